From an optimization exercise on the open Yosys and OpenROAD flow, aimed at small area, a short achievable clock period and few clock cycles per item; shortcuts taken in it are not production practice.
At most, simulation tests tie the RTL to the original design; equivalence was not proved.
Order is by start time. A run may have started before the one above it ended, and the first run may already hold edits.
The series may have gaps, and a smaller design here may also do less where the tests do not look.
Only the layout flow was run in runs 2 to 7 and 18; the RTL was not checked for function there.
Power and IR drop assume default switching activity.

### flow/config.mk
export PLATFORM = sky130hd
export DESIGN_NAME = gray_quantizer_with_dither
export DESIGN_NICKNAME = gray_quantizer_with_dither
export VERILOG_FILES = /design/flow/design.v
export SDC_FILE = /design/flow/constraint.sdc
export NUM_CORES = 4
export LEC_CHECK = 0
export CAP_MARGIN = 20
export CORE_MARGIN = 2
export CORE_UTILIZATION = 45
export SLEW_MARGIN = 20
### flow/constraint.sdc
create_clock -name core_clock -period 8.0 [get_ports {clk}]
set_input_delay 1.6000 -clock core_clock [delete_from_list [all_inputs] [get_ports {clk}]]
set_output_delay 1.6000 -clock core_clock [all_outputs]
set_load 0.01 [all_outputs]
### flow/design.v
`default_nettype none
package gqd_pkg;
  localparam int GRAY_RANGE  = 256;
  localparam int PIX_W       = 8;
  localparam int NOISE_W     = 16;
  localparam int LVL_W       = 9;
  localparam int DIM_W       = 13;
  localparam int NUM_W       = 17;
  localparam int NOISE_DEPTH = 129;
  localparam int NZ_ADDR_W   = 8;
  localparam int ADDR_W      = 4;
  localparam int DATA_W      = 32;
  localparam logic [NZ_ADDR_W-1:0] NOISE_LAST = NZ_ADDR_W'(NOISE_DEPTH - 1);
  localparam logic [16:0]          NOISE_DIV  = 17'd65535;
  localparam logic [LVL_W-1:0] LEVELS_RST = 9'd16;
  localparam logic [DIM_W-1:0] WIDTH_RST  = 13'd640;
  localparam logic [DIM_W-1:0] HEIGHT_RST = 13'd480;
  typedef enum logic [1:0] {
    REG_LEVELS = 2'd0,
    REG_DITHER = 2'd1,
    REG_WIDTH  = 2'd2,
    REG_HEIGHT = 2'd3
  } gqd_reg_t;
  typedef enum logic [1:0] {
    BLD_IDLE,
    BLD_SETUP,
    BLD_DIV,
    BLD_WRITE
  } gqd_state_t;
  typedef struct packed {
    logic [PIX_W-1:0]   pixel_in;
    logic [NOISE_W-1:0] noise_fraction;
  } gqd_in_t;
  typedef struct packed {
    logic [PIX_W-1:0] pixel_out;
    logic             plane_end;
  } gqd_out_t;
  typedef struct packed {
    logic             dither_enable;
    logic [DIM_W-1:0] image_width;
    logic [DIM_W-1:0] image_height;
  } gqd_cfg_t;
  typedef struct packed {
    logic                 busy;
    logic                 lvl_we;
    logic                 nz_we;
    logic [PIX_W-1:0]     addr;
    logic [PIX_W-1:0]     lvl_data;
    logic [PIX_W-1:0]     nz_quo;
    logic                 nz_frac;
  } gqd_wr_t;
endpackage
`default_nettype wire
`default_nettype none
module gqd_div
(
  input  wire logic             clk,
  input  wire logic             rst_n,
  input  wire logic             start,
  input  wire logic [gqd_pkg::NUM_W-1:0] num,
  input  wire logic [gqd_pkg::LVL_W-1:0] den,
  output logic                  busy,
  output logic [gqd_pkg::NUM_W-1:0]      quo
);
  localparam int CNT_W = $clog2(gqd_pkg::NUM_W + 1);
  logic [CNT_W-1:0] cnt_r, cnt_nxt;
  logic             busy_r, busy_nxt;
  logic [gqd_pkg::NUM_W-1:0] quo_r, quo_nxt;
  logic [gqd_pkg::LVL_W-1:0] rem_r, rem_nxt;
  logic [gqd_pkg::LVL_W-1:0] den_r, den_nxt;
  logic [gqd_pkg::LVL_W:0]   trial;
  logic             ge;
  always_comb begin
    trial    = {rem_r, quo_r[gqd_pkg::NUM_W-1]};
    ge       = trial >= {1'b0, den_r};
    cnt_nxt  = cnt_r;
    busy_nxt = busy_r;
    quo_nxt  = quo_r;
    rem_nxt  = rem_r;
    den_nxt  = den_r;
    if (start) begin
      cnt_nxt  = CNT_W'(gqd_pkg::NUM_W);
      busy_nxt = 1'b1;
      quo_nxt  = num;
      rem_nxt  = '0;
      den_nxt  = den;
    end else if (busy_r) begin
      quo_nxt = {quo_r[gqd_pkg::NUM_W-2:0], ge};
      rem_nxt = ge ? gqd_pkg::LVL_W'(trial - {1'b0, den_r}) : trial[gqd_pkg::LVL_W-1:0];
      cnt_nxt = cnt_r - 1'b1;
      if (cnt_r == CNT_W'(1)) begin
        busy_nxt = 1'b0;
      end
    end
  end
  always_ff @(posedge clk) begin
    if (!rst_n) begin
      busy_r <= 1'b0;
      cnt_r  <= '0;
    end else begin
      busy_r <= busy_nxt;
      cnt_r  <= cnt_nxt;
    end
    quo_r <= quo_nxt;
    rem_r <= rem_nxt;
    den_r <= den_nxt;
  end
  assign busy = busy_r;
  assign quo  = quo_r;
endmodule
`default_nettype wire
`default_nettype none
module gqd_build
(
  input  wire logic             clk,
  input  wire logic             rst_n,
  input  wire logic             start,
  input  wire logic [gqd_pkg::LVL_W-1:0] levels,
  output logic [27:0]           wr_o
);
  gqd_pkg::gqd_wr_t wr;
  assign wr_o = wr;
  gqd_pkg::gqd_state_t       state_r, state_nxt;
  logic [gqd_pkg::PIX_W-1:0] idx_r, idx_nxt;
  logic [gqd_pkg::PIX_W-1:0] nz_quo_r, nz_quo_nxt;
  logic [gqd_pkg::LVL_W-1:0] nz_rem_r, nz_rem_nxt;
  logic [gqd_pkg::LVL_W-1:0] n;
  logic [gqd_pkg::NUM_W-1:0] prod;
  logic [gqd_pkg::NUM_W-1:0] num;
  logic [gqd_pkg::LVL_W:0]   rem_p1;
  logic             div_start;
  logic             div_busy;
  logic [gqd_pkg::NUM_W-1:0] div_quo;
  assign n    = (levels == '0) ? gqd_pkg::LVL_W'(1) : levels;
  assign prod = gqd_pkg::NUM_W'(idx_r) * gqd_pkg::NUM_W'(n);
  assign num  = {prod[gqd_pkg::NUM_W-1:gqd_pkg::PIX_W], 8'h80};
  gqd_div u_div (
    .clk   (clk),
    .rst_n (rst_n),
    .start (div_start),
    .num   (num),
    .den   (n),
    .busy  (div_busy),
    .quo   (div_quo)
  );
  always_comb begin
    state_nxt   = state_r;
    idx_nxt     = idx_r;
    nz_quo_nxt  = nz_quo_r;
    nz_rem_nxt  = nz_rem_r;
    div_start   = 1'b0;
    rem_p1      = {1'b0, nz_rem_r} + 1'b1;
    wr.busy     = state_r != gqd_pkg::BLD_IDLE;
    wr.lvl_we   = 1'b0;
    wr.nz_we    = 1'b0;
    wr.addr     = idx_r;
    wr.lvl_data = (div_quo > gqd_pkg::NUM_W'(gqd_pkg::GRAY_RANGE - 1)) ? 8'hFF : div_quo[gqd_pkg::PIX_W-1:0];
    wr.nz_quo   = nz_quo_r;
    wr.nz_frac  = nz_rem_r != '0;
    case (state_r)
      gqd_pkg::BLD_SETUP: begin
        div_start = 1'b1;
        state_nxt = gqd_pkg::BLD_DIV;
      end
      gqd_pkg::BLD_DIV: begin
        if (!div_busy) begin
          state_nxt = gqd_pkg::BLD_WRITE;
        end
      end
      gqd_pkg::BLD_WRITE: begin
        wr.lvl_we = 1'b1;
        if (idx_r <= gqd_pkg::NOISE_LAST) begin
          wr.nz_we = 1'b1;
          if (rem_p1 == {1'b0, n}) begin
            nz_rem_nxt = '0;
            nz_quo_nxt = nz_quo_r + 1'b1;
          end else begin
            nz_rem_nxt = rem_p1[gqd_pkg::LVL_W-1:0];
          end
        end
        idx_nxt   = idx_r + 1'b1;
        state_nxt = (idx_r == gqd_pkg::PIX_W'(gqd_pkg::GRAY_RANGE - 1)) ? gqd_pkg::BLD_IDLE : gqd_pkg::BLD_SETUP;
      end
      gqd_pkg::BLD_IDLE: begin
        state_nxt = gqd_pkg::BLD_IDLE;
      end
      default: begin
        state_nxt = gqd_pkg::BLD_IDLE;
      end
    endcase
    if (start) begin
      state_nxt  = gqd_pkg::BLD_SETUP;
      idx_nxt    = '0;
      nz_quo_nxt = '0;
      nz_rem_nxt = '0;
    end
  end
  always_ff @(posedge clk) begin
    if (!rst_n) begin
      state_r  <= gqd_pkg::BLD_SETUP;
      idx_r    <= '0;
      nz_quo_r <= '0;
      nz_rem_r <= '0;
    end else begin
      state_r  <= state_nxt;
      idx_r    <= idx_nxt;
      nz_quo_r <= nz_quo_nxt;
      nz_rem_r <= nz_rem_nxt;
    end
  end
endmodule
`default_nettype wire
`default_nettype none
module gqd_pipe
#(
  parameter int MAX_DIMENSION = 4096
) (
  input  wire logic    clk,
  input  wire logic    rst_n,
  input  wire logic [26:0] cfg_i,
  input  wire logic [27:0] wr_i,
  input  wire logic    in_valid,
  output logic         in_ready,
  input  wire logic [23:0] in_data_i,
  output logic         out_valid,
  input  wire logic    out_ready,
  output logic [8:0]   out_data_o
);
  gqd_pkg::gqd_cfg_t cfg;
  gqd_pkg::gqd_wr_t  wr;
  gqd_pkg::gqd_in_t  in_data;
  gqd_pkg::gqd_out_t out_data;
  assign cfg        = cfg_i;
  assign wr         = wr_i;
  assign in_data    = in_data_i;
  assign out_data_o = out_data;
  localparam int CW   = $clog2(MAX_DIMENSION);
  localparam int CMPW = (CW + 1 > gqd_pkg::DIM_W) ? CW + 1 : gqd_pkg::DIM_W;
  localparam logic [CMPW-1:0] MAXD = CMPW'(MAX_DIMENSION);
  logic [gqd_pkg::PIX_W-1:0]  lvl_mem [gqd_pkg::GRAY_RANGE];
  logic [gqd_pkg::PIX_W:0]    nz_mem  [gqd_pkg::NOISE_DEPTH];
  logic [CW-1:0]     col_r, col_nxt;
  logic [CW-1:0]     row_r, row_nxt;
  logic [CMPW-1:0]   w_raw, h_raw, eff_w, eff_h, col_p1, row_p1;
  logic              row_end, plane_end;
  logic              accept, pos;
  logic [gqd_pkg::NUM_W-1:0]  rsum, rfix;
  logic [gqd_pkg::PIX_W-1:0]  t_f, t_c;
  logic [gqd_pkg::NZ_ADDR_W-1:0] nz_addr;
  logic              s1_valid_r, s1_valid_nxt;
  logic [gqd_pkg::PIX_W-1:0]  s1_pix_r;
  logic              s1_pos_r, s1_dith_r, s1_end_r;
  logic [gqd_pkg::PIX_W:0]    nz_rd_r;
  logic              s1_adv;
  logic [gqd_pkg::LVL_W-1:0]  mag;
  logic [gqd_pkg::PIX_W+1:0]  up_sum;
  logic [gqd_pkg::PIX_W-1:0]  v_up, v_dn, lidx;
  logic              out_valid_r, out_valid_nxt;
  logic [gqd_pkg::PIX_W-1:0]  out_pix_r;
  logic              out_end_r;
  always_comb begin
    w_raw     = CMPW'(cfg.image_width);
    h_raw     = CMPW'(cfg.image_height);
    eff_w     = (w_raw == '0) ? CMPW'(1) : ((w_raw > MAXD) ? MAXD : w_raw);
    eff_h     = (h_raw == '0) ? CMPW'(1) : ((h_raw > MAXD) ? MAXD : h_raw);
    col_p1    = CMPW'(col_r) + 1'b1;
    row_p1    = CMPW'(row_r) + 1'b1;
    row_end   = col_p1 >= eff_w;
    plane_end = row_end && (row_p1 >= eff_h);
    col_nxt   = row_end ? '0 : CW'(col_p1);
    row_nxt   = row_r;
    if (row_end) begin
      row_nxt = plane_end ? '0 : CW'(row_p1);
    end
    pos = ~(col_r[0] ^ row_r[0]);
  end
  always_comb begin
    rsum    = gqd_pkg::NUM_W'({in_data.noise_fraction[8:0], 7'b0}) +
              gqd_pkg::NUM_W'(in_data.noise_fraction[15:9]);
    t_f     = gqd_pkg::PIX_W'(in_data.noise_fraction[15:9]);
    rfix    = rsum;
    if (rsum >= gqd_pkg::NOISE_DIV) begin
      t_f  = t_f + 1'b1;
      rfix = rsum - gqd_pkg::NOISE_DIV;
    end
    t_c     = t_f + gqd_pkg::PIX_W'(rfix != '0);
    nz_addr = pos ? t_c : t_f;
  end
  assign s1_adv   = s1_valid_r && (!out_valid_r || out_ready);
  assign in_ready = !wr.busy && (!s1_valid_r || s1_adv);
  assign accept   = in_valid && in_ready;
  always_comb begin
    mag    = gqd_pkg::LVL_W'(nz_rd_r[gqd_pkg::PIX_W:1]) + gqd_pkg::LVL_W'(s1_pos_r & nz_rd_r[0]);
    up_sum = (gqd_pkg::PIX_W + 2)'(s1_pix_r) + (gqd_pkg::PIX_W + 2)'(mag);
    v_up   = (up_sum > (gqd_pkg::PIX_W + 2)'(gqd_pkg::GRAY_RANGE - 1)) ? 8'hFF : up_sum[gqd_pkg::PIX_W-1:0];
    v_dn   = (mag > gqd_pkg::LVL_W'(s1_pix_r)) ? '0 : gqd_pkg::PIX_W'(gqd_pkg::LVL_W'(s1_pix_r) - mag);
    lidx   = !s1_dith_r ? s1_pix_r : (s1_pos_r ? v_up : v_dn);
  end
  always_comb begin
    s1_valid_nxt = accept ? 1'b1 : (s1_adv ? 1'b0 : s1_valid_r);
    out_valid_nxt = s1_adv ? 1'b1 : (out_ready ? 1'b0 : out_valid_r);
  end
  always_ff @(posedge clk) begin
    if (wr.lvl_we) begin
      lvl_mem[wr.addr] <= wr.lvl_data;
    end
    if (s1_adv) begin
      out_pix_r <= lvl_mem[lidx];
    end
  end
  always_ff @(posedge clk) begin
    if (wr.nz_we) begin
      nz_mem[wr.addr] <= {wr.nz_quo, wr.nz_frac};
    end
    if (accept) begin
      nz_rd_r <= nz_mem[nz_addr];
    end
  end
  always_ff @(posedge clk) begin
    if (!rst_n) begin
      col_r       <= '0;
      row_r       <= '0;
      s1_valid_r  <= 1'b0;
      out_valid_r <= 1'b0;
    end else begin
      if (accept) begin
        col_r <= col_nxt;
        row_r <= row_nxt;
      end
      s1_valid_r  <= s1_valid_nxt;
      out_valid_r <= out_valid_nxt;
    end
    if (accept) begin
      s1_pix_r  <= in_data.pixel_in;
      s1_pos_r  <= pos;
      s1_dith_r <= cfg.dither_enable;
      s1_end_r  <= plane_end;
    end
    if (s1_adv) begin
      out_end_r <= s1_end_r;
    end
  end
  assign out_valid          = out_valid_r;
  assign out_data.pixel_out = out_pix_r;
  assign out_data.plane_end = out_end_r;
endmodule
`default_nettype wire
`default_nettype none
module gray_quantizer_with_dither
#(
  parameter int MAX_DIMENSION = 4096
) (
  input  wire logic              clk,
  input  wire logic              rst_n,
  input  wire logic              in_valid,
  output logic                   in_ready,
  input  wire logic [23:0]       in_data,
  output logic                   out_valid,
  input  wire logic              out_ready,
  output logic [8:0]             out_data,
  input  wire logic              psel,
  input  wire logic              penable,
  input  wire logic              pwrite,
  input  wire logic [gqd_pkg::ADDR_W-1:0] paddr,
  input  wire logic [gqd_pkg::DATA_W-1:0] pwdata,
  output logic [gqd_pkg::DATA_W-1:0]      prdata,
  output logic                   pready
);
  logic [gqd_pkg::LVL_W-1:0] levels_r;
  logic             dither_r;
  logic [gqd_pkg::DIM_W-1:0] width_r;
  logic [gqd_pkg::DIM_W-1:0] height_r;
  gqd_pkg::gqd_reg_t         reg_idx;
  logic             wr_en;
  logic             build_start;
  gqd_pkg::gqd_cfg_t cfg;
  gqd_pkg::gqd_wr_t  wr;
  assign pready      = 1'b1;
  assign reg_idx     = gqd_pkg::gqd_reg_t'(paddr[gqd_pkg::ADDR_W-1:2]);
  assign wr_en       = psel && penable && pwrite && pready;
  assign build_start = wr_en && (reg_idx == gqd_pkg::REG_LEVELS);
  always_ff @(posedge clk) begin
    if (!rst_n) begin
      levels_r <= gqd_pkg::LEVELS_RST;
      dither_r <= 1'b0;
      width_r  <= gqd_pkg::WIDTH_RST;
      height_r <= gqd_pkg::HEIGHT_RST;
    end else if (wr_en) begin
      case (reg_idx)
        gqd_pkg::REG_LEVELS: levels_r <= pwdata[gqd_pkg::LVL_W-1:0];
        gqd_pkg::REG_DITHER: dither_r <= pwdata[0];
        gqd_pkg::REG_WIDTH:  width_r  <= pwdata[gqd_pkg::DIM_W-1:0];
        gqd_pkg::REG_HEIGHT: height_r <= pwdata[gqd_pkg::DIM_W-1:0];
        default: begin
        end
      endcase
    end
  end
  always_comb begin
    case (reg_idx)
      gqd_pkg::REG_LEVELS: prdata = gqd_pkg::DATA_W'(levels_r);
      gqd_pkg::REG_DITHER: prdata = gqd_pkg::DATA_W'(dither_r);
      gqd_pkg::REG_WIDTH:  prdata = gqd_pkg::DATA_W'(width_r);
      gqd_pkg::REG_HEIGHT: prdata = gqd_pkg::DATA_W'(height_r);
      default:    prdata = '0;
    endcase
  end
  assign cfg.dither_enable = dither_r;
  assign cfg.image_width   = width_r;
  assign cfg.image_height  = height_r;
  gqd_build u_build (
    .clk    (clk),
    .rst_n  (rst_n),
    .start  (build_start),
    .levels (levels_r),
    .wr_o   (wr)
  );
  gqd_pipe #(
    .MAX_DIMENSION (MAX_DIMENSION)
  ) u_pipe (
    .clk       (clk),
    .rst_n     (rst_n),
    .cfg_i     (cfg),
    .wr_i      (wr),
    .in_valid  (in_valid),
    .in_ready  (in_ready),
    .in_data_i (in_data),
    .out_valid (out_valid),
    .out_ready (out_ready),
    .out_data_o(out_data)
  );
endmodule
`default_nettype wire
### flow/run.sh
#!/bin/bash
# synth_recipe.tcl (not shown) runs the flow's synth.tcl, then flattens the netlist and writes it again
# the make line also repeats each setting of config.mk as NAME=value (left out here)
make -C /OpenROAD-flow-scripts/flow DESIGN_CONFIG=/design/flow/config.mk WORK_HOME=/design/flow/orfs CLKGATE_MAP_FILE= SYNTH_SCRIPT=/design/flow/synth_recipe.tcl finish
==> impl_metrics.toml, run 1 <==
[grt]
first_global_vias = 86300
grt_antenna_before_repair = 17
gr-usage-all-layers_pct = 25.5
grt_max_degree = 221
globalRouteOverflowTotal = 0
global_route_wire_length_before_repair_um = 598000

[die]
coreArea_sq_mm = 0.311
starting_density_of_the_core_pct = 45.2
fp.dieArea_sq_mm = 0.317
floorplan.die.width_um = 563
io_pins = 111
rows = 205
die_height_um = 563

[routing]
detail_route.vias_per_cell = 5.99
drtIter0Drc = 11000
wl_um = 414000
wl_per_cell_um = 27.4
routed-via-count = 90500
drtAntennaViolNets = 0
drt_pre_antenna_iters = 8
detail_route.drc_violations = 0

[worst_setup_path]
slowest_delay_ns = 0.80
timing.reg2reg.setup_slack_ns = 0.82
worst-path-max-fanout = 29
critPathKind = "reg -> reg"
crit_path_cells = "and2_1 -> ha_1 -> ha_1 -> nand2_1 -> xnor2_1 -> ha_1 -> or3b_4 -> or4_4 -> o211ai_2 -> o211ai_2 -> a21o_4 -> nor2_4 -> buf_12 -> a32oi_1 -> o2111ai_1 -> nand4_1 -> nor4_1 -> buf_4 -> a31o_1 -> buf_4 -> mux2i_1"
slowest_stage = "sky130_fd_sc_hd__nor2_4"
worst-endpoint-arrival_ns = 7.79
critical_path.most_common_cell = "sky130_fd_sc_hd__ha_1"
cp-end-kind = "flip-flop"
start_kind = "flip-flop"
critPathRequiredTime_ns = 8.61

[clock_tree]
ctsHtreeMaxLevel = 5
clock_tree.buffer_depth = 4
clock-sinks = 3368
cts_resized = 0
number_of_buffers_inserted_to_repair_setup_after_cts = 0
cts_buffers = 349
hold_buffers = 0
worstSkewPairLatency_ns = 0.91
cts_root_buf = "sky130_fd_sc_hd__clkbuf_16"
cts_tree = "done"
clock_slew_at_the_register_clock_pins_of_the_worst_setup_and_hold_paths_ns = 0.06

[final_layout]
fillers = 26100
mostFrequentLayoutCells = "sky130_fd_sc_hd__edfxtp_1, sky130_fd_sc_hd__nand2_1, sky130_fd_sc_hd__nand3_1"
finalNetCount = 10900
seqCellArea_sq_mm = 0.100
share_of_post_route_cells_with_drive_strength_above_1_pct = 9.33
most_common_library_cell_in_the_layout_ignoring_fill_and_taps = "sky130_fd_sc_hd__edfxtp_1"
multi_input_comb_area_sq_mm = 0.0370
syn_to_final_growth_pct = 12.4

[synth]
postSynth.asyncResetShare_pct = 0
ys_dominant_reg_cell = "sky130_fd_sc_hd__edfxtp_1"
cell_count_after_synthesis = 10600
post_synth_instance_area_sq_mm = 0.141
yosys_warnings = 4
netlist-cell-type-count = 105
synthesis.area_per_instance_sq_um = 13.3
seq_area_frac_synth_pct = 71.1
post_synth_edffs = 3256
synth.ff_latch_count = 3368

[timing]
report.final.slew_viol_count = 0
worst_slack_ns = 0.820
final.setup_skew_ns = 0.0389
timing.final.crit_share_pct = 89.8
max_freq_mhz = 139
transition_time_at_the_pin_with_the_least_slew_margin_ns = 1.25
setup_total_negative_slack_ns = 0
min_period_ns = 7.18
grt_setup_unrepaired = "no"
finalHoldViolations = 0
setup_viol = 0
whs_ns = 0.427
slew_limit_headroom_pct = 16.6

[pwr]
leakagePower_nw = 51.4
power_density_mw_per_mm2 = 266
peakVddDrop_mv = 0.189

[placement]
place_ws_ns = 0.365
buffer_ports.inserted = 69
post_detailed_placement_half_perimeter_wirelength_um = 254000
routabilityCongestion = 0.881

[outcome]
run_status = "no timing/DRC/antenna violations"

[worst_hold_path]
timing.hold.worst.class = "reg -> reg"

[flow_run]
max_capacitance_violation_count = 0
[sequential cells by signal, summed over array words and instances, names as in the netlist, 2 cells and up]
name                 cells
u_build.u_div.quo_r     17
u_build.u_div.rem_r      9
width_r                 13
u_build.state_r          2
u_pipe.col_r            12
u_pipe.lvl_mem        2048
u_build.nz_rem_r         9
height_r                13
u_build.idx_r            8
levels_r                 9
u_pipe.nz_mem         1161
u_build.nz_quo_r         8
u_build.u_div.den_r      9
u_pipe.nz_rd_r           9
u_build.u_div.cnt_r      5
u_pipe.out_pix_r         8
u_pipe.row_r            12
u_pipe.s1_pix_r          8
[routing by layer]
metal	routed length, um	track usage, %	vias up	part of all wire (%)
li1	-	-	39800	-
met1	169000	35.2	45700	41
met2	194000	40.9	4252	47
met4	17100	9.86	8	4.1
met3	34300	3.83	744	8.3
met5	64	0	-	0.015
[metrics by stage]
step                      std cells  util, %  cell area (sq um)  total power [W]
after floorplan               10600        -             141000           0.0237
after global placement        14500     47.2             147000           0.0261
after detailed placement      14500     47.2             147000           0.0262
after CTS                     15100     50.7             158000           0.0421
after global routing          15100     50.8             158000           0.0432
final                         15100     50.8             158000           0.0420
[kinds of logic (layout without fill, tap and decap cells)]
family	Yosys count	after routing	synth area share, %
simple gates	4099	4099	12.6
fa+ha+maj	162	162	1.68
compound gates	1614	1614	7.77
xor+xnor	82	82	0.516
flops	3368	3368	71.1
other cells	2	26	0.00534
mux	433	433	3.44
buf+inv	847	1173	2.87
[Yosys cell counts (all sizes together), types with 14 or more instances]
cell / number / area [sq um]
edfxtp: 3256 / 97800
nand2: 2235 / 8410
nand3: 762 / 3820
nor2: 629 / 2380
buf: 458 / 2570
mux2i: 376 / 3760
a21oi: 348 / 1760
clkbuf: 271 / 1020
a31oi: 244 / 1530
a211oi: 185 / 1390
o21ai: 178 / 902
ha: 118 / 1480
and3: 117 / 732
inv: 117 / 439
dfxtp: 112 / 2240
a22oi: 110 / 826
o22ai: 101 / 632
nand4: 83 / 519
a32oi: 73 / 639
and2: 51 / 319
nor4: 50 / 404
nor3: 47 / 274
fa: 44 / 881
a311oi: 42 / 368
o211ai: 42 / 335
xnor2: 42 / 368
xor2: 40 / 358
mux4: 39 / 878
a21boi: 38 / 285
o221ai: 37 / 337
nor2b: 36 / 225
o2111ai: 33 / 289
a2111oi: 25 / 238
a21o: 18 / 135
mux2: 18 / 203
o21a: 18 / 135
or2: 15 / 93.8
a221oi: 14 / 123
a22o: 14 / 123
or3: 14 / 92.6
[critical path: cells and delay by family, from the launching register on]
family	cells	cell delay [ns]
mux	1	0.15
xor+xnor	1	0.38
simple gates	7	2.95
flops	1	0.51
fa+ha+maj	3	0.77
compound gates	6	1.36
buf+inv	3	0.70
[layout make-up]
| cell class | instances | area share [%] |
|---|---|---|
| clock inverters | 195 | 1.28 |
| well taps | 4140 | 3.28 |
| inverters | 118 | 0.280 |
| diodes | 6 | 0.00949 |
| flip-flops and latches | 3368 | 63.3 |
| repair buffers | 431 | 2.74 |
| clock buffers | 429 | 5.75 |
| multi-input cells | 6410 | 23.4 |
[power breakdown]
group | internal (W) | switching (W) | total (W)
Clock | 0.00934 | 0.00678 | 0.0161
Combinational | 0.00185 | 0.00441 | 0.00626
Sequential | 0.0196 | 0.0000711 | 0.0196
Total | 0.0308 | 0.0113 | 0.0420
[path summary, 6_finish.rpt]
check	startpoint	end	cells past startpoint
worst max-delay path	u_pipe.s1_pos_r	u_pipe.out_pix_r[7]	21
worst min-delay path	u_pipe.s1_end_r	u_pipe.out_end_r	0
worst max register to register	u_pipe.s1_pos_r	u_pipe.out_pix_r[7]	21
worst min register to register	u_pipe.s1_end_r	u_pipe.out_end_r	0
Testbench counts, summed over its fixed seeds: cycles 295,264, pixels 131,072.
==> inputs of run 2 (changes only) <==
==> flow/design.v (replaced) <==
`default_nettype none
package gqd_pkg;
  localparam int PIX_W       = 8;
  localparam int NOISE_W     = 16;
  localparam int LVL_W       = 9;
  localparam int DIM_W       = 13;
  localparam int POS_W       = 12;
  localparam int ADDR_W      = 4;
  localparam int DATA_W      = 32;
  localparam logic [LVL_W-1:0] LEVELS_RST = 9'd16;
  localparam logic [DIM_W-1:0] WIDTH_RST  = 13'd640;
  localparam logic [DIM_W-1:0] HEIGHT_RST = 13'd480;
  typedef enum logic [1:0] {
    REG_LEVELS = 2'd0,
    REG_DITHER = 2'd1,
    REG_WIDTH  = 2'd2,
    REG_HEIGHT = 2'd3
  } gqd_reg_t;
endpackage
`default_nettype wire
`default_nettype none
module gqd_div
(
  input  wire logic [7:0] a,           
  input  wire logic [6:0] mul_frac,
  output logic      [8:0] prod
);
  logic [15:0] full;
  assign full = {8'd0, a} * {8'd0, 1'b1, mul_frac};
  assign prod = full[15:7];
endmodule
`default_nettype wire
`default_nettype none
module gqd_build
(
  input  wire logic [8:0] levels,
  output logic [2:0]      shift,
  output logic [6:0]      mul,
  output logic            big,
  output logic            pow2
);
  logic [8:0] n;
  logic [9:0] rec;
  always_comb begin
    n = (levels == 9'd0) ? 9'd1 : levels;
    case (n)
      8'd1: rec = {3'd0, 7'd0};
      8'd2: rec = {3'd1, 7'd0};
      8'd3: rec = {3'd2, 7'd43};
      8'd4: rec = {3'd2, 7'd0};
      8'd5: rec = {3'd3, 7'd77};
      8'd6: rec = {3'd3, 7'd43};
      8'd7: rec = {3'd3, 7'd19};
      8'd8: rec = {3'd3, 7'd0};
      8'd9: rec = {3'd4, 7'd100};
      8'd10: rec = {3'd4, 7'd77};
      8'd11: rec = {3'd4, 7'd59};
      8'd12: rec = {3'd4, 7'd43};
      8'd13: rec = {3'd4, 7'd30};
      8'd14: rec = {3'd4, 7'd19};
      8'd15: rec = {3'd4, 7'd9};
      8'd16: rec = {3'd4, 7'd0};
      8'd17: rec = {3'd5, 7'd113};
      8'd18: rec = {3'd5, 7'd100};
      8'd19: rec = {3'd5, 7'd88};
      8'd20: rec = {3'd5, 7'd77};
      8'd21: rec = {3'd5, 7'd68};
      8'd22: rec = {3'd5, 7'd59};
      8'd23: rec = {3'd5, 7'd51};
      8'd24: rec = {3'd5, 7'd43};
      8'd25: rec = {3'd5, 7'd36};
      8'd26: rec = {3'd5, 7'd30};
      8'd27: rec = {3'd5, 7'd24};
      8'd28: rec = {3'd5, 7'd19};
      8'd29: rec = {3'd5, 7'd14};
      8'd30: rec = {3'd5, 7'd9};
      8'd31: rec = {3'd5, 7'd5};
      8'd32: rec = {3'd5, 7'd0};
      8'd33: rec = {3'd6, 7'd121};
      8'd34: rec = {3'd6, 7'd113};
      8'd35: rec = {3'd6, 7'd107};
      8'd36: rec = {3'd6, 7'd100};
      8'd37: rec = {3'd6, 7'd94};
      8'd38: rec = {3'd6, 7'd88};
      8'd39: rec = {3'd6, 7'd83};
      8'd40: rec = {3'd6, 7'd77};
      8'd41: rec = {3'd6, 7'd72};
      8'd42: rec = {3'd6, 7'd68};
      8'd43: rec = {3'd6, 7'd63};
      8'd44: rec = {3'd6, 7'd59};
      8'd45: rec = {3'd6, 7'd55};
      8'd46: rec = {3'd6, 7'd51};
      8'd47: rec = {3'd6, 7'd47};
      8'd48: rec = {3'd6, 7'd43};
      8'd49: rec = {3'd6, 7'd40};
      8'd50: rec = {3'd6, 7'd36};
      8'd51: rec = {3'd6, 7'd33};
      8'd52: rec = {3'd6, 7'd30};
      8'd53: rec = {3'd6, 7'd27};
      8'd54: rec = {3'd6, 7'd24};
      8'd55: rec = {3'd6, 7'd21};
      8'd56: rec = {3'd6, 7'd19};
      8'd57: rec = {3'd6, 7'd16};
      8'd58: rec = {3'd6, 7'd14};
      8'd59: rec = {3'd6, 7'd11};
      8'd60: rec = {3'd6, 7'd9};
      8'd61: rec = {3'd6, 7'd7};
      8'd62: rec = {3'd6, 7'd5};
      8'd63: rec = {3'd6, 7'd3};
      8'd64: rec = {3'd6, 7'd0};
      8'd65: rec = {3'd7, 7'd125};
      8'd66: rec = {3'd7, 7'd121};
      8'd67: rec = {3'd7, 7'd117};
      8'd68: rec = {3'd7, 7'd113};
      8'd69: rec = {3'd7, 7'd110};
      8'd70: rec = {3'd7, 7'd107};
      8'd71: rec = {3'd7, 7'd103};
      8'd72: rec = {3'd7, 7'd100};
      8'd73: rec = {3'd7, 7'd97};
      8'd74: rec = {3'd7, 7'd94};
      8'd75: rec = {3'd7, 7'd91};
      8'd76: rec = {3'd7, 7'd88};
      8'd77: rec = {3'd7, 7'd85};
      8'd78: rec = {3'd7, 7'd83};
      8'd79: rec = {3'd7, 7'd80};
      8'd80: rec = {3'd7, 7'd77};
      8'd81: rec = {3'd7, 7'd75};
      8'd82: rec = {3'd7, 7'd72};
      8'd83: rec = {3'd7, 7'd70};
      8'd84: rec = {3'd7, 7'd68};
      8'd85: rec = {3'd7, 7'd65};
      8'd86: rec = {3'd7, 7'd63};
      8'd87: rec = {3'd7, 7'd61};
      8'd88: rec = {3'd7, 7'd59};
      8'd89: rec = {3'd7, 7'd57};
      8'd90: rec = {3'd7, 7'd55};
      8'd91: rec = {3'd7, 7'd53};
      8'd92: rec = {3'd7, 7'd51};
      8'd93: rec = {3'd7, 7'd49};
      8'd94: rec = {3'd7, 7'd47};
      8'd95: rec = {3'd7, 7'd45};
      8'd96: rec = {3'd7, 7'd43};
      8'd97: rec = {3'd7, 7'd41};
      8'd98: rec = {3'd7, 7'd40};
      8'd99: rec = {3'd7, 7'd38};
      8'd100: rec = {3'd7, 7'd36};
      8'd101: rec = {3'd7, 7'd35};
      8'd102: rec = {3'd7, 7'd33};
      8'd103: rec = {3'd7, 7'd32};
      8'd104: rec = {3'd7, 7'd30};
      8'd105: rec = {3'd7, 7'd29};
      8'd106: rec = {3'd7, 7'd27};
      8'd107: rec = {3'd7, 7'd26};
      8'd108: rec = {3'd7, 7'd24};
      8'd109: rec = {3'd7, 7'd23};
      8'd110: rec = {3'd7, 7'd21};
      8'd111: rec = {3'd7, 7'd20};
      8'd112: rec = {3'd7, 7'd19};
      8'd113: rec = {3'd7, 7'd17};
      8'd114: rec = {3'd7, 7'd16};
      8'd115: rec = {3'd7, 7'd15};
      8'd116: rec = {3'd7, 7'd14};
      8'd117: rec = {3'd7, 7'd13};
      8'd118: rec = {3'd7, 7'd11};
      8'd119: rec = {3'd7, 7'd10};
      8'd120: rec = {3'd7, 7'd9};
      8'd121: rec = {3'd7, 7'd8};
      8'd122: rec = {3'd7, 7'd7};
      8'd123: rec = {3'd7, 7'd6};
      8'd124: rec = {3'd7, 7'd5};
      8'd125: rec = {3'd7, 7'd4};
      8'd126: rec = {3'd7, 7'd3};
      8'd127: rec = {3'd7, 7'd2};
      8'd128: rec = {3'd7, 7'd0};
      default: rec = '0;
    endcase
    shift = rec[9:7];
    mul   = rec[6:0];
    big   = n > 9'd128;
    pow2  = !big && ((n & (n - 1'b1)) == 9'd0);
  end
endmodule
`default_nettype wire
`default_nettype none
module gqd_pipe
(
  input  wire logic        clk,
  input  wire logic        rst_n,
  input  wire logic [7:0]  n_lo_i,      
  input  wire logic [2:0]  shift_i,     
  input  wire logic [6:0]  mul_i,
  input  wire logic        big_i,
  input  wire logic        pow2_i,
  input  wire logic        dither_i,
  input  wire logic [12:0] width_i,
  input  wire logic [12:0] height_i,
  input  wire logic        in_valid,
  output logic             in_ready,
  input  wire logic [23:0] in_data,
  output logic             out_valid,
  input  wire logic        out_ready,
  output logic [8:0]       out_data
);
  localparam int PW = gqd_pkg::POS_W;
  logic en, accept;
  logic sk_valid_r;
  assign en       = !sk_valid_r;
  assign in_ready = en;
  assign accept   = in_valid && en;
  logic [PW-1:0] col_r, row_r;
  logic [PW:0]   col_p1, row_p1;
  logic          row_end, plane_end, pos;
  always_comb begin
    col_p1    = {1'b0, col_r} + 1'b1;
    row_p1    = {1'b0, row_r} + 1'b1;
    row_end   = col_p1[PW] || (col_p1 >= width_i);
    plane_end = row_end && (row_p1[PW] || (row_p1 >= height_i));
    pos       = !(col_r[0] ^ row_r[0]);
  end
  always_ff @(posedge clk) begin
    if (!rst_n) begin
      col_r <= '0;
      row_r <= '0;
    end else if (accept) begin
      col_r <= row_end ? '0 : col_p1[PW-1:0];
      if (row_end) begin
        row_r <= plane_end ? '0 : row_p1[PW-1:0];
      end
    end
  end
  logic       s1_v, s1_pe, s1_up, s1_incu, s1_incd;
  logic [7:0] s1_p;
  logic [6:0] s1_fh;
  always_ff @(posedge clk) begin
    if (!rst_n) begin
      s1_v <= 1'b0;
    end else if (en) begin
      s1_v <= accept;
    end
    if (en) begin
      s1_pe   <= plane_end;
      s1_p    <= in_data[23:16];
      s1_fh   <= dither_i ? in_data[15:9] : 7'd0;
      s1_up   <= dither_i && pos;
      s1_incu <= dither_i && pos && (in_data[15:0] != 16'd0);
      s1_incd <= dither_i && !pos && (in_data[15:0] == 16'hFFFF);
    end
  end
  logic [8:0] p1;
  gqd_div u_div1 (
    .a        ({1'b0, s1_fh}),
    .mul_frac (mul_i),
    .prod     (p1)
  );
  logic       s2_v, s2_pe, s2_up, s2_inc;
  logic [7:0] s2_p;
  logic [7:0] s2_prod;
  always_ff @(posedge clk) begin
    if (!rst_n) begin
      s2_v <= 1'b0;
    end else if (en) begin
      s2_v <= s1_v;
    end
    if (en) begin
      s2_pe   <= s1_pe;
      s2_p    <= s1_p;
      s2_up   <= s1_up;
      s2_inc  <= s1_incu || (s1_incd && pow2_i);
      s2_prod <= big_i ? 8'd0 : p1[7:0];       
    end
  end
  logic [6:0] q1;
  logic [9:0] vsum;
  logic [7:0] v;
  always_comb begin
    q1 = 7'(s2_prod >> shift_i);
    if (s2_up) begin
      vsum = {2'b00, s2_p} + {3'b000, q1} + {9'd0, s2_inc};
      v    = vsum[8] ? 8'hFF : vsum[7:0];
    end else begin
      vsum = {2'b00, s2_p} - {3'b000, q1} - {9'd0, s2_inc};
      v    = vsum[9] ? 8'h00 : vsum[7:0];
    end
  end
  logic       s3_v, s3_pe;
  logic [7:0] s3_vp;
  always_ff @(posedge clk) begin
    if (!rst_n) begin
      s3_v <= 1'b0;
    end else if (en) begin
      s3_v <= s2_v;
    end
    if (en) begin
      s3_pe <= s2_pe;
      s3_vp <= v;
    end
  end
  logic [7:0] r, y;
  logic       sgn;
  always_comb begin
    r   = 8'(s3_vp * n_lo_i);
    sgn = r > 8'd128;
    y   = sgn ? 8'(r - 8'd129) : 8'(8'd128 - r);
  end
  logic       s4_v, s4_pe, s4_sgn;
  logic [7:0] s4_vp, s4_y;
  always_ff @(posedge clk) begin
    if (!rst_n) begin
      s4_v <= 1'b0;
    end else if (en) begin
      s4_v <= s3_v;
    end
    if (en) begin
      s4_pe  <= s3_pe;
      s4_vp  <= s3_vp;
      s4_y   <= y;
      s4_sgn <= sgn;
    end
  end
  logic [8:0] p2;
  gqd_div u_div2 (
    .a        (s4_y),
    .mul_frac (mul_i),
    .prod     (p2)
  );
  logic       s5_v, s5_pe, s5_sgn;
  logic [7:0] s5_vp;
  logic [7:0] s5_prod;
  always_ff @(posedge clk) begin
    if (!rst_n) begin
      s5_v <= 1'b0;
    end else if (en) begin
      s5_v <= s4_v;
    end
    if (en) begin
      s5_pe   <= s4_pe;
      s5_vp   <= s4_vp;
      s5_sgn  <= s4_sgn;
      s5_prod <= big_i ? 8'd0 : p2[7:0];       
    end
  end
  logic [7:0] q2;
  logic [8:0] osum;
  logic [7:0] opix;
  always_comb begin
    q2 = 8'(s5_prod >> shift_i);
    if (s5_sgn) begin
      osum = {1'b0, s5_vp} - {1'b0, q2} - 9'd1;    
    end else begin
      osum = {1'b0, s5_vp} + {1'b0, q2};
    end
    opix = osum[8] ? 8'hFF : osum[7:0];
  end
  logic       out_valid_r;
  logic [8:0] out_data_r, sk_data_r;
  always_ff @(posedge clk) begin
    if (!rst_n) begin
      out_valid_r <= 1'b0;
      sk_valid_r  <= 1'b0;
    end else if (en) begin
      if (!out_valid_r || out_ready) begin
        out_valid_r <= s5_v;
      end else begin
        sk_valid_r  <= s5_v;
      end
    end else if (out_ready) begin
      sk_valid_r  <= 1'b0;
    end
    if (en) begin
      if (!out_valid_r || out_ready) begin
        out_data_r <= {opix, s5_pe};
      end else begin
        sk_data_r  <= {opix, s5_pe};
      end
    end else if (out_ready) begin
      out_data_r <= sk_data_r;
    end
  end
  assign out_valid = out_valid_r;
  assign out_data  = out_data_r;
endmodule
`default_nettype wire
`default_nettype none
module gray_quantizer_with_dither
(
  input  wire logic              clk,
  input  wire logic              rst_n,
  input  wire logic              in_valid,
  output logic                   in_ready,
  input  wire logic [23:0]       in_data,
  output logic                   out_valid,
  input  wire logic              out_ready,
  output logic [8:0]             out_data,
  input  wire logic              psel,
  input  wire logic              penable,
  input  wire logic              pwrite,
  input  wire logic [gqd_pkg::ADDR_W-1:0] paddr,
  input  wire logic [gqd_pkg::DATA_W-1:0] pwdata,
  output logic [gqd_pkg::DATA_W-1:0]      prdata,
  output logic                   pready
);
  logic [gqd_pkg::LVL_W-1:0] levels_r;
  logic                      dither_r;
  logic [gqd_pkg::DIM_W-1:0] width_r;
  logic [gqd_pkg::DIM_W-1:0] height_r;
  logic [7:0]                n_lo;
  logic [2:0]                shift_r;
  logic [6:0]                mul_r;
  gqd_pkg::gqd_reg_t         reg_idx;
  logic                      wr_en;
  assign pready  = 1'b1;
  assign reg_idx = gqd_pkg::gqd_reg_t'(paddr[gqd_pkg::ADDR_W-1:2]);
  assign wr_en   = psel && penable && pwrite;
  always_ff @(posedge clk) begin
    if (!rst_n) begin
      levels_r <= gqd_pkg::LEVELS_RST;
      dither_r <= 1'b0;
      width_r  <= gqd_pkg::WIDTH_RST;
      height_r <= gqd_pkg::HEIGHT_RST;
    end else if (wr_en) begin
      case (reg_idx)
        gqd_pkg::REG_LEVELS: levels_r <= pwdata[gqd_pkg::LVL_W-1:0];
        gqd_pkg::REG_DITHER: dither_r <= pwdata[0];
        gqd_pkg::REG_WIDTH:  width_r  <= pwdata[gqd_pkg::DIM_W-1:0];
        gqd_pkg::REG_HEIGHT: height_r <= pwdata[gqd_pkg::DIM_W-1:0];
        default: begin
        end
      endcase
    end
  end
  logic [2:0] shift_c;
  logic [6:0] mul_c;
  logic       big_c, pow2_c;
  gqd_build u_build (
    .levels (levels_r),
    .shift  (shift_c),
    .mul    (mul_c),
    .big    (big_c),
    .pow2   (pow2_c)
  );
  always_ff @(posedge clk) begin
    shift_r <= shift_c;
    mul_r   <= mul_c;
  end
  assign n_lo = (levels_r == '0) ? 8'd1 : levels_r[7:0];
  always_comb begin
    case (reg_idx)
      gqd_pkg::REG_LEVELS: prdata = gqd_pkg::DATA_W'(levels_r);
      gqd_pkg::REG_DITHER: prdata = gqd_pkg::DATA_W'(dither_r);
      gqd_pkg::REG_WIDTH:  prdata = gqd_pkg::DATA_W'(width_r);
      gqd_pkg::REG_HEIGHT: prdata = gqd_pkg::DATA_W'(height_r);
      default:             prdata = '0;
    endcase
  end
  gqd_pipe u_pipe (
    .clk       (clk),
    .rst_n     (rst_n),
    .n_lo_i    (n_lo),
    .shift_i   (shift_r),
    .mul_i     (mul_r),
    .big_i     (big_c),
    .pow2_i    (pow2_c),
    .dither_i  (dither_r),
    .width_i   (width_r),
    .height_i  (height_r),
    .in_valid  (in_valid),
    .in_ready  (in_ready),
    .in_data   (in_data),
    .out_valid (out_valid),
    .out_ready (out_ready),
    .out_data  (out_data)
  );
endmodule
`default_nettype wire
--- a/flow/config.mk
+++ b/flow/config.mk
@@ -9,3 +9,4 @@
 export CORE_MARGIN = 2
 export CORE_UTILIZATION = 45
+export SETUP_SLACK_MARGIN = 4.5
 export SLEW_MARGIN = 20
==> run 2 against run 1 <==
Net effect: utilization increased by 5.3 points; worst setup slack improved by 2.9 ns; flip-flop and latch count decreased by 3190; largest cell class is now multi-input gates; highest routed layer unchanged; register-to-register slack improved by 2.9 ns; critical path depth decreased by 3.
==> impl_metrics.toml, run 2 <==
[outcome]
run_status = "no timing/DRC/antenna violations"

[routing]
detail_route.drc_violations = 0
routed-via-count = 13200
wl_um = 41300
wl_per_cell_um = 17.5
drtAntennaViolNets = 0
drtIter0Drc = 894
detail_route.vias_per_cell = 5.56
drt_pre_antenna_iters = 5

[clock_tree]
worstSkewPairLatency_ns = 0.45
cts_root_buf = "sky130_fd_sc_hd__clkbuf_16"
clock_slew_at_the_register_clock_pins_of_the_worst_setup_and_hold_paths_ns = 0.08
clock_tree.buffer_depth = 2
ctsHtreeMaxLevel = 4
cts_tree = "done"
cts_buffers = 17
clock-sinks = 178

[worst_hold_path]
timing.hold.worst.class = "reg -> reg"

[pwr]
power_report.internal_total_w = 0.00206
clkPwrFrac_pct = 27.3
peakVddDrop_mv = 0.166
power.sequential.fraction_pct = 38.5
comb_power_share_pct = 34.2
sw_frac_of_total_pct = 34.1
switching_power_w = 0.00107
leakagePower_nw = 8.48
power_density_mw_per_mm2 = 161

[worst_setup_path]
worst-path-max-fanout = 2
critPathRequiredTime_ns = 8.21
critical_path.most_common_cell = "sky130_fd_sc_hd__fa_1"
cp-end-kind = "flip-flop"
path_buf_inv = 5
start_kind = "flip-flop"
slowest_stage = "sky130_fd_sc_hd__fa_1"
crit_path_cells = "buf_4 -> buf_6 -> and2_4 -> fa_2 -> fa_1 -> inv_1 -> fa_1 -> fa_1 -> inv_1 -> ha_4 -> a21o_1 -> a21o_1 -> a21oi_4 -> buf_4 -> o21ai_1 -> nand4_1 -> a31oi_1 -> and2_1"
slowest_delay_ns = 0.54
critPathKind = "reg -> reg"
worst-endpoint-arrival_ns = 4.53
critical-path-top-delay-family = "adder cells"

[timing]
transition_time_at_the_pin_with_the_least_slew_margin_ns = 1.06
finalHoldViolations = 0
setup_total_negative_slack_ns = 0
final.setup_skew_ns = 0.0167
setup_viol = 0
slew_limit_headroom_pct = 29.2
max_freq_mhz = 232
grt_setup_unrepaired = "yes"
report.final.slew_viol_count = 0
min_period_ns = 4.32
timing.final.crit_share_pct = 54.0

[grt]
grt_max_degree = 63
first_global_vias = 13000
global_route_wire_length_before_repair_um = 67200
gr-usage-all-layers_pct = 23.0
globalRouteOverflowTotal = 0
grt_antenna_before_repair = 2

[die]
rows = 68
die_height_um = 192
fp.dieArea_sq_mm = 0.0369
floorplan.die.width_um = 192
io_pins = 111
starting_density_of_the_core_pct = 45.9
coreArea_sq_mm = 0.0347

[synth]
synthesis.area_per_instance_sq_um = 8.94
post_synth_instance_area_sq_mm = 0.0159
cell_count_after_synthesis = 1782
yosys.area.top_type = "sky130_fd_sc_hd__edfxtp_1"
postSynth.asyncResetShare_pct = 0
post_synth_edffs = 101
synth_most_common_cell = "sky130_fd_sc_hd__nand2_1"
ys_dominant_reg_cell = "sky130_fd_sc_hd__edfxtp_1"
synth.ff_latch_count = 178
netlist_top_cells_count = "sky130_fd_sc_hd__nand2_1, sky130_fd_sc_hd__inv_1, sky130_fd_sc_hd__ha_1"
seq_area_frac_synth_pct = 28.7
synth_top_area_share_pct = 19.0
netlist-cell-type-count = 85
yosys_warnings = 3
ys_top_cells_by_area = "sky130_fd_sc_hd__edfxtp_1, sky130_fd_sc_hd__ha_1, sky130_fd_sc_hd__fa_1, sky130_fd_sc_hd__dfxtp_1, sky130_fd_sc_hd__nand2_1"

[final_layout]
ant_diodes = 0
mostFrequentLayoutCells = "sky130_fd_sc_hd__nand2_1, sky130_fd_sc_hd__inv_1, sky130_fd_sc_hd__ha_1"
syn_to_final_growth_pct = 22.3
seqCellArea_sq_mm = 0.00464
multi_input_comb_area_sq_mm = 0.0110
fillers = 3108
share_of_post_route_cells_with_drive_strength_above_1_pct = 19.4
finish.instance_area_sq_mm = 0.0195
most_common_library_cell_in_the_layout_ignoring_fill_and_taps = "sky130_fd_sc_hd__nand2_1"
top_regs = "height_r: 13 flops, width_r: 13 flops"
finalNetCount = 2196

[flow_run]
max_capacitance_violation_count = 0

[placement]
dpl_cell_area_sq_mm = 0.0171
routabilityCongestion = 0.882
post_detailed_placement_half_perimeter_wirelength_um = 28000
buffer_ports.inserted = 69
run 2: kinds of logic (layout without fill, tap and decap cells):
group                    count (synthesis)  after routing  share of synthesized area, %
AO/OA/AOI/OAI                          364            364                          15.6
other                                    2             20                        0.0472
flip-flops                             178            178                          28.7
AND/OR/NAND/NOR                        592            593                          18.3
adder cells (fa/ha/maj)                229            229                          21.8
multiplexers                            48             48                          3.44
XOR/XNOR                                88             88                          4.93
buffers and inverters                  281            393                          7.26
run 2: routing by layer:
layer	vias to the layer above	share of wire [%]	GRT usage, %
met1	6361	45	30.8
met5	-	0.027	0
li1	6362	-	-
met2	382	47	38.5
met4	2	2.2	6.90
met3	68	5.6	3.45
run 2: area by class of cell:
class                   count  area share (%)
flip-flops and latches    178            23.8
repair buffers            187            10.1
inverters                 174            3.44
clock inverters            15           0.829
clock buffers              17            2.19
well taps                 455            2.92
multi-input cells        1342            56.7
run 2: timing repair:
item                                    CTS  global route
hold buffers                              0             0
pin swaps                                68            63
endpoints found under the setup margin  100            73
resized for setup                       196            85
gates cloned                             11             0
setup buffers                            77            21
run 2: power groups by stage:
stage	sequential, W	combinational (W)	clock (W)
3_3_place_gp	0.00124	0.000858	0
5_1_grt	0.00122	0.00120	0.000911
6_report	0.00120	0.00107	0.000854
2_1_floorplan	0.00118	0.000688	0
3_5_place_dp	0.00124	0.000878	0
4_1_cts	0.00120	0.00101	0.000872
run 2: final timing paths:
kind | endpoint | slack [ns] | from | cells past startpoint
max | u_pipe.s5_prod[6] | 3.68 | u_pipe.s4_y[1] | 18
min | u_pipe.s5_pe | 0.42 | u_pipe.s4_pe | 0
max reg2reg | u_pipe.s5_prod[6] | 3.68 | u_pipe.s4_y[1] | 18
min reg2reg | u_pipe.s5_pe | 0.42 | u_pipe.s4_pe | 0
run 2: metrics by stage:
stage / total power, W / hold WS [ns] / util, % / std cells / worst slack (ns)
after CTS: 0.00309 / 0.419 / 54.8 / 2347 / 3.67
after detailed placement: 0.00212 / 0.405 / 49.2 / 2227 / 2.56
after global placement: 0.00209 / 0.401 / 49.2 / 2227 / 2.60
final: 0.00313 / 0.420 / 56.1 / 2368 / 3.68
after global routing: 0.00334 / 0.423 / 56.1 / 2368 / 3.49
after floorplan: 0.00187 / 0.400 / - / 1800 / 3.65
==> inputs of run 3 (changes only) <==
--- a/flow/config.mk
+++ b/flow/config.mk
@@ -9,4 +9,3 @@
 export CORE_MARGIN = 2
 export CORE_UTILIZATION = 45
-export SETUP_SLACK_MARGIN = 4.5
 export SLEW_MARGIN = 20
==> run 3 against run 2 <==
Net effect: still clean; via count down 5.5%; clock skew down 0.0033 ns; sequential power about the same; critical path depth down 14; power down 8.6%; critical path type is now in -> out.
==> impl_metrics.toml, run 3 <==
[outcome]
run_status = "no timing/DRC/antenna violations"

[worst_setup_path]
critical_path_depth = 4
crit_path_cells = "clkdlybuf4s50_1 -> nor2_1 -> a22o_1 -> clkdlybuf4s50_1"
critPathKind = "in -> out"
slowest_delay_ns = 0.89
critPathRequiredTime_ns = 6.40
ff2ff_path_depth = 15
start_kind = "input pin"
path_buf_inv = 2
critical_path.most_common_cell = "sky130_fd_sc_hd__clkdlybuf4s50_1"
cp-end-kind = "output port"
worst-endpoint-arrival_ns = 4.05
critical-path-top-delay-family = "buffers and inverters"
worst-path-max-fanout = 27
timing.reg2reg.setup_slack_ns = 2.65
slowest_stage = "sky130_fd_sc_hd__clkdlybuf4s50_1"

[placement]
place_ws_ns = 2.37
dpl_cell_area_sq_mm = 0.0168
routabilityCongestion = 0.867
post_detailed_placement_half_perimeter_wirelength_um = 27400
buffer_ports.inserted = 69

[clock_tree]
number_of_buffers_inserted_to_repair_setup_after_cts = 0
cts_buffers = 17
ctsHtreeMaxLevel = 4
clock-sinks = 178
worstSkewPairLatency_ns = 0.44
cts_root_buf = "sky130_fd_sc_hd__clkbuf_16"
cts_tree = "done"
hold_buffers = 0
cts_resized = 0
clock_slew_at_the_register_clock_pins_of_the_worst_setup_and_hold_paths_ns = 0.07
clock_tree.buffer_depth = 2

[die]
die_height_um = 192
fp.dieArea_sq_mm = 0.0369
io_pins = 111
coreArea_sq_mm = 0.0347
floorplan.die.width_um = 192
starting_density_of_the_core_pct = 45.9
rows = 68

[routing]
wl_um = 37100
drt_pre_antenna_iters = 8
detail_route.vias_per_cell = 5.50
wl_per_cell_um = 16.4
drtAntennaViolNets = 0
drtIter0Drc = 848
detail_route.drc_violations = 0
routed-via-count = 12400

[timing]
worst_slack_ns = 2.35
report.final.slew_viol_count = 0
max_freq_mhz = 177
final.setup_skew_ns = 0.0134
timing.final.crit_share_pct = 70.6
slew_limit_headroom_pct = 29.8
grt_setup_unrepaired = "no"
min_period_ns = 5.65
setup_viol = 0
setup_total_negative_slack_ns = 0
transition_time_at_the_pin_with_the_least_slew_margin_ns = 1.05
finalHoldViolations = 0

[grt]
gr-usage-all-layers_pct = 21.0
first_global_vias = 12300
grt_antenna_before_repair = 0
grt_max_degree = 74
global_route_wire_length_before_repair_um = 62300
globalRouteOverflowTotal = 0

[final_layout]
finalNetCount = 2089
finish.instance_area_sq_mm = 0.0174
most_common_library_cell_in_the_layout_ignoring_fill_and_taps = "sky130_fd_sc_hd__nand2_1"
syn_to_final_growth_pct = 9.35
mostFrequentLayoutCells = "sky130_fd_sc_hd__nand2_1, sky130_fd_sc_hd__inv_1, sky130_fd_sc_hd__ha_1"
ant_diodes = 0
top_regs = "height_r: 13 flops, width_r: 13 flops"
share_of_post_route_cells_with_drive_strength_above_1_pct = 5.54

[synth]
yosys_warnings = 3
netlist-cell-type-count = 85
post_synth_edffs = 101
ys_dominant_reg_cell = "sky130_fd_sc_hd__edfxtp_1"
synthesis.area_per_instance_sq_um = 8.94
yosys.area.top_type = "sky130_fd_sc_hd__edfxtp_1"
postSynth.asyncResetShare_pct = 0
seq_area_frac_synth_pct = 28.7
synth_most_common_cell = "sky130_fd_sc_hd__nand2_1"
cell_count_after_synthesis = 1782
ys_top_cells_by_area = "sky130_fd_sc_hd__edfxtp_1, sky130_fd_sc_hd__ha_1, sky130_fd_sc_hd__fa_1, sky130_fd_sc_hd__dfxtp_1, sky130_fd_sc_hd__nand2_1"
synth_top_area_share_pct = 19.0
post_synth_instance_area_sq_mm = 0.0159
synth.ff_latch_count = 178
netlist_top_cells_count = "sky130_fd_sc_hd__nand2_1, sky130_fd_sc_hd__inv_1, sky130_fd_sc_hd__ha_1"

[flow_run]
max_capacitance_violation_count = 0

[pwr]
peakVddDrop_mv = 0.157
power_density_mw_per_mm2 = 164
leakagePower_nw = 7.64

[worst_hold_path]
timing.hold.worst.class = "reg -> reg"
timing.hold.worst_path_depth = 0
run 3: cell counts after synthesis:
Identical to the previous run, type by type.
run 3: worst paths after layout:
check / start / to
hold reg to reg: u_pipe.s4_vp[7] / u_pipe.s5_vp[7]
setup reg to reg: levels_r[7] / u_pipe.s4_y[1]
setup / recovery: paddr[2] / prdata[7]
hold / removal: u_pipe.s4_vp[7] / u_pipe.s5_vp[7]
run 3: stage by stage:
stage / cells / util, % / hold WS, ns / power [W]
final: 2261 / 50.2 / 0.421 / 0.00286
after global routing: 2261 / 50.2 / 0.431 / 0.00306
after CTS: 2261 / 50.2 / 0.423 / 0.00290
after detailed placement: 2229 / 48.5 / 0.406 / 0.00207
after global placement: 2229 / 48.5 / 0.401 / 0.00205
after floorplan: 1800 / - / 0.400 / 0.00183
run 3: worst reg2reg max path: cells and delay by family, from the launching register on:
family                   cells  cell delay, ns
AND/OR/NAND/NOR              3            0.77
buffers and inverters        3            0.15
adder cells (fa/ha/maj)      4            1.81
AO/OA/AOI/OAI                2            0.76
flip-flops                   1            0.56
XOR/XNOR                     3            1.03
run 3: area by class of cell:
type                    count  area (sq um)
well taps                 455           569
clock buffers              17           425
fillers                  3284         17300
inverters                 174           656
multi-input cells        1341         10300
flip-flops and latches    178          4580
clock inverters            15           144
repair buffers             81           781
run 3: per-layer routing:
| metal | up-vias | share of wire (%) | GRT usage, % |
|---|---|---|---|
| met3 | 39 | 3.6 | 2.94 |
| met4 | 0 | 1.4 | 5.49 |
| li1 | 6136 | - | - |
| met1 | 6014 | 47 | 28.4 |
| met5 | - | 0 | 0 |
| met2 | 255 | 48 | 35.4 |
run 3: logic make-up (layout without fill, tap and decap cells):
group	Yosys count	in the layout	synth area share [%]
and+or+nand+nor	592	592	18.3
AOI/OAI and AO/OA	364	364	15.6
buffers and inverters	281	287	7.26
adders and majority gates	229	229	21.8
DFF	178	178	28.7
xor gates and xnor gates	88	88	4.93
muxes	48	48	3.44
other	2	20	0.0472
run 3: power breakdown:
group | total (W) | switching, W | internal (W)
registers | 0.00122 | 0.000115 | 0.00110
logic | 0.000829 | 0.000435 | 0.000394
clock network | 0.000814 | 0.000403 | 0.000411
total | 0.00286 | 0.000952 | 0.00191
==> inputs of run 4 (changes only) <==
--- a/flow/design.v
+++ b/flow/design.v
@@ -444,11 +444,11 @@
   end
   assign n_lo = (levels_r == '0) ? 8'd1 : levels_r[7:0];
-  always_comb begin
+  always_ff @(posedge clk) begin
     case (reg_idx)
-      gqd_pkg::REG_LEVELS: prdata = gqd_pkg::DATA_W'(levels_r);
-      gqd_pkg::REG_DITHER: prdata = gqd_pkg::DATA_W'(dither_r);
-      gqd_pkg::REG_WIDTH:  prdata = gqd_pkg::DATA_W'(width_r);
-      gqd_pkg::REG_HEIGHT: prdata = gqd_pkg::DATA_W'(height_r);
-      default:             prdata = '0;
+      gqd_pkg::REG_LEVELS: prdata <= gqd_pkg::DATA_W'(levels_r);
+      gqd_pkg::REG_DITHER: prdata <= gqd_pkg::DATA_W'(dither_r);
+      gqd_pkg::REG_WIDTH:  prdata <= gqd_pkg::DATA_W'(width_r);
+      gqd_pkg::REG_HEIGHT: prdata <= gqd_pkg::DATA_W'(height_r);
+      default:             prdata <= '0;
     endcase
   end
--- a/flow/config.mk
+++ b/flow/config.mk
@@ -9,3 +9,4 @@
 export CORE_MARGIN = 2
 export CORE_UTILIZATION = 45
+export SETUP_SLACK_MARGIN = 4.5
 export SLEW_MARGIN = 20
==> run 4 against run 3 <==
Net effect: still clean on timing, DRC and antenna; cell area is 11% higher; non-clock buffer count is 102 higher; power is 12% higher; global-route usage is 1.4 points higher; worst setup slack better by 1.2 ns; die area hardly changed; clock power is 6.8% higher.
==> impl_metrics.toml, run 4 <==
[final_layout]
layout.cells.non_filler = 2379
final_core_util_pct = 55.5
finalNetCount = 2207
most_common_library_cell_in_the_layout_ignoring_fill_and_taps = "sky130_fd_sc_hd__nand2_1"
top_regs = "height_r: 13 flops, prdata: 13 flops, width_r: 13 flops"
syn_to_final_growth_pct = 21.0
share_of_post_route_cells_with_drive_strength_above_1_pct = 17.4
mostFrequentLayoutCells = "sky130_fd_sc_hd__nand2_1, sky130_fd_sc_hd__inv_1, sky130_fd_sc_hd__ha_1"
fillers = 3117
ant_diodes = 0

[synth]
netlist-cell-type-count = 76
synth-simple-area-share_pct = 18.2
synthesized_area_fraction_occupied_by_ao_oa_aoi_and_oai_cells_pct = 14.1
yosys.area_share.adder_pct = 21.8
yosys_warnings = 3
fraction_of_synthesized_area_in_multiplexers_pct = 3.48
cell_count_after_synthesis = 1800
postSynth.asyncResetShare_pct = 0
synth_most_common_cell = "sky130_fd_sc_hd__nand2_1"
yosys.area.top_type = "sky130_fd_sc_hd__edfxtp_1"
post_synth_instance_area_sq_mm = 0.0159
synth-xor-area-share_pct = 4.66
synthesis.area_per_instance_sq_um = 8.84
synth.ff_latch_count = 191
synth_top_area_share_pct = 19.1
post_synth_edffs = 101
synth_comb_area_leader = "adder cells"
netlist_top_cells_count = "sky130_fd_sc_hd__nand2_1, sky130_fd_sc_hd__inv_1, sky130_fd_sc_hd__ha_1"
ys_dominant_reg_cell = "sky130_fd_sc_hd__edfxtp_1"
seq_area_frac_synth_pct = 30.4
ys_top_cells_by_area = "sky130_fd_sc_hd__edfxtp_1, sky130_fd_sc_hd__ha_1, sky130_fd_sc_hd__dfxtp_1, sky130_fd_sc_hd__fa_1, sky130_fd_sc_hd__nand2_1"

[die]
fp.dieArea_sq_mm = 0.0369
io_pins = 111
rows = 68
starting_density_of_the_core_pct = 45.8
floorplan.die.width_um = 192
coreArea_sq_mm = 0.0347
die_height_um = 192

[pwr]
total_power_w = 0.00319
peakVddDrop_mv = 0.170
power_density_mw_per_mm2 = 166
leakagePower_nw = 8.30

[worst_hold_path]
timing.hold.worst.class = "reg -> reg"
timing.hold.worst_path_depth = 0

[routing]
drtAntennaViolNets = 0
drt_pre_antenna_iters = 5
routed-via-count = 13200
detail_route.vias_per_cell = 5.53
drtIter0Drc = 945
wl_per_cell_um = 17.3
wl_um = 41100
detail_route.drc_violations = 0

[grt]
global_route.peak_usage_layer = "met2"
grt_util_met3_pct = 3.34
grt_antenna_before_repair = 0
first_global_vias = 12900
grt_max_degree = 54
gr-usage-all-layers_pct = 22.4
global_route_wire_length_before_repair_um = 65600
globalRouteOverflowTotal = 0
globalRouteMet1Util_pct = 28.6
grt.met2_usage_pct = 38.6

[worst_setup_path]
critical-path-top-delay-family = "adder cells"
timing.reg2reg.setup_slack_ns = 3.59
cp-end-kind = "flip-flop"
start_kind = "flip-flop"
critical_path_depth = 15
critPathRequiredTime_ns = 8.19
crit_path_cells = "and2_4 -> fa_1 -> inv_1 -> fa_1 -> inv_1 -> fa_1 -> fa_1 -> ha_4 -> a21o_1 -> a21o_1 -> a21oi_2 -> a21oi_2 -> or3_4 -> xnor2_2 -> nor2_1"
path_buf_inv = 2
critical_path.most_common_cell = "sky130_fd_sc_hd__fa_1"
slowest_delay_ns = 0.57
worst-endpoint-arrival_ns = 4.60
critPathKind = "reg -> reg"
ff2ff_path_depth = 15
worst-path-max-fanout = 3
slowest_stage = "sky130_fd_sc_hd__fa_1"

[timing]
transition_time_at_the_pin_with_the_least_slew_margin_ns = 1.00
finalHoldViolations = 0
setup_viol = 0
whs_ns = 0.420
max_freq_mhz = 227
grt_setup_unrepaired = "yes"
slew_limit_headroom_pct = 33.2
setup_total_negative_slack_ns = 0
min_period_ns = 4.41
report.final.slew_viol_count = 0
timing.final.crit_share_pct = 55.1
final.setup_skew_ns = 0.0191

[placement]
buffer_ports.inserted = 69
routabilityCongestion = 0.844
placed_cells_incl_taps = 2242
post_detailed_placement_half_perimeter_wirelength_um = 27900

[clock_tree]
cts_root_buf = "sky130_fd_sc_hd__clkbuf_16"
clock-sinks = 191
worstSkewPairLatency_ns = 0.46
cts_tree = "done"
cts_buffers = 17
clock_tree.buffer_depth = 2
ctsHtreeMaxLevel = 4
clock_slew_at_the_register_clock_pins_of_the_worst_setup_and_hold_paths_ns = 0.08

[outcome]
run_status = "no timing/DRC/antenna violations"

[flow_run]
max_capacitance_violation_count = 0
run 4: metal layers:
metal | up-vias | share of wire (%)
met5 | - | 0
li1 | 6353 | -
met3 | 82 | 4.2
met1 | 6383 | 44
met4 | 0 | 2.4
met2 | 343 | 49
run 4: cells by family after synthesis:
kind of cell             Yosys count
other                              2
flip-flops                       191
multiplexers                      49
AO/OA/AOI/OAI                    355
XOR/XNOR                          83
AND/OR/NAND/NOR                  604
adder cells (fa/ha/maj)          230
buffers and inverters            286
run 4: metrics by stage:
step | setup slack (ns) | instance area [sq um]
after floorplan | 3.68 | 16200
after global placement | 3.23 | 16900
after detailed placement | 3.14 | 16900
after CTS | 3.51 | 18600
after global routing | 3.43 | 19300
final | 3.59 | 19300
run 4: report_power, final:
group,internal (W),switching (W),total [W]
Combinational,0.000532,0.000514,0.00105
Sequential,0.00117,0.000114,0.00128
Clock,0.000422,0.000446,0.000869
Total,0.00212,0.00107,0.00319
run 4: final cells by class:
cell class	instances	area, sq um	area share [%]
Clock inverter	15	168	0.871
Inverter	177	679	3.53
Multi-Input combinational cell	1341	10700	55.3
Clock buffer	17	425	2.21
Timing Repair Buffer	183	1860	9.65
Tap cell	455	569	2.96
Sequential cell	191	4900	25.4
run 4: worst paths after layout:
path | start | to
hold / removal | u_pipe.s1_p[5] | u_pipe.s2_p[5]
setup reg to reg | u_pipe.s4_y[1] | u_pipe.s5_prod[6]
hold reg to reg | u_pipe.s1_p[5] | u_pipe.s2_p[5]
setup / recovery | u_pipe.s4_y[1] | u_pipe.s5_prod[6]
run 4: worst register-to-register path, cell delays in order (launching register included):
cell	delay, ns
sky130_fd_sc_hd__edfxtp_1	0.44
sky130_fd_sc_hd__and2_4	0.19
sky130_fd_sc_hd__fa_1	0.52
sky130_fd_sc_hd__inv_1	0.04
sky130_fd_sc_hd__fa_1	0.47
sky130_fd_sc_hd__inv_1	0.05
sky130_fd_sc_hd__fa_1	0.48
sky130_fd_sc_hd__fa_1	0.57
sky130_fd_sc_hd__ha_4	0.22
sky130_fd_sc_hd__a21o_1	0.15
sky130_fd_sc_hd__a21o_1	0.19
sky130_fd_sc_hd__a21oi_2	0.17
sky130_fd_sc_hd__a21oi_2	0.10
sky130_fd_sc_hd__or3_4	0.38
sky130_fd_sc_hd__xnor2_2	0.13
sky130_fd_sc_hd__nor2_1	0.05
run 4: timing repair:
| item | 4_1_cts | 5_1_grt |
|---|---|---|
| cloned | 6 | 0 |
| pin swaps | 71 | 50 |
| hold buffers | 0 | 0 |
| resized for setup | 104 | 111 |
| setup endpoints to repair | 80 | 83 |
| setup buffers | 70 | 29 |
==> inputs of run 5 (changes only) <==
--- a/flow/config.mk
+++ b/flow/config.mk
@@ -6,4 +6,5 @@
 export NUM_CORES = 4
 export LEC_CHECK = 0
+export ABC_AREA = 1
 export CAP_MARGIN = 20
 export CORE_MARGIN = 2
==> run 5 against run 4 <==
Net effect: sequential share of layout area decreased by 0.58 points; count of clock-buffer cells in the layout unchanged; flip-flop and latch count unchanged; power is 22% higher; utilization up 0.12 points; wire length grew 5.1%; via count is 9.3% higher; hold slack improved by 0.0025 ns; combinational power rose by 64%; largest power group is now combinational logic.
==> impl_metrics.toml, run 5 <==
[clock_tree]
cts_tree = "done"
clock-sinks = 191
cts_buffers = 17
clock_slew_at_the_register_clock_pins_of_the_worst_setup_and_hold_paths_ns = 0.08
clock_tree.buffer_depth = 2
cts_root_buf = "sky130_fd_sc_hd__clkbuf_16"
ctsHtreeMaxLevel = 4
worstSkewPairLatency_ns = 0.45

[outcome]
run_status = "no timing/DRC/antenna violations"

[timing]
report.final.slew_viol_count = 0
timing.final.crit_share_pct = 52.3
worst_slack_ns = 3.82
grt_setup_unrepaired = "yes"
transition_time_at_the_pin_with_the_least_slew_margin_ns = 0.992
final.setup_skew_ns = 0.0115
finalHoldViolations = 0
setup_total_negative_slack_ns = 0
slew_limit_headroom_pct = 33.9
min_period_ns = 4.18
max_freq_mhz = 239
setup_viol = 0

[synth]
seq_area_frac_synth_pct = 30.0
postSynth.asyncResetShare_pct = 0
ys_top_cells_by_area = "sky130_fd_sc_hd__edfxtp_1, sky130_fd_sc_hd__nand2_1, sky130_fd_sc_hd__ha_1, sky130_fd_sc_hd__dfxtp_1, sky130_fd_sc_hd__fa_1"
post_synth_edffs = 101
synth.ff_latch_count = 191
netlist_top_cells_count = "sky130_fd_sc_hd__nand2_1, sky130_fd_sc_hd__inv_1, sky130_fd_sc_hd__ha_1"
yosys.area.top_type = "sky130_fd_sc_hd__edfxtp_1"
synth_most_common_cell = "sky130_fd_sc_hd__nand2_1"
yosys_warnings = 3
ys_dominant_reg_cell = "sky130_fd_sc_hd__edfxtp_1"
cell_count_after_synthesis = 2120
netlist-cell-type-count = 61
synthesis.area_per_instance_sq_um = 7.61
synth_top_area_share_pct = 18.8
post_synth_instance_area_sq_mm = 0.0161

[die]
floorplan.die.width_um = 193
fp.dieArea_sq_mm = 0.0374
io_pins = 111
die_height_um = 193
coreArea_sq_mm = 0.0354
rows = 69
starting_density_of_the_core_pct = 45.6

[routing]
drt_pre_antenna_iters = 5
wl_um = 43200
wl_per_cell_um = 15.9
detail_route.vias_per_cell = 5.29
routed-via-count = 14400
drtIter0Drc = 1059
detail_route.drc_violations = 0
drtAntennaViolNets = 0

[worst_setup_path]
cp-end-kind = "flip-flop"
timing.reg2reg.setup_slack_ns = 3.82
ff2ff_path_depth = 23
critical_path.reg2reg.startpoint = "levels_r[2]"
critical-path-top-delay-family = "adder cells"
worst-path-max-fanout = 14
crit-reg2reg-capture = "u_pipe.s4_y[5]"
start_kind = "flip-flop"
crit_path_cells = "buf_12 -> nor2_4 -> nand4_4 -> nand2_8 -> nand2_4 -> fa_1 -> inv_1 -> fa_1 -> inv_1 -> fa_1 -> inv_2 -> ha_4 -> a21oi_2 -> nand2_1 -> nand2_1 -> nand2_2 -> xnor2_2 -> nand2_2 -> nand2_2 -> nand2_4 -> nand3_4 -> nor2_1 -> nor2_1"
worst-endpoint-arrival_ns = 4.39
slowest_delay_ns = 0.53
path_buf_inv = 4
slowest_stage = "sky130_fd_sc_hd__fa_1"
critPathKind = "reg -> reg"
critPathRequiredTime_ns = 8.20

[placement]
routabilityCongestion = 0.902
place_ws_ns = 3.00
buffer_ports.inserted = 69
dpl_cell_area_sq_mm = 0.0173
placed_cells_incl_taps = 2586
post_detailed_placement_half_perimeter_wirelength_um = 31200

[flow_run]
max_capacitance_violation_count = 0

[final_layout]
mostFrequentLayoutCells = "sky130_fd_sc_hd__nand2_1, sky130_fd_sc_hd__inv_1, sky130_fd_sc_hd__ha_1"
ant_diodes = 0
finalNetCount = 2543
final_core_util_pct = 55.6
layout.cells.non_filler = 2721
finish.instance_area_sq_mm = 0.0197
share_of_post_route_cells_with_drive_strength_above_1_pct = 16.2
top_regs = "height_r: 13 flops, prdata: 13 flops, width_r: 13 flops"
most_common_library_cell_in_the_layout_ignoring_fill_and_taps = "sky130_fd_sc_hd__nand2_1"
syn_to_final_growth_pct = 22.0

[pwr]
power_density_mw_per_mm2 = 198
peakVddDrop_mv = 0.225
leakagePower_nw = 9.63

[grt]
grt_antenna_before_repair = 0
gr-usage-all-layers_pct = 22.9
globalRouteOverflowTotal = 0
first_global_vias = 13900
grt_max_degree = 83
global_route_wire_length_before_repair_um = 70000

[worst_hold_path]
timing.hold.worst.start = "u_pipe.s3_pe"
timing.hold.worst.class = "reg -> reg"
hold_end = "u_pipe.s4_pe"
timing.hold.worst_path_depth = 0
## run 5: layout make-up
| cell class | instances | area, sq um |
|---|---|---|
| fill | 3287 | 15700 |
| clock inverter | 15 | 168 |
| clock buffer | 17 | 425 |
| timing repair buffer | 177 | 1710 |
| tap | 461 | 577 |
| multi-input combinational | 1477 | 10400 |
| inverter | 383 | 1470 |
| sequential | 191 | 4890 |
## run 5: worst max-delay path by stage
| stage | from | end | slack (ns) | cells after the start |
|---|---|---|---|---|
| floorplan | levels_r[6] | u_pipe.s4_y[0] | 3.96 | 26 |
| global placement | levels_r[5] | u_pipe.s4_y[0] | 3.07 | 21 |
| detailed placement | levels_r[5] | u_pipe.s4_y[1] | 3.00 | 21 |
| CTS | levels_r[4] | u_pipe.s4_y[1] | 3.87 | 20 |
| global route | levels_r[4] | u_pipe.s4_y[5] | 3.69 | 24 |
| finish | levels_r[2] | u_pipe.s4_y[5] | 3.82 | 23 |
## run 5: routing by layer
metal	vias to the layer above	wire length, um	track usage, %
li1	7089	-	-
met1	6839	19500	30.8
met2	385	20800	38.7
met3	74	1960	2.89
met4	0	869	6.64
met5	-	0	0
## run 5: cells by family (layout without fill, tap and decap cells)
family	count (synthesis)	count (layout)	share of synthesized area [%]
XOR/XNOR	48	48	2.70
AND/OR/NAND/NOR	825	826	21.5
flip-flops	191	191	30.0
other	2	20	0.0466
AO/OA/AOI/OAI	354	354	12.6
buffers and inverters	471	592	11.8
adder cells (fa/ha/maj)	229	229	21.5
## run 5: through the flow
step	power, W	hold slack [ns]
global route	0.00418	0.428
finish	0.00391	0.423
CTS	0.00381	0.424
floorplan	0.00230	0.400
detailed placement	0.00268	0.405
global placement	0.00266	0.406
## run 5: what timing repair did
item / 4_1_cts / 5_1_grt
gates cloned: 4 / 0
hold buffers: 0 / 0
setup buffers: 80 / 19
resized for setup: 121 / 120
setup endpoints to repair: 77 / 84
pin swaps: 69 / 54
endpoints found under the hold margin: 0 / 0
## run 5: report_power, final
group	internal (W)	switching (W)	total (W)
clock network	0.000446	0.000427	0.000872
registers	0.00120	0.000113	0.00131
logic	0.000759	0.000959	0.00172
## run 5: worst reg2reg max path: cells and delay by family (launching register included)
kind                     cells  cell delay (ns)
AO/OA/AOI/OAI                1             0.15
XOR/XNOR                     1             0.14
adder cells (fa/ha/maj)      4             1.72
buffers and inverters        4             0.30
flip-flops                   1             0.36
AND/OR/NAND/NOR             13             1.29
==> inputs of run 6 (changes only) <==
--- a/flow/design.v
+++ b/flow/design.v
@@ -444,11 +444,11 @@
   end
   assign n_lo = (levels_r == '0) ? 8'd1 : levels_r[7:0];
-  always_ff @(posedge clk) begin
+  always_comb begin
     case (reg_idx)
-      gqd_pkg::REG_LEVELS: prdata <= gqd_pkg::DATA_W'(levels_r);
-      gqd_pkg::REG_DITHER: prdata <= gqd_pkg::DATA_W'(dither_r);
-      gqd_pkg::REG_WIDTH:  prdata <= gqd_pkg::DATA_W'(width_r);
-      gqd_pkg::REG_HEIGHT: prdata <= gqd_pkg::DATA_W'(height_r);
-      default:             prdata <= '0;
+      gqd_pkg::REG_LEVELS: prdata = gqd_pkg::DATA_W'(levels_r);
+      gqd_pkg::REG_DITHER: prdata = gqd_pkg::DATA_W'(dither_r);
+      gqd_pkg::REG_WIDTH:  prdata = gqd_pkg::DATA_W'(width_r);
+      gqd_pkg::REG_HEIGHT: prdata = gqd_pkg::DATA_W'(height_r);
+      default:             prdata = '0;
     endcase
   end
--- a/flow/config.mk
+++ b/flow/config.mk
@@ -9,5 +9,5 @@
 export CAP_MARGIN = 20
 export CORE_MARGIN = 2
-export CORE_UTILIZATION = 45
+export CORE_UTILIZATION = 70
 export SETUP_SLACK_MARGIN = 4.5
 export SLEW_MARGIN = 20
==> run 6 against run 5 <==
Net effect: still clean; first-iteration DRC count rose by 88%; die area fell by 36%; worst setup slack worse by 0.34 ns; cell count fell by 6.6%; flip-flop and latch count fell by 13; cell area decreased by 0.39%; utilization grew 32 points; largest power group unchanged.
==> impl_metrics.toml, run 6 <==
[routing]
wl_per_cell_um = 19.9
drtIter0Drc = 1993
wl_um = 50700
detail_route.drc_violations = 0
drtAntennaViolNets = 0
routedLengthMet1_um = 18100
met2_wirelength_um = 24200
routed.top_layer = "met4"
drt_pre_antenna_iters = 9
routed-via-count = 16000
detail_route.vias_per_cell = 6.29
met3_wirelength_um = 5270

[worst_setup_path]
critPathKind = "reg -> reg"
slowest_delay_ns = 0.61
crit_path_cells = "nand2_1 -> fa_1 -> inv_1 -> ha_4 -> fa_1 -> inv_1 -> fa_1 -> inv_2 -> ha_4 -> a21oi_2 -> nand2_1 -> or2_4 -> nand2_2 -> nand2_2 -> nand2_4 -> inv_2 -> nand3_4 -> nand3b_4 -> nand2_1 -> nand2_1"
critPathRequiredTime_ns = 8.19
worst-endpoint-arrival_ns = 4.72
worst-path-max-fanout = 7
cp-end-kind = "flip-flop"
start_kind = "flip-flop"
ff2ff_path_depth = 20
worst_setup_path_startpoint = "u_pipe.s3_vp[2]"
crit-reg2reg-capture = "u_pipe.s4_y[5]"
critical_path.most_common_cell = "sky130_fd_sc_hd__nand2_1"
timing.reg2reg.setup_slack_ns = 3.47
critical_path.reg2reg.startpoint = "u_pipe.s3_vp[2]"
slowest_stage = "sky130_fd_sc_hd__fa_1"

[pwr]
leakagePower_nw = 9.72
peakVddDrop_mv = 0.152
total_power_w = 0.00396
power_density_mw_per_mm2 = 202

[timing]
setup_viol = 0
final.setup_skew_ns = 0.0224
report.final.slew_viol_count = 0
min_period_ns = 4.53
max_freq_mhz = 221
timing.final.crit_share_pct = 56.6
grt_setup_unrepaired = "yes"
transition_time_at_the_pin_with_the_least_slew_margin_ns = 0.793
setup_total_negative_slack_ns = 0
finalHoldViolations = 0
slew_limit_headroom_pct = 47.1

[synth]
postSynth.asyncResetShare_pct = 0
ys_dominant_reg_cell = "sky130_fd_sc_hd__edfxtp_1"
post_synth_edffs = 101
netlist-cell-type-count = 56
synth.ff_latch_count = 178
synthesis.area_per_instance_sq_um = 7.57
post_synth_instance_area_sq_mm = 0.0159
yosys_warnings = 3
synth_top_area_share_pct = 19.1
synth_most_common_cell = "sky130_fd_sc_hd__nand2_1"
cell_count_after_synthesis = 2096
yosys.area.top_type = "sky130_fd_sc_hd__edfxtp_1"
seq_area_frac_synth_pct = 28.8
ys_top_cells_by_area = "sky130_fd_sc_hd__edfxtp_1, sky130_fd_sc_hd__ha_1, sky130_fd_sc_hd__nand2_1, sky130_fd_sc_hd__fa_1, sky130_fd_sc_hd__dfxtp_1"
netlist_top_cells_count = "sky130_fd_sc_hd__nand2_1, sky130_fd_sc_hd__inv_1, sky130_fd_sc_hd__ha_1"

[final_layout]
final_core_util_pct = 87.4
most_common_library_cell_in_the_layout_ignoring_fill_and_taps = "sky130_fd_sc_hd__nand2_1"
finalNetCount = 2540
seqCellArea_sq_mm = 0.00463
multi_input_comb_area_sq_mm = 0.0107
ant_diodes = 0
top_regs = "height_r: 13 flops, width_r: 13 flops"
mostFrequentLayoutCells = "sky130_fd_sc_hd__nand2_1, sky130_fd_sc_hd__inv_1, sky130_fd_sc_hd__ha_1"
share_of_post_route_cells_with_drive_strength_above_1_pct = 18.6
syn_to_final_growth_pct = 23.6
fillers = 1120

[clock_tree]
clock_slew_at_the_register_clock_pins_of_the_worst_setup_and_hold_paths_ns = 0.08
clock-sinks = 178
cts_tree = "done"
clock_tree.buffer_depth = 2
cts_root_buf = "sky130_fd_sc_hd__clkbuf_16"
cts_buffers = 17
ctsHtreeMaxLevel = 4
worstSkewPairLatency_ns = 0.46

[grt]
first_global_vias = 14900
gr-usage-all-layers_pct = 37.0
globalRouteOverflowTotal = 0
global_route_wire_length_before_repair_um = 71000
grt_antenna_before_repair = 0
grt_max_degree = 65

[die]
rows = 55
die_height_um = 155
starting_density_of_the_core_pct = 70.7
fp.dieArea_sq_mm = 0.0239
coreArea_sq_mm = 0.0224
io_pins = 111
floorplan.die.width_um = 155

[placement]
routabilityCongestion = 0.998
buffer_ports.inserted = 69
post_detailed_placement_half_perimeter_wirelength_um = 29300

[worst_hold_path]
hold_end = "u_pipe.s2_up"
timing.hold.worst.class = "reg -> reg"
timing.hold.worst_path_depth = 0
timing.hold.worst.start = "u_pipe.s1_up"

[outcome]
run_status = "no timing/DRC/antenna violations"

[flow_run]
max_capacitance_violation_count = 0
[run 6: logic make-up after synthesis]
group                    count (synthesis)  share of synthesized area, %
flip-flops                             178                          28.8
AO/OA/AOI/OAI                          339                          12.0
AND/OR/NAND/NOR                        830                          22.6
XOR/XNOR                                52                          2.87
buffers and inverters                  466                          11.8
adder cells (fa/ha/maj)                229                          21.9
other                                    2                        0.0474
[run 6: cell type report]
type | instances | share of cell area, %
Clock inverter | 14 | 0.817
Inverter | 382 | 7.71
Tap cell | 285 | 1.82
Timing Repair Buffer | 194 | 9.38
Multi-Input combinational cell | 1471 | 54.4
Sequential cell | 178 | 23.6
Clock buffer | 18 | 2.19
[run 6: metal layers]
metal | GRT usage [%] | vias to the layer above
li1 | - | 7059
met1 | 45.6 | 7353
met2 | 63.1 | 1244
met3 | 7.09 | 336
met4 | 17.3 | 0
met5 | 0 | -
[run 6: worst max-delay path by stage]
| stage | depth (start not counted) | to | slack (ns) |
|---|---|---|---|
| finish | 20 | u_pipe.s4_y[5] | 3.47 |
| global route | 21 | u_pipe.s4_y[5] | 3.41 |
| CTS | 25 | u_pipe.s4_y[4] | 3.85 |
| detailed placement | 6 | prdata[0] | 2.74 |
| global placement | 6 | prdata[10] | 2.78 |
| floorplan | 23 | u_pipe.s4_y[0] | 3.94 |
[run 6: per-stage QoR]
| stage | setup WS (ns) | cell area [sq um] | instances | hold WS (ns) |
|---|---|---|---|---|
| final | 3.47 | 19600 | 2542 | 0.411 |
| after global routing | 3.41 | 19600 | 2542 | 0.428 |
| after CTS | 3.85 | 18700 | 2497 | 0.411 |
| after detailed placement | 2.74 | 17100 | 2390 | 0.405 |
| after global placement | 2.78 | 17100 | 2390 | 0.401 |
| after floorplan | 3.94 | 16600 | 2114 | 0.389 |
[run 6: where the power goes]
group	leakage, nW	internal, W	total, W	switching (W)
logic	7.69	0.000773	0.00184	0.00106
registers	1.75	0.00114	0.00126	0.000120
clock network	0.288	0.000424	0.000867	0.000443
[run 6: worst max-delay path: cells and delay by family (launching register included)]
kind / cells / cell delay, ns
adder cells (fa/ha/maj): 5 / 2.13
buffers and inverters: 4 / 0.25
flip-flops: 1 / 0.55
AND/OR/NAND/NOR: 10 / 1.20
AO/OA/AOI/OAI: 1 / 0.12
[run 6: timing repair]
item | 4_1_cts | 5_1_grt
setup endpoints to repair | 82 | 88
pin swaps | 46 | 62
setup buffers | 72 | 45
hold buffers | 0 | 0
gates resized for setup | 179 | 139
gates cloned | 3 | 0
==> inputs of run 7 (changes only) <==
--- a/flow/config.mk
+++ b/flow/config.mk
@@ -9,5 +9,7 @@
 export CAP_MARGIN = 20
 export CORE_MARGIN = 2
-export CORE_UTILIZATION = 70
+export CORE_UTILIZATION = 45
+export CTS_BUF_LIST = sky130_fd_sc_hd__clkbuf_4 sky130_fd_sc_hd__clkbuf_8
+export CTS_CLUSTER_SIZE = 40
 export SETUP_SLACK_MARGIN = 4.5
 export SLEW_MARGIN = 20
==> run 7 against run 6 <==
Net effect: still clean; flip-flop and latch count unchanged; synthesized area unchanged; count of clock-buffer cells in the layout unchanged; cell area about the same; cell count up 6.6%; utilization down 31 points; clock skew down 0.0062 ns; register-to-register slack better by 0.39 ns; sequential share of layout area about the same; via count down 11%; clock power down 17%; largest cell class unchanged.
==> impl_metrics.toml, run 7 <==
[outcome]
run_status = "no timing/DRC/antenna violations"

[worst_hold_path]
hold_end = "u_pipe.s2_p[4]"
timing.hold.worst.start = "u_pipe.s1_p[4]"
timing.hold.worst.class = "reg -> reg"
timing.hold.worst_path_depth = 0

[final_layout]
share_of_post_route_cells_with_drive_strength_above_1_pct = 18.2
mostFrequentLayoutCells = "sky130_fd_sc_hd__nand2_1, sky130_fd_sc_hd__inv_1, sky130_fd_sc_hd__ha_1"
most_common_library_cell_in_the_layout_ignoring_fill_and_taps = "sky130_fd_sc_hd__nand2_1"
layout.cells.non_filler = 2710
syn_to_final_growth_pct = 23.7
finalNetCount = 2538
ant_diodes = 0
fillers = 3183
top_regs = "height_r: 13 flops, width_r: 13 flops"

[synth]
synth.ff_latch_count = 178
synth_top_area_share_pct = 19.1
ys_top_cells_by_area = "sky130_fd_sc_hd__edfxtp_1, sky130_fd_sc_hd__ha_1, sky130_fd_sc_hd__nand2_1, sky130_fd_sc_hd__fa_1, sky130_fd_sc_hd__dfxtp_1"
netlist-cell-type-count = 56
synth_most_common_cell = "sky130_fd_sc_hd__nand2_1"
yosys_warnings = 3
synthesis.area_per_instance_sq_um = 7.57
netlist_top_cells_count = "sky130_fd_sc_hd__nand2_1, sky130_fd_sc_hd__inv_1, sky130_fd_sc_hd__ha_1"
post_synth_instance_area_sq_mm = 0.0159
cell_count_after_synthesis = 2096
seq_area_frac_synth_pct = 28.8
postSynth.asyncResetShare_pct = 0
yosys.area.top_type = "sky130_fd_sc_hd__edfxtp_1"
ys_dominant_reg_cell = "sky130_fd_sc_hd__edfxtp_1"
post_synth_edffs = 101

[die]
starting_density_of_the_core_pct = 45.8
die_height_um = 192
rows = 68
floorplan.die.width_um = 192
fp.dieArea_sq_mm = 0.0368
coreArea_sq_mm = 0.0346
io_pins = 111

[timing]
final.setup_skew_ns = 0.0162
timing.final.crit_share_pct = 51.7
finalHoldViolations = 0
whs_ns = 0.413
report.final.slew_viol_count = 0
slew_limit_headroom_pct = 41.6
setup_total_negative_slack_ns = 0
min_period_ns = 4.14
setup_viol = 0
transition_time_at_the_pin_with_the_least_slew_margin_ns = 0.876
max_freq_mhz = 242
grt_setup_unrepaired = "yes"

[worst_setup_path]
worst-endpoint-arrival_ns = 4.51
cp-end-kind = "flip-flop"
critPathKind = "reg -> reg"
ff2ff_path_depth = 22
critPathRequiredTime_ns = 8.37
critical_path.reg2reg.startpoint = "levels_r[2]"
worst-path-max-fanout = 7
timing.reg2reg.setup_slack_ns = 3.86
crit-reg2reg-capture = "u_pipe.s4_y[2]"
start_kind = "flip-flop"

[clock_tree]
worstSkewPairLatency_ns = 0.50
cts_buffers = 17
cts_tree = "done"
hold_buffers = 0
clock_slew_at_the_register_clock_pins_of_the_worst_setup_and_hold_paths_ns = 0.11
cts_root_buf = "sky130_fd_sc_hd__clkbuf_8"
ctsHtreeMaxLevel = 4
clock-sinks = 178
clock_tree.buffer_depth = 2

[routing]
wl_um = 42600
drtIter0Drc = 984
wl_per_cell_um = 15.7
routed-via-count = 14300
drt_pre_antenna_iters = 6
detail_route.vias_per_cell = 5.26
drtAntennaViolNets = 0
detail_route.drc_violations = 0

[placement]
placed_cells_incl_taps = 2561
routabilityCongestion = 0.912
post_detailed_placement_half_perimeter_wirelength_um = 30700
buffer_ports.inserted = 69

[grt]
global_route_wire_length_before_repair_um = 69100
grt_max_degree = 65
first_global_vias = 13800
grt_antenna_before_repair = 0
globalRouteOverflowTotal = 0
gr-usage-all-layers_pct = 23.6

[pwr]
power_density_mw_per_mm2 = 189
peakVddDrop_mv = 0.122
leakagePower_nw = 9.67

[flow_run]
max_capacitance_violation_count = 0
==> run 7: layout make-up <==
class	count	area (sq um)	area share [%]
Clock buffer	18	248	1.26
Clock inverter	14	208	1.06
Inverter	382	1500	7.66
Multi-Input combinational cell	1470	10600	54.0
Sequential cell	178	4630	23.6
Tap cell	455	569	2.90
Timing Repair Buffer	193	1870	9.54
==> run 7: worst max-delay path by stage <==
stage,end,from,slack (ns)
2_1_floorplan,u_pipe.s4_y[0],levels_r[3],3.94
3_3_place_gp,prdata[10],paddr[3],2.75
3_5_place_dp,prdata[10],paddr[3],2.72
4_1_cts,u_pipe.s4_y[2],u_pipe.s3_vp[2],3.86
5_1_grt,u_pipe.s4_y[2],levels_r[2],3.66
6_report,u_pipe.s4_y[2],levels_r[2],3.86
==> run 7: routing by layer <==
layer  wire length, um  GRT usage [%]
met5                 0              0
met4               953           6.27
met3              1910           3.47
met2             20200           39.4
met1             19500           32.0
==> run 7: cells by family after synthesis <==
logic type	Yosys count	share of synthesized area (%)
simple gates	830	22.6
buf+inv	466	11.8
flops	178	28.8
other cells	2	0.0474
compound gates	339	12.0
xor+xnor	52	2.87
fa+ha+maj	229	21.9
==> run 7: critical path: stages, from the launching register on <==
cell                       delay (ns)
sky130_fd_sc_hd__dfxtp_4         0.37
sky130_fd_sc_hd__buf_12          0.14
sky130_fd_sc_hd__inv_8           0.06
sky130_fd_sc_hd__nand2_8         0.06
sky130_fd_sc_hd__nor2_4          0.12
sky130_fd_sc_hd__nand2_4         0.08
sky130_fd_sc_hd__nand2_8         0.11
sky130_fd_sc_hd__clkinv_8        0.07
sky130_fd_sc_hd__nor2_4          0.08
sky130_fd_sc_hd__fa_1            0.42
sky130_fd_sc_hd__ha_1            0.30
sky130_fd_sc_hd__inv_2           0.04
sky130_fd_sc_hd__fa_1            0.50
sky130_fd_sc_hd__fa_2            0.58
sky130_fd_sc_hd__inv_1           0.06
sky130_fd_sc_hd__nor2_2          0.13
sky130_fd_sc_hd__inv_2           0.07
sky130_fd_sc_hd__nor3_4          0.16
sky130_fd_sc_hd__inv_1           0.10
sky130_fd_sc_hd__nor2_4          0.19
sky130_fd_sc_hd__nand3b_4        0.22
sky130_fd_sc_hd__nand2_1         0.06
sky130_fd_sc_hd__nand2_1         0.07
==> run 7: metrics by stage <==
| step | total power, W | util (%) | cell area [sq um] | worst slack [ns] |
|---|---|---|---|---|
| 6_report | 0.00370 | 56.6 | 19600 | 3.86 |
| 5_1_grt | 0.00398 | 56.6 | 19600 | 3.66 |
| 4_1_cts | 0.00361 | 55.0 | 19100 | 3.86 |
| 3_5_place_dp | 0.00266 | 50.1 | 17300 | 2.72 |
| 3_3_place_gp | 0.00264 | 50.1 | 17300 | 2.75 |
| 2_1_floorplan | 0.00229 | - | 16600 | 3.94 |
==> run 7: timing repair <==
item	4_1_cts	5_1_grt
gates resized for setup	188	124
setup buffers	96	19
gates cloned	2	0
setup endpoints to repair	85	88
pin swaps	68	56
==> run 7: power by group <==
group          internal, W  switching, W
clock network     0.000334      0.000381
logic             0.000761      0.000980
registers          0.00114      0.000108
total              0.00223       0.00147
==> inputs of run 8 (changes only) <==
--- a/flow/design.v
+++ b/flow/design.v
@@ -20,13 +20,257 @@
 `default_nettype wire
 `default_nettype none
-module gqd_div
-(
-  input  wire logic [7:0] a,           
-  input  wire logic [6:0] mul_frac,
-  output logic      [8:0] prod
+module gqd_div (
+  input  wire logic [7:0] a,
+  input  wire logic [6:0] mf,
+  output logic      [7:0] prod
+);
+  logic ws1;
+  logic wc1;
+  logic ws2;
+  logic wc2;
+  logic ws3;
+  logic wc3;
+  logic ws4;
+  logic wc4;
+  logic ws5;
+  logic wc5;
+  logic ws6;
+  logic wc6;
+  logic ws7;
+  logic wc7;
+  logic ws8;
+  logic wc8;
+  logic ws9;
+  logic wc9;
+  logic ws10;
+  logic wc10;
+  logic ws11;
+  logic wc11;
+  logic ws12;
+  logic wc12;
+  logic ws13;
+  logic wc13;
+  logic ws14;
+  logic wc14;
+  logic ws15;
+  logic wc15;
+  logic ws16;
+  logic wc16;
+  logic ws17;
+  logic wc17;
+  logic ws18;
+  logic wc18;
+  logic ws19;
+  logic wc19;
+  logic ws20;
+  logic wc20;
+  logic ws21;
+  logic wc21;
+  logic ws22;
+  logic wc22;
+  logic ws23;
+  logic wc23;
+  logic ws24;
+  logic wc24;
+  logic ws25;
+  logic wc25;
+  logic ws26;
+  logic wc26;
+  logic ws27;
+  logic wc27;
+  logic ws28;
+  logic wc28;
+  logic ws29;
+  logic wc29;
+  logic ws30;
+  logic wc30;
+  logic ws31;
+  logic wc31;
+  logic ws32;
+  logic wc32;
+  logic ws33;
+  logic wc33;
+  logic ws34;
+  logic wc34;
+  logic ws35;
+  logic wc35;
+  assign ws1 = (a[0] & mf[6]) ^ (a[1] & mf[5]);
+  assign wc1 = (a[0] & mf[6]) & (a[1] & mf[5]);
+  assign ws2 = (a[1] & mf[6]) ^ (a[2] & mf[5]) ^ (a[3] & mf[4]);
+  assign wc2 = ((a[1] & mf[6]) & (a[2] & mf[5])) | ((a[1] & mf[6]) & (a[3] & mf[4])) | ((a[2] & mf[5]) & (a[3] & mf[4]));
+  assign ws3 = (a[2] & mf[6]) ^ (a[3] & mf[5]);
+  assign wc3 = (a[2] & mf[6]) & (a[3] & mf[5]);
+  assign ws4 = (a[0] & mf[4]) ^ (a[1] & mf[3]);
+  assign wc4 = (a[0] & mf[4]) & (a[1] & mf[3]);
+  assign ws5 = (a[0] & mf[5]) ^ (a[1] & mf[4]) ^ (a[2] & mf[3]);
+  assign wc5 = ((a[0] & mf[5]) & (a[1] & mf[4])) | ((a[0] & mf[5]) & (a[2] & mf[3])) | ((a[1] & mf[4]) & (a[2] & mf[3]));
+  assign ws6 = (a[3] & mf[2]) ^ (a[4] & mf[1]);
+  assign wc6 = (a[3] & mf[2]) & (a[4] & mf[1]);
+  assign ws7 = (a[2] & mf[4]) ^ (a[3] & mf[3]) ^ (a[4] & mf[2]);
+  assign wc7 = ((a[2] & mf[4]) & (a[3] & mf[3])) | ((a[2] & mf[4]) & (a[4] & mf[2])) | ((a[3] & mf[3]) & (a[4] & mf[2]));
+  assign ws8 = (a[5] & mf[1]) ^ (a[6] & mf[0]) ^ ws1;
+  assign wc8 = ((a[5] & mf[1]) & (a[6] & mf[0])) | ((a[5] & mf[1]) & ws1) | ((a[6] & mf[0]) & ws1);
+  assign ws9 = (a[4] & mf[3]) ^ (a[5] & mf[2]) ^ (a[6] & mf[1]);
+  assign wc9 = ((a[4] & mf[3]) & (a[5] & mf[2])) | ((a[4] & mf[3]) & (a[6] & mf[1])) | ((a[5] & mf[2]) & (a[6] & mf[1]));
+  assign ws10 = (a[0] | (a[7] & mf[0])) ^ wc1 ^ ws2;
+  assign wc10 = ((a[0] | (a[7] & mf[0])) & wc1) | ((a[0] | (a[7] & mf[0])) & ws2) | (wc1 & ws2);
+  assign ws11 = (a[4] & mf[4]) ^ (a[5] & mf[3]) ^ (a[6] & mf[2]);
+  assign wc11 = ((a[4] & mf[4]) & (a[5] & mf[3])) | ((a[4] & mf[4]) & (a[6] & mf[2])) | ((a[5] & mf[3]) & (a[6] & mf[2]));
+  assign ws12 = (a[1] | (a[7] & mf[1])) ^ wc2 ^ ws3;
+  assign wc12 = ((a[1] | (a[7] & mf[1])) & wc2) | ((a[1] | (a[7] & mf[1])) & ws3) | (wc2 & ws3);
+  assign ws13 = (a[3] & mf[6]) ^ (a[4] & mf[5]) ^ (a[5] & mf[4]);
+  assign wc13 = ((a[3] & mf[6]) & (a[4] & mf[5])) | ((a[3] & mf[6]) & (a[5] & mf[4])) | ((a[4] & mf[5]) & (a[5] & mf[4]));
+  assign ws14 = (a[6] & mf[3]) ^ (a[2] | (a[7] & mf[2])) ^ wc3;
+  assign wc14 = ((a[6] & mf[3]) & (a[2] | (a[7] & mf[2]))) | ((a[6] & mf[3]) & wc3) | ((a[2] | (a[7] & mf[2])) & wc3);
+  assign ws15 = (a[4] & mf[6]) ^ (a[5] & mf[5]) ^ (a[6] & mf[4]);
+  assign wc15 = ((a[4] & mf[6]) & (a[5] & mf[5])) | ((a[4] & mf[6]) & (a[6] & mf[4])) | ((a[5] & mf[5]) & (a[6] & mf[4]));
+  assign ws16 = (a[0] & mf[3]) ^ (a[1] & mf[2]);
+  assign wc16 = (a[0] & mf[3]) & (a[1] & mf[2]);
+  assign ws17 = (a[2] & mf[2]) ^ (a[3] & mf[1]) ^ (a[4] & mf[0]);
+  assign wc17 = ((a[2] & mf[2]) & (a[3] & mf[1])) | ((a[2] & mf[2]) & (a[4] & mf[0])) | ((a[3] & mf[1]) & (a[4] & mf[0]));
+  assign ws18 = (a[5] & mf[0]) ^ wc4 ^ ws5;
+  assign wc18 = ((a[5] & mf[0]) & wc4) | ((a[5] & mf[0]) & ws5) | (wc4 & ws5);
+  assign ws19 = wc5 ^ wc6 ^ ws7;
+  assign wc19 = (wc5 & wc6) | (wc5 & ws7) | (wc6 & ws7);
+  assign ws20 = wc7 ^ wc8 ^ ws9;
+  assign wc20 = (wc7 & wc8) | (wc7 & ws9) | (wc8 & ws9);
+  assign ws21 = wc9 ^ wc10 ^ ws11;
+  assign wc21 = (wc9 & wc10) | (wc9 & ws11) | (wc10 & ws11);
+  assign ws22 = wc11 ^ wc12 ^ ws13;
+  assign wc22 = (wc11 & wc12) | (wc11 & ws13) | (wc12 & ws13);
+  assign ws23 = (a[3] | (a[7] & mf[3])) ^ wc13 ^ wc14;
+  assign wc23 = ((a[3] | (a[7] & mf[3])) & wc13) | ((a[3] | (a[7] & mf[3])) & wc14) | (wc13 & wc14);
+  assign ws24 = (a[5] & mf[6]) ^ (a[6] & mf[5]) ^ (a[4] | (a[7] & mf[4]));
+  assign wc24 = ((a[5] & mf[6]) & (a[6] & mf[5])) | ((a[5] & mf[6]) & (a[4] | (a[7] & mf[4]))) | ((a[6] & mf[5]) & (a[4] | (a[7] & mf[4])));
+  assign ws25 = (a[0] & mf[2]) ^ (a[1] & mf[1]);
+  assign wc25 = (a[0] & mf[2]) & (a[1] & mf[1]);
+  assign ws26 = (a[2] & mf[1]) ^ (a[3] & mf[0]) ^ ws16;
+  assign wc26 = ((a[2] & mf[1]) & (a[3] & mf[0])) | ((a[2] & mf[1]) & ws16) | ((a[3] & mf[0]) & ws16);
+  assign ws27 = ws4 ^ wc16 ^ ws17;
+  assign wc27 = (ws4 & wc16) | (ws4 & ws17) | (wc16 & ws17);
+  assign ws28 = ws6 ^ wc17 ^ ws18;
+  assign wc28 = (ws6 & wc17) | (ws6 & ws18) | (wc17 & ws18);
+  assign ws29 = ws8 ^ wc18 ^ ws19;
+  assign wc29 = (ws8 & wc18) | (ws8 & ws19) | (wc18 & ws19);
+  assign ws30 = ws10 ^ wc19 ^ ws20;
+  assign wc30 = (ws10 & wc19) | (ws10 & ws20) | (wc19 & ws20);
+  assign ws31 = ws12 ^ wc20 ^ ws21;
+  assign wc31 = (ws12 & wc20) | (ws12 & ws21) | (wc20 & ws21);
+  assign ws32 = ws14 ^ wc21 ^ ws22;
+  assign wc32 = (ws14 & wc21) | (ws14 & ws22) | (wc21 & ws22);
+  assign ws33 = ws15 ^ wc22 ^ ws23;
+  assign wc33 = (ws15 & wc22) | (ws15 & ws23) | (wc22 & ws23);
+  assign ws34 = wc15 ^ wc23 ^ ws24;
+  assign wc34 = (wc15 & wc23) | (wc15 & ws24) | (wc23 & ws24);
+  assign ws35 = (a[6] & mf[6]) ^ (a[5] | (a[7] & mf[5])) ^ wc24;
+  assign wc35 = ((a[6] & mf[6]) & (a[5] | (a[7] & mf[5]))) | ((a[6] & mf[6]) & wc24) | ((a[5] | (a[7] & mf[5])) & wc24);
+  logic [14:0] row_a, row_b;
+  assign row_a = {a[7], (a[6] | (a[7] & mf[6])), wc34, wc33, wc32, wc31, wc30, wc29, wc28, wc27, wc26, wc25, (a[2] & mf[0]), (a[0] & mf[1]), (a[0] & mf[0])};
+  assign row_b = {1'b0, wc35, ws35, ws34, ws33, ws32, ws31, ws30, ws29, ws28, ws27, ws26, ws25, (a[1] & mf[0]), 1'b0};
+  logic [14:0] sum;
+  assign sum  = row_a + row_b;
+  assign prod = sum[14:7];
+endmodule
+module gqd_mulr (
+  input  wire logic [7:0] v,
+  input  wire logic [7:0] n,
+  output logic      [7:0] r
 );
-  logic [15:0] full;
-  assign full = {8'd0, a} * {8'd0, 1'b1, mul_frac};
-  assign prod = full[15:7];
+  logic ws1;
+  logic wc1;
+  logic ws2;
+  logic wc2;
+  logic ws3;
+  logic wc3;
+  logic ws4;
+  logic wc4;
+  logic ws5;
+  logic wc5;
+  logic ws6;
+  logic wc6;
+  logic ws7;
+  logic wc7;
+  logic ws8;
+  logic wc8;
+  logic ws9;
+  logic wc9;
+  logic ws10;
+  logic wc10;
+  logic ws11;
+  logic wc11;
+  logic ws12;
+  logic wc12;
+  logic ws13;
+  logic wc13;
+  logic ws14;
+  logic wc14;
+  logic ws15;
+  logic wc15;
+  logic ws16;
+  logic wc16;
+  logic ws17;
+  logic wc17;
+  logic ws18;
+  logic wc18;
+  logic ws19;
+  logic wc19;
+  logic ws20;
+  logic wc20;
+  logic ws21;
+  logic wc21;
+  logic ws22;
+  logic wc22;
+  logic ws23;
+  logic wc23;
+  assign ws1 = (v[0] & n[6]) ^ (v[1] & n[5]);
+  assign wc1 = (v[0] & n[6]) & (v[1] & n[5]);
+  assign ws2 = (v[0] & n[7]) ^ (v[1] & n[6]) ^ (v[2] & n[5]);
+  assign wc2 = ((v[0] & n[7]) & (v[1] & n[6])) | ((v[0] & n[7]) & (v[2] & n[5])) | ((v[1] & n[6]) & (v[2] & n[5]));
+  assign ws3 = (v[3] & n[4]) ^ (v[4] & n[3]);
+  assign wc3 = (v[3] & n[4]) & (v[4] & n[3]);
+  assign ws4 = (v[0] & n[4]) ^ (v[1] & n[3]);
+  assign wc4 = (v[0] & n[4]) & (v[1] & n[3]);
+  assign ws5 = (v[0] & n[5]) ^ (v[1] & n[4]) ^ (v[2] & n[3]);
+  assign wc5 = ((v[0] & n[5]) & (v[1] & n[4])) | ((v[0] & n[5]) & (v[2] & n[3])) | ((v[1] & n[4]) & (v[2] & n[3]));
+  assign ws6 = (v[3] & n[2]) ^ (v[4] & n[1]);
+  assign wc6 = (v[3] & n[2]) & (v[4] & n[1]);
+  assign ws7 = (v[2] & n[4]) ^ (v[3] & n[3]) ^ (v[4] & n[2]);
+  assign wc7 = ((v[2] & n[4]) & (v[3] & n[3])) | ((v[2] & n[4]) & (v[4] & n[2])) | ((v[3] & n[3]) & (v[4] & n[2]));
+  assign ws8 = (v[5] & n[1]) ^ (v[6] & n[0]) ^ ws1;
+  assign wc8 = ((v[5] & n[1]) & (v[6] & n[0])) | ((v[5] & n[1]) & ws1) | ((v[6] & n[0]) & ws1);
+  assign ws9 = (v[5] & n[2]) ^ (v[6] & n[1]) ^ (v[7] & n[0]);
+  assign wc9 = ((v[5] & n[2]) & (v[6] & n[1])) | ((v[5] & n[2]) & (v[7] & n[0])) | ((v[6] & n[1]) & (v[7] & n[0]));
+  assign ws10 = wc1 ^ ws2 ^ ws3;
+  assign wc10 = (wc1 & ws2) | (wc1 & ws3) | (ws2 & ws3);
+  assign ws11 = (v[0] & n[3]) ^ (v[1] & n[2]);
+  assign wc11 = (v[0] & n[3]) & (v[1] & n[2]);
+  assign ws12 = (v[2] & n[2]) ^ (v[3] & n[1]) ^ (v[4] & n[0]);
+  assign wc12 = ((v[2] & n[2]) & (v[3] & n[1])) | ((v[2] & n[2]) & (v[4] & n[0])) | ((v[3] & n[1]) & (v[4] & n[0]));
+  assign ws13 = (v[5] & n[0]) ^ wc4 ^ ws5;
+  assign wc13 = ((v[5] & n[0]) & wc4) | ((v[5] & n[0]) & ws5) | (wc4 & ws5);
+  assign ws14 = wc5 ^ wc6 ^ ws7;
+  assign wc14 = (wc5 & wc6) | (wc5 & ws7) | (wc6 & ws7);
+  assign ws15 = wc7 ^ wc8 ^ ws9;
+  assign wc15 = (wc7 & wc8) | (wc7 & ws9) | (wc8 & ws9);
+  assign ws16 = wc2 ^ wc3 ^ wc9;
+  assign wc16 = (wc2 & wc3) | (wc2 & wc9) | (wc3 & wc9);
+  assign ws17 = (v[0] & n[2]) ^ (v[1] & n[1]);
+  assign wc17 = (v[0] & n[2]) & (v[1] & n[1]);
+  assign ws18 = (v[2] & n[1]) ^ (v[3] & n[0]) ^ ws11;
+  assign wc18 = ((v[2] & n[1]) & (v[3] & n[0])) | ((v[2] & n[1]) & ws11) | ((v[3] & n[0]) & ws11);
+  assign ws19 = ws4 ^ wc11 ^ ws12;
+  assign wc19 = (ws4 & wc11) | (ws4 & ws12) | (wc11 & ws12);
+  assign ws20 = ws6 ^ wc12 ^ ws13;
+  assign wc20 = (ws6 & wc12) | (ws6 & ws13) | (wc12 & ws13);
+  assign ws21 = ws8 ^ wc13 ^ ws14;
+  assign wc21 = (ws8 & wc13) | (ws8 & ws14) | (wc13 & ws14);
+  assign ws22 = ws10 ^ wc14 ^ ws15;
+  assign wc22 = (ws10 & wc14) | (ws10 & ws15) | (wc14 & ws15);
+  assign ws23 = wc10 ^ wc15 ^ ws16;
+  assign wc23 = (wc10 & wc15) | (wc10 & ws16) | (wc15 & ws16);
+  logic [7:0] row_a, row_b;
+  assign row_a = {wc21, wc20, wc19, wc18, wc17, (v[2] & n[0]), (v[0] & n[1]), (v[0] & n[0])};
+  assign row_b = {ws22, ws21, ws20, ws19, ws18, ws17, (v[1] & n[0]), 1'b0};
+  assign r = row_a + row_b;
 endmodule
 `default_nettype wire
@@ -40,143 +284,83 @@
   output logic            pow2
 );
-  logic [8:0] n;
-  logic [9:0] rec;
+  logic [7:0] nm1;
+  logic [7:0] d;
   always_comb begin
-    n = (levels == 9'd0) ? 9'd1 : levels;
-    case (n)
-      8'd1: rec = {3'd0, 7'd0};
-      8'd2: rec = {3'd1, 7'd0};
-      8'd3: rec = {3'd2, 7'd43};
-      8'd4: rec = {3'd2, 7'd0};
-      8'd5: rec = {3'd3, 7'd77};
-      8'd6: rec = {3'd3, 7'd43};
-      8'd7: rec = {3'd3, 7'd19};
-      8'd8: rec = {3'd3, 7'd0};
-      8'd9: rec = {3'd4, 7'd100};
-      8'd10: rec = {3'd4, 7'd77};
-      8'd11: rec = {3'd4, 7'd59};
-      8'd12: rec = {3'd4, 7'd43};
-      8'd13: rec = {3'd4, 7'd30};
-      8'd14: rec = {3'd4, 7'd19};
-      8'd15: rec = {3'd4, 7'd9};
-      8'd16: rec = {3'd4, 7'd0};
-      8'd17: rec = {3'd5, 7'd113};
-      8'd18: rec = {3'd5, 7'd100};
-      8'd19: rec = {3'd5, 7'd88};
-      8'd20: rec = {3'd5, 7'd77};
-      8'd21: rec = {3'd5, 7'd68};
-      8'd22: rec = {3'd5, 7'd59};
-      8'd23: rec = {3'd5, 7'd51};
-      8'd24: rec = {3'd5, 7'd43};
-      8'd25: rec = {3'd5, 7'd36};
-      8'd26: rec = {3'd5, 7'd30};
-      8'd27: rec = {3'd5, 7'd24};
-      8'd28: rec = {3'd5, 7'd19};
-      8'd29: rec = {3'd5, 7'd14};
-      8'd30: rec = {3'd5, 7'd9};
-      8'd31: rec = {3'd5, 7'd5};
-      8'd32: rec = {3'd5, 7'd0};
-      8'd33: rec = {3'd6, 7'd121};
-      8'd34: rec = {3'd6, 7'd113};
-      8'd35: rec = {3'd6, 7'd107};
-      8'd36: rec = {3'd6, 7'd100};
-      8'd37: rec = {3'd6, 7'd94};
-      8'd38: rec = {3'd6, 7'd88};
-      8'd39: rec = {3'd6, 7'd83};
-      8'd40: rec = {3'd6, 7'd77};
-      8'd41: rec = {3'd6, 7'd72};
-      8'd42: rec = {3'd6, 7'd68};
-      8'd43: rec = {3'd6, 7'd63};
-      8'd44: rec = {3'd6, 7'd59};
-      8'd45: rec = {3'd6, 7'd55};
-      8'd46: rec = {3'd6, 7'd51};
-      8'd47: rec = {3'd6, 7'd47};
-      8'd48: rec = {3'd6, 7'd43};
-      8'd49: rec = {3'd6, 7'd40};
-      8'd50: rec = {3'd6, 7'd36};
-      8'd51: rec = {3'd6, 7'd33};
-      8'd52: rec = {3'd6, 7'd30};
-      8'd53: rec = {3'd6, 7'd27};
-      8'd54: rec = {3'd6, 7'd24};
-      8'd55: rec = {3'd6, 7'd21};
-      8'd56: rec = {3'd6, 7'd19};
-      8'd57: rec = {3'd6, 7'd16};
-      8'd58: rec = {3'd6, 7'd14};
-      8'd59: rec = {3'd6, 7'd11};
-      8'd60: rec = {3'd6, 7'd9};
-      8'd61: rec = {3'd6, 7'd7};
-      8'd62: rec = {3'd6, 7'd5};
-      8'd63: rec = {3'd6, 7'd3};
-      8'd64: rec = {3'd6, 7'd0};
-      8'd65: rec = {3'd7, 7'd125};
-      8'd66: rec = {3'd7, 7'd121};
-      8'd67: rec = {3'd7, 7'd117};
-      8'd68: rec = {3'd7, 7'd113};
-      8'd69: rec = {3'd7, 7'd110};
-      8'd70: rec = {3'd7, 7'd107};
-      8'd71: rec = {3'd7, 7'd103};
-      8'd72: rec = {3'd7, 7'd100};
-      8'd73: rec = {3'd7, 7'd97};
-      8'd74: rec = {3'd7, 7'd94};
-      8'd75: rec = {3'd7, 7'd91};
-      8'd76: rec = {3'd7, 7'd88};
-      8'd77: rec = {3'd7, 7'd85};
-      8'd78: rec = {3'd7, 7'd83};
-      8'd79: rec = {3'd7, 7'd80};
-      8'd80: rec = {3'd7, 7'd77};
-      8'd81: rec = {3'd7, 7'd75};
-      8'd82: rec = {3'd7, 7'd72};
-      8'd83: rec = {3'd7, 7'd70};
-      8'd84: rec = {3'd7, 7'd68};
-      8'd85: rec = {3'd7, 7'd65};
-      8'd86: rec = {3'd7, 7'd63};
-      8'd87: rec = {3'd7, 7'd61};
-      8'd88: rec = {3'd7, 7'd59};
-      8'd89: rec = {3'd7, 7'd57};
-      8'd90: rec = {3'd7, 7'd55};
-      8'd91: rec = {3'd7, 7'd53};
-      8'd92: rec = {3'd7, 7'd51};
-      8'd93: rec = {3'd7, 7'd49};
-      8'd94: rec = {3'd7, 7'd47};
-      8'd95: rec = {3'd7, 7'd45};
-      8'd96: rec = {3'd7, 7'd43};
-      8'd97: rec = {3'd7, 7'd41};
-      8'd98: rec = {3'd7, 7'd40};
-      8'd99: rec = {3'd7, 7'd38};
-      8'd100: rec = {3'd7, 7'd36};
-      8'd101: rec = {3'd7, 7'd35};
-      8'd102: rec = {3'd7, 7'd33};
-      8'd103: rec = {3'd7, 7'd32};
-      8'd104: rec = {3'd7, 7'd30};
-      8'd105: rec = {3'd7, 7'd29};
-      8'd106: rec = {3'd7, 7'd27};
-      8'd107: rec = {3'd7, 7'd26};
-      8'd108: rec = {3'd7, 7'd24};
-      8'd109: rec = {3'd7, 7'd23};
-      8'd110: rec = {3'd7, 7'd21};
-      8'd111: rec = {3'd7, 7'd20};
-      8'd112: rec = {3'd7, 7'd19};
-      8'd113: rec = {3'd7, 7'd17};
-      8'd114: rec = {3'd7, 7'd16};
-      8'd115: rec = {3'd7, 7'd15};
-      8'd116: rec = {3'd7, 7'd14};
-      8'd117: rec = {3'd7, 7'd13};
-      8'd118: rec = {3'd7, 7'd11};
-      8'd119: rec = {3'd7, 7'd10};
-      8'd120: rec = {3'd7, 7'd9};
-      8'd121: rec = {3'd7, 7'd8};
-      8'd122: rec = {3'd7, 7'd7};
-      8'd123: rec = {3'd7, 7'd6};
-      8'd124: rec = {3'd7, 7'd5};
-      8'd125: rec = {3'd7, 7'd4};
-      8'd126: rec = {3'd7, 7'd3};
-      8'd127: rec = {3'd7, 7'd2};
-      8'd128: rec = {3'd7, 7'd0};
-      default: rec = '0;
+    nm1   = levels[7:0] - 1'b1;           
+    big   = levels > 9'd128;
+    pow2  = !big && ((levels & (levels - 1'b1)) == 9'd0);
+    shift = nm1[6] ? 3'd7 : nm1[5] ? 3'd6 : nm1[4] ? 3'd5 : nm1[3] ? 3'd4 :
+            nm1[2] ? 3'd3 : nm1[1] ? 3'd2 : nm1[0] ? 3'd1 : 3'd0;
+    if (levels == 9'd0) begin
+      shift = 3'd0;
+    end
+    d = (levels == 9'd0) ? 8'd128 : 8'(levels[7:0] << (3'd7 - shift));
+    case (6'(d - 8'd65))
+      6'd0: mul = 7'd125;
+      6'd1: mul = 7'd121;
+      6'd2: mul = 7'd117;
+      6'd3: mul = 7'd113;
+      6'd4: mul = 7'd110;
+      6'd5: mul = 7'd107;
+      6'd6: mul = 7'd103;
+      6'd7: mul = 7'd100;
+      6'd8: mul = 7'd97;
+      6'd9: mul = 7'd94;
+      6'd10: mul = 7'd91;
+      6'd11: mul = 7'd88;
+      6'd12: mul = 7'd85;
+      6'd13: mul = 7'd83;
+      6'd14: mul = 7'd80;
+      6'd15: mul = 7'd77;
+      6'd16: mul = 7'd75;
+      6'd17: mul = 7'd72;
+      6'd18: mul = 7'd70;
+      6'd19: mul = 7'd68;
+      6'd20: mul = 7'd65;
+      6'd21: mul = 7'd63;
+      6'd22: mul = 7'd61;
+      6'd23: mul = 7'd59;
+      6'd24: mul = 7'd57;
+      6'd25: mul = 7'd55;
+      6'd26: mul = 7'd53;
+      6'd27: mul = 7'd51;
+      6'd28: mul = 7'd49;
+      6'd29: mul = 7'd47;
+      6'd30: mul = 7'd45;
+      6'd31: mul = 7'd43;
+      6'd32: mul = 7'd41;
+      6'd33: mul = 7'd40;
+      6'd34: mul = 7'd38;
+      6'd35: mul = 7'd36;
+      6'd36: mul = 7'd35;
+      6'd37: mul = 7'd33;
+      6'd38: mul = 7'd32;
+      6'd39: mul = 7'd30;
+      6'd40: mul = 7'd29;
+      6'd41: mul = 7'd27;
+      6'd42: mul = 7'd26;
+      6'd43: mul = 7'd24;
+      6'd44: mul = 7'd23;
+      6'd45: mul = 7'd21;
+      6'd46: mul = 7'd20;
+      6'd47: mul = 7'd19;
+      6'd48: mul = 7'd17;
+      6'd49: mul = 7'd16;
+      6'd50: mul = 7'd15;
+      6'd51: mul = 7'd14;
+      6'd52: mul = 7'd13;
+      6'd53: mul = 7'd11;
+      6'd54: mul = 7'd10;
+      6'd55: mul = 7'd9;
+      6'd56: mul = 7'd8;
+      6'd57: mul = 7'd7;
+      6'd58: mul = 7'd6;
+      6'd59: mul = 7'd5;
+      6'd60: mul = 7'd4;
+      6'd61: mul = 7'd3;
+      6'd62: mul = 7'd2;
+      6'd63: mul = 7'd0;
+      default: mul = '0;
     endcase
-    shift = rec[9:7];
-    mul   = rec[6:0];
-    big   = n > 9'd128;
-    pow2  = !big && ((n & (n - 1'b1)) == 9'd0);
   end
 endmodule
@@ -247,9 +431,9 @@
     end
   end
-  logic [8:0] p1;
+  logic [7:0] p1;
   gqd_div u_div1 (
-    .a        ({1'b0, s1_fh}),
-    .mul_frac (mul_i),
-    .prod     (p1)
+    .a    ({1'b0, s1_fh}),
+    .mf   (mul_i),
+    .prod (p1)
   );
   logic       s2_v, s2_pe, s2_up, s2_inc;
@@ -267,5 +451,5 @@
       s2_up   <= s1_up;
       s2_inc  <= s1_incu || (s1_incd && pow2_i);
-      s2_prod <= big_i ? 8'd0 : p1[7:0];       
+      s2_prod <= big_i ? 8'd0 : p1;
     end
   end
@@ -298,6 +482,10 @@
   logic [7:0] r, y;
   logic       sgn;
+  gqd_mulr u_mulr (
+    .v (s3_vp),
+    .n (n_lo_i),
+    .r (r)
+  );
   always_comb begin
-    r   = 8'(s3_vp * n_lo_i);
     sgn = r > 8'd128;
     y   = sgn ? 8'(r - 8'd129) : 8'(8'd128 - r);
@@ -318,9 +506,9 @@
     end
   end
-  logic [8:0] p2;
+  logic [7:0] p2;
   gqd_div u_div2 (
-    .a        (s4_y),
-    .mul_frac (mul_i),
-    .prod     (p2)
+    .a    (s4_y),
+    .mf   (mul_i),
+    .prod (p2)
   );
   logic       s5_v, s5_pe, s5_sgn;
@@ -337,5 +525,5 @@
       s5_vp   <= s4_vp;
       s5_sgn  <= s4_sgn;
-      s5_prod <= big_i ? 8'd0 : p2[7:0];       
+      s5_prod <= big_i ? 8'd0 : p2;
     end
   end
--- a/flow/config.mk
+++ b/flow/config.mk
@@ -6,5 +6,4 @@
 export NUM_CORES = 4
 export LEC_CHECK = 0
-export ABC_AREA = 1
 export CAP_MARGIN = 20
 export CORE_MARGIN = 2
==> run 8 against run 7 <==
Net effect: wire length decreased by 8.6%; critical path type unchanged; count of clock-buffer cells in the layout fell by 1; synthesized cell count is 21% lower; clock power shrank 8.1%; still clean.
==> impl_metrics.toml, run 8 <==
[outcome]
run_status = "no timing/DRC/antenna violations"

[routing]
drtAntennaViolNets = 0
drt_pre_antenna_iters = 5
detail_route.drc_violations = 0
detail_route.vias_per_cell = 5.41
wl_um = 38900
routed-via-count = 12500
drtIter0Drc = 897
wl_per_cell_um = 16.8

[worst_hold_path]
timing.hold.worst.start = "u_pipe.s4_vp[4]"
timing.hold.worst_path_depth = 0
hold_end = "u_pipe.s5_vp[4]"
timing.hold.worst.class = "reg -> reg"

[timing]
max_freq_mhz = 250
grt_setup_unrepaired = "yes"
timing.final.crit_share_pct = 50.1
setup_total_negative_slack_ns = 0
setup_viol = 0
report.final.slew_viol_count = 0
min_period_ns = 4.01
transition_time_at_the_pin_with_the_least_slew_margin_ns = 0.943
final.setup_skew_ns = 0.0261
slew_limit_headroom_pct = 36.9
finalHoldViolations = 0

[pwr]
clkPwrFrac_pct = 17.3
power_density_mw_per_mm2 = 194
power.sequential.fraction_pct = 33.9
sw_frac_of_total_pct = 37.8
total_power_w = 0.00380
peakVddDrop_mv = 0.118
leakagePower_nw = 8.33
comb_power_share_pct = 48.8
switching_power_w = 0.00144
power_report.internal_total_w = 0.00236

[synth]
yosys_warnings = 3
yosys.area.top_type = "sky130_fd_sc_hd__edfxtp_1"
netlist_top_cells_count = "sky130_fd_sc_hd__nand2_1, sky130_fd_sc_hd__inv_1, sky130_fd_sc_hd__ha_1"
seq_area_frac_synth_pct = 30.5
netlist-cell-type-count = 88
cell_count_after_synthesis = 1654
ys_dominant_reg_cell = "sky130_fd_sc_hd__edfxtp_1"
post_synth_edffs = 101
synth_top_area_share_pct = 20.2
synth.ff_latch_count = 178
synth_most_common_cell = "sky130_fd_sc_hd__nand2_1"
ys_top_cells_by_area = "sky130_fd_sc_hd__edfxtp_1, sky130_fd_sc_hd__ha_1, sky130_fd_sc_hd__dfxtp_1, sky130_fd_sc_hd__fa_1, sky130_fd_sc_hd__nand2_1"
synthesis.area_per_instance_sq_um = 9.08
post_synth_instance_area_sq_mm = 0.0150
postSynth.asyncResetShare_pct = 0

[grt]
first_global_vias = 12600
globalRouteOverflowTotal = 0
gr-usage-all-layers_pct = 21.8
grt_antenna_before_repair = 0
grt_max_degree = 68
global_route_wire_length_before_repair_um = 62300

[worst_setup_path]
worst-path-max-fanout = 4
critical_path.reg2reg.startpoint = "u_pipe.s4_y[2]"
cp-end-kind = "flip-flop"
critPathRequiredTime_ns = 8.25
start_kind = "flip-flop"
ff2ff_path_depth = 14
worst-endpoint-arrival_ns = 4.26
critPathKind = "reg -> reg"
timing.reg2reg.setup_slack_ns = 3.99
crit-reg2reg-capture = "u_pipe.s5_prod[7]"

[clock_tree]
worstSkewPairLatency_ns = 0.50
clock_tree.buffer_depth = 2
ctsHtreeMaxLevel = 4
cts_tree = "done"
clock-sinks = 178
clock_slew_at_the_register_clock_pins_of_the_worst_setup_and_hold_paths_ns = 0.11
cts_root_buf = "sky130_fd_sc_hd__clkbuf_8"
cts_buffers = 17

[placement]
buffer_ports.inserted = 69
placed_cells_incl_taps = 2105
post_detailed_placement_half_perimeter_wirelength_um = 25300
routabilityCongestion = 0.859
dpl_cell_area_sq_mm = 0.0163

[die]
floorplan.die.width_um = 187
io_pins = 111
coreArea_sq_mm = 0.0327
die_height_um = 187
fp.dieArea_sq_mm = 0.0348
rows = 66
starting_density_of_the_core_pct = 45.9

[final_layout]
finalNetCount = 2130
layout.cells.non_filler = 2317
finish.instance_area_sq_mm = 0.0195
share_of_post_route_cells_with_drive_strength_above_1_pct = 28.3
most_common_library_cell_in_the_layout_ignoring_fill_and_taps = "sky130_fd_sc_hd__nand2_1"
fillers = 2812
syn_to_final_growth_pct = 30.1
top_regs = "height_r: 13 flops, width_r: 13 flops"
mostFrequentLayoutCells = "sky130_fd_sc_hd__nand2_1, sky130_fd_sc_hd__inv_1, sky130_fd_sc_hd__buf_4"
ant_diodes = 0

[flow_run]
max_capacitance_violation_count = 0
==> run 8: cell count changes in the layout (fill, tap and decap cells not counted), sizes merged, moves of 25 or more <==
cell    previous run  this run
a21boi             0        49
a21oi            140        60
and2               2        89
buf              137       195
inv              383       190
mux2i              0        25
nand2            496       204
nand3            106        22
nand4             41         8
nor2             146        77
nor2b              0        30
o21ai            121        83
xnor2             14        48
==> run 8: power groups by stage <==
stage	sequential (W)	clock [W]	combinational, W
6_report	0.00129	0.000658	0.00185
5_1_grt	0.00131	0.000706	0.00210
4_1_cts	0.00128	0.000676	0.00174
3_5_place_dp	0.00134	0	0.00141
3_3_place_gp	0.00134	0	0.00138
2_1_floorplan	0.00125	0	0.00118
==> run 8: worst max-delay path by stage <==
stage                    from                 to  cells past startpoint
2_1_floorplan        mul_r[4]  u_pipe.s5_prod[7]                     16
3_3_place_gp         paddr[2]          prdata[6]                      4
3_5_place_dp         paddr[2]          prdata[2]                      4
4_1_cts              paddr[3]          prdata[0]                      3
5_1_grt        u_pipe.s4_y[2]  u_pipe.s5_prod[7]                     15
6_report       u_pipe.s4_y[2]  u_pipe.s5_prod[7]                     14
==> run 8: worst max-delay path, stage by stage, from the launching register on <==
cell and delay [ns]:
sky130_fd_sc_hd__edfxtp_1 0.47, sky130_fd_sc_hd__and2_4 0.20, sky130_fd_sc_hd__fa_2 0.53, sky130_fd_sc_hd__inv_2 0.04
sky130_fd_sc_hd__fa_2 0.42, sky130_fd_sc_hd__fa_1 0.51, sky130_fd_sc_hd__inv_1 0.04, sky130_fd_sc_hd__ha_2 0.17
sky130_fd_sc_hd__or3_1 0.36, sky130_fd_sc_hd__o211ai_1 0.26, sky130_fd_sc_hd__a21oi_2 0.14, sky130_fd_sc_hd__o41ai_4 0.30
sky130_fd_sc_hd__o21ai_1 0.14, sky130_fd_sc_hd__xnor2_1 0.14, sky130_fd_sc_hd__nor2_1 0.05
==> run 8: area by class of cell <==
class,instances,area (sq um),area share [%]
clock buffer,17,234,1.20
tap,442,553,2.83
clock inverter,15,180,0.922
timing repair buffer,250,2340,12.0
sequential,178,4630,23.7
multi-input combinational,1232,10900,55.6
inverter,183,723,3.70
==> run 8: timing repair <==
action                     CTS  global route
cloned                       9             1
setup endpoints to repair   95            91
setup buffers              128            41
hold buffers                 0             0
resized for setup          282           151
pin swaps                   89           106
==> run 8: stage by stage <==
stage               hold WS, ns  util, %  worst slack [ns]
finish                    0.425     59.7              3.99
detailed placement        0.405     49.8              2.58
CTS                       0.427     56.9              4.02
global placement          0.401     49.8              2.56
global route              0.435     59.7              3.77
floorplan                 0.400        -              4.10
==> run 8: kinds of logic after synthesis <==
group | Yosys count | share of synthesized area [%]
and+or+nand+nor | 546 | 18.4
muxes | 47 | 3.39
other | 2 | 0.0500
xor gates and xnor gates | 83 | 4.93
DFF | 178 | 30.5
buffers and inverters | 267 | 7.38
AOI/OAI and AO/OA | 330 | 14.9
adders and majority gates | 201 | 20.5
==> run 8: layer usage <==
| layer | GRT usage [%] | vias up | wire, um |
|---|---|---|---|
| li1 | - | 6019 | - |
| met1 | 26.8 | 6090 | 16700 |
| met2 | 39.0 | 343 | 19300 |
| met3 | 3.01 | 89 | 1640 |
| met4 | 8.03 | 0 | 1220 |
| met5 | 0 | - | 0 |
Testbench counts for the RTL of run 8, summed over its fixed seeds: cycles 131,552, pixels 131,072.
==> inputs of run 9 (changes only) <==
--- a/flow/config.mk
+++ b/flow/config.mk
@@ -6,4 +6,5 @@
 export NUM_CORES = 4
 export LEC_CHECK = 0
+export ABC_AREA = 1
 export CAP_MARGIN = 20
 export CORE_MARGIN = 2
==> run 9 against run 8 <==
Net effect: clock skew fell by 0.0097 ns; via count rose by 0.80%; combinational power rose by 66%; largest cell class unchanged; count of clock-buffer cells in the layout unchanged; sequential power increased by 5%; non-clock buffer count shrank 87; critical path depth decreased by 9; synthesized cell count is 17% higher; critical path type is now in -> out; largest power group unchanged; clock power decreased by 6.7%; wire length down 7.9%; hold slack lost 0.0023 ns.
==> impl_metrics.toml, run 9 <==
[outcome]
run_status = "no timing/DRC/antenna violations"

[synth]
yosys_warnings = 3
post_synth_edffs = 101
postSynth.asyncResetShare_pct = 0
cell_count_after_synthesis = 1935
synth_top_area_share_pct = 20.2
netlist_top_cells_count = "sky130_fd_sc_hd__nand2_1, sky130_fd_sc_hd__inv_1, sky130_fd_sc_hd__ha_1"
yosys.area.top_type = "sky130_fd_sc_hd__edfxtp_1"
synthesis.area_per_instance_sq_um = 7.74
synth_most_common_cell = "sky130_fd_sc_hd__nand2_1"
post_synth_instance_area_sq_mm = 0.0150
ys_top_cells_by_area = "sky130_fd_sc_hd__edfxtp_1, sky130_fd_sc_hd__nand2_1, sky130_fd_sc_hd__ha_1, sky130_fd_sc_hd__dfxtp_1, sky130_fd_sc_hd__fa_1"
netlist-cell-type-count = 58
synth.ff_latch_count = 178
seq_area_frac_synth_pct = 30.5
ys_dominant_reg_cell = "sky130_fd_sc_hd__edfxtp_1"

[worst_setup_path]
critical_path.reg2reg.startpoint = "levels_r[1]"
ff2ff_path_depth = 26
timing.reg2reg.setup_slack_ns = 4.07
critPathKind = "in -> out"
crit-reg2reg-capture = "u_pipe.s4_y[0]"
start_kind = "input pin"
critical-path-top-delay-family = "buffers and inverters"
worst-path-max-fanout = 7
crit_path_cells = "buf_12 -> nor2_4 -> clkinv_4 -> o221ai_4 -> buf_2"
cp-end-kind = "output port"
path_buf_inv = 3
worst_setup_path_startpoint = "paddr[3]"
slowest_delay_ns = 0.19
slowest_stage = "sky130_fd_sc_hd__o221ai_4"
critPathRequiredTime_ns = 6.40
worst-endpoint-arrival_ns = 2.43

[routing]
detail_route.drc_violations = 0
drtIter0Drc = 677
wl_per_cell_um = 14.2
routed-via-count = 12600
drtAntennaViolNets = 0
wl_um = 35800
detail_route.vias_per_cell = 5.02
drt_pre_antenna_iters = 5

[worst_hold_path]
timing.hold.worst.start = "u_pipe.s4_vp[5]"
hold_end = "u_pipe.s5_vp[5]"
timing.hold.worst.class = "reg -> reg"
timing.hold.worst_path_depth = 0

[grt]
grt_antenna_before_repair = 0
gr-usage-all-layers_pct = 20.8
first_global_vias = 12200
grt_max_degree = 79
global_route_wire_length_before_repair_um = 59600
globalRouteOverflowTotal = 0

[timing]
grt_setup_unrepaired = "yes"
max_freq_mhz = 248
setup_total_negative_slack_ns = 0
report.final.slew_viol_count = 0
setup_viol = 0
transition_time_at_the_pin_with_the_least_slew_margin_ns = 1.02
slew_limit_headroom_pct = 32.0
timing.final.crit_share_pct = 50.4
final.setup_skew_ns = 0.0164
finalHoldViolations = 0
min_period_ns = 4.03

[pwr]
total_power_w = 0.00505
power_density_mw_per_mm2 = 278
peakVddDrop_mv = 0.334
leakagePower_nw = 8.76

[final_layout]
share_of_post_route_cells_with_drive_strength_above_1_pct = 18.0
syn_to_final_growth_pct = 21.0
top_regs = "height_r: 13 flops, width_r: 13 flops"
ant_diodes = 0
fillers = 2983
most_common_library_cell_in_the_layout_ignoring_fill_and_taps = "sky130_fd_sc_hd__nand2_1"
mostFrequentLayoutCells = "sky130_fd_sc_hd__nand2_1, sky130_fd_sc_hd__inv_1, sky130_fd_sc_hd__ha_1"
multi_input_comb_area_sq_mm = 0.00965
seqCellArea_sq_mm = 0.00463
finalNetCount = 2332

[die]
die_height_um = 186
io_pins = 111
rows = 66
starting_density_of_the_core_pct = 45.9
coreArea_sq_mm = 0.0326
fp.dieArea_sq_mm = 0.0348
floorplan.die.width_um = 186

[clock_tree]
clock-sinks = 178
clock_slew_at_the_register_clock_pins_of_the_worst_setup_and_hold_paths_ns = 0.09
cts_buffers = 17
ctsHtreeMaxLevel = 4
hold_buffers = 0
cts_tree = "done"
worstSkewPairLatency_ns = 0.49
clock_tree.buffer_depth = 2
cts_root_buf = "sky130_fd_sc_hd__clkbuf_8"

[flow_run]
max_capacitance_violation_count = 0

[placement]
post_detailed_placement_half_perimeter_wirelength_um = 26100
routabilityCongestion = 0.869
buffer_ports.inserted = 69
run 9: changes by cell type in the layout (fill, tap and decap cells not counted), sizes merged, moves of 60 or more:
cell / change
nand2: +299
buf: -86
a21oi: +60
inv: +174
and2: -86
nand3: +71
run 9: timing repair:
action                     4_1_cts  5_1_grt
gates resized for setup        181      109
setup endpoints to repair      101       91
setup buffers                   64       25
hold endpoints to repair         0        0
pin swaps                       47       54
gates cloned                     0        1
run 9: cell families (layout without fill, tap and decap cells):
| family | count (synthesis) | in the layout | share of synthesized area (%) |
|---|---|---|---|
| simple gates | 764 | 765 | 22.5 |
| buf+inv | 437 | 560 | 11.8 |
| compound gates | 299 | 299 | 11.3 |
| fa+ha+maj | 201 | 201 | 20.5 |
| flops | 178 | 178 | 30.5 |
| xor+xnor | 54 | 54 | 3.21 |
| other cells | 2 | 20 | 0.0501 |
run 9: routing by layer:
metal | up-vias | global-route usage, % | share of wire (%) | wire length (um)
li1 | 6405 | - | - | -
met1 | 5952 | 28.9 | 48 | 17100
met2 | 254 | 34.5 | 47 | 16900
met3 | 30 | 2.76 | 3.9 | 1400
met4 | 0 | 5.13 | 1.2 | 425
met5 | - | 0 | 0 | 0
run 9: through the flow:
| step | instances | hold slack (ns) | worst slack [ns] | area, sq um | utilization, % |
|---|---|---|---|---|---|
| after floorplan | 1953 | 0.400 | 4.22 | 15500 | - |
| after global placement | 2397 | 0.401 | 2.75 | 16400 | 50.2 |
| after detailed placement | 2397 | 0.405 | 2.72 | 16400 | 50.2 |
| after CTS | 2493 | 0.421 | 4.03 | 17600 | 53.8 |
| after global routing | 2519 | 0.424 | 3.90 | 18100 | 55.6 |
| final | 2519 | 0.423 | 3.97 | 18100 | 55.6 |
run 9: worst max path at each step:
stage	end	slack, ns	cells after the start
floorplan	u_pipe.s5_prod[7]	4.22	16
global placement	prdata[5]	2.75	6
detailed placement	prdata[0]	2.72	6
CTS	u_pipe.s4_y[0]	4.03	26
global route	u_pipe.s4_y[5]	3.90	27
finish	prdata[1]	3.97	5
run 9: cell type report:
class | instances | share of cell area (%)
Clock inverter | 15 | 0.807
Multi-Input combinational cell | 1339 | 53.2
Timing Repair Buffer | 163 | 7.98
Tap cell | 442 | 3.05
Clock buffer | 17 | 1.29
Sequential cell | 178 | 25.5
Inverter | 365 | 8.12
run 9: where the power goes:
| part | switching [W] | total [W] | internal, W |
|---|---|---|---|
| Combinational | 0.00173 | 0.00307 | 0.00134 |
| Clock | 0.000385 | 0.000614 | 0.000230 |
| Sequential | 0.000153 | 0.00136 | 0.00121 |
| Total | 0.00226 | 0.00505 | 0.00278 |
==> inputs of run 10 (changes only) <==
--- a/flow/config.mk
+++ b/flow/config.mk
@@ -12,4 +12,4 @@
 export CTS_BUF_LIST = sky130_fd_sc_hd__clkbuf_4 sky130_fd_sc_hd__clkbuf_8
 export CTS_CLUSTER_SIZE = 40
-export SETUP_SLACK_MARGIN = 4.5
+export SETUP_SLACK_MARGIN = 3.8
 export SLEW_MARGIN = 20
==> run 10 against run 9 <==
Net effect: still clean; non-clock buffer count is 54 lower; cell count is 2.1% lower; utilization is 4.0 points lower; die area stayed put; power is 13% lower; sequential share of layout area is 1.9 points higher; clock skew hardly changed; via count is 2.5% lower; largest power group unchanged.
==> impl_metrics.toml, run 10 <==
[worst_setup_path]
cp-end-kind = "output port"
critPathRequiredTime_ns = 6.40
slowest_stage = "sky130_fd_sc_hd__clkinvlp_4"
ff2ff_path_depth = 15
worst-endpoint-arrival_ns = 2.58
start_kind = "input pin"
slowest_delay_ns = 0.18
worst_setup_path_startpoint = "paddr[3]"
setup.worst_path.end = "prdata[2]"
timing.reg2reg.setup_slack_ns = 3.92
worst-path-max-fanout = 5
critPathKind = "in -> out"
crit-reg2reg-capture = "u_pipe.s5_prod[7]"
critical-path-top-delay-family = "buffers and inverters"
critical_path.reg2reg.startpoint = "u_pipe.s4_y[1]"
crit_path_cells = "buf_4 -> nor2_4 -> clkinvlp_4 -> buf_6 -> o221ai_4 -> buf_2"
critical_path_depth = 6
path_buf_inv = 4

[die]
io_pins = 111
floorplan.die.width_um = 186
starting_density_of_the_core_pct = 45.9
coreArea_sq_mm = 0.0326
die_height_um = 186
rows = 66
fp.dieArea_sq_mm = 0.0348

[synth]
synth.ff_latch_count = 178
ys_top_cells_by_area = "sky130_fd_sc_hd__edfxtp_1, sky130_fd_sc_hd__nand2_1, sky130_fd_sc_hd__ha_1, sky130_fd_sc_hd__dfxtp_1, sky130_fd_sc_hd__fa_1"
yosys.area.top_type = "sky130_fd_sc_hd__edfxtp_1"
post_synth_instance_area_sq_mm = 0.0150
synth_top_area_share_pct = 20.2
ys_dominant_reg_cell = "sky130_fd_sc_hd__edfxtp_1"
synth_most_common_cell = "sky130_fd_sc_hd__nand2_1"
synthesis.area_per_instance_sq_um = 7.74
post_synth_edffs = 101
netlist-cell-type-count = 58
postSynth.asyncResetShare_pct = 0
cell_count_after_synthesis = 1935
netlist_top_cells_count = "sky130_fd_sc_hd__nand2_1, sky130_fd_sc_hd__inv_1, sky130_fd_sc_hd__ha_1"
seq_area_frac_synth_pct = 30.5
yosys_warnings = 3

[clock_tree]
hold_buffers = 0
ctsHtreeMaxLevel = 4
clock-sinks = 178
clock_slew_at_the_register_clock_pins_of_the_worst_setup_and_hold_paths_ns = 0.10
clock_tree.buffer_depth = 2
cts_buffers = 17
worstSkewPairLatency_ns = 0.47
cts_root_buf = "sky130_fd_sc_hd__clkbuf_8"
cts_tree = "done"

[placement]
post_detailed_placement_half_perimeter_wirelength_um = 25500
routabilityCongestion = 0.880
buffer_ports.inserted = 69
placed_cells_incl_taps = 2397

[grt]
grt_max_degree = 78
global_route_wire_length_before_repair_um = 55800
gr-usage-all-layers_pct = 19.5
globalRouteMet1Util_pct = 27.0
globalRouteOverflowTotal = 0
grt.met2_usage_pct = 32.3
first_global_vias = 11600
global_route.peak_usage_layer = "met2"
grt_util_met3_pct = 3.10
grt_antenna_before_repair = 0

[routing]
drt_pre_antenna_iters = 5
detail_route.drc_violations = 0
detail_route.vias_per_cell = 5.00
wl_per_cell_um = 13.6
drtAntennaViolNets = 0
routed-via-count = 12300
drtIter0Drc = 751
wl_um = 33600

[timing]
report.final.slew_viol_count = 0
min_period_ns = 4.18
timing.final.crit_share_pct = 52.3
grt_setup_unrepaired = "yes"
finalHoldViolations = 0
setup_total_negative_slack_ns = 0
setup_viol = 0
max_freq_mhz = 239
slew_limit_headroom_pct = 30.5
transition_time_at_the_pin_with_the_least_slew_margin_ns = 1.04
final.setup_skew_ns = 0.0160

[worst_hold_path]
timing.hold.worst.class = "reg -> reg"

[pwr]
comb_power_share_pct = 53.9
peakVddDrop_mv = 0.218
leakagePower_nw = 8.37
power.sequential.fraction_pct = 32.1
sw_frac_of_total_pct = 45.0
power_report.internal_total_w = 0.00240
power_density_mw_per_mm2 = 259
clkPwrFrac_pct = 14.1
total_power_w = 0.00437
switching_power_w = 0.00196

[final_layout]
mostFrequentLayoutCells = "sky130_fd_sc_hd__nand2_1, sky130_fd_sc_hd__inv_1, sky130_fd_sc_hd__ha_1"
seqCellArea_sq_mm = 0.00461
syn_to_final_growth_pct = 12.3
share_of_post_route_cells_with_drive_strength_above_1_pct = 9.24
ant_diodes = 0
fillers = 3136
multi_input_comb_area_sq_mm = 0.00890
finalNetCount = 2278
layout.cells.non_filler = 2465
top_regs = "height_r: 13 flops, width_r: 13 flops"
most_common_library_cell_in_the_layout_ignoring_fill_and_taps = "sky130_fd_sc_hd__nand2_1"

[flow_run]
max_capacitance_violation_count = 0

[outcome]
run_status = "no timing/DRC/antenna violations"
[run 10: kinds of logic after synthesis]
| logic type | count (synthesis) | share of synthesized area, % |
|---|---|---|
| adders and majority gates | 201 | 20.5 |
| DFF | 178 | 30.5 |
| AOI/OAI and AO/OA | 299 | 11.3 |
| other | 2 | 0.0501 |
| buffers and inverters | 437 | 11.8 |
| xor gates and xnor gates | 54 | 3.21 |
| and+or+nand+nor | 764 | 22.5 |
[run 10: metal layers]
layer  wire [um]  share of wire (%)
met4         339                1.0
met2       15600                 46
met3        1410                4.2
met1       16300                 48
met5           0                  0
[run 10: area by class of cell]
class	instances	area share [%]
Inverter	365	8.30
Sequential cell	178	27.4
Multi-Input combinational cell	1338	52.9
Clock buffer	18	1.47
Timing Repair Buffer	109	5.78
Tap cell	442	3.29
Clock inverter	14	0.840
Timing Repair inverter	1	0.0297
[run 10: worst min-delay path by stage]
stage,startpoint,end,slack [ns],depth (start not counted)
after floorplan,u_pipe.s1_p[0],u_pipe.s2_p[0],0.40,0
after global placement,u_pipe.s4_vp[4],u_pipe.s5_vp[4],0.40,0
after detailed placement,u_pipe.s4_vp[2],u_pipe.s5_vp[2],0.41,0
after CTS,u_pipe.s4_vp[2],u_pipe.s5_vp[2],0.43,0
after global routing,u_pipe.s4_vp[3],u_pipe.s5_vp[3],0.44,0
final,u_pipe.s4_vp[4],u_pipe.s5_vp[4],0.43,0
[run 10: timing repair]
action,in CTS,in global routing
gates resized for setup,85,45
endpoints found under the setup margin,31,40
gates cloned,0,1
setup buffers,13,22
pin swaps,3,12
[run 10: worst reg2reg max path, delay by kind of cell, from the launching register on]
kind | cells | cell delay, ns
adder cells (fa/ha/maj) | 5 | 2.26
AO/OA/AOI/OAI | 4 | 0.79
flip-flops | 1 | 0.43
AND/OR/NAND/NOR | 3 | 0.22
buffers and inverters | 3 | 0.14
[run 10: power by group through the flow]
stage / registers (W) / clock network (W) / logic [W]
global placement: 0.00143 / 0 / 0.00219
CTS: 0.00141 / 0.000638 / 0.00227
detailed placement: 0.00143 / 0 / 0.00223
finish: 0.00140 / 0.000614 / 0.00235
floorplan: 0.00130 / 0 / 0.00182
global route: 0.00142 / 0.000675 / 0.00275
[run 10: through the flow]
step / hold slack [ns] / util (%) / area (sq um) / setup slack [ns]
after floorplan: 0.400 / - / 15000 / 3.90
after global placement: 0.402 / 48.9 / 15900 / 2.53
after detailed placement: 0.405 / 48.9 / 15900 / 2.53
after CTS: 0.429 / 50.6 / 16500 / 3.78
after global routing: 0.436 / 51.6 / 16800 / 3.74
final: 0.427 / 51.6 / 16800 / 3.82
==> inputs of run 11 (changes only) <==
--- a/flow/config.mk
+++ b/flow/config.mk
@@ -12,4 +12,4 @@
 export CTS_BUF_LIST = sky130_fd_sc_hd__clkbuf_4 sky130_fd_sc_hd__clkbuf_8
 export CTS_CLUSTER_SIZE = 40
-export SETUP_SLACK_MARGIN = 3.8
+export SETUP_SLACK_MARGIN = 4.0
 export SLEW_MARGIN = 20
==> run 11 against run 10 <==
Net effect: count of clock-buffer cells in the layout did not move; clock power up 26%; sequential power hardly changed; critical endpoint unchanged; largest power group unchanged.
==> impl_metrics.toml, run 11 <==
[worst_setup_path]
worst-path-max-fanout = 4
critical-path-top-delay-family = "buffers and inverters"
critPathRequiredTime_ns = 6.40
start_kind = "input pin"
critical_path_depth = 6
slowest_stage = "sky130_fd_sc_hd__buf_2"
critPathKind = "in -> out"
timing.reg2reg.setup_slack_ns = 3.99
path_buf_inv = 4
ff2ff_path_depth = 22
cp-end-kind = "output port"
crit_path_cells = "buf_12 -> nor2_4 -> clkinvlp_4 -> buf_6 -> o221ai_4 -> buf_2"
critical_path.reg2reg.startpoint = "levels_r[0]"
slowest_delay_ns = 0.17
worst-endpoint-arrival_ns = 2.51
crit-reg2reg-capture = "u_pipe.s4_y[1]"

[worst_hold_path]
timing.hold.worst.start = "u_pipe.s1_p[6]"
hold_end = "u_pipe.s2_p[6]"
timing.hold.worst_path_depth = 0
timing.hold.worst.class = "reg -> reg"

[synth]
ys_dominant_reg_cell = "sky130_fd_sc_hd__edfxtp_1"
cell_count_after_synthesis = 1935
seq_area_frac_synth_pct = 30.5
yosys.area.top_type = "sky130_fd_sc_hd__edfxtp_1"
postSynth.asyncResetShare_pct = 0
netlist_top_cells_count = "sky130_fd_sc_hd__nand2_1, sky130_fd_sc_hd__inv_1, sky130_fd_sc_hd__ha_1"
post_synth_instance_area_sq_mm = 0.0150
synth.ff_latch_count = 178
synth_top_area_share_pct = 20.2
synth_most_common_cell = "sky130_fd_sc_hd__nand2_1"
yosys_warnings = 3
synthesis.area_per_instance_sq_um = 7.74
post_synth_edffs = 101
ys_top_cells_by_area = "sky130_fd_sc_hd__edfxtp_1, sky130_fd_sc_hd__nand2_1, sky130_fd_sc_hd__ha_1, sky130_fd_sc_hd__dfxtp_1, sky130_fd_sc_hd__fa_1"
netlist-cell-type-count = 58

[routing]
drtIter0Drc = 693
detail_route.vias_per_cell = 5.04
wl_um = 35700
drt_pre_antenna_iters = 6
routed-via-count = 12600
detail_route.drc_violations = 0
wl_per_cell_um = 14.3
drtAntennaViolNets = 0

[grt]
global_route_wire_length_before_repair_um = 57700
grt_max_degree = 54
first_global_vias = 12100
gr-usage-all-layers_pct = 20.1
globalRouteOverflowTotal = 0
grt_antenna_before_repair = 0

[final_layout]
syn_to_final_growth_pct = 17.0
mostFrequentLayoutCells = "sky130_fd_sc_hd__nand2_1, sky130_fd_sc_hd__inv_1, sky130_fd_sc_hd__ha_1"
finish.instance_area_sq_mm = 0.0175
finalNetCount = 2304
top_regs = "height_r: 13 flops, width_r: 13 flops"
most_common_library_cell_in_the_layout_ignoring_fill_and_taps = "sky130_fd_sc_hd__nand2_1"
ant_diodes = 0
share_of_post_route_cells_with_drive_strength_above_1_pct = 13.4
layout.cells.non_filler = 2491
fillers = 3041

[timing]
slew_limit_headroom_pct = 43.8
final.setup_skew_ns = 0.0141
report.final.slew_viol_count = 0
finalHoldViolations = 0
setup_viol = 0
max_freq_mhz = 243
grt_setup_unrepaired = "yes"
timing.final.crit_share_pct = 51.4
transition_time_at_the_pin_with_the_least_slew_margin_ns = 0.837
whs_ns = 0.431
min_period_ns = 4.11
setup_total_negative_slack_ns = 0

[clock_tree]
cts_root_buf = "sky130_fd_sc_hd__clkbuf_8"
clock_tree.buffer_depth = 2
cts_buffers = 17
cts_tree = "done"
clock-sinks = 178
ctsHtreeMaxLevel = 4
clock_slew_at_the_register_clock_pins_of_the_worst_setup_and_hold_paths_ns = 0.09
worstSkewPairLatency_ns = 0.47
hold_buffers = 0

[placement]
post_detailed_placement_half_perimeter_wirelength_um = 25800
routabilityCongestion = 0.891
dpl_cell_area_sq_mm = 0.0159
buffer_ports.inserted = 69
placed_cells_incl_taps = 2397

[pwr]
leakagePower_nw = 8.61
peakVddDrop_mv = 0.380
power_density_mw_per_mm2 = 277

[die]
fp.dieArea_sq_mm = 0.0348
rows = 66
starting_density_of_the_core_pct = 45.9
floorplan.die.width_um = 186
die_height_um = 186
io_pins = 111
coreArea_sq_mm = 0.0326

[outcome]
run_status = "no timing/DRC/antenna violations"

[flow_run]
max_capacitance_violation_count = 0
[run 11: per-stage QoR]
step,total power [W],setup slack [ns],utilization (%)
3_5_place_dp,0.00366,2.53,48.9
3_3_place_gp,0.00362,2.53,48.9
2_1_floorplan,0.00311,4.01,-
5_1_grt,0.00532,3.85,53.7
6_report,0.00485,3.89,53.7
4_1_cts,0.00456,3.92,51.6
[run 11: report_power, final]
part	leakage [nW]	switching [W]	internal, W
registers	1.74	0.000180	0.00121
clock network	0.250	0.000356	0.000417
logic	6.61	0.00156	0.00113
[run 11: final cells by class]
class / count / area, sq um / area share [%]
clock buffers: 18 / 248 / 1.41
repair inverters: 1 / 7.51 / 0.0428
multi-input cells: 1338 / 9230 / 52.7
flip-flops and latches: 178 / 4620 / 26.4
inverters: 365 / 1420 / 8.08
well taps: 442 / 553 / 3.15
repair buffers: 135 / 1210 / 6.90
clock inverters: 14 / 245 / 1.40
[run 11: worst max path at each step]
stage / start / endpoint / slack, ns
3_3_place_gp: paddr[3] / prdata[6] / 2.53
4_1_cts: paddr[2] / prdata[4] / 3.92
2_1_floorplan: levels_r[1] / u_pipe.s4_y[3] / 4.01
6_report: paddr[3] / prdata[2] / 3.89
3_5_place_dp: paddr[3] / prdata[6] / 2.53
5_1_grt: levels_r[0] / u_pipe.s4_y[2] / 3.85
[run 11: timing repair]
item	4_1_cts	5_1_grt
setup buffers	26	35
cloned	0	1
pin swaps	8	42
endpoints found under the setup margin	60	54
resized for setup	135	109
[run 11: metal layers]
layer | part of all wire (%) | global-route usage, % | up-vias
met4 | 0.97 | 4.52 | 0
met5 | 0 | 0 | -
li1 | - | - | 6344
met1 | 48 | 27.4 | 5958
met2 | 48 | 34.2 | 234
met3 | 3.4 | 2.84 | 25
[run 11: cells by family after synthesis]
kind of cell    Yosys count  synth area share, %
compound gates          299                 11.3
xor+xnor                 54                 3.21
fa+ha+maj               201                 20.5
buf+inv                 437                 11.8
flops                   178                 30.5
other cells               2               0.0501
simple gates            764                 22.5
[run 11: worst reg2reg max path, delay by kind of cell, from the launching register on]
family	cells	cell delay, ns
AO/OA/AOI/OAI	1	0.07
XOR/XNOR	1	0.29
AND/OR/NAND/NOR	11	1.18
flip-flops	1	0.40
adder cells (fa/ha/maj)	4	1.46
buffers and inverters	5	0.38
==> inputs of run 12 (changes only) <==
--- a/flow/config.mk
+++ b/flow/config.mk
@@ -12,4 +12,4 @@
 export CTS_BUF_LIST = sky130_fd_sc_hd__clkbuf_4 sky130_fd_sc_hd__clkbuf_8
 export CTS_CLUSTER_SIZE = 40
-export SETUP_SLACK_MARGIN = 4.0
+export SETUP_SLACK_MARGIN = 3.5
 export SLEW_MARGIN = 20
==> run 12 against run 11 <==
Net effect: still clean on timing, DRC and antenna; non-clock buffer count down 47; clock power down about 20%; hold slack worse by 0.0023 ns; first-iteration DRC count up 13%; flip-flop and latch count unchanged; wire length down 6.7%; critical endpoint unchanged; largest power group unchanged; worst setup slack worse by 0.32 ns; highest routed layer unchanged; sequential power about the same.
==> impl_metrics.toml, run 12 <==
[outcome]
run_status = "no timing/DRC/antenna violations"

[clock_tree]
clock_tree.buffer_depth = 2
cts_tree = "done"
cts_buffers = 17
cts_root_buf = "sky130_fd_sc_hd__clkbuf_8"
ctsHtreeMaxLevel = 4
clock-sinks = 178
worstSkewPairLatency_ns = 0.48
clock_slew_at_the_register_clock_pins_of_the_worst_setup_and_hold_paths_ns = 0.10

[final_layout]
top_regs = "height_r: 13 flops, width_r: 13 flops"
mostFrequentLayoutCells = "sky130_fd_sc_hd__nand2_1, sky130_fd_sc_hd__inv_1, sky130_fd_sc_hd__ha_1"
ant_diodes = 0
finalNetCount = 2256
finish.instance_area_sq_mm = 0.0166
share_of_post_route_cells_with_drive_strength_above_1_pct = 6.60
layout.cells.non_filler = 2443
most_common_library_cell_in_the_layout_ignoring_fill_and_taps = "sky130_fd_sc_hd__nand2_1"
syn_to_final_growth_pct = 10.5

[routing]
detail_route.vias_per_cell = 5.02
wl_per_cell_um = 13.6
drt_pre_antenna_iters = 5
routed-via-count = 12300
wl_um = 33300
detail_route.drc_violations = 0
drtAntennaViolNets = 0
drtIter0Drc = 786

[die]
rows = 66
io_pins = 111
floorplan.die.width_um = 186
starting_density_of_the_core_pct = 45.9
coreArea_sq_mm = 0.0326
die_height_um = 186
fp.dieArea_sq_mm = 0.0348

[placement]
routabilityCongestion = 0.880
post_detailed_placement_half_perimeter_wirelength_um = 25500
placed_cells_incl_taps = 2397
dpl_cell_area_sq_mm = 0.0159
buffer_ports.inserted = 69

[worst_setup_path]
critPathKind = "in -> out"
critical-path-top-delay-family = "buffers and inverters"
cp-end-kind = "output port"
critical_path.most_common_cell = "sky130_fd_sc_hd__clkdlybuf4s15_2"
slowest_delay_ns = 0.27
worst-endpoint-arrival_ns = 2.83
slowest_stage = "sky130_fd_sc_hd__clkdlybuf4s15_2"
path_buf_inv = 4
crit_path_cells = "clkdlybuf4s15_2 -> nor2_4 -> clkinvlp_4 -> buf_4 -> o221ai_2 -> clkdlybuf4s15_2"
worst-path-max-fanout = 6
start_kind = "input pin"
critPathRequiredTime_ns = 6.40

[grt]
first_global_vias = 11600
global_route_wire_length_before_repair_um = 55600
globalRouteOverflowTotal = 0
grt_max_degree = 78
grt_antenna_before_repair = 0
gr-usage-all-layers_pct = 19.4

[pwr]
power_density_mw_per_mm2 = 259
total_power_w = 0.00428
peakVddDrop_mv = 0.214
leakagePower_nw = 8.27

[synth]
yosys_warnings = 3
netlist-cell-type-count = 58
yosys.area.top_type = "sky130_fd_sc_hd__edfxtp_1"
synth_top_area_share_pct = 20.2
post_synth_instance_area_sq_mm = 0.0150
synth.ff_latch_count = 178
cell_count_after_synthesis = 1935
ys_top_cells_by_area = "sky130_fd_sc_hd__edfxtp_1, sky130_fd_sc_hd__nand2_1, sky130_fd_sc_hd__ha_1, sky130_fd_sc_hd__dfxtp_1, sky130_fd_sc_hd__fa_1"
postSynth.asyncResetShare_pct = 0
ys_dominant_reg_cell = "sky130_fd_sc_hd__edfxtp_1"
seq_area_frac_synth_pct = 30.5
synth_most_common_cell = "sky130_fd_sc_hd__nand2_1"
synthesis.area_per_instance_sq_um = 7.74
netlist_top_cells_count = "sky130_fd_sc_hd__nand2_1, sky130_fd_sc_hd__inv_1, sky130_fd_sc_hd__ha_1"
post_synth_edffs = 101

[worst_hold_path]
timing.hold.worst.class = "reg -> reg"

[timing]
transition_time_at_the_pin_with_the_least_slew_margin_ns = 1.02
timing.final.crit_share_pct = 55.4
max_freq_mhz = 226
final.setup_skew_ns = 0.0155
slew_limit_headroom_pct = 31.8
setup_total_negative_slack_ns = 0
grt_setup_unrepaired = "yes"
finalHoldViolations = 0
setup_viol = 0
min_period_ns = 4.43
report.final.slew_viol_count = 0

[flow_run]
max_capacitance_violation_count = 0
-- run 12: timing repair --
item                                    in CTS  in global routing
endpoints found under the setup margin      20                 41
hold buffers                                 0                  0
pin swaps                                    3                  0
resized for setup                           41                 21
setup buffers                                4                 10
-- run 12: cells by family after synthesis --
family / count (synthesis) / synth area share (%)
and+or+nand+nor: 764 / 22.5
other: 2 / 0.0501
DFF: 178 / 30.5
xor gates and xnor gates: 54 / 3.21
AOI/OAI and AO/OA: 299 / 11.3
adders and majority gates: 201 / 20.5
buffers and inverters: 437 / 11.8
-- run 12: per-stage QoR --
stage,utilization (%),hold WS (ns),setup slack (ns)
2_1_floorplan,-,0.400,3.90
3_3_place_gp,48.9,0.402,2.53
3_5_place_dp,48.9,0.405,2.53
4_1_cts,50.4,0.429,3.50
5_1_grt,50.8,0.436,3.49
6_report,50.8,0.428,3.57
-- run 12: layout make-up --
class                      count  area, sq um
clock buffer                  18          248
clock inverter                14          141
fill                        3173        16100
inverter                     365         1390
multi-input combinational   1338         8790
sequential                   178         4600
tap                          442          553
timing repair buffer          88          835
-- run 12: path summary, 6_finish.rpt --
check,from,slack (ns),to,cells after the start
setup / recovery,paddr[2],3.57,prdata[2],6
hold / removal,u_pipe.s4_vp[4],0.43,u_pipe.s5_vp[4],0
setup reg to reg,levels_r[0],3.78,u_pipe.s4_y[0],27
hold reg to reg,u_pipe.s4_vp[4],0.43,u_pipe.s5_vp[4],0
-- run 12: layer usage --
layer / vias to the layer above / GRT usage [%] / share of wire [%]
met4: 0 / 3.79 / 1.0
li1: 6256 / - / -
met1: 5748 / 26.9 / 49
met2: 226 / 32.3 / 46
met5: - / 0 / 0
met3: 26 / 3.10 / 3.9
-- run 12: power breakdown --
| part | total [W] | internal (W) | switching, W | leakage, nW |
|---|---|---|---|---|
| clock network | 0.000615 | 0.000239 | 0.000375 | 0.195 |
| registers | 0.00141 | 0.00121 | 0.000201 | 1.74 |
| logic | 0.00226 | 0.000903 | 0.00136 | 6.33 |
| total | 0.00428 | 0.00235 | 0.00194 | 8.27 |
==> inputs of run 13 (changes only) <==
--- a/flow/config.mk
+++ b/flow/config.mk
@@ -12,4 +12,4 @@
 export CTS_BUF_LIST = sky130_fd_sc_hd__clkbuf_4 sky130_fd_sc_hd__clkbuf_8
 export CTS_CLUSTER_SIZE = 40
-export SETUP_SLACK_MARGIN = 3.5
+export SETUP_SLACK_MARGIN = 3.0
 export SLEW_MARGIN = 20
==> run 13 against run 12 <==
Net effect: count of clock-buffer cells in the layout increased by 1; register-to-register slack got worse by 0.35 ns; clock skew increased by 0.0026 ns; combinational power about the same; critical path depth increased by 1.
==> impl_metrics.toml, run 13 <==
[synth]
yosys_warnings = 3
netlist_top_cells_count = "sky130_fd_sc_hd__nand2_1, sky130_fd_sc_hd__inv_1, sky130_fd_sc_hd__ha_1"
post_synth_edffs = 101
ys_top_cells_by_area = "sky130_fd_sc_hd__edfxtp_1, sky130_fd_sc_hd__nand2_1, sky130_fd_sc_hd__ha_1, sky130_fd_sc_hd__dfxtp_1, sky130_fd_sc_hd__fa_1"
synth_top_area_share_pct = 20.2
yosys.area.top_type = "sky130_fd_sc_hd__edfxtp_1"
cell_count_after_synthesis = 1935
synth.ff_latch_count = 178
netlist-cell-type-count = 58
synth_most_common_cell = "sky130_fd_sc_hd__nand2_1"
synthesis.area_per_instance_sq_um = 7.74
seq_area_frac_synth_pct = 30.5
ys_dominant_reg_cell = "sky130_fd_sc_hd__edfxtp_1"
post_synth_instance_area_sq_mm = 0.0150
postSynth.asyncResetShare_pct = 0

[timing]
final.setup_skew_ns = 0.0181
report.final.slew_viol_count = 0
worst_slack_ns = 3.19
min_period_ns = 4.81
grt_setup_unrepaired = "no"
finalHoldViolations = 0
timing.final.crit_share_pct = 60.2
whs_ns = 0.424
slew_limit_headroom_pct = 34.4
transition_time_at_the_pin_with_the_least_slew_margin_ns = 0.984
setup_total_negative_slack_ns = 0
max_freq_mhz = 208
setup_viol = 0

[placement]
buffer_ports.inserted = 69
dpl_cell_area_sq_mm = 0.0159
place_ws_ns = 2.53
post_detailed_placement_half_perimeter_wirelength_um = 25700
routabilityCongestion = 0.898

[worst_setup_path]
critPathKind = "in -> out"
start_kind = "input pin"
worst_setup_path_startpoint = "paddr[3]"
critPathRequiredTime_ns = 6.40
timing.reg2reg.setup_slack_ns = 3.43
worst-path-max-fanout = 6
cp-end-kind = "output port"
critical_path.reg2reg.startpoint = "levels_r[0]"
ff2ff_path_depth = 27
worst-endpoint-arrival_ns = 3.21

[final_layout]
most_common_library_cell_in_the_layout_ignoring_fill_and_taps = "sky130_fd_sc_hd__nand2_1"
top_regs = "height_r: 13 flops, width_r: 13 flops"
share_of_post_route_cells_with_drive_strength_above_1_pct = 4.97
fillers = 3207
ant_diodes = 0
finalNetCount = 2246
multi_input_comb_area_sq_mm = 0.00873
syn_to_final_growth_pct = 9.29
seqCellArea_sq_mm = 0.00458
mostFrequentLayoutCells = "sky130_fd_sc_hd__nand2_1, sky130_fd_sc_hd__inv_1, sky130_fd_sc_hd__ha_1"
finish.instance_area_sq_mm = 0.0164

[routing]
wl_per_cell_um = 13.7
drt_pre_antenna_iters = 7
wl_um = 33400
drtIter0Drc = 767
detail_route.vias_per_cell = 5.02
drtAntennaViolNets = 0
routed-via-count = 12200
detail_route.drc_violations = 0

[clock_tree]
clock_tree.buffer_depth = 2
hold_buffers = 0
ctsHtreeMaxLevel = 4
worstSkewPairLatency_ns = 0.49
cts_tree = "done"
clock-sinks = 178
clock_slew_at_the_register_clock_pins_of_the_worst_setup_and_hold_paths_ns = 0.09
cts_buffers = 17
cts_root_buf = "sky130_fd_sc_hd__clkbuf_8"

[grt]
global_route_wire_length_before_repair_um = 56300
gr-usage-all-layers_pct = 19.6
grt_antenna_before_repair = 0
first_global_vias = 11800
globalRouteOverflowTotal = 0
grt_max_degree = 77

[die]
die_height_um = 186
floorplan.die.width_um = 186
coreArea_sq_mm = 0.0326
fp.dieArea_sq_mm = 0.0348
io_pins = 111
rows = 66
starting_density_of_the_core_pct = 45.9

[worst_hold_path]
timing.hold.worst_path_depth = 0
timing.hold.worst.class = "reg -> reg"
timing.hold.worst.start = "u_pipe.s4_vp[4]"

[outcome]
run_status = "no timing/DRC/antenna violations"

[pwr]
leakagePower_nw = 8.14
power_density_mw_per_mm2 = 261
peakVddDrop_mv = 0.266
total_power_w = 0.00427

[flow_run]
max_capacitance_violation_count = 0
-- run 13: cell counts after synthesis --
No cell type changed its count.
-- run 13: critical path: stages --
cell	delay [ns]
sky130_fd_sc_hd__dlygate4sd2_1	0.38
sky130_fd_sc_hd__inv_1	0.14
sky130_fd_sc_hd__nor2_4	0.17
sky130_fd_sc_hd__buf_4	0.17
sky130_fd_sc_hd__nand2_1	0.05
sky130_fd_sc_hd__o221ai_1	0.10
sky130_fd_sc_hd__clkdlybuf4s50_1	0.60
-- run 13: timing repair --
| item | 4_1_cts | 5_1_grt |
|---|---|---|
| setup buffers | 1 | 3 |
| gates resized for setup | 8 | 4 |
| pin swaps | 1 | 0 |
| setup endpoints to repair | 13 | 6 |
-- run 13: final timing paths --
path                      to
max                prdata[1]
min          u_pipe.s5_vp[4]
max reg2reg   u_pipe.s4_y[2]
min reg2reg  u_pipe.s5_vp[4]
-- run 13: cell families after synthesis --
family / synth area share [%]
and+or+nand+nor: 22.5
DFF: 30.5
other: 0.0501
xor gates and xnor gates: 3.21
AOI/OAI and AO/OA: 11.3
buffers and inverters: 11.8
adders and majority gates: 20.5
-- run 13: where the power goes --
group	total, W	internal, W	switching [W]
Combinational	0.00223	0.000890	0.00134
Sequential	0.00142	0.00120	0.000214
Clock	0.000615	0.000259	0.000356
Total	0.00427	0.00235	0.00191
-- run 13: layout make-up --
class | count | area share (%)
clock buffer | 19 | 1.52
clock inverter | 13 | 0.780
inverter | 365 | 8.45
multi-input combinational | 1338 | 53.3
sequential | 178 | 27.9
tap | 442 | 3.38
timing repair buffer | 78 | 4.62
-- run 13: stage by stage --
step / util, % / std cells
4_1_cts: 50.1 / 2430
3_5_place_dp: 48.9 / 2397
2_1_floorplan: - / 1953
3_3_place_gp: 48.9 / 2397
6_report: 50.2 / 2433
5_1_grt: 50.2 / 2433
-- run 13: routing by layer --
metal / vias up / routed length [um] / track usage (%)
met3: 41 / 1310 / 3.01
met2: 239 / 15300 / 32.6
met4: 0 / 559 / 5.53
met1: 5688 / 16200 / 26.6
li1: 6238 / - / -
met5: - / 0 / 0
==> inputs of run 14 (changes only) <==
--- a/flow/config.mk
+++ b/flow/config.mk
@@ -7,9 +7,9 @@
 export LEC_CHECK = 0
 export ABC_AREA = 1
-export CAP_MARGIN = 20
+export CAP_MARGIN = 0
 export CORE_MARGIN = 2
 export CORE_UTILIZATION = 45
 export CTS_BUF_LIST = sky130_fd_sc_hd__clkbuf_4 sky130_fd_sc_hd__clkbuf_8
 export CTS_CLUSTER_SIZE = 40
-export SETUP_SLACK_MARGIN = 3.0
-export SLEW_MARGIN = 20
+export SETUP_SLACK_MARGIN = 3.8
+export SLEW_MARGIN = 0
==> run 14 against run 13 <==
Net effect: combinational power rose by 5%; hold slack better by 0.0029 ns; sequential share of layout area down 0.55 points; critical path depth is 1 lower; cell area rose by 2.8%; sequential power is essentially flat; critical endpoint is now prdata[2].
==> impl_metrics.toml, run 14 <==
[clock_tree]
cts_buffers = 17
cts_root_buf = "sky130_fd_sc_hd__clkbuf_8"
clock-sinks = 178
clock_slew_at_the_register_clock_pins_of_the_worst_setup_and_hold_paths_ns = 0.10
ctsHtreeMaxLevel = 4
clock_tree.buffer_depth = 2
cts_tree = "done"
worstSkewPairLatency_ns = 0.47

[worst_setup_path]
slowest_delay_ns = 0.18
worst-path-max-fanout = 5
critical_path.reg2reg.startpoint = "u_pipe.s4_y[1]"
start_kind = "input pin"
critPathKind = "in -> out"
crit_path_cells = "buf_4 -> nor2_4 -> clkinvlp_4 -> buf_6 -> o221ai_4 -> buf_2"
critPathRequiredTime_ns = 6.40
worst-endpoint-arrival_ns = 2.58
slowest_stage = "sky130_fd_sc_hd__clkinvlp_4"
worst_setup_path_startpoint = "paddr[3]"
cp-end-kind = "output port"

[synth]
ys_dominant_reg_cell = "sky130_fd_sc_hd__edfxtp_1"
synth_comb_area_leader = "simple AND/OR/NAND/NOR gates"
post_synth_edffs = 101
seq_area_frac_synth_pct = 30.5
yosys_warnings = 3
synth_most_common_cell = "sky130_fd_sc_hd__nand2_1"
synth_top_area_share_pct = 20.2
synthesis.area_per_instance_sq_um = 7.74
netlist-cell-type-count = 58
yosys.area_share.adder_pct = 20.5
cell_count_after_synthesis = 1935
fraction_of_synthesized_area_in_multiplexers_pct = 0
netlist_top_cells_count = "sky130_fd_sc_hd__nand2_1, sky130_fd_sc_hd__inv_1, sky130_fd_sc_hd__ha_1"
post_synth_instance_area_sq_mm = 0.0150
synth-xor-area-share_pct = 3.21
synth-simple-area-share_pct = 22.5
postSynth.asyncResetShare_pct = 0
ys_top_cells_by_area = "sky130_fd_sc_hd__edfxtp_1, sky130_fd_sc_hd__nand2_1, sky130_fd_sc_hd__ha_1, sky130_fd_sc_hd__dfxtp_1, sky130_fd_sc_hd__fa_1"
synthesized_area_fraction_occupied_by_ao_oa_aoi_and_oai_cells_pct = 11.3
synth.ff_latch_count = 178
yosys.area.top_type = "sky130_fd_sc_hd__edfxtp_1"

[timing]
setup_viol = 0
setup_total_negative_slack_ns = 0
report.final.slew_viol_count = 0
finalHoldViolations = 0
transition_time_at_the_pin_with_the_least_slew_margin_ns = 1.04
timing.final.crit_share_pct = 52.3
min_period_ns = 4.18
grt_setup_unrepaired = "yes"
max_freq_mhz = 239
slew_limit_headroom_pct = 30.5
final.setup_skew_ns = 0.0160
worst_slack_ns = 3.82

[final_layout]
most_common_library_cell_in_the_layout_ignoring_fill_and_taps = "sky130_fd_sc_hd__nand2_1"
share_of_post_route_cells_with_drive_strength_above_1_pct = 9.24
top_regs = "height_r: 13 flops, width_r: 13 flops"
layout.cells.non_filler = 2465
finalNetCount = 2278
ant_diodes = 0
mostFrequentLayoutCells = "sky130_fd_sc_hd__nand2_1, sky130_fd_sc_hd__inv_1, sky130_fd_sc_hd__ha_1"
syn_to_final_growth_pct = 12.3
fillers = 3136

[pwr]
peakVddDrop_mv = 0.218
power_density_mw_per_mm2 = 259
leakagePower_nw = 8.37

[grt]
global_route_wire_length_before_repair_um = 55800
grt_max_degree = 78
gr-usage-all-layers_pct = 19.5
grt_antenna_before_repair = 0
globalRouteOverflowTotal = 0
first_global_vias = 11600

[outcome]
run_status = "no timing/DRC/antenna violations"

[die]
coreArea_sq_mm = 0.0326
fp.dieArea_sq_mm = 0.0348
starting_density_of_the_core_pct = 45.9
io_pins = 111
floorplan.die.width_um = 186
die_height_um = 186
rows = 66

[routing]
routed-via-count = 12300
drtIter0Drc = 751
wl_um = 33600
detail_route.drc_violations = 0
drtAntennaViolNets = 0
wl_per_cell_um = 13.6
drt_pre_antenna_iters = 5
detail_route.vias_per_cell = 5.00

[worst_hold_path]
timing.hold.worst.start = "u_pipe.s4_vp[4]"
timing.hold.worst.class = "reg -> reg"

[placement]
post_detailed_placement_half_perimeter_wirelength_um = 25500
place_ws_ns = 2.53
routabilityCongestion = 0.880
placed_cells_incl_taps = 2397
buffer_ports.inserted = 69

[flow_run]
max_capacitance_violation_count = 0
==> run 14: cell counts after synthesis <==
No cell type changed its count.
==> run 14: metal layers <==
layer	GRT usage, %	routed length, um	up-vias
li1	-	-	6296
met1	27.0	16300	5769
met2	32.3	15600	240
met3	3.10	1410	23
met4	3.91	339	0
met5	0	0	-
==> run 14: final timing paths <==
| check | to | slack (ns) | cells after the start |
|---|---|---|---|
| max | prdata[2] | 3.82 | 6 |
| min | u_pipe.s5_vp[4] | 0.43 | 0 |
| max reg2reg | u_pipe.s5_prod[7] | 3.92 | 15 |
| min reg2reg | u_pipe.s5_vp[4] | 0.43 | 0 |
==> run 14: where the power goes <==
group          internal [W]  total [W]  switching (W)
combinational      0.000954    0.00235        0.00140
sequential          0.00121    0.00140       0.000191
clock              0.000239   0.000614       0.000375
total               0.00240    0.00437        0.00196
==> run 14: kinds of logic after synthesis <==
group	Yosys count
flops	178
buf+inv	437
xor+xnor	54
other cells	2
compound gates	299
simple gates	764
fa+ha+maj	201
==> run 14: final cells by class <==
type	count	area (sq um)	area share (%)
Timing Repair inverter	1	5.00	0.0297
Tap cell	442	553	3.29
Timing Repair Buffer	109	973	5.78
Inverter	365	1400	8.30
Multi-Input combinational cell	1338	8900	52.9
Clock inverter	14	141	0.840
Sequential cell	178	4610	27.4
Clock buffer	18	248	1.47
==> run 14: critical path: cells and delay by family <==
family / cells / cell delay [ns]
compound gates: 1 / 0.17
simple gates: 1 / 0.16
buf+inv: 4 / 0.65
==> run 14: metrics by stage <==
step	utilization (%)	hold WS (ns)	area [sq um]	total power [W]
CTS	50.6	0.429	16500	0.00432
detailed placement	48.9	0.405	15900	0.00366
global route	51.6	0.436	16800	0.00485
global placement	48.9	0.402	15900	0.00362
floorplan	-	0.400	15000	0.00311
finish	51.6	0.427	16800	0.00437
==> run 14: timing repair <==
item,4_1_cts,5_1_grt
endpoints found under the setup margin,31,40
pin swaps,3,12
gates resized for setup,85,45
gates cloned,0,1
setup buffers,13,22
hold buffers,0,0
hold endpoints to repair,0,0
==> inputs of run 15 (changes only) <==
--- a/flow/config.mk
+++ b/flow/config.mk
@@ -7,5 +7,5 @@
 export LEC_CHECK = 0
 export ABC_AREA = 1
-export CAP_MARGIN = 0
+export CAP_MARGIN = 20
 export CORE_MARGIN = 2
 export CORE_UTILIZATION = 45
@@ -13,3 +13,4 @@
 export CTS_CLUSTER_SIZE = 40
 export SETUP_SLACK_MARGIN = 3.8
-export SLEW_MARGIN = 0
+export SLEW_MARGIN = 20
+export TNS_END_PERCENT = 50
==> run 15 against run 14 <==
Net effect: worst setup slack worse by 0.026 ns; utilization is 0.17 points lower; synthesized area stayed put; sequential power hardly changed; count of clock-buffer cells in the layout stayed put; flip-flop and latch count stayed put; largest cell class unchanged.
==> impl_metrics.toml, run 15 <==
[outcome]
run_status = "no timing/DRC/antenna violations"

[die]
io_pins = 111
die_height_um = 186
fp.dieArea_sq_mm = 0.0348
coreArea_sq_mm = 0.0326
starting_density_of_the_core_pct = 45.9
floorplan.die.width_um = 186
rows = 66

[worst_setup_path]
setup.worst_path.end = "prdata[2]"
worst-endpoint-arrival_ns = 2.61
crit-reg2reg-capture = "u_pipe.s5_prod[7]"
critPathRequiredTime_ns = 6.40
ff2ff_path_depth = 15
critical_path.reg2reg.startpoint = "u_pipe.s4_y[1]"
cp-end-kind = "output port"
timing.reg2reg.setup_slack_ns = 3.96
worst-path-max-fanout = 6
worst_setup_path_startpoint = "paddr[2]"
start_kind = "input pin"
critPathKind = "in -> out"

[synth]
synth_most_common_cell = "sky130_fd_sc_hd__nand2_1"
post_synth_edffs = 101
postSynth.asyncResetShare_pct = 0
synthesis.area_per_instance_sq_um = 7.74
netlist_top_cells_count = "sky130_fd_sc_hd__nand2_1, sky130_fd_sc_hd__inv_1, sky130_fd_sc_hd__ha_1"
cell_count_after_synthesis = 1935
netlist-cell-type-count = 58
ys_top_cells_by_area = "sky130_fd_sc_hd__edfxtp_1, sky130_fd_sc_hd__nand2_1, sky130_fd_sc_hd__ha_1, sky130_fd_sc_hd__dfxtp_1, sky130_fd_sc_hd__fa_1"
synth.ff_latch_count = 178
yosys.area.top_type = "sky130_fd_sc_hd__edfxtp_1"
yosys_warnings = 3
synth_top_area_share_pct = 20.2
ys_dominant_reg_cell = "sky130_fd_sc_hd__edfxtp_1"
post_synth_instance_area_sq_mm = 0.0150
seq_area_frac_synth_pct = 30.5

[pwr]
peakVddDrop_mv = 0.225
power_report.internal_total_w = 0.00240
comb_power_share_pct = 53.6
leakagePower_nw = 8.34
power_density_mw_per_mm2 = 260
power.sequential.fraction_pct = 32.3
clkPwrFrac_pct = 14.1
total_power_w = 0.00436
switching_power_w = 0.00196
sw_frac_of_total_pct = 45.0

[routing]
drt_pre_antenna_iters = 5
drtAntennaViolNets = 0
detail_route.drc_violations = 0
wl_per_cell_um = 13.6
detail_route.vias_per_cell = 4.99
routed-via-count = 12300
wl_um = 33500
drtIter0Drc = 767

[clock_tree]
cts_tree = "done"
worstSkewPairLatency_ns = 0.48
cts_buffers = 17
ctsHtreeMaxLevel = 4
clock_tree.buffer_depth = 2
clock_slew_at_the_register_clock_pins_of_the_worst_setup_and_hold_paths_ns = 0.10
clock-sinks = 178
cts_root_buf = "sky130_fd_sc_hd__clkbuf_8"

[grt]
gr-usage-all-layers_pct = 19.4
first_global_vias = 11600
global_route_wire_length_before_repair_um = 55800
grt_max_degree = 78
grt_antenna_before_repair = 0
globalRouteOverflowTotal = 0

[worst_hold_path]
timing.hold.worst.class = "reg -> reg"

[final_layout]
share_of_post_route_cells_with_drive_strength_above_1_pct = 9.11
ant_diodes = 0
seqCellArea_sq_mm = 0.00461
most_common_library_cell_in_the_layout_ignoring_fill_and_taps = "sky130_fd_sc_hd__nand2_1"
syn_to_final_growth_pct = 12.0
finalNetCount = 2275
multi_input_comb_area_sq_mm = 0.00889
fillers = 3156
mostFrequentLayoutCells = "sky130_fd_sc_hd__nand2_1, sky130_fd_sc_hd__inv_1, sky130_fd_sc_hd__ha_1"
top_regs = "height_r: 13 flops, width_r: 13 flops"

[flow_run]
max_capacitance_violation_count = 0

[placement]
routabilityCongestion = 0.880
post_detailed_placement_half_perimeter_wirelength_um = 25500
buffer_ports.inserted = 69
place_ws_ns = 2.53

[timing]
final.setup_skew_ns = 0.0175
grt_setup_unrepaired = "yes"
setup_total_negative_slack_ns = 0
setup_viol = 0
finalHoldViolations = 0
timing.final.crit_share_pct = 52.6
report.final.slew_viol_count = 0
slew_limit_headroom_pct = 31.9
worst_slack_ns = 3.79
max_freq_mhz = 238
min_period_ns = 4.21
transition_time_at_the_pin_with_the_least_slew_margin_ns = 1.02
run 15: cell counts after synthesis:
No cell type changed its count.
run 15: worst min-delay path by stage:
stage                     depth (start not counted)             from               to  slack (ns)
after CTS                                         0  u_pipe.s4_vp[2]  u_pipe.s5_vp[2]        0.43
after detailed placement                          0  u_pipe.s4_vp[2]  u_pipe.s5_vp[2]        0.41
after global placement                            0  u_pipe.s4_vp[4]  u_pipe.s5_vp[4]        0.40
final                                             0  u_pipe.s4_vp[4]  u_pipe.s5_vp[4]        0.43
after global routing                              0  u_pipe.s4_vp[3]  u_pipe.s5_vp[3]        0.44
after floorplan                                   0   u_pipe.s1_p[0]   u_pipe.s2_p[0]        0.40
run 15: layer usage:
layer  track usage, %  up-vias  part of all wire [%]
li1                 -     6296                     -
met1             27.0     5743                    49
met2             32.3      221                    46
met3             3.10       26                   3.7
met4             3.91        0                   1.1
met5                0        -                     0
run 15: cells by family after synthesis:
family | share of synthesized area [%]
AOI/OAI and AO/OA | 11.3
xor gates and xnor gates | 3.21
adders and majority gates | 20.5
buffers and inverters | 11.8
DFF | 30.5
other | 0.0501
and+or+nand+nor | 22.5
run 15: repair_timing:
item                                    CTS  global route
cloned                                    0             1
hold buffers                              0             0
setup buffers                             8            24
endpoints found under the setup margin   31            57
resized for setup                        83            38
pin swaps                                 3             8
run 15: worst max-delay path, cell delays in order:
cell and delay, ns:
sky130_fd_sc_hd__buf_2 0.17, sky130_fd_sc_hd__nor2_4 0.17, sky130_fd_sc_hd__clkinvlp_4 0.15, sky130_fd_sc_hd__buf_4 0.16
sky130_fd_sc_hd__o221ai_2 0.18, sky130_fd_sc_hd__buf_2 0.17
run 15: stage by stage:
stage	cell area (sq um)	instances	hold slack, ns	utilization (%)
2_1_floorplan	15000	1953	0.400	-
3_3_place_gp	15900	2397	0.402	48.9
3_5_place_dp	15900	2397	0.405	48.9
4_1_cts	16500	2437	0.429	50.5
5_1_grt	16800	2462	0.436	51.4
6_report	16800	2462	0.426	51.4
run 15: power groups by stage:
| stage | Combinational (W) | Sequential (W) | Clock (W) |
|---|---|---|---|
| after detailed placement | 0.00223 | 0.00143 | 0 |
| after global placement | 0.00219 | 0.00143 | 0 |
| after global routing | 0.00274 | 0.00143 | 0.000675 |
| after floorplan | 0.00182 | 0.00130 | 0 |
| final | 0.00234 | 0.00141 | 0.000613 |
| after CTS | 0.00225 | 0.00142 | 0.000638 |
run 15: area by class of cell:
class	count	area share, %
clock buffer	18	1.48
clock inverter	14	0.843
inverter	365	8.33
multi-input combinational	1338	53.0
sequential	178	27.5
tap	442	3.30
timing repair buffer	106	5.53
timing repair inverter	1	0.0298
==> inputs of run 16 (changes only) <==
--- a/flow/design.v
+++ b/flow/design.v
@@ -175,5 +175,5 @@
   input  wire logic [7:0] v,
   input  wire logic [7:0] n,
-  output logic      [7:0] r
+  output logic      [7:0] x
 );
   logic ws1;
@@ -272,5 +272,10 @@
   assign row_a = {wc21, wc20, wc19, wc18, wc17, (v[2] & n[0]), (v[0] & n[1]), (v[0] & n[0])};
   assign row_b = {ws22, ws21, ws20, ws19, ws18, ws17, (v[1] & n[0]), 1'b0};
-  assign r = row_a + row_b;
+  logic [7:0] na, nb, csa_s, csa_c;
+  assign na = ~row_a;
+  assign nb = ~row_b;
+  assign csa_s = na ^ nb ^ 8'd130;
+  assign csa_c = (na & nb) | ((na | nb) & 8'd130);
+  assign x = csa_s + (csa_c << 1);
 endmodule
 `default_nettype wire
@@ -413,5 +418,5 @@
     end
   end
-  logic       s1_v, s1_pe, s1_up, s1_incu, s1_incd;
+  logic       s1_v, s1_pe, s1_up, s1_inc;
   logic [7:0] s1_p;
   logic [6:0] s1_fh;
@@ -427,6 +432,6 @@
       s1_fh   <= dither_i ? in_data[15:9] : 7'd0;
       s1_up   <= dither_i && pos;
-      s1_incu <= dither_i && pos && (in_data[15:0] != 16'd0);
-      s1_incd <= dither_i && !pos && (in_data[15:0] == 16'hFFFF);
+      s1_inc  <= dither_i && (pos ? (in_data[15:0] != 16'd0) :
+                                    (in_data[15:0] == 16'hFFFF && pow2_i));
     end
   end
@@ -450,20 +455,15 @@
       s2_p    <= s1_p;
       s2_up   <= s1_up;
-      s2_inc  <= s1_incu || (s1_incd && pow2_i);
+      s2_inc  <= s1_inc;
       s2_prod <= big_i ? 8'd0 : p1;
     end
   end
   logic [6:0] q1;
-  logic [9:0] vsum;
+  logic [8:0] vsum;
   logic [7:0] v;
   always_comb begin
-    q1 = 7'(s2_prod >> shift_i);
-    if (s2_up) begin
-      vsum = {2'b00, s2_p} + {3'b000, q1} + {9'd0, s2_inc};
-      v    = vsum[8] ? 8'hFF : vsum[7:0];
-    end else begin
-      vsum = {2'b00, s2_p} - {3'b000, q1} - {9'd0, s2_inc};
-      v    = vsum[9] ? 8'h00 : vsum[7:0];
-    end
+    q1   = 7'(s2_prod >> shift_i);
+    vsum = {1'b0, s2_p} + ({2'b00, q1} ^ {9{!s2_up}}) + {8'd0, s2_up ? s2_inc : !s2_inc};
+    v    = vsum[8] ? {8{s2_up}} : vsum[7:0];
   end
   logic       s3_v, s3_pe;
@@ -480,14 +480,14 @@
     end
   end
-  logic [7:0] r, y;
+  logic [7:0] x, y;
   logic       sgn;
   gqd_mulr u_mulr (
     .v (s3_vp),
     .n (n_lo_i),
-    .r (r)
+    .x (x)
   );
   always_comb begin
-    sgn = r > 8'd128;
-    y   = sgn ? 8'(r - 8'd129) : 8'(8'd128 - r);
+    sgn = x[7] && (x[6:0] != 7'd0);
+    y   = x ^ {8{sgn}};
   end
   logic       s4_v, s4_pe, s4_sgn;
@@ -532,10 +532,6 @@
   logic [7:0] opix;
   always_comb begin
-    q2 = 8'(s5_prod >> shift_i);
-    if (s5_sgn) begin
-      osum = {1'b0, s5_vp} - {1'b0, q2} - 9'd1;    
-    end else begin
-      osum = {1'b0, s5_vp} + {1'b0, q2};
-    end
+    q2   = 8'(s5_prod >> shift_i);
+    osum = {1'b0, s5_vp} + ({1'b0, q2} ^ {9{s5_sgn}});
     opix = osum[8] ? 8'hFF : osum[7:0];
   end
--- a/flow/config.mk
+++ b/flow/config.mk
@@ -14,3 +14,2 @@
 export SETUP_SLACK_MARGIN = 3.8
 export SLEW_MARGIN = 20
-export TNS_END_PERCENT = 50
==> run 16 against run 15 <==
Net effect: still clean; sequential share of layout area grew 0.59 points; combinational power grew 18%; synthesized area shrank 3.8%; critical endpoint is now prdata[3]; highest routed layer unchanged.
==> impl_metrics.toml, run 16 <==
[timing]
setup_total_negative_slack_ns = 0
transition_time_at_the_pin_with_the_least_slew_margin_ns = 1.09
setup_viol = 0
final.setup_skew_ns = 0.0165
finalHoldViolations = 0
slew_limit_headroom_pct = 26.8
report.final.slew_viol_count = 0
min_period_ns = 4.15
timing.final.crit_share_pct = 51.9
grt_setup_unrepaired = "yes"
max_freq_mhz = 241

[grt]
gr-usage-all-layers_pct = 19.9
grt_antenna_before_repair = 0
first_global_vias = 11000
global_route_wire_length_before_repair_um = 53500
globalRouteOverflowTotal = 0
grt_max_degree = 79

[clock_tree]
clock_tree.buffer_depth = 2
ctsHtreeMaxLevel = 4
cts_buffers = 17
clock-sinks = 177
cts_tree = "done"
cts_root_buf = "sky130_fd_sc_hd__clkbuf_8"
worstSkewPairLatency_ns = 0.49
clock_slew_at_the_register_clock_pins_of_the_worst_setup_and_hold_paths_ns = 0.10
hold_buffers = 0

[synth]
post_synth_edffs = 100
ys_top_cells_by_area = "sky130_fd_sc_hd__edfxtp_1, sky130_fd_sc_hd__nand2_1, sky130_fd_sc_hd__dfxtp_1, sky130_fd_sc_hd__fa_1, sky130_fd_sc_hd__ha_1"
yosys.area_share.adder_pct = 20.0
synthesis.area_per_instance_sq_um = 7.89
yosys.area.top_type = "sky130_fd_sc_hd__edfxtp_1"
ys_dominant_reg_cell = "sky130_fd_sc_hd__edfxtp_1"
synthesized_area_fraction_occupied_by_ao_oa_aoi_and_oai_cells_pct = 10.9
seq_area_frac_synth_pct = 31.5
synth_top_area_share_pct = 20.8
yosys_warnings = 3
synth.ff_latch_count = 177
netlist_top_cells_count = "sky130_fd_sc_hd__nand2_1, sky130_fd_sc_hd__inv_1, sky130_fd_sc_hd__ha_1"
netlist-cell-type-count = 59
fraction_of_synthesized_area_in_multiplexers_pct = 0.0694
synth_comb_area_leader = "simple AND/OR/NAND/NOR gates"
synth-simple-area-share_pct = 21.5
cell_count_after_synthesis = 1828
synth-xor-area-share_pct = 3.91
postSynth.asyncResetShare_pct = 0
synth_most_common_cell = "sky130_fd_sc_hd__nand2_1"
post_synth_instance_area_sq_mm = 0.0144

[worst_setup_path]
ff2ff_path_depth = 21
worst-path-max-fanout = 7
worst-endpoint-arrival_ns = 2.55
critPathRequiredTime_ns = 6.40
start_kind = "input pin"
critPathKind = "in -> out"
cp-end-kind = "output port"

[routing]
wl_um = 32900
routed-via-count = 11800
drtAntennaViolNets = 0
drtIter0Drc = 598
detail_route.vias_per_cell = 5.08
drt_pre_antenna_iters = 6
wl_per_cell_um = 14.2
detail_route.drc_violations = 0

[final_layout]
ant_diodes = 0
share_of_post_route_cells_with_drive_strength_above_1_pct = 10.3
top_regs = "height_r: 13 flops, width_r: 13 flops"
syn_to_final_growth_pct = 13.4
finalNetCount = 2158
most_common_library_cell_in_the_layout_ignoring_fill_and_taps = "sky130_fd_sc_hd__nand2_1"
fillers = 3057
mostFrequentLayoutCells = "sky130_fd_sc_hd__nand2_1, sky130_fd_sc_hd__inv_1, sky130_fd_sc_hd__a21oi_1"

[flow_run]
max_capacitance_violation_count = 0

[placement]
post_detailed_placement_half_perimeter_wirelength_um = 25300
buffer_ports.inserted = 69
routabilityCongestion = 0.871

[pwr]
leakagePower_nw = 8.09
total_power_w = 0.00485
peakVddDrop_mv = 0.336
power_density_mw_per_mm2 = 297

[outcome]
run_status = "no timing/DRC/antenna violations"

[worst_hold_path]
timing.hold.worst_path_depth = 0
timing.hold.worst.class = "reg -> reg"

[die]
rows = 65
io_pins = 111
fp.dieArea_sq_mm = 0.0335
coreArea_sq_mm = 0.0316
die_height_um = 183
floorplan.die.width_um = 183
starting_density_of_the_core_pct = 45.7
-- run 16: cell types whose count changed after synthesis, moves of 5 or more --
cell,before,now
sky130_fd_sc_hd__ha_1,126,115
sky130_fd_sc_hd__nor2_1,103,87
sky130_fd_sc_hd__clkbuf_1,42,47
sky130_fd_sc_hd__inv_1,357,338
sky130_fd_sc_hd__o21ai_0,104,98
sky130_fd_sc_hd__a21oi_1,120,110
sky130_fd_sc_hd__nand2_1,484,427
sky130_fd_sc_hd__nand3_1,84,94
-- run 16: kinds of logic (layout without fill, tap and decap cells) --
logic type,count (synthesis),after routing
AOI/OAI and AO/OA,279,279
and+or+nand+nor,692,692
xor gates and xnor gates,62,62
muxes,1,1
adders and majority gates,187,187
DFF,177,177
other,2,20
buffers and inverters,428,499
-- run 16: area by class of cell --
| type | count | area, sq um | share of cell area, % |
|---|---|---|---|
| well taps | 402 | 503 | 3.08 |
| inverters | 351 | 1360 | 8.32 |
| multi-input cells | 1241 | 8460 | 51.8 |
| clock inverters | 15 | 196 | 1.20 |
| flip-flops and latches | 177 | 4590 | 28.1 |
| repair buffers | 116 | 1000 | 6.12 |
| clock buffers | 17 | 234 | 1.43 |
-- run 16: timing repair --
action                     4_1_cts  5_1_grt
pin swaps                        9       14
setup endpoints to repair       40       49
setup buffers                   13       30
gates resized for setup         72       66
-- run 16: worst paths after layout --
path	startpoint	to	slack, ns
setup / recovery	paddr[3]	prdata[3]	3.85
hold / removal	u_pipe.s4_vp[4]	u_pipe.s5_vp[4]	0.42
setup reg to reg	u_pipe.s3_vp[1]	u_pipe.s4_y[2]	3.91
hold reg to reg	u_pipe.s4_vp[4]	u_pipe.s5_vp[4]	0.42
-- run 16: metal layers --
layer	vias up	track usage, %	routed length [um]
met1	5529	27.8	15500
met5	-	0	0
li1	5981	-	-
met3	29	3.02	1560
met2	234	32.1	15300
met4	0	5.86	546
-- run 16: report_power, final --
part	switching [W]	internal (W)	total (W)
Sequential	0.000196	0.00123	0.00143
Clock	0.000374	0.000293	0.000667
Combinational	0.00164	0.00112	0.00276
-- run 16: worst max-delay path, cell delays in order --
cell and delay [ns]:
sky130_fd_sc_hd__buf_2 0.16, sky130_fd_sc_hd__inv_1 0.10, sky130_fd_sc_hd__nor2_4 0.15, sky130_fd_sc_hd__inv_2 0.10
sky130_fd_sc_hd__o221ai_1 0.19, sky130_fd_sc_hd__clkdlybuf4s15_2 0.26
-- run 16: stage by stage --
step	cells	cell area [sq um]	hold WS (ns)	util, %	setup WS [ns]
after CTS	2289	16000	0.425	50.6	3.80
final	2319	16300	0.423	51.8	3.85
after global routing	2319	16300	0.415	51.8	3.71
after detailed placement	2244	15300	0.407	48.5	2.74
after global placement	2244	15300	0.400	48.5	2.77
after floorplan	1846	14500	0.400	-	3.80
Testbench counts for the RTL of run 16, summed over its fixed seeds: cycles 131,552, pixels 131,072.
==> inputs of run 17 (changes only) <==
==> flow/flow/run.sh (new file) <==
#!/bin/bash
# The standard layout (standard.sh: ORFS synthesis to final layout), with the
# ports buffered by buf_2 cells instead of the resizer's default choice.
export BUFFER_PORTS_ARGS="-buffer_cell sky130_fd_sc_hd__buf_2"
bash standard.sh > standard_flow.log 2>&1
==> flow/standard.sh (new file) <==
#!/bin/bash
# synth_recipe.tcl (not shown) runs the flow's synth.tcl, then flattens the netlist and writes it again
# the make line also repeats each setting of config.mk as NAME=value (left out here)
make -C /OpenROAD-flow-scripts/flow DESIGN_CONFIG=/design/flow/config.mk WORK_HOME=/design/flow/orfs CLKGATE_MAP_FILE= SYNTH_SCRIPT=/design/flow/synth_recipe.tcl "${@:-finish}"
removed: flow/run.sh
==> run 17 against run 16 <==
Net effect: utilization shrank 1.2 points; synthesized cell count is the same; wire length is essentially flat; critical endpoint unchanged; highest routed layer unchanged.
==> impl_metrics.toml, run 17 <==
[grt]
grt_antenna_before_repair = 0
first_global_vias = 11100
gr-usage-all-layers_pct = 20.0
global_route_wire_length_before_repair_um = 53900
globalRouteOverflowTotal = 0
grt_max_degree = 80

[pwr]
clkPwrFrac_pct = 13.0
peakVddDrop_mv = 0.266
comb_power_share_pct = 57.0
switching_power_w = 0.00222
leakagePower_nw = 8.00
sw_frac_of_total_pct = 46.5
power_density_mw_per_mm2 = 298
power_report.internal_total_w = 0.00255
power.sequential.fraction_pct = 30.0

[worst_setup_path]
critical-path-top-delay-family = "buffers and inverters"
worst-endpoint-arrival_ns = 2.54
worst_setup_path_startpoint = "paddr[2]"
slowest_delay_ns = 0.23
worst-path-max-fanout = 7
start_kind = "input pin"
crit_path_cells = "buf_4 -> nor2_4 -> clkinvlp_4 -> o221ai_2 -> buf_2"
crit-reg2reg-capture = "u_pipe.s4_y[0]"
path_buf_inv = 3
slowest_stage = "sky130_fd_sc_hd__clkinvlp_4"
critPathRequiredTime_ns = 6.40
setup.worst_path.end = "prdata[3]"
timing.reg2reg.setup_slack_ns = 3.86
critical_path.reg2reg.startpoint = "levels_r[2]"
critPathKind = "in -> out"
ff2ff_path_depth = 26
cp-end-kind = "output port"
critical_path_depth = 5

[timing]
final.setup_skew_ns = 0.0243
max_freq_mhz = 241
min_period_ns = 4.14
grt_setup_unrepaired = "yes"
slew_limit_headroom_pct = 22.0
setup_viol = 0
worst_slack_ns = 3.86
report.final.slew_viol_count = 0
timing.final.crit_share_pct = 51.8
finalHoldViolations = 0
setup_total_negative_slack_ns = 0
transition_time_at_the_pin_with_the_least_slew_margin_ns = 1.16

[final_layout]
finalNetCount = 2150
layout.cells.non_filler = 2311
top_regs = "height_r: 13 flops, width_r: 13 flops"
mostFrequentLayoutCells = "sky130_fd_sc_hd__nand2_1, sky130_fd_sc_hd__inv_1, sky130_fd_sc_hd__ha_1"
share_of_post_route_cells_with_drive_strength_above_1_pct = 13.2
ant_diodes = 0
fillers = 3077
most_common_library_cell_in_the_layout_ignoring_fill_and_taps = "sky130_fd_sc_hd__nand2_1"
syn_to_final_growth_pct = 10.7

[placement]
routabilityCongestion = 0.889
post_detailed_placement_half_perimeter_wirelength_um = 24900
placed_cells_incl_taps = 2243
place_ws_ns = 3.23
buffer_ports.inserted = 69

[routing]
routed-via-count = 11800
drtAntennaViolNets = 0
detail_route.drc_violations = 0
detail_route.vias_per_cell = 5.09
drt_pre_antenna_iters = 7
wl_per_cell_um = 14.2
wl_um = 32900
drtIter0Drc = 632

[clock_tree]
cts_buffers = 17
worstSkewPairLatency_ns = 0.48
clock-sinks = 177
cts_tree = "done"
ctsHtreeMaxLevel = 4
clock_slew_at_the_register_clock_pins_of_the_worst_setup_and_hold_paths_ns = 0.10
cts_root_buf = "sky130_fd_sc_hd__clkbuf_8"
clock_tree.buffer_depth = 2

[die]
rows = 65
die_height_um = 183
fp.dieArea_sq_mm = 0.0335
starting_density_of_the_core_pct = 45.7
floorplan.die.width_um = 183
io_pins = 111
coreArea_sq_mm = 0.0316

[synth]
synth_top_area_share_pct = 20.8
ys_top_cells_by_area = "sky130_fd_sc_hd__edfxtp_1, sky130_fd_sc_hd__nand2_1, sky130_fd_sc_hd__dfxtp_1, sky130_fd_sc_hd__fa_1, sky130_fd_sc_hd__ha_1"
synth.ff_latch_count = 177
yosys.area.top_type = "sky130_fd_sc_hd__edfxtp_1"
postSynth.asyncResetShare_pct = 0
netlist-cell-type-count = 59
netlist_top_cells_count = "sky130_fd_sc_hd__nand2_1, sky130_fd_sc_hd__inv_1, sky130_fd_sc_hd__ha_1"
ys_dominant_reg_cell = "sky130_fd_sc_hd__edfxtp_1"
post_synth_edffs = 100
synth_most_common_cell = "sky130_fd_sc_hd__nand2_1"
cell_count_after_synthesis = 1828
yosys_warnings = 3
seq_area_frac_synth_pct = 31.5
post_synth_instance_area_sq_mm = 0.0144
synthesis.area_per_instance_sq_um = 7.89

[worst_hold_path]
timing.hold.worst.class = "reg -> reg"

[outcome]
run_status = "no timing/DRC/antenna violations"

[flow_run]
max_capacitance_violation_count = 0
-- run 17: cell counts after synthesis --
No cell type changed its count.
-- run 17: area by class of cell --
type,instances,area [sq um],share of cell area (%)
repair buffers,108,651,4.08
clock buffers,19,249,1.56
well taps,402,503,3.15
multi-input cells,1241,8460,53.0
flip-flops and latches,177,4580,28.7
inverters,351,1370,8.60
clock inverters,13,144,0.902
-- run 17: cells by family after synthesis --
| group | synth area share [%] |
|---|---|
| adders and majority gates | 20.0 |
| muxes | 0.0694 |
| DFF | 31.5 |
| other | 0.0521 |
| AOI/OAI and AO/OA | 10.9 |
| xor gates and xnor gates | 3.91 |
| buffers and inverters | 12.0 |
| and+or+nand+nor | 21.5 |
-- run 17: per-layer routing --
| layer | part of all wire (%) | global-route usage [%] | routed length (um) |
|---|---|---|---|
| met1 | 48 | 28.3 | 15900 |
| met2 | 45 | 31.7 | 14800 |
| met3 | 4.5 | 2.74 | 1500 |
| met4 | 2.2 | 6.21 | 714 |
| met5 | 0 | 0 | 0 |
-- run 17: timing repair --
item / CTS / global route
hold endpoints to repair: 0 / 0
setup buffers: 9 / 27
gates resized for setup: 26 / 73
endpoints found under the setup margin: 33 / 43
pin swaps: 4 / 14
hold buffers: 0 / 0
gates cloned: 0 / 0
-- run 17: power by group through the flow --
stage	clock network [W]	logic [W]	registers, W
after CTS	0.000641	0.00258	0.00143
after floorplan	0	0.00213	0.00131
after detailed placement	0	0.00253	0.00146
final	0.000621	0.00271	0.00143
after global routing	0.000676	0.00316	0.00145
after global placement	0	0.00250	0.00146
-- run 17: how the worst min path moves through the flow --
stage                    start               to  slack (ns)  cells past startpoint
6_report       u_pipe.s4_vp[5]  u_pipe.s5_vp[5]        0.42                      0
5_1_grt        u_pipe.s4_vp[5]  u_pipe.s5_vp[5]        0.42                      0
4_1_cts        u_pipe.s4_vp[5]  u_pipe.s5_vp[5]        0.41                      0
3_5_place_dp      u_pipe.s3_pe     u_pipe.s4_pe        0.40                      0
3_3_place_gp      u_pipe.s3_pe     u_pipe.s4_pe        0.40                      0
2_1_floorplan    u_pipe.s1_inc    u_pipe.s2_inc        0.40                      0
-- run 17: metrics by stage --
stage          total power [W]  hold WS, ns  cell area [sq um]  utilization, %
6_report               0.00476        0.417              16000            50.6
5_1_grt                0.00529        0.419              16000            50.6
4_1_cts                0.00465        0.414              15500            49.1
3_5_place_dp           0.00399        0.405              15000            47.4
3_3_place_gp           0.00396        0.400              15000            47.4
2_1_floorplan          0.00344        0.400              14500               -
==> inputs of run 18 (changes only) <==
--- a/flow/design.v
+++ b/flow/design.v
@@ -23,5 +23,7 @@
   input  wire logic [7:0] a,
   input  wire logic [6:0] mf,
-  output logic      [7:0] prod
+  output logic      [7:0] hi_a,
+  output logic      [7:0] hi_b,
+  output logic            c7
 );
   logic ws1;
@@ -168,7 +170,9 @@
   assign row_a = {a[7], (a[6] | (a[7] & mf[6])), wc34, wc33, wc32, wc31, wc30, wc29, wc28, wc27, wc26, wc25, (a[2] & mf[0]), (a[0] & mf[1]), (a[0] & mf[0])};
   assign row_b = {1'b0, wc35, ws35, ws34, ws33, ws32, ws31, ws30, ws29, ws28, ws27, ws26, ws25, (a[1] & mf[0]), 1'b0};
-  logic [14:0] sum;
-  assign sum  = row_a + row_b;
-  assign prod = sum[14:7];
+  logic [7:0] lo;
+  assign lo   = row_a[6:0] + row_b[6:0];
+  assign c7   = lo[7];
+  assign hi_a = row_a[14:7];
+  assign hi_b = row_b[14:7];
 endmodule
 module gqd_mulr (
@@ -393,7 +397,7 @@
   localparam int PW = gqd_pkg::POS_W;
   logic en, accept;
-  logic sk_valid_r;
+  logic sk_valid_r, rdy_r;
   assign en       = !sk_valid_r;
-  assign in_ready = en;
+  assign in_ready = rdy_r;             
   assign accept   = in_valid && en;
   logic [PW-1:0] col_r, row_r;
@@ -430,5 +434,5 @@
       s1_pe   <= plane_end;
       s1_p    <= in_data[23:16];
-      s1_fh   <= dither_i ? in_data[15:9] : 7'd0;
+      s1_fh   <= (dither_i && !big_i) ? in_data[15:9] : 7'd0;    
       s1_up   <= dither_i && pos;
       s1_inc  <= dither_i && (pos ? (in_data[15:0] != 16'd0) :
@@ -436,13 +440,15 @@
     end
   end
-  logic [7:0] p1;
+  logic [7:0] p1a, p1b;
+  logic       p1c;
   gqd_div u_div1 (
     .a    ({1'b0, s1_fh}),
     .mf   (mul_i),
-    .prod (p1)
+    .hi_a (p1a),
+    .hi_b (p1b),
+    .c7   (p1c)
   );
-  logic       s2_v, s2_pe, s2_up, s2_inc;
-  logic [7:0] s2_p;
-  logic [7:0] s2_prod;
+  logic       s2_v, s2_pe, s2_up, s2_inc, s2_pc;
+  logic [7:0] s2_p, s2_pa, s2_pb;
   always_ff @(posedge clk) begin
     if (!rst_n) begin
@@ -452,9 +458,11 @@
     end
     if (en) begin
-      s2_pe   <= s1_pe;
-      s2_p    <= s1_p;
-      s2_up   <= s1_up;
-      s2_inc  <= s1_inc;
-      s2_prod <= big_i ? 8'd0 : p1;
+      s2_pe  <= s1_pe;
+      s2_p   <= s1_p;
+      s2_up  <= s1_up;
+      s2_inc <= s1_inc;
+      s2_pa  <= p1a;
+      s2_pb  <= p1b;
+      s2_pc  <= p1c;
     end
   end
@@ -463,5 +471,5 @@
   logic [7:0] v;
   always_comb begin
-    q1   = 7'(s2_prod >> shift_i);
+    q1   = 7'(8'(9'({s2_pa, 1'b1} + {s2_pb, s2_pc}) >> 1) >> shift_i);
     vsum = {1'b0, s2_p} + ({2'b00, q1} ^ {9{!s2_up}}) + {8'd0, s2_up ? s2_inc : !s2_inc};
     v    = vsum[8] ? {8{s2_up}} : vsum[7:0];
@@ -487,10 +495,6 @@
     .x (x)
   );
-  always_comb begin
-    sgn = x[7] && (x[6:0] != 7'd0);
-    y   = x ^ {8{sgn}};
-  end
-  logic       s4_v, s4_pe, s4_sgn;
-  logic [7:0] s4_vp, s4_y;
+  logic       s4_v, s4_pe;
+  logic [7:0] s4_vp, s4_x;
   always_ff @(posedge clk) begin
     if (!rst_n) begin
@@ -500,19 +504,24 @@
     end
     if (en) begin
-      s4_pe  <= s3_pe;
-      s4_vp  <= s3_vp;
-      s4_y   <= y;
-      s4_sgn <= sgn;
+      s4_pe <= s3_pe;
+      s4_vp <= s3_vp;
+      s4_x  <= x;
     end
   end
-  logic [7:0] p2;
+  always_comb begin
+    sgn = s4_x[7] && (s4_x[6:0] != 7'd0);
+    y   = s4_x ^ {8{sgn}};
+  end
+  logic [7:0] p2a, p2b;
+  logic       p2c;
   gqd_div u_div2 (
-    .a    (s4_y),
+    .a    (y),
     .mf   (mul_i),
-    .prod (p2)
+    .hi_a (p2a),
+    .hi_b (p2b),
+    .c7   (p2c)
   );
-  logic       s5_v, s5_pe, s5_sgn;
-  logic [7:0] s5_vp;
-  logic [7:0] s5_prod;
+  logic       s5_v, s5_pe, s5_sgn, s5_pc;
+  logic [7:0] s5_vp, s5_pa, s5_pb;
   always_ff @(posedge clk) begin
     if (!rst_n) begin
@@ -522,8 +531,10 @@
     end
     if (en) begin
-      s5_pe   <= s4_pe;
-      s5_vp   <= s4_vp;
-      s5_sgn  <= s4_sgn;
-      s5_prod <= big_i ? 8'd0 : p2;
+      s5_pe  <= s4_pe;
+      s5_vp  <= s4_vp;
+      s5_sgn <= sgn;
+      s5_pa  <= p2a;
+      s5_pb  <= p2b;
+      s5_pc  <= p2c;
     end
   end
@@ -532,5 +543,5 @@
   logic [7:0] opix;
   always_comb begin
-    q2   = 8'(s5_prod >> shift_i);
+    q2   = big_i ? 8'd0 : 8'(8'(9'({s5_pa, 1'b1} + {s5_pb, s5_pc}) >> 1) >> shift_i);
     osum = {1'b0, s5_vp} + ({1'b0, q2} ^ {9{s5_sgn}});
     opix = osum[8] ? 8'hFF : osum[7:0];
@@ -542,4 +553,5 @@
       out_valid_r <= 1'b0;
       sk_valid_r  <= 1'b0;
+      rdy_r       <= 1'b1;
     end else if (en) begin
       if (!out_valid_r || out_ready) begin
@@ -547,7 +559,9 @@
       end else begin
         sk_valid_r  <= s5_v;
+        rdy_r       <= !s5_v;
       end
     end else if (out_ready) begin
       sk_valid_r  <= 1'b0;
+      rdy_r       <= 1'b1;
     end
     if (en) begin
@@ -628,11 +642,11 @@
   end
   assign n_lo = (levels_r == '0) ? 8'd1 : levels_r[7:0];
-  always_comb begin
+  always_ff @(posedge clk) begin
     case (reg_idx)
-      gqd_pkg::REG_LEVELS: prdata = gqd_pkg::DATA_W'(levels_r);
-      gqd_pkg::REG_DITHER: prdata = gqd_pkg::DATA_W'(dither_r);
-      gqd_pkg::REG_WIDTH:  prdata = gqd_pkg::DATA_W'(width_r);
-      gqd_pkg::REG_HEIGHT: prdata = gqd_pkg::DATA_W'(height_r);
-      default:             prdata = '0;
+      gqd_pkg::REG_LEVELS: prdata <= gqd_pkg::DATA_W'(levels_r);
+      gqd_pkg::REG_DITHER: prdata <= gqd_pkg::DATA_W'(dither_r);
+      gqd_pkg::REG_WIDTH:  prdata <= gqd_pkg::DATA_W'(width_r);
+      gqd_pkg::REG_HEIGHT: prdata <= gqd_pkg::DATA_W'(height_r);
+      default:             prdata <= '0;
     endcase
   end
==> flow/run.sh (new file) <==
#!/bin/bash
# synth_recipe.tcl (not shown) runs the flow's synth.tcl, then flattens the netlist and writes it again
# the make line also repeats each setting of config.mk as NAME=value (left out here)
make -C /OpenROAD-flow-scripts/flow DESIGN_CONFIG=/design/flow/config.mk WORK_HOME=/design/flow/orfs CLKGATE_MAP_FILE= SYNTH_SCRIPT=/design/flow/synth_recipe.tcl finish
--- a/flow/config.mk
+++ b/flow/config.mk
@@ -12,4 +12,4 @@
 export CTS_BUF_LIST = sky130_fd_sc_hd__clkbuf_4 sky130_fd_sc_hd__clkbuf_8
 export CTS_CLUSTER_SIZE = 40
-export SETUP_SLACK_MARGIN = 3.8
+export SETUP_SLACK_MARGIN = 4.5
 export SLEW_MARGIN = 20
removed: flow/flow/run.sh
removed: flow/standard.sh
==> run 18 against run 17 <==
Net effect: count of clock-buffer cells in the layout increased by 34; synthesized cell count increased by 0.49%; power increased by 5.3%; utilization increased by 4.6 points; critical path depth increased by 17; largest cell class unchanged; critical path type is now reg -> reg; synthesized area increased by 3.2%; combinational power decreased by about 10%; maximum frequency increased by 0.33%; clock power increased by 74%.
==> impl_metrics.toml, run 18 <==
[timing]
grt_setup_unrepaired = "yes"
setup_total_negative_slack_ns = 0
final.setup_skew_ns = 0.0309
report.final.slew_viol_count = 0
min_period_ns = 4.13
transition_time_at_the_pin_with_the_least_slew_margin_ns = 0.899
setup_viol = 0
max_freq_mhz = 242
slew_limit_headroom_pct = 40.0
timing.final.crit_share_pct = 51.6
finalHoldViolations = 0
whs_ns = 0.395

[routing]
drt_pre_antenna_iters = 5
wl_um = 34600
routed-via-count = 12300
wl_per_cell_um = 14.1
detail_route.drc_violations = 0
drtAntennaViolNets = 0
detail_route.vias_per_cell = 5.02
drtIter0Drc = 658

[pwr]
power_report.internal_total_w = 0.00304
comb_power_share_pct = 48.6
power.sequential.fraction_pct = 29.8
power_density_mw_per_mm2 = 279
clkPwrFrac_pct = 21.6
sw_frac_of_total_pct = 39.3
leakagePower_nw = 8.57
peakVddDrop_mv = 0.158
switching_power_w = 0.00197

[synth]
cell_count_after_synthesis = 1837
synth.ff_latch_count = 205
netlist_top_cells_count = "sky130_fd_sc_hd__nand2_1, sky130_fd_sc_hd__inv_1, sky130_fd_sc_hd__nor2_1"
yosys.area.top_type = "sky130_fd_sc_hd__edfxtp_1"
netlist-cell-type-count = 55
synth_most_common_cell = "sky130_fd_sc_hd__nand2_1"
ys_top_cells_by_area = "sky130_fd_sc_hd__edfxtp_1, sky130_fd_sc_hd__dfxtp_1, sky130_fd_sc_hd__nand2_1, sky130_fd_sc_hd__fa_1, sky130_fd_sc_hd__ha_1"
synth_top_area_share_pct = 23.0
post_synth_edffs = 114
yosys_warnings = 3
postSynth.asyncResetShare_pct = 0
seq_area_frac_synth_pct = 35.2
synthesis.area_per_instance_sq_um = 8.10
ys_dominant_reg_cell = "sky130_fd_sc_hd__edfxtp_1"
post_synth_instance_area_sq_mm = 0.0149

[outcome]
run_status = "no timing/DRC/antenna violations"

[final_layout]
layout.cells.non_filler = 2446
ant_diodes = 0
share_of_post_route_cells_with_drive_strength_above_1_pct = 16.0
syn_to_final_growth_pct = 20.7
finish.instance_area_sq_mm = 0.0180
finalNetCount = 2229
most_common_library_cell_in_the_layout_ignoring_fill_and_taps = "sky130_fd_sc_hd__nand2_1"
final_core_util_pct = 55.2
mostFrequentLayoutCells = "sky130_fd_sc_hd__nand2_1, sky130_fd_sc_hd__inv_1, sky130_fd_sc_hd__nor2_1"
top_regs = "height_r: 13 flops, prdata: 13 flops, width_r: 13 flops"

[clock_tree]
cts_root_buf = "sky130_fd_sc_hd__clkbuf_8"
worstSkewPairLatency_ns = 0.54
clock-sinks = 205
clock_tree.buffer_depth = 3
cts_buffers = 37
ctsHtreeMaxLevel = 2
clock_slew_at_the_register_clock_pins_of_the_worst_setup_and_hold_paths_ns = 0.06
cts_tree = "done"

[placement]
buffer_ports.inserted = 69
dpl_cell_area_sq_mm = 0.0161
placed_cells_incl_taps = 2308
post_detailed_placement_half_perimeter_wirelength_um = 25200
routabilityCongestion = 0.862

[die]
starting_density_of_the_core_pct = 45.7
fp.dieArea_sq_mm = 0.0345
die_height_um = 186
rows = 66
io_pins = 111
coreArea_sq_mm = 0.0325
floorplan.die.width_um = 186

[worst_setup_path]
worst-path-max-fanout = 5
start_kind = "flip-flop"
worst_setup_path_startpoint = "u_pipe.s2_pb[5]"
cp-end-kind = "flip-flop"
worst-endpoint-arrival_ns = 4.41
critPathKind = "reg -> reg"
critical_path.reg2reg.startpoint = "u_pipe.s2_pb[5]"
critPathRequiredTime_ns = 8.28

[grt]
globalRouteOverflowTotal = 0
grt_antenna_before_repair = 0
grt_max_degree = 73
first_global_vias = 12000
global_route_wire_length_before_repair_um = 57000
gr-usage-all-layers_pct = 20.4

[worst_hold_path]
timing.hold.worst.start = "u_pipe.s4_vp[2]"
timing.hold.worst.class = "reg -> reg"

[flow_run]
max_capacitance_violation_count = 0
-- run 18: final cells by class --
type	instances	area [sq um]
clock buffers	53	667
clock inverters	15	158
fillers	3011	14600
inverters	350	1350
multi-input cells	1240	8720
flip-flops and latches	205	5260
well taps	442	553
repair buffers	140	1240
repair inverters	1	7.51
-- run 18: repair_timing --
action / CTS / global route
hold buffers: 0 / 0
gates cloned: 1 / 1
pin swaps: 42 / 21
gates resized for setup: 75 / 63
setup buffers: 37 / 31
endpoints found under the setup margin: 73 / 84
-- run 18: kinds of logic after synthesis --
group                    count (synthesis)  synth area share, %
adder cells (fa/ha/maj)                187                 19.5
XOR/XNOR                                63                 3.71
buffers and inverters                  411                 11.0
other                                    2               0.0505
AND/OR/NAND/NOR                        724                 21.3
flip-flops                             205                 35.2
AO/OA/AOI/OAI                          245                 9.28
-- run 18: path summary, 6_finish.rpt --
check | to | slack [ns] | depth (start not counted)
worst max-delay path | u_pipe.s3_vp[4] | 3.87 | 22
worst min-delay path | u_pipe.s5_vp[2] | 0.39 | 0
worst max register to register | u_pipe.s3_vp[4] | 3.87 | 22
worst min register to register | u_pipe.s5_vp[2] | 0.39 | 0
-- run 18: through the flow --
step	power (W)	setup slack [ns]
CTS	0.00490	3.91
detailed placement	0.00347	3.72
global placement	0.00340	3.79
floorplan	0.00298	4.07
global route	0.00547	3.60
finish	0.00501	3.87
-- run 18: critical path: stages, from the launching register on --
cell and delay (ns):
sky130_fd_sc_hd__edfxtp_1 0.37, sky130_fd_sc_hd__ha_1 0.34, sky130_fd_sc_hd__inv_1 0.08, sky130_fd_sc_hd__o311ai_0 0.55, sky130_fd_sc_hd__nand2_1 0.09, sky130_fd_sc_hd__o21ai_0 0.12
sky130_fd_sc_hd__inv_1 0.08, sky130_fd_sc_hd__nand2_1 0.10, sky130_fd_sc_hd__nand3_2 0.09, sky130_fd_sc_hd__nand3_1 0.09, sky130_fd_sc_hd__nand2_1 0.09, sky130_fd_sc_hd__fa_2 0.36
sky130_fd_sc_hd__fa_2 0.36, sky130_fd_sc_hd__a21oi_2 0.17, sky130_fd_sc_hd__o21ai_2 0.08, sky130_fd_sc_hd__a21oi_2 0.16, sky130_fd_sc_hd__o21bai_2 0.08, sky130_fd_sc_hd__nand2_1 0.06
sky130_fd_sc_hd__nand2_1 0.06, sky130_fd_sc_hd__a21oi_2 0.19, sky130_fd_sc_hd__nand2_2 0.13, sky130_fd_sc_hd__nand2_2 0.13, sky130_fd_sc_hd__o21ai_1 0.07
-- run 18: per-layer routing --
| layer | wire [um] | GRT usage (%) |
|---|---|---|
| met5 | 0 | 0 |
| met4 | 1000 | 7.12 |
| met3 | 1630 | 3.19 |
| met2 | 16100 | 34.2 |
| met1 | 15900 | 26.8 |
-- run 18: power by group through the flow --
stage / logic, W / clock network, W / registers (W)
after floorplan: 0.00156 / 0 / 0.00142
after global placement: 0.00190 / 0 / 0.00150
after detailed placement: 0.00196 / 0 / 0.00150
after CTS: 0.00230 / 0.00111 / 0.00149
after global routing: 0.00280 / 0.00116 / 0.00151
final: 0.00243 / 0.00108 / 0.00150
==> inputs of run 19 (changes only) <==
==> flow/design.v: back to that of run 16 <==
==> flow/flow/run.sh (new file) <==
#!/bin/bash
# The standard layout (standard.sh: ORFS synthesis to final layout), with the
# ports buffered by buf_2 cells instead of the resizer's default choice.
export BUFFER_PORTS_ARGS="-buffer_cell sky130_fd_sc_hd__buf_2"
bash standard.sh > standard_flow.log 2>&1
==> flow/standard.sh (new file) <==
#!/bin/bash
# synth_recipe.tcl (not shown) runs the flow's synth.tcl, then flattens the netlist and writes it again
# the make line also repeats each setting of config.mk as NAME=value (left out here)
make -C /OpenROAD-flow-scripts/flow DESIGN_CONFIG=/design/flow/config.mk WORK_HOME=/design/flow/orfs CLKGATE_MAP_FILE= SYNTH_SCRIPT=/design/flow/synth_recipe.tcl "${@:-finish}"
--- a/flow/config.mk
+++ b/flow/config.mk
@@ -9,7 +9,7 @@
 export CAP_MARGIN = 20
 export CORE_MARGIN = 2
-export CORE_UTILIZATION = 45
+export CORE_UTILIZATION = 55
 export CTS_BUF_LIST = sky130_fd_sc_hd__clkbuf_4 sky130_fd_sc_hd__clkbuf_8
-export CTS_CLUSTER_SIZE = 40
-export SETUP_SLACK_MARGIN = 4.5
+export CTS_CLUSTER_SIZE = 80
+export SETUP_SLACK_MARGIN = 3.8
 export SLEW_MARGIN = 20
removed: flow/run.sh
==> run 19 against run 18 <==
Net effect: still clean on timing, DRC and antenna; worst setup slack improved by 0.020 ns; critical path depth down 16; sequential share of layout area down 0.42 points; first-iteration DRC count increased by 12%; critical endpoint is now prdata[6].
==> impl_metrics.toml, run 19 <==
[outcome]
run_status = "no timing/DRC/antenna violations"

[clock_tree]
worstSkewPairLatency_ns = 0.48
cts_buffers = 17
clock_tree.buffer_depth = 2
clock_slew_at_the_register_clock_pins_of_the_worst_setup_and_hold_paths_ns = 0.11
cts_tree = "done"
ctsHtreeMaxLevel = 4
cts_root_buf = "sky130_fd_sc_hd__clkbuf_8"
clock-sinks = 177

[timing]
slew_limit_headroom_pct = 33.8
setup_total_negative_slack_ns = 0
report.final.slew_viol_count = 0
max_freq_mhz = 243
timing.final.crit_share_pct = 51.4
grt_setup_unrepaired = "yes"
worst_slack_ns = 3.89
final.setup_skew_ns = 0.0237
min_period_ns = 4.11
setup_viol = 0
finalHoldViolations = 0
transition_time_at_the_pin_with_the_least_slew_margin_ns = 0.993

[routing]
wl_um = 32400
detail_route.drc_violations = 0
drtAntennaViolNets = 0
wl_per_cell_um = 14.4
drtIter0Drc = 739
drt_pre_antenna_iters = 5
detail_route.vias_per_cell = 5.19
routed-via-count = 11700

[flow_run]
max_capacitance_violation_count = 0

[synth]
yosys_warnings = 3
netlist_top_cells_count = "sky130_fd_sc_hd__nand2_1, sky130_fd_sc_hd__inv_1, sky130_fd_sc_hd__ha_1"
yosys.area.top_type = "sky130_fd_sc_hd__edfxtp_1"
synth_most_common_cell = "sky130_fd_sc_hd__nand2_1"
synth_top_area_share_pct = 20.8
ys_top_cells_by_area = "sky130_fd_sc_hd__edfxtp_1, sky130_fd_sc_hd__nand2_1, sky130_fd_sc_hd__dfxtp_1, sky130_fd_sc_hd__fa_1, sky130_fd_sc_hd__ha_1"
ys_dominant_reg_cell = "sky130_fd_sc_hd__edfxtp_1"
seq_area_frac_synth_pct = 31.5
synth.ff_latch_count = 177
cell_count_after_synthesis = 1828
netlist-cell-type-count = 59
synthesis.area_per_instance_sq_um = 7.89
postSynth.asyncResetShare_pct = 0
post_synth_instance_area_sq_mm = 0.0144
post_synth_edffs = 100

[final_layout]
most_common_library_cell_in_the_layout_ignoring_fill_and_taps = "sky130_fd_sc_hd__nand2_1"
top_regs = "height_r: 13 flops, width_r: 13 flops"
layout.cells.non_filler = 2247
ant_diodes = 0
mostFrequentLayoutCells = "sky130_fd_sc_hd__nand2_1, sky130_fd_sc_hd__inv_1, sky130_fd_sc_hd__a21oi_1, sky130_fd_sc_hd__ha_1, sky130_fd_sc_hd__edfxtp_1"
syn_to_final_growth_pct = 10.1
fillers = 2399
finalNetCount = 2153
share_of_post_route_cells_with_drive_strength_above_1_pct = 12.3

[placement]
buffer_ports.inserted = 69
routabilityCongestion = 0.848
placed_cells_incl_taps = 2176
place_ws_ns = 3.33
post_detailed_placement_half_perimeter_wirelength_um = 24700

[grt]
grt_max_degree = 81
global_route_wire_length_before_repair_um = 53000
grt_util_met3_pct = 2.81
first_global_vias = 10900
gr-usage-all-layers_pct = 23.4
grt_antenna_before_repair = 3
globalRouteMet1Util_pct = 33.1
grt.met2_usage_pct = 38.5
global_route.peak_usage_layer = "met2"
globalRouteOverflowTotal = 0

[worst_hold_path]
timing.hold.worst.class = "reg -> reg"

[pwr]
peakVddDrop_mv = 0.281
power_density_mw_per_mm2 = 301
leakagePower_nw = 8.02

[die]
fp.dieArea_sq_mm = 0.0275
die_height_um = 166
starting_density_of_the_core_pct = 55.6
rows = 59
floorplan.die.width_um = 166
coreArea_sq_mm = 0.0259
io_pins = 111

[worst_setup_path]
worst-path-max-fanout = 8
slowest_delay_ns = 0.21
start_kind = "input pin"
crit_path_cells = "buf_2 -> inv_1 -> nor2_4 -> inv_2 -> o221ai_1 -> buf_2"
worst-endpoint-arrival_ns = 2.51
timing.reg2reg.setup_slack_ns = 3.97
cp-end-kind = "output port"
critical_path.most_common_cell = "sky130_fd_sc_hd__buf_2"
slowest_stage = "sky130_fd_sc_hd__o221ai_1"
critPathKind = "in -> out"
critPathRequiredTime_ns = 6.40
run 19: cell families (layout without fill, tap and decap cells):
family | Yosys count | count (layout) | share of synthesized area, %
AND/OR/NAND/NOR | 692 | 692 | 21.5
adder cells (fa/ha/maj) | 187 | 187 | 20.0
multiplexers | 1 | 1 | 0.0694
flip-flops | 177 | 177 | 31.5
AO/OA/AOI/OAI | 279 | 279 | 10.9
buffers and inverters | 428 | 494 | 12.0
XOR/XNOR | 62 | 62 | 3.91
other | 2 | 20 | 0.0521
run 19: timing repair:
item	in CTS	in global routing
resized for setup	29	45
endpoints found under the hold margin	0	0
hold buffers	0	0
endpoints found under the setup margin	28	48
pin swaps	3	12
setup buffers	13	26
run 19: area by class of cell:
cell class / instances / area [sq um] / share of cell area [%]
well taps: 335 / 419 / 2.64
inverters: 351 / 1370 / 8.61
clock inverters: 15 / 186 / 1.17
flip-flops and latches: 177 / 4580 / 28.9
clock buffers: 17 / 234 / 1.47
repair buffers: 111 / 686 / 4.32
multi-input cells: 1241 / 8390 / 52.9
run 19: power breakdown:
group | leakage, nW | switching [W] | internal, W
Sequential | 1.73 | 0.000176 | 0.00123
Clock | 0.207 | 0.000405 | 0.000245
Combinational | 6.08 | 0.00164 | 0.00108
run 19: routing by layer:
layer	share of wire [%]	routed length (um)	up-vias
li1	-	-	5951
met1	48	15500	5451
met2	47	15000	227
met3	4.1	1320	36
met4	1.5	484	0
met5	0	0	-
run 19: metrics by stage:
stage | hold WS, ns | total power (W) | instance area, sq um | utilization, %
finish | 0.417 | 0.00478 | 15900 | 61.2
global route | 0.419 | 0.00528 | 15900 | 61.2
CTS | 0.419 | 0.00471 | 15500 | 59.7
detailed placement | 0.405 | 0.00401 | 14900 | 57.4
global placement | 0.402 | 0.00398 | 14900 | 57.4
floorplan | 0.400 | 0.00344 | 14500 | -
run 19: path summary, 6_finish.rpt:
| check | start | endpoint | cells past startpoint |
|---|---|---|---|
| max reg2reg | levels_r[1] | u_pipe.s4_y[4] | 25 |
| max | paddr[3] | prdata[6] | 6 |
| min | u_pipe.s4_vp[2] | u_pipe.s5_vp[2] | 0 |
| min reg2reg | u_pipe.s4_vp[2] | u_pipe.s5_vp[2] | 0 |
run 19: critical path, delay by kind of cell:
kind | cells | cell delay, ns
compound gates | 1 | 0.21
simple gates | 1 | 0.18
buf+inv | 4 | 0.51
Testbench counts for the RTL of run 19, summed over its fixed seeds: cycles 131,552, pixels 131,072.
==> inputs of run 20 (changes only) <==
==> flow/flow/run.sh (replaced) <==
#!/bin/bash
# The standard layout (standard.sh: ORFS synthesis to final layout), with the
# ports buffered by buf_1 cells instead of the resizer's default choice.
export BUFFER_PORTS_ARGS="-buffer_cell sky130_fd_sc_hd__buf_1"
bash standard.sh > standard_flow.log 2>&1
--- a/flow/config.mk
+++ b/flow/config.mk
@@ -9,7 +9,7 @@
 export CAP_MARGIN = 20
 export CORE_MARGIN = 2
-export CORE_UTILIZATION = 55
+export CORE_UTILIZATION = 45
 export CTS_BUF_LIST = sky130_fd_sc_hd__clkbuf_4 sky130_fd_sc_hd__clkbuf_8
-export CTS_CLUSTER_SIZE = 80
+export CTS_CLUSTER_SIZE = 40
 export SETUP_SLACK_MARGIN = 3.8
 export SLEW_MARGIN = 20
==> run 20 against run 19 <==
Net effect: sequential power barely moved; synthesized area did not move; global-route usage fell by 3.4 points; critical path depth did not move; die area rose by 22%; utilization fell by 11 points; cell count rose by 3.3%; critical path type unchanged; still clean on timing, DRC and antenna; maximum frequency fell by 1.5%; hold slack got worse by 0.0013 ns; non-clock buffer count rose by 8; power fell by 1.2%; worst setup slack got worse by 0.062 ns; largest cell class unchanged.
==> impl_metrics.toml, run 20 <==
[clock_tree]
cts_buffers = 17
ctsHtreeMaxLevel = 4
clock-sinks = 177
hold_buffers = 0
cts_root_buf = "sky130_fd_sc_hd__clkbuf_8"
worstSkewPairLatency_ns = 0.48
cts_tree = "done"
clock_tree.buffer_depth = 2
clock_slew_at_the_register_clock_pins_of_the_worst_setup_and_hold_paths_ns = 0.09

[final_layout]
final_core_util_pct = 50.2
share_of_post_route_cells_with_drive_strength_above_1_pct = 9.27
mostFrequentLayoutCells = "sky130_fd_sc_hd__nand2_1, sky130_fd_sc_hd__inv_1, sky130_fd_sc_hd__ha_1"
seqCellArea_sq_mm = 0.00459
finalNetCount = 2161
most_common_library_cell_in_the_layout_ignoring_fill_and_taps = "sky130_fd_sc_hd__nand2_1"
fillers = 3087
top_regs = "height_r: 13 flops, width_r: 13 flops"
syn_to_final_growth_pct = 9.89
multi_input_comb_area_sq_mm = 0.00839
ant_diodes = 0

[grt]
globalRouteOverflowTotal = 0
first_global_vias = 10900
gr-usage-all-layers_pct = 20.0
grt_max_degree = 78
grt_antenna_before_repair = 0
global_route_wire_length_before_repair_um = 53600

[routing]
drtIter0Drc = 630
detail_route.vias_per_cell = 5.09
wl_per_cell_um = 14.3
routed-via-count = 11800
detail_route.drc_violations = 0
wl_um = 33100
drt_pre_antenna_iters = 5
drtAntennaViolNets = 0

[worst_setup_path]
critPathRequiredTime_ns = 6.40
start_kind = "input pin"
path_buf_inv = 4
critical-path-top-delay-family = "buffers and inverters"
timing.reg2reg.setup_slack_ns = 3.85
worst-path-max-fanout = 7
slowest_delay_ns = 0.22
crit-reg2reg-capture = "u_pipe.s4_y[2]"
ff2ff_path_depth = 21
worst-endpoint-arrival_ns = 2.57
critPathKind = "in -> out"
cp-end-kind = "output port"
crit_path_cells = "clkbuf_2 -> inv_1 -> nor2_4 -> inv_2 -> o221ai_1 -> buf_1"
slowest_stage = "sky130_fd_sc_hd__o221ai_1"
critical_path.reg2reg.startpoint = "u_pipe.s3_vp[1]"

[synth]
seq_area_frac_synth_pct = 31.5
synthesis.area_per_instance_sq_um = 7.89
yosys_warnings = 3
yosys.area.top_type = "sky130_fd_sc_hd__edfxtp_1"
netlist_top_cells_count = "sky130_fd_sc_hd__nand2_1, sky130_fd_sc_hd__inv_1, sky130_fd_sc_hd__ha_1"
synth_top_area_share_pct = 20.8
cell_count_after_synthesis = 1828
post_synth_edffs = 100
postSynth.asyncResetShare_pct = 0
ys_dominant_reg_cell = "sky130_fd_sc_hd__edfxtp_1"
netlist-cell-type-count = 59
synth.ff_latch_count = 177
post_synth_instance_area_sq_mm = 0.0144
synth_most_common_cell = "sky130_fd_sc_hd__nand2_1"
ys_top_cells_by_area = "sky130_fd_sc_hd__edfxtp_1, sky130_fd_sc_hd__nand2_1, sky130_fd_sc_hd__dfxtp_1, sky130_fd_sc_hd__fa_1, sky130_fd_sc_hd__ha_1"

[timing]
final.setup_skew_ns = 0.0196
report.final.slew_viol_count = 0
setup_total_negative_slack_ns = 0
finalHoldViolations = 0
slew_limit_headroom_pct = 27.5
transition_time_at_the_pin_with_the_least_slew_margin_ns = 1.08
max_freq_mhz = 240
setup_viol = 0
grt_setup_unrepaired = "yes"
timing.final.crit_share_pct = 52.2
min_period_ns = 4.17

[die]
starting_density_of_the_core_pct = 45.7
fp.dieArea_sq_mm = 0.0335
io_pins = 111
rows = 65
coreArea_sq_mm = 0.0316
floorplan.die.width_um = 183
die_height_um = 183

[outcome]
run_status = "no timing/DRC/antenna violations"

[placement]
routabilityCongestion = 0.869
buffer_ports.inserted = 69
post_detailed_placement_half_perimeter_wirelength_um = 25000

[pwr]
peakVddDrop_mv = 0.336
leakagePower_nw = 7.85
power_density_mw_per_mm2 = 298

[worst_hold_path]
timing.hold.worst_path_depth = 0
hold_end = "u_pipe.s5_pe"
timing.hold.worst.class = "reg -> reg"
timing.hold.worst.start = "u_pipe.s4_pe"

[flow_run]
max_capacitance_violation_count = 0
[run 20: cell counts after synthesis]
Identical to the previous run, type by type.
[run 20: layer usage]
| layer | vias up | share of wire (%) | GRT usage (%) |
|---|---|---|---|
| met5 | - | 0 | 0 |
| met4 | 0 | 1.4 | 5.09 |
| met3 | 26 | 4.6 | 3.55 |
| met2 | 232 | 46 | 32.2 |
| met1 | 5594 | 48 | 28.1 |
| li1 | 5970 | - | - |
[run 20: layout make-up]
cell class                      instances  area share [%]
Sequential cell                       177            29.0
Multi-Input combinational cell       1241            53.0
Clock buffer                           19            1.57
Tap cell                              402            3.18
Clock inverter                         13           0.687
Timing Repair Buffer                  119            4.02
Inverter                              351            8.59
[run 20: repair_timing]
| item | in CTS | in global routing |
|---|---|---|
| setup buffers | 11 | 35 |
| gates resized for setup | 32 | 46 |
| setup endpoints to repair | 38 | 51 |
| pin swaps | 4 | 19 |
| hold endpoints to repair | 0 | 0 |
[run 20: metrics by stage]
step / total power, W / setup WS, ns / area, sq um / hold slack (ns) / cells
finish: 0.00472 / 3.83 / 15800 / 0.416 / 2322
global route: 0.00526 / 3.64 / 15800 / 0.427 / 2322
CTS: 0.00463 / 3.73 / 15400 / 0.422 / 2287
detailed placement: 0.00399 / 3.21 / 14900 / 0.405 / 2244
global placement: 0.00394 / 3.25 / 14900 / 0.401 / 2244
floorplan: 0.00344 / 3.80 / 14500 / 0.400 / 1846
[run 20: how the worst max path moves through the flow]
stage	start	endpoint	slack [ns]	cells after the start
6_report	paddr[3]	prdata[3]	3.83	6
5_1_grt	levels_r[5]	u_pipe.s4_y[2]	3.64	25
4_1_cts	levels_r[0]	mul_r[2]	3.73	24
3_5_place_dp	levels_r[2]	u_pipe.s4_y[0]	3.21	26
3_3_place_gp	levels_r[2]	u_pipe.s4_y[0]	3.25	26
2_1_floorplan	levels_r[0]	u_pipe.s4_y[0]	3.80	27
[run 20: cell families after synthesis]
kind of cell	Yosys count	share of synthesized area (%)
xor gates and xnor gates	62	3.91
other	2	0.0521
AOI/OAI and AO/OA	279	10.9
muxes	1	0.0694
DFF	177	31.5
buffers and inverters	428	12.0
adders and majority gates	187	20.0
and+or+nand+nor	692	21.5
[run 20: report_power, final]
group / switching [W] / internal, W
Combinational: 0.00164 / 0.00107
Sequential: 0.000189 / 0.00123
Clock: 0.000341 / 0.000253
Total: 0.00217 / 0.00255
==> inputs of run 21 (changes only) <==
--- a/flow/config.mk
+++ b/flow/config.mk
@@ -6,5 +6,5 @@
 export NUM_CORES = 4
 export LEC_CHECK = 0
-export ABC_AREA = 1
+export ABC_CLOCK_PERIOD_IN_PS = 4000
 export CAP_MARGIN = 20
 export CORE_MARGIN = 2
==> run 21 against run 20 <==
Net effect: via count shrank 8.7%; clock power is 8.1% higher; worst setup slack worse by 0.15 ns; clock skew grew 0.0082 ns; power is 6.7% lower.
==> impl_metrics.toml, run 21 <==
[outcome]
run_status = "no timing/DRC/antenna violations"

[die]
fp.dieArea_sq_mm = 0.0327
starting_density_of_the_core_pct = 45.9
coreArea_sq_mm = 0.0307
die_height_um = 181
rows = 64
floorplan.die.width_um = 181
io_pins = 111

[final_layout]
top_regs = "height_r: 13 flops, width_r: 13 flops"
layout.cells.non_filler = 2023
finalNetCount = 1868
finish.instance_area_sq_mm = 0.0159
mostFrequentLayoutCells = "sky130_fd_sc_hd__nand2_1, sky130_fd_sc_hd__inv_1, sky130_fd_sc_hd__ha_1"
ant_diodes = 0
share_of_post_route_cells_with_drive_strength_above_1_pct = 13.0
syn_to_final_growth_pct = 13.0
fillers = 2859
most_common_library_cell_in_the_layout_ignoring_fill_and_taps = "sky130_fd_sc_hd__nand2_1"

[routing]
drt_pre_antenna_iters = 5
routed.top_layer = "met4"
detail_route.vias_per_cell = 5.34
routedLengthMet1_um = 15400
wl_um = 32200
drtIter0Drc = 686
detail_route.drc_violations = 0
routed-via-count = 10800
wl_per_cell_um = 15.9
met3_wirelength_um = 1300
drtAntennaViolNets = 0
met2_wirelength_um = 15300

[worst_setup_path]
slowest_stage = "sky130_fd_sc_hd__or4_4"
critPathKind = "reg -> reg"
critical_path.reg2reg.startpoint = "levels_r[1]"
worst-path-max-fanout = 8
cp-end-kind = "flip-flop"
crit_path_cells = "inv_4 -> ha_4 -> nor4b_4 -> nand2_4 -> nand2_4 -> and2_4 -> fa_1 -> fa_1 -> inv_2 -> ha_4 -> ha_4 -> inv_2 -> o21bai_4 -> a21oi_2 -> xnor2_2 -> or4_4 -> nor2b_4 -> mux2_4"
slowest_delay_ns = 0.52
critical-path-top-delay-family = "adder cells"
worst-endpoint-arrival_ns = 4.53
ff2ff_path_depth = 18
critical_path_depth = 18
critPathRequiredTime_ns = 8.20
path_buf_inv = 3
worst_setup_path_startpoint = "levels_r[1]"
start_kind = "flip-flop"
critical_path.most_common_cell = "sky130_fd_sc_hd__ha_4"

[synth]
synth.ff_latch_count = 177
yosys.area.top_type = "sky130_fd_sc_hd__edfxtp_1"
synthesis.area_per_instance_sq_um = 9.23
cell_count_after_synthesis = 1525
ys_dominant_reg_cell = "sky130_fd_sc_hd__edfxtp_1"
ys_top_cells_by_area = "sky130_fd_sc_hd__edfxtp_1, sky130_fd_sc_hd__dfxtp_1, sky130_fd_sc_hd__fa_1, sky130_fd_sc_hd__ha_1, sky130_fd_sc_hd__nand2_1"
postSynth.asyncResetShare_pct = 0
yosys_warnings = 3
post_synth_instance_area_sq_mm = 0.0141
synth_most_common_cell = "sky130_fd_sc_hd__nand2_1"
netlist_top_cells_count = "sky130_fd_sc_hd__nand2_1, sky130_fd_sc_hd__inv_1, sky130_fd_sc_hd__ha_1"
seq_area_frac_synth_pct = 32.3
synth_top_area_share_pct = 21.3
post_synth_edffs = 100
netlist-cell-type-count = 79

[pwr]
power.sequential.fraction_pct = 30.6
power_report.internal_total_w = 0.00265
peakVddDrop_mv = 0.245
power_density_mw_per_mm2 = 276
leakagePower_nw = 6.81
clkPwrFrac_pct = 14.6
comb_power_share_pct = 54.8
switching_power_w = 0.00175
total_power_w = 0.00440
sw_frac_of_total_pct = 39.7

[worst_hold_path]
timing.hold.worst.start = "u_pipe.s4_sgn"
timing.hold.worst.class = "reg -> reg"
timing.hold.worst_path_depth = 0

[clock_tree]
worstSkewPairLatency_ns = 0.47
cts_buffers = 17
cts_tree = "done"
ctsHtreeMaxLevel = 4
clock_slew_at_the_register_clock_pins_of_the_worst_setup_and_hold_paths_ns = 0.11
clock_tree.buffer_depth = 2
hold_buffers = 0
clock-sinks = 177
cts_root_buf = "sky130_fd_sc_hd__clkbuf_8"

[timing]
final.setup_skew_ns = 0.0278
whs_ns = 0.426
finalHoldViolations = 0
max_freq_mhz = 231
transition_time_at_the_pin_with_the_least_slew_margin_ns = 1.10
min_period_ns = 4.33
report.final.slew_viol_count = 0
setup_viol = 0
slew_limit_headroom_pct = 26.2
grt_setup_unrepaired = "yes"
setup_total_negative_slack_ns = 0
timing.final.crit_share_pct = 54.1

[placement]
routabilityCongestion = 0.852
post_detailed_placement_half_perimeter_wirelength_um = 22800
dpl_cell_area_sq_mm = 0.0146
buffer_ports.inserted = 69
placed_cells_incl_taps = 1932

[flow_run]
max_capacitance_violation_count = 0

[grt]
first_global_vias = 10500
grt_antenna_before_repair = 0
globalRouteOverflowTotal = 0
grt_max_degree = 81
global_route_wire_length_before_repair_um = 52400
gr-usage-all-layers_pct = 19.6
## run 21: cell types whose count changed in the layout (fill, tap and decap cells not counted), moves of 16 or more
cell	delta
sky130_fd_sc_hd__nand2_1	-235
sky130_fd_sc_hd__inv_1	-171
sky130_fd_sc_hd__and2_1	+81
sky130_fd_sc_hd__nand3_1	-69
sky130_fd_sc_hd__o21ai_0	-55
sky130_fd_sc_hd__xnor2_1	+29
sky130_fd_sc_hd__mux2i_1	+28
sky130_fd_sc_hd__and3_1	+20
sky130_fd_sc_hd__nor2_1	-20
sky130_fd_sc_hd__a21oi_1	-17
sky130_fd_sc_hd__nor2b_1	+17
sky130_fd_sc_hd__nor3_1	+16
## run 21: cell type report
class	instances	area, sq um	area share, %
multi-input cells	1114	9010	56.6
flip-flops and latches	177	4580	28.8
repair buffers	136	774	4.87
inverters	168	644	4.05
well taps	396	495	3.11
clock buffers	20	269	1.69
clock inverters	12	136	0.857
## run 21: power groups by stage
stage	Combinational (W)	Clock [W]	Sequential (W)
detailed placement	0.00205	0	0.00139
floorplan	0.00174	0	0.00128
global route	0.00277	0.000700	0.00136
CTS	0.00220	0.000661	0.00136
global placement	0.00200	0	0.00139
finish	0.00241	0.000642	0.00135
## run 21: worst reg2reg max path: cells and delay by family, from the launching register on
family                   cells  cell delay (ns)
adder cells (fa/ha/maj)      5             1.53
AND/OR/NAND/NOR              6             1.37
flip-flops                   1             0.38
multiplexers                 1             0.28
AO/OA/AOI/OAI                2             0.21
buffers and inverters        3             0.14
XOR/XNOR                     1             0.14
## run 21: logic make-up after synthesis
family | after synthesis | share of synthesized area, %
xor+xnor | 83 | 5.16
other cells | 2 | 0.0533
mux | 49 | 3.94
fa+ha+maj | 193 | 20.9
flops | 177 | 32.3
buf+inv | 253 | 7.54
compound gates | 263 | 12.3
simple gates | 505 | 17.9
## run 21: repair_timing
| action | CTS | global route |
|---|---|---|
| pin swaps | 14 | 24 |
| setup buffers | 28 | 29 |
| cloned | 1 | 1 |
| setup endpoints to repair | 68 | 44 |
| resized for setup | 53 | 42 |
## run 21: metal layers
| metal | global-route usage, % | up-vias |
|---|---|---|
| met5 | 0 | - |
| met4 | 3.55 | 0 |
| met3 | 2.98 | 23 |
| met2 | 33.2 | 224 |
| met1 | 26.8 | 5221 |
| li1 | - | 5329 |
## run 21: path summary, 6_finish.rpt
kind,to,slack [ns]
worst min-delay path,u_pipe.s5_sgn,0.43
worst min register to register,u_pipe.s5_sgn,0.43
worst max register to register,u_pipe.s4_y[6],3.67
worst max-delay path,u_pipe.s4_y[6],3.67
## run 21: metrics by stage
step | utilization (%) | setup WS [ns]
global placement | 47.7 | 2.97
finish | 51.9 | 3.67
floorplan | - | 3.62
detailed placement | 47.7 | 2.97
global route | 51.9 | 3.54
CTS | 50.4 | 3.55
==> inputs of run 22 (changes only) <==
--- a/flow/flow/run.sh
+++ b/flow/flow/run.sh
@@ -3,3 +3,4 @@
 # ports buffered by buf_1 cells instead of the resizer's default choice.
 export BUFFER_PORTS_ARGS="-buffer_cell sky130_fd_sc_hd__buf_1"
+export RECOVER_POWER=30
 bash standard.sh > standard_flow.log 2>&1
--- a/flow/config.mk
+++ b/flow/config.mk
@@ -6,5 +6,5 @@
 export NUM_CORES = 4
 export LEC_CHECK = 0
-export ABC_CLOCK_PERIOD_IN_PS = 4000
+export ABC_AREA = 1
 export CAP_MARGIN = 20
 export CORE_MARGIN = 2
==> run 22 against run 21 <==
Net effect: the layout now fails its checks (max-capacitance violations, max-slew violations); cell count increased by 15%; register-to-register slack got worse by 0.41 ns; maximum frequency decreased by 8.7%; count of clock-buffer cells in the layout decreased by 1; combinational power increased by 12%; critical path type unchanged; largest cell class unchanged; largest power group unchanged; highest routed layer unchanged.
==> impl_metrics.toml, run 22 <==
[pwr]
power_density_mw_per_mm2 = 298
leakagePower_nw = 7.83
peakVddDrop_mv = 0.336

[worst_setup_path]
slowest_stage = "sky130_fd_sc_hd__clkbuf_1"
slowest_delay_ns = 3.01
critPathRequiredTime_ns = 7.98
worst-endpoint-arrival_ns = 4.72
timing.reg2reg.setup_slack_ns = 3.26
worst-path-max-fanout = 77
start_kind = "flip-flop"
critPathKind = "reg -> reg"
critical-path-top-delay-family = "buffers and inverters"
path_buf_inv = 2
crit_path_cells = "clkinvlp_2 -> clkbuf_1"
worst_setup_path_startpoint = "u_pipe.sk_valid_r"
critical_path.reg2reg.startpoint = "u_pipe.sk_valid_r"
cp-end-kind = "flip-flop"

[synth]
synth.ff_latch_count = 177
synth_most_common_cell = "sky130_fd_sc_hd__nand2_1"
seq_area_frac_synth_pct = 31.5
synth_comb_area_leader = "simple AND/OR/NAND/NOR gates"
ys_dominant_reg_cell = "sky130_fd_sc_hd__edfxtp_1"
yosys.area.top_type = "sky130_fd_sc_hd__edfxtp_1"
synthesis.area_per_instance_sq_um = 7.89
netlist-cell-type-count = 59
yosys.area_share.adder_pct = 20.0
synth_top_area_share_pct = 20.8
synth-simple-area-share_pct = 21.5
cell_count_after_synthesis = 1828
post_synth_edffs = 100
netlist_top_cells_count = "sky130_fd_sc_hd__nand2_1, sky130_fd_sc_hd__inv_1, sky130_fd_sc_hd__ha_1"
postSynth.asyncResetShare_pct = 0
post_synth_instance_area_sq_mm = 0.0144
yosys_warnings = 3
synth-xor-area-share_pct = 3.91
synthesized_area_fraction_occupied_by_ao_oa_aoi_and_oai_cells_pct = 10.9
fraction_of_synthesized_area_in_multiplexers_pct = 0.0694
ys_top_cells_by_area = "sky130_fd_sc_hd__edfxtp_1, sky130_fd_sc_hd__nand2_1, sky130_fd_sc_hd__dfxtp_1, sky130_fd_sc_hd__fa_1, sky130_fd_sc_hd__ha_1"

[final_layout]
finish.instance_area_sq_mm = 0.0158
most_common_library_cell_in_the_layout_ignoring_fill_and_taps = "sky130_fd_sc_hd__nand2_1"
syn_to_final_growth_pct = 9.62
ant_diodes = 0
top_regs = "height_r: 13 flops, width_r: 13 flops"
mostFrequentLayoutCells = "sky130_fd_sc_hd__nand2_1, sky130_fd_sc_hd__inv_1, sky130_fd_sc_hd__ha_1"
share_of_post_route_cells_with_drive_strength_above_1_pct = 8.91
finalNetCount = 2161

[clock_tree]
clock_slew_at_the_register_clock_pins_of_the_worst_setup_and_hold_paths_ns = 0.09
clock-sinks = 177
clock_tree.buffer_depth = 2
cts_buffers = 17
hold_buffers = 0
cts_tree = "done"
cts_root_buf = "sky130_fd_sc_hd__clkbuf_8"
worstSkewPairLatency_ns = 0.48
ctsHtreeMaxLevel = 4

[grt]
globalRouteOverflowTotal = 0
grt_antenna_before_repair = 0
grt_max_degree = 78
global_route_wire_length_before_repair_um = 53600
gr-usage-all-layers_pct = 20.0
first_global_vias = 10900

[placement]
buffer_ports.inserted = 69
dpl_cell_area_sq_mm = 0.0149
place_ws_ns = 3.21
post_detailed_placement_half_perimeter_wirelength_um = 25000
routabilityCongestion = 0.869

[timing]
finalHoldViolations = 0
worst_slack_ns = 3.26
slew_limit_headroom_pct = -180
final.setup_skew_ns = 0.0176
setup_total_negative_slack_ns = 0
grt_setup_unrepaired = "yes"
setup_viol = 0
whs_ns = 0.416
min_period_ns = 4.74
timing.final.crit_share_pct = 59.2
max_freq_mhz = 211
report.final.slew_viol_count = 126
transition_time_at_the_pin_with_the_least_slew_margin_ns = 4.20

[routing]
drt_pre_antenna_iters = 5
wl_um = 33100
drtIter0Drc = 641
drtAntennaViolNets = 0
detail_route.drc_violations = 0
wl_per_cell_um = 14.2
routed-via-count = 11800
detail_route.vias_per_cell = 5.09

[die]
starting_density_of_the_core_pct = 45.7
io_pins = 111
rows = 65
die_height_um = 183
floorplan.die.width_um = 183
fp.dieArea_sq_mm = 0.0335
coreArea_sq_mm = 0.0316

[flow_run]
max_capacitance_violation_count = 2

[outcome]
check-failures = "max-capacitance violations, max-slew violations"
run_status = "finished with violations"

[worst_hold_path]
timing.hold.worst.start = "u_pipe.s4_pe"
timing.hold.worst.class = "reg -> reg"
-- run 22: stage by stage --
stage               utilization [%]  instances  total power, W
finish                         50.1       2322         0.00471
global route                   50.1       2322         0.00525
CTS                            48.9       2287         0.00463
detailed placement             47.2       2244         0.00399
global placement               47.2       2244         0.00394
floorplan                         -       1846         0.00344
-- run 22: cell type report --
type / instances / area, sq um
Tap cell: 402 / 503
Clock inverter: 13 / 109
Sequential cell: 177 / 4590
Multi-Input combinational cell: 1241 / 8380
Fill cell: 3097 / 15800
Clock buffer: 19 / 249
Timing Repair Buffer: 119 / 618
Inverter: 351 / 1360
-- run 22: logic make-up (layout without fill, tap and decap cells) --
logic type,count (synthesis),count (layout)
adders and majority gates,187,187
muxes,1,1
and+or+nand+nor,692,692
other,2,20
DFF,177,177
buffers and inverters,428,502
xor gates and xnor gates,62,62
AOI/OAI and AO/OA,279,279
-- run 22: repair_timing --
action,in CTS,in global routing
resized for setup,32,46
pin swaps,4,19
setup buffers,11,35
setup endpoints to repair,38,51
hold endpoints to repair,0,0
-- run 22: metal layers --
metal	wire length [um]	part of all wire (%)	track usage [%]	vias up
met5	0	0	0	-
met2	15300	46	32.2	255
met3	1400	4.2	3.55	26
li1	-	-	-	5970
met4	462	1.4	5.09	0
met1	15900	48	28.1	5578
-- run 22: path summary, 6_finish.rpt --
check	endpoint	cells past startpoint
max	u_pipe.s2_prod[3]	2
min reg2reg	u_pipe.s5_pe	0
min	u_pipe.s5_pe	0
max reg2reg	u_pipe.s2_prod[3]	2
-- run 22: power by group --
part           leakage (nW)  switching, W  total (W)  internal [W]
Combinational          5.91       0.00164    0.00270       0.00107
Sequential             1.73      0.000188    0.00142       0.00123
Clock                 0.187      0.000341   0.000594      0.000253
Total                  7.83       0.00217    0.00471       0.00255
==> inputs of run 23 (changes only) <==
==> flow/flow/run.sh (replaced) <==
#!/bin/bash
# The standard layout (standard.sh: ORFS synthesis to final layout), with the
# ports buffered by buf_1 cells instead of the resizer's default choice.
export BUFFER_PORTS_ARGS="-buffer_cell sky130_fd_sc_hd__buf_1"
export RECOVER_POWER=100
bash standard.sh > standard_flow.log 2>&1
==> run 23 against run 22 <==
Net effect: wire length rose by 0.23%; global-route usage unchanged; critical endpoint is now mul_r[2]; the layout still fails its checks (max-capacitance violations, max-slew violations); cell area down 0.99%.
==> impl_metrics.toml, run 23 <==
[pwr]
peakVddDrop_mv = 0.328
leakagePower_nw = 7.79
sw_frac_of_total_pct = 46.0
switching_power_w = 0.00214
clkPwrFrac_pct = 12.8
comb_power_share_pct = 56.7
power_density_mw_per_mm2 = 297
power_report.internal_total_w = 0.00251
power.sequential.fraction_pct = 30.5

[placement]
place_ws_ns = 3.21
post_detailed_placement_half_perimeter_wirelength_um = 25000
buffer_ports.inserted = 69
routabilityCongestion = 0.869

[synth]
seq_area_frac_synth_pct = 31.5
synth.ff_latch_count = 177
post_synth_edffs = 100
ys_dominant_reg_cell = "sky130_fd_sc_hd__edfxtp_1"
synthesis.area_per_instance_sq_um = 7.89
netlist-cell-type-count = 59
yosys_warnings = 3
yosys.area.top_type = "sky130_fd_sc_hd__edfxtp_1"
netlist_top_cells_count = "sky130_fd_sc_hd__nand2_1, sky130_fd_sc_hd__inv_1, sky130_fd_sc_hd__ha_1"
synth_most_common_cell = "sky130_fd_sc_hd__nand2_1"
synth_top_area_share_pct = 20.8
ys_top_cells_by_area = "sky130_fd_sc_hd__edfxtp_1, sky130_fd_sc_hd__nand2_1, sky130_fd_sc_hd__dfxtp_1, sky130_fd_sc_hd__fa_1, sky130_fd_sc_hd__ha_1"
fraction_of_synthesized_area_in_multiplexers_pct = 0.0694
synth-simple-area-share_pct = 21.5
post_synth_instance_area_sq_mm = 0.0144
synth-xor-area-share_pct = 3.91
synth_comb_area_leader = "simple AND/OR/NAND/NOR gates"
postSynth.asyncResetShare_pct = 0
yosys.area_share.adder_pct = 20.0
synthesized_area_fraction_occupied_by_ao_oa_aoi_and_oai_cells_pct = 10.9
cell_count_after_synthesis = 1828

[final_layout]
ant_diodes = 0
most_common_library_cell_in_the_layout_ignoring_fill_and_taps = "sky130_fd_sc_hd__nand2_1"
multi_input_comb_area_sq_mm = 0.00824
mostFrequentLayoutCells = "sky130_fd_sc_hd__nand2_1, sky130_fd_sc_hd__inv_1, sky130_fd_sc_hd__ha_1"
share_of_post_route_cells_with_drive_strength_above_1_pct = 7.76
finalNetCount = 2161
seqCellArea_sq_mm = 0.00458
fillers = 3119
top_regs = "height_r: 13 flops, width_r: 13 flops"
syn_to_final_growth_pct = 8.53

[outcome]
check-failures = "max-capacitance violations, max-slew violations"
run_status = "finished with violations"

[clock_tree]
cts_root_buf = "sky130_fd_sc_hd__clkbuf_8"
clock-sinks = 177
cts_tree = "done"
worstSkewPairLatency_ns = 0.49
clock_slew_at_the_register_clock_pins_of_the_worst_setup_and_hold_paths_ns = 0.09
clock_tree.buffer_depth = 2
hold_buffers = 0
cts_buffers = 17
ctsHtreeMaxLevel = 4

[grt]
grt_max_degree = 78
globalRouteOverflowTotal = 0
global_route_wire_length_before_repair_um = 53600
gr-usage-all-layers_pct = 20.0
grt_antenna_before_repair = 0
first_global_vias = 10900

[timing]
report.final.slew_viol_count = 126
final.setup_skew_ns = 0.0190
slew_limit_headroom_pct = -179
finalHoldViolations = 0
max_freq_mhz = 182
timing.final.crit_share_pct = 68.6
transition_time_at_the_pin_with_the_least_slew_margin_ns = 4.18
setup_viol = 0
worst_slack_ns = 2.51
whs_ns = 0.417
grt_setup_unrepaired = "yes"
min_period_ns = 5.49
setup_total_negative_slack_ns = 0

[worst_setup_path]
cp-end-kind = "flip-flop"
worst-path-max-fanout = 18
start_kind = "flip-flop"
worst-endpoint-arrival_ns = 5.86
critPathRequiredTime_ns = 8.37
critPathKind = "reg -> reg"

[routing]
drtIter0Drc = 658
routed-via-count = 11800
detail_route.vias_per_cell = 5.10
wl_um = 33200
drtAntennaViolNets = 0
detail_route.drc_violations = 0
wl_per_cell_um = 14.3
drt_pre_antenna_iters = 7

[die]
die_height_um = 183
starting_density_of_the_core_pct = 45.7
floorplan.die.width_um = 183
io_pins = 111
rows = 65
fp.dieArea_sq_mm = 0.0335
coreArea_sq_mm = 0.0316

[worst_hold_path]
timing.hold.worst.class = "reg -> reg"

[flow_run]
max_capacitance_violation_count = 2
## run 23: path summary, 6_finish.rpt
kind	from	endpoint	slack (ns)	cells past startpoint
max reg2reg	levels_r[0]	mul_r[2]	2.51	24
min	u_pipe.s4_pe	u_pipe.s5_pe	0.42	0
max	levels_r[0]	mul_r[2]	2.51	24
min reg2reg	u_pipe.s4_pe	u_pipe.s5_pe	0.42	0
## run 23: layout make-up
class | instances | area share (%)
tap | 402 | 3.22
multi-input combinational | 1241 | 52.7
sequential | 177 | 29.3
clock buffer | 19 | 1.59
clock inverter | 13 | 0.696
inverter | 351 | 8.61
timing repair buffer | 119 | 3.94
## run 23: logic make-up (layout without fill, tap and decap cells)
logic type | after synthesis | count (layout)
xor+xnor | 62 | 62
buf+inv | 428 | 502
mux | 1 | 1
simple gates | 692 | 692
fa+ha+maj | 187 | 187
flops | 177 | 177
compound gates | 279 | 279
other cells | 2 | 20
## run 23: power by group through the flow
stage | logic [W] | clock network, W | registers [W]
3_3_place_gp | 0.00248 | 0 | 0.00146
3_5_place_dp | 0.00252 | 0 | 0.00146
2_1_floorplan | 0.00213 | 0 | 0.00131
4_1_cts | 0.00259 | 0.000617 | 0.00143
6_report | 0.00264 | 0.000595 | 0.00141
5_1_grt | 0.00310 | 0.000649 | 0.00143
## run 23: metal layers
layer,share of wire (%),track usage (%),wire [um],up-vias
li1,-,-,-,5972
met1,48,28.1,15800,5597
met2,46,32.2,15300,250
met3,4.7,3.55,1550,25
met4,1.4,5.09,478,0
met5,0,0,0,-
## run 23: per-stage QoR
step	instance area, sq um	cells	utilization, %	power, W
2_1_floorplan	14500	1846	-	0.00344
3_3_place_gp	14900	2244	47.2	0.00394
3_5_place_dp	14900	2244	47.2	0.00399
4_1_cts	15400	2287	48.9	0.00463
5_1_grt	15600	2322	49.6	0.00518
6_report	15600	2322	49.6	0.00465
## run 23: timing repair
action | in CTS | in global routing
pin swaps | 4 | 19
gates resized for setup | 32 | 46
hold endpoints to repair | 0 | 0
setup endpoints to repair | 38 | 51
setup buffers | 11 | 35
## run 23: critical path, stage by stage, from the launching register on
cell and delay, ns:
sky130_fd_sc_hd__dfxtp_1 0.33, sky130_fd_sc_hd__clkinvlp_2 0.13, sky130_fd_sc_hd__clkbuf_1 0.55, sky130_fd_sc_hd__ha_1 0.32
sky130_fd_sc_hd__inv_1 0.06, sky130_fd_sc_hd__ha_1 0.28, sky130_fd_sc_hd__nand2_1 0.07, sky130_fd_sc_hd__nand2_1 0.05
sky130_fd_sc_hd__nand2_1 0.05, sky130_fd_sc_hd__nand2_1 0.05, sky130_fd_sc_hd__nand2_1 0.19, sky130_fd_sc_hd__nand2_1 0.31
sky130_fd_sc_hd__nor3_1 0.32, sky130_fd_sc_hd__nand2_1 0.39, sky130_fd_sc_hd__ha_1 0.39, sky130_fd_sc_hd__ha_1 0.67
sky130_fd_sc_hd__clkinvlp_2 0.48, sky130_fd_sc_hd__nand2_1 0.23, sky130_fd_sc_hd__inv_1 0.08, sky130_fd_sc_hd__a21oi_1 0.12
sky130_fd_sc_hd__nand2_1 0.06, sky130_fd_sc_hd__nand3_1 0.07, sky130_fd_sc_hd__nand2_1 0.06, sky130_fd_sc_hd__nand2_1 0.06
sky130_fd_sc_hd__nand2_1 0.07
==> inputs of run 24 (changes only) <==
==> flow/flow/run.sh (replaced) <==
#!/bin/bash
# The standard layout (standard.sh: ORFS synthesis to final layout), with the
# ports buffered by buf_1 cells instead of the resizer's default choice.
export BUFFER_PORTS_ARGS="-buffer_cell sky130_fd_sc_hd__buf_1"
bash standard.sh > standard_flow.log 2>&1
--- a/flow/config.mk
+++ b/flow/config.mk
@@ -9,7 +9,8 @@
 export CAP_MARGIN = 20
 export CORE_MARGIN = 2
-export CORE_UTILIZATION = 45
+export CORE_UTILIZATION = 40
 export CTS_BUF_LIST = sky130_fd_sc_hd__clkbuf_4 sky130_fd_sc_hd__clkbuf_8
 export CTS_CLUSTER_SIZE = 40
-export SETUP_SLACK_MARGIN = 3.8
+export PLACE_DENSITY = 0.7
+export SETUP_SLACK_MARGIN = 3.9
 export SLEW_MARGIN = 20
==> run 24 against run 23 <==
Net effect: sequential power is essentially flat; now clean on timing, DRC and antenna; synthesized area is the same; cell count grew 3.0%; worst setup slack gained 1.3 ns; clock skew grew 0.0051 ns; clock power grew 5.7%; combinational power grew 6%; maximum frequency grew 32%; global-route usage shrank 2.6 points; critical path type unchanged; flip-flop and latch count is the same; count of clock-buffer cells in the layout is the same; wire length grew 0.50%.
==> impl_metrics.toml, run 24 <==
[outcome]
run_status = "no timing/DRC/antenna violations"

[die]
starting_density_of_the_core_pct = 40.5
floorplan.die.width_um = 194
die_height_um = 194
io_pins = 111
fp.dieArea_sq_mm = 0.0376
coreArea_sq_mm = 0.0356
rows = 69

[routing]
drtAntennaViolNets = 0
drtIter0Drc = 894
wl_um = 33300
routed-via-count = 12000
wl_per_cell_um = 13.9
detail_route.vias_per_cell = 5.01
drt_pre_antenna_iters = 5
detail_route.drc_violations = 0

[worst_hold_path]
timing.hold.worst_path_depth = 0
timing.hold.worst.class = "reg -> reg"
hold_end = "u_pipe.s2_inc"
timing.hold.worst.start = "u_pipe.s1_inc"

[synth]
post_synth_instance_area_sq_mm = 0.0144
cell_count_after_synthesis = 1828
synth_top_area_share_pct = 20.8
synthesis.area_per_instance_sq_um = 7.89
seq_area_frac_synth_pct = 31.5
postSynth.asyncResetShare_pct = 0
synth_most_common_cell = "sky130_fd_sc_hd__nand2_1"
netlist_top_cells_count = "sky130_fd_sc_hd__nand2_1, sky130_fd_sc_hd__inv_1, sky130_fd_sc_hd__ha_1"
post_synth_edffs = 100
yosys.area.top_type = "sky130_fd_sc_hd__edfxtp_1"
ys_dominant_reg_cell = "sky130_fd_sc_hd__edfxtp_1"
netlist-cell-type-count = 59
yosys_warnings = 3
ys_top_cells_by_area = "sky130_fd_sc_hd__edfxtp_1, sky130_fd_sc_hd__nand2_1, sky130_fd_sc_hd__dfxtp_1, sky130_fd_sc_hd__fa_1, sky130_fd_sc_hd__ha_1"
synth.ff_latch_count = 177

[timing]
transition_time_at_the_pin_with_the_least_slew_margin_ns = 0.853
slew_limit_headroom_pct = 42.4
timing.final.crit_share_pct = 51.9
setup_total_negative_slack_ns = 0
whs_ns = 0.423
report.final.slew_viol_count = 0
finalHoldViolations = 0
grt_setup_unrepaired = "yes"
max_freq_mhz = 241
final.setup_skew_ns = 0.0241
setup_viol = 0
min_period_ns = 4.16

[grt]
grt_max_degree = 57
gr-usage-all-layers_pct = 17.4
globalRouteOverflowTotal = 0
grt_antenna_before_repair = 0
global_route_wire_length_before_repair_um = 54100
first_global_vias = 11500

[placement]
buffer_ports.inserted = 69
routabilityCongestion = 0.873
post_detailed_placement_half_perimeter_wirelength_um = 25100

[clock_tree]
clock_tree.buffer_depth = 2
ctsHtreeMaxLevel = 4
worstSkewPairLatency_ns = 0.50
hold_buffers = 0
cts_root_buf = "sky130_fd_sc_hd__clkbuf_8"
clock_slew_at_the_register_clock_pins_of_the_worst_setup_and_hold_paths_ns = 0.11
cts_tree = "done"
cts_buffers = 17
clock-sinks = 177

[worst_setup_path]
slowest_stage = "sky130_fd_sc_hd__fa_1"
critical_path.reg2reg.startpoint = "levels_r[0]"
crit-reg2reg-capture = "u_pipe.s4_y[2]"
path_buf_inv = 5
slowest_delay_ns = 0.54
critical-path-top-delay-family = "adder cells"
worst-path-max-fanout = 8
ff2ff_path_depth = 27
timing.reg2reg.setup_slack_ns = 3.84
critPathRequiredTime_ns = 8.24
worst-endpoint-arrival_ns = 4.40
critical_path_depth = 27
critPathKind = "reg -> reg"
start_kind = "flip-flop"
critical_path.most_common_cell = "sky130_fd_sc_hd__nand2_2"
cp-end-kind = "flip-flop"

[final_layout]
syn_to_final_growth_pct = 12.2
most_common_library_cell_in_the_layout_ignoring_fill_and_taps = "sky130_fd_sc_hd__nand2_1"
ant_diodes = 0
mostFrequentLayoutCells = "sky130_fd_sc_hd__nand2_1, sky130_fd_sc_hd__inv_1, sky130_fd_sc_hd__ha_1"
finalNetCount = 2171
top_regs = "height_r: 13 flops, width_r: 13 flops"
share_of_post_route_cells_with_drive_strength_above_1_pct = 11.3

[pwr]
leakagePower_nw = 7.92
peakVddDrop_mv = 0.353
power_density_mw_per_mm2 = 300

[flow_run]
max_capacitance_violation_count = 0
-- run 24: layer usage --
metal  share of wire (%)  track usage [%]
met1                  44             22.2
met2                  49             30.2
met5                   0                0
met4                 2.5             5.78
met3                 3.6             2.61
-- run 24: layout make-up --
class / count / area (sq um)
clock buffer: 19 / 249
clock inverter: 13 / 146
fill: 3479 / 19400
inverter: 351 / 1370
multi-input combinational: 1241 / 8510
sequential: 177 / 4590
tap: 461 / 577
timing repair buffer: 128 / 724
timing repair inverter: 1 / 5.00
-- run 24: cell families (layout without fill, tap and decap cells) --
| group | count (synthesis) | in the layout | synth area share, % |
|---|---|---|---|
| multiplexers | 1 | 1 | 0.0694 |
| AO/OA/AOI/OAI | 279 | 279 | 10.9 |
| AND/OR/NAND/NOR | 692 | 692 | 21.5 |
| XOR/XNOR | 62 | 62 | 3.91 |
| flip-flops | 177 | 177 | 31.5 |
| other | 2 | 20 | 0.0521 |
| adder cells (fa/ha/maj) | 187 | 187 | 20.0 |
| buffers and inverters | 428 | 512 | 12.0 |
-- run 24: stage by stage --
| step | setup WS [ns] | instances | instance area, sq um | total power, W | utilization, % |
|---|---|---|---|---|---|
| after floorplan | 3.90 | 1846 | 14500 | 0.00345 | - |
| after global placement | 3.39 | 2303 | 15000 | 0.00391 | 42.1 |
| after detailed placement | 3.35 | 2303 | 15000 | 0.00399 | 42.1 |
| after CTS | 3.90 | 2358 | 15700 | 0.00470 | 44.2 |
| after global routing | 3.71 | 2391 | 16200 | 0.00534 | 45.5 |
| final | 3.84 | 2391 | 16200 | 0.00486 | 45.5 |
-- run 24: worst max-delay path by stage --
| stage | from | to | slack [ns] |
|---|---|---|---|
| final | levels_r[0] | u_pipe.s4_y[2] | 3.84 |
| after global routing | levels_r[3] | u_pipe.s4_y[0] | 3.71 |
| after CTS | levels_r[0] | u_pipe.s4_y[6] | 3.90 |
| after detailed placement | levels_r[2] | u_pipe.s4_y[6] | 3.35 |
| after global placement | paddr[3] | prdata[3] | 3.39 |
| after floorplan | levels_r[0] | u_pipe.s4_y[0] | 3.90 |
-- run 24: what timing repair did --
| item | CTS | global route |
|---|---|---|
| setup buffers | 23 | 32 |
| resized for setup | 49 | 74 |
| hold endpoints to repair | 0 | 0 |
| setup endpoints to repair | 41 | 52 |
| pin swaps | 13 | 31 |
| cloned | 0 | 1 |
-- run 24: report_power, final --
| part | switching [W] | total, W | internal [W] |
|---|---|---|---|
| Clock | 0.000363 | 0.000629 | 0.000265 |
| Combinational | 0.00169 | 0.00281 | 0.00112 |
| Sequential | 0.000191 | 0.00142 | 0.00123 |
| Total | 0.00224 | 0.00486 | 0.00261 |
==> inputs of run 25 (changes only) <==
--- a/flow/design.v
+++ b/flow/design.v
@@ -393,6 +393,6 @@
   localparam int PW = gqd_pkg::POS_W;
   logic en, accept;
-  logic sk_valid_r;
-  assign en       = !sk_valid_r;
+  logic out_valid_r;
+  assign en       = !out_valid_r || out_ready;
   assign in_ready = en;
   assign accept   = in_valid && en;
@@ -536,27 +536,13 @@
     opix = osum[8] ? 8'hFF : osum[7:0];
   end
-  logic       out_valid_r;
-  logic [8:0] out_data_r, sk_data_r;
+  logic [8:0] out_data_r;
   always_ff @(posedge clk) begin
     if (!rst_n) begin
       out_valid_r <= 1'b0;
-      sk_valid_r  <= 1'b0;
     end else if (en) begin
-      if (!out_valid_r || out_ready) begin
-        out_valid_r <= s5_v;
-      end else begin
-        sk_valid_r  <= s5_v;
-      end
-    end else if (out_ready) begin
-      sk_valid_r  <= 1'b0;
+      out_valid_r <= s5_v;
     end
     if (en) begin
-      if (!out_valid_r || out_ready) begin
-        out_data_r <= {opix, s5_pe};
-      end else begin
-        sk_data_r  <= {opix, s5_pe};
-      end
-    end else if (out_ready) begin
-      out_data_r <= sk_data_r;
+      out_data_r <= {opix, s5_pe};
     end
   end
--- a/flow/config.mk
+++ b/flow/config.mk
@@ -9,8 +9,7 @@
 export CAP_MARGIN = 20
 export CORE_MARGIN = 2
-export CORE_UTILIZATION = 40
+export CORE_UTILIZATION = 45
 export CTS_BUF_LIST = sky130_fd_sc_hd__clkbuf_4 sky130_fd_sc_hd__clkbuf_8
 export CTS_CLUSTER_SIZE = 40
-export PLACE_DENSITY = 0.7
-export SETUP_SLACK_MARGIN = 3.9
+export SETUP_SLACK_MARGIN = 3.8
 export SLEW_MARGIN = 20
==> run 25 against run 24 <==
Net effect: maximum frequency grew 1.1%; synthesized area shrank 3.5%; combinational power grew 3%; flip-flop and latch count shrank 10; sequential share of layout area shrank 0.47 points; critical path type is now in -> out.
==> impl_metrics.toml, run 25 <==
[timing]
final.setup_skew_ns = 0.0235
timing.final.crit_share_pct = 51.4
transition_time_at_the_pin_with_the_least_slew_margin_ns = 0.786
setup_viol = 0
setup_total_negative_slack_ns = 0
slew_limit_headroom_pct = 47.5
report.final.slew_viol_count = 0
finalHoldViolations = 0
min_period_ns = 4.11
max_freq_mhz = 243
grt_setup_unrepaired = "yes"

[final_layout]
share_of_post_route_cells_with_drive_strength_above_1_pct = 9.27
ant_diodes = 0
fillers = 2918
most_common_library_cell_in_the_layout_ignoring_fill_and_taps = "sky130_fd_sc_hd__nand2_1"
seqCellArea_sq_mm = 0.00429
mostFrequentLayoutCells = "sky130_fd_sc_hd__nand2_1, sky130_fd_sc_hd__inv_1, sky130_fd_sc_hd__ha_1"
finalNetCount = 2108
top_regs = "height_r: 13 flops, width_r: 13 flops"
final_core_util_pct = 50.4
multi_input_comb_area_sq_mm = 0.00831
syn_to_final_growth_pct = 10.5

[worst_hold_path]
timing.hold.worst.class = "reg -> reg"
timing.hold.worst.start = "u_pipe.s1_p[6]"

[outcome]
run_status = "no timing/DRC/antenna violations"

[worst_setup_path]
slowest_delay_ns = 0.23
critical-path-top-delay-family = "buffers and inverters"
cp-end-kind = "output port"
path_buf_inv = 3
crit_path_cells = "clkbuf_2 -> nor2_2 -> inv_1 -> o221ai_1 -> buf_1"
critPathKind = "in -> out"
critical_path.reg2reg.startpoint = "u_pipe.s4_y[2]"
start_kind = "input pin"
worst-endpoint-arrival_ns = 2.51
worst_setup_path_startpoint = "paddr[3]"
timing.reg2reg.setup_slack_ns = 4.00
slowest_stage = "sky130_fd_sc_hd__o221ai_1"
worst-path-max-fanout = 6
critPathRequiredTime_ns = 6.40

[clock_tree]
cts_root_buf = "sky130_fd_sc_hd__clkbuf_8"
cts_buffers = 17
clock_slew_at_the_register_clock_pins_of_the_worst_setup_and_hold_paths_ns = 0.09
cts_tree = "done"
clock-sinks = 167
ctsHtreeMaxLevel = 4
clock_tree.buffer_depth = 2
worstSkewPairLatency_ns = 0.48

[placement]
buffer_ports.inserted = 69
post_detailed_placement_half_perimeter_wirelength_um = 23900
routabilityCongestion = 0.894

[grt]
grt_antenna_before_repair = 1
global_route_wire_length_before_repair_um = 52700
gr-usage-all-layers_pct = 19.8
grt_max_degree = 53
first_global_vias = 10800
globalRouteOverflowTotal = 0

[routing]
routed-via-count = 11300
routedLengthMet1_um = 14700
wl_per_cell_um = 14.1
met3_wirelength_um = 1320
routed.top_layer = "met5"
wl_um = 31900
detail_route.vias_per_cell = 4.99
met2_wirelength_um = 15300
drtIter0Drc = 764
detail_route.drc_violations = 0
drtAntennaViolNets = 0
drt_pre_antenna_iters = 5

[synth]
postSynth.asyncResetShare_pct = 0
seq_area_frac_synth_pct = 30.6
synth_most_common_cell = "sky130_fd_sc_hd__nand2_1"
netlist-cell-type-count = 59
post_synth_edffs = 91
synthesis.area_per_instance_sq_um = 7.83
yosys.area.top_type = "sky130_fd_sc_hd__edfxtp_1"
cell_count_after_synthesis = 1777
ys_top_cells_by_area = "sky130_fd_sc_hd__edfxtp_1, sky130_fd_sc_hd__nand2_1, sky130_fd_sc_hd__dfxtp_1, sky130_fd_sc_hd__fa_1, sky130_fd_sc_hd__ha_1"
ys_dominant_reg_cell = "sky130_fd_sc_hd__edfxtp_1"
synth_top_area_share_pct = 19.6
post_synth_instance_area_sq_mm = 0.0139
synth.ff_latch_count = 167
yosys_warnings = 3
netlist_top_cells_count = "sky130_fd_sc_hd__nand2_1, sky130_fd_sc_hd__inv_1, sky130_fd_sc_hd__ha_1"

[pwr]
power.sequential.fraction_pct = 28.1
power_density_mw_per_mm2 = 321
peakVddDrop_mv = 0.324
leakagePower_nw = 7.62
sw_frac_of_total_pct = 46.8
comb_power_share_pct = 58.8
clkPwrFrac_pct = 13.1
power_report.internal_total_w = 0.00262
switching_power_w = 0.00231

[flow_run]
max_capacitance_violation_count = 0

[die]
rows = 64
coreArea_sq_mm = 0.0305
die_height_um = 180
floorplan.die.width_um = 180
fp.dieArea_sq_mm = 0.0323
starting_density_of_the_core_pct = 45.6
io_pins = 111
run 25: cell types whose count changed in the layout (fill, tap and decap cells not counted), moves of 5 or more:
cell                       change
sky130_fd_sc_hd__buf_1         +5
sky130_fd_sc_hd__nor3_1        -7
sky130_fd_sc_hd__a21oi_1       -8
sky130_fd_sc_hd__inv_1         -9
sky130_fd_sc_hd__a31oi_1       -6
sky130_fd_sc_hd__inv_6         -5
sky130_fd_sc_hd__xnor2_1       -5
sky130_fd_sc_hd__o21ai_0       -9
sky130_fd_sc_hd__buf_4        -22
sky130_fd_sc_hd__edfxtp_1      -9
sky130_fd_sc_hd__nor2_1       +23
sky130_fd_sc_hd__nand2_2       -8
run 25: final cells by class:
class                           count  share of cell area (%)
Clock buffer                       18                    1.61
Clock inverter                     14                    1.17
Inverter                          336                    8.38
Multi-Input combinational cell   1224                    54.1
Sequential cell                   167                    27.9
Tap cell                          396                    3.22
Timing Repair Buffer              107                    3.59
Timing Repair inverter              1                  0.0326
run 25: power groups by stage:
stage / registers [W] / logic, W / clock network, W
floorplan: 0.00126 / 0.00218 / 0
global placement: 0.00141 / 0.00255 / 0
detailed placement: 0.00141 / 0.00258 / 0
CTS: 0.00138 / 0.00267 / 0.000664
global route: 0.00141 / 0.00339 / 0.000701
finish: 0.00138 / 0.00290 / 0.000647
run 25: logic make-up after synthesis:
| kind of cell | Yosys count | synth area share (%) |
|---|---|---|
| and+or+nand+nor | 697 | 22.3 |
| buffers and inverters | 406 | 11.8 |
| AOI/OAI and AO/OA | 256 | 10.5 |
| adders and majority gates | 187 | 20.7 |
| DFF | 167 | 30.6 |
| xor gates and xnor gates | 61 | 3.94 |
| other | 2 | 0.0540 |
| muxes | 1 | 0.0720 |
run 25: through the flow:
step	setup WS, ns	total power [W]	std cells	hold WS [ns]	instance area, sq um
final	3.89	0.00493	2263	0.426	15400
after global routing	3.73	0.00550	2263	0.423	15400
after CTS	3.81	0.00472	2237	0.425	15000
after detailed placement	3.36	0.00400	2194	0.405	14400
after global placement	3.42	0.00396	2194	0.402	14400
after floorplan	3.52	0.00344	1795	0.400	14000
run 25: worst paths after layout:
check	to	cells after the start
max reg2reg	u_pipe.s5_prod[7]	15
max	prdata[5]	5
min	u_pipe.s2_p[6]	0
min reg2reg	u_pipe.s2_p[6]	0
run 25: routing by layer:
metal  up-vias  GRT usage (%)
li1       5809              -
met1      5228           25.7
met2       206           34.2
met3        38           3.34
met4         2           5.50
met5         -              0
run 25: worst register-to-register path, cell delays in order (launching register included):
cell	delay, ns
sky130_fd_sc_hd__edfxtp_1	0.51
sky130_fd_sc_hd__nand2_1	0.11
sky130_fd_sc_hd__inv_1	0.06
sky130_fd_sc_hd__fa_2	0.45
sky130_fd_sc_hd__fa_2	0.36
sky130_fd_sc_hd__fa_1	0.50
sky130_fd_sc_hd__inv_1	0.05
sky130_fd_sc_hd__fa_1	0.47
sky130_fd_sc_hd__inv_1	0.06
sky130_fd_sc_hd__ha_4	0.25
sky130_fd_sc_hd__a21oi_1	0.11
sky130_fd_sc_hd__o21ai_1	0.11
sky130_fd_sc_hd__a221oi_2	0.33
sky130_fd_sc_hd__a21oi_2	0.12
sky130_fd_sc_hd__o31ai_2	0.22
sky130_fd_sc_hd__nor2_1	0.05
run 25: timing repair:
| item | 4_1_cts | 5_1_grt |
|---|---|---|
| pin swaps | 3 | 17 |
| setup endpoints to repair | 41 | 61 |
| setup buffers | 10 | 24 |
| cloned | 1 | 2 |
| resized for setup | 33 | 49 |
| hold buffers | 0 | 0 |
Testbench counts for the RTL of run 25, summed over its fixed seeds: cycles 131,552, pixels 131,072.
==> inputs of run 26 (changes only) <==
--- a/flow/config.mk
+++ b/flow/config.mk
@@ -12,4 +12,4 @@
 export CTS_BUF_LIST = sky130_fd_sc_hd__clkbuf_4 sky130_fd_sc_hd__clkbuf_8
 export CTS_CLUSTER_SIZE = 40
-export SETUP_SLACK_MARGIN = 3.8
+export SETUP_SLACK_MARGIN = 4.0
 export SLEW_MARGIN = 20
==> run 26 against run 25 <==
Net effect: die area stayed put; worst setup slack improved by 0.036 ns; cell count increased by 0.62%; sequential share of layout area is 0.65 points lower; synthesized cell count did not move; via count grew 2.6%; hold slack got worse by 0.012 ns; cell area up 2.4%; sequential power about the same; clock skew is 0.0011 ns higher; critical path type is now reg -> reg; critical endpoint is now u_pipe.s5_prod[7].
==> impl_metrics.toml, run 26 <==
[worst_setup_path]
critical-path-top-delay-family = "adder cells"
worst-endpoint-arrival_ns = 4.28
slowest_delay_ns = 0.53
critical_path.most_common_cell = "sky130_fd_sc_hd__inv_1"
crit_path_cells = "buf_6 -> nand2_1 -> inv_1 -> ha_4 -> fa_2 -> fa_1 -> inv_1 -> fa_1 -> inv_1 -> ha_4 -> a21o_1 -> a21o_1 -> a221oi_2 -> a21oi_2 -> o31ai_1 -> nor2_1"
worst-path-max-fanout = 3
slowest_stage = "sky130_fd_sc_hd__fa_1"
start_kind = "flip-flop"
path_buf_inv = 4
critPathRequiredTime_ns = 8.21
critPathKind = "reg -> reg"
cp-end-kind = "flip-flop"

[timing]
final.setup_skew_ns = 0.0246
whs_ns = 0.414
transition_time_at_the_pin_with_the_least_slew_margin_ns = 0.922
finalHoldViolations = 0
slew_limit_headroom_pct = 38.6
worst_slack_ns = 3.93
timing.final.crit_share_pct = 50.9
setup_viol = 0
min_period_ns = 4.07
report.final.slew_viol_count = 0
setup_total_negative_slack_ns = 0
max_freq_mhz = 245
grt_setup_unrepaired = "yes"

[die]
fp.dieArea_sq_mm = 0.0323
floorplan.die.width_um = 180
die_height_um = 180
starting_density_of_the_core_pct = 45.6
io_pins = 111
rows = 64
coreArea_sq_mm = 0.0305

[pwr]
power_density_mw_per_mm2 = 341
total_power_w = 0.00537
leakagePower_nw = 7.74
peakVddDrop_mv = 0.293

[placement]
post_detailed_placement_half_perimeter_wirelength_um = 24000
place_ws_ns = 3.44
buffer_ports.inserted = 69
dpl_cell_area_sq_mm = 0.0144
routabilityCongestion = 0.877

[grt]
grt_max_degree = 55
gr-usage-all-layers_pct = 20.2
globalRouteOverflowTotal = 0
grt_antenna_before_repair = 0
first_global_vias = 11000
global_route_wire_length_before_repair_um = 53400

[synth]
yosys_warnings = 3
netlist_top_cells_count = "sky130_fd_sc_hd__nand2_1, sky130_fd_sc_hd__inv_1, sky130_fd_sc_hd__ha_1"
yosys.area.top_type = "sky130_fd_sc_hd__edfxtp_1"
ys_dominant_reg_cell = "sky130_fd_sc_hd__edfxtp_1"
ys_top_cells_by_area = "sky130_fd_sc_hd__edfxtp_1, sky130_fd_sc_hd__nand2_1, sky130_fd_sc_hd__dfxtp_1, sky130_fd_sc_hd__fa_1, sky130_fd_sc_hd__ha_1"
seq_area_frac_synth_pct = 30.6
synthesis.area_per_instance_sq_um = 7.83
postSynth.asyncResetShare_pct = 0
synth_top_area_share_pct = 19.6
synth_most_common_cell = "sky130_fd_sc_hd__nand2_1"
synth.ff_latch_count = 167
post_synth_instance_area_sq_mm = 0.0139
post_synth_edffs = 91
cell_count_after_synthesis = 1777
netlist-cell-type-count = 59

[final_layout]
multi_input_comb_area_sq_mm = 0.00853
syn_to_final_growth_pct = 13.2
top_regs = "height_r: 13 flops, width_r: 13 flops"
share_of_post_route_cells_with_drive_strength_above_1_pct = 12.7
most_common_library_cell_in_the_layout_ignoring_fill_and_taps = "sky130_fd_sc_hd__nand2_1"
ant_diodes = 0
fillers = 2928
finalNetCount = 2122
finish.instance_area_sq_mm = 0.0157
seqCellArea_sq_mm = 0.00429
mostFrequentLayoutCells = "sky130_fd_sc_hd__nand2_1, sky130_fd_sc_hd__inv_1, sky130_fd_sc_hd__nor2_1"

[clock_tree]
clock-sinks = 167
clock_tree.buffer_depth = 2
worstSkewPairLatency_ns = 0.48
ctsHtreeMaxLevel = 4
cts_buffers = 17
cts_root_buf = "sky130_fd_sc_hd__clkbuf_8"
clock_slew_at_the_register_clock_pins_of_the_worst_setup_and_hold_paths_ns = 0.09
hold_buffers = 0
cts_tree = "done"

[routing]
wl_um = 32600
drtIter0Drc = 700
routed-via-count = 11600
wl_per_cell_um = 14.3
drtAntennaViolNets = 0
detail_route.drc_violations = 0
drt_pre_antenna_iters = 7
detail_route.vias_per_cell = 5.08

[worst_hold_path]
timing.hold.worst.class = "reg -> reg"

[flow_run]
max_capacitance_violation_count = 0

[outcome]
run_status = "no timing/DRC/antenna violations"
-- run 26: cell count changes in the layout (fill, tap and decap cells not counted), moves of 7 or more --
cell                      change
sky130_fd_sc_hd__ha_4         +8
sky130_fd_sc_hd__nand2_1      -9
sky130_fd_sc_hd__buf_2        +7
sky130_fd_sc_hd__buf_1        -8
sky130_fd_sc_hd__buf_4       +12
sky130_fd_sc_hd__inv_1       -11
-- run 26: final timing paths --
check / from / end / slack [ns] / depth (start not counted)
hold / removal: u_pipe.s4_vp[3] / u_pipe.s5_vp[3] / 0.41 / 0
setup / recovery: u_pipe.s4_y[2] / u_pipe.s5_prod[7] / 3.93 / 16
hold reg to reg: u_pipe.s4_vp[3] / u_pipe.s5_vp[3] / 0.41 / 0
setup reg to reg: u_pipe.s4_y[2] / u_pipe.s5_prod[7] / 3.93 / 16
-- run 26: kinds of logic (layout without fill, tap and decap cells) --
group | Yosys count | in the layout | synth area share, %
AND/OR/NAND/NOR | 697 | 698 | 22.3
buffers and inverters | 406 | 491 | 11.8
AO/OA/AOI/OAI | 256 | 256 | 10.5
adder cells (fa/ha/maj) | 187 | 187 | 20.7
flip-flops | 167 | 167 | 30.6
XOR/XNOR | 61 | 61 | 3.94
other | 2 | 20 | 0.0540
multiplexers | 1 | 1 | 0.0720
-- run 26: metrics by stage --
| step | std cells | util, % |
|---|---|---|
| 2_1_floorplan | 1795 | - |
| 6_report | 2277 | 51.6 |
| 3_5_place_dp | 2193 | 47.3 |
| 4_1_cts | 2251 | 49.9 |
| 5_1_grt | 2277 | 51.6 |
| 3_3_place_gp | 2193 | 47.3 |
-- run 26: repair_timing --
item | 4_1_cts | 5_1_grt
endpoints found under the setup margin | 51 | 60
gates cloned | 1 | 0
setup buffers | 25 | 26
pin swaps | 8 | 36
resized for setup | 67 | 84
-- run 26: layout make-up --
cell class | count | share of cell area [%]
multi-input combinational | 1223 | 54.2
sequential | 167 | 27.3
inverter | 336 | 8.35
timing repair buffer | 123 | 4.65
tap | 396 | 3.15
clock buffer | 20 | 1.71
clock inverter | 12 | 0.731
-- run 26: per-layer routing --
metal	wire, um	track usage (%)	vias up
met2	16000	35.1	250
met5	0	0	-
li1	-	-	5834
met1	14800	26.3	5460
met3	1270	2.96	30
met4	642	5.27	0
-- run 26: power breakdown --
part           leakage [nW]  switching [W]  internal, W
logic                  5.90        0.00196      0.00143
clock network         0.208       0.000341     0.000273
registers              1.64       0.000193      0.00118
total                  7.74        0.00249      0.00288
-- run 26: worst reg2reg max path, delay by kind of cell, from the launching register on --
| kind | cells | cell delay [ns] |
|---|---|---|
| buffers and inverters | 4 | 0.37 |
| adders and majority gates | 5 | 1.76 |
| DFF | 1 | 0.51 |
| and+or+nand+nor | 2 | 0.14 |
| AOI/OAI and AO/OA | 5 | 1.04 |
==> inputs of run 27 (changes only) <==
--- a/flow/config.mk
+++ b/flow/config.mk
@@ -9,7 +9,7 @@
 export CAP_MARGIN = 20
 export CORE_MARGIN = 2
-export CORE_UTILIZATION = 45
+export CORE_UTILIZATION = 50
 export CTS_BUF_LIST = sky130_fd_sc_hd__clkbuf_4 sky130_fd_sc_hd__clkbuf_8
-export CTS_CLUSTER_SIZE = 40
-export SETUP_SLACK_MARGIN = 4.0
+export CTS_CLUSTER_SIZE = 30
+export SETUP_SLACK_MARGIN = 3.8
 export SLEW_MARGIN = 20
==> run 27 against run 26 <==
Net effect: still clean on timing, DRC and antenna; via count down 1.4%; synthesized cell count stayed put; cell area fell by 2.9%; register-to-register slack is essentially flat; critical path type is now in -> out; critical endpoint is now prdata[3]; largest power group unchanged.
==> impl_metrics.toml, run 27 <==
[timing]
min_period_ns = 4.19
finalHoldViolations = 0
grt_setup_unrepaired = "yes"
whs_ns = 0.414
final.setup_skew_ns = 0.0229
max_freq_mhz = 239
timing.final.crit_share_pct = 52.3
setup_total_negative_slack_ns = 0
slew_limit_headroom_pct = 39.0
transition_time_at_the_pin_with_the_least_slew_margin_ns = 0.915
report.final.slew_viol_count = 0
setup_viol = 0
worst_slack_ns = 3.81

[worst_setup_path]
crit-reg2reg-capture = "u_pipe.s4_sgn"
start_kind = "input pin"
cp-end-kind = "output port"
path_buf_inv = 4
critical-path-top-delay-family = "buffers and inverters"
worst-path-max-fanout = 8
crit_path_cells = "clkbuf_2 -> inv_1 -> nor2_4 -> inv_2 -> o221ai_1 -> buf_1"
ff2ff_path_depth = 18
critPathKind = "in -> out"
slowest_stage = "sky130_fd_sc_hd__o221ai_1"
timing.reg2reg.setup_slack_ns = 3.92
worst-endpoint-arrival_ns = 2.59
slowest_delay_ns = 0.23
critPathRequiredTime_ns = 6.40
critical_path.reg2reg.startpoint = "u_pipe.s3_vp[1]"

[synth]
netlist-cell-type-count = 59
synthesis.area_per_instance_sq_um = 7.83
post_synth_edffs = 91
netlist_top_cells_count = "sky130_fd_sc_hd__nand2_1, sky130_fd_sc_hd__inv_1, sky130_fd_sc_hd__ha_1"
ys_dominant_reg_cell = "sky130_fd_sc_hd__edfxtp_1"
synth_top_area_share_pct = 19.6
yosys_warnings = 3
synth.ff_latch_count = 167
synth_most_common_cell = "sky130_fd_sc_hd__nand2_1"
cell_count_after_synthesis = 1777
seq_area_frac_synth_pct = 30.6
post_synth_instance_area_sq_mm = 0.0139
ys_top_cells_by_area = "sky130_fd_sc_hd__edfxtp_1, sky130_fd_sc_hd__nand2_1, sky130_fd_sc_hd__dfxtp_1, sky130_fd_sc_hd__fa_1, sky130_fd_sc_hd__ha_1"
postSynth.asyncResetShare_pct = 0
yosys.area.top_type = "sky130_fd_sc_hd__edfxtp_1"

[clock_tree]
cts_root_buf = "sky130_fd_sc_hd__clkbuf_8"
clock_tree.buffer_depth = 2
hold_buffers = 0
cts_buffers = 17
clock-sinks = 167
ctsHtreeMaxLevel = 4
cts_tree = "done"
worstSkewPairLatency_ns = 0.46
clock_slew_at_the_register_clock_pins_of_the_worst_setup_and_hold_paths_ns = 0.10

[final_layout]
layout.cells.non_filler = 2244
fillers = 2645
syn_to_final_growth_pct = 9.90
top_regs = "height_r: 13 flops, width_r: 13 flops"
ant_diodes = 0
share_of_post_route_cells_with_drive_strength_above_1_pct = 9.11
mostFrequentLayoutCells = "sky130_fd_sc_hd__nand2_1, sky130_fd_sc_hd__inv_1, sky130_fd_sc_hd__ha_1"
finalNetCount = 2107
most_common_library_cell_in_the_layout_ignoring_fill_and_taps = "sky130_fd_sc_hd__nand2_1"

[placement]
post_detailed_placement_half_perimeter_wirelength_um = 23900
placed_cells_incl_taps = 2175
buffer_ports.inserted = 69
place_ws_ns = 3.35
routabilityCongestion = 0.824

[routing]
detail_route.drc_violations = 0
wl_um = 31300
drt_pre_antenna_iters = 5
wl_per_cell_um = 14.0
drtAntennaViolNets = 0
detail_route.vias_per_cell = 5.09
drtIter0Drc = 594
routed-via-count = 11400

[pwr]
total_power_w = 0.00490
peakVddDrop_mv = 0.323
clkPwrFrac_pct = 12.3
power.sequential.fraction_pct = 27.9
leakagePower_nw = 7.60
comb_power_share_pct = 59.8
sw_frac_of_total_pct = 46.2
power_report.internal_total_w = 0.00263
power_density_mw_per_mm2 = 321
switching_power_w = 0.00227

[die]
io_pins = 111
floorplan.die.width_um = 171
fp.dieArea_sq_mm = 0.0292
starting_density_of_the_core_pct = 50.5
die_height_um = 171
coreArea_sq_mm = 0.0276
rows = 61

[worst_hold_path]
timing.hold.worst.class = "reg -> reg"
timing.hold.worst_path_depth = 0
timing.hold.worst.start = "u_pipe.s1_up"
hold_end = "u_pipe.s2_up"

[grt]
gr-usage-all-layers_pct = 22.0
first_global_vias = 10800
grt_max_degree = 75
global_route_wire_length_before_repair_um = 51100
globalRouteOverflowTotal = 0
grt_antenna_before_repair = 0

[outcome]
run_status = "no timing/DRC/antenna violations"

[flow_run]
max_capacitance_violation_count = 0
run 27: per-layer routing:
metal	global-route usage [%]	part of all wire (%)
met1	27.7	45
met2	39.6	50
met3	3.08	3.4
met4	5.76	1.6
met5	0	0
run 27: logic make-up after synthesis:
family	count (synthesis)	synth area share, %
simple gates	697	22.3
flops	167	30.6
mux	1	0.0720
buf+inv	406	11.8
compound gates	256	10.5
xor+xnor	61	3.94
fa+ha+maj	187	20.7
other cells	2	0.0540
run 27: timing repair:
item / CTS / global route
endpoints found under the setup margin: 44 / 59
resized for setup: 29 / 56
setup buffers: 9 / 26
pin swaps: 3 / 11
gates cloned: 1 / 1
run 27: worst max path at each step:
stage / slack, ns / endpoint / depth (start not counted) / from
floorplan: 3.52 / in_ready / 2 / out_ready
global placement: 3.39 / u_pipe.s4_y[1] / 19 / levels_r[0]
detailed placement: 3.35 / u_pipe.s5_prod[7] / 15 / mul_r[5]
CTS: 3.71 / u_pipe.s5_prod[7] / 15 / mul_r[4]
global route: 3.75 / u_pipe.s4_y[0] / 26 / levels_r[0]
finish: 3.81 / prdata[3] / 6 / paddr[3]
run 27: power by group through the flow:
stage | clock, W | sequential, W | combinational, W
CTS | 0.000622 | 0.00137 | 0.00267
detailed placement | 0 | 0.00141 | 0.00260
global route | 0.000655 | 0.00139 | 0.00340
global placement | 0 | 0.00140 | 0.00254
floorplan | 0 | 0.00126 | 0.00218
finish | 0.000604 | 0.00137 | 0.00293
run 27: per-stage QoR:
stage               instance area [sq um]  utilization (%)
floorplan                           14000                -
global placement                    14400             52.1
detailed placement                  14400             52.1
CTS                                 14900             54.0
global route                        15300             55.5
finish                              15300             55.5
run 27: cell type report:
cell class | count | area (sq um) | area share (%)
clock buffers | 19 | 255 | 1.67
clock inverters | 13 | 134 | 0.876
inverters | 336 | 1290 | 8.47
multi-input cells | 1222 | 8270 | 54.1
flip-flops and latches | 167 | 4290 | 28.1
well taps | 378 | 473 | 3.09
repair buffers | 107 | 551 | 3.60
repair inverters | 2 | 10.0 | 0.0655
run 27: worst reg2reg max path, stage by stage (launching register included):
cell                       delay (ns)
sky130_fd_sc_hd__edfxtp_1        0.54
sky130_fd_sc_hd__nand2_1         0.11
sky130_fd_sc_hd__inv_1           0.05
sky130_fd_sc_hd__fa_1            0.50
sky130_fd_sc_hd__inv_1           0.05
sky130_fd_sc_hd__fa_1            0.47
sky130_fd_sc_hd__inv_1           0.05
sky130_fd_sc_hd__fa_1            0.48
sky130_fd_sc_hd__inv_1           0.04
sky130_fd_sc_hd__ha_1            0.30
sky130_fd_sc_hd__ha_4            0.28
sky130_fd_sc_hd__inv_1           0.05
sky130_fd_sc_hd__o21ai_2         0.14
sky130_fd_sc_hd__xor2_1          0.20
sky130_fd_sc_hd__nand4_1         0.16
sky130_fd_sc_hd__buf_6           0.18
sky130_fd_sc_hd__nand3_4         0.11
sky130_fd_sc_hd__buf_4           0.12
sky130_fd_sc_hd__inv_1           0.03
==> inputs of run 28 (changes only) <==
--- a/flow/config.mk
+++ b/flow/config.mk
@@ -9,7 +9,8 @@
 export CAP_MARGIN = 20
 export CORE_MARGIN = 2
-export CORE_UTILIZATION = 50
+export CORE_UTILIZATION = 45
 export CTS_BUF_LIST = sky130_fd_sc_hd__clkbuf_4 sky130_fd_sc_hd__clkbuf_8
-export CTS_CLUSTER_SIZE = 30
+export CTS_CLUSTER_SIZE = 40
+export GPL_TIMING_DRIVEN = 0
 export SETUP_SLACK_MARGIN = 3.8
 export SLEW_MARGIN = 20
==> run 28 against run 27 <==
Net effect: still clean on timing, DRC and antenna; count of clock-buffer cells in the layout is 2 lower; cell area is 4.3% higher; worst setup slack better by 0.0070 ns; utilization is 3.2 points lower; first-iteration DRC count is 20% higher; combinational power is 9.6% higher; power is 3.5% higher; clock power is 1% lower; global-route usage is 1.4 points lower; clock skew is 0.0064 ns lower; critical path type unchanged; critical endpoint is now prdata[11]; largest cell class unchanged; highest routed layer unchanged.
==> impl_metrics.toml, run 28 <==
[outcome]
run_status = "no timing/DRC/antenna violations"

[final_layout]
final_core_util_pct = 52.2
ant_diodes = 0
seqCellArea_sq_mm = 0.00428
finish.instance_area_sq_mm = 0.0159
mostFrequentLayoutCells = "sky130_fd_sc_hd__nand2_1, sky130_fd_sc_hd__inv_1, sky130_fd_sc_hd__ha_1"
top_regs = "height_r: 13 flops, width_r: 13 flops"
finalNetCount = 2186
fillers = 2876
share_of_post_route_cells_with_drive_strength_above_1_pct = 12.2
multi_input_comb_area_sq_mm = 0.00836
syn_to_final_growth_pct = 14.6
most_common_library_cell_in_the_layout_ignoring_fill_and_taps = "sky130_fd_sc_hd__nand2_1"

[synth]
synthesis.area_per_instance_sq_um = 7.83
synth.ff_latch_count = 167
postSynth.asyncResetShare_pct = 0
netlist-cell-type-count = 59
ys_top_cells_by_area = "sky130_fd_sc_hd__edfxtp_1, sky130_fd_sc_hd__nand2_1, sky130_fd_sc_hd__dfxtp_1, sky130_fd_sc_hd__fa_1, sky130_fd_sc_hd__ha_1"
ys_dominant_reg_cell = "sky130_fd_sc_hd__edfxtp_1"
yosys_warnings = 3
cell_count_after_synthesis = 1777
yosys.area.top_type = "sky130_fd_sc_hd__edfxtp_1"
seq_area_frac_synth_pct = 30.6
netlist_top_cells_count = "sky130_fd_sc_hd__nand2_1, sky130_fd_sc_hd__inv_1, sky130_fd_sc_hd__ha_1"
post_synth_edffs = 91
synth_top_area_share_pct = 19.6
synth_most_common_cell = "sky130_fd_sc_hd__nand2_1"
post_synth_instance_area_sq_mm = 0.0139

[clock_tree]
cts_tree = "done"
cts_buffers = 17
worstSkewPairLatency_ns = 0.49
clock_slew_at_the_register_clock_pins_of_the_worst_setup_and_hold_paths_ns = 0.11
cts_root_buf = "sky130_fd_sc_hd__clkbuf_8"
clock-sinks = 167
ctsHtreeMaxLevel = 4
clock_tree.buffer_depth = 2

[pwr]
total_power_w = 0.00507
power_density_mw_per_mm2 = 318
peakVddDrop_mv = 0.293
leakagePower_nw = 7.94

[timing]
final.setup_skew_ns = 0.0164
min_period_ns = 4.18
setup_viol = 0
transition_time_at_the_pin_with_the_least_slew_margin_ns = 0.842
report.final.slew_viol_count = 0
timing.final.crit_share_pct = 52.2
finalHoldViolations = 0
grt_setup_unrepaired = "yes"
slew_limit_headroom_pct = 43.5
setup_total_negative_slack_ns = 0
max_freq_mhz = 239

[die]
io_pins = 111
coreArea_sq_mm = 0.0305
floorplan.die.width_um = 180
die_height_um = 180
rows = 64
starting_density_of_the_core_pct = 45.6
fp.dieArea_sq_mm = 0.0323

[routing]
drtIter0Drc = 714
wl_um = 33400
wl_per_cell_um = 14.3
routed-via-count = 11800
detail_route.vias_per_cell = 5.04
drtAntennaViolNets = 0
detail_route.drc_violations = 0
drt_pre_antenna_iters = 5

[worst_setup_path]
critPathKind = "in -> out"
crit-reg2reg-capture = "u_pipe.s4_sgn"
critPathRequiredTime_ns = 6.40
start_kind = "input pin"
slowest_delay_ns = 0.24
crit_path_cells = "buf_2 -> inv_1 -> nor2_4 -> inv_1 -> o22ai_1 -> buf_1"
cp-end-kind = "output port"
slowest_stage = "sky130_fd_sc_hd__o22ai_1"
worst-endpoint-arrival_ns = 2.58
critical_path.reg2reg.startpoint = "levels_r[3]"
timing.reg2reg.setup_slack_ns = 3.95
critical_path.most_common_cell = "sky130_fd_sc_hd__inv_1"
worst-path-max-fanout = 8
critical-path-top-delay-family = "buffers and inverters"
path_buf_inv = 4
ff2ff_path_depth = 19

[placement]
buffer_ports.inserted = 69
post_detailed_placement_half_perimeter_wirelength_um = 26200
dpl_cell_area_sq_mm = 0.0148
routabilityCongestion = 0.915

[grt]
gr-usage-all-layers_pct = 20.6
globalRouteOverflowTotal = 0
global_route_wire_length_before_repair_um = 54500
first_global_vias = 11100
grt_antenna_before_repair = 0
grt_max_degree = 31

[worst_hold_path]
timing.hold.worst.start = "u_pipe.s4_vp[7]"
timing.hold.worst_path_depth = 0
timing.hold.worst.class = "reg -> reg"
hold_end = "u_pipe.s5_vp[7]"

[flow_run]
max_capacitance_violation_count = 0
[run 28: cell count changes in the layout (fill, tap and decap cells not counted), sizes merged]
cell | before | now
bufinv | 1 | 0
nand2 | 431 | 432
inv | 338 | 341
clkinvlp | 5 | 3
clkinv | 7 | 8
clkbuf | 21 | 56
buf | 105 | 147
[run 28: timing repair]
| item | in CTS | in global routing |
|---|---|---|
| resized for setup | 48 | 94 |
| cloned | 1 | 1 |
| pin swaps | 4 | 30 |
| endpoints found under the setup margin | 42 | 50 |
| hold buffers | 0 | 0 |
| setup buffers | 7 | 37 |
[run 28: routing by layer]
| metal | vias up | routed length, um | GRT usage, % | part of all wire (%) |
|---|---|---|---|---|
| met5 | - | 0 | 0 | 0 |
| met4 | 0 | 738 | 5.92 | 2.2 |
| met3 | 46 | 1720 | 3.32 | 5.1 |
| met2 | 320 | 15200 | 33.2 | 46 |
| met1 | 5469 | 15700 | 28.7 | 47 |
| li1 | 5959 | - | - | - |
[run 28: worst max path at each step]
stage / end / depth (start not counted) / startpoint
after global placement: in_ready / 4 / out_ready
after CTS: u_pipe.s5_prod[7] / 16 / mul_r[6]
after detailed placement: u_pipe.s5_prod[7] / 16 / mul_r[6]
final: prdata[11] / 6 / paddr[3]
after floorplan: in_ready / 2 / out_ready
after global routing: u_pipe.s5_prod[4] / 16 / mul_r[1]
[run 28: cell type report]
cell class / count / share of cell area, %
timing repair buffer: 116 / 4.17
clock buffer: 17 / 1.47
timing repair inverter: 1 / 0.0314
buffer: 70 / 2.83
sequential: 167 / 26.9
tap: 396 / 3.11
multi-input combinational: 1223 / 52.5
inverter: 336 / 8.11
clock inverter: 15 / 0.973
[run 28: kinds of logic (layout without fill, tap and decap cells)]
kind of cell	Yosys count	in the layout	share of synthesized area [%]
buffers and inverters	406	555	11.8
flip-flops	167	167	30.6
adder cells (fa/ha/maj)	187	187	20.7
AND/OR/NAND/NOR	697	698	22.3
AO/OA/AOI/OAI	256	256	10.5
other	2	20	0.0540
multiplexers	1	1	0.0720
XOR/XNOR	61	61	3.94
[run 28: per-stage QoR]
step / worst slack [ns] / std cells / hold slack [ns]
2_1_floorplan: 3.52 / 1795 / 0.400
3_3_place_gp: 2.35 / 2260 / 0.401
3_5_place_dp: 3.22 / 2263 / 0.405
4_1_cts: 3.78 / 2303 / 0.413
5_1_grt: 3.75 / 2341 / 0.432
6_report: 3.82 / 2341 / 0.409
[run 28: worst register-to-register path: cells and delay by family, from the launching register on]
kind / cells / cell delay [ns]
flops: 1 / 0.35
xor+xnor: 1 / 0.25
fa+ha+maj: 5 / 1.90
simple gates: 3 / 0.35
compound gates: 1 / 0.12
buf+inv: 9 / 0.83
[run 28: power by group]
part	switching, W	leakage, nW	internal [W]
registers	0.0000941	1.64	0.00117
clock network	0.000366	0.196	0.000233
logic	0.00192	6.11	0.00128
total	0.00238	7.94	0.00269
==> inputs of run 29 (changes only) <==
==> flow/flow/run.sh (replaced) <==
#!/bin/bash
# The standard layout (standard.sh: ORFS synthesis to final layout) with two
# changes: Yosys's synth runs without its intermediate ABC pass (-noabc), so that the
# full-adder extraction sees the adders as written and the final ABC mapping does all
# technology mapping; and the ports are buffered by buf_1 cells.
export SYNTH_ARGS="-noabc"
export BUFFER_PORTS_ARGS="-buffer_cell sky130_fd_sc_hd__buf_1"
bash standard.sh > standard_flow.log 2>&1
--- a/flow/config.mk
+++ b/flow/config.mk
@@ -12,5 +12,4 @@
 export CTS_BUF_LIST = sky130_fd_sc_hd__clkbuf_4 sky130_fd_sc_hd__clkbuf_8
 export CTS_CLUSTER_SIZE = 40
-export GPL_TIMING_DRIVEN = 0
 export SETUP_SLACK_MARGIN = 3.8
 export SLEW_MARGIN = 20
==> run 29 against run 28 <==
Net effect: wire length fell by 9.1%; non-clock buffer count shrank 55; sequential power grew 5%; clock skew up 0.013 ns; largest cell class unchanged.
==> impl_metrics.toml, run 29 <==
[outcome]
run_status = "no timing/DRC/antenna violations"

[routing]
drt_pre_antenna_iters = 5
wl_per_cell_um = 14.1
detail_route.vias_per_cell = 5.05
detail_route.drc_violations = 0
met2_wirelength_um = 14400
routed-via-count = 10800
drtAntennaViolNets = 0
wl_um = 30400
drtIter0Drc = 679
routed.top_layer = "met4"
routedLengthMet1_um = 14400
met3_wirelength_um = 1270

[die]
rows = 62
floorplan.die.width_um = 176
io_pins = 111
coreArea_sq_mm = 0.0289
die_height_um = 176
fp.dieArea_sq_mm = 0.0309
starting_density_of_the_core_pct = 46.0

[worst_setup_path]
critPathRequiredTime_ns = 8.22
critPathKind = "reg -> reg"
worst-path-max-fanout = 7
cp-end-kind = "flip-flop"
start_kind = "flip-flop"
worst-endpoint-arrival_ns = 4.38

[synth]
synth_most_common_cell = "sky130_fd_sc_hd__nand2_1"
post_synth_edffs = 91
postSynth.asyncResetShare_pct = 0
post_synth_instance_area_sq_mm = 0.0133
synth.ff_latch_count = 167
seq_area_frac_synth_pct = 32.0
synth_top_area_share_pct = 20.6
yosys_warnings = 3
cell_count_after_synthesis = 1644
synthesis.area_per_instance_sq_um = 8.08
ys_top_cells_by_area = "sky130_fd_sc_hd__edfxtp_1, sky130_fd_sc_hd__dfxtp_1, sky130_fd_sc_hd__nand2_1, sky130_fd_sc_hd__fa_1, sky130_fd_sc_hd__ha_1"
netlist-cell-type-count = 54
yosys.area.top_type = "sky130_fd_sc_hd__edfxtp_1"
netlist_top_cells_count = "sky130_fd_sc_hd__nand2_1, sky130_fd_sc_hd__inv_1, sky130_fd_sc_hd__ha_1"
ys_dominant_reg_cell = "sky130_fd_sc_hd__edfxtp_1"

[pwr]
clkPwrFrac_pct = 13.5
power_report.internal_total_w = 0.00242
sw_frac_of_total_pct = 45.6
power_density_mw_per_mm2 = 298
leakagePower_nw = 7.61
comb_power_share_pct = 56.7
power.sequential.fraction_pct = 29.8
peakVddDrop_mv = 0.271
switching_power_w = 0.00203

[placement]
place_ws_ns = 3.23
routabilityCongestion = 0.857
buffer_ports.inserted = 69
post_detailed_placement_half_perimeter_wirelength_um = 22900

[grt]
globalRouteOverflowTotal = 0
first_global_vias = 10500
gr-usage-all-layers_pct = 20.3
grt_max_degree = 48
grt_antenna_before_repair = 0
global_route_wire_length_before_repair_um = 51200

[timing]
timing.final.crit_share_pct = 52.0
min_period_ns = 4.16
whs_ns = 0.417
setup_viol = 0
slew_limit_headroom_pct = 53.1
setup_total_negative_slack_ns = 0
final.setup_skew_ns = 0.0295
worst_slack_ns = 3.84
max_freq_mhz = 240
transition_time_at_the_pin_with_the_least_slew_margin_ns = 0.703
report.final.slew_viol_count = 0
grt_setup_unrepaired = "yes"
finalHoldViolations = 0

[final_layout]
most_common_library_cell_in_the_layout_ignoring_fill_and_taps = "sky130_fd_sc_hd__nand2_1"
ant_diodes = 0
top_regs = "height_r: 13 flops, width_r: 13 flops"
finalNetCount = 1998
mostFrequentLayoutCells = "sky130_fd_sc_hd__nand2_1, sky130_fd_sc_hd__inv_1, sky130_fd_sc_hd__ha_1"
share_of_post_route_cells_with_drive_strength_above_1_pct = 11.7
syn_to_final_growth_pct = 12.7

[clock_tree]
cts_tree = "done"
clock_slew_at_the_register_clock_pins_of_the_worst_setup_and_hold_paths_ns = 0.11
ctsHtreeMaxLevel = 4
cts_buffers = 17
worstSkewPairLatency_ns = 0.47
cts_root_buf = "sky130_fd_sc_hd__clkbuf_8"
clock_tree.buffer_depth = 2
hold_buffers = 0
clock-sinks = 167

[flow_run]
max_capacitance_violation_count = 0

[worst_hold_path]
timing.hold.worst.class = "reg -> reg"
run 29: logic make-up after synthesis:
logic type      Yosys count  share of synthesized area, %
compound gates          232                          9.99
buf+inv                 326                          10.2
flops                   167                          32.0
fa+ha+maj               181                          21.1
other cells               2                        0.0566
xor+xnor                 67                          4.48
simple gates            668                          22.1
mux                       1                        0.0754
run 29: routing by layer:
metal,global-route usage (%),vias up
met5,0,-
met4,2.93,0
met3,3.01,25
met2,34.3,222
met1,28.3,5080
li1,-,5518
run 29: worst paths after layout:
check	start	end	slack [ns]	cells past startpoint
max	levels_r[6]	u_pipe.s4_y[0]	3.84	24
min	u_pipe.s2_pe	u_pipe.s3_pe	0.42	0
max reg2reg	levels_r[6]	u_pipe.s4_y[0]	3.84	24
min reg2reg	u_pipe.s2_pe	u_pipe.s3_pe	0.42	0
run 29: cell type report:
cell class	instances	area, sq um
Clock buffer	18	241
Clock inverter	14	149
Fill cell	2797	13900
Inverter	263	1020
Multi-Input combinational cell	1169	8020
Sequential cell	167	4300
Tap cell	384	480
Timing Repair Buffer	131	744
Timing Repair inverter	1	7.51
run 29: power groups by stage:
stage	sequential, W	combinational (W)	clock (W)
6_report	0.00133	0.00253	0.000600
5_1_grt	0.00135	0.00290	0.000653
4_1_cts	0.00134	0.00238	0.000619
3_5_place_dp	0.00138	0.00223	0
3_3_place_gp	0.00138	0.00219	0
2_1_floorplan	0.00124	0.00186	0
run 29: metrics by stage:
stage          total power [W]  util, %  instance area [sq um]  cells
6_report               0.00446     51.9                  15000   2147
5_1_grt                0.00490     51.9                  15000   2147
4_1_cts                0.00434     50.6                  14600   2120
3_5_place_dp           0.00361     47.9                  13800   2055
3_3_place_gp           0.00357     47.9                  13800   2055
2_1_floorplan          0.00311        -                  13400   1662
run 29: what timing repair did:
action                                  4_1_cts  5_1_grt
gates resized for setup                      49       44
hold endpoints to repair                      0        0
endpoints found under the setup margin       30       44
pin swaps                                    14       20
gates cloned                                  0        1
setup buffers                                33       25
run 29: worst max-delay path, cell delays in order (launching register included):
cell,delay (ns)
sky130_fd_sc_hd__dfxtp_4,0.38
sky130_fd_sc_hd__inv_4,0.06
sky130_fd_sc_hd__buf_6,0.10
sky130_fd_sc_hd__nand3_4,0.06
sky130_fd_sc_hd__nor3_4,0.23
sky130_fd_sc_hd__nor2_4,0.07
sky130_fd_sc_hd__inv_4,0.08
sky130_fd_sc_hd__nor2_4,0.03
sky130_fd_sc_hd__fa_1,0.47
sky130_fd_sc_hd__fa_1,0.53
sky130_fd_sc_hd__inv_2,0.05
sky130_fd_sc_hd__ha_4,0.26
sky130_fd_sc_hd__ha_4,0.20
sky130_fd_sc_hd__a21oi_2,0.13
sky130_fd_sc_hd__nand2_2,0.07
sky130_fd_sc_hd__a21oi_2,0.11
sky130_fd_sc_hd__nor2_1,0.04
sky130_fd_sc_hd__nor2_1,0.11
sky130_fd_sc_hd__xor2_1,0.18
sky130_fd_sc_hd__xor2_1,0.28
sky130_fd_sc_hd__inv_1,0.13
sky130_fd_sc_hd__nand2_2,0.10
sky130_fd_sc_hd__nand3_4,0.11
sky130_fd_sc_hd__nand2_1,0.08
sky130_fd_sc_hd__nand2_1,0.06
==> inputs of run 30 (changes only) <==
--- a/flow/config.mk
+++ b/flow/config.mk
@@ -6,5 +6,4 @@
 export NUM_CORES = 4
 export LEC_CHECK = 0
-export ABC_AREA = 1
 export CAP_MARGIN = 20
 export CORE_MARGIN = 2
==> run 30 against run 29 <==
Net effect: register-to-register slack got worse by 0.64 ns; sequential power decreased by 11%; worst setup slack got worse by 0.64 ns; still clean on timing, DRC and antenna; clock power increased by 1%; synthesized cell count decreased by 17%.
==> impl_metrics.toml, run 30 <==
[outcome]
run_status = "no timing/DRC/antenna violations"

[pwr]
power_density_mw_per_mm2 = 201
peakVddDrop_mv = 0.103
total_power_w = 0.00304
leakagePower_nw = 6.45

[die]
die_height_um = 175
rows = 62
coreArea_sq_mm = 0.0289
floorplan.die.width_um = 175
starting_density_of_the_core_pct = 45.8
fp.dieArea_sq_mm = 0.0308
io_pins = 111

[placement]
place_ws_ns = 2.69
routabilityCongestion = 0.864
post_detailed_placement_half_perimeter_wirelength_um = 21200
buffer_ports.inserted = 69

[routing]
wl_um = 30200
drt_pre_antenna_iters = 5
drtIter0Drc = 560
detail_route.drc_violations = 0
routed-via-count = 9991
wl_per_cell_um = 16.4
detail_route.vias_per_cell = 5.42
drtAntennaViolNets = 0

[clock_tree]
clock_slew_at_the_register_clock_pins_of_the_worst_setup_and_hold_paths_ns = 0.11
clock-sinks = 167
worstSkewPairLatency_ns = 0.48
cts_buffers = 17
hold_buffers = 0
cts_root_buf = "sky130_fd_sc_hd__clkbuf_8"
cts_tree = "done"
ctsHtreeMaxLevel = 4
clock_tree.buffer_depth = 2

[timing]
report.final.slew_viol_count = 0
min_period_ns = 4.80
final.setup_skew_ns = 0.0226
finalHoldViolations = 0
setup_viol = 0
slew_limit_headroom_pct = 41.7
grt_setup_unrepaired = "yes"
transition_time_at_the_pin_with_the_least_slew_margin_ns = 0.870
whs_ns = 0.419
max_freq_mhz = 208
timing.final.crit_share_pct = 60.0
worst_slack_ns = 3.20
setup_total_negative_slack_ns = 0

[final_layout]
mostFrequentLayoutCells = "sky130_fd_sc_hd__nand2_1, sky130_fd_sc_hd__and2_1, sky130_fd_sc_hd__edfxtp_1"
top_regs = "height_r: 13 flops, width_r: 13 flops"
most_common_library_cell_in_the_layout_ignoring_fill_and_taps = "sky130_fd_sc_hd__nand2_1"
share_of_post_route_cells_with_drive_strength_above_1_pct = 15.6
syn_to_final_growth_pct = 14.5
finalNetCount = 1694

[worst_setup_path]
path_buf_inv = 2
critPathKind = "reg -> reg"
critical_path_depth = 15
start_kind = "flip-flop"
worst_setup_path_startpoint = "levels_r[4]"
slowest_stage = "sky130_fd_sc_hd__or4_4"
critical_path.reg2reg.startpoint = "levels_r[4]"
critical_path.most_common_cell = "sky130_fd_sc_hd__or4_4"
worst-endpoint-arrival_ns = 5.02
critical-path-top-delay-family = "simple AND/OR/NAND/NOR gates"
ff2ff_path_depth = 15
cp-end-kind = "flip-flop"
crit-reg2reg-capture = "u_pipe.s4_y[6]"
slowest_delay_ns = 0.55
worst-path-max-fanout = 8
crit_path_cells = "or4_4 -> or4_4 -> and3_4 -> fa_1 -> fa_1 -> inv_2 -> ha_4 -> ha_4 -> inv_2 -> o21bai_1 -> a21oi_2 -> xnor2_2 -> or4_4 -> nor2b_4 -> mux2_2"
critPathRequiredTime_ns = 8.22
timing.reg2reg.setup_slack_ns = 3.20

[synth]
synth_top_area_share_pct = 20.7
netlist_top_cells_count = "sky130_fd_sc_hd__and2_1, sky130_fd_sc_hd__nand2_1, sky130_fd_sc_hd__ha_1"
ys_dominant_reg_cell = "sky130_fd_sc_hd__edfxtp_1"
post_synth_instance_area_sq_mm = 0.0132
netlist-cell-type-count = 78
cell_count_after_synthesis = 1357
synth.ff_latch_count = 167
post_synth_edffs = 91
yosys_warnings = 3
synthesis.area_per_instance_sq_um = 9.74
seq_area_frac_synth_pct = 32.2
postSynth.asyncResetShare_pct = 0
ys_top_cells_by_area = "sky130_fd_sc_hd__edfxtp_1, sky130_fd_sc_hd__dfxtp_1, sky130_fd_sc_hd__fa_1, sky130_fd_sc_hd__ha_1, sky130_fd_sc_hd__and2_1"
yosys.area.top_type = "sky130_fd_sc_hd__edfxtp_1"

[grt]
global_route_wire_length_before_repair_um = 49800
first_global_vias = 10000
globalRouteOverflowTotal = 0
grt_antenna_before_repair = 1
grt_max_degree = 63
gr-usage-all-layers_pct = 20.0

[worst_hold_path]
timing.hold.worst_path_depth = 0
hold_end = "u_pipe.s2_p[4]"
timing.hold.worst.start = "u_pipe.s1_p[4]"
timing.hold.worst.class = "reg -> reg"

[flow_run]
max_capacitance_violation_count = 0
==> run 30: changes by cell type in the layout (fill, tap and decap cells not counted), moves of 27 or more <==
cell,previous run,this run
sky130_fd_sc_hd__a21oi_1,93,66
sky130_fd_sc_hd__mux2i_1,1,34
sky130_fd_sc_hd__inv_1,240,63
sky130_fd_sc_hd__and2_1,0,114
sky130_fd_sc_hd__o21ai_0,68,35
sky130_fd_sc_hd__xnor2_1,12,45
sky130_fd_sc_hd__nand3_1,90,26
sky130_fd_sc_hd__nand2_1,386,115
==> run 30: worst register-to-register path, cell delays in order, from the launching register on <==
cell and delay, ns:
sky130_fd_sc_hd__dfxtp_4 0.37, sky130_fd_sc_hd__or4_4 0.55, sky130_fd_sc_hd__or4_4 0.49, sky130_fd_sc_hd__and3_4 0.21, sky130_fd_sc_hd__fa_1 0.49, sky130_fd_sc_hd__fa_1 0.51
sky130_fd_sc_hd__inv_2 0.05, sky130_fd_sc_hd__ha_4 0.24, sky130_fd_sc_hd__ha_4 0.26, sky130_fd_sc_hd__inv_2 0.03, sky130_fd_sc_hd__o21bai_1 0.15, sky130_fd_sc_hd__a21oi_2 0.10
sky130_fd_sc_hd__xnor2_2 0.15, sky130_fd_sc_hd__or4_4 0.52, sky130_fd_sc_hd__nor2b_4 0.18, sky130_fd_sc_hd__mux2_2 0.28
==> run 30: what timing repair did <==
action | in CTS | in global routing
gates cloned | 1 | 0
pin swaps | 20 | 36
setup endpoints to repair | 46 | 59
setup buffers | 35 | 15
resized for setup | 69 | 63
==> run 30: cell type report <==
| cell class | count | area (sq um) |
|---|---|---|
| well taps | 384 | 480 |
| diodes | 1 | 2.50 |
| multi-input cells | 1059 | 8950 |
| clock buffers | 17 | 234 |
| clock inverters | 15 | 161 |
| flip-flops and latches | 167 | 4290 |
| fillers | 2618 | 13700 |
| inverters | 72 | 278 |
| repair buffers | 128 | 738 |
| repair inverters | 1 | 5.00 |
==> run 30: cell families after synthesis <==
family,synth area share [%]
AOI/OAI and AO/OA,12.3
buffers and inverters,4.96
muxes,3.83
and+or+nand+nor,18.9
DFF,32.2
adders and majority gates,21.8
other,0.0568
xor gates and xnor gates,6.05
==> run 30: routing by layer <==
metal	vias up	part of all wire, %	track usage, %
li1	4920	-	-
met2	195	50	35.5
met4	0	2.1	6.23
met5	-	0	0
met1	4843	44	25.0
met3	33	3.3	3.12
==> run 30: report_power, final <==
group / switching [W] / total [W] / leakage (nW) / internal [W]
Clock: 0.000372 / 0.000606 / 0.199 / 0.000234
Combinational: 0.000632 / 0.00125 / 4.61 / 0.000618
Sequential: 0.000117 / 0.00119 / 1.64 / 0.00107
==> run 30: worst max path at each step <==
stage,to
final,u_pipe.s4_y[6]
after detailed placement,u_pipe.s4_y[0]
after CTS,u_pipe.s4_y[6]
after floorplan,u_pipe.s4_y[6]
after global routing,u_pipe.s4_y[6]
after global placement,u_pipe.s4_y[0]
==> run 30: stage by stage <==
stage	utilization (%)	area, sq um	std cells
3_5_place_dp	47.7	13800	1760
3_3_place_gp	47.7	13800	1760
4_1_cts	51.1	14700	1828
2_1_floorplan	-	13400	1375
5_1_grt	52.4	15100	1843
6_report	52.5	15100	1844
==> inputs of run 31 (changes only) <==
==> flow/run.sh (new file) <==
#!/bin/bash
# synth_recipe.tcl (not shown) runs the flow's synth.tcl, then flattens the netlist and writes it again
# the make line also repeats each setting of config.mk as NAME=value (left out here)
make -C /OpenROAD-flow-scripts/flow DESIGN_CONFIG=/design/flow/config.mk WORK_HOME=/design/flow/orfs CLKGATE_MAP_FILE= SYNTH_SCRIPT=/design/flow/synth_recipe.tcl finish
--- a/flow/config.mk
+++ b/flow/config.mk
@@ -6,4 +6,5 @@
 export NUM_CORES = 4
 export LEC_CHECK = 0
+export ABC_AREA = 1
 export CAP_MARGIN = 20
 export CORE_MARGIN = 2
removed: flow/flow/run.sh
removed: flow/standard.sh
==> run 31 against run 30 <==
Net effect: synthesized cell count increased by 31%; largest cell class unchanged; flip-flop and latch count unchanged; maximum frequency grew 16%; critical endpoint is now prdata[7]; die area increased by 5.0%; global-route usage is 0.46 points higher; power grew 71%; clock power increased by 4.8%.
==> impl_metrics.toml, run 31 <==
[outcome]
run_status = "no timing/DRC/antenna violations"

[die]
starting_density_of_the_core_pct = 45.6
fp.dieArea_sq_mm = 0.0323
rows = 64
coreArea_sq_mm = 0.0305
floorplan.die.width_um = 180
io_pins = 111
die_height_um = 180

[synth]
synth_most_common_cell = "sky130_fd_sc_hd__nand2_1"
post_synth_instance_area_sq_mm = 0.0139
netlist-cell-type-count = 59
postSynth.asyncResetShare_pct = 0
synth.ff_latch_count = 167
synth_top_area_share_pct = 19.6
ys_top_cells_by_area = "sky130_fd_sc_hd__edfxtp_1, sky130_fd_sc_hd__nand2_1, sky130_fd_sc_hd__dfxtp_1, sky130_fd_sc_hd__fa_1, sky130_fd_sc_hd__ha_1"
seq_area_frac_synth_pct = 30.6
ys_dominant_reg_cell = "sky130_fd_sc_hd__edfxtp_1"
yosys.area.top_type = "sky130_fd_sc_hd__edfxtp_1"
post_synth_edffs = 91
cell_count_after_synthesis = 1777
yosys_warnings = 3
netlist_top_cells_count = "sky130_fd_sc_hd__nand2_1, sky130_fd_sc_hd__inv_1, sky130_fd_sc_hd__ha_1"
synthesis.area_per_instance_sq_um = 7.83

[placement]
routabilityCongestion = 0.853
post_detailed_placement_half_perimeter_wirelength_um = 24700
buffer_ports.inserted = 69

[grt]
grt_antenna_before_repair = 0
first_global_vias = 11300
gr-usage-all-layers_pct = 20.5
grt_max_degree = 61
globalRouteOverflowTotal = 0
global_route_wire_length_before_repair_um = 54600

[worst_setup_path]
critPathRequiredTime_ns = 6.40
crit-reg2reg-capture = "u_pipe.s5_prod[7]"
worst_setup_path_startpoint = "paddr[3]"
critPathKind = "in -> out"
ff2ff_path_depth = 19
cp-end-kind = "output port"
start_kind = "input pin"
critical_path.reg2reg.startpoint = "u_pipe.s4_y[1]"
timing.reg2reg.setup_slack_ns = 3.98
worst-path-max-fanout = 8
worst-endpoint-arrival_ns = 2.56

[clock_tree]
cts_root_buf = "sky130_fd_sc_hd__clkbuf_8"
ctsHtreeMaxLevel = 4
clock_slew_at_the_register_clock_pins_of_the_worst_setup_and_hold_paths_ns = 0.09
worstSkewPairLatency_ns = 0.48
cts_tree = "done"
clock-sinks = 167
clock_tree.buffer_depth = 2
hold_buffers = 0
cts_buffers = 17

[final_layout]
mostFrequentLayoutCells = "sky130_fd_sc_hd__nand2_1, sky130_fd_sc_hd__inv_1, sky130_fd_sc_hd__ha_1"
finalNetCount = 2124
syn_to_final_growth_pct = 14.5
most_common_library_cell_in_the_layout_ignoring_fill_and_taps = "sky130_fd_sc_hd__nand2_1"
top_regs = "height_r: 13 flops, width_r: 13 flops"
ant_diodes = 0
final_core_util_pct = 52.2
share_of_post_route_cells_with_drive_strength_above_1_pct = 11.3

[routing]
detail_route.drc_violations = 0
routed.top_layer = "met4"
drtAntennaViolNets = 0
routed-via-count = 11400
routedLengthMet1_um = 15400
wl_per_cell_um = 14.3
wl_um = 32700
detail_route.vias_per_cell = 5.02
drtIter0Drc = 624
met3_wirelength_um = 1350
drt_pre_antenna_iters = 5
met2_wirelength_um = 15400

[timing]
timing.final.crit_share_pct = 52.0
slew_limit_headroom_pct = 49.1
grt_setup_unrepaired = "yes"
report.final.slew_viol_count = 0
transition_time_at_the_pin_with_the_least_slew_margin_ns = 0.764
max_freq_mhz = 241
final.setup_skew_ns = 0.0245
finalHoldViolations = 0
min_period_ns = 4.16
setup_viol = 0
setup_total_negative_slack_ns = 0

[flow_run]
max_capacitance_violation_count = 0

[worst_hold_path]
timing.hold.worst.start = "u_pipe.s4_vp[1]"
timing.hold.worst.class = "reg -> reg"
timing.hold.worst_path_depth = 0
hold_end = "u_pipe.s5_vp[1]"

[pwr]
power_density_mw_per_mm2 = 327
leakagePower_nw = 7.91
peakVddDrop_mv = 0.339
run 31: cell types whose count changed in the layout (fill, tap and decap cells not counted), sizes merged, moves of 53 or more:
cell   delta
and2    -118
buf      -61
inv     +268
nand2   +312
nand3    +71
o21ai    +53
run 31: worst max-delay path: stages:
cell and delay (ns):
sky130_fd_sc_hd__clkdlybuf4s15_2 0.26, sky130_fd_sc_hd__inv_2 0.08, sky130_fd_sc_hd__nor2_4 0.14, sky130_fd_sc_hd__inv_2 0.11, sky130_fd_sc_hd__o221ai_1 0.19, sky130_fd_sc_hd__buf_2 0.18
run 31: logic make-up (layout without fill, tap and decap cells):
logic type	Yosys count	in the layout	share of synthesized area [%]
and+or+nand+nor	697	697	22.3
xor gates and xnor gates	61	61	3.94
muxes	1	1	0.0720
adders and majority gates	187	187	20.7
DFF	167	167	30.6
AOI/OAI and AO/OA	256	256	10.5
buffers and inverters	406	494	11.8
other	2	20	0.0540
run 31: area by class of cell:
| type | count | area (sq um) |
|---|---|---|
| Multi-Input combinational cell | 1222 | 8350 |
| Inverter | 336 | 1300 |
| Sequential cell | 167 | 4300 |
| Tap cell | 396 | 495 |
| Clock inverter | 13 | 146 |
| Timing Repair Buffer | 126 | 1080 |
| Clock buffer | 19 | 255 |
| Fill cell | 2917 | 14600 |
run 31: how the worst max path moves through the flow:
stage | to | slack, ns | depth (start not counted)
6_report | prdata[7] | 3.84 | 6
5_1_grt | u_pipe.s4_y[4] | 3.78 | 26
4_1_cts | prdata[7] | 3.71 | 6
3_5_place_dp | prdata[7] | 2.79 | 6
3_3_place_gp | prdata[6] | 2.81 | 6
2_1_floorplan | in_ready | 3.52 | 2
run 31: repair_timing:
item / 4_1_cts / 5_1_grt
pin swaps: 6 / 26
setup endpoints to repair: 46 / 62
resized for setup: 82 / 80
setup buffers: 19 / 34
run 31: per-layer routing:
layer	up-vias	global-route usage, %
li1	5832	-
met1	5332	27.6
met2	237	34.7
met3	36	2.76
met4	0	5.17
met5	-	0
run 31: report_power, final:
part	total, W	switching [W]	internal, W
combinational	0.00321	0.00183	0.00138
sequential	0.00136	0.000180	0.00118
clock	0.000635	0.000350	0.000285
total	0.00520	0.00236	0.00284
run 31: metrics by stage:
step	area (sq um)	setup slack, ns	total power, W	std cells	hold slack, ns
floorplan	14000	3.52	0.00344	1795	0.400
global placement	14800	2.81	0.00400	2194	0.401
detailed placement	14800	2.79	0.00402	2194	0.405
CTS	15400	3.71	0.00477	2245	0.418
global route	15900	3.78	0.00576	2279	0.426
finish	15900	3.84	0.00520	2279	0.421

==> separate check: timing with driven ports <==
The results above use ideal ports. As a check the final layouts listed here were re-extracted and re-timed, cells and wires unchanged. Step 1 assumes that a clkbuf_16 drives the clock port and a buf_2 every other input. Step 2 times the ports against the registers' clock, not the clock port: input delays grow and output delays shrink by t, the midpoint of the rising clock arrivals with the driver on. a / b / c = ideal ports / drivers / drivers and shift; a / b = the first two.
| run | t (ns) | slack for setup (ns) | worst setup path at the end |
|---|---|---|---|
| run 1 | 0.998 | 0.820 / 0.820 / 0.333 | input to register |
| run 2 | 0.500 | 3.680 / 3.680 / 3.680 | register to register |
| run 3 | 0.492 | 2.350 / 2.328 / 2.328 | input to output |
| run 4 | 0.504 | 3.592 / 3.592 / 3.592 | register to register |
| run 5 | 0.499 | 3.818 / 3.818 / 3.818 | register to register |
| run 6 | 0.509 | 3.473 / 3.473 / 3.473 | register to register |
| run 7 | 0.540 | 3.860 / 3.860 / 3.860 | register to register |
| run 8 | 0.534 | 3.992 / 3.826 / 3.826 | input to output |
| run 9 | 0.536 | 3.969 / 3.923 / 3.923 | input to output |
| run 10 | 0.516 | 3.819 / 3.795 / 3.795 | input to output |
| run 11 | 0.516 | 3.889 / 3.841 / 3.841 | input to output |
| run 12 | 0.520 | 3.571 / 3.551 / 3.551 | input to output |
| run 13 | 0.529 | 3.188 / 3.165 / 3.165 | input to output |
| run 14 | 0.516 | 3.819 / 3.795 / 3.795 | input to output |
| run 15 | 0.516 | 3.793 / 3.770 / 3.770 | input to output |
| run 16 | 0.530 | 3.846 / 3.826 / 3.826 | input to output |
| run 17 | 0.512 | 3.855 / 3.797 / 3.797 | input to output |
| run 18 | 0.569 | 3.869 / 3.869 / 3.869 | register to register |
| run 19 | 0.511 | 3.889 / 3.863 / 3.863 | input to output |
| run 20 | 0.521 | 3.827 / 3.799 / 3.799 | input to output |
| run 21 | 0.505 | 3.674 / 3.674 / 3.674 | register to register |
| run 22 | 0.522 | 3.263 / 3.263 / 3.263 | register to register |
| run 23 | 0.526 | 2.510 / 2.510 / 2.510 | register to register |
| run 24 | 0.529 | 3.844 / 3.844 / 3.844 | register to register |
| run 25 | 0.514 | 3.890 / 3.848 / 3.848 | input to output |
| run 26 | 0.515 | 3.926 / 3.926 / 3.926 | register to register |
| run 27 | 0.497 | 3.813 / 3.774 / 3.774 | input to output |
| run 28 | 0.538 | 3.820 / 3.789 / 3.789 | input to output |
| run 29 | 0.502 | 3.841 / 3.841 / 3.841 | register to register |
| run 30 | 0.512 | 3.199 / 3.199 / 3.199 | register to register |
| run 31 | 0.515 | 3.844 / 3.817 / 3.817 | input to output |
For run 1, which loses most, drivers alone change the setup slack by 0.000 ns; drivers and shift together by -0.487 ns.
